This is an optimization exercise on Yosys and OpenROAD, whose aim is small area, a short achievable clock period and few clock cycles per item, not a production implementation. Where RTL was checked, it was by simulation tests only, not by an equivalence proof against the original. Runs are listed by start time; runs that overlapped did not see each other's results, and the first one shown may already differ from the original design. Some runs may be left out. An edit can pass the tests and still lose a function that they never use. Function not checked in runs 6 to 9, 11 to 13, 16 to 23 and 38: the RTL went through the layout flow alone.

==> design/flow/design.v <==
`default_nettype none
package fir_pkg;
	typedef logic signed [5-1:0] sample_t;  
	typedef logic signed [9-1:0] coef_t;    
	typedef logic signed [17-1:0] acc_t;      
	typedef enum logic [2:0] {
		PH_INIT,
		PH0,
		PH1,
		PH2,
		PH3,
		PH4
	} phase_t;
endpackage
`default_nettype wire
`default_nettype none
module fir_decimator_top
(
	input wire logic clk,
	input wire logic resetn,
	input wire logic in_valid,
	input wire fir_pkg::sample_t data_in,
	input wire logic out_credit,
	output logic in_credit,
	output logic out_valid,
	output fir_pkg::sample_t data_out
);
	logic v_r;                   
	logic signed [4:0] x_r;      
	logic [2:0] ph;              
	logic pend;                  
	logic [1:0] ocred;           
	logic [2:0] owe;             
	logic icr;
	logic [13:0] acc1;
	logic [13:0] acc2;
	logic [13:0] acc3;
	logic [10:0] acc4;
	logic first;
	logic signed [13:0] p1, p2, p3, p4;
	logic [1:0] ocred_nx;
	logic [2:0] owe_acc;
	logic icr_nx;
	assign first = v_r && (ph == 3'd0);
	always_comb
	begin
		case (ph)
			3'd0: begin p1 = x_r * 14'sd14; p2 = x_r * 14'sd193; p3 = x_r * -14'sd14; p4 = x_r * 14'sd1; end
			3'd1: begin p1 = x_r * 14'sd13; p2 = x_r * 14'sd99; p3 = x_r * -14'sd39; p4 = x_r * -14'sd9; end
			3'd2: begin p1 = x_r * -14'sd2; p2 = x_r * -14'sd3; p3 = x_r * -14'sd3; p4 = x_r * -14'sd2; end
			3'd3: begin p1 = x_r * -14'sd9; p2 = x_r * -14'sd39; p3 = x_r * 14'sd99; p4 = x_r * 14'sd13; end
			default: begin p1 = x_r * 14'sd1; p2 = x_r * -14'sd14; p3 = x_r * 14'sd193; p4 = x_r * 14'sd14; end
		endcase
	end
	assign out_valid = pend && (ocred != 2'd0);
	assign data_out = acc1[13:9];
	assign in_credit = icr;
	assign ocred_nx = ocred - {1'b0, out_valid} + {1'b0, out_credit};
	assign owe_acc = owe + {2'b0, in_valid};
	assign icr_nx = (owe_acc != 3'd0) && (ocred_nx != 2'd0);
	always_ff @(posedge clk)
	begin
		x_r <= in_valid ? data_in : 5'd0;
		acc1 <= (first ? acc2 : acc1) + p1;
	end
	always_ff @(posedge clk, negedge resetn)
	begin
		if (!resetn)
		begin
			v_r <= 1'b0;
			ph <= 3'd0;
			pend <= 1'b0;
			ocred <= 2'd2;
			owe <= 3'd0;
			icr <= 1'b0;
			acc2 <= '0;
			acc3 <= '0;
			acc4 <= '0;
		end
		else
		begin
			v_r <= in_valid;
			if (v_r)
				ph <= (ph == 3'd4) ? 3'd0 : ph + 3'd1;
			pend <= (v_r && ph == 3'd4) || (pend && !out_valid);
			ocred <= ocred_nx;
			owe <= owe_acc - {2'b0, icr_nx};
			icr <= icr_nx;
			acc2 <= (first ? acc3 : acc2) + p2;
			acc3 <= (first ? {{3{acc4[10]}}, acc4} : acc3) + p3;
			acc4 <= (first ? 11'd0 : acc4) + p4[10:0];
		end
	end
endmodule
`default_nettype wire
==> design/flow/run.sh <==
#!/bin/bash
# synth_recipe.tcl (not shown) runs the flow's synth.tcl, then flattens the netlist and writes it again
# the make line also repeats each setting of config.mk as NAME=value (left out here)
make -C /OpenROAD-flow-scripts/flow DESIGN_CONFIG=/design/flow/config.mk WORK_HOME=/design/flow/orfs CLKGATE_MAP_FILE= SYNTH_SCRIPT=/design/flow/synth_recipe.tcl finish
==> design/flow/config.mk <==
export PLATFORM = sky130hd
export DESIGN_NAME = fir_decimator_top
export DESIGN_NICKNAME = fir_decimator_top
export VERILOG_FILES = /design/flow/design.v
export SDC_FILE = /design/flow/constraint.sdc
export NUM_CORES = 4
export LEC_CHECK = 0
export CAP_MARGIN = 20
export CORE_MARGIN = 2
export CORE_UTILIZATION = 40
export SLEW_MARGIN = 20
==> design/flow/constraint.sdc <==
create_clock -name core_clock -period 6.5 [get_ports {clk}]
set_input_delay 1.3000 -clock core_clock [delete_from_list [all_inputs] [get_ports {clk}]]
set_output_delay 1.3000 -clock core_clock [all_outputs]
set_load 0.01 [all_outputs]
==> metrics.log, run 1 <==
INFO  metric syn-mean-instance-area = 8.87 um^2
INFO  metric globalRouteOverflowTotal = 0
INFO  metric ctsResizeCount = 0
INFO  metric worst_slew_pin_slew = 1050 ps
INFO  metric nFillCells = 2070
INFO  metric ys_async_sr_fraction = 72.5%
INFO  metric synth_enable_flop_cells = 0
INFO  metric floorplan.die_area = 22500 um^2
INFO  metric finish.utilization = 44.6%
INFO  metric post_syn_area = 8530 um^2
INFO  metric timing.slew.headroom = 30.0%
INFO  metric worst_setup_path_start_kind = flip-flop
INFO  metric setup.worst_path.end_class = flip-flop
INFO  metric drv_slew = 0
INFO  metric timing.setup.critical_path_class = reg2reg
INFO  metric max_clock_freq = around 180 MHz
INFO  metric post-synth-top-count-cell = sky130_fd_sc_hd__ha_1
INFO  metric grt_setup_unrepaired = no
INFO  metric synth_cell_type_count = 78
INFO  metric chipWidth = 150 um
INFO  metric cts_hold_repair.buffers = 0
INFO  metric post-route-period-util = 87.1%
INFO  metric core_area = 21000 um^2
INFO  metric drt_pass1_iterations = 6
INFO  metric num_vias = 6853
INFO  metric placement.io_buffers = 15
INFO  metric outcome = no timing/DRC/antenna violations
INFO  metric number_of_buffers_created_by_cts = 9
INFO  metric timing.setup.tns = 0 ps
INFO  metric clock_sinks = between 60 and 70
INFO  metric postCtsSetupRepairBufs = 0
INFO  metric netlist.top_cell.by_area = sky130_fd_sc_hd__ha_1
INFO  metric yosysTopAreaCellShare = 21.0%
INFO  metric synth_nets = about 1100
INFO  metric cp.required = about 6700 ps
INFO  metric ctsHtreeMaxLevel = 3
INFO  metric finClkSkew = 9.82 ps
INFO  metric antenna_diode_count = 0
INFO  metric setup_viol = 0
INFO  metric post_drt_via_cell_ratio = 5.48
INFO  metric vias_in_the_first_global_route = 6678
INFO  metric syn_inst = 961
INFO  metric grt_first_pass_wirelength = 35500 um
INFO  metric clock_tree.buffer_depth = 2
INFO  metric grt_start_max_net_pins = ~50
INFO  metric crit_fanout = 7
INFO  metric synth.yosys.warnings = 1
INFO  metric drcViolationCount = 0
INFO  metric gp_congestion = 0.909
INFO  metric drive_above_1_share = roughly a tenth
INFO  metric hold_viol = 0
INFO  metric clkTransAtPathRegs = 60 ps
INFO  metric postSynthRegisterBits = 69
INFO  metric antenna_found_initial = 0
INFO  metric ys_seq_area_share = 19.2%
INFO  metric drtAntennaViolNets = 0
INFO  metric chipHeight = 150 um
INFO  metric mean_routed_wirelength_per_cell = approximately 18 um
INFO  metric finalCriticalPeriod = 5660 ps
INFO  metric placementRows = 53
INFO  metric initialDrtViolationCount = 609
INFO  metric post-dp-hpwl = 17700 um
INFO  metric net_count_of_the_finished_layout = around 1200
INFO  metric syn_to_final_growth = 9.51%
INFO  metric grt_usage = around a fifth
INFO  metric ios = 16
INFO  metric synth.top_cells.by_area = sky130_fd_sc_hd__ha_1, sky130_fd_sc_hd__dfrtp_1, sky130_fd_sc_hd__fa_1, sky130_fd_sc_hd__xnor2_1, sky130_fd_sc_hd__mux2_2
INFO  metric synth_flop_type = sky130_fd_sc_hd__dfrtp_1
INFO  metric ys_top_cells_by_count = sky130_fd_sc_hd__ha_1, sky130_fd_sc_hd__inv_1, sky130_fd_sc_hd__a21oi_1, sky130_fd_sc_hd__nor2_1, sky130_fd_sc_hd__nand2_1
INFO  metric initial_core_util = 40.7%
INFO  metric critPathArrivalTime = 5880 ps
INFO  metric min-delay-path-class = reg2reg
INFO  metric tritoncts_clock_tree = built
INFO  metric clk-insertion-delay-late = 340 ps
INFO  metric wirelength = roughly 22000 um
INFO  metric max_cap_violations = 0
INFO  metric clock-root-buffer = sky130_fd_sc_hd__clkbuf_16
==> worst max-delay path: stages (launching register included) <==
cell and delay, ps:
sky130_fd_sc_hd__dfxtp_1 490, sky130_fd_sc_hd__inv_1 190, sky130_fd_sc_hd__ha_1 400, sky130_fd_sc_hd__ha_1 300, sky130_fd_sc_hd__inv_1 50, sky130_fd_sc_hd__fa_1 500
sky130_fd_sc_hd__inv_1 40, sky130_fd_sc_hd__ha_1 220, sky130_fd_sc_hd__fa_1 420, sky130_fd_sc_hd__a211o_1 380, sky130_fd_sc_hd__a21oi_1 150, sky130_fd_sc_hd__o211ai_1 160
sky130_fd_sc_hd__a221oi_2 420, sky130_fd_sc_hd__a21oi_2 130, sky130_fd_sc_hd__ha_1 370, sky130_fd_sc_hd__o21ai_0 190, sky130_fd_sc_hd__or2b_2 320, sky130_fd_sc_hd__and3_2 220
sky130_fd_sc_hd__a221oi_2 240, sky130_fd_sc_hd__xnor3_1 330
==> path summary, 6_finish.rpt <==
| path | depth (start not counted) | slack, ps | start | endpoint |
|---|---|---|---|---|
| max in group asynchronous | 2 | 4970 | resetn | acc2[11] |
| hold / removal | 1 | 500 | pend | pend |
| min in group asynchronous | 2 | 1070 | resetn | acc3[0] |
| setup reg to reg | 19 | 840 | x_r[2] | acc1[13] |
| setup / recovery | 19 | 840 | x_r[2] | acc1[13] |
| hold reg to reg | 1 | 500 | pend | pend |
==> flip-flops by register name, summed over array words and instances (netlist names), 2 cells and up <==
signal and flops:
x_r 5, acc2 14, acc4 11, acc3 14, owe 3, acc1 14
ph 3, ocred 2
==> logic make-up after synthesis <==
| kind of cell | synth area share (%) |
|---|---|
| fa+ha+maj | 29.2 |
| compound gates | 20.5 |
| mux | 5.24 |
| buf+inv | 6.57 |
| simple gates | 10.8 |
| flops | 19.2 |
| xor+xnor | 8.54 |
==> final cells by class <==
| type | count | area [um^2] | share of cell area, % |
|---|---|---|---|
| inverters | 110 | 413 | 4.42 |
| flip-flops and latches | 69 | 1630 | 17.5 |
| repair buffers | 32 | 273 | 2.92 |
| clock buffers | 10 | 239 | 2.56 |
| multi-input cells | 749 | 6340 | 67.9 |
| clock inverters | 6 | 93.8 | 1.01 |
| well taps | 275 | 344 | 3.69 |
==> layer usage <==
metal / vias up / global-route usage (%) / wire [um]
met5: - / 0 / 0
met4: 0 / 5.99 / 578
met3: 39 / 3.51 / 1200
met2: 180 / 32.9 / 10100
met1: 3215 / 27.8 / 10200
li1: 3419 / - / -
==> per-stage QoR <==
step,cells,hold WS (ps),setup WS (ps),instance area (um^2)
6_report,1251,499,839,9340
3_3_place_gp,1235,477,1040,9000
3_5_place_dp,1235,481,865,9000
5_1_grt,1251,529,530,9340
4_1_cts,1251,497,837,9340
2_1_floorplan,961,458,933,8530
==> cell usage in the layout, fill, tap and decap left out, drive strengths merged, types with 12 or more instances in the layout <==
cell type / n
clkdlybuf4s50: 14
a21o: 17
nor2: 60
xor2: 23
dfxtp: 19
inv: 110
xnor2: 55
buf: 18
o21bai: 12
ha: 143
nand2: 59
a222oi: 12
mux2: 37
a31oi: 19
and2: 19
dfrtp: 49
fa: 35
o21ai: 40
nor2b: 12
o21a: 12
a22oi: 15
a21oi: 71
Testbench counts, summed over its fixed seeds: cycles 12,008, results 2,400.
Power of run 1 is not shown: the default activity estimate is doubtful for this run.
==> run 2: changes to the inputs <==
==> design/flow/design.v (replaced) <==
`default_nettype none
package fir_pkg;
	typedef logic signed [5-1:0] sample_t;  
	typedef logic signed [9-1:0] coef_t;    
	typedef logic signed [17-1:0] acc_t;      
	typedef enum logic [2:0] {
		PH_INIT,
		PH0,
		PH1,
		PH2,
		PH3,
		PH4
	} phase_t;
endpackage
`default_nettype wire
`default_nettype none
module fir_decimator_top
(
	input wire logic clk,
	input wire logic resetn,
	input wire logic in_valid,
	input wire fir_pkg::sample_t data_in,
	input wire logic out_credit,
	output logic in_credit,
	output logic out_valid,
	output fir_pkg::sample_t data_out
);
	logic v1;
	logic [4:0] x1;
	logic [4:0] m1;              
	logic [6:0] m3;              
	logic [7:0] m5;              
	logic [4:0] nph;             
	logic [4:0] sel2;            
	logic done1;                 
	logic pend;                  
	logic ov;
	logic [4:0] res;
	logic [1:0] ocred;           
	logic [2:0] owe;             
	logic [3:0] commit;          
	logic icr;
	logic [13:0] acc1, acc2, acc3, acc4;
	logic [1:0] cr1, cr2, cr3, cr4;    
	logic first;
	logic [4:0] u;
	logic [1:0] ocred_nx;
	logic [2:0] owe_acc;
	logic [3:0] commit_s;
	logic icr_nx;
	logic send;
	logic pend_nx;
	assign first = sel2[0];
	assign u = {~x1[4], x1[3:0]};
	logic [13:0] r10;
	assign r10 = ({14{sel2[0]}} & ({9'd0, 5'(m1)} << 4))
		| ({14{sel2[1]}} & ({9'd0, 5'(m1)} << 4))
		| ({14{sel2[2]}} & ({9'd0, 5'(~m1)} << 1))
		| ({14{sel2[3]}} & ({9'd0, 5'(~m1)} << 3))
		| ({14{sel2[4]}} & ({9'd0, 5'(m1)} << 0));
	logic [13:0] r11;
	assign r11 = ({14{sel2[0]}} & ({9'd0, 5'(~m1)} << 1))
		| ({14{sel2[1]}} & ({7'd0, 7'(~m3)} << 0))
		| ({14{sel2[3]}} & ({9'd0, 5'(~m1)} << 0));
	logic [13:0] r20;
	assign r20 = ({14{sel2[0]}} & ({7'd0, 7'(m3)} << 6))
		| ({14{sel2[1]}} & ({7'd0, 7'(m3)} << 5))
		| ({14{sel2[3]}} & ({6'd0, 8'(~m5)} << 3))
		| ({14{sel2[4]}} & ({9'd0, 5'(~m1)} << 4));
	logic [13:0] r21;
	assign r21 = ({14{sel2[0]}} & ({9'd0, 5'(m1)} << 0))
		| ({14{sel2[1]}} & ({7'd0, 7'(m3)} << 0))
		| ({14{sel2[2]}} & ({7'd0, 7'(~m3)} << 0))
		| ({14{sel2[3]}} & ({9'd0, 5'(m1)} << 0))
		| ({14{sel2[4]}} & ({9'd0, 5'(m1)} << 1));
	logic [13:0] r30;
	assign r30 = ({14{sel2[0]}} & ({9'd0, 5'(~m1)} << 4))
		| ({14{sel2[1]}} & ({6'd0, 8'(~m5)} << 3))
		| ({14{sel2[3]}} & ({7'd0, 7'(m3)} << 5))
		| ({14{sel2[4]}} & ({7'd0, 7'(m3)} << 6));
	logic [13:0] r31;
	assign r31 = ({14{sel2[0]}} & ({9'd0, 5'(m1)} << 1))
		| ({14{sel2[1]}} & ({9'd0, 5'(m1)} << 0))
		| ({14{sel2[2]}} & ({7'd0, 7'(~m3)} << 0))
		| ({14{sel2[3]}} & ({7'd0, 7'(m3)} << 0))
		| ({14{sel2[4]}} & ({9'd0, 5'(m1)} << 0));
	logic [13:0] r40;
	assign r40 = ({14{sel2[0]}} & ({9'd0, 5'(m1)} << 0))
		| ({14{sel2[1]}} & ({9'd0, 5'(~m1)} << 3))
		| ({14{sel2[2]}} & ({9'd0, 5'(~m1)} << 1))
		| ({14{sel2[3]}} & ({9'd0, 5'(m1)} << 4))
		| ({14{sel2[4]}} & ({9'd0, 5'(m1)} << 4));
	logic [13:0] r41;
	assign r41 = ({14{sel2[1]}} & ({9'd0, 5'(~m1)} << 0))
		| ({14{sel2[3]}} & ({7'd0, 7'(~m3)} << 0))
		| ({14{sel2[4]}} & ({9'd0, 5'(~m1)} << 1));
	logic [13:0] a1;
	logic [1:0] ca1;
	assign a1 = first ? acc2 : acc1;
	assign ca1 = first ? cr2 : cr1;
	logic [13:0] s1, c1;
	assign s1 = a1 ^ r10 ^ r11;
	assign c1 = {(a1[12:0] & r10[12:0]) | (a1[12:0] & r11[12:0]) | (r10[12:0] & r11[12:0]), 1'b0};
	logic [13:0] n1;
	logic [1:0] nc1;
	assign {nc1[0], n1[4:0]} = {1'b0, s1[4:0]} + {1'b0, c1[4:0]} + 6'(1'b0);
	assign {nc1[1], n1[8:5]} = {1'b0, s1[8:5]} + {1'b0, c1[8:5]} + 5'(ca1[0]);
	assign n1[13:9] = s1[13:9] + c1[13:9] + 5'(ca1[1]);
	logic [13:0] a2;
	logic [1:0] ca2;
	assign a2 = first ? acc3 : acc2;
	assign ca2 = first ? cr3 : cr2;
	logic [13:0] s2, c2;
	assign s2 = a2 ^ r20 ^ r21;
	assign c2 = {(a2[12:0] & r20[12:0]) | (a2[12:0] & r21[12:0]) | (r20[12:0] & r21[12:0]), 1'b0};
	logic [13:0] n2;
	logic [1:0] nc2;
	assign {nc2[0], n2[4:0]} = {1'b0, s2[4:0]} + {1'b0, c2[4:0]} + 6'(1'b0);
	assign {nc2[1], n2[8:5]} = {1'b0, s2[8:5]} + {1'b0, c2[8:5]} + 5'(ca2[0]);
	assign n2[13:9] = s2[13:9] + c2[13:9] + 5'(ca2[1]);
	logic [13:0] a3;
	logic [1:0] ca3;
	assign a3 = first ? acc4 : acc3;
	assign ca3 = first ? cr4 : cr3;
	logic [13:0] s3, c3;
	assign s3 = a3 ^ r30 ^ r31;
	assign c3 = {(a3[12:0] & r30[12:0]) | (a3[12:0] & r31[12:0]) | (r30[12:0] & r31[12:0]), 1'b0};
	logic [13:0] n3;
	logic [1:0] nc3;
	assign {nc3[0], n3[4:0]} = {1'b0, s3[4:0]} + {1'b0, c3[4:0]} + 6'(1'b0);
	assign {nc3[1], n3[8:5]} = {1'b0, s3[8:5]} + {1'b0, c3[8:5]} + 5'(ca3[0]);
	assign n3[13:9] = s3[13:9] + c3[13:9] + 5'(ca3[1]);
	logic [13:0] a4;
	logic [1:0] ca4;
	assign a4 = first ? 14'd1902 : acc4;
	assign ca4 = first ? 2'd0 : cr4;
	logic [13:0] s4, c4;
	assign s4 = a4 ^ r40 ^ r41;
	assign c4 = {(a4[12:0] & r40[12:0]) | (a4[12:0] & r41[12:0]) | (r40[12:0] & r41[12:0]), 1'b0};
	logic [13:0] n4;
	logic [1:0] nc4;
	assign {nc4[0], n4[4:0]} = {1'b0, s4[4:0]} + {1'b0, c4[4:0]} + 6'(1'b0);
	assign {nc4[1], n4[8:5]} = {1'b0, s4[8:5]} + {1'b0, c4[8:5]} + 5'(ca4[0]);
	assign n4[13:9] = s4[13:9] + c4[13:9] + 5'(ca4[1]);
	always_ff @(posedge clk)
	begin
		acc1 <= n1;
		cr1 <= nc1;
	end
	always_ff @(posedge clk, negedge resetn)
	begin
		if (!resetn)
		begin
			acc2 <= 14'd15582;
			cr2 <= '0;
			acc3 <= 14'd9143;
			cr3 <= '0;
			acc4 <= 14'd2704;
			cr4 <= '0;
		end
		else
		begin
			acc2 <= n2;
			cr2 <= nc2;
			acc3 <= n3;
			cr3 <= nc3;
			acc4 <= n4;
			cr4 <= nc4;
		end
	end
	assign out_valid = ov;
	assign data_out = res;
	assign in_credit = icr;
	assign send = ov;
	assign ocred_nx = ocred - {1'b0, send} + {1'b0, out_credit};
	assign owe_acc = owe + {2'b0, in_valid};
	assign commit_s = commit - (send ? 4'd5 : 4'd0);
	assign icr_nx = (owe_acc != 3'd0) && ((commit_s <= 4'd8) || ((ocred_nx != 2'd0) && (commit_s <= 4'd13)));
	assign pend_nx = done1 || (pend && !send);
	always_ff @(posedge clk)
	begin
		x1 <= data_in;
		m1 <= u;
		m3 <= {2'b0, u} + {1'b0, u, 1'b0};
		m5 <= {3'b0, u} + {1'b0, u, 2'b0};
		if (done1)
			res <= acc1[13:9] + 5'(cr1[1]) + 5'(cr1[0] & (&acc1[8:5]));
	end
	always_ff @(posedge clk, negedge resetn)
	begin
		if (!resetn)
		begin
			v1 <= 1'b0;
			nph <= 5'd1;
			sel2 <= 5'd0;
			done1 <= 1'b0;
			pend <= 1'b0;
			ov <= 1'b0;
			ocred <= 2'd2;
			owe <= 3'd0;
			commit <= 4'd4;
			icr <= 1'b0;
		end
		else
		begin
			v1 <= in_valid;
			sel2 <= v1 ? nph : 5'd0;
			if (v1)
				nph <= {nph[3:0], nph[4]};
			done1 <= sel2[4];
			pend <= pend_nx;
			ov <= pend_nx && (ocred_nx != 2'd0);
			ocred <= ocred_nx;
			owe <= owe_acc - {2'b0, icr_nx};
			commit <= commit_s + {3'b0, icr_nx};
			icr <= icr_nx;
		end
	end
endmodule
`default_nettype wire
==> metrics.log, run 2 <==
INFO  metric outcome = no timing/DRC/antenna violations
INFO  metric antenna_diode_count = 0 (unchanged)
INFO  metric initialDrtViolationCount = 284 (-53%)
INFO  metric ys_top_cells_by_count = sky130_fd_sc_hd__inv_1, sky130_fd_sc_hd__ha_1, sky130_fd_sc_hd__dfrtp_1, sky130_fd_sc_hd__fa_1, sky130_fd_sc_hd__dfxtp_1
INFO  metric setup_viol = 0 (unchanged)
INFO  metric min-delay-path-class = reg2reg
INFO  metric cts_hold_repair.buffers = 0 (unchanged)
INFO  metric grt_first_pass_wirelength = 26500 um (-25%)
INFO  metric post-synth-top-count-cell = sky130_fd_sc_hd__inv_1
INFO  metric number_of_buffers_created_by_cts = 17 (+8)
INFO  metric cp_top_family = adder cells
INFO  metric antenna_found_initial = 0 (unchanged)
INFO  metric path_cells = buf_4 > mux2_2 > fa_1 > fa_1 > fa_1 > a21o_1 > a21o_1
INFO  metric drcViolationCount = 0 (unchanged)
INFO  metric synth_flop_type = sky130_fd_sc_hd__dfrtp_1
INFO  metric cp_common_cell = sky130_fd_sc_hd__fa_1
INFO  metric synth_enable_flop_cells = 5 (+5)
INFO  metric post_syn_area = 7330 um^2 (-14%)
INFO  metric synth.yosys.warnings = 1 (unchanged)
INFO  metric timing.slew.headroom = 39.6% (+9.6 points)
INFO  metric wirelength = 15800 um (-28%)
INFO  metric timing.setup.tns = 0 ps (unchanged)
INFO  metric timing.setup.critical_path_class = reg2reg
INFO  metric chipWidth = 139 um (-7.1%)
INFO  metric gp_congestion = 0.904 (-0.45%)
INFO  metric netlist.top_cell.by_area = sky130_fd_sc_hd__dfrtp_1
INFO  metric post-dp-hpwl = 11700 um (-34%)
INFO  metric drv_slew = 0 (unchanged)
INFO  metric ctsResizeCount = 0 (unchanged)
INFO  metric syn_to_final_growth = 12.1%
INFO  metric grt_usage = 17.6% (-2.8 points)
INFO  metric cp.required = 6810 ps (+90 ps)
INFO  metric critPathMaxStageDelay = 850 ps (+350 ps)
INFO  metric placement.io_buffers = 15 (unchanged)
INFO  metric vias_in_the_first_global_route = 5093 (-24%)
INFO  metric worst_slew_pin_slew = 905 ps (-140 ps)
INFO  metric area_of_combinational_cells_with_multiple_inputs = 4110 um^2 (-35%)
INFO  metric globalRouteOverflowTotal = 0 (unchanged)
INFO  metric net_count_of_the_finished_layout = 809 (-30%)
INFO  metric mean_routed_wirelength_per_cell = 17.2 um (-2.7%)
INFO  metric synth_nets = 799 (-30%)
INFO  metric drt_pass1_iterations = 6 (unchanged)
INFO  metric mostFrequentLayoutCell = sky130_fd_sc_hd__inv_1
INFO  metric syn_inst = 670 (-30%)
INFO  metric critPathArrivalTime = 4120 ps (-1760 ps)
INFO  metric yosysTopAreaCellShare = 15.7% (-5.3 points)
INFO  metric clock_sinks = 115 (+67%)
INFO  metric layout_common_cells = sky130_fd_sc_hd__inv_1, sky130_fd_sc_hd__ha_1, sky130_fd_sc_hd__dfrtp_1
INFO  metric synth.top_cells.by_area = sky130_fd_sc_hd__dfrtp_1, sky130_fd_sc_hd__ha_1, sky130_fd_sc_hd__fa_1, sky130_fd_sc_hd__dfxtp_1, sky130_fd_sc_hd__dfstp_2
INFO  metric hold_viol = 0 (unchanged)
INFO  metric crit_fanout = 47 (+40)
INFO  metric crit_slowest_cell = sky130_fd_sc_hd__dfrtp_2
INFO  metric drive_above_1_share = 15.0% (+5.3 points)
INFO  metric chipHeight = 139 um (-7.1%)
INFO  metric ctsHtreeMaxLevel = 4 (+1)
INFO  metric worst_setup_path_start_kind = flip-flop
INFO  metric postCtsSetupRepairBufs = 0 (unchanged)
INFO  metric critical_path.startpoint = sel2[0]
INFO  metric ios = 16 (unchanged)
INFO  metric finClkSkew = 8.96 ps (-0.860 ps)
INFO  metric post_drt_via_cell_ratio = 5.21 (-4.9%)
INFO  metric grt_start_max_net_pins = 73 (+43%)
INFO  metric path_buf_inv = 1 (-2)
INFO  metric clock-root-buffer = sky130_fd_sc_hd__clkbuf_16
INFO  metric clkTransAtPathRegs = 50 ps (about the same)
INFO  metric synth_cell_type_count = 49 (-37%)
INFO  metric timing.hold.worst.start = x1[0]
INFO  metric post-route-period-util = 58.5% (-29 points)
INFO  metric placementRows = 49 (-7.5%)
INFO  metric num_vias = 4802 (-30%)
INFO  metric clk-insertion-delay-late = 430 ps (+90 ps)
INFO  metric setup.worst_path.end_class = flip-flop
INFO  metric max_cap_violations = 0 (unchanged)
INFO  metric postSynthRegisterBits = 115 (+67%)
INFO  metric critical_path.reg2reg.startpoint = sel2[0]
INFO  metric ys_async_sr_fraction = 62.6% (-9.9 points)
INFO  metric floorplan.die_area = 19400 um^2 (-14%)
INFO  metric finalCriticalPeriod = 3800 ps (-1860 ps)
INFO  metric drtAntennaViolNets = 0 (unchanged)
INFO  metric core_area = 18000 um^2 (-14%)
INFO  metric clock_tree.buffer_depth = 2 (unchanged)
INFO  metric max_clock_freq = 263 MHz (+49%)
INFO  metric syn-mean-instance-area = 10.9 um^2 (+23%)
INFO  metric initial_core_util = 40.8% (+0.12 points)
INFO  metric ys_seq_area_share = 37.4% (+18 points)
INFO  metric grt_setup_unrepaired = no
INFO  metric nFillCells = 1640 (-21%)
INFO  metric tritoncts_clock_tree = built
INFO  metric seq_area = 2750 um^2 (+68%)
-- run 2: logic make-up (layout without fill, tap and decap cells) --
kind of cell,after synthesis,after routing,synth area share (%)
compound gates,111,111,10.2
fa+ha+maj,120,120,24.8
buf+inv,112,135,6.52
flops,115,115,37.4
xor+xnor,48,48,5.94
mux,53,53,7.95
simple gates,111,111,7.15
-- run 2: final cells by class --
type | count | area share (%)
flip-flops and latches | 115 | 33.4
clock buffers | 19 | 5.27
inverters | 87 | 3.98
repair buffers | 16 | 1.89
multi-input cells | 443 | 50.0
clock inverters | 13 | 1.95
well taps | 229 | 3.49
-- run 2: metrics by stage --
step / instance area [um^2] / utilization, % / hold WS [ps] / setup WS (ps) / instances
2_1_floorplan: 7330 / - / 359 / 3630 / 670
3_3_place_gp: 7620 / 42.4 / 383 / 2780 / 890
3_5_place_dp: 7620 / 42.4 / 387 / 2730 / 890
4_1_cts: 8220 / 45.7 / 395 / 2730 / 922
5_1_grt: 8220 / 45.7 / 399 / 2540 / 922
6_report: 8220 / 45.7 / 390 / 2700 / 922
-- run 2: final timing paths --
| check | end | slack, ps | cells after the start |
|---|---|---|---|
| min in group asynchronous | icr | 1000 | 1 |
| max reg2reg | cr3[1] | 2700 | 7 |
| min reg2reg | m5[0] | 390 | 0 |
| max | cr3[1] | 2700 | 7 |
| max in group asynchronous | sel2[0] | 4880 | 1 |
| min | m5[0] | 390 | 0 |
-- run 2: metal layers --
layer	vias to the layer above	GRT usage [%]	share of wire, %
met5	-	0	0
met4	0	6.59	1.6
met3	20	4.30	5.3
met2	143	26.5	46
met1	2357	24.5	47
li1	2282	-	-
Testbench counts for the RTL of run 2, summed over its fixed seeds: cycles 12,024, results 2,400.
Power of run 2 is not shown: the default activity estimate is doubtful for this run.
==> run 3: changes to the inputs <==
--- a/design/flow/config.mk
+++ b/design/flow/config.mk
@@ -8,4 +8,5 @@
 export CAP_MARGIN = 20
 export CORE_MARGIN = 2
 export CORE_UTILIZATION = 40
+export SETUP_SLACK_MARGIN = 3.3
 export SLEW_MARGIN = 20
==> metrics.log, run 3 <==
INFO  metric outcome = no timing/DRC/antenna violations
INFO  metric worst_setup_path_start_kind = flip-flop
INFO  metric chipWidth = 139 um (unchanged)
INFO  metric synth_enable_flop_cells = 5 (unchanged)
INFO  metric critical_path.reg2reg.startpoint = m5[0]
INFO  metric antenna_found_initial = 0 (unchanged)
INFO  metric worst_slew_pin_slew = 916 ps (+10.6 ps)
INFO  metric grt_setup_unrepaired = yes
INFO  metric core_area = 18000 um^2 (unchanged)
INFO  metric ios = 16 (unchanged)
INFO  metric postSynthRegisterBits = 115 (unchanged)
INFO  metric area_of_combinational_cells_with_multiple_inputs = 4140 um^2 (+0.70%)
INFO  metric path_cells = inv_1 > o221ai_1 > fa_1 > fa_1 > fa_1 > a21o_1 > a21o_1
INFO  metric ys_top_cells_by_count = sky130_fd_sc_hd__inv_1, sky130_fd_sc_hd__ha_1, sky130_fd_sc_hd__dfrtp_1, sky130_fd_sc_hd__fa_1, sky130_fd_sc_hd__dfxtp_1
INFO  metric syn_to_final_growth = 14.1%
INFO  metric post_drt_via_cell_ratio = 5.20 (-0.25%)
INFO  metric net_count_of_the_finished_layout = 819 (+1.2%)
INFO  metric post-synth-top-count-cell = sky130_fd_sc_hd__inv_1
INFO  metric yosysTopAreaCellShare = 15.7% (unchanged)
INFO  metric drive_above_1_share = 17.6% (+2.6 points)
INFO  metric critical_path.startpoint = m5[0]
INFO  metric crit_slowest_cell = sky130_fd_sc_hd__dfxtp_1
INFO  metric timing.setup.critical_path_class = reg2reg
INFO  metric drcViolationCount = 0 (unchanged)
INFO  metric timing.hold.worst.start = x1[0]
INFO  metric wirelength = 16000 um (+1.1%)
INFO  metric synth_cell_type_count = 49 (unchanged)
INFO  metric placement.io_buffers = 15 (unchanged)
INFO  metric hold_viol = 0 (unchanged)
INFO  metric grt_first_pass_wirelength = 26600 um (+0.68%)
INFO  metric max_clock_freq = 324 MHz (+23%)
INFO  metric max_cap_violations = 0 (unchanged)
INFO  metric ctsHtreeMaxLevel = 4 (unchanged)
INFO  metric syn-mean-instance-area = 10.9 um^2 (unchanged)
INFO  metric hold_end = m5[0]
INFO  metric syn_inst = 670 (unchanged)
INFO  metric clk-insertion-delay-late = 420 ps (about the same)
INFO  metric ys_seq_area_share = 37.4% (unchanged)
INFO  metric synth_flop_type = sky130_fd_sc_hd__dfrtp_1
INFO  metric cp_common_cell = sky130_fd_sc_hd__fa_1
INFO  metric seq_area = 2760 um^2 (+0.46%)
INFO  metric vias_in_the_first_global_route = 5138 (+0.88%)
INFO  metric ys_async_sr_fraction = 62.6% (unchanged)
INFO  metric post_syn_area = 7330 um^2 (unchanged)
INFO  metric rr_endpoint = cr3[1]
INFO  metric initial_core_util = 40.8% (unchanged)
INFO  metric number_of_buffers_created_by_cts = 17 (unchanged)
INFO  metric antenna_diode_count = 0 (unchanged)
INFO  metric finClkSkew = 9.51 ps (+0.551 ps)
INFO  metric synth.yosys.warnings = 1 (unchanged)
INFO  metric globalRouteOverflowTotal = 0 (unchanged)
INFO  metric nFillCells = 1629 (-0.67%)
INFO  metric layout_common_cells = sky130_fd_sc_hd__inv_1, sky130_fd_sc_hd__ha_1, sky130_fd_sc_hd__fa_1
INFO  metric path_buf_inv = 1 (unchanged)
INFO  metric clock-root-buffer = sky130_fd_sc_hd__clkbuf_16
INFO  metric cp_top_family = adder cells
INFO  metric r2r.worst_path.cells = 7 (unchanged)
INFO  metric drv_slew = 0 (unchanged)
INFO  metric post-dp-hpwl = 11700 um (unchanged)
INFO  metric grt_start_max_net_pins = 73 (unchanged)
INFO  metric crit_fanout = 14 (-70%)
INFO  metric mostFrequentLayoutCell = sky130_fd_sc_hd__inv_1
INFO  metric chipHeight = 139 um (unchanged)
INFO  metric synth.top_cells.by_area = sky130_fd_sc_hd__dfrtp_1, sky130_fd_sc_hd__ha_1, sky130_fd_sc_hd__fa_1, sky130_fd_sc_hd__dfxtp_1, sky130_fd_sc_hd__dfstp_2
INFO  metric setup.worst_path.end_class = flip-flop
INFO  metric initialDrtViolationCount = 291 (+2.5%)
INFO  metric netlist.top_cell.by_area = sky130_fd_sc_hd__dfrtp_1
INFO  metric finalCriticalPeriod = 3080 ps (-722 ps)
INFO  metric placementRows = 49 (unchanged)
INFO  metric grt_usage = 17.7% (+0.096 points)
INFO  metric clock_sinks = 115 (unchanged)
INFO  metric gp_congestion = 0.904 (unchanged)
INFO  metric clkTransAtPathRegs = 50 ps (about the same)
INFO  metric post-route-period-util = 47.4% (-11 points)
INFO  metric hold-path-cell-count = 0 (unchanged)
INFO  metric min-delay-path-class = reg2reg
INFO  metric synth_nets = 799 (unchanged)
INFO  metric tritoncts_clock_tree = built
INFO  metric drtAntennaViolNets = 0 (unchanged)
INFO  metric timing.slew.headroom = 38.9% (-0.71 points)
INFO  metric cp.required = 6810 ps (about the same)
INFO  metric reg2reg_slack = 3420 ps (+720 ps)
INFO  metric num_vias = 4842 (+0.83%)
INFO  metric clock_tree.buffer_depth = 2 (unchanged)
INFO  metric floorplan.die_area = 19400 um^2 (unchanged)
INFO  metric critPathMaxStageDelay = 670 ps (-180 ps)
INFO  metric critPathArrivalTime = 3390 ps (-730 ps)
INFO  metric mean_routed_wirelength_per_cell = 17.2 um (about the same)
INFO  metric drt_pass1_iterations = 6 (unchanged)
INFO  metric timing.setup.tns = 0 ps (unchanged)
INFO  metric setup_viol = 0 (unchanged)
[run 3: worst max-delay path by stage]
stage / depth (start not counted) / slack [ps] / to
3_3_place_gp: 7 / 2780 / cr3[1]
2_1_floorplan: 9 / 3630 / cr3[1]
5_1_grt: 10 / 3280 / cr1[1]
3_5_place_dp: 7 / 2730 / cr3[1]
6_report: 7 / 3420 / cr3[1]
4_1_cts: 7 / 3310 / cr3[1]
[run 3: kinds of logic after synthesis]
kind of cell | Yosys count | share of synthesized area [%]
AND/OR/NAND/NOR | 111 | 7.15
buffers and inverters | 112 | 6.52
AO/OA/AOI/OAI | 111 | 10.2
multiplexers | 53 | 7.95
adder cells (fa/ha/maj) | 120 | 24.8
XOR/XNOR | 48 | 5.94
flip-flops | 115 | 37.4
[run 3: area by class of cell]
type | count | share of cell area (%)
multi-input cells | 443 | 49.5
clock inverters | 13 | 1.92
repair buffers | 26 | 2.99
clock buffers | 19 | 5.18
flip-flops and latches | 115 | 33.0
inverters | 87 | 4.04
well taps | 229 | 3.43
[run 3: metal layers]
layer | track usage, % | up-vias | part of all wire [%]
li1 | - | 2304 | -
met4 | 6.65 | 0 | 1.8
met1 | 24.6 | 2369 | 46
met5 | 0 | - | 0
met3 | 4.40 | 24 | 5.5
met2 | 26.6 | 145 | 46
[run 3: repair_timing]
action / in CTS / in global routing
setup buffers: 4 / 6
setup endpoints to repair: 26 / 10
resized for setup: 9 / 8
hold buffers: 0 / 0
pin swaps: 0 / 0
[run 3: through the flow]
step	setup WS (ps)	hold WS, ps	area [um^2]	util [%]	instances
after CTS	3310	395	8280	46.1	926
after global routing	3280	399	8360	46.6	932
after floorplan	3630	359	7330	-	670
after global placement	2780	383	7620	42.4	890
after detailed placement	2730	387	7620	42.4	890
final	3420	390	8360	46.6	932
Power of run 3 is not shown: the default activity estimate is doubtful for this run.
==> run 4: changes to the inputs <==
--- a/design/flow/config.mk
+++ b/design/flow/config.mk
@@ -8,5 +8,5 @@
 export CAP_MARGIN = 20
 export CORE_MARGIN = 2
 export CORE_UTILIZATION = 40
-export SETUP_SLACK_MARGIN = 3.3
+export SETUP_SLACK_MARGIN = 3.8
 export SLEW_MARGIN = 20
==> metrics.log, run 4 <==
INFO  metric grt_setup_unrepaired = yes
INFO  metric whs = 382 ps (-8.36 ps)
INFO  metric rr_endpoint = cr3[1]
INFO  metric timing.setup.critical_path_class = reg2reg
INFO  metric timing.slew.headroom = 37.5% (-1.4 points)
INFO  metric critical_path.reg2reg.startpoint = sel2[0]
INFO  metric drt_pass1_iterations = 5 (-1)
INFO  metric drive_above_1_share = 27.0% (+9.4 points)
INFO  metric core_area = 18000 um^2 (unchanged)
INFO  metric max_clock_freq = 369 MHz (+14%)
INFO  metric total_length_of_routed_met2_wires = 8140 um (+9.6%)
INFO  metric setup_ws = 3790 ps (+373 ps)
INFO  metric drcViolationCount = 0 (unchanged)
INFO  metric floorplan.die_area = 19400 um^2 (unchanged)
INFO  metric synth_nets = 799 (unchanged)
INFO  metric critPathArrivalTime = 3010 ps (-380 ps)
INFO  metric clock-root-buffer = sky130_fd_sc_hd__clkbuf_16
INFO  metric net_count_of_the_finished_layout = 845 (+3.2%)
INFO  metric initialDrtViolationCount = 296 (+1.7%)
INFO  metric synth.top_cells.by_area = sky130_fd_sc_hd__dfrtp_1, sky130_fd_sc_hd__ha_1, sky130_fd_sc_hd__fa_1, sky130_fd_sc_hd__dfxtp_1, sky130_fd_sc_hd__dfstp_2
INFO  metric top_layer_used = met4
INFO  metric post-dp-hpwl = 11800 um (+0.55%)
INFO  metric synth_fa_ha_area_share = 24.8% (unchanged)
INFO  metric vias_in_the_first_global_route = 5366 (+4.4%)
INFO  metric nFillCells = 1576 (-3.3%)
INFO  metric placementRows = 49 (unchanged)
INFO  metric synth-xor-area-share = 5.94% (unchanged)
INFO  metric postSynthRegisterBits = 115 (unchanged)
INFO  metric post_syn_area = 7330 um^2 (unchanged)
INFO  metric antenna_found_initial = 0 (unchanged)
INFO  metric ys_top_cells_by_count = sky130_fd_sc_hd__inv_1, sky130_fd_sc_hd__ha_1, sky130_fd_sc_hd__dfrtp_1, sky130_fd_sc_hd__fa_1, sky130_fd_sc_hd__dfxtp_1
INFO  metric initial_core_util = 40.8% (unchanged)
INFO  metric synth_enable_flop_cells = 5 (unchanged)
INFO  metric globalRouteOverflowTotal = 0 (unchanged)
INFO  metric tritoncts_clock_tree = built
INFO  metric setup.worst_path.end_class = flip-flop
INFO  metric clkTransAtPathRegs = 50 ps (about the same)
INFO  metric chipWidth = 139 um (unchanged)
INFO  metric min-delay-path-class = reg2reg
INFO  metric number_of_buffers_created_by_cts = 17 (unchanged)
INFO  metric grt_first_pass_wirelength = 28000 um (+5.2%)
INFO  metric syn-mean-instance-area = 10.9 um^2 (unchanged)
INFO  metric setup.worst_path.end = cr3[1]
INFO  metric chipHeight = 139 um (unchanged)
INFO  metric synth_flop_type = sky130_fd_sc_hd__dfrtp_1
INFO  metric cts_hold_repair.buffers = 0 (unchanged)
INFO  metric synthMuxAreaShare = 7.95% (unchanged)
INFO  metric synth_comb_area_leader = adder cells
INFO  metric mean_routed_wirelength_per_cell = 17.7 um (+2.7%)
INFO  metric placed_area = 7660 um^2 (+0.51%)
INFO  metric r2r.worst_path.cells = 7 (unchanged)
INFO  metric drv_slew = 0 (unchanged)
INFO  metric crit_fanout = 7 (-7)
INFO  metric clock_sinks = 115 (unchanged)
INFO  metric grt_start_max_net_pins = 73 (unchanged)
INFO  metric worst_setup_path_start_kind = flip-flop
INFO  metric num_vias = 5031 (+3.9%)
INFO  metric ctsHtreeMaxLevel = 4 (unchanged)
INFO  metric ios = 16 (unchanged)
INFO  metric max_cap_violations = 0 (unchanged)
INFO  metric dp_slack = 2830 ps (+102 ps)
INFO  metric post-route-period-util = 41.7% (-5.7 points)
INFO  metric clk-insertion-delay-late = 420 ps (about the same)
INFO  metric synthSimpleGateAreaFrac = 7.15% (unchanged)
INFO  metric syn_inst = 670 (unchanged)
INFO  metric finClkSkew = 10.1 ps (+0.542 ps)
INFO  metric hold_viol = 0 (unchanged)
INFO  metric fraction_of_the_mapped_netlist_area_in_compound_gates = 10.2% (unchanged)
INFO  metric outcome = no timing/DRC/antenna violations
INFO  metric netlist.top_cell.by_area = sky130_fd_sc_hd__dfrtp_1
INFO  metric postLayoutCellArea = 8920 um^2 (+6.6%)
INFO  metric cp.required = 6810 ps (about the same)
INFO  metric wirelength = 16900 um (+5.6%)
INFO  metric syn_to_final_growth = 21.6%
INFO  metric layout_common_cells = sky130_fd_sc_hd__inv_1, sky130_fd_sc_hd__ha_1, sky130_fd_sc_hd__dfrtp_1
INFO  metric gp_congestion = 0.930 (+2.8%)
INFO  metric setup_viol = 0 (unchanged)
INFO  metric clock_tree.buffer_depth = 2 (unchanged)
INFO  metric synth_cell_type_count = 49 (unchanged)
INFO  metric post_drt_via_cell_ratio = 5.25 (+1.1%)
INFO  metric antenna_diode_count = 0 (unchanged)
INFO  metric grt_usage = 18.6% (+0.96 points)
INFO  metric finalCriticalPeriod = 2710 ps (-373 ps)
INFO  metric routedLengthMet1 = 7470 um (+0.47%)
INFO  metric ys_async_sr_fraction = 62.6% (unchanged)
INFO  metric placement.io_buffers = 15 (unchanged)
INFO  metric reg2reg_slack = 3790 ps (+370 ps)
INFO  metric mostFrequentLayoutCell = sky130_fd_sc_hd__inv_1
INFO  metric critical_path.startpoint = sel2[0]
INFO  metric timing.setup.tns = 0 ps (unchanged)
INFO  metric yosysTopAreaCellShare = 15.7% (unchanged)
INFO  metric post-synth-top-count-cell = sky130_fd_sc_hd__inv_1
INFO  metric drtAntennaViolNets = 0 (unchanged)
INFO  metric worst_slew_pin_slew = 937 ps (+21.1 ps)
INFO  metric met3_length = 933 um (+5.9%)
INFO  metric ys_seq_area_share = 37.4% (unchanged)
INFO  metric synth.yosys.warnings = 1 (unchanged)
run 4: cell counts after synthesis:
No cell type changed its count.
run 4: worst min-delay path by stage:
stage / start / to / slack (ps) / depth (start not counted)
6_report: x1[0] / m5[0] / 380 / 0
2_1_floorplan: x1[0] / m5[0] / 360 / 0
3_5_place_dp: x1[0] / m5[0] / 380 / 0
4_1_cts: x1[0] / m5[0] / 390 / 0
3_3_place_gp: x1[0] / m5[0] / 380 / 0
5_1_grt: x1[0] / m5[0] / 400 / 0
run 4: through the flow:
| stage | util, % | instances |
|---|---|---|
| global route | 49.6 | 958 |
| CTS | 48.6 | 953 |
| floorplan | - | 670 |
| detailed placement | 42.6 | 890 |
| global placement | 42.6 | 890 |
| finish | 49.6 | 958 |
run 4: cells by family after synthesis:
logic type	count (synthesis)
fa+ha+maj	120
flops	115
buf+inv	112
compound gates	111
simple gates	111
mux	53
xor+xnor	48
run 4: critical path, stage by stage (launching register included):
cell,delay (ps)
sky130_fd_sc_hd__dfrtp_4,550
sky130_fd_sc_hd__buf_16,160
sky130_fd_sc_hd__mux2_2,340
sky130_fd_sc_hd__fa_1,460
sky130_fd_sc_hd__fa_2,380
sky130_fd_sc_hd__fa_2,360
sky130_fd_sc_hd__a21o_1,170
sky130_fd_sc_hd__a21o_1,170
run 4: repair_timing:
| action | in CTS | in global routing |
|---|---|---|
| endpoints found under the hold margin | 0 | 0 |
| setup endpoints to repair | 61 | 23 |
| setup buffers | 29 | 5 |
| gates cloned | 2 | 0 |
| pin swaps | 19 | 14 |
| resized for setup | 53 | 40 |
run 4: cell type report:
class,count,area [um^2],share of cell area [%]
repair buffers,52,526,5.89
multi-input cells,443,4380,49.1
flip-flops and latches,115,2770,31.1
clock buffers,21,460,5.16
clock inverters,11,151,1.70
well taps,229,287,3.21
inverters,87,344,3.86
run 4: per-layer routing:
layer	global-route usage, %	vias to the layer above
met1	24.4	2512
met4	7.28	0
met5	0	-
met2	29.4	144
met3	5.09	25
li1	-	2350
Power of run 4 is not shown: the default activity estimate is doubtful for this run.
==> run 5: changes to the inputs <==
==> design/flow/design.v (replaced) <==
`default_nettype none
package fir_pkg;
	typedef logic signed [5-1:0] sample_t;  
	typedef logic signed [9-1:0] coef_t;    
	typedef logic signed [17-1:0] acc_t;      
	typedef enum logic [2:0] {
		PH_INIT,
		PH0,
		PH1,
		PH2,
		PH3,
		PH4
	} phase_t;
endpackage
`default_nettype wire
`default_nettype none
module fir_decimator_top
(
	input wire logic clk,
	input wire logic resetn,
	input wire logic in_valid,
	input wire fir_pkg::sample_t data_in,
	input wire logic out_credit,
	output logic in_credit,
	output logic out_valid,
	output fir_pkg::sample_t data_out
);
	logic [4:0] m1;              
	logic [6:0] m3;              
	logic [7:0] m5;              
	logic [4:0] sel;             
	logic [4:0] nph;             
	logic done1;                 
	logic pend;                  
	logic ov;
	logic [4:0] res;
	logic [4:0] res_nx;
	logic [1:0] ocred;           
	logic [2:0] owe;             
	logic [3:0] commit;          
	logic icr;
	logic first;
	logic [4:0] u;
	logic [1:0] ocred_nx;
	logic [1:0] ocred_s;
	logic [3:0] commit_s;
	logic icr_nx;
	logic send;
	logic pend_nx;
	assign first = sel[0];
	assign u = {~data_in[4], data_in[3:0]};
	logic [13:0] r10;
	assign r10 = ({14{sel[0]}} & 14'({5'(m1), 4'd0}))
		| ({14{sel[1]}} & 14'({5'(m1), 4'd0}))
		| ({14{sel[2]}} & 14'({5'(~m1), 1'd0}))
		| ({14{sel[3]}} & 14'({5'(~m1), 3'd0}))
		| ({14{sel[4]}} & 14'(5'(m1)));
	logic [13:0] r11;
	assign r11 = ({14{sel[0]}} & 14'({5'(~m1), 1'd0}))
		| ({14{sel[1]}} & 14'(7'(~m3)))
		| ({14{sel[3]}} & 14'(5'(~m1)));
	logic [13:0] r20;
	assign r20 = ({14{sel[0]}} & 14'({7'(m3), 6'd0}))
		| ({14{sel[1]}} & 14'({7'(m3), 5'd0}))
		| ({14{sel[3]}} & 14'({8'(~m5), 3'd0}))
		| ({14{sel[4]}} & 14'({5'(~m1), 4'd0}));
	logic [13:0] r21;
	assign r21 = ({14{sel[0]}} & 14'(5'(m1)))
		| ({14{sel[1]}} & 14'(7'(m3)))
		| ({14{sel[2]}} & 14'(7'(~m3)))
		| ({14{sel[3]}} & 14'(5'(m1)))
		| ({14{sel[4]}} & 14'({5'(m1), 1'd0}));
	logic [13:0] r30;
	assign r30 = ({14{sel[0]}} & 14'({5'(~m1), 4'd0}))
		| ({14{sel[1]}} & 14'({8'(~m5), 3'd0}))
		| ({14{sel[3]}} & 14'({7'(m3), 5'd0}))
		| ({14{sel[4]}} & 14'({7'(m3), 6'd0}));
	logic [13:0] r31;
	assign r31 = ({14{sel[0]}} & 14'({5'(m1), 1'd0}))
		| ({14{sel[1]}} & 14'(5'(m1)))
		| ({14{sel[2]}} & 14'(7'(~m3)))
		| ({14{sel[3]}} & 14'(7'(m3)))
		| ({14{sel[4]}} & 14'(5'(m1)));
	logic [10:0] r40;
	assign r40 = ({11{sel[0]}} & 11'(5'(m1)))
		| ({11{sel[1]}} & 11'({5'(~m1), 3'd0}))
		| ({11{sel[2]}} & 11'({5'(~m1), 1'd0}))
		| ({11{sel[3]}} & 11'({5'(m1), 4'd0}))
		| ({11{sel[4]}} & 11'({5'(m1), 4'd0}));
	logic [10:0] r41;
	assign r41 = ({11{sel[1]}} & 11'(5'(~m1)))
		| ({11{sel[3]}} & 11'(7'(~m3)))
		| ({11{sel[4]}} & 11'({5'(~m1), 1'd0}));
	logic [13:0] acc1, a1, s1, c1, n1;
	logic [1:0] cr1, ca1, nc1;
	assign a1 = first ? acc2 : acc1;
	assign ca1 = first ? cr2 : cr1;
	assign s1 = a1 ^ r10 ^ r11;
	assign c1 = {(a1[12:0] & r10[12:0]) | (a1[12:0] & r11[12:0]) | (r10[12:0] & r11[12:0]), 1'b0};
	assign {nc1[0], n1[4:0]} = {1'b0, s1[4:0]} + {1'b0, c1[4:0]};
	assign {nc1[1], n1[8:5]} = {1'b0, s1[8:5]} + {1'b0, c1[8:5]} + 5'(ca1[0]);
	assign n1[13:9] = s1[13:9] + c1[13:9] + 5'(ca1[1]);
	logic [13:0] acc2, a2, s2, c2, n2;
	logic [1:0] cr2, ca2, nc2;
	assign a2 = first ? acc3 : acc2;
	assign ca2 = first ? cr3 : cr2;
	assign s2 = a2 ^ r20 ^ r21;
	assign c2 = {(a2[12:0] & r20[12:0]) | (a2[12:0] & r21[12:0]) | (r20[12:0] & r21[12:0]), 1'b0};
	assign {nc2[0], n2[4:0]} = {1'b0, s2[4:0]} + {1'b0, c2[4:0]};
	assign {nc2[1], n2[8:5]} = {1'b0, s2[8:5]} + {1'b0, c2[8:5]} + 5'(ca2[0]);
	assign n2[13:9] = s2[13:9] + c2[13:9] + 5'(ca2[1]);
	logic [13:0] acc3, a3, s3, c3, n3;
	logic [1:0] cr3, ca3, nc3;
	assign a3 = first ? 14'(acc4) : acc3;
	assign ca3 = first ? 2'(cr4) : cr3;
	assign s3 = a3 ^ r30 ^ r31;
	assign c3 = {(a3[12:0] & r30[12:0]) | (a3[12:0] & r31[12:0]) | (r30[12:0] & r31[12:0]), 1'b0};
	assign {nc3[0], n3[4:0]} = {1'b0, s3[4:0]} + {1'b0, c3[4:0]};
	assign {nc3[1], n3[8:5]} = {1'b0, s3[8:5]} + {1'b0, c3[8:5]} + 5'(ca3[0]);
	assign n3[13:9] = s3[13:9] + c3[13:9] + 5'(ca3[1]);
	logic [10:0] acc4, a4, s4, c4, n4;
	logic [1:0] cr4, ca4, nc4;
	assign a4 = first ? 11'd366 : acc4;
	assign ca4 = first ? 2'd0 : cr4;
	assign s4 = a4 ^ r40 ^ r41;
	assign c4 = {(a4[9:0] & r40[9:0]) | (a4[9:0] & r41[9:0]) | (r40[9:0] & r41[9:0]), 1'b0};
	assign {nc4[0], n4[4:0]} = {1'b0, s4[4:0]} + {1'b0, c4[4:0]};
	assign {nc4[1], n4[8:5]} = {1'b0, s4[8:5]} + {1'b0, c4[8:5]} + 5'(ca4[0]);
	assign n4[10:9] = s4[10:9] + c4[10:9] + 2'(ca4[1]);
	assign res_nx = 5'((acc1 + (14'(cr1[0]) << 5) + (14'(cr1[1]) << 9)) >> 9) + 5'd3;
	always_ff @(posedge clk)
	begin
		acc1 <= n1;
		cr1 <= nc1;
	end
	always_ff @(posedge clk, negedge resetn)
	begin
		if (!resetn)
		begin
			acc2 <= 14'd14046;
			cr2 <= '0;
			acc3 <= 14'd7607;
			cr3 <= '0;
			acc4 <= 11'd1168;
			cr4 <= '0;
		end
		else
		begin
			acc2 <= n2;
			cr2 <= nc2;
			acc3 <= n3;
			cr3 <= nc3;
			acc4 <= n4;
			cr4 <= nc4;
		end
	end
	assign out_valid = ov;
	assign data_out = res;
	assign in_credit = icr;
	assign send = ov;
	assign ocred_nx = ocred - {1'b0, send} + {1'b0, out_credit};
	assign ocred_s = ocred - {1'b0, send};
	assign commit_s = commit - (send ? 4'd5 : 4'd0);
	assign icr_nx = (owe != 3'd0) && ((commit_s <= 4'd8) || ((ocred_s != 2'd0) && (commit_s <= 4'd13)));
	assign pend_nx = done1 || (pend && !send);
	always_ff @(posedge clk)
	begin
		m1 <= u;
		m3 <= {2'b0, u} + {1'b0, u, 1'b0};
		m5 <= {3'b0, u} + {1'b0, u, 2'b0};
		if (done1)
			res <= res_nx;
	end
	always_ff @(posedge clk, negedge resetn)
	begin
		if (!resetn)
		begin
			nph <= 5'd1;
			sel <= 5'd0;
			done1 <= 1'b0;
			pend <= 1'b0;
			ov <= 1'b0;
			ocred <= 2'd2;
			owe <= 3'd0;
			commit <= 4'd4;
			icr <= 1'b0;
		end
		else
		begin
			sel <= in_valid ? nph : 5'd0;
			if (in_valid)
				nph <= {nph[3:0], nph[4]};
			done1 <= sel[4];
			pend <= pend_nx;
			ov <= pend_nx && (ocred_s != 2'd0);
			ocred <= ocred_nx;
			owe <= owe + {2'b0, in_valid} - {2'b0, icr_nx};
			commit <= commit_s + {3'b0, icr_nx};
			icr <= icr_nx;
		end
	end
endmodule
`default_nettype wire
--- a/design/flow/config.mk
+++ b/design/flow/config.mk
@@ -8,5 +8,5 @@
 export CAP_MARGIN = 20
 export CORE_MARGIN = 2
 export CORE_UTILIZATION = 40
-export SETUP_SLACK_MARGIN = 3.8
+export SETUP_SLACK_MARGIN = 4.2
 export SLEW_MARGIN = 20
==> metrics.log, run 5 <==
INFO  metric synthSimpleGateAreaFrac = 7.99% (+0.84 points)
INFO  metric synthMuxAreaShare = 7.86% (-0.089 points)
INFO  metric syn_to_final_growth = 34.1%
INFO  metric timing.setup.critical_path_class = reg2reg
INFO  metric ys_seq_area_share = 35.6% (-1.8 points)
INFO  metric critPathArrivalTime = 3010 ps (about the same)
INFO  metric post_syn_area = 7140 um^2 (-2.6%)
INFO  metric synth.top_cells.by_area = sky130_fd_sc_hd__dfrtp_1, sky130_fd_sc_hd__ha_1, sky130_fd_sc_hd__fa_1, sky130_fd_sc_hd__dfstp_2, sky130_fd_sc_hd__dfxtp_1
INFO  metric hold_viol = 0 (unchanged)
INFO  metric clock-root-buffer = sky130_fd_sc_hd__clkbuf_16
INFO  metric grt_setup_unrepaired = yes
INFO  metric nFillCells = 1451 (-7.9%)
INFO  metric setup.worst_path.end_class = flip-flop
INFO  metric clkTransAtPathRegs = 70 ps (+20 ps)
INFO  metric syn-mean-instance-area = 10.6 um^2 (-3.3%)
INFO  metric timing.slew.headroom = 41.1% (+3.5 points)
INFO  metric placed_area = 7690 um^2 (+0.39%)
INFO  metric post-synth-top-count-cell = sky130_fd_sc_hd__inv_1
INFO  metric grtUsageMet3 = 5.22% (+0.13 points)
INFO  metric cp.required = 6800 ps (about the same)
INFO  metric synth_cell_type_count = 48 (-2.0%)
INFO  metric timing.setup.tns = 0 ps (unchanged)
INFO  metric fraction_of_the_mapped_netlist_area_in_compound_gates = 11.0% (+0.79 points)
INFO  metric layout_common_cells = sky130_fd_sc_hd__inv_1, sky130_fd_sc_hd__ha_1, sky130_fd_sc_hd__buf_4
INFO  metric ios = 16 (unchanged)
INFO  metric grt_start_max_net_pins = 69 (-5.5%)
INFO  metric post-dp-hpwl = 11900 um (+1.5%)
INFO  metric chipHeight = 138 um (-1.3%)
INFO  metric critical_path.startpoint = sel[0]
INFO  metric gp_congestion = 0.868 (-6.6%)
INFO  metric initialDrtViolationCount = 327 (+10%)
INFO  metric grt_first_pass_wirelength = 29200 um (+4.2%)
INFO  metric clock_sinks = 106 (-7.8%)
INFO  metric drt_pass1_iterations = 5 (unchanged)
INFO  metric area_of_combinational_cells_with_multiple_inputs = 4980 um^2 (+14%)
INFO  metric drcViolationCount = 0 (unchanged)
INFO  metric gr-usage-met1 = 26.4% (+2.0 points)
INFO  metric synth_enable_flop_cells = 5 (unchanged)
INFO  metric mean_routed_wirelength_per_cell = 18.7 um (+5.6%)
INFO  metric number_of_buffers_created_by_cts = 9 (-8)
INFO  metric seq_area = 2570 um^2 (-7.0%)
INFO  metric worst_slew_pin_slew = 884 ps (-52.8 ps)
INFO  metric mostFrequentLayoutCell = sky130_fd_sc_hd__inv_1
INFO  metric max_clock_freq = 369 MHz (about the same)
INFO  metric crit_fanout = 6 (-1)
INFO  metric dp.cells = 894 (+0.45%)
INFO  metric synth-xor-area-share = 5.89% (-0.054 points)
INFO  metric synth_comb_area_leader = adder cells
INFO  metric clock_tree.buffer_depth = 2 (unchanged)
INFO  metric grt_usage = 20.8% (+2.2 points)
INFO  metric drive_above_1_share = 45.4% (+18 points)
INFO  metric vias_in_the_first_global_route = 5477 (+2.1%)
INFO  metric initial_core_util = 41.2% (+0.35 points)
INFO  metric synth_flop_type = sky130_fd_sc_hd__dfrtp_1
INFO  metric drtAntennaViolNets = 0 (unchanged)
INFO  metric yosysTopAreaCellShare = 14.7% (-0.99 points)
INFO  metric antenna_diode_count = 0 (unchanged)
INFO  metric critical_path.reg2reg.startpoint = sel[0]
INFO  metric worst_setup_path_start_kind = flip-flop
INFO  metric layoutNonFillerInstCount = 990 (+3.3%)
INFO  metric num_vias = 5258 (+4.5%)
INFO  metric post_drt_via_cell_ratio = 5.31 (+1.1%)
INFO  metric ys_top_cells_by_count = sky130_fd_sc_hd__inv_1, sky130_fd_sc_hd__ha_1, sky130_fd_sc_hd__dfrtp_1, sky130_fd_sc_hd__fa_1, sky130_fd_sc_hd__mux2_2
INFO  metric clk-insertion-delay-late = 360 ps (-60 ps)
INFO  metric postLayoutCellArea = 9580 um^2 (+7.4%)
INFO  metric biggestRegsByFlops = acc1: 14 flops, acc2: 14 flops, acc3: 14 flops
INFO  metric post-route-period-util = 41.7% (about the same)
INFO  metric floorplan.die_area = 18900 um^2 (-2.5%)
INFO  metric busiest_grt_layer = met2
INFO  metric finalCriticalPeriod = 2710 ps (-0.680 ps)
INFO  metric finish.utilization = 55.2% (+5.6 points)
INFO  metric ctsHtreeMaxLevel = 3 (-1)
INFO  metric min-delay-path-class = reg2reg
INFO  metric placement.io_buffers = 15 (unchanged)
INFO  metric synth.yosys.warnings = 1 (unchanged)
INFO  metric tritoncts_clock_tree = built
INFO  metric chipWidth = 138 um (-1.3%)
INFO  metric postSynthRegisterBits = 106 (-7.8%)
INFO  metric synth_fa_ha_area_share = 25.2% (+0.46 points)
INFO  metric synth_nets = 802 (+0.38%)
INFO  metric wirelength = 18500 um (+9.1%)
INFO  metric gr_util_met2 = 34.5% (+5.1 points)
INFO  metric max_cap_violations = 0 (unchanged)
INFO  metric globalRouteOverflowTotal = 0 (unchanged)
INFO  metric finClkSkew = 9.65 ps (-0.406 ps)
INFO  metric core_area = 17400 um^2 (-3.4%)
INFO  metric netlist.top_cell.by_area = sky130_fd_sc_hd__dfrtp_1
INFO  metric placementRows = 48 (-2.0%)
INFO  metric ys_async_sr_fraction = 64.2% (+1.5 points)
INFO  metric net_count_of_the_finished_layout = 887 (+5.0%)
INFO  metric antenna_found_initial = 0 (unchanged)
INFO  metric outcome = no timing/DRC/antenna violations
INFO  metric cts_hold_repair.buffers = 0 (unchanged)
INFO  metric setup_viol = 0 (unchanged)
INFO  metric timing.hold.worst.start = pend
INFO  metric drv_slew = 0 (unchanged)
INFO  metric syn_inst = 675 (+0.75%)
## run 5: cell type report
class / count / area share (%)
multi-input cells: 457 / 52.0
flip-flops and latches: 106 / 26.9
repair buffers: 98 / 11.3
inverters: 88 / 3.64
well taps: 225 / 2.94
clock buffers: 11 / 2.64
clock inverters: 5 / 0.653
## run 5: critical path, cell delays in order, from the launching register on
cell	delay, ps
sky130_fd_sc_hd__dfrtp_4	580
sky130_fd_sc_hd__buf_4	200
sky130_fd_sc_hd__mux2_4	300
sky130_fd_sc_hd__fa_1	490
sky130_fd_sc_hd__inv_2	40
sky130_fd_sc_hd__fa_2	380
sky130_fd_sc_hd__fa_2	400
sky130_fd_sc_hd__nor2b_1	130
sky130_fd_sc_hd__o21ai_1	70
sky130_fd_sc_hd__nand2b_1	60
## run 5: final timing paths
path                            endpoint  slack (ps)  cells after the start
worst max-delay path              cr3[1]        3790                      9
worst min-delay path                pend         480                      1
worst max register to register    cr3[1]        3790                      9
min in group asynchronous        acc2[0]        1150                      2
worst min register to register      pend         480                      1
max in group asynchronous         sel[4]        4710                      2
## run 5: stage by stage
step           setup slack [ps]  hold slack, ps
6_report                   3790             478
2_1_floorplan              3910             443
5_1_grt                    3720             483
4_1_cts                    3820             475
3_5_place_dp               3110             458
3_3_place_gp               3150             452
## run 5: cells by family after synthesis
group                      count (synthesis)
buffers and inverters                    112
DFF                                      106
AOI/OAI and AO/OA                        122
xor gates and xnor gates                  48
and+or+nand+nor                          117
adders and majority gates                119
muxes                                     51
## run 5: routing by layer
metal	vias up	routed length [um]	share of wire, %
li1	2450	-	-
met1	2621	8000	43
met2	145	8970	49
met3	42	1090	5.9
met4	0	405	2.2
met5	-	0	0
## run 5: what timing repair did
| action | CTS | global route |
|---|---|---|
| gates cloned | 6 | 0 |
| setup buffers | 51 | 23 |
| pin swaps | 57 | 81 |
| gates resized for setup | 143 | 104 |
| endpoints found under the setup margin | 73 | 58 |
Testbench counts for the RTL of run 5, summed over its fixed seeds: cycles 12,016, results 2,400.
Power of run 5 is not shown: the default activity estimate is doubtful for this run.
==> run 6: changes to the inputs <==
--- a/design/flow/design.v
+++ b/design/flow/design.v
@@ -92,42 +92,49 @@
 		| ({11{sel[3]}} & 11'(7'(~m3)))
 		| ({11{sel[4]}} & 11'({5'(~m1), 1'd0}));
 	logic [13:0] acc1, a1, s1, c1, n1;
-	logic [1:0] cr1, ca1, nc1;
+	logic [3:0] cr1, ca1, nc1;
 	assign a1 = first ? acc2 : acc1;
 	assign ca1 = first ? cr2 : cr1;
 	assign s1 = a1 ^ r10 ^ r11;
 	assign c1 = {(a1[12:0] & r10[12:0]) | (a1[12:0] & r11[12:0]) | (r10[12:0] & r11[12:0]), 1'b0};
-	assign {nc1[0], n1[4:0]} = {1'b0, s1[4:0]} + {1'b0, c1[4:0]};
-	assign {nc1[1], n1[8:5]} = {1'b0, s1[8:5]} + {1'b0, c1[8:5]} + 5'(ca1[0]);
-	assign n1[13:9] = s1[13:9] + c1[13:9] + 5'(ca1[1]);
+	assign {nc1[0], n1[2:0]} = {1'b0, s1[2:0]} + {1'b0, c1[2:0]};
+	assign {nc1[1], n1[5:3]} = {1'b0, s1[5:3]} + {1'b0, c1[5:3]} + 4'(ca1[0]);
+	assign {nc1[2], n1[8:6]} = {1'b0, s1[8:6]} + {1'b0, c1[8:6]} + 4'(ca1[1]);
+	assign {nc1[3], n1[11:9]} = {1'b0, s1[11:9]} + {1'b0, c1[11:9]} + 4'(ca1[2]);
+	assign n1[13:12] = s1[13:12] + c1[13:12] + 2'(ca1[3]);
 	logic [13:0] acc2, a2, s2, c2, n2;
-	logic [1:0] cr2, ca2, nc2;
+	logic [3:0] cr2, ca2, nc2;
 	assign a2 = first ? acc3 : acc2;
 	assign ca2 = first ? cr3 : cr2;
 	assign s2 = a2 ^ r20 ^ r21;
 	assign c2 = {(a2[12:0] & r20[12:0]) | (a2[12:0] & r21[12:0]) | (r20[12:0] & r21[12:0]), 1'b0};
-	assign {nc2[0], n2[4:0]} = {1'b0, s2[4:0]} + {1'b0, c2[4:0]};
-	assign {nc2[1], n2[8:5]} = {1'b0, s2[8:5]} + {1'b0, c2[8:5]} + 5'(ca2[0]);
-	assign n2[13:9] = s2[13:9] + c2[13:9] + 5'(ca2[1]);
+	assign {nc2[0], n2[2:0]} = {1'b0, s2[2:0]} + {1'b0, c2[2:0]};
+	assign {nc2[1], n2[5:3]} = {1'b0, s2[5:3]} + {1'b0, c2[5:3]} + 4'(ca2[0]);
+	assign {nc2[2], n2[8:6]} = {1'b0, s2[8:6]} + {1'b0, c2[8:6]} + 4'(ca2[1]);
+	assign {nc2[3], n2[11:9]} = {1'b0, s2[11:9]} + {1'b0, c2[11:9]} + 4'(ca2[2]);
+	assign n2[13:12] = s2[13:12] + c2[13:12] + 2'(ca2[3]);
 	logic [13:0] acc3, a3, s3, c3, n3;
-	logic [1:0] cr3, ca3, nc3;
+	logic [3:0] cr3, ca3, nc3;
 	assign a3 = first ? 14'(acc4) : acc3;
-	assign ca3 = first ? 2'(cr4) : cr3;
+	assign ca3 = first ? 4'(cr4) : cr3;
 	assign s3 = a3 ^ r30 ^ r31;
 	assign c3 = {(a3[12:0] & r30[12:0]) | (a3[12:0] & r31[12:0]) | (r30[12:0] & r31[12:0]), 1'b0};
-	assign {nc3[0], n3[4:0]} = {1'b0, s3[4:0]} + {1'b0, c3[4:0]};
-	assign {nc3[1], n3[8:5]} = {1'b0, s3[8:5]} + {1'b0, c3[8:5]} + 5'(ca3[0]);
-	assign n3[13:9] = s3[13:9] + c3[13:9] + 5'(ca3[1]);
+	assign {nc3[0], n3[2:0]} = {1'b0, s3[2:0]} + {1'b0, c3[2:0]};
+	assign {nc3[1], n3[5:3]} = {1'b0, s3[5:3]} + {1'b0, c3[5:3]} + 4'(ca3[0]);
+	assign {nc3[2], n3[8:6]} = {1'b0, s3[8:6]} + {1'b0, c3[8:6]} + 4'(ca3[1]);
+	assign {nc3[3], n3[11:9]} = {1'b0, s3[11:9]} + {1'b0, c3[11:9]} + 4'(ca3[2]);
+	assign n3[13:12] = s3[13:12] + c3[13:12] + 2'(ca3[3]);
 	logic [10:0] acc4, a4, s4, c4, n4;
-	logic [1:0] cr4, ca4, nc4;
+	logic [2:0] cr4, ca4, nc4;
 	assign a4 = first ? 11'd366 : acc4;
-	assign ca4 = first ? 2'd0 : cr4;
+	assign ca4 = first ? 3'd0 : cr4;
 	assign s4 = a4 ^ r40 ^ r41;
 	assign c4 = {(a4[9:0] & r40[9:0]) | (a4[9:0] & r41[9:0]) | (r40[9:0] & r41[9:0]), 1'b0};
-	assign {nc4[0], n4[4:0]} = {1'b0, s4[4:0]} + {1'b0, c4[4:0]};
-	assign {nc4[1], n4[8:5]} = {1'b0, s4[8:5]} + {1'b0, c4[8:5]} + 5'(ca4[0]);
-	assign n4[10:9] = s4[10:9] + c4[10:9] + 2'(ca4[1]);
-	assign res_nx = 5'((acc1 + (14'(cr1[0]) << 5) + (14'(cr1[1]) << 9)) >> 9) + 5'd3;
+	assign {nc4[0], n4[2:0]} = {1'b0, s4[2:0]} + {1'b0, c4[2:0]};
+	assign {nc4[1], n4[5:3]} = {1'b0, s4[5:3]} + {1'b0, c4[5:3]} + 4'(ca4[0]);
+	assign {nc4[2], n4[8:6]} = {1'b0, s4[8:6]} + {1'b0, c4[8:6]} + 4'(ca4[1]);
+	assign n4[10:9] = s4[10:9] + c4[10:9] + 2'(ca4[2]);
+	assign res_nx = 5'((acc1 + (14'(cr1[0]) << 3) + (14'(cr1[1]) << 6) + (14'(cr1[2]) << 9) + (14'(cr1[3]) << 12)) >> 9) + 5'd3;
 	always_ff @(posedge clk)
 	begin
 		acc1 <= n1;
--- a/design/flow/config.mk
+++ b/design/flow/config.mk
@@ -8,5 +8,5 @@
 export CAP_MARGIN = 20
 export CORE_MARGIN = 2
 export CORE_UTILIZATION = 40
-export SETUP_SLACK_MARGIN = 4.2
+export SETUP_SLACK_MARGIN = 4.0
 export SLEW_MARGIN = 20
==> metrics.log, run 6 <==
INFO  metric outcome = no timing/DRC/antenna violations
INFO  metric timing.setup.critical_path_class = reg2reg
INFO  metric yosysTopAreaCellShare = 15.9% (+1.2 points)
INFO  metric max_cap_violations = 0 (unchanged)
INFO  metric synth.yosys.warnings = 1 (unchanged)
INFO  metric vias_in_the_first_global_route = 5549 (+1.3%)
INFO  metric hold_viol = 0 (unchanged)
INFO  metric post_drt_via_cell_ratio = 5.39 (+1.5%)
INFO  metric num_vias = 5336 (+1.5%)
INFO  metric gp_congestion = 0.962 (+11%)
INFO  metric nFillCells = 1552 (+7.0%)
INFO  metric clock_sinks = 113 (+6.6%)
INFO  metric tritoncts_clock_tree = built
INFO  metric wirelength = 18700 um (+1.3%)
INFO  metric finClkSkew = 7.64 ps (-2.01 ps)
INFO  metric syn_inst = 679 (+0.59%)
INFO  metric placement.io_buffers = 15 (unchanged)
INFO  metric ios = 16 (unchanged)
INFO  metric worst_setup_path_start_kind = flip-flop
INFO  metric synth.top_cells.by_area = sky130_fd_sc_hd__dfrtp_1, sky130_fd_sc_hd__fa_1, sky130_fd_sc_hd__ha_1, sky130_fd_sc_hd__dfxtp_1, sky130_fd_sc_hd__dfstp_2
INFO  metric area_of_combinational_cells_with_multiple_inputs = 4690 um^2 (-5.9%)
INFO  metric grt_usage = 19.2% (-1.6 points)
INFO  metric clk-insertion-delay-late = 430 ps (+70 ps)
INFO  metric ys_seq_area_share = 36.7% (+1.1 points)
INFO  metric syn-mean-instance-area = 10.9 um^2 (+2.8%)
INFO  metric clock-root-buffer = sky130_fd_sc_hd__clkbuf_16
INFO  metric floorplan.die_area = 19600 um^2 (+3.3%)
INFO  metric synth_cell_type_count = 45 (-6.3%)
INFO  metric net_count_of_the_finished_layout = 878 (-1.0%)
INFO  metric min-delay-path-class = reg2reg
INFO  metric synth_enable_flop_cells = 5 (unchanged)
INFO  metric setup_viol = 0 (unchanged)
INFO  metric timing.hold.worst.start = pend
INFO  metric dp_slack = 3100 ps (-1.27 ps)
INFO  metric ys_top_cells_by_count = sky130_fd_sc_hd__inv_1, sky130_fd_sc_hd__ha_1, sky130_fd_sc_hd__fa_1, sky130_fd_sc_hd__dfrtp_1, sky130_fd_sc_hd__mux2_2
INFO  metric number_of_buffers_created_by_cts = 17 (+8)
INFO  metric timing.setup.tns = 0 ps (unchanged)
INFO  metric biggestRegsByFlops = acc1: 14 flops, acc2: 14 flops, acc3: 14 flops
INFO  metric clock_tree.buffer_depth = 2 (unchanged)
INFO  metric drtAntennaViolNets = 0 (unchanged)
INFO  metric cts_hold_repair.buffers = 0 (unchanged)
INFO  metric drive_above_1_share = 37.1% (-8.3 points)
INFO  metric globalRouteOverflowTotal = 0 (unchanged)
INFO  metric post-dp-hpwl = 11900 um (about the same)
INFO  metric cp.required = 6810 ps (about the same)
INFO  metric crit_fanout = 6 (unchanged)
INFO  metric post-route-period-util = 41.4% (-0.24 points)
INFO  metric synth_nets = 809 (+0.87%)
INFO  metric initial_core_util = 41.0% (-0.16 points)
INFO  metric mean_routed_wirelength_per_cell = 18.9 um (+1.3%)
INFO  metric placementRows = 49 (+2.1%)
INFO  metric reg2reg_slack = 3810 ps (+20 ps)
INFO  metric critical_path.reg2reg.startpoint = sel[0]
INFO  metric ys_async_sr_fraction = 64.6% (+0.45 points)
INFO  metric postLayoutCellArea = 9480 um^2 (-1.0%)
INFO  metric drv_slew = 0 (unchanged)
INFO  metric syn_to_final_growth = 28.4%
INFO  metric antenna_found_initial = 0 (unchanged)
INFO  metric core_area = 18000 um^2 (+3.8%)
INFO  metric mostFrequentLayoutCell = sky130_fd_sc_hd__inv_1
INFO  metric chipHeight = 140 um (+1.7%)
INFO  metric seq_area = 2740 um^2 (+6.3%)
INFO  metric critPathArrivalTime = 3010 ps (about the same)
INFO  metric netlist.top_cell.by_area = sky130_fd_sc_hd__dfrtp_1
INFO  metric placed_area = 7770 um^2 (+1.1%)
INFO  metric timing.slew.headroom = 35.5% (-5.5 points)
INFO  metric dp.cells = 895 (+0.11%)
INFO  metric drt_pass1_iterations = 5 (unchanged)
INFO  metric setup_ws = 3810 ps (+15.5 ps)
INFO  metric layout_common_cells = sky130_fd_sc_hd__inv_1, sky130_fd_sc_hd__ha_1, sky130_fd_sc_hd__mux2_2
INFO  metric grt_first_pass_wirelength = 29000 um (-0.71%)
INFO  metric clkTransAtPathRegs = 60 ps (about the same)
INFO  metric post-synth-top-count-cell = sky130_fd_sc_hd__inv_1
INFO  metric worst_slew_pin_slew = 967 ps (+83.2 ps)
INFO  metric critical_path.startpoint = sel[0]
INFO  metric chipWidth = 140 um (+1.7%)
INFO  metric synth_flop_type = sky130_fd_sc_hd__dfrtp_1
INFO  metric grt_setup_unrepaired = yes
INFO  metric finalCriticalPeriod = 2690 ps (-15.5 ps)
INFO  metric postSynthRegisterBits = 113 (+6.6%)
INFO  metric drcViolationCount = 0 (unchanged)
INFO  metric layoutNonFillerInstCount = 990 (unchanged)
INFO  metric setup.worst_path.end_class = flip-flop
INFO  metric initialDrtViolationCount = 509 (+56%)
INFO  metric antenna_diode_count = 0 (unchanged)
INFO  metric post_syn_area = 7390 um^2 (+3.4%)
INFO  metric max_clock_freq = 371 MHz (+0.58%)
INFO  metric ctsHtreeMaxLevel = 4 (+1)
INFO  metric grt_start_max_net_pins = 74 (+7.2%)
## run 6: through the flow
| stage | hold WS, ps | utilization [%] |
|---|---|---|
| 6_report | 484 | 52.6 |
| 5_1_grt | 498 | 52.6 |
| 4_1_cts | 478 | 49.7 |
| 3_5_place_dp | 465 | 43.1 |
| 3_3_place_gp | 459 | 43.1 |
| 2_1_floorplan | 411 | - |
## run 6: cell type report
| cell class | count | share of cell area [%] |
|---|---|---|
| clock buffer | 18 | 4.63 |
| timing repair buffer | 79 | 9.43 |
| inverter | 86 | 3.52 |
| multi-input combinational | 451 | 49.4 |
| tap | 229 | 3.02 |
| clock inverter | 14 | 1.13 |
| sequential | 113 | 28.9 |
## run 6: cells by family after synthesis
kind of cell	after synthesis	synth area share, %
AO/OA/AOI/OAI	100	9.21
flip-flops	113	36.7
adder cells (fa/ha/maj)	121	25.8
AND/OR/NAND/NOR	136	9.42
XOR/XNOR	37	4.39
multiplexers	57	8.48
buffers and inverters	115	6.05
## run 6: repair_timing
action                     CTS  global route
cloned                       4             3
setup endpoints to repair   63            40
setup buffers               35            21
resized for setup           77            88
pin swaps                   21            60
## run 6: critical path, stage by stage (launching register included)
cell and delay [ps]:
sky130_fd_sc_hd__dfrtp_4 500, sky130_fd_sc_hd__buf_12 150, sky130_fd_sc_hd__buf_6 120, sky130_fd_sc_hd__buf_6 130
sky130_fd_sc_hd__mux2_4 300, sky130_fd_sc_hd__fa_1 500, sky130_fd_sc_hd__fa_2 380, sky130_fd_sc_hd__fa_2 350
sky130_fd_sc_hd__xor2_1 140
## run 6: final timing paths
| check | endpoint | depth (start not counted) |
|---|---|---|
| worst max-delay path | acc1[5] | 8 |
| worst min-delay path | pend | 1 |
| worst max register to register | acc1[5] | 8 |
| worst min register to register | pend | 1 |
| max in group asynchronous | sel[3] | 1 |
| min in group asynchronous | commit[0] | 1 |
## run 6: layer usage
layer / share of wire (%) / vias to the layer above / wire, um / global-route usage (%)
met3: 6.7 / 85 / 1250 / 4.62
li1: - / 2429 / - / -
met5: 0 / - / 0 / 0
met1: 41 / 2580 / 7660 / 24.6
met2: 47 / 242 / 8820 / 29.7
met4: 5.2 / 0 / 968 / 11.1
Power of run 6 is not shown: the default activity estimate is doubtful for this run.
==> run 7: changes to the inputs <==
--- a/design/flow/design.v
+++ b/design/flow/design.v
@@ -92,49 +92,45 @@
 		| ({11{sel[3]}} & 11'(7'(~m3)))
 		| ({11{sel[4]}} & 11'({5'(~m1), 1'd0}));
 	logic [13:0] acc1, a1, s1, c1, n1;
-	logic [3:0] cr1, ca1, nc1;
+	logic [2:0] cr1, ca1, nc1;
 	assign a1 = first ? acc2 : acc1;
 	assign ca1 = first ? cr2 : cr1;
 	assign s1 = a1 ^ r10 ^ r11;
 	assign c1 = {(a1[12:0] & r10[12:0]) | (a1[12:0] & r11[12:0]) | (r10[12:0] & r11[12:0]), 1'b0};
-	assign {nc1[0], n1[2:0]} = {1'b0, s1[2:0]} + {1'b0, c1[2:0]};
-	assign {nc1[1], n1[5:3]} = {1'b0, s1[5:3]} + {1'b0, c1[5:3]} + 4'(ca1[0]);
-	assign {nc1[2], n1[8:6]} = {1'b0, s1[8:6]} + {1'b0, c1[8:6]} + 4'(ca1[1]);
-	assign {nc1[3], n1[11:9]} = {1'b0, s1[11:9]} + {1'b0, c1[11:9]} + 4'(ca1[2]);
-	assign n1[13:12] = s1[13:12] + c1[13:12] + 2'(ca1[3]);
+	assign {nc1[0], n1[3:0]} = {1'b0, s1[3:0]} + {1'b0, c1[3:0]};
+	assign {nc1[1], n1[7:4]} = {1'b0, s1[7:4]} + {1'b0, c1[7:4]} + 5'(ca1[0]);
+	assign {nc1[2], n1[10:8]} = {1'b0, s1[10:8]} + {1'b0, c1[10:8]} + 4'(ca1[1]);
+	assign n1[13:11] = s1[13:11] + c1[13:11] + 3'(ca1[2]);
 	logic [13:0] acc2, a2, s2, c2, n2;
-	logic [3:0] cr2, ca2, nc2;
+	logic [2:0] cr2, ca2, nc2;
 	assign a2 = first ? acc3 : acc2;
 	assign ca2 = first ? cr3 : cr2;
 	assign s2 = a2 ^ r20 ^ r21;
 	assign c2 = {(a2[12:0] & r20[12:0]) | (a2[12:0] & r21[12:0]) | (r20[12:0] & r21[12:0]), 1'b0};
-	assign {nc2[0], n2[2:0]} = {1'b0, s2[2:0]} + {1'b0, c2[2:0]};
-	assign {nc2[1], n2[5:3]} = {1'b0, s2[5:3]} + {1'b0, c2[5:3]} + 4'(ca2[0]);
-	assign {nc2[2], n2[8:6]} = {1'b0, s2[8:6]} + {1'b0, c2[8:6]} + 4'(ca2[1]);
-	assign {nc2[3], n2[11:9]} = {1'b0, s2[11:9]} + {1'b0, c2[11:9]} + 4'(ca2[2]);
-	assign n2[13:12] = s2[13:12] + c2[13:12] + 2'(ca2[3]);
+	assign {nc2[0], n2[3:0]} = {1'b0, s2[3:0]} + {1'b0, c2[3:0]};
+	assign {nc2[1], n2[7:4]} = {1'b0, s2[7:4]} + {1'b0, c2[7:4]} + 5'(ca2[0]);
+	assign {nc2[2], n2[10:8]} = {1'b0, s2[10:8]} + {1'b0, c2[10:8]} + 4'(ca2[1]);
+	assign n2[13:11] = s2[13:11] + c2[13:11] + 3'(ca2[2]);
 	logic [13:0] acc3, a3, s3, c3, n3;
-	logic [3:0] cr3, ca3, nc3;
+	logic [2:0] cr3, ca3, nc3;
 	assign a3 = first ? 14'(acc4) : acc3;
-	assign ca3 = first ? 4'(cr4) : cr3;
+	assign ca3 = first ? 3'(cr4) : cr3;
 	assign s3 = a3 ^ r30 ^ r31;
 	assign c3 = {(a3[12:0] & r30[12:0]) | (a3[12:0] & r31[12:0]) | (r30[12:0] & r31[12:0]), 1'b0};
-	assign {nc3[0], n3[2:0]} = {1'b0, s3[2:0]} + {1'b0, c3[2:0]};
-	assign {nc3[1], n3[5:3]} = {1'b0, s3[5:3]} + {1'b0, c3[5:3]} + 4'(ca3[0]);
-	assign {nc3[2], n3[8:6]} = {1'b0, s3[8:6]} + {1'b0, c3[8:6]} + 4'(ca3[1]);
-	assign {nc3[3], n3[11:9]} = {1'b0, s3[11:9]} + {1'b0, c3[11:9]} + 4'(ca3[2]);
-	assign n3[13:12] = s3[13:12] + c3[13:12] + 2'(ca3[3]);
+	assign {nc3[0], n3[3:0]} = {1'b0, s3[3:0]} + {1'b0, c3[3:0]};
+	assign {nc3[1], n3[7:4]} = {1'b0, s3[7:4]} + {1'b0, c3[7:4]} + 5'(ca3[0]);
+	assign {nc3[2], n3[10:8]} = {1'b0, s3[10:8]} + {1'b0, c3[10:8]} + 4'(ca3[1]);
+	assign n3[13:11] = s3[13:11] + c3[13:11] + 3'(ca3[2]);
 	logic [10:0] acc4, a4, s4, c4, n4;
-	logic [2:0] cr4, ca4, nc4;
+	logic [1:0] cr4, ca4, nc4;
 	assign a4 = first ? 11'd366 : acc4;
-	assign ca4 = first ? 3'd0 : cr4;
+	assign ca4 = first ? 2'd0 : cr4;
 	assign s4 = a4 ^ r40 ^ r41;
 	assign c4 = {(a4[9:0] & r40[9:0]) | (a4[9:0] & r41[9:0]) | (r40[9:0] & r41[9:0]), 1'b0};
-	assign {nc4[0], n4[2:0]} = {1'b0, s4[2:0]} + {1'b0, c4[2:0]};
-	assign {nc4[1], n4[5:3]} = {1'b0, s4[5:3]} + {1'b0, c4[5:3]} + 4'(ca4[0]);
-	assign {nc4[2], n4[8:6]} = {1'b0, s4[8:6]} + {1'b0, c4[8:6]} + 4'(ca4[1]);
-	assign n4[10:9] = s4[10:9] + c4[10:9] + 2'(ca4[2]);
-	assign res_nx = 5'((acc1 + (14'(cr1[0]) << 3) + (14'(cr1[1]) << 6) + (14'(cr1[2]) << 9) + (14'(cr1[3]) << 12)) >> 9) + 5'd3;
+	assign {nc4[0], n4[3:0]} = {1'b0, s4[3:0]} + {1'b0, c4[3:0]};
+	assign {nc4[1], n4[7:4]} = {1'b0, s4[7:4]} + {1'b0, c4[7:4]} + 5'(ca4[0]);
+	assign n4[10:8] = s4[10:8] + c4[10:8] + 3'(ca4[1]);
+	assign res_nx = 5'((acc1 + (14'(cr1[0]) << 4) + (14'(cr1[1]) << 8) + (14'(cr1[2]) << 11)) >> 9) + 5'd3;
 	always_ff @(posedge clk)
 	begin
 		acc1 <= n1;
==> metrics.log, run 7 <==
INFO  metric post-dp-hpwl = 11700 um (-1.6%)
INFO  metric antenna_found_initial = 0 (unchanged)
INFO  metric yosysTopAreaCellShare = 15.0% (-0.88 points)
INFO  metric num_vias = 5298 (-0.71%)
INFO  metric chipHeight = 139 um (-0.44%)
INFO  metric synth_flop_type = sky130_fd_sc_hd__dfrtp_1
INFO  metric grt_usage = 18.7% (-0.47 points)
INFO  metric synth_nets = 826 (+2.1%)
INFO  metric worst_slew_pin_slew = 919 ps (-48.7 ps)
INFO  metric fraction_of_the_mapped_netlist_area_in_compound_gates = 10.0% (+0.79 points)
INFO  metric number_of_buffers_created_by_cts = 9 (-8)
INFO  metric drv_slew = 0 (unchanged)
INFO  metric setup_ws = 3740 ps (-68.2 ps)
INFO  metric synth_cell_type_count = 54 (+20%)
INFO  metric grt_start_max_net_pins = 71 (-4.1%)
INFO  metric placed_area = 7730 um^2 (-0.61%)
INFO  metric timing.setup.critical_path_class = reg2reg
INFO  metric setup.worst_path.end_class = flip-flop
INFO  metric gp_congestion = 0.904 (-6.0%)
INFO  metric synth_comb_area_leader = adder cells
INFO  metric drcViolationCount = 0 (unchanged)
INFO  metric post-route-period-util = 42.5% (+1.0 points)
INFO  metric synth_enable_flop_cells = 5 (unchanged)
INFO  metric clock_tree.buffer_depth = 2 (unchanged)
INFO  metric initialDrtViolationCount = 379 (-26%)
INFO  metric max_cap_violations = 0 (unchanged)
INFO  metric synthMuxAreaShare = 7.84% (-0.64 points)
INFO  metric synth-xor-area-share = 5.13% (+0.74 points)
INFO  metric floorplan.die_area = 19400 um^2 (-0.88%)
INFO  metric ctsHtreeMaxLevel = 3 (-1)
INFO  metric cp.required = 6800 ps (about the same)
INFO  metric postLayoutCellArea = 9390 um^2 (-0.98%)
INFO  metric mostFrequentLayoutCell = sky130_fd_sc_hd__inv_1
INFO  metric synth.top_cells.by_area = sky130_fd_sc_hd__dfrtp_1, sky130_fd_sc_hd__fa_1, sky130_fd_sc_hd__ha_1, sky130_fd_sc_hd__dfstp_2, sky130_fd_sc_hd__dfxtp_1
INFO  metric crit_fanout = 7 (+1)
INFO  metric clk-insertion-delay-late = 360 ps (-70 ps)
INFO  metric timing.setup.tns = 0 ps (unchanged)
INFO  metric cts_hold_repair.buffers = 0 (unchanged)
INFO  metric placement.io_buffers = 15 (unchanged)
INFO  metric post_drt_via_cell_ratio = 5.29 (-1.9%)
INFO  metric worst_setup_path_start_kind = flip-flop
INFO  metric postSynthRegisterBits = 109 (-3.5%)
INFO  metric ys_async_sr_fraction = 64.2% (-0.38 points)
INFO  metric clkTransAtPathRegs = 70 ps (about the same)
INFO  metric synth_fa_ha_area_share = 25.3% (-0.51 points)
INFO  metric synthSimpleGateAreaFrac = 8.84% (-0.58 points)
INFO  metric grt_setup_unrepaired = yes
INFO  metric synth.yosys.warnings = 1 (unchanged)
INFO  metric tritoncts_clock_tree = built
INFO  metric placementRows = 49 (unchanged)
INFO  metric nFillCells = 1528 (-1.5%)
INFO  metric critPathArrivalTime = 3060 ps (+50 ps)
INFO  metric drive_above_1_share = 37.4% (+0.33 points)
INFO  metric clock-root-buffer = sky130_fd_sc_hd__clkbuf_16
INFO  metric initial_core_util = 40.8% (-0.24 points)
INFO  metric syn_to_final_growth = 28.3% (about the same)
INFO  metric globalRouteOverflowTotal = 0 (unchanged)
INFO  metric drt_pass1_iterations = 5 (unchanged)
INFO  metric ios = 16 (unchanged)
INFO  metric dp_slack = 3070 ps (-38.0 ps)
INFO  metric timing.slew.headroom = 38.8% (+3.2 points)
INFO  metric grt_first_pass_wirelength = 28500 um (-1.8%)
INFO  metric syn-mean-instance-area = 10.5 um^2 (-3.6%)
INFO  metric finalCriticalPeriod = 2760 ps (+68.2 ps)
INFO  metric drtAntennaViolNets = 0 (unchanged)
INFO  metric net_count_of_the_finished_layout = 896 (+2.1%)
INFO  metric core_area = 18000 um^2 (-0.34%)
INFO  metric wirelength = 18400 um (-1.7%)
INFO  metric layout_common_cells = sky130_fd_sc_hd__inv_1, sky130_fd_sc_hd__ha_1, sky130_fd_sc_hd__buf_4
INFO  metric outcome = no timing/DRC/antenna violations
INFO  metric post-synth-top-count-cell = sky130_fd_sc_hd__inv_1
INFO  metric ys_seq_area_share = 35.7% (-0.96 points)
INFO  metric setup_viol = 0 (unchanged)
INFO  metric syn_inst = 698 (+2.8%)
INFO  metric finClkSkew = 14.3 ps (+6.69 ps)
INFO  metric min-delay-path-class = reg2reg
INFO  metric netlist.top_cell.by_area = sky130_fd_sc_hd__dfrtp_1
INFO  metric whs = 504 ps (+19.6 ps)
INFO  metric hold_viol = 0 (unchanged)
INFO  metric vias_in_the_first_global_route = 5461 (-1.6%)
INFO  metric post_syn_area = 7320 um^2 (-0.91%)
INFO  metric antenna_diode_count = 0 (unchanged)
INFO  metric clock_sinks = 109 (-3.5%)
INFO  metric ys_top_cells_by_count = sky130_fd_sc_hd__inv_1, sky130_fd_sc_hd__ha_1, sky130_fd_sc_hd__fa_1, sky130_fd_sc_hd__dfrtp_1, sky130_fd_sc_hd__nand2_1
INFO  metric biggestRegsByFlops = acc1: 14 flops, acc2: 14 flops, acc3: 14 flops
INFO  metric mean_routed_wirelength_per_cell = 18.3 um (-2.9%)
INFO  metric chipWidth = 139 um (-0.44%)
INFO  metric max_clock_freq = 362 MHz (-2.5%)
-- run 7: cell types whose count changed after synthesis, moves of 6 or more --
cell                      delta
sky130_fd_sc_hd__a21oi_1    +13
sky130_fd_sc_hd__inv_1      +23
sky130_fd_sc_hd__mux2_2     -14
sky130_fd_sc_hd__mux2i_1     +9
sky130_fd_sc_hd__nand4_1     -6
sky130_fd_sc_hd__xnor2_1     +6
-- run 7: layout make-up --
cell class | instances | area [um^2] | share of cell area [%]
multi-input combinational | 451 | 4800 | 51.1
sequential | 109 | 2640 | 28.1
timing repair buffer | 87 | 938 | 9.99
inverter | 110 | 428 | 4.56
tap | 229 | 287 | 3.05
clock buffer | 11 | 233 | 2.48
clock inverter | 5 | 66.3 | 0.706
-- run 7: timing repair --
action	4_1_cts	5_1_grt
resized for setup	114	85
pin swaps	37	56
setup buffers	35	28
cloned	5	2
setup endpoints to repair	67	45
-- run 7: per-stage QoR --
step	std cells	utilization (%)
2_1_floorplan	698	-
6_report	1002	52.3
5_1_grt	1002	52.3
3_5_place_dp	916	43.0
4_1_cts	972	49.1
3_3_place_gp	916	43.0
-- run 7: worst paths after layout --
kind                         from  slack (ps)  cells past startpoint         to
hold / removal             owe[2]         500                      1     owe[2]
hold reg to reg            owe[2]         500                      1     owe[2]
min in group asynchronous  resetn        1140                      2  commit[0]
setup / recovery           sel[0]        3740                      9     cr2[1]
max in group asynchronous  resetn        4660                      2     sel[1]
setup reg to reg           sel[0]        3740                      9     cr2[1]
-- run 7: cell families (layout without fill, tap and decap cells) --
logic type	count (synthesis)	after routing
AOI/OAI and AO/OA	112	112
xor gates and xnor gates	42	42
adders and majority gates	119	119
buffers and inverters	138	213
DFF	109	109
muxes	53	53
and+or+nand+nor	125	125
-- run 7: layer usage --
metal / up-vias / routed length (um) / GRT usage (%)
met2: 190 / 8960 / 30.6
met1: 2619 / 7800 / 24.2
met3: 39 / 1080 / 3.92
met5: - / 0 / 0
li1: 2450 / - / -
met4: 0 / 537 / 7.81
-- run 7: worst max-delay path, stage by stage, from the launching register on --
cell and delay [ps]:
sky130_fd_sc_hd__dfrtp_4 570, sky130_fd_sc_hd__buf_16 170, sky130_fd_sc_hd__mux2_4 300, sky130_fd_sc_hd__fa_1 550, sky130_fd_sc_hd__inv_2 50, sky130_fd_sc_hd__fa_2 380
sky130_fd_sc_hd__fa_2 400, sky130_fd_sc_hd__nor2b_1 150, sky130_fd_sc_hd__o21ai_1 70, sky130_fd_sc_hd__nand2b_1 60
Power of run 7 is not shown: the default activity estimate is doubtful for this run.
==> run 8: changes to the inputs <==
==> design/flow/design.v (replaced) <==
`default_nettype none
package fir_pkg;
	typedef logic signed [5-1:0] sample_t;  
	typedef logic signed [9-1:0] coef_t;    
	typedef logic signed [17-1:0] acc_t;      
	typedef enum logic [2:0] {
		PH_INIT,
		PH0,
		PH1,
		PH2,
		PH3,
		PH4
	} phase_t;
endpackage
`default_nettype wire
`default_nettype none
module fir_decimator_top
(
	input wire logic clk,
	input wire logic resetn,
	input wire logic in_valid,
	input wire fir_pkg::sample_t data_in,
	input wire logic out_credit,
	output logic in_credit,
	output logic out_valid,
	output fir_pkg::sample_t data_out
);
	logic [4:0] m1;              
	logic [6:0] m3;              
	logic [7:0] m5;              
	logic [4:0] selA, selB;
	logic [4:0] nph;             
	logic [2:0] phb;             
	logic [4:0] phb_dec;
	logic done1;                 
	logic pend;                  
	logic ov;
	logic [4:0] res;
	logic [4:0] res_nx;
	logic [1:0] ocred;           
	logic [2:0] owe;             
	logic [3:0] commit;          
	logic icr;
	logic [4:0] u;
	logic [1:0] ocred_nx;
	logic [1:0] ocred_s;
	logic [3:0] commit_s;
	logic icr_nx;
	logic send;
	logic pend_nx;
	assign phb_dec = 5'd1 << phb;
	assign u = {~data_in[4], data_in[3:0]};
	logic [13:0] r10;
	assign r10 = ({14{selA[0]}} & 14'({5'(m1), 4'd0}))
		| ({14{selA[1]}} & 14'({5'(m1), 4'd0}))
		| ({14{selA[2]}} & 14'({5'(~m1), 1'd0}))
		| ({14{selA[3]}} & 14'({5'(~m1), 3'd0}))
		| ({14{selA[4]}} & 14'(5'(m1)));
	logic [13:0] r11;
	assign r11 = ({14{selA[0]}} & 14'({5'(~m1), 1'd0}))
		| ({14{selA[1]}} & 14'(7'(~m3)))
		| ({14{selA[3]}} & 14'(5'(~m1)));
	logic [13:0] r20;
	assign r20 = ({14{selA[0]}} & 14'({7'(m3), 6'd0}))
		| ({14{selA[1]}} & 14'({7'(m3), 5'd0}))
		| ({14{selA[3]}} & 14'({8'(~m5), 3'd0}))
		| ({14{selA[4]}} & 14'({5'(~m1), 4'd0}));
	logic [13:0] r21;
	assign r21 = ({14{selA[0]}} & 14'(5'(m1)))
		| ({14{selA[1]}} & 14'(7'(m3)))
		| ({14{selA[2]}} & 14'(7'(~m3)))
		| ({14{selA[3]}} & 14'(5'(m1)))
		| ({14{selA[4]}} & 14'({5'(m1), 1'd0}));
	logic [13:0] r30;
	assign r30 = ({14{selB[0]}} & 14'({5'(~m1), 4'd0}))
		| ({14{selB[1]}} & 14'({8'(~m5), 3'd0}))
		| ({14{selB[3]}} & 14'({7'(m3), 5'd0}))
		| ({14{selB[4]}} & 14'({7'(m3), 6'd0}));
	logic [13:0] r31;
	assign r31 = ({14{selB[0]}} & 14'({5'(m1), 1'd0}))
		| ({14{selB[1]}} & 14'(5'(m1)))
		| ({14{selB[2]}} & 14'(7'(~m3)))
		| ({14{selB[3]}} & 14'(7'(m3)))
		| ({14{selB[4]}} & 14'(5'(m1)));
	logic [10:0] r40;
	assign r40 = ({11{selB[0]}} & 11'(5'(m1)))
		| ({11{selB[1]}} & 11'({5'(~m1), 3'd0}))
		| ({11{selB[2]}} & 11'({5'(~m1), 1'd0}))
		| ({11{selB[3]}} & 11'({5'(m1), 4'd0}))
		| ({11{selB[4]}} & 11'({5'(m1), 4'd0}));
	logic [10:0] r41;
	assign r41 = ({11{selB[1]}} & 11'(5'(~m1)))
		| ({11{selB[3]}} & 11'(7'(~m3)))
		| ({11{selB[4]}} & 11'({5'(~m1), 1'd0}));
	logic [13:0] acc1, a1, s1, c1, n1;
	logic [1:0] cr1, ca1, nc1;
	assign a1 = selA[0] ? acc2 : acc1;
	assign ca1 = selA[0] ? cr2 : cr1;
	assign s1 = a1 ^ r10 ^ r11;
	assign c1 = {(a1[12:0] & r10[12:0]) | (a1[12:0] & r11[12:0]) | (r10[12:0] & r11[12:0]), 1'b0};
	assign {nc1[0], n1[4:0]} = {1'b0, s1[4:0]} + {1'b0, c1[4:0]};
	assign {nc1[1], n1[8:5]} = {1'b0, s1[8:5]} + {1'b0, c1[8:5]} + 5'(ca1[0]);
	assign n1[13:9] = s1[13:9] + c1[13:9] + 5'(ca1[1]);
	logic [13:0] acc2, a2, s2, c2, n2;
	logic [1:0] cr2, ca2, nc2;
	assign a2 = selA[0] ? acc3 : acc2;
	assign ca2 = selA[0] ? cr3 : cr2;
	assign s2 = a2 ^ r20 ^ r21;
	assign c2 = {(a2[12:0] & r20[12:0]) | (a2[12:0] & r21[12:0]) | (r20[12:0] & r21[12:0]), 1'b0};
	assign {nc2[0], n2[4:0]} = {1'b0, s2[4:0]} + {1'b0, c2[4:0]};
	assign {nc2[1], n2[8:5]} = {1'b0, s2[8:5]} + {1'b0, c2[8:5]} + 5'(ca2[0]);
	assign n2[13:9] = s2[13:9] + c2[13:9] + 5'(ca2[1]);
	logic [13:0] acc3, a3, s3, c3, n3;
	logic [1:0] cr3, ca3, nc3;
	assign a3 = selB[0] ? 14'(acc4) : acc3;
	assign ca3 = selB[0] ? 2'(cr4) : cr3;
	assign s3 = a3 ^ r30 ^ r31;
	assign c3 = {(a3[12:0] & r30[12:0]) | (a3[12:0] & r31[12:0]) | (r30[12:0] & r31[12:0]), 1'b0};
	assign {nc3[0], n3[4:0]} = {1'b0, s3[4:0]} + {1'b0, c3[4:0]};
	assign {nc3[1], n3[8:5]} = {1'b0, s3[8:5]} + {1'b0, c3[8:5]} + 5'(ca3[0]);
	assign n3[13:9] = s3[13:9] + c3[13:9] + 5'(ca3[1]);
	logic [10:0] acc4, a4, s4, c4, n4;
	logic [1:0] cr4, ca4, nc4;
	assign a4 = selB[0] ? 11'd366 : acc4;
	assign ca4 = selB[0] ? 2'd0 : cr4;
	assign s4 = a4 ^ r40 ^ r41;
	assign c4 = {(a4[9:0] & r40[9:0]) | (a4[9:0] & r41[9:0]) | (r40[9:0] & r41[9:0]), 1'b0};
	assign {nc4[0], n4[4:0]} = {1'b0, s4[4:0]} + {1'b0, c4[4:0]};
	assign {nc4[1], n4[8:5]} = {1'b0, s4[8:5]} + {1'b0, c4[8:5]} + 5'(ca4[0]);
	assign n4[10:9] = s4[10:9] + c4[10:9] + 2'(ca4[1]);
	assign res_nx = 5'((acc1 + (14'(cr1[0]) << 5) + (14'(cr1[1]) << 9)) >> 9) + 5'd3;
	always_ff @(posedge clk)
	begin
		acc1 <= n1;
		cr1 <= nc1;
	end
	always_ff @(posedge clk, negedge resetn)
	begin
		if (!resetn)
		begin
			acc2 <= 14'd14046;
			cr2 <= '0;
			acc3 <= 14'd7607;
			cr3 <= '0;
			acc4 <= 11'd1168;
			cr4 <= '0;
		end
		else
		begin
			acc2 <= n2;
			cr2 <= nc2;
			acc3 <= n3;
			cr3 <= nc3;
			acc4 <= n4;
			cr4 <= nc4;
		end
	end
	assign out_valid = ov;
	assign data_out = res;
	assign in_credit = icr;
	assign send = ov;
	assign ocred_nx = ocred - {1'b0, send} + {1'b0, out_credit};
	assign ocred_s = ocred - {1'b0, send};
	assign commit_s = commit - (send ? 4'd5 : 4'd0);
	assign icr_nx = (owe != 3'd0) && ((commit_s <= 4'd8) || ((ocred_s != 2'd0) && (commit_s <= 4'd13)));
	assign pend_nx = done1 || (pend && !send);
	always_ff @(posedge clk)
	begin
		m1 <= u;
		m3 <= {2'b0, u} + {1'b0, u, 1'b0};
		m5 <= {3'b0, u} + {1'b0, u, 2'b0};
		if (done1)
			res <= res_nx;
	end
	always_ff @(posedge clk, negedge resetn)
	begin
		if (!resetn)
		begin
			nph <= 5'd1;
			selA <= 5'd0;
			selB <= 5'd0;
			phb <= 3'd0;
			done1 <= 1'b0;
			pend <= 1'b0;
			ov <= 1'b0;
			ocred <= 2'd2;
			owe <= 3'd0;
			commit <= 4'd4;
			icr <= 1'b0;
		end
		else
		begin
			selA <= in_valid ? nph : 5'd0;
			selB <= in_valid ? phb_dec : 5'd0;
			if (in_valid)
			begin
				nph <= {nph[3:0], nph[4]};
				phb <= (phb == 3'd4) ? 3'd0 : phb + 3'd1;
			end
			done1 <= selA[4];
			pend <= pend_nx;
			ov <= pend_nx && (ocred_s != 2'd0);
			ocred <= ocred_nx;
			owe <= owe + {2'b0, in_valid} - {2'b0, icr_nx};
			commit <= commit_s + {3'b0, icr_nx};
			icr <= icr_nx;
		end
	end
endmodule
`default_nettype wire
--- a/design/flow/config.mk
+++ b/design/flow/config.mk
@@ -8,5 +8,5 @@
 export CAP_MARGIN = 20
 export CORE_MARGIN = 2
 export CORE_UTILIZATION = 40
-export SETUP_SLACK_MARGIN = 4.0
+export SETUP_SLACK_MARGIN = 3.9
 export SLEW_MARGIN = 20
==> metrics.log, run 8 <==
INFO  metric outcome = no timing/DRC/antenna violations
INFO  metric mean_routed_wirelength_per_cell = 17.4 um (-5.0%)
INFO  metric cts_hold_repair.buffers = 0 (unchanged)
INFO  metric post_drt_via_cell_ratio = 5.41 (+2.2%)
INFO  metric ys_seq_area_share = 36.7% (+0.93 points)
INFO  metric setup_ws = 3880 ps (+142 ps)
INFO  metric initialDrtViolationCount = 606 (+60%)
INFO  metric setup_viol = 0 (unchanged)
INFO  metric net_count_of_the_finished_layout = 875 (-2.3%)
INFO  metric netlist.top_cell.by_area = sky130_fd_sc_hd__dfrtp_1
INFO  metric drtAntennaViolNets = 0 (unchanged)
INFO  metric grt_setup_unrepaired = yes
INFO  metric grt_start_max_net_pins = 77 (+8.5%)
INFO  metric placement.io_buffers = 15 (unchanged)
INFO  metric dp_slack = 3280 ps (+210 ps)
INFO  metric cp.required = 6820 ps (+20 ps)
INFO  metric biggestRegsByFlops = acc1: 14 flops, acc2: 14 flops, acc3: 14 flops
INFO  metric synth_cell_type_count = 53 (-1.9%)
INFO  metric postSynthRegisterBits = 114 (+4.6%)
INFO  metric setup.worst_path.end_class = flip-flop
INFO  metric finalCriticalPeriod = 2620 ps (-142 ps)
INFO  metric clock_tree.buffer_depth = 2 (unchanged)
INFO  metric worst_slew_pin_slew = 985 ps (+66.7 ps)
INFO  metric max_clock_freq = 382 MHz (+5.4%)
INFO  metric ys_async_sr_fraction = 66.7% (+2.4 points)
INFO  metric timing.setup.critical_path_class = reg2reg
INFO  metric ctsHtreeMaxLevel = 4 (+1)
INFO  metric grt_first_pass_wirelength = 27900 um (-2.1%)
INFO  metric hold-path-cell-count = 1 (unchanged)
INFO  metric nFillCells = 1586 (+3.8%)
INFO  metric dp.cells = 910 (-0.66%)
INFO  metric ys_top_cells_by_count = sky130_fd_sc_hd__ha_1, sky130_fd_sc_hd__inv_1, sky130_fd_sc_hd__dfrtp_1, sky130_fd_sc_hd__fa_1, sky130_fd_sc_hd__mux2_2
INFO  metric floorplan.die_area = 19800 um^2 (+2.2%)
INFO  metric syn_to_final_growth = 23.6%
INFO  metric drv_slew = 0 (unchanged)
INFO  metric clock_sinks = 114 (+4.6%)
INFO  metric mostFrequentLayoutCell = sky130_fd_sc_hd__inv_1
INFO  metric wirelength = 17200 um (-6.2%)
INFO  metric chipHeight = 141 um (+1.1%)
INFO  metric crit_fanout = 4 (-3)
INFO  metric gp_congestion = 0.898 (-0.72%)
INFO  metric initial_core_util = 40.4% (-0.31 points)
INFO  metric critPathArrivalTime = 2940 ps (-120 ps)
INFO  metric min-delay-path-class = reg2reg
INFO  metric synth.yosys.warnings = 1 (unchanged)
INFO  metric hold_viol = 0 (unchanged)
INFO  metric post_syn_area = 7490 um^2 (+2.3%)
INFO  metric timing.setup.tns = 0 ps (unchanged)
INFO  metric max_cap_violations = 0 (unchanged)
INFO  metric layout_common_cells = sky130_fd_sc_hd__inv_1, sky130_fd_sc_hd__ha_1, sky130_fd_sc_hd__dfrtp_1
INFO  metric finish.utilization = 50.0% (-2.3 points)
INFO  metric chipWidth = 141 um (+1.1%)
INFO  metric seq_area = 2780 um^2 (+5.3%)
INFO  metric synth_nets = 821 (-0.61%)
INFO  metric worst_setup_path_start_kind = flip-flop
INFO  metric reg2reg_slack = 3880 ps (+140 ps)
INFO  metric clock-root-buffer = sky130_fd_sc_hd__clkbuf_16
INFO  metric layoutNonFillerInstCount = 989 (-1.3%)
INFO  metric timing.slew.headroom = 34.3% (-4.4 points)
INFO  metric num_vias = 5346 (+0.91%)
INFO  metric finClkSkew = 11.8 ps (-2.56 ps)
INFO  metric syn_inst = 688 (-1.4%)
INFO  metric vias_in_the_first_global_route = 5493 (+0.59%)
INFO  metric drt_pass1_iterations = 8 (+3)
INFO  metric drcViolationCount = 0 (unchanged)
INFO  metric clk-insertion-delay-late = 430 ps (+70 ps)
INFO  metric antenna_found_initial = 0 (unchanged)
INFO  metric ios = 16 (unchanged)
INFO  metric yosysTopAreaCellShare = 16.7% (+1.7 points)
INFO  metric core_area = 18500 um^2 (+3.1%)
INFO  metric drive_above_1_share = 30.7% (-6.7 points)
INFO  metric clkTransAtPathRegs = 50 ps (-20 ps)
INFO  metric synth_enable_flop_cells = 5 (unchanged)
INFO  metric tritoncts_clock_tree = built
INFO  metric placementRows = 50 (+2.0%)
INFO  metric synth.top_cells.by_area = sky130_fd_sc_hd__dfrtp_1, sky130_fd_sc_hd__ha_1, sky130_fd_sc_hd__fa_1, sky130_fd_sc_hd__dfstp_2, sky130_fd_sc_hd__dfxtp_1
INFO  metric post-dp-hpwl = 11700 um (-0.31%)
INFO  metric globalRouteOverflowTotal = 0 (unchanged)
INFO  metric post-route-period-util = 40.3% (-2.2 points)
INFO  metric synth_flop_type = sky130_fd_sc_hd__dfrtp_1
INFO  metric area_of_combinational_cells_with_multiple_inputs = 4590 um^2 (-4.3%)
INFO  metric syn-mean-instance-area = 10.9 um^2 (+3.8%)
INFO  metric antenna_diode_count = 0 (unchanged)
INFO  metric grt_usage = 18.0% (-0.70 points)
INFO  metric r2r.worst_path.cells = 8 (-1)
INFO  metric number_of_buffers_created_by_cts = 17 (+8)
-- run 8: changes by cell type after synthesis, sizes merged, moves of 6 or more --
cell    previous run  this run
mux2i             21        12
dfrtp             44        50
mux2              32        40
nand2b            14         6
inv              109        82
nand4              6         0
ha                71        82
a21o              17        23
a22oi              4        12
nor2              22        14
nor2b             19        13
fa                48        42
-- run 8: layout make-up --
class | instances | area share [%]
timing repair buffer | 63 | 6.84
tap | 234 | 3.16
multi-input combinational | 459 | 49.6
inverter | 87 | 3.81
clock inverter | 12 | 1.72
clock buffer | 20 | 4.83
sequential | 114 | 30.0
-- run 8: worst max-delay path: stages (launching register included) --
cell	delay, ps
sky130_fd_sc_hd__dfrtp_4	520
sky130_fd_sc_hd__inv_4	90
sky130_fd_sc_hd__nand2_4	40
sky130_fd_sc_hd__a221o_1	310
sky130_fd_sc_hd__fa_1	500
sky130_fd_sc_hd__fa_2	380
sky130_fd_sc_hd__fa_2	360
sky130_fd_sc_hd__a21o_1	160
sky130_fd_sc_hd__a21o_1	140
-- run 8: worst paths after layout --
kind                         start      end
setup reg to reg           selA[0]   cr1[1]
min in group asynchronous   resetn   phb[2]
hold / removal                pend     pend
setup / recovery           selA[0]   cr1[1]
max in group asynchronous   resetn  selA[0]
hold reg to reg               pend     pend
-- run 8: logic make-up after synthesis --
family | synth area share [%]
AO/OA/AOI/OAI | 12.6
adder cells (fa/ha/maj) | 24.9
buffers and inverters | 6.05
flip-flops | 36.7
AND/OR/NAND/NOR | 6.67
multiplexers | 7.62
XOR/XNOR | 5.50
-- run 8: metal layers --
| metal | share of wire, % | vias up | GRT usage [%] | routed length (um) |
|---|---|---|---|---|
| met1 | 43 | 2620 | 23.1 | 7420 |
| met3 | 4.9 | 50 | 3.19 | 847 |
| li1 | - | 2473 | - | - |
| met5 | 0 | - | 0 | 0 |
| met4 | 3.0 | 0 | 7.84 | 523 |
| met2 | 49 | 203 | 29.9 | 8450 |
-- run 8: metrics by stage --
step | cell area (um^2) | hold slack [ps]
final | 9260 | 475
after floorplan | 7540 | 352
after global placement | 7840 | 458
after detailed placement | 7840 | 471
after CTS | 8820 | 479
after global routing | 9260 | 500
-- run 8: repair_timing --
item,in CTS,in global routing
setup buffers,28,17
pin swaps,14,32
cloned,0,2
resized for setup,57,67
endpoints found under the setup margin,39,30
Power of run 8 is not shown: the default activity estimate is doubtful for this run.
==> run 9: changes to the inputs <==
--- a/design/flow/design.v
+++ b/design/flow/design.v
@@ -93,42 +93,49 @@
 		| ({11{selB[3]}} & 11'(7'(~m3)))
 		| ({11{selB[4]}} & 11'({5'(~m1), 1'd0}));
 	logic [13:0] acc1, a1, s1, c1, n1;
-	logic [1:0] cr1, ca1, nc1;
+	logic [3:0] cr1, ca1, nc1;
 	assign a1 = selA[0] ? acc2 : acc1;
 	assign ca1 = selA[0] ? cr2 : cr1;
 	assign s1 = a1 ^ r10 ^ r11;
 	assign c1 = {(a1[12:0] & r10[12:0]) | (a1[12:0] & r11[12:0]) | (r10[12:0] & r11[12:0]), 1'b0};
-	assign {nc1[0], n1[4:0]} = {1'b0, s1[4:0]} + {1'b0, c1[4:0]};
-	assign {nc1[1], n1[8:5]} = {1'b0, s1[8:5]} + {1'b0, c1[8:5]} + 5'(ca1[0]);
-	assign n1[13:9] = s1[13:9] + c1[13:9] + 5'(ca1[1]);
+	assign {nc1[0], n1[2:0]} = {1'b0, s1[2:0]} + {1'b0, c1[2:0]};
+	assign {nc1[1], n1[5:3]} = {1'b0, s1[5:3]} + {1'b0, c1[5:3]} + 4'(ca1[0]);
+	assign {nc1[2], n1[8:6]} = {1'b0, s1[8:6]} + {1'b0, c1[8:6]} + 4'(ca1[1]);
+	assign {nc1[3], n1[11:9]} = {1'b0, s1[11:9]} + {1'b0, c1[11:9]} + 4'(ca1[2]);
+	assign n1[13:12] = s1[13:12] + c1[13:12] + 2'(ca1[3]);
 	logic [13:0] acc2, a2, s2, c2, n2;
-	logic [1:0] cr2, ca2, nc2;
+	logic [3:0] cr2, ca2, nc2;
 	assign a2 = selA[0] ? acc3 : acc2;
 	assign ca2 = selA[0] ? cr3 : cr2;
 	assign s2 = a2 ^ r20 ^ r21;
 	assign c2 = {(a2[12:0] & r20[12:0]) | (a2[12:0] & r21[12:0]) | (r20[12:0] & r21[12:0]), 1'b0};
-	assign {nc2[0], n2[4:0]} = {1'b0, s2[4:0]} + {1'b0, c2[4:0]};
-	assign {nc2[1], n2[8:5]} = {1'b0, s2[8:5]} + {1'b0, c2[8:5]} + 5'(ca2[0]);
-	assign n2[13:9] = s2[13:9] + c2[13:9] + 5'(ca2[1]);
+	assign {nc2[0], n2[2:0]} = {1'b0, s2[2:0]} + {1'b0, c2[2:0]};
+	assign {nc2[1], n2[5:3]} = {1'b0, s2[5:3]} + {1'b0, c2[5:3]} + 4'(ca2[0]);
+	assign {nc2[2], n2[8:6]} = {1'b0, s2[8:6]} + {1'b0, c2[8:6]} + 4'(ca2[1]);
+	assign {nc2[3], n2[11:9]} = {1'b0, s2[11:9]} + {1'b0, c2[11:9]} + 4'(ca2[2]);
+	assign n2[13:12] = s2[13:12] + c2[13:12] + 2'(ca2[3]);
 	logic [13:0] acc3, a3, s3, c3, n3;
-	logic [1:0] cr3, ca3, nc3;
+	logic [3:0] cr3, ca3, nc3;
 	assign a3 = selB[0] ? 14'(acc4) : acc3;
-	assign ca3 = selB[0] ? 2'(cr4) : cr3;
+	assign ca3 = selB[0] ? 4'(cr4) : cr3;
 	assign s3 = a3 ^ r30 ^ r31;
 	assign c3 = {(a3[12:0] & r30[12:0]) | (a3[12:0] & r31[12:0]) | (r30[12:0] & r31[12:0]), 1'b0};
-	assign {nc3[0], n3[4:0]} = {1'b0, s3[4:0]} + {1'b0, c3[4:0]};
-	assign {nc3[1], n3[8:5]} = {1'b0, s3[8:5]} + {1'b0, c3[8:5]} + 5'(ca3[0]);
-	assign n3[13:9] = s3[13:9] + c3[13:9] + 5'(ca3[1]);
+	assign {nc3[0], n3[2:0]} = {1'b0, s3[2:0]} + {1'b0, c3[2:0]};
+	assign {nc3[1], n3[5:3]} = {1'b0, s3[5:3]} + {1'b0, c3[5:3]} + 4'(ca3[0]);
+	assign {nc3[2], n3[8:6]} = {1'b0, s3[8:6]} + {1'b0, c3[8:6]} + 4'(ca3[1]);
+	assign {nc3[3], n3[11:9]} = {1'b0, s3[11:9]} + {1'b0, c3[11:9]} + 4'(ca3[2]);
+	assign n3[13:12] = s3[13:12] + c3[13:12] + 2'(ca3[3]);
 	logic [10:0] acc4, a4, s4, c4, n4;
-	logic [1:0] cr4, ca4, nc4;
+	logic [2:0] cr4, ca4, nc4;
 	assign a4 = selB[0] ? 11'd366 : acc4;
-	assign ca4 = selB[0] ? 2'd0 : cr4;
+	assign ca4 = selB[0] ? 3'd0 : cr4;
 	assign s4 = a4 ^ r40 ^ r41;
 	assign c4 = {(a4[9:0] & r40[9:0]) | (a4[9:0] & r41[9:0]) | (r40[9:0] & r41[9:0]), 1'b0};
-	assign {nc4[0], n4[4:0]} = {1'b0, s4[4:0]} + {1'b0, c4[4:0]};
-	assign {nc4[1], n4[8:5]} = {1'b0, s4[8:5]} + {1'b0, c4[8:5]} + 5'(ca4[0]);
-	assign n4[10:9] = s4[10:9] + c4[10:9] + 2'(ca4[1]);
-	assign res_nx = 5'((acc1 + (14'(cr1[0]) << 5) + (14'(cr1[1]) << 9)) >> 9) + 5'd3;
+	assign {nc4[0], n4[2:0]} = {1'b0, s4[2:0]} + {1'b0, c4[2:0]};
+	assign {nc4[1], n4[5:3]} = {1'b0, s4[5:3]} + {1'b0, c4[5:3]} + 4'(ca4[0]);
+	assign {nc4[2], n4[8:6]} = {1'b0, s4[8:6]} + {1'b0, c4[8:6]} + 4'(ca4[1]);
+	assign n4[10:9] = s4[10:9] + c4[10:9] + 2'(ca4[2]);
+	assign res_nx = 5'((acc1 + (14'(cr1[0]) << 3) + (14'(cr1[1]) << 6) + (14'(cr1[2]) << 9) + (14'(cr1[3]) << 12)) >> 9) + 5'd3;
 	always_ff @(posedge clk)
 	begin
 		acc1 <= n1;
==> metrics.log, run 9 <==
INFO  metric max_clock_freq = 378 MHz (-1.0%)
INFO  metric finalCriticalPeriod = 2650 ps (+27.3 ps)
INFO  metric syn-mean-instance-area = 11.0 um^2 (+1.4%)
INFO  metric cp.required = 6810 ps (about the same)
INFO  metric crit_slowest_cell = sky130_fd_sc_hd__dfrtp_2
INFO  metric clock_tree.buffer_depth = 2 (unchanged)
INFO  metric timing.setup.tns = 0 ps (unchanged)
INFO  metric min-delay-path-class = reg2reg
INFO  metric max_cap_violations = 0 (unchanged)
INFO  metric ios = 16 (unchanged)
INFO  metric mean_routed_wirelength_per_cell = 17.7 um (+1.3%)
INFO  metric crit_fanout = 4 (unchanged)
INFO  metric drive_above_1_share = 27.9% (-2.8 points)
INFO  metric synth_nets = 829 (+0.97%)
INFO  metric postLayoutCellArea = 9240 um^2 (-0.20%)
INFO  metric syn_inst = 694 (+0.87%)
INFO  metric yosysTopAreaCellShare = 18.0% (+1.3 points)
INFO  metric wirelength = 17300 um (+0.34%)
INFO  metric postSynthRegisterBits = 121 (+6.1%)
INFO  metric placement.io_buffers = 15 (unchanged)
INFO  metric biggestRegsByFlops = acc1: 14 flops, acc2: 14 flops, acc3: 14 flops
INFO  metric setup_viol = 0 (unchanged)
INFO  metric clk-insertion-delay-late = 430 ps (about the same)
INFO  metric synth_enable_flop_cells = 5 (unchanged)
INFO  metric grt_usage = 17.9% (-0.048 points)
INFO  metric path_cells = ha_4 > ha_4 > inv_2 > o211ai_1 > a221oi_2 > nor2_2 > ha_1 > inv_1 > ha_2 > inv_2 > fa_2 > xnor2_2 > xnor2_1
INFO  metric layoutNonFillerInstCount = 980 (-0.91%)
INFO  metric antenna_found_initial = 0 (unchanged)
INFO  metric gr-usage-met1 = 22.8% (-0.34 points)
INFO  metric layout_common_cells = sky130_fd_sc_hd__inv_1, sky130_fd_sc_hd__ha_1, sky130_fd_sc_hd__mux2_2, sky130_fd_sc_hd__dfrtp_1
INFO  metric dp.cells = 914 (+0.44%)
INFO  metric drcViolationCount = 0 (unchanged)
INFO  metric timing.slew.headroom = 49.9% (+16 points)
INFO  metric synth_cell_type_count = 52 (-1.9%)
INFO  metric grtUsageMet3 = 4.10% (+0.91 points)
INFO  metric netlist.top_cell.by_area = sky130_fd_sc_hd__dfrtp_1
INFO  metric drt_pass1_iterations = 5 (-3)
INFO  metric post-synth-top-count-cell = sky130_fd_sc_hd__inv_1
INFO  metric drtAntennaViolNets = 0 (unchanged)
INFO  metric clkTransAtPathRegs = 60 ps (about the same)
INFO  metric vias_in_the_first_global_route = 5368 (-2.3%)
INFO  metric critPathMaxStageDelay = 460 ps (-60 ps)
INFO  metric ys_top_cells_by_count = sky130_fd_sc_hd__inv_1, sky130_fd_sc_hd__ha_1, sky130_fd_sc_hd__dfrtp_1, sky130_fd_sc_hd__fa_1, sky130_fd_sc_hd__mux2_2
INFO  metric initialDrtViolationCount = 541 (-11%)
INFO  metric clock-root-buffer = sky130_fd_sc_hd__clkbuf_16
INFO  metric num_vias = 5264 (-1.5%)
INFO  metric syn_to_final_growth = 20.6%
INFO  metric ys_async_sr_fraction = 66.9% (+0.28 points)
INFO  metric worst_setup_path_start_kind = flip-flop
INFO  metric post_syn_area = 7660 um^2 (+2.3%)
INFO  metric mostFrequentLayoutCell = sky130_fd_sc_hd__inv_1
INFO  metric floorplan.die_area = 20300 um^2 (+2.2%)
INFO  metric synth.top_cells.by_area = sky130_fd_sc_hd__dfrtp_1, sky130_fd_sc_hd__fa_1, sky130_fd_sc_hd__ha_1, sky130_fd_sc_hd__dfxtp_1, sky130_fd_sc_hd__dfstp_2
INFO  metric worst_slew_pin_slew = 752 ps (-233 ps)
INFO  metric hold_viol = 0 (unchanged)
INFO  metric timing.setup.critical_path_class = reg2reg
INFO  metric chipHeight = 142 um (+1.1%)
INFO  metric finClkSkew = 7.17 ps (-4.60 ps)
INFO  metric drv_slew = 0 (unchanged)
INFO  metric core_area = 18800 um^2 (+1.4%)
INFO  metric tritoncts_clock_tree = built
INFO  metric initial_core_util = 40.8% (+0.38 points)
INFO  metric synth_flop_type = sky130_fd_sc_hd__dfrtp_1
INFO  metric net_count_of_the_finished_layout = 868 (-0.80%)
INFO  metric setup.worst_path.end_class = flip-flop
INFO  metric placed_area = 8010 um^2 (+2.2%)
INFO  metric grt_first_pass_wirelength = 27800 um (-0.32%)
INFO  metric gr_util_met2 = 30.0% (+0.067 points)
INFO  metric number_of_buffers_created_by_cts = 17 (unchanged)
INFO  metric gp_congestion = 0.899 (+0.11%)
INFO  metric post-route-period-util = 40.7% (+0.42 points)
INFO  metric ys_seq_area_share = 38.0% (+1.3 points)
INFO  metric outcome = no timing/DRC/antenna violations
INFO  metric critPathArrivalTime = 2960 ps (+20 ps)
INFO  metric globalRouteOverflowTotal = 0 (unchanged)
INFO  metric post-dp-hpwl = 12000 um (+2.3%)
INFO  metric busiest_grt_layer = met2
INFO  metric post_drt_via_cell_ratio = 5.37 (-0.63%)
INFO  metric synth.yosys.warnings = 1 (unchanged)
INFO  metric grt_start_max_net_pins = 82 (+6.5%)
INFO  metric clock_sinks = 121 (+6.1%)
INFO  metric placementRows = 50 (unchanged)
INFO  metric ctsHtreeMaxLevel = 4 (unchanged)
INFO  metric antenna_diode_count = 0 (unchanged)
INFO  metric grt_setup_unrepaired = yes
INFO  metric chipWidth = 142 um (+1.1%)
[run 9: cell types whose count changed in the layout (fill, tap and decap cells not counted), sizes merged, moves of 8 or more]
cell | previous run | this run
a21oi | 24 | 9
buf | 47 | 33
fa | 42 | 52
ha | 82 | 74
inv | 85 | 95
o21ai | 30 | 39
xnor2 | 34 | 25
[run 9: final timing paths]
kind                             start      end  slack, ps  depth (start not counted)
worst max-delay path                ov   owe[2]       3850                         13
worst min-delay path              pend     pend        490                          1
worst max register to register      ov   owe[2]       3850                         13
worst min register to register    pend     pend        490                          1
max in group asynchronous       resetn  selA[0]       5010                          1
min in group asynchronous       resetn   phb[0]        900                          1
[run 9: area by class of cell]
type                    instances  area [um^2]
clock buffers                  17          425
clock inverters                15          245
fillers                      1677         9530
inverters                      95          368
multi-input cells             447         4440
flip-flops and latches        121         2940
well taps                     234          293
repair buffers                 51          519
[run 9: routing by layer]
layer,vias up,routed length [um]
met4,0,416
met3,35,834
met2,172,8660
li1,2435,-
met1,2622,7380
met5,-,0
[run 9: cell families (layout without fill, tap and decap cells)]
kind of cell,after synthesis,after routing,share of synthesized area (%)
xor gates and xnor gates,37,37,4.23
and+or+nand+nor,106,106,6.78
buffers and inverters,126,178,6.27
adders and majority gates,127,127,25.8
AOI/OAI and AO/OA,121,121,10.9
DFF,121,121,38.0
muxes,56,56,8.05
[run 9: critical path, delay by kind of cell, from the launching register on]
kind            cells  cell delay, ps
buf+inv             3             150
xor+xnor            2             270
compound gates      2             400
fa+ha+maj           5            1180
simple gates        1              70
flops               1             460
[run 9: timing repair]
item | in CTS | in global routing
pin swaps | 6 | 12
hold buffers | 0 | 0
setup endpoints to repair | 36 | 23
setup buffers | 11 | 20
endpoints found under the hold margin | 0 | 0
resized for setup | 43 | 44
gates cloned | 1 | 2
[run 9: per-stage QoR]
stage / hold WS, ps / utilization, % / setup slack, ps
floorplan: 443 / - / 3910
global placement: 459 / 42.7 / 3350
detailed placement: 468 / 42.7 / 3300
CTS: 487 / 47.5 / 3870
global route: 527 / 49.2 / 3720
finish: 489 / 49.2 / 3850
Power of run 9 is not shown: the default activity estimate is doubtful for this run.
==> run 10: changes to the inputs <==
==> design/flow/design.v: back to that of run 5 <==
--- a/design/flow/config.mk
+++ b/design/flow/config.mk
@@ -8,5 +8,5 @@
 export CAP_MARGIN = 20
 export CORE_MARGIN = 2
 export CORE_UTILIZATION = 40
-export SETUP_SLACK_MARGIN = 3.9
+export SETUP_SLACK_MARGIN = 3.8
 export SLEW_MARGIN = 20
==> metrics.log, run 10 <==
INFO  metric outcome = no timing/DRC/antenna violations
INFO  metric initialDrtViolationCount = 437 (-19%)
INFO  metric core_area = 17400 um^2 (-7.5%)
INFO  metric finalCriticalPeriod = 2770 ps (+124 ps)
INFO  metric min-delay-path-class = reg2reg
INFO  metric yosysTopAreaCellShare = 14.7% (-3.2 points)
INFO  metric synth_comb_area_leader = adder cells
INFO  metric cp.required = 6790 ps (-20 ps)
INFO  metric clk-insertion-delay-late = 360 ps (-70 ps)
INFO  metric synth_cell_type_count = 48 (-7.7%)
INFO  metric grt_first_pass_wirelength = 27300 um (-1.8%)
INFO  metric tritoncts_clock_tree = built
INFO  metric max_clock_freq = 361 MHz (-4.5%)
INFO  metric synth_flop_type = sky130_fd_sc_hd__dfrtp_1
INFO  metric postLayoutCellArea = 8640 um^2 (-6.4%)
INFO  metric ios = 16 (unchanged)
INFO  metric finClkSkew = 8.25 ps (+1.08 ps)
INFO  metric setup.worst_path.end_class = flip-flop
INFO  metric synth_nets = 802 (-3.3%)
INFO  metric post-dp-hpwl = 12000 um (+0.64%)
INFO  metric hold_viol = 0 (unchanged)
INFO  metric netlist.top_cell.by_area = sky130_fd_sc_hd__dfrtp_1
INFO  metric grt_start_max_net_pins = 36 (-56%)
INFO  metric placementRows = 48 (-4.0%)
INFO  metric drcViolationCount = 0 (unchanged)
INFO  metric post_drt_via_cell_ratio = 5.34 (-0.63%)
INFO  metric syn_to_final_growth = 21.0%
INFO  metric chipHeight = 138 um (-3.4%)
INFO  metric synth.top_cells.by_area = sky130_fd_sc_hd__dfrtp_1, sky130_fd_sc_hd__ha_1, sky130_fd_sc_hd__fa_1, sky130_fd_sc_hd__dfstp_2, sky130_fd_sc_hd__dfxtp_1
INFO  metric path_cells = buf_12 > buf_16 > mux2_4 > fa_1 > inv_2 > fa_2 > fa_2 > buf_4 > xnor2_2
INFO  metric syn_inst = 675 (-2.7%)
INFO  metric antenna_diode_count = 0 (unchanged)
INFO  metric post-route-period-util = 42.6% (+1.9 points)
INFO  metric placement.io_buffers = 15 (unchanged)
INFO  metric ys_top_cells_by_count = sky130_fd_sc_hd__inv_1, sky130_fd_sc_hd__ha_1, sky130_fd_sc_hd__dfrtp_1, sky130_fd_sc_hd__fa_1, sky130_fd_sc_hd__mux2_2
INFO  metric synthSimpleGateAreaFrac = 7.99% (+1.2 points)
INFO  metric crit_slowest_cell = sky130_fd_sc_hd__dfrtp_4
INFO  metric crit_fanout = 6 (+2)
INFO  metric cp_top_family = adder cells
INFO  metric wirelength = 17100 um (-1.1%)
INFO  metric drtAntennaViolNets = 0 (unchanged)
INFO  metric chipWidth = 138 um (-3.4%)
INFO  metric post_syn_area = 7140 um^2 (-6.8%)
INFO  metric floorplan.die_area = 18900 um^2 (-6.6%)
INFO  metric biggestRegsByFlops = acc1: 14 flops, acc2: 14 flops, acc3: 14 flops
INFO  metric num_vias = 5140 (-2.4%)
INFO  metric clock_tree.buffer_depth = 2 (unchanged)
INFO  metric antenna_found_initial = 0 (unchanged)
INFO  metric synth-xor-area-share = 5.89% (+1.7 points)
INFO  metric layout_common_cells = sky130_fd_sc_hd__inv_1, sky130_fd_sc_hd__ha_1, sky130_fd_sc_hd__buf_4
INFO  metric synth_fa_ha_area_share = 25.2% (-0.58 points)
INFO  metric number_of_buffers_created_by_cts = 9 (-8)
INFO  metric path_buf_inv = 4 (+1)
INFO  metric ys_seq_area_share = 35.6% (-2.4 points)
INFO  metric setup_ws = 3730 ps (-124 ps)
INFO  metric timing.setup.critical_path_class = reg2reg
INFO  metric drt_pass1_iterations = 6 (+1)
INFO  metric clock-root-buffer = sky130_fd_sc_hd__clkbuf_16
INFO  metric clkTransAtPathRegs = 80 ps (+20 ps)
INFO  metric syn-mean-instance-area = 10.6 um^2 (-4.2%)
INFO  metric timing.setup.tns = 0 ps (unchanged)
INFO  metric mostFrequentLayoutCell = sky130_fd_sc_hd__inv_1
INFO  metric critPathArrivalTime = 3060 ps (+100 ps)
INFO  metric clock_sinks = 106 (-12%)
INFO  metric fraction_of_the_mapped_netlist_area_in_compound_gates = 11.0% (+0.12 points)
INFO  metric cts_hold_repair.buffers = 0 (unchanged)
INFO  metric nFillCells = 1524 (-9.1%)
INFO  metric vias_in_the_first_global_route = 5237 (-2.4%)
INFO  metric initial_core_util = 41.2% (+0.33 points)
INFO  metric globalRouteOverflowTotal = 0 (unchanged)
INFO  metric postSynthRegisterBits = 106 (-12%)
INFO  metric ys_async_sr_fraction = 64.2% (-2.8 points)
INFO  metric setup_viol = 0 (unchanged)
INFO  metric finish.utilization = 49.8% (+0.58 points)
INFO  metric worst_slew_pin_slew = 836 ps (+83.9 ps)
INFO  metric critPathMaxStageDelay = 550 ps (+90 ps)
INFO  metric timing.slew.headroom = 44.3% (-5.6 points)
INFO  metric grt_usage = 19.1% (+1.1 points)
INFO  metric dp_slack = 2820 ps (-482 ps)
INFO  metric drv_slew = 0 (unchanged)
INFO  metric synthMuxAreaShare = 7.86% (-0.19 points)
INFO  metric synth_enable_flop_cells = 5 (unchanged)
INFO  metric cp_common_cell = sky130_fd_sc_hd__fa_2
INFO  metric worst_setup_path_start_kind = flip-flop
INFO  metric placed_area = 7470 um^2 (-6.7%)
INFO  metric post-synth-top-count-cell = sky130_fd_sc_hd__inv_1
INFO  metric ctsHtreeMaxLevel = 3 (-1)
INFO  metric mean_routed_wirelength_per_cell = 17.8 um (+0.67%)
INFO  metric synth.yosys.warnings = 1 (unchanged)
INFO  metric grt_setup_unrepaired = yes
INFO  metric net_count_of_the_finished_layout = 860 (-0.92%)
INFO  metric gp_congestion = 0.935 (+4.0%)
INFO  metric drive_above_1_share = 29.9% (+2.1 points)
INFO  metric max_cap_violations = 0 (unchanged)
-- run 10: area by class of cell --
class,instances,area (um^2),area share [%]
clock buffers,9,225,2.61
clock inverters,7,57.6,0.666
inverters,88,342,3.95
multi-input cells,457,4440,51.4
flip-flops and latches,106,2570,29.7
well taps,225,282,3.26
repair buffers,71,731,8.45
-- run 10: kinds of logic (layout without fill, tap and decap cells) --
kind of cell               after synthesis  in the layout
AOI/OAI and AO/OA                      122            122
xor gates and xnor gates                48             48
adders and majority gates              119            119
buffers and inverters                  112            175
DFF                                    106            106
muxes                                   51             51
and+or+nand+nor                        117            117
-- run 10: path summary, 6_finish.rpt --
path                             start  endpoint  slack [ps]  cells after the start
min in group asynchronous       resetn    owe[0]        1020                      1
worst max-delay path            sel[0]   acc3[7]        3730                      9
max in group asynchronous       resetn    sel[1]        4470                      2
worst min-delay path              pend      pend         500                      1
worst max register to register  sel[0]   acc3[7]        3730                      9
worst min register to register    pend      pend         500                      1
-- run 10: timing repair --
| item | 4_1_cts | 5_1_grt |
|---|---|---|
| resized for setup | 44 | 66 |
| setup endpoints to repair | 51 | 22 |
| hold endpoints to repair | 0 | 0 |
| pin swaps | 8 | 45 |
| cloned | 2 | 2 |
| setup buffers | 28 | 22 |
-- run 10: per-layer routing --
layer	routed length, um	GRT usage [%]
met2	7810	30.0
met5	0	0
met3	1130	4.60
met4	662	8.13
met1	7510	25.2
-- run 10: metrics by stage --
| step | hold slack [ps] | instances |
|---|---|---|
| floorplan | 443 | 675 |
| global placement | 458 | 893 |
| detailed placement | 487 | 893 |
| CTS | 505 | 939 |
| global route | 527 | 963 |
| finish | 497 | 963 |
Testbench counts for the RTL of run 10, summed over its fixed seeds: cycles 12,016, results 2,400.
Power of run 10 is not shown: the default activity estimate is doubtful for this run.
==> run 11: changes to the inputs <==
==> design/flow/design.v (replaced) <==
`default_nettype none
package fir_pkg;
	typedef logic signed [5-1:0] sample_t;  
	typedef logic signed [9-1:0] coef_t;    
	typedef logic signed [17-1:0] acc_t;      
	typedef enum logic [2:0] {
		PH_INIT,
		PH0,
		PH1,
		PH2,
		PH3,
		PH4
	} phase_t;
endpackage
`default_nettype wire
`default_nettype none
module fir_decimator_top
(
	input wire logic clk,
	input wire logic resetn,
	input wire logic in_valid,
	input wire fir_pkg::sample_t data_in,
	input wire logic out_credit,
	output logic in_credit,
	output logic out_valid,
	output fir_pkg::sample_t data_out
);
	logic [4:0] m1;              
	logic [6:0] m3;              
	logic [7:0] m5;              
	logic [4:0] selA, selB;
	logic [4:0] nph;             
	logic [2:0] phb;             
	logic [4:0] phb_dec;
	logic done1;                 
	logic pend;                  
	logic ov;
	logic [4:0] res;
	logic [4:0] res_nx;
	logic [1:0] ocred;           
	logic [2:0] owe;             
	logic [3:0] commit;          
	logic icr;
	logic [4:0] u;
	logic [1:0] ocred_nx;
	logic [1:0] ocred_s;
	logic [3:0] commit_d;
	logic [2:0] owe_d;
	logic c_le8, c_le13;
	logic icr_nx;
	logic send;
	logic pend_nx;
	assign phb_dec = 5'd1 << phb;
	assign u = {~data_in[4], data_in[3:0]};
	logic [13:0] r10;
	assign r10 = ({14{selA[0]}} & 14'({5'(m1), 4'd0}))
		| ({14{selA[1]}} & 14'({5'(m1), 4'd0}))
		| ({14{selA[2]}} & 14'({5'(~m1), 1'd0}))
		| ({14{selA[3]}} & 14'({5'(~m1), 3'd0}))
		| ({14{selA[4]}} & 14'(5'(m1)));
	logic [13:0] r11;
	assign r11 = ({14{selA[0]}} & 14'({5'(~m1), 1'd0}))
		| ({14{selA[1]}} & 14'(7'(~m3)))
		| ({14{selA[3]}} & 14'(5'(~m1)));
	logic [13:0] r20;
	assign r20 = ({14{selA[0]}} & 14'({7'(m3), 6'd0}))
		| ({14{selA[1]}} & 14'({7'(m3), 5'd0}))
		| ({14{selA[3]}} & 14'({8'(~m5), 3'd0}))
		| ({14{selA[4]}} & 14'({5'(~m1), 4'd0}));
	logic [13:0] r21;
	assign r21 = ({14{selA[0]}} & 14'(5'(m1)))
		| ({14{selA[1]}} & 14'(7'(m3)))
		| ({14{selA[2]}} & 14'(7'(~m3)))
		| ({14{selA[3]}} & 14'(5'(m1)))
		| ({14{selA[4]}} & 14'({5'(m1), 1'd0}));
	logic [13:0] r30;
	assign r30 = ({14{selB[0]}} & 14'({5'(~m1), 4'd0}))
		| ({14{selB[1]}} & 14'({8'(~m5), 3'd0}))
		| ({14{selB[3]}} & 14'({7'(m3), 5'd0}))
		| ({14{selB[4]}} & 14'({7'(m3), 6'd0}));
	logic [13:0] r31;
	assign r31 = ({14{selB[0]}} & 14'({5'(m1), 1'd0}))
		| ({14{selB[1]}} & 14'(5'(m1)))
		| ({14{selB[2]}} & 14'(7'(~m3)))
		| ({14{selB[3]}} & 14'(7'(m3)))
		| ({14{selB[4]}} & 14'(5'(m1)));
	logic [10:0] r40;
	assign r40 = ({11{selB[0]}} & 11'(5'(m1)))
		| ({11{selB[1]}} & 11'({5'(~m1), 3'd0}))
		| ({11{selB[2]}} & 11'({5'(~m1), 1'd0}))
		| ({11{selB[3]}} & 11'({5'(m1), 4'd0}))
		| ({11{selB[4]}} & 11'({5'(m1), 4'd0}));
	logic [10:0] r41;
	assign r41 = ({11{selB[1]}} & 11'(5'(~m1)))
		| ({11{selB[3]}} & 11'(7'(~m3)))
		| ({11{selB[4]}} & 11'({5'(~m1), 1'd0}));
	logic [13:0] s1, as1, ns1;
	logic [13:1] c1, ac1, nc1;
	assign as1 = selA[0] ? s2 : s1;
	assign ac1 = selA[0] ? c2 : c1;
	logic t1_1, t1_2, t1_3, t1_4, t1_5, t1_6, t1_7, t1_8, t1_9, t1_10, t1_11, t1_12, t1_13, t1_14, t1_15, t1_16, t1_17, t1_18;
	assign t1_1 = as1[0] ^ r10[0] ^ r11[0];
	assign t1_2 = (as1[0] & r10[0]) | (as1[0] & r11[0]) | (r10[0] & r11[0]);
	assign ns1[0] = t1_1;
	assign nc1[1] = 1'b0;
	assign t1_3 = as1[1] ^ ac1[1] ^ r10[1];
	assign t1_4 = (as1[1] & ac1[1]) | (as1[1] & r10[1]) | (ac1[1] & r10[1]);
	assign ns1[1] = t1_3 ^ r11[1] ^ t1_2;
	assign nc1[2] = (t1_3 & r11[1]) | (t1_3 & t1_2) | (r11[1] & t1_2);
	assign t1_5 = as1[2] ^ ac1[2] ^ r10[2];
	assign t1_6 = (as1[2] & ac1[2]) | (as1[2] & r10[2]) | (ac1[2] & r10[2]);
	assign ns1[2] = t1_5 ^ r11[2] ^ t1_4;
	assign nc1[3] = (t1_5 & r11[2]) | (t1_5 & t1_4) | (r11[2] & t1_4);
	assign t1_7 = as1[3] ^ ac1[3] ^ r10[3];
	assign t1_8 = (as1[3] & ac1[3]) | (as1[3] & r10[3]) | (ac1[3] & r10[3]);
	assign ns1[3] = t1_7 ^ r11[3] ^ t1_6;
	assign nc1[4] = (t1_7 & r11[3]) | (t1_7 & t1_6) | (r11[3] & t1_6);
	assign t1_9 = as1[4] ^ ac1[4] ^ r10[4];
	assign t1_10 = (as1[4] & ac1[4]) | (as1[4] & r10[4]) | (ac1[4] & r10[4]);
	assign ns1[4] = t1_9 ^ r11[4] ^ t1_8;
	assign nc1[5] = (t1_9 & r11[4]) | (t1_9 & t1_8) | (r11[4] & t1_8);
	assign t1_11 = as1[5] ^ ac1[5] ^ r10[5];
	assign t1_12 = (as1[5] & ac1[5]) | (as1[5] & r10[5]) | (ac1[5] & r10[5]);
	assign ns1[5] = t1_11 ^ r11[5] ^ t1_10;
	assign nc1[6] = (t1_11 & r11[5]) | (t1_11 & t1_10) | (r11[5] & t1_10);
	assign t1_13 = as1[6] ^ ac1[6] ^ r10[6];
	assign t1_14 = (as1[6] & ac1[6]) | (as1[6] & r10[6]) | (ac1[6] & r10[6]);
	assign ns1[6] = t1_13 ^ r11[6] ^ t1_12;
	assign nc1[7] = (t1_13 & r11[6]) | (t1_13 & t1_12) | (r11[6] & t1_12);
	assign t1_15 = as1[7] ^ ac1[7] ^ r10[7];
	assign t1_16 = (as1[7] & ac1[7]) | (as1[7] & r10[7]) | (ac1[7] & r10[7]);
	assign ns1[7] = t1_15 ^ t1_14;
	assign nc1[8] = t1_15 & t1_14;
	assign t1_17 = as1[8] ^ ac1[8] ^ r10[8];
	assign t1_18 = (as1[8] & ac1[8]) | (as1[8] & r10[8]) | (ac1[8] & r10[8]);
	assign ns1[8] = t1_17 ^ t1_16;
	assign nc1[9] = t1_17 & t1_16;
	assign ns1[9] = as1[9] ^ ac1[9] ^ t1_18;
	assign nc1[10] = (as1[9] & ac1[9]) | (as1[9] & t1_18) | (ac1[9] & t1_18);
	assign ns1[10] = as1[10] ^ ac1[10];
	assign nc1[11] = as1[10] & ac1[10];
	assign ns1[11] = as1[11] ^ ac1[11];
	assign nc1[12] = as1[11] & ac1[11];
	assign ns1[12] = as1[12] ^ ac1[12];
	assign nc1[13] = as1[12] & ac1[12];
	assign ns1[13] = as1[13] ^ ac1[13];
	logic [13:0] s2, as2, ns2;
	logic [13:1] c2, ac2, nc2;
	assign as2 = selA[0] ? s3 : s2;
	assign ac2 = selA[0] ? c3 : c2;
	logic t2_1, t2_2, t2_3, t2_4, t2_5, t2_6, t2_7, t2_8, t2_9, t2_10, t2_11, t2_12, t2_13, t2_14, t2_15, t2_16, t2_17, t2_18, t2_19, t2_20, t2_21, t2_22, t2_23, t2_24;
	assign ns2[0] = as2[0] ^ r21[0];
	assign nc2[1] = as2[0] & r21[0];
	assign t2_1 = as2[1] ^ ac2[1] ^ r21[1];
	assign t2_2 = (as2[1] & ac2[1]) | (as2[1] & r21[1]) | (ac2[1] & r21[1]);
	assign ns2[1] = t2_1;
	assign nc2[2] = 1'b0;
	assign t2_3 = as2[2] ^ ac2[2] ^ r21[2];
	assign t2_4 = (as2[2] & ac2[2]) | (as2[2] & r21[2]) | (ac2[2] & r21[2]);
	assign ns2[2] = t2_3 ^ t2_2;
	assign nc2[3] = t2_3 & t2_2;
	assign t2_5 = as2[3] ^ ac2[3] ^ r20[3];
	assign t2_6 = (as2[3] & ac2[3]) | (as2[3] & r20[3]) | (ac2[3] & r20[3]);
	assign ns2[3] = t2_5 ^ r21[3] ^ t2_4;
	assign nc2[4] = (t2_5 & r21[3]) | (t2_5 & t2_4) | (r21[3] & t2_4);
	assign t2_7 = as2[4] ^ ac2[4] ^ r20[4];
	assign t2_8 = (as2[4] & ac2[4]) | (as2[4] & r20[4]) | (ac2[4] & r20[4]);
	assign ns2[4] = t2_7 ^ r21[4] ^ t2_6;
	assign nc2[5] = (t2_7 & r21[4]) | (t2_7 & t2_6) | (r21[4] & t2_6);
	assign t2_9 = as2[5] ^ ac2[5] ^ r20[5];
	assign t2_10 = (as2[5] & ac2[5]) | (as2[5] & r20[5]) | (ac2[5] & r20[5]);
	assign ns2[5] = t2_9 ^ r21[5] ^ t2_8;
	assign nc2[6] = (t2_9 & r21[5]) | (t2_9 & t2_8) | (r21[5] & t2_8);
	assign t2_11 = as2[6] ^ ac2[6] ^ r20[6];
	assign t2_12 = (as2[6] & ac2[6]) | (as2[6] & r20[6]) | (ac2[6] & r20[6]);
	assign ns2[6] = t2_11 ^ r21[6] ^ t2_10;
	assign nc2[7] = (t2_11 & r21[6]) | (t2_11 & t2_10) | (r21[6] & t2_10);
	assign t2_13 = as2[7] ^ ac2[7] ^ r20[7];
	assign t2_14 = (as2[7] & ac2[7]) | (as2[7] & r20[7]) | (ac2[7] & r20[7]);
	assign ns2[7] = t2_13 ^ t2_12;
	assign nc2[8] = t2_13 & t2_12;
	assign t2_15 = as2[8] ^ ac2[8] ^ r20[8];
	assign t2_16 = (as2[8] & ac2[8]) | (as2[8] & r20[8]) | (ac2[8] & r20[8]);
	assign ns2[8] = t2_15 ^ t2_14;
	assign nc2[9] = t2_15 & t2_14;
	assign t2_17 = as2[9] ^ ac2[9] ^ r20[9];
	assign t2_18 = (as2[9] & ac2[9]) | (as2[9] & r20[9]) | (ac2[9] & r20[9]);
	assign ns2[9] = t2_17 ^ t2_16;
	assign nc2[10] = t2_17 & t2_16;
	assign t2_19 = as2[10] ^ ac2[10] ^ r20[10];
	assign t2_20 = (as2[10] & ac2[10]) | (as2[10] & r20[10]) | (ac2[10] & r20[10]);
	assign ns2[10] = t2_19 ^ t2_18;
	assign nc2[11] = t2_19 & t2_18;
	assign t2_21 = as2[11] ^ ac2[11] ^ r20[11];
	assign t2_22 = (as2[11] & ac2[11]) | (as2[11] & r20[11]) | (ac2[11] & r20[11]);
	assign ns2[11] = t2_21 ^ t2_20;
	assign nc2[12] = t2_21 & t2_20;
	assign t2_23 = as2[12] ^ ac2[12] ^ r20[12];
	assign t2_24 = (as2[12] & ac2[12]) | (as2[12] & r20[12]) | (ac2[12] & r20[12]);
	assign ns2[12] = t2_23 ^ t2_22;
	assign nc2[13] = t2_23 & t2_22;
	assign ns2[13] = as2[13] ^ ac2[13] ^ t2_24;
	logic [13:0] s3, as3, ns3;
	logic [13:1] c3, ac3, nc3;
	assign as3 = selB[0] ? 14'(s4) : s3;
	assign ac3 = selB[0] ? 13'(c4) : c3;
	logic t3_1, t3_2, t3_3, t3_4, t3_5, t3_6, t3_7, t3_8, t3_9, t3_10, t3_11, t3_12, t3_13, t3_14, t3_15, t3_16, t3_17, t3_18, t3_19, t3_20, t3_21, t3_22, t3_23, t3_24;
	assign ns3[0] = as3[0] ^ r31[0];
	assign nc3[1] = as3[0] & r31[0];
	assign t3_1 = as3[1] ^ ac3[1] ^ r31[1];
	assign t3_2 = (as3[1] & ac3[1]) | (as3[1] & r31[1]) | (ac3[1] & r31[1]);
	assign ns3[1] = t3_1;
	assign nc3[2] = 1'b0;
	assign t3_3 = as3[2] ^ ac3[2] ^ r31[2];
	assign t3_4 = (as3[2] & ac3[2]) | (as3[2] & r31[2]) | (ac3[2] & r31[2]);
	assign ns3[2] = t3_3 ^ t3_2;
	assign nc3[3] = t3_3 & t3_2;
	assign t3_5 = as3[3] ^ ac3[3] ^ r30[3];
	assign t3_6 = (as3[3] & ac3[3]) | (as3[3] & r30[3]) | (ac3[3] & r30[3]);
	assign ns3[3] = t3_5 ^ r31[3] ^ t3_4;
	assign nc3[4] = (t3_5 & r31[3]) | (t3_5 & t3_4) | (r31[3] & t3_4);
	assign t3_7 = as3[4] ^ ac3[4] ^ r30[4];
	assign t3_8 = (as3[4] & ac3[4]) | (as3[4] & r30[4]) | (ac3[4] & r30[4]);
	assign ns3[4] = t3_7 ^ r31[4] ^ t3_6;
	assign nc3[5] = (t3_7 & r31[4]) | (t3_7 & t3_6) | (r31[4] & t3_6);
	assign t3_9 = as3[5] ^ ac3[5] ^ r30[5];
	assign t3_10 = (as3[5] & ac3[5]) | (as3[5] & r30[5]) | (ac3[5] & r30[5]);
	assign ns3[5] = t3_9 ^ r31[5] ^ t3_8;
	assign nc3[6] = (t3_9 & r31[5]) | (t3_9 & t3_8) | (r31[5] & t3_8);
	assign t3_11 = as3[6] ^ ac3[6] ^ r30[6];
	assign t3_12 = (as3[6] & ac3[6]) | (as3[6] & r30[6]) | (ac3[6] & r30[6]);
	assign ns3[6] = t3_11 ^ r31[6] ^ t3_10;
	assign nc3[7] = (t3_11 & r31[6]) | (t3_11 & t3_10) | (r31[6] & t3_10);
	assign t3_13 = as3[7] ^ ac3[7] ^ r30[7];
	assign t3_14 = (as3[7] & ac3[7]) | (as3[7] & r30[7]) | (ac3[7] & r30[7]);
	assign ns3[7] = t3_13 ^ t3_12;
	assign nc3[8] = t3_13 & t3_12;
	assign t3_15 = as3[8] ^ ac3[8] ^ r30[8];
	assign t3_16 = (as3[8] & ac3[8]) | (as3[8] & r30[8]) | (ac3[8] & r30[8]);
	assign ns3[8] = t3_15 ^ t3_14;
	assign nc3[9] = t3_15 & t3_14;
	assign t3_17 = as3[9] ^ ac3[9] ^ r30[9];
	assign t3_18 = (as3[9] & ac3[9]) | (as3[9] & r30[9]) | (ac3[9] & r30[9]);
	assign ns3[9] = t3_17 ^ t3_16;
	assign nc3[10] = t3_17 & t3_16;
	assign t3_19 = as3[10] ^ ac3[10] ^ r30[10];
	assign t3_20 = (as3[10] & ac3[10]) | (as3[10] & r30[10]) | (ac3[10] & r30[10]);
	assign ns3[10] = t3_19 ^ t3_18;
	assign nc3[11] = t3_19 & t3_18;
	assign t3_21 = as3[11] ^ ac3[11] ^ r30[11];
	assign t3_22 = (as3[11] & ac3[11]) | (as3[11] & r30[11]) | (ac3[11] & r30[11]);
	assign ns3[11] = t3_21 ^ t3_20;
	assign nc3[12] = t3_21 & t3_20;
	assign t3_23 = as3[12] ^ ac3[12] ^ r30[12];
	assign t3_24 = (as3[12] & ac3[12]) | (as3[12] & r30[12]) | (ac3[12] & r30[12]);
	assign ns3[12] = t3_23 ^ t3_22;
	assign nc3[13] = t3_23 & t3_22;
	assign ns3[13] = as3[13] ^ ac3[13] ^ t3_24;
	logic [10:0] s4, as4, ns4;
	logic [10:1] c4, ac4, nc4;
	assign as4 = selB[0] ? 11'd366 : s4;
	assign ac4 = selB[0] ? 10'd0 : c4;
	logic t4_1, t4_2, t4_3, t4_4, t4_5, t4_6, t4_7, t4_8, t4_9, t4_10, t4_11, t4_12, t4_13, t4_14, t4_15, t4_16, t4_17, t4_18;
	assign t4_1 = as4[0] ^ r40[0] ^ r41[0];
	assign t4_2 = (as4[0] & r40[0]) | (as4[0] & r41[0]) | (r40[0] & r41[0]);
	assign ns4[0] = t4_1;
	assign nc4[1] = 1'b0;
	assign t4_3 = as4[1] ^ ac4[1] ^ r40[1];
	assign t4_4 = (as4[1] & ac4[1]) | (as4[1] & r40[1]) | (ac4[1] & r40[1]);
	assign ns4[1] = t4_3 ^ r41[1] ^ t4_2;
	assign nc4[2] = (t4_3 & r41[1]) | (t4_3 & t4_2) | (r41[1] & t4_2);
	assign t4_5 = as4[2] ^ ac4[2] ^ r40[2];
	assign t4_6 = (as4[2] & ac4[2]) | (as4[2] & r40[2]) | (ac4[2] & r40[2]);
	assign ns4[2] = t4_5 ^ r41[2] ^ t4_4;
	assign nc4[3] = (t4_5 & r41[2]) | (t4_5 & t4_4) | (r41[2] & t4_4);
	assign t4_7 = as4[3] ^ ac4[3] ^ r40[3];
	assign t4_8 = (as4[3] & ac4[3]) | (as4[3] & r40[3]) | (ac4[3] & r40[3]);
	assign ns4[3] = t4_7 ^ r41[3] ^ t4_6;
	assign nc4[4] = (t4_7 & r41[3]) | (t4_7 & t4_6) | (r41[3] & t4_6);
	assign t4_9 = as4[4] ^ ac4[4] ^ r40[4];
	assign t4_10 = (as4[4] & ac4[4]) | (as4[4] & r40[4]) | (ac4[4] & r40[4]);
	assign ns4[4] = t4_9 ^ r41[4] ^ t4_8;
	assign nc4[5] = (t4_9 & r41[4]) | (t4_9 & t4_8) | (r41[4] & t4_8);
	assign t4_11 = as4[5] ^ ac4[5] ^ r40[5];
	assign t4_12 = (as4[5] & ac4[5]) | (as4[5] & r40[5]) | (ac4[5] & r40[5]);
	assign ns4[5] = t4_11 ^ r41[5] ^ t4_10;
	assign nc4[6] = (t4_11 & r41[5]) | (t4_11 & t4_10) | (r41[5] & t4_10);
	assign t4_13 = as4[6] ^ ac4[6] ^ r40[6];
	assign t4_14 = (as4[6] & ac4[6]) | (as4[6] & r40[6]) | (ac4[6] & r40[6]);
	assign ns4[6] = t4_13 ^ r41[6] ^ t4_12;
	assign nc4[7] = (t4_13 & r41[6]) | (t4_13 & t4_12) | (r41[6] & t4_12);
	assign t4_15 = as4[7] ^ ac4[7] ^ r40[7];
	assign t4_16 = (as4[7] & ac4[7]) | (as4[7] & r40[7]) | (ac4[7] & r40[7]);
	assign ns4[7] = t4_15 ^ t4_14;
	assign nc4[8] = t4_15 & t4_14;
	assign t4_17 = as4[8] ^ ac4[8] ^ r40[8];
	assign t4_18 = (as4[8] & ac4[8]) | (as4[8] & r40[8]) | (ac4[8] & r40[8]);
	assign ns4[8] = t4_17 ^ t4_16;
	assign nc4[9] = t4_17 & t4_16;
	assign ns4[9] = as4[9] ^ ac4[9] ^ t4_18;
	assign nc4[10] = (as4[9] & ac4[9]) | (as4[9] & t4_18) | (ac4[9] & t4_18);
	assign ns4[10] = as4[10] ^ ac4[10];
	assign res_nx = 5'((s1 + {c1, 1'b0}) >> 9) + 5'd3;
	always_ff @(posedge clk)
	begin
		s1 <= ns1;
		c1 <= nc1;
	end
	always_ff @(posedge clk, negedge resetn)
	begin
		if (!resetn)
		begin
			s2 <= 14'd14046;
			c2 <= '0;
			s3 <= 14'd7607;
			c3 <= '0;
			s4 <= 11'd1168;
			c4 <= '0;
		end
		else
		begin
			s2 <= ns2;
			c2 <= nc2;
			s3 <= ns3;
			c3 <= nc3;
			s4 <= ns4;
			c4 <= nc4;
		end
	end
	assign out_valid = ov;
	assign data_out = res;
	assign in_credit = icr;
	assign send = ov;
	assign ocred_s = ocred - {1'b0, send};
	assign ocred_nx = out_credit ? ocred_s + 2'd1 : ocred_s;
	assign c_le8 = commit <= 4'd8;
	assign c_le13 = commit <= 4'd13;
	assign icr_nx = (owe != 3'd0) && (send ? (c_le13 || ocred[1]) : (c_le8 || ((ocred != 2'd0) && c_le13)));
	assign pend_nx = done1 || (pend && !send);
	assign owe_d = owe - {2'b0, icr_nx};
	assign commit_d = commit - (send ? 4'd5 : 4'd0) + {3'b0, icr_nx};
	always_ff @(posedge clk)
	begin
		m1 <= u;
		m3 <= {2'b0, u} + {1'b0, u, 1'b0};
		m5 <= {3'b0, u} + {1'b0, u, 2'b0};
		if (done1)
			res <= res_nx;
	end
	always_ff @(posedge clk, negedge resetn)
	begin
		if (!resetn)
		begin
			nph <= 5'd1;
			selA <= 5'd0;
			selB <= 5'd0;
			phb <= 3'd0;
			done1 <= 1'b0;
			pend <= 1'b0;
			ov <= 1'b0;
			ocred <= 2'd2;
			owe <= 3'd0;
			commit <= 4'd4;
			icr <= 1'b0;
		end
		else
		begin
			selA <= in_valid ? nph : 5'd0;
			selB <= in_valid ? phb_dec : 5'd0;
			if (in_valid)
			begin
				nph <= {nph[3:0], nph[4]};
				phb <= (phb == 3'd4) ? 3'd0 : phb + 3'd1;
			end
			done1 <= selA[4];
			pend <= pend_nx;
			ov <= pend_nx && (ocred_s != 2'd0);
			ocred <= ocred_nx;
			owe <= in_valid ? owe_d + 3'd1 : owe_d;
			commit <= commit_d;
			icr <= icr_nx;
		end
	end
endmodule
`default_nettype wire
--- a/design/flow/config.mk
+++ b/design/flow/config.mk
@@ -8,5 +8,5 @@
 export CAP_MARGIN = 20
 export CORE_MARGIN = 2
 export CORE_UTILIZATION = 40
-export SETUP_SLACK_MARGIN = 3.8
+export SETUP_SLACK_MARGIN = 4.2
 export SLEW_MARGIN = 20
==> metrics.log, run 11 <==
INFO  metric vias_in_the_first_global_route = 5771 (+10%)
INFO  metric clock-root-buffer = sky130_fd_sc_hd__clkbuf_16
INFO  metric post_drt_via_cell_ratio = 5.16 (-3.4%)
INFO  metric worst_setup_path_start_kind = flip-flop
INFO  metric max_cap_violations = 0 (unchanged)
INFO  metric post_syn_area = 8680 um^2 (+21%)
INFO  metric critical_path.reg2reg.startpoint = c1[7]
INFO  metric ys_top_cells_by_count = sky130_fd_sc_hd__inv_1, sky130_fd_sc_hd__dfrtp_1, sky130_fd_sc_hd__fa_1, sky130_fd_sc_hd__ha_1, sky130_fd_sc_hd__nand2_1
INFO  metric r2r.worst_path.cells = 12 (+3)
INFO  metric floorplan.die_area = 22900 um^2 (+21%)
INFO  metric chipWidth = 151 um (+9.9%)
INFO  metric antenna_diode_count = 0 (unchanged)
INFO  metric post-synth-top-count-cell = sky130_fd_sc_hd__inv_1
INFO  metric grt_usage = 17.3% (-1.8 points)
INFO  metric hold_end = pend
INFO  metric clock_sinks = 151 (+42%)
INFO  metric wirelength = 18200 um (+6.5%)
INFO  metric hold_viol = 0 (unchanged)
INFO  metric globalRouteOverflowTotal = 0 (unchanged)
INFO  metric antenna_found_initial = 0 (unchanged)
INFO  metric grt_start_max_net_pins = 60 (+67%)
INFO  metric post-route-period-util = 40.4% (-2.3 points)
INFO  metric timing.setup.critical_path_class = reg2reg
INFO  metric cp.required = 6670 ps (-120 ps)
INFO  metric mean_routed_wirelength_per_cell = 16.9 um (-4.7%)
INFO  metric ys_seq_area_share = 41.7% (+6.1 points)
INFO  metric biggestRegsByFlops = s1: 14 flops, s2: 14 flops, s3: 14 flops
INFO  metric yosysTopAreaCellShare = 22.2% (+7.5 points)
INFO  metric gp_congestion = 0.865 (-7.5%)
INFO  metric synth.top_cells.by_area = sky130_fd_sc_hd__dfrtp_1, sky130_fd_sc_hd__fa_1, sky130_fd_sc_hd__dfxtp_1, sky130_fd_sc_hd__ha_1, sky130_fd_sc_hd__dfstp_2
INFO  metric critPathArrivalTime = 2790 ps (-270 ps)
INFO  metric ctsHtreeMaxLevel = 4 (+1)
INFO  metric grt_first_pass_wirelength = 30200 um (+11%)
INFO  metric synth_cell_type_count = 61 (+27%)
INFO  metric syn_inst = 755 (+12%)
INFO  metric crit_slowest_cell = sky130_fd_sc_hd__o41a_1
INFO  metric drcViolationCount = 0 (unchanged)
INFO  metric critPathMaxStageDelay = 350 ps (-200 ps)
INFO  metric post-dp-hpwl = 12900 um (+7.4%)
INFO  metric number_of_buffers_created_by_cts = 17 (+8)
INFO  metric worst_slew_pin_slew = 790 ps (-45.5 ps)
INFO  metric synth_nets = 887 (+11%)
INFO  metric max_clock_freq = 381 MHz (+5.6%)
INFO  metric finalCriticalPeriod = 2620 ps (-148 ps)
INFO  metric syn_to_final_growth = 16.5%
INFO  metric min-delay-path-class = reg2reg
INFO  metric reg2reg_slack = 3880 ps (+150 ps)
INFO  metric layout_common_cells = sky130_fd_sc_hd__inv_1, sky130_fd_sc_hd__dfrtp_1, sky130_fd_sc_hd__fa_1
INFO  metric cts_hold_repair.buffers = 0 (unchanged)
INFO  metric clk-insertion-delay-late = 430 ps (+70 ps)
INFO  metric placementRows = 53 (+10%)
INFO  metric drt_pass1_iterations = 5 (-1)
INFO  metric net_count_of_the_finished_layout = 921 (+7.1%)
INFO  metric finClkSkew = 10.0 ps (+1.75 ps)
INFO  metric path_cells = ha_4 > a21o_4 > a21oi_4 > o21ai_2 > a21oi_2 > xnor2_1 > ha_2 > o41a_1 > and3_1 > o21ai_1 > a21boi_1 > xor2_1
INFO  metric netlist.top_cell.by_area = sky130_fd_sc_hd__dfrtp_1
INFO  metric core_area = 21200 um^2 (+22%)
INFO  metric clkTransAtPathRegs = 70 ps (about the same)
INFO  metric timing.slew.headroom = 47.3% (+3.0 points)
INFO  metric synth.yosys.warnings = 1 (unchanged)
INFO  metric nFillCells = 1868 (+23%)
INFO  metric drive_above_1_share = 26.6% (-3.4 points)
INFO  metric setup_viol = 0 (unchanged)
INFO  metric crit_fanout = 3 (-3)
INFO  metric grt_setup_unrepaired = yes
INFO  metric outcome = no timing/DRC/antenna violations
INFO  metric setup.worst_path.end_class = flip-flop
INFO  metric hold-path-cell-count = 1 (unchanged)
INFO  metric placement.io_buffers = 15 (unchanged)
INFO  metric clock_tree.buffer_depth = 2 (unchanged)
INFO  metric ios = 16 (unchanged)
INFO  metric drv_slew = 0 (unchanged)
INFO  metric postSynthRegisterBits = 151 (+42%)
INFO  metric ys_async_sr_fraction = 68.2% (+4.1 points)
INFO  metric initialDrtViolationCount = 451 (+3.2%)
INFO  metric synth_enable_flop_cells = 5 (unchanged)
INFO  metric rr_endpoint = res[4]
INFO  metric timing.hold.worst.start = pend
INFO  metric timing.setup.tns = 0 ps (unchanged)
INFO  metric chipHeight = 151 um (+9.9%)
INFO  metric mostFrequentLayoutCell = sky130_fd_sc_hd__inv_1
INFO  metric tritoncts_clock_tree = built
INFO  metric syn-mean-instance-area = 11.5 um^2 (+8.6%)
INFO  metric drtAntennaViolNets = 0 (unchanged)
INFO  metric synth_flop_type = sky130_fd_sc_hd__dfrtp_1
INFO  metric num_vias = 5552 (+8.0%)
INFO  metric initial_core_util = 41.0% (-0.14 points)
[run 11: worst max path at each step]
stage          cells past startpoint      to  slack, ps     from
2_1_floorplan                     12  res[4]       3940    c1[7]
3_3_place_gp                       6   s3[6]       3510  selB[0]
3_5_place_dp                       7   s1[4]       3450  selA[0]
4_1_cts                           12  res[4]       3880    c1[7]
5_1_grt                           12  res[4]       3750    c1[7]
6_report                          12  res[4]       3880    c1[7]
[run 11: metrics by stage]
step,hold WS (ps),cell area [um^2],utilization [%],cells,setup slack (ps)
6_report,477,10100,47.8,1077,3880
5_1_grt,489,10100,47.8,1077,3750
4_1_cts,481,9850,46.6,1056,3880
3_5_place_dp,464,9120,43.1,1013,3450
3_3_place_gp,453,9120,43.1,1013,3510
2_1_floorplan,352,8750,-,755,3940
[run 11: kinds of logic after synthesis]
logic type	share of synthesized area (%)
compound gates	10.7
xor+xnor	2.52
fa+ha+maj	23.3
buf+inv	5.74
flops	41.7
mux	9.53
simple gates	6.49
[run 11: final cells by class]
cell class / count / area (um^2) / area share, %
clock buffer: 18 / 439 / 4.35
clock inverter: 14 / 114 / 1.13
inverter: 97 / 387 / 3.83
multi-input combinational: 472 / 4720 / 46.7
sequential: 151 / 3650 / 36.2
tap: 275 / 344 / 3.41
timing repair buffer: 50 / 444 / 4.40
[run 11: timing repair]
| action | CTS | global route |
|---|---|---|
| gates cloned | 1 | 0 |
| gates resized for setup | 66 | 37 |
| pin swaps | 4 | 14 |
| setup buffers | 10 | 21 |
| endpoints found under the setup margin | 99 | 36 |
[run 11: critical path: cells and delay by family, from the launching register on]
family                     cells  cell delay [ps]
DFF                            1              340
AOI/OAI and AO/OA              7             1160
xor gates and xnor gates       2              230
and+or+nand+nor                1              180
adders and majority gates      2              460
[run 11: per-layer routing]
metal	global-route usage [%]	vias up	wire length, um
met5	0	-	0
met4	6.50	0	543
met2	26.6	176	8230
met3	3.58	40	1020
li1	-	2632	-
met1	24.2	2704	8440
Power of run 11 is not shown: the default activity estimate is doubtful for this run.
==> run 12: changes to the inputs <==
--- a/design/flow/design.v
+++ b/design/flow/design.v
@@ -33,6 +33,9 @@
 	logic [2:0] phb;             
 	logic [4:0] phb_dec;
 	logic done1;                 
+	logic done2;                 
+	logic [4:0] hi_r, hi_nx;     
+	logic k9_r, k9_nx;           
 	logic pend;                  
 	logic ov;
 	logic [4:0] res;
@@ -300,7 +303,9 @@
 	assign ns4[9] = as4[9] ^ ac4[9] ^ t4_18;
 	assign nc4[10] = (as4[9] & ac4[9]) | (as4[9] & t4_18) | (ac4[9] & t4_18);
 	assign ns4[10] = as4[10] ^ ac4[10];
-	assign res_nx = 5'((s1 + {c1, 1'b0}) >> 9) + 5'd3;
+	assign hi_nx = s1[13:9] + c1[13:9];
+	assign k9_nx = 10'({1'b0, s1[8:0]} + {1'b0, c1[8:1], 1'b0}) >> 9;
+	assign res_nx = hi_r + 5'(k9_r) + 5'd3;
 	always_ff @(posedge clk)
 	begin
 		s1 <= ns1;
@@ -336,7 +341,7 @@
 	assign c_le8 = commit <= 4'd8;
 	assign c_le13 = commit <= 4'd13;
 	assign icr_nx = (owe != 3'd0) && (send ? (c_le13 || ocred[1]) : (c_le8 || ((ocred != 2'd0) && c_le13)));
-	assign pend_nx = done1 || (pend && !send);
+	assign pend_nx = done2 || (pend && !send);
 	assign owe_d = owe - {2'b0, icr_nx};
 	assign commit_d = commit - (send ? 4'd5 : 4'd0) + {3'b0, icr_nx};
 	always_ff @(posedge clk)
@@ -345,6 +350,11 @@
 		m3 <= {2'b0, u} + {1'b0, u, 1'b0};
 		m5 <= {3'b0, u} + {1'b0, u, 2'b0};
 		if (done1)
+		begin
+			hi_r <= hi_nx;
+			k9_r <= k9_nx;
+		end
+		if (done2)
 			res <= res_nx;
 	end
 	always_ff @(posedge clk, negedge resetn)
@@ -356,6 +366,7 @@
 			selB <= 5'd0;
 			phb <= 3'd0;
 			done1 <= 1'b0;
+			done2 <= 1'b0;
 			pend <= 1'b0;
 			ov <= 1'b0;
 			ocred <= 2'd2;
@@ -373,6 +384,7 @@
 				phb <= (phb == 3'd4) ? 3'd0 : phb + 3'd1;
 			end
 			done1 <= selA[4];
+			done2 <= done1;
 			pend <= pend_nx;
 			ov <= pend_nx && (ocred_s != 2'd0);
 			ocred <= ocred_nx;
--- a/design/flow/config.mk
+++ b/design/flow/config.mk
@@ -8,5 +8,5 @@
 export CAP_MARGIN = 20
 export CORE_MARGIN = 2
 export CORE_UTILIZATION = 40
-export SETUP_SLACK_MARGIN = 4.2
+export SETUP_SLACK_MARGIN = 4.05
 export SLEW_MARGIN = 20
==> metrics.log, run 12 <==
INFO  metric ys_seq_area_share = 43.9% (+2.2 points)
INFO  metric nFillCells = 1934 (+3.5%)
INFO  metric min-delay-path-class = reg2reg
INFO  metric hold_viol = 0 (unchanged)
INFO  metric biggestRegsByFlops = s1: 14 flops, s2: 14 flops, s3: 14 flops
INFO  metric yosysTopAreaCellShare = 22.4% (+0.20 points)
INFO  metric syn_inst = 727 (-3.7%)
INFO  metric num_vias = 5406 (-2.6%)
INFO  metric grt_start_max_net_pins = 59 (-1.7%)
INFO  metric postSynthRegisterBits = 158 (+4.6%)
INFO  metric setup_viol = 0 (unchanged)
INFO  metric gp_congestion = 0.889 (+2.8%)
INFO  metric drtAntennaViolNets = 0 (unchanged)
INFO  metric timing.setup.tns = 0 ps (unchanged)
INFO  metric setup_ws = 4100 ps (+222 ps)
INFO  metric ios = 16 (unchanged)
INFO  metric vias_in_the_first_global_route = 5982 (+3.7%)
INFO  metric path_buf_inv = 1 (+1)
INFO  metric dp_slack = 3310 ps (-142 ps)
INFO  metric setup.worst_path.end = s1[2]
INFO  metric grt_usage = 17.5% (+0.18 points)
INFO  metric grt_first_pass_wirelength = 30600 um (+1.5%)
INFO  metric r2r.worst_path.cells = 4 (-8)
INFO  metric post_drt_via_cell_ratio = 5.27 (+2.3%)
INFO  metric synth_enable_flop_cells = 11 (+6)
INFO  metric floorplan.die_area = 23000 um^2 (+0.36%)
INFO  metric clk-insertion-delay-late = 430 ps (about the same)
INFO  metric finalCriticalPeriod = 2400 ps (-222 ps)
INFO  metric clock-root-buffer = sky130_fd_sc_hd__clkbuf_16
INFO  metric worst_slew_pin_slew = 784 ps (-6.73 ps)
INFO  metric layout_common_cells = sky130_fd_sc_hd__inv_1, sky130_fd_sc_hd__dfrtp_1, sky130_fd_sc_hd__fa_1
INFO  metric ys_async_sr_fraction = 65.8% (-2.4 points)
INFO  metric seq_area = 3840 um^2 (+5.0%)
INFO  metric crit_fanout = 38 (+35)
INFO  metric mostFrequentLayoutCell = sky130_fd_sc_hd__inv_1
INFO  metric critical_path.startpoint = selA[0]
INFO  metric globalRouteOverflowTotal = 0 (unchanged)
INFO  metric post-route-period-util = 36.9% (-3.4 points)
INFO  metric ctsHtreeMaxLevel = 4 (unchanged)
INFO  metric worst_setup_path_start_kind = flip-flop
INFO  metric core_area = 21200 um^2 (+0.31%)
INFO  metric mean_routed_wirelength_per_cell = 17.7 um (+4.3%)
INFO  metric syn_to_final_growth = 12.4%
INFO  metric initialDrtViolationCount = 404 (-10%)
INFO  metric net_count_of_the_finished_layout = 871 (-5.4%)
INFO  metric synth.top_cells.by_area = sky130_fd_sc_hd__dfrtp_1, sky130_fd_sc_hd__fa_1, sky130_fd_sc_hd__dfxtp_1, sky130_fd_sc_hd__ha_1, sky130_fd_sc_hd__dfstp_2
INFO  metric cp_common_cell = sky130_fd_sc_hd__fa_1
INFO  metric drcViolationCount = 0 (unchanged)
INFO  metric cts_hold_repair.buffers = 0 (unchanged)
INFO  metric path_cells = buf_12 > mux2_2 > fa_1 > fa_1
INFO  metric number_of_buffers_created_by_cts = 17 (unchanged)
INFO  metric post_syn_area = 8710 um^2 (+0.37%)
INFO  metric grt_setup_unrepaired = yes
INFO  metric drive_above_1_share = 16.7% (-9.9 points)
INFO  metric ys_top_cells_by_count = sky130_fd_sc_hd__inv_1, sky130_fd_sc_hd__dfrtp_1, sky130_fd_sc_hd__fa_1, sky130_fd_sc_hd__ha_1, sky130_fd_sc_hd__nand2_1
INFO  metric critical_path.reg2reg.startpoint = selA[0]
INFO  metric rr_endpoint = s1[2]
INFO  metric outcome = no timing/DRC/antenna violations
INFO  metric clock_tree.buffer_depth = 2 (unchanged)
INFO  metric critPathArrivalTime = 2710 ps (-80 ps)
INFO  metric antenna_found_initial = 0 (unchanged)
INFO  metric timing.setup.critical_path_class = reg2reg
INFO  metric critPathMaxStageDelay = 570 ps (+220 ps)
INFO  metric clock_sinks = 158 (+4.6%)
INFO  metric synth_cell_type_count = 50 (-18%)
INFO  metric depth_of_the_critical_timing_path_with_buffers_and_inverters_included = 4 (-8)
INFO  metric placement.io_buffers = 15 (unchanged)
INFO  metric finClkSkew = 9.40 ps (-0.608 ps)
INFO  metric drt_pass1_iterations = 5 (unchanged)
INFO  metric synth.yosys.warnings = 1 (unchanged)
INFO  metric reg2reg_slack = 4100 ps (+220 ps)
INFO  metric netlist.top_cell.by_area = sky130_fd_sc_hd__dfrtp_1
INFO  metric post-synth-top-count-cell = sky130_fd_sc_hd__inv_1
INFO  metric crit_slowest_cell = sky130_fd_sc_hd__dfrtp_4
INFO  metric whs = 467 ps (-10.4 ps)
INFO  metric area_of_combinational_cells_with_multiple_inputs = 4320 um^2 (-8.5%)
INFO  metric drv_slew = 0 (unchanged)
INFO  metric max_cap_violations = 0 (unchanged)
INFO  metric syn-mean-instance-area = 12.0 um^2 (+4.2%)
INFO  metric tritoncts_clock_tree = built
INFO  metric clkTransAtPathRegs = 60 ps (about the same)
INFO  metric cp_top_family = adder cells
INFO  metric placementRows = 53 (unchanged)
INFO  metric antenna_diode_count = 0 (unchanged)
INFO  metric post-dp-hpwl = 13200 um (+2.0%)
INFO  metric setup.worst_path.end_class = flip-flop
INFO  metric chipWidth = 152 um (+0.18%)
INFO  metric cp.required = 6800 ps (+130 ps)
INFO  metric max_clock_freq = 416 MHz (+9.2%)
INFO  metric synth_nets = 861 (-2.9%)
INFO  metric chipHeight = 152 um (+0.18%)
INFO  metric initial_core_util = 41.0% (about the same)
INFO  metric synth_flop_type = sky130_fd_sc_hd__dfrtp_1
INFO  metric timing.slew.headroom = 47.8% (+0.45 points)
INFO  metric wirelength = 18100 um (-0.73%)
## run 12: changes by cell type after synthesis, sizes merged, moves of 3 or more
cell	previous run	this run
a2111oi	5	0
a211oi	4	1
buf	9	23
clkbuf	26	10
edfxtp	5	11
mux2	45	42
nand2	50	46
nand3	4	1
nor2	24	18
## run 12: stage by stage
step	utilization, %	cells	area [um^2]
5_1_grt	46.1	1025	9790
2_1_floorplan	-	727	8710
6_report	46.1	1025	9790
3_5_place_dp	42.5	987	9020
3_3_place_gp	42.5	987	9020
4_1_cts	46.0	1025	9770
## run 12: kinds of logic after synthesis
logic type	count (synthesis)	synth area share [%]
AND/OR/NAND/NOR	102	5.47
buffers and inverters	131	6.61
adder cells (fa/ha/maj)	125	23.6
XOR/XNOR	26	2.61
multiplexers	73	9.43
flip-flops	158	43.9
AO/OA/AOI/OAI	112	8.38
## run 12: per-layer routing
metal  vias to the layer above  wire length [um]  GRT usage, %
li1                       2440                 -             -
met1                      2767              7820          22.6
met2                       162              9010          28.8
met5                         -                 0             0
met3                        37               825          3.80
met4                         0               448          6.76
## run 12: cell type report
class	count	share of cell area (%)
multi-input combinational	438	44.1
sequential	158	39.2
clock buffer	23	5.21
inverter	98	3.82
tap	275	3.51
timing repair buffer	24	2.36
clock inverter	9	1.79
## run 12: repair_timing
action / in CTS / in global routing
setup buffers: 6 / 0
endpoints found under the setup margin: 55 / 22
gates resized for setup: 24 / 9
## run 12: worst min path at each step
stage	startpoint	endpoint	slack, ps	cells past startpoint
after detailed placement	pend	pend	460	1
after global routing	pend	pend	500	1
after global placement	pend	pend	460	1
after floorplan	selA[4]	done1	350	0
after CTS	pend	pend	480	1
final	pend	pend	470	1
Power of run 12 is not shown: the default activity estimate is doubtful for this run.
==> run 13: changes to the inputs <==
--- a/design/flow/config.mk
+++ b/design/flow/config.mk
@@ -8,5 +8,5 @@
 export CAP_MARGIN = 20
 export CORE_MARGIN = 2
 export CORE_UTILIZATION = 40
-export SETUP_SLACK_MARGIN = 4.05
+export SETUP_SLACK_MARGIN = 4.25
 export SLEW_MARGIN = 20
==> metrics.log, run 13 <==
INFO  metric outcome = no timing/DRC/antenna violations
INFO  metric critPathMaxStageDelay = 420 ps (-150 ps)
INFO  metric ios = 16 (unchanged)
INFO  metric postLayoutCellArea = 10100 um^2 (+2.8%)
INFO  metric timing.setup.tns = 0 ps (unchanged)
INFO  metric hold-path-cell-count = 1 (unchanged)
INFO  metric layoutNonFillerInstCount = 1053 (+2.7%)
INFO  metric ys_async_sr_fraction = 65.8% (unchanged)
INFO  metric hold_viol = 0 (unchanged)
INFO  metric vias_in_the_first_global_route = 5869 (-1.9%)
INFO  metric synth_flop_type = sky130_fd_sc_hd__dfrtp_1
INFO  metric critPathArrivalTime = 970 ps (-1740 ps)
INFO  metric drcViolationCount = 0 (unchanged)
INFO  metric biggestRegsByFlops = s1: 14 flops, s2: 14 flops, s3: 14 flops
INFO  metric initial_core_util = 41.0% (unchanged)
INFO  metric max_cap_violations = 0 (unchanged)
INFO  metric clock_tree.buffer_depth = 2 (unchanged)
INFO  metric worst_slew_pin_slew = 696 ps (-87.3 ps)
INFO  metric tritoncts_clock_tree = built
INFO  metric timing.setup.critical_path_class = reg2out
INFO  metric grt_setup_unrepaired = yes
INFO  metric ys_top_cells_by_count = sky130_fd_sc_hd__inv_1, sky130_fd_sc_hd__dfrtp_1, sky130_fd_sc_hd__fa_1, sky130_fd_sc_hd__ha_1, sky130_fd_sc_hd__nand2_1
INFO  metric placementRows = 53 (unchanged)
INFO  metric r2r.worst_path.cells = 5 (+1)
INFO  metric grt_start_max_net_pins = 57 (-3.4%)
INFO  metric wirelength = 19000 um (+4.9%)
INFO  metric antenna_diode_count = 0 (unchanged)
INFO  metric crit_slowest_cell = sky130_fd_sc_hd__dfrtp_2
INFO  metric post_syn_area = 8710 um^2 (unchanged)
INFO  metric dp.cells = 987 (unchanged)
INFO  metric syn_to_final_growth = 15.6%
INFO  metric synth.yosys.warnings = 1 (unchanged)
INFO  metric chipWidth = 152 um (unchanged)
INFO  metric mean_routed_wirelength_per_cell = 18.0 um (+2.1%)
INFO  metric cp.required = 5200 ps (-1600 ps)
INFO  metric post-dp-hpwl = 13200 um (+0.11%)
INFO  metric net_count_of_the_finished_layout = 899 (+3.2%)
INFO  metric timing.slew.headroom = 53.6% (+5.8 points)
INFO  metric min-delay-path-class = reg2reg
INFO  metric post-synth-top-count-cell = sky130_fd_sc_hd__inv_1
INFO  metric worst_setup_path_start_kind = flip-flop
INFO  metric max_clock_freq = 441 MHz (+6.0%)
INFO  metric setup.worst_path.end_class = output port
INFO  metric chipHeight = 152 um (unchanged)
INFO  metric post-route-period-util = 34.9% (-2.1 points)
INFO  metric netlist.top_cell.by_area = sky130_fd_sc_hd__dfrtp_1
INFO  metric antenna_found_initial = 0 (unchanged)
INFO  metric placement.io_buffers = 15 (unchanged)
INFO  metric clock-root-buffer = sky130_fd_sc_hd__clkbuf_16
INFO  metric yosysTopAreaCellShare = 22.4% (unchanged)
INFO  metric mostFrequentLayoutCell = sky130_fd_sc_hd__inv_1
INFO  metric ctsHtreeMaxLevel = 4 (unchanged)
INFO  metric whs = 471 ps (+3.49 ps)
INFO  metric post_drt_via_cell_ratio = 5.20 (-1.3%)
INFO  metric cp_top_family = flip-flops
INFO  metric syn-mean-instance-area = 12.0 um^2 (unchanged)
INFO  metric finClkSkew = 6.34 ps (-3.06 ps)
INFO  metric number_of_buffers_created_by_cts = 17 (unchanged)
INFO  metric path_buf_inv = 1 (unchanged)
INFO  metric synth_enable_flop_cells = 11 (unchanged)
INFO  metric synth_cell_type_count = 50 (unchanged)
INFO  metric cts_hold_repair.buffers = 0 (unchanged)
INFO  metric grt_usage = 17.8% (+0.29 points)
INFO  metric core_area = 21200 um^2 (unchanged)
INFO  metric seq_area = 3850 um^2 (+0.33%)
INFO  metric layout_common_cells = sky130_fd_sc_hd__inv_1, sky130_fd_sc_hd__dfrtp_1, sky130_fd_sc_hd__fa_1
INFO  metric syn_inst = 727 (unchanged)
INFO  metric crit_fanout = 2 (-95%)
INFO  metric initialDrtViolationCount = 492 (+22%)
INFO  metric reg2reg_slack = 4280 ps (+180 ps)
INFO  metric synth_nets = 861 (unchanged)
INFO  metric nFillCells = 1909 (-1.3%)
INFO  metric globalRouteOverflowTotal = 0 (unchanged)
INFO  metric placed_area = 9040 um^2 (+0.19%)
INFO  metric synth.top_cells.by_area = sky130_fd_sc_hd__dfrtp_1, sky130_fd_sc_hd__fa_1, sky130_fd_sc_hd__dfxtp_1, sky130_fd_sc_hd__ha_1, sky130_fd_sc_hd__dfstp_2
INFO  metric path_cells = buf_6
INFO  metric floorplan.die_area = 23000 um^2 (unchanged)
INFO  metric drt_pass1_iterations = 5 (unchanged)
INFO  metric area_of_combinational_cells_with_multiple_inputs = 4400 um^2 (+1.8%)
INFO  metric clk-insertion-delay-late = 430 ps (about the same)
INFO  metric depth_of_the_critical_timing_path_with_buffers_and_inverters_included = 1 (-3)
INFO  metric gp_congestion = 0.887 (-0.20%)
INFO  metric drtAntennaViolNets = 0 (unchanged)
INFO  metric setup_viol = 0 (unchanged)
INFO  metric drive_above_1_share = 23.9% (+7.2 points)
INFO  metric postSynthRegisterBits = 158 (unchanged)
INFO  metric clkTransAtPathRegs = 60 ps (about the same)
INFO  metric ys_seq_area_share = 43.9% (unchanged)
INFO  metric num_vias = 5480 (+1.4%)
INFO  metric clock_sinks = 158 (unchanged)
INFO  metric finalCriticalPeriod = 2270 ps (-136 ps)
INFO  metric drv_slew = 0 (unchanged)
INFO  metric grt_first_pass_wirelength = 31000 um (+1.3%)
==> run 13: stage by stage <==
step	util (%)	setup slack, ps
2_1_floorplan	-	4250
3_3_place_gp	42.6	3560
3_5_place_dp	42.6	3470
4_1_cts	46.6	4200
5_1_grt	47.4	4200
6_report	47.4	4230
==> run 13: what timing repair did <==
action | in CTS | in global routing
resized for setup | 67 | 33
endpoints found under the setup margin | 94 | 77
cloned | 2 | 1
hold endpoints to repair | 0 | 0
pin swaps | 1 | 7
setup buffers | 18 | 13
==> run 13: logic make-up after synthesis <==
| group | share of synthesized area, % |
|---|---|
| AOI/OAI and AO/OA | 8.38 |
| adders and majority gates | 23.6 |
| xor gates and xnor gates | 2.61 |
| DFF | 43.9 |
| and+or+nand+nor | 5.47 |
| buffers and inverters | 6.61 |
| muxes | 9.43 |
==> run 13: path summary, 6_finish.rpt <==
check / start / end
setup / recovery: ov / out_valid
hold / removal: pend / pend
min in group asynchronous: resetn / c2[11]
hold reg to reg: pend / pend
max in group asynchronous: resetn / selA[0]
setup reg to reg: selA[0] / s1[5]
==> run 13: cell type report <==
type / instances / area share (%)
multi-input combinational: 438 / 43.7
sequential: 158 / 38.2
timing repair buffer: 52 / 4.97
clock buffer: 19 / 4.30
inverter: 98 / 3.78
tap: 275 / 3.42
clock inverter: 13 / 1.62
==> run 13: per-layer routing <==
layer  part of all wire, %  up-vias  GRT usage [%]  wire length [um]
met2                    50      208           30.3              9470
met3                   5.6       39           2.84              1060
met4                   2.2        0           6.39               409
met1                    42     2732           23.0              8050
li1                      -     2501              -                 -
met5                     0        -              0                 0
Power of run 13 is not shown: the default activity estimate is doubtful for this run.
==> run 14: changes to the inputs <==
--- a/design/flow/design.v
+++ b/design/flow/design.v
@@ -349,11 +349,12 @@
 		m1 <= u;
 		m3 <= {2'b0, u} + {1'b0, u, 1'b0};
 		m5 <= {3'b0, u} + {1'b0, u, 2'b0};
-		if (done1)
-		begin
-			hi_r <= hi_nx;
-			k9_r <= k9_nx;
-		end
+		selA <= in_valid ? nph : 5'd0;
+		selB <= in_valid ? phb_dec : 5'd0;
+		ov <= pend_nx && (ocred_s != 2'd0);
+		icr <= icr_nx;
+		hi_r <= hi_nx;
+		k9_r <= k9_nx;
 		if (done2)
 			res <= res_nx;
 	end
@@ -362,22 +363,16 @@
 		if (!resetn)
 		begin
 			nph <= 5'd1;
-			selA <= 5'd0;
-			selB <= 5'd0;
 			phb <= 3'd0;
 			done1 <= 1'b0;
 			done2 <= 1'b0;
 			pend <= 1'b0;
-			ov <= 1'b0;
 			ocred <= 2'd2;
 			owe <= 3'd0;
 			commit <= 4'd4;
-			icr <= 1'b0;
 		end
 		else
 		begin
-			selA <= in_valid ? nph : 5'd0;
-			selB <= in_valid ? phb_dec : 5'd0;
 			if (in_valid)
 			begin
 				nph <= {nph[3:0], nph[4]};
@@ -386,11 +381,9 @@
 			done1 <= selA[4];
 			done2 <= done1;
 			pend <= pend_nx;
-			ov <= pend_nx && (ocred_s != 2'd0);
 			ocred <= ocred_nx;
 			owe <= in_valid ? owe_d + 3'd1 : owe_d;
 			commit <= commit_d;
-			icr <= icr_nx;
 		end
 	end
 endmodule
--- a/design/flow/config.mk
+++ b/design/flow/config.mk
@@ -8,5 +8,5 @@
 export CAP_MARGIN = 20
 export CORE_MARGIN = 2
 export CORE_UTILIZATION = 40
-export SETUP_SLACK_MARGIN = 4.25
+export SETUP_SLACK_MARGIN = 4.35
 export SLEW_MARGIN = 20
==> metrics.log, run 14 <==
INFO  metric core_area = 21000 um^2 (-1.3%)
INFO  metric path_buf_inv = 1 (unchanged)
INFO  metric drcViolationCount = 0 (unchanged)
INFO  metric mean_routed_wirelength_per_cell = 17.2 um (-4.8%)
INFO  metric timing.slew.headroom = 54.7% (+1.1 points)
INFO  metric tritoncts_clock_tree = built
INFO  metric grt_setup_unrepaired = yes
INFO  metric synth_flop_type = sky130_fd_sc_hd__dfrtp_1
INFO  metric ys_top_cells_by_count = sky130_fd_sc_hd__inv_1, sky130_fd_sc_hd__dfrtp_1, sky130_fd_sc_hd__fa_1, sky130_fd_sc_hd__dfxtp_1, sky130_fd_sc_hd__ha_1
INFO  metric worst_slew_pin_slew = 679 ps (-17.1 ps)
INFO  metric ys_seq_area_share = 43.6% (-0.33 points)
INFO  metric post-route-period-util = 34.3% (-0.58 points)
INFO  metric clock_tree.buffer_depth = 2 (unchanged)
INFO  metric wirelength = 17900 um (-5.7%)
INFO  metric ios = 16 (unchanged)
INFO  metric num_vias = 5362 (-2.2%)
INFO  metric finClkSkew = 9.51 ps (+3.17 ps)
INFO  metric outcome = no timing/DRC/antenna violations
INFO  metric post-dp-hpwl = 12600 um (-4.2%)
INFO  metric gp_congestion = 0.914 (+3.0%)
INFO  metric placement.io_buffers = 15 (unchanged)
INFO  metric clkTransAtPathRegs = 60 ps (about the same)
INFO  metric floorplan.die_area = 22400 um^2 (-2.4%)
INFO  metric min-delay-path-class = reg2reg
INFO  metric antenna_found_initial = 0 (unchanged)
INFO  metric path_cells = buf_2
INFO  metric finalCriticalPeriod = 2230 ps (-37.5 ps)
INFO  metric number_of_buffers_created_by_cts = 17 (unchanged)
INFO  metric drv_slew = 0 (unchanged)
INFO  metric cts_hold_repair.buffers = 0 (unchanged)
INFO  metric synth.top_cells.by_area = sky130_fd_sc_hd__dfrtp_1, sky130_fd_sc_hd__fa_1, sky130_fd_sc_hd__dfxtp_1, sky130_fd_sc_hd__ha_1, sky130_fd_sc_hd__dfstp_2
INFO  metric antenna_diode_count = 0 (unchanged)
INFO  metric net_count_of_the_finished_layout = 886 (-1.4%)
INFO  metric grt_start_max_net_pins = 75 (+32%)
INFO  metric ys_async_sr_fraction = 58.2% (-7.6 points)
INFO  metric post_syn_area = 8500 um^2 (-2.4%)
INFO  metric hold_viol = 0 (unchanged)
INFO  metric finish.utilization = 47.0% (-0.45 points)
INFO  metric globalRouteOverflowTotal = 0 (unchanged)
INFO  metric placementRows = 53 (unchanged)
INFO  metric max_clock_freq = 449 MHz (+1.7%)
INFO  metric whs = 366 ps (-104 ps)
INFO  metric crit_slowest_cell = sky130_fd_sc_hd__edfxtp_1
INFO  metric cp.required = 5200 ps (about the same)
INFO  metric syn_to_final_growth = 15.8%
INFO  metric critPathMaxStageDelay = 350 ps (-70 ps)
INFO  metric chipWidth = 150 um (-1.2%)
INFO  metric post-synth-top-count-cell = sky130_fd_sc_hd__inv_1
INFO  metric cp_top_family = flip-flops
INFO  metric setup_viol = 0 (unchanged)
INFO  metric chipHeight = 150 um (-1.2%)
INFO  metric clock_sinks = 158 (unchanged)
INFO  metric worst_setup_path_start_kind = flip-flop
INFO  metric grt_usage = 16.9% (-0.89 points)
INFO  metric synth_enable_flop_cells = 5 (-6)
INFO  metric clk-insertion-delay-late = 430 ps (about the same)
INFO  metric clock-root-buffer = sky130_fd_sc_hd__clkbuf_16
INFO  metric biggestRegsByFlops = s1: 14 flops, s2: 14 flops, s3: 14 flops
INFO  metric timing.setup.critical_path_class = reg2out
INFO  metric setup.worst_path.end_class = output port
INFO  metric drtAntennaViolNets = 0 (unchanged)
INFO  metric critPathArrivalTime = 930 ps (-40 ps)
INFO  metric drive_above_1_share = 25.4% (+1.5 points)
INFO  metric ctsHtreeMaxLevel = 4 (unchanged)
INFO  metric postSynthRegisterBits = 158 (unchanged)
INFO  metric crit_fanout = 1 (-1)
INFO  metric layout_common_cells = sky130_fd_sc_hd__inv_1, sky130_fd_sc_hd__dfrtp_1, sky130_fd_sc_hd__fa_1
INFO  metric synth_cell_type_count = 52 (+4.0%)
INFO  metric yosysTopAreaCellShare = 19.4% (-3.0 points)
INFO  metric syn-mean-instance-area = 11.8 um^2 (-1.6%)
INFO  metric grt_first_pass_wirelength = 29000 um (-6.4%)
INFO  metric netlist.top_cell.by_area = sky130_fd_sc_hd__dfrtp_1
INFO  metric syn_inst = 721 (-0.83%)
INFO  metric vias_in_the_first_global_route = 5579 (-4.9%)
INFO  metric mostFrequentLayoutCell = sky130_fd_sc_hd__inv_1
INFO  metric synth_nets = 852 (-1.0%)
INFO  metric drt_pass1_iterations = 6 (+1)
INFO  metric post_drt_via_cell_ratio = 5.14 (-1.2%)
INFO  metric timing.setup.tns = 0 ps (unchanged)
INFO  metric synth.yosys.warnings = 1 (unchanged)
INFO  metric max_cap_violations = 0 (unchanged)
INFO  metric initial_core_util = 40.6% (-0.48 points)
INFO  metric initialDrtViolationCount = 452 (-8.1%)
-- run 14: final cells by class --
class | count | area (um^2)
clock buffers | 19 | 453
well taps | 275 | 344
inverters | 96 | 385
fillers | 1925 | 11100
repair buffers | 49 | 443
multi-input cells | 433 | 4340
clock inverters | 13 | 129
flip-flops and latches | 158 | 3750
-- run 14: final timing paths --
path	from	slack, ps	end	depth (start not counted)
setup / recovery	res[3]	4270	data_out[3]	1
hold / removal	done1	370	done2	0
setup reg to reg	selA[0]	4310	s2[6]	6
hold reg to reg	done1	370	done2	0
max in group asynchronous	resetn	4820	c4[4]	2
min in group asynchronous	resetn	730	commit[0]	1
-- run 14: cells by family after synthesis --
logic type / Yosys count / synth area share (%)
multiplexers: 75 / 9.47
AO/OA/AOI/OAI: 106 / 8.33
XOR/XNOR: 28 / 2.89
AND/OR/NAND/NOR: 102 / 5.54
flip-flops: 158 / 43.6
adder cells (fa/ha/maj): 122 / 23.7
buffers and inverters: 130 / 6.46
-- run 14: per-layer routing --
metal / share of wire (%) / vias to the layer above / global-route usage [%]
li1: - / 2469 / -
met1: 42 / 2677 / 22.1
met2: 50 / 179 / 27.5
met3: 5.3 / 37 / 4.02
met4: 2.4 / 0 / 5.80
met5: 0 / - / 0
-- run 14: through the flow --
| step | setup WS (ps) | cells | instance area [um^2] |
|---|---|---|---|
| after CTS | 4250 | 1025 | 9580 |
| final | 4270 | 1043 | 9840 |
| after floorplan | 4250 | 721 | 8530 |
| after global placement | 3500 | 980 | 8850 |
| after global routing | 4210 | 1043 | 9840 |
| after detailed placement | 3460 | 980 | 8850 |
-- run 14: repair_timing --
| action | 4_1_cts | 5_1_grt |
|---|---|---|
| pin swaps | 2 | 8 |
| setup endpoints to repair | 113 | 68 |
| cloned | 0 | 2 |
| gates resized for setup | 78 | 33 |
| setup buffers | 13 | 16 |
Testbench counts for the RTL of run 14, summed over its fixed seeds: cycles 12,024, results 2,400.
Power of run 14 is not shown: the default activity estimate is doubtful for this run.
==> run 15: changes to the inputs <==
--- a/design/flow/config.mk
+++ b/design/flow/config.mk
@@ -8,5 +8,5 @@
 export CAP_MARGIN = 20
 export CORE_MARGIN = 2
 export CORE_UTILIZATION = 40
-export SETUP_SLACK_MARGIN = 4.35
+export SETUP_SLACK_MARGIN = 4.25
 export SLEW_MARGIN = 20
==> metrics.log, run 15 <==
INFO  metric outcome = no timing/DRC/antenna violations
INFO  metric ys_top_cells_by_count = sky130_fd_sc_hd__inv_1, sky130_fd_sc_hd__dfrtp_1, sky130_fd_sc_hd__fa_1, sky130_fd_sc_hd__dfxtp_1, sky130_fd_sc_hd__ha_1
INFO  metric number_of_buffers_created_by_cts = 17 (unchanged)
INFO  metric max_clock_freq = 447 MHz (-0.29%)
INFO  metric syn_inst = 721 (unchanged)
INFO  metric post_syn_area = 8500 um^2 (unchanged)
INFO  metric grt_start_max_net_pins = 74 (-1.3%)
INFO  metric postLayoutCellArea = 9560 um^2 (-2.9%)
INFO  metric tritoncts_clock_tree = built
INFO  metric clock-root-buffer = sky130_fd_sc_hd__clkbuf_16
INFO  metric timing.setup.critical_path_class = reg2reg
INFO  metric mostFrequentLayoutCell = sky130_fd_sc_hd__inv_1
INFO  metric setup.worst_path.end_class = flip-flop
INFO  metric ys_async_sr_fraction = 58.2% (unchanged)
INFO  metric wirelength = 17500 um (-2.3%)
INFO  metric critPathArrivalTime = 2600 ps (+1670 ps)
INFO  metric path_buf_inv = 3 (+2)
INFO  metric hold_viol = 0 (unchanged)
INFO  metric min-delay-path-class = reg2reg
INFO  metric grt_usage = 17.1% (+0.21 points)
INFO  metric finClkSkew = 6.32 ps (-3.19 ps)
INFO  metric grt_first_pass_wirelength = 29400 um (+1.4%)
INFO  metric cp_top_family = adder cells
INFO  metric post-synth-top-count-cell = sky130_fd_sc_hd__inv_1
INFO  metric worst_slew_pin_slew = 939 ps (+260 ps)
INFO  metric cp_common_cell = sky130_fd_sc_hd__inv_1
INFO  metric setup_ws = 4270 ps (-6.55 ps)
INFO  metric worst_setup_path_start_kind = flip-flop
INFO  metric initialDrtViolationCount = 387 (-14%)
INFO  metric synth_nets = 852 (unchanged)
INFO  metric synth.yosys.warnings = 1 (unchanged)
INFO  metric ctsHtreeMaxLevel = 4 (unchanged)
INFO  metric timing.slew.headroom = 37.4% (-17 points)
INFO  metric synth.top_cells.by_area = sky130_fd_sc_hd__dfrtp_1, sky130_fd_sc_hd__fa_1, sky130_fd_sc_hd__dfxtp_1, sky130_fd_sc_hd__ha_1, sky130_fd_sc_hd__dfstp_2
INFO  metric placed_area = 8840 um^2 (-0.14%)
INFO  metric synth_enable_flop_cells = 5 (unchanged)
INFO  metric grt_setup_unrepaired = yes
INFO  metric drtAntennaViolNets = 0 (unchanged)
INFO  metric synth_cell_type_count = 52 (unchanged)
INFO  metric gp_congestion = 0.911 (-0.31%)
INFO  metric placementRows = 53 (unchanged)
INFO  metric drive_above_1_share = 20.5% (-4.9 points)
INFO  metric layout_common_cells = sky130_fd_sc_hd__inv_1, sky130_fd_sc_hd__dfrtp_1, sky130_fd_sc_hd__fa_1
INFO  metric drv_slew = 0 (unchanged)
INFO  metric post-dp-hpwl = 12700 um (+0.91%)
INFO  metric crit_fanout = 11 (+10)
INFO  metric vias_in_the_first_global_route = 5690 (+2.0%)
INFO  metric path_cells = inv_1 > a221o_1 > fa_1 > inv_1 > fa_1 > inv_1
INFO  metric num_vias = 5216 (-2.7%)
INFO  metric ys_seq_area_share = 43.6% (unchanged)
INFO  metric setup_viol = 0 (unchanged)
INFO  metric post-route-period-util = 34.4% (+0.10 points)
INFO  metric placement.io_buffers = 15 (unchanged)
INFO  metric core_area = 21000 um^2 (unchanged)
INFO  metric chipWidth = 150 um (unchanged)
INFO  metric clock_sinks = 158 (unchanged)
INFO  metric antenna_diode_count = 0 (unchanged)
INFO  metric floorplan.die_area = 22400 um^2 (unchanged)
INFO  metric syn_to_final_growth = 12.5%
INFO  metric timing.setup.tns = 0 ps (unchanged)
INFO  metric initial_core_util = 40.6% (unchanged)
INFO  metric biggestRegsByFlops = s1: 14 flops, s2: 14 flops, s3: 14 flops
INFO  metric yosysTopAreaCellShare = 19.4% (unchanged)
INFO  metric dp_slack = 3460 ps (+4.00 ps)
INFO  metric finalCriticalPeriod = 2230 ps (+6.55 ps)
INFO  metric drt_pass1_iterations = 5 (-1)
INFO  metric clkTransAtPathRegs = 60 ps (about the same)
INFO  metric cp.required = 6860 ps (+1660 ps)
INFO  metric critPathMaxStageDelay = 520 ps (+170 ps)
INFO  metric syn-mean-instance-area = 11.8 um^2 (unchanged)
INFO  metric whs = 348 ps (-18.4 ps)
INFO  metric max_cap_violations = 0 (unchanged)
INFO  metric netlist.top_cell.by_area = sky130_fd_sc_hd__dfrtp_1
INFO  metric globalRouteOverflowTotal = 0 (unchanged)
INFO  metric net_count_of_the_finished_layout = 863 (-2.6%)
INFO  metric crit_slowest_cell = sky130_fd_sc_hd__fa_1
INFO  metric mean_routed_wirelength_per_cell = 17.2 um (-0.15%)
INFO  metric drcViolationCount = 0 (unchanged)
INFO  metric synth_flop_type = sky130_fd_sc_hd__dfrtp_1
INFO  metric antenna_found_initial = 0 (unchanged)
INFO  metric postSynthRegisterBits = 158 (unchanged)
INFO  metric ios = 16 (unchanged)
INFO  metric clock_tree.buffer_depth = 2 (unchanged)
INFO  metric clk-insertion-delay-late = 430 ps (about the same)
INFO  metric post_drt_via_cell_ratio = 5.11 (-0.53%)
INFO  metric chipHeight = 150 um (unchanged)
[run 15: metal layers]
layer	GRT usage [%]	vias to the layer above	part of all wire, %
li1	-	2421	-
met1	21.9	2606	44
met2	28.3	156	49
met3	3.08	33	4.2
met4	7.69	0	2.6
met5	0	-	0
[run 15: timing repair]
item,CTS,global route
hold buffers,0,0
setup buffers,7,0
endpoints found under the hold margin,0,0
endpoints found under the setup margin,94,20
gates cloned,1,0
gates resized for setup,60,18
pin swaps,0,1
[run 15: final timing paths]
| kind | start | to | slack [ps] | cells after the start |
|---|---|---|---|---|
| max | m1[2] | s2[6] | 4270 | 6 |
| min | done1 | done2 | 350 | 0 |
| max reg2reg | m1[2] | s2[6] | 4270 | 6 |
| min reg2reg | done1 | done2 | 350 | 0 |
| max in group asynchronous | resetn | s3[3] | 4540 | 2 |
| min in group asynchronous | resetn | ocred[0] | 740 | 1 |
[run 15: final cells by class]
type                            count  area (um^2)
Clock buffer                       20          457
Clock inverter                     12          135
Fill cell                        1926        11400
Inverter                           96          369
Multi-Input combinational cell    433         4280
Sequential cell                   158         3730
Tap cell                          275          344
Timing Repair Buffer               26          240
[run 15: through the flow]
stage	utilization [%]	std cells
final	45.6	1020
after global routing	45.6	1020
after CTS	45.6	1020
after detailed placement	42.2	980
after global placement	42.2	980
after floorplan	-	721
[run 15: cell families (layout without fill, tap and decap cells)]
family | after synthesis | count (layout) | synth area share, %
AOI/OAI and AO/OA | 106 | 106 | 8.33
adders and majority gates | 122 | 122 | 23.7
DFF | 158 | 158 | 43.6
and+or+nand+nor | 102 | 102 | 5.54
buffers and inverters | 130 | 154 | 6.46
xor gates and xnor gates | 28 | 28 | 2.89
muxes | 75 | 75 | 9.47
Power of run 15 is not shown: the default activity estimate is doubtful for this run.
==> run 16: changes to the inputs <==
--- a/design/flow/design.v
+++ b/design/flow/design.v
@@ -28,10 +28,8 @@
 	logic [4:0] m1;              
 	logic [6:0] m3;              
 	logic [7:0] m5;              
-	logic [4:0] selA, selB;
+	logic [4:0] selA;            
 	logic [4:0] nph;             
-	logic [2:0] phb;             
-	logic [4:0] phb_dec;
 	logic done1;                 
 	logic done2;                 
 	logic [4:0] hi_r, hi_nx;     
@@ -53,7 +51,6 @@
 	logic icr_nx;
 	logic send;
 	logic pend_nx;
-	assign phb_dec = 5'd1 << phb;
 	assign u = {~data_in[4], data_in[3:0]};
 	logic [13:0] r10;
 	assign r10 = ({14{selA[0]}} & 14'({5'(m1), 4'd0}))
@@ -77,26 +74,26 @@
 		| ({14{selA[3]}} & 14'(5'(m1)))
 		| ({14{selA[4]}} & 14'({5'(m1), 1'd0}));
 	logic [13:0] r30;
-	assign r30 = ({14{selB[0]}} & 14'({5'(~m1), 4'd0}))
-		| ({14{selB[1]}} & 14'({8'(~m5), 3'd0}))
-		| ({14{selB[3]}} & 14'({7'(m3), 5'd0}))
-		| ({14{selB[4]}} & 14'({7'(m3), 6'd0}));
+	assign r30 = ({14{selA[0]}} & 14'({5'(~m1), 4'd0}))
+		| ({14{selA[1]}} & 14'({8'(~m5), 3'd0}))
+		| ({14{selA[3]}} & 14'({7'(m3), 5'd0}))
+		| ({14{selA[4]}} & 14'({7'(m3), 6'd0}));
 	logic [13:0] r31;
-	assign r31 = ({14{selB[0]}} & 14'({5'(m1), 1'd0}))
-		| ({14{selB[1]}} & 14'(5'(m1)))
-		| ({14{selB[2]}} & 14'(7'(~m3)))
-		| ({14{selB[3]}} & 14'(7'(m3)))
-		| ({14{selB[4]}} & 14'(5'(m1)));
+	assign r31 = ({14{selA[0]}} & 14'({5'(m1), 1'd0}))
+		| ({14{selA[1]}} & 14'(5'(m1)))
+		| ({14{selA[2]}} & 14'(7'(~m3)))
+		| ({14{selA[3]}} & 14'(7'(m3)))
+		| ({14{selA[4]}} & 14'(5'(m1)));
 	logic [10:0] r40;
-	assign r40 = ({11{selB[0]}} & 11'(5'(m1)))
-		| ({11{selB[1]}} & 11'({5'(~m1), 3'd0}))
-		| ({11{selB[2]}} & 11'({5'(~m1), 1'd0}))
-		| ({11{selB[3]}} & 11'({5'(m1), 4'd0}))
-		| ({11{selB[4]}} & 11'({5'(m1), 4'd0}));
+	assign r40 = ({11{selA[0]}} & 11'(5'(m1)))
+		| ({11{selA[1]}} & 11'({5'(~m1), 3'd0}))
+		| ({11{selA[2]}} & 11'({5'(~m1), 1'd0}))
+		| ({11{selA[3]}} & 11'({5'(m1), 4'd0}))
+		| ({11{selA[4]}} & 11'({5'(m1), 4'd0}));
 	logic [10:0] r41;
-	assign r41 = ({11{selB[1]}} & 11'(5'(~m1)))
-		| ({11{selB[3]}} & 11'(7'(~m3)))
-		| ({11{selB[4]}} & 11'({5'(~m1), 1'd0}));
+	assign r41 = ({11{selA[1]}} & 11'(5'(~m1)))
+		| ({11{selA[3]}} & 11'(7'(~m3)))
+		| ({11{selA[4]}} & 11'({5'(~m1), 1'd0}));
 	logic [13:0] s1, as1, ns1;
 	logic [13:1] c1, ac1, nc1;
 	assign as1 = selA[0] ? s2 : s1;
@@ -205,8 +202,8 @@
 	assign ns2[13] = as2[13] ^ ac2[13] ^ t2_24;
 	logic [13:0] s3, as3, ns3;
 	logic [13:1] c3, ac3, nc3;
-	assign as3 = selB[0] ? 14'(s4) : s3;
-	assign ac3 = selB[0] ? 13'(c4) : c3;
+	assign as3 = selA[0] ? 14'(s4) : s3;
+	assign ac3 = selA[0] ? 13'(c4) : c3;
 	logic t3_1, t3_2, t3_3, t3_4, t3_5, t3_6, t3_7, t3_8, t3_9, t3_10, t3_11, t3_12, t3_13, t3_14, t3_15, t3_16, t3_17, t3_18, t3_19, t3_20, t3_21, t3_22, t3_23, t3_24;
 	assign ns3[0] = as3[0] ^ r31[0];
 	assign nc3[1] = as3[0] & r31[0];
@@ -261,8 +258,8 @@
 	assign ns3[13] = as3[13] ^ ac3[13] ^ t3_24;
 	logic [10:0] s4, as4, ns4;
 	logic [10:1] c4, ac4, nc4;
-	assign as4 = selB[0] ? 11'd366 : s4;
-	assign ac4 = selB[0] ? 10'd0 : c4;
+	assign as4 = selA[0] ? 11'd366 : s4;
+	assign ac4 = selA[0] ? 10'd0 : c4;
 	logic t4_1, t4_2, t4_3, t4_4, t4_5, t4_6, t4_7, t4_8, t4_9, t4_10, t4_11, t4_12, t4_13, t4_14, t4_15, t4_16, t4_17, t4_18;
 	assign t4_1 = as4[0] ^ r40[0] ^ r41[0];
 	assign t4_2 = (as4[0] & r40[0]) | (as4[0] & r41[0]) | (r40[0] & r41[0]);
@@ -350,7 +347,6 @@
 		m3 <= {2'b0, u} + {1'b0, u, 1'b0};
 		m5 <= {3'b0, u} + {1'b0, u, 2'b0};
 		selA <= in_valid ? nph : 5'd0;
-		selB <= in_valid ? phb_dec : 5'd0;
 		ov <= pend_nx && (ocred_s != 2'd0);
 		icr <= icr_nx;
 		hi_r <= hi_nx;
@@ -363,7 +359,6 @@
 		if (!resetn)
 		begin
 			nph <= 5'd1;
-			phb <= 3'd0;
 			done1 <= 1'b0;
 			done2 <= 1'b0;
 			pend <= 1'b0;
@@ -374,10 +369,7 @@
 		else
 		begin
 			if (in_valid)
-			begin
 				nph <= {nph[3:0], nph[4]};
-				phb <= (phb == 3'd4) ? 3'd0 : phb + 3'd1;
-			end
 			done1 <= selA[4];
 			done2 <= done1;
 			pend <= pend_nx;
==> metrics.log, run 16 <==
INFO  metric placement.io_buffers = 15 (unchanged)
INFO  metric chipWidth = 147 um (-1.5%)
INFO  metric setup_viol = 0 (unchanged)
INFO  metric timing.setup.tns = 0 ps (unchanged)
INFO  metric cp.required = 5200 ps (-1660 ps)
INFO  metric mean_routed_wirelength_per_cell = 17.9 um (+4.2%)
INFO  metric clock_tree.buffer_depth = 2 (unchanged)
INFO  metric whs = 353 ps (+4.81 ps)
INFO  metric synth_nets = 827 (-2.9%)
INFO  metric crit_fanout = 1 (-10)
INFO  metric wirelength = 18100 um (+3.5%)
INFO  metric post-synth-top-count-cell = sky130_fd_sc_hd__inv_1
INFO  metric critPathArrivalTime = 920 ps (-1680 ps)
INFO  metric post_syn_area = 8230 um^2 (-3.1%)
INFO  metric outcome = no timing/DRC/antenna violations
INFO  metric ios = 16 (unchanged)
INFO  metric ys_top_cells_by_count = sky130_fd_sc_hd__inv_1, sky130_fd_sc_hd__fa_1, sky130_fd_sc_hd__dfrtp_1, sky130_fd_sc_hd__dfxtp_1, sky130_fd_sc_hd__ha_1
INFO  metric finish.utilization = 47.2% (+1.6 points)
INFO  metric layout_common_cells = sky130_fd_sc_hd__inv_1, sky130_fd_sc_hd__fa_1, sky130_fd_sc_hd__dfrtp_1
INFO  metric core_area = 20200 um^2 (-3.4%)
INFO  metric clock-root-buffer = sky130_fd_sc_hd__clkbuf_16
INFO  metric syn_inst = 697 (-3.3%)
INFO  metric path_cells = buf_2
INFO  metric cts_hold_repair.buffers = 0 (unchanged)
INFO  metric layoutNonFillerInstCount = 1013 (-0.69%)
INFO  metric worst_setup_path_start_kind = flip-flop
INFO  metric num_vias = 5193 (-0.44%)
INFO  metric max_clock_freq = 450 MHz (+0.50%)
INFO  metric nFillCells = 1872 (-2.8%)
INFO  metric timing.slew.headroom = 57.9% (+21 points)
INFO  metric synth.top_cells.by_area = sky130_fd_sc_hd__dfrtp_1, sky130_fd_sc_hd__fa_1, sky130_fd_sc_hd__dfxtp_1, sky130_fd_sc_hd__ha_1, sky130_fd_sc_hd__dfstp_2
INFO  metric yosysTopAreaCellShare = 19.1% (-0.29 points)
INFO  metric floorplan.die_area = 21700 um^2 (-3.0%)
INFO  metric crit_slowest_cell = sky130_fd_sc_hd__edfxtp_1
INFO  metric cp_top_family = flip-flops
INFO  metric path_buf_inv = 1 (-2)
INFO  metric synth_enable_flop_cells = 5 (unchanged)
INFO  metric drive_above_1_share = 22.9% (+2.3 points)
INFO  metric finClkSkew = 8.90 ps (+2.58 ps)
INFO  metric globalRouteOverflowTotal = 0 (unchanged)
INFO  metric ys_async_sr_fraction = 59.3% (+1.1 points)
INFO  metric vias_in_the_first_global_route = 5563 (-2.2%)
INFO  metric initial_core_util = 40.7% (+0.13 points)
INFO  metric min-delay-path-class = reg2reg
INFO  metric net_count_of_the_finished_layout = 860 (-0.35%)
INFO  metric syn_to_final_growth = 15.9%
INFO  metric mostFrequentLayoutCell = sky130_fd_sc_hd__inv_1
INFO  metric drt_pass1_iterations = 6 (+1)
INFO  metric finalCriticalPeriod = 2220 ps (-11.2 ps)
INFO  metric synth_cell_type_count = 53 (+1.9%)
INFO  metric ctsHtreeMaxLevel = 4 (unchanged)
INFO  metric grt_first_pass_wirelength = 29500 um (+0.19%)
INFO  metric number_of_buffers_created_by_cts = 17 (unchanged)
INFO  metric gp_congestion = 0.889 (-2.4%)
INFO  metric antenna_diode_count = 0 (unchanged)
INFO  metric synth_flop_type = sky130_fd_sc_hd__dfrtp_1
INFO  metric post_drt_via_cell_ratio = 5.13 (+0.25%)
INFO  metric antenna_found_initial = 0 (unchanged)
INFO  metric post-route-period-util = 34.2% (-0.17 points)
INFO  metric drtAntennaViolNets = 0 (unchanged)
INFO  metric timing.setup.critical_path_class = reg2out
INFO  metric drcViolationCount = 0 (unchanged)
INFO  metric max_cap_violations = 0 (unchanged)
INFO  metric grt_start_max_net_pins = 48 (-35%)
INFO  metric critPathMaxStageDelay = 350 ps (-170 ps)
INFO  metric tritoncts_clock_tree = built
INFO  metric grt_setup_unrepaired = yes
INFO  metric clock_sinks = 150 (-5.1%)
INFO  metric initialDrtViolationCount = 367 (-5.2%)
INFO  metric biggestRegsByFlops = s1: 14 flops, s2: 14 flops, s3: 14 flops
INFO  metric clk-insertion-delay-late = 430 ps (about the same)
INFO  metric drv_slew = 0 (unchanged)
INFO  metric chipHeight = 147 um (-1.5%)
INFO  metric synth.yosys.warnings = 1 (unchanged)
INFO  metric setup.worst_path.end_class = output port
INFO  metric post-dp-hpwl = 12400 um (-2.6%)
INFO  metric dp.cells = 956 (-2.4%)
INFO  metric grt_usage = 17.8% (+0.71 points)
INFO  metric syn-mean-instance-area = 11.8 um^2 (+0.21%)
INFO  metric placementRows = 52 (-1.9%)
INFO  metric netlist.top_cell.by_area = sky130_fd_sc_hd__dfrtp_1
INFO  metric postSynthRegisterBits = 150 (-5.1%)
INFO  metric hold_viol = 0 (unchanged)
INFO  metric clkTransAtPathRegs = 60 ps (about the same)
INFO  metric ys_seq_area_share = 42.9% (-0.72 points)
INFO  metric worst_slew_pin_slew = 631 ps (-308 ps)
==> run 16: cell types whose count changed in the layout (fill, tap and decap cells not counted), sizes merged, moves of 5 or more <==
cell,before,now
clkbuf,21,28
nand4,0,8
nand2,48,56
dfxtp,61,56
nand2b,2,9
buf,20,35
o21ai,32,24
o2111ai,8,1
==> run 16: kinds of logic (layout without fill, tap and decap cells) <==
| family | count (synthesis) | after routing | synth area share [%] |
|---|---|---|---|
| flops | 150 | 150 | 42.9 |
| simple gates | 120 | 120 | 6.98 |
| mux | 72 | 72 | 9.35 |
| xor+xnor | 27 | 27 | 2.87 |
| buf+inv | 124 | 170 | 6.98 |
| compound gates | 83 | 83 | 6.63 |
| fa+ha+maj | 121 | 121 | 24.3 |
==> run 16: area by class of cell <==
type                       instances  area, um^2  share of cell area [%]
clock buffer                      25         505                    5.30
clock inverter                     7         140                    1.47
inverter                          95         373                    3.91
multi-input combinational        423        4220                    44.2
sequential                       150        3550                    37.2
tap                              270         338                    3.54
timing repair buffer              43         417                    4.37
==> run 16: per-stage QoR <==
stage	cell area [um^2]	setup WS, ps
6_report	9540	4280
3_3_place_gp	8550	3310
5_1_grt	9540	4200
3_5_place_dp	8550	3280
2_1_floorplan	8250	4250
4_1_cts	9360	4180
==> run 16: layer usage <==
| metal | GRT usage, % | wire, um |
|---|---|---|
| met5 | 0 | 0 |
| met2 | 29.8 | 8900 |
| met3 | 4.66 | 1130 |
| met1 | 22.3 | 7550 |
| met4 | 6.59 | 520 |
==> run 16: what timing repair did <==
action                     in CTS  in global routing
resized for setup              55                 22
setup endpoints to repair     104                 24
pin swaps                       0                  2
setup buffers                   9                 14
gates cloned                    1                  1
==> run 16: worst paths after layout <==
path	from	end	slack [ps]	cells after the start
max in group asynchronous	resetn	c4[2]	4600	2
hold reg to reg	done1	done2	350	0
min in group asynchronous	resetn	commit[1]	850	1
hold / removal	done1	done2	350	0
setup / recovery	res[0]	data_out[0]	4280	1
setup reg to reg	selA[0]	s3[6]	4280	6
==> run 16: worst reg2reg max path: stages, from the launching register on <==
cell                      delay (ps)
sky130_fd_sc_hd__dfxtp_4         420
sky130_fd_sc_hd__buf_16          170
sky130_fd_sc_hd__mux2_2          370
sky130_fd_sc_hd__fa_1            540
sky130_fd_sc_hd__inv_1            60
sky130_fd_sc_hd__fa_1            530
sky130_fd_sc_hd__inv_1            40
Power of run 16 is not shown: the default activity estimate is doubtful for this run.
==> run 17: changes to the inputs <==
--- a/design/flow/config.mk
+++ b/design/flow/config.mk
@@ -7,6 +7,6 @@
 export LEC_CHECK = 0
 export CAP_MARGIN = 20
 export CORE_MARGIN = 2
-export CORE_UTILIZATION = 40
+export CORE_UTILIZATION = 55
 export SETUP_SLACK_MARGIN = 4.25
 export SLEW_MARGIN = 20
==> metrics.log, run 17 <==
INFO  metric synth.top_cells.by_area = sky130_fd_sc_hd__dfrtp_1, sky130_fd_sc_hd__fa_1, sky130_fd_sc_hd__dfxtp_1, sky130_fd_sc_hd__ha_1, sky130_fd_sc_hd__dfstp_2
INFO  metric vias_in_the_first_global_route = 5443 (-2.2%)
INFO  metric finalCriticalPeriod = 2230 ps (+9.08 ps)
INFO  metric globalRouteOverflowTotal = 0 (unchanged)
INFO  metric finClkSkew = 8.01 ps (-0.888 ps)
INFO  metric grt_setup_unrepaired = yes
INFO  metric clock-root-buffer = sky130_fd_sc_hd__clkbuf_16
INFO  metric drv_slew = 0 (unchanged)
INFO  metric number_of_buffers_created_by_cts = 17 (unchanged)
INFO  metric mean_routed_wirelength_per_cell = 19.0 um (+6.4%)
INFO  metric hold-path-cell-count = 0 (unchanged)
INFO  metric clock_tree.buffer_depth = 2 (unchanged)
INFO  metric antenna_diode_count = 0 (unchanged)
INFO  metric chipWidth = 126 um (-14%)
INFO  metric initial_core_util = 56.4% (+16 points)
INFO  metric synth_flop_type = sky130_fd_sc_hd__dfrtp_1
INFO  metric placementRows = 44 (-15%)
INFO  metric netlist.top_cell.by_area = sky130_fd_sc_hd__dfrtp_1
INFO  metric post_drt_via_cell_ratio = 5.52 (+7.8%)
INFO  metric finish.utilization = 64.6% (+17 points)
INFO  metric ios = 16 (unchanged)
INFO  metric wirelength = 17700 um (-2.2%)
INFO  metric hold_viol = 0 (unchanged)
INFO  metric net_count_of_the_finished_layout = 864 (+0.47%)
INFO  metric gp_congestion = 0.895 (+0.63%)
INFO  metric ctsHtreeMaxLevel = 4 (unchanged)
INFO  metric drcViolationCount = 0 (unchanged)
INFO  metric clk-insertion-delay-late = 420 ps (about the same)
INFO  metric grt_usage = 23.6% (+5.8 points)
INFO  metric max_clock_freq = 448 MHz (-0.41%)
INFO  metric drive_above_1_share = 22.8% (-0.12 points)
INFO  metric placement.io_buffers = 15 (unchanged)
INFO  metric mostFrequentLayoutCell = sky130_fd_sc_hd__inv_1
INFO  metric min-delay-path-class = reg2reg
INFO  metric drt_pass1_iterations = 7 (+1)
INFO  metric cts_hold_repair.buffers = 0 (unchanged)
INFO  metric crit_fanout = 8 (+7)
INFO  metric post-route-period-util = 34.3% (+0.14 points)
INFO  metric post_syn_area = 8230 um^2 (unchanged)
INFO  metric syn_to_final_growth = 14.4%
INFO  metric num_vias = 5143 (-0.96%)
INFO  metric ys_seq_area_share = 42.9% (unchanged)
INFO  metric post-synth-top-count-cell = sky130_fd_sc_hd__inv_1
INFO  metric clkTransAtPathRegs = 60 ps (about the same)
INFO  metric synth_cell_type_count = 53 (unchanged)
INFO  metric syn_inst = 697 (unchanged)
INFO  metric antenna_found_initial = 0 (unchanged)
INFO  metric ys_top_cells_by_count = sky130_fd_sc_hd__inv_1, sky130_fd_sc_hd__fa_1, sky130_fd_sc_hd__dfrtp_1, sky130_fd_sc_hd__dfxtp_1, sky130_fd_sc_hd__ha_1
INFO  metric timing.setup.critical_path_class = reg2reg
INFO  metric post-dp-hpwl = 12200 um (-2.1%)
INFO  metric reg2reg_slack = 4270 ps (about the same)
INFO  metric floorplan.die_area = 16000 um^2 (-27%)
INFO  metric syn-mean-instance-area = 11.8 um^2 (unchanged)
INFO  metric worst_slew_pin_slew = 647 ps (+15.9 ps)
INFO  metric core_area = 14600 um^2 (-28%)
INFO  metric nFillCells = 1137 (-39%)
INFO  metric max_cap_violations = 0 (unchanged)
INFO  metric grt_first_pass_wirelength = 28600 um (-2.9%)
INFO  metric layout_common_cells = sky130_fd_sc_hd__inv_1, sky130_fd_sc_hd__fa_1, sky130_fd_sc_hd__dfrtp_1
INFO  metric yosysTopAreaCellShare = 19.1% (unchanged)
INFO  metric timing.setup.tns = 0 ps (unchanged)
INFO  metric cp.required = 6790 ps (+1590 ps)
INFO  metric outcome = no timing/DRC/antenna violations
INFO  metric setup_viol = 0 (unchanged)
INFO  metric biggestRegsByFlops = s1: 14 flops, s2: 14 flops, s3: 14 flops
INFO  metric clock_sinks = 150 (unchanged)
INFO  metric r2r.worst_path.cells = 4 (-2)
INFO  metric worst_setup_path_start_kind = flip-flop
INFO  metric synth.yosys.warnings = 1 (unchanged)
INFO  metric timing.slew.headroom = 56.9% (-1.1 points)
INFO  metric initialDrtViolationCount = 504 (+37%)
INFO  metric synth_enable_flop_cells = 5 (unchanged)
INFO  metric chipHeight = 126 um (-14%)
INFO  metric postSynthRegisterBits = 150 (unchanged)
INFO  metric critPathArrivalTime = 2520 ps (+1600 ps)
INFO  metric setup.worst_path.end_class = flip-flop
INFO  metric grt_start_max_net_pins = 49 (+2.1%)
INFO  metric synth_nets = 827 (unchanged)
INFO  metric drtAntennaViolNets = 0 (unchanged)
INFO  metric tritoncts_clock_tree = built
INFO  metric ys_async_sr_fraction = 59.3% (unchanged)
## run 17: cell counts after synthesis
Identical to the previous run, type by type.
## run 17: timing repair
| action | 4_1_cts | 5_1_grt |
|---|---|---|
| cloned | 1 | 2 |
| setup buffers | 14 | 13 |
| resized for setup | 52 | 22 |
| pin swaps | 0 | 6 |
| setup endpoints to repair | 106 | 31 |
## run 17: stage by stage
step           hold slack [ps]  std cells  setup WS, ps  instance area [um^2]
2_1_floorplan              331        697          4250                  8250
3_3_place_gp               334        869          3500                  8430
3_5_place_dp               343        869          3450                  8430
4_1_cts                    356        916          4230                  9230
5_1_grt                    370        931          4230                  9420
6_report                   354        931          4270                  9420
## run 17: final timing paths
| kind | start | endpoint |
|---|---|---|
| min reg2reg | done1 | done2 |
| min in group asynchronous | resetn | commit[1] |
| max reg2reg | m5[0] | s2[5] |
| max | m5[0] | s2[5] |
| max in group asynchronous | resetn | c3[7] |
| min | done1 | done2 |
## run 17: cell type report
class	instances	area (um^2)	area share (%)
Sequential cell	150	3550	37.7
Multi-Input combinational cell	423	4190	44.5
Clock buffer	21	460	4.89
Tap cell	184	230	2.44
Inverter	95	369	3.92
Clock inverter	11	174	1.85
Timing Repair Buffer	47	443	4.70
## run 17: kinds of logic (layout without fill, tap and decap cells)
kind of cell,after synthesis,in the layout,share of synthesized area (%)
flip-flops,150,150,42.9
buffers and inverters,124,174,6.98
adder cells (fa/ha/maj),121,121,24.3
AND/OR/NAND/NOR,120,120,6.98
AO/OA/AOI/OAI,83,83,6.63
multiplexers,72,72,9.35
XOR/XNOR,27,27,2.87
## run 17: per-layer routing
metal	up-vias	global-route usage, %	share of wire, %
met5	-	0	0
met4	0	6.66	2.5
met3	38	5.44	5.8
met2	180	37.0	47
met1	2552	33.2	45
li1	2373	-	-
## run 17: worst max-delay path: stages (launching register included)
cell and delay, ps:
sky130_fd_sc_hd__dfxtp_1 540, sky130_fd_sc_hd__inv_2 160, sky130_fd_sc_hd__o221ai_1 390, sky130_fd_sc_hd__fa_1 520
sky130_fd_sc_hd__fa_1 490
Power of run 17 is not shown: the default activity estimate is doubtful for this run.
==> run 18: changes to the inputs <==
--- a/design/flow/design.v
+++ b/design/flow/design.v
@@ -53,15 +53,15 @@
 	logic pend_nx;
 	assign u = {~data_in[4], data_in[3:0]};
 	logic [13:0] r10;
-	assign r10 = ({14{selA[0]}} & 14'({5'(m1), 4'd0}))
-		| ({14{selA[1]}} & 14'({5'(m1), 4'd0}))
+	assign r10 = ({14{selA[0]}} & 14'({5'(m1), 1'd0}))
+		| ({14{selA[1]}} & 14'(5'(m1)))
 		| ({14{selA[2]}} & 14'({5'(~m1), 1'd0}))
-		| ({14{selA[3]}} & 14'({5'(~m1), 3'd0}))
+		| ({14{selA[3]}} & 14'(5'(~m1)))
 		| ({14{selA[4]}} & 14'(5'(m1)));
 	logic [13:0] r11;
-	assign r11 = ({14{selA[0]}} & 14'({5'(~m1), 1'd0}))
-		| ({14{selA[1]}} & 14'(7'(~m3)))
-		| ({14{selA[3]}} & 14'(5'(~m1)));
+	assign r11 = ({14{selA[0]}} & 14'({7'(m3), 2'd0}))
+		| ({14{selA[1]}} & 14'({7'(m3), 2'd0}))
+		| ({14{selA[3]}} & 14'({5'(~m1), 3'd0}));
 	logic [13:0] r20;
 	assign r20 = ({14{selA[0]}} & 14'({7'(m3), 6'd0}))
 		| ({14{selA[1]}} & 14'({7'(m3), 5'd0}))
@@ -86,57 +86,55 @@
 		| ({14{selA[4]}} & 14'(5'(m1)));
 	logic [10:0] r40;
 	assign r40 = ({11{selA[0]}} & 11'(5'(m1)))
-		| ({11{selA[1]}} & 11'({5'(~m1), 3'd0}))
+		| ({11{selA[1]}} & 11'(5'(~m1)))
 		| ({11{selA[2]}} & 11'({5'(~m1), 1'd0}))
-		| ({11{selA[3]}} & 11'({5'(m1), 4'd0}))
-		| ({11{selA[4]}} & 11'({5'(m1), 4'd0}));
+		| ({11{selA[3]}} & 11'(5'(m1)))
+		| ({11{selA[4]}} & 11'({5'(m1), 1'd0}));
 	logic [10:0] r41;
-	assign r41 = ({11{selA[1]}} & 11'(5'(~m1)))
-		| ({11{selA[3]}} & 11'(7'(~m3)))
-		| ({11{selA[4]}} & 11'({5'(~m1), 1'd0}));
+	assign r41 = ({11{selA[1]}} & 11'({5'(~m1), 3'd0}))
+		| ({11{selA[3]}} & 11'({7'(m3), 2'd0}))
+		| ({11{selA[4]}} & 11'({7'(m3), 2'd0}));
 	logic [13:0] s1, as1, ns1;
 	logic [13:1] c1, ac1, nc1;
 	assign as1 = selA[0] ? s2 : s1;
 	assign ac1 = selA[0] ? c2 : c1;
-	logic t1_1, t1_2, t1_3, t1_4, t1_5, t1_6, t1_7, t1_8, t1_9, t1_10, t1_11, t1_12, t1_13, t1_14, t1_15, t1_16, t1_17, t1_18;
-	assign t1_1 = as1[0] ^ r10[0] ^ r11[0];
-	assign t1_2 = (as1[0] & r10[0]) | (as1[0] & r11[0]) | (r10[0] & r11[0]);
-	assign ns1[0] = t1_1;
-	assign nc1[1] = 1'b0;
-	assign t1_3 = as1[1] ^ ac1[1] ^ r10[1];
-	assign t1_4 = (as1[1] & ac1[1]) | (as1[1] & r10[1]) | (ac1[1] & r10[1]);
-	assign ns1[1] = t1_3 ^ r11[1] ^ t1_2;
-	assign nc1[2] = (t1_3 & r11[1]) | (t1_3 & t1_2) | (r11[1] & t1_2);
-	assign t1_5 = as1[2] ^ ac1[2] ^ r10[2];
-	assign t1_6 = (as1[2] & ac1[2]) | (as1[2] & r10[2]) | (ac1[2] & r10[2]);
-	assign ns1[2] = t1_5 ^ r11[2] ^ t1_4;
-	assign nc1[3] = (t1_5 & r11[2]) | (t1_5 & t1_4) | (r11[2] & t1_4);
-	assign t1_7 = as1[3] ^ ac1[3] ^ r10[3];
-	assign t1_8 = (as1[3] & ac1[3]) | (as1[3] & r10[3]) | (ac1[3] & r10[3]);
-	assign ns1[3] = t1_7 ^ r11[3] ^ t1_6;
-	assign nc1[4] = (t1_7 & r11[3]) | (t1_7 & t1_6) | (r11[3] & t1_6);
-	assign t1_9 = as1[4] ^ ac1[4] ^ r10[4];
-	assign t1_10 = (as1[4] & ac1[4]) | (as1[4] & r10[4]) | (ac1[4] & r10[4]);
-	assign ns1[4] = t1_9 ^ r11[4] ^ t1_8;
-	assign nc1[5] = (t1_9 & r11[4]) | (t1_9 & t1_8) | (r11[4] & t1_8);
-	assign t1_11 = as1[5] ^ ac1[5] ^ r10[5];
-	assign t1_12 = (as1[5] & ac1[5]) | (as1[5] & r10[5]) | (ac1[5] & r10[5]);
-	assign ns1[5] = t1_11 ^ r11[5] ^ t1_10;
-	assign nc1[6] = (t1_11 & r11[5]) | (t1_11 & t1_10) | (r11[5] & t1_10);
-	assign t1_13 = as1[6] ^ ac1[6] ^ r10[6];
-	assign t1_14 = (as1[6] & ac1[6]) | (as1[6] & r10[6]) | (ac1[6] & r10[6]);
-	assign ns1[6] = t1_13 ^ r11[6] ^ t1_12;
-	assign nc1[7] = (t1_13 & r11[6]) | (t1_13 & t1_12) | (r11[6] & t1_12);
-	assign t1_15 = as1[7] ^ ac1[7] ^ r10[7];
-	assign t1_16 = (as1[7] & ac1[7]) | (as1[7] & r10[7]) | (ac1[7] & r10[7]);
-	assign ns1[7] = t1_15 ^ t1_14;
-	assign nc1[8] = t1_15 & t1_14;
-	assign t1_17 = as1[8] ^ ac1[8] ^ r10[8];
-	assign t1_18 = (as1[8] & ac1[8]) | (as1[8] & r10[8]) | (ac1[8] & r10[8]);
-	assign ns1[8] = t1_17 ^ t1_16;
-	assign nc1[9] = t1_17 & t1_16;
-	assign ns1[9] = as1[9] ^ ac1[9] ^ t1_18;
-	assign nc1[10] = (as1[9] & ac1[9]) | (as1[9] & t1_18) | (ac1[9] & t1_18);
+	logic t1_1, t1_2, t1_3, t1_4, t1_5, t1_6, t1_7, t1_8, t1_9, t1_10, t1_11, t1_12, t1_13, t1_14, t1_15, t1_16;
+	assign ns1[0] = as1[0] ^ r10[0];
+	assign nc1[1] = as1[0] & r10[0];
+	assign t1_1 = as1[1] ^ ac1[1] ^ r10[1];
+	assign t1_2 = (as1[1] & ac1[1]) | (as1[1] & r10[1]) | (ac1[1] & r10[1]);
+	assign ns1[1] = t1_1;
+	assign nc1[2] = 1'b0;
+	assign t1_3 = as1[2] ^ ac1[2] ^ r10[2];
+	assign t1_4 = (as1[2] & ac1[2]) | (as1[2] & r10[2]) | (ac1[2] & r10[2]);
+	assign ns1[2] = t1_3 ^ r11[2] ^ t1_2;
+	assign nc1[3] = (t1_3 & r11[2]) | (t1_3 & t1_2) | (r11[2] & t1_2);
+	assign t1_5 = as1[3] ^ ac1[3] ^ r10[3];
+	assign t1_6 = (as1[3] & ac1[3]) | (as1[3] & r10[3]) | (ac1[3] & r10[3]);
+	assign ns1[3] = t1_5 ^ r11[3] ^ t1_4;
+	assign nc1[4] = (t1_5 & r11[3]) | (t1_5 & t1_4) | (r11[3] & t1_4);
+	assign t1_7 = as1[4] ^ ac1[4] ^ r10[4];
+	assign t1_8 = (as1[4] & ac1[4]) | (as1[4] & r10[4]) | (ac1[4] & r10[4]);
+	assign ns1[4] = t1_7 ^ r11[4] ^ t1_6;
+	assign nc1[5] = (t1_7 & r11[4]) | (t1_7 & t1_6) | (r11[4] & t1_6);
+	assign t1_9 = as1[5] ^ ac1[5] ^ r10[5];
+	assign t1_10 = (as1[5] & ac1[5]) | (as1[5] & r10[5]) | (ac1[5] & r10[5]);
+	assign ns1[5] = t1_9 ^ r11[5] ^ t1_8;
+	assign nc1[6] = (t1_9 & r11[5]) | (t1_9 & t1_8) | (r11[5] & t1_8);
+	assign t1_11 = as1[6] ^ ac1[6] ^ r11[6];
+	assign t1_12 = (as1[6] & ac1[6]) | (as1[6] & r11[6]) | (ac1[6] & r11[6]);
+	assign ns1[6] = t1_11 ^ t1_10;
+	assign nc1[7] = t1_11 & t1_10;
+	assign t1_13 = as1[7] ^ ac1[7] ^ r11[7];
+	assign t1_14 = (as1[7] & ac1[7]) | (as1[7] & r11[7]) | (ac1[7] & r11[7]);
+	assign ns1[7] = t1_13 ^ t1_12;
+	assign nc1[8] = t1_13 & t1_12;
+	assign t1_15 = as1[8] ^ ac1[8] ^ r11[8];
+	assign t1_16 = (as1[8] & ac1[8]) | (as1[8] & r11[8]) | (ac1[8] & r11[8]);
+	assign ns1[8] = t1_15 ^ t1_14;
+	assign nc1[9] = t1_15 & t1_14;
+	assign ns1[9] = as1[9] ^ ac1[9] ^ t1_16;
+	assign nc1[10] = (as1[9] & ac1[9]) | (as1[9] & t1_16) | (ac1[9] & t1_16);
 	assign ns1[10] = as1[10] ^ ac1[10];
 	assign nc1[11] = as1[10] & ac1[10];
 	assign ns1[11] = as1[11] ^ ac1[11];
@@ -258,51 +256,49 @@
 	assign ns3[13] = as3[13] ^ ac3[13] ^ t3_24;
 	logic [10:0] s4, as4, ns4;
 	logic [10:1] c4, ac4, nc4;
-	assign as4 = selA[0] ? 11'd366 : s4;
+	assign as4 = selA[0] ? 11'd232 : s4;
 	assign ac4 = selA[0] ? 10'd0 : c4;
-	logic t4_1, t4_2, t4_3, t4_4, t4_5, t4_6, t4_7, t4_8, t4_9, t4_10, t4_11, t4_12, t4_13, t4_14, t4_15, t4_16, t4_17, t4_18;
-	assign t4_1 = as4[0] ^ r40[0] ^ r41[0];
-	assign t4_2 = (as4[0] & r40[0]) | (as4[0] & r41[0]) | (r40[0] & r41[0]);
-	assign ns4[0] = t4_1;
-	assign nc4[1] = 1'b0;
-	assign t4_3 = as4[1] ^ ac4[1] ^ r40[1];
-	assign t4_4 = (as4[1] & ac4[1]) | (as4[1] & r40[1]) | (ac4[1] & r40[1]);
-	assign ns4[1] = t4_3 ^ r41[1] ^ t4_2;
-	assign nc4[2] = (t4_3 & r41[1]) | (t4_3 & t4_2) | (r41[1] & t4_2);
-	assign t4_5 = as4[2] ^ ac4[2] ^ r40[2];
-	assign t4_6 = (as4[2] & ac4[2]) | (as4[2] & r40[2]) | (ac4[2] & r40[2]);
-	assign ns4[2] = t4_5 ^ r41[2] ^ t4_4;
-	assign nc4[3] = (t4_5 & r41[2]) | (t4_5 & t4_4) | (r41[2] & t4_4);
-	assign t4_7 = as4[3] ^ ac4[3] ^ r40[3];
-	assign t4_8 = (as4[3] & ac4[3]) | (as4[3] & r40[3]) | (ac4[3] & r40[3]);
-	assign ns4[3] = t4_7 ^ r41[3] ^ t4_6;
-	assign nc4[4] = (t4_7 & r41[3]) | (t4_7 & t4_6) | (r41[3] & t4_6);
-	assign t4_9 = as4[4] ^ ac4[4] ^ r40[4];
-	assign t4_10 = (as4[4] & ac4[4]) | (as4[4] & r40[4]) | (ac4[4] & r40[4]);
-	assign ns4[4] = t4_9 ^ r41[4] ^ t4_8;
-	assign nc4[5] = (t4_9 & r41[4]) | (t4_9 & t4_8) | (r41[4] & t4_8);
-	assign t4_11 = as4[5] ^ ac4[5] ^ r40[5];
-	assign t4_12 = (as4[5] & ac4[5]) | (as4[5] & r40[5]) | (ac4[5] & r40[5]);
-	assign ns4[5] = t4_11 ^ r41[5] ^ t4_10;
-	assign nc4[6] = (t4_11 & r41[5]) | (t4_11 & t4_10) | (r41[5] & t4_10);
-	assign t4_13 = as4[6] ^ ac4[6] ^ r40[6];
-	assign t4_14 = (as4[6] & ac4[6]) | (as4[6] & r40[6]) | (ac4[6] & r40[6]);
-	assign ns4[6] = t4_13 ^ r41[6] ^ t4_12;
-	assign nc4[7] = (t4_13 & r41[6]) | (t4_13 & t4_12) | (r41[6] & t4_12);
-	assign t4_15 = as4[7] ^ ac4[7] ^ r40[7];
-	assign t4_16 = (as4[7] & ac4[7]) | (as4[7] & r40[7]) | (ac4[7] & r40[7]);
-	assign ns4[7] = t4_15 ^ t4_14;
-	assign nc4[8] = t4_15 & t4_14;
-	assign t4_17 = as4[8] ^ ac4[8] ^ r40[8];
-	assign t4_18 = (as4[8] & ac4[8]) | (as4[8] & r40[8]) | (ac4[8] & r40[8]);
-	assign ns4[8] = t4_17 ^ t4_16;
-	assign nc4[9] = t4_17 & t4_16;
-	assign ns4[9] = as4[9] ^ ac4[9] ^ t4_18;
-	assign nc4[10] = (as4[9] & ac4[9]) | (as4[9] & t4_18) | (ac4[9] & t4_18);
+	logic t4_1, t4_2, t4_3, t4_4, t4_5, t4_6, t4_7, t4_8, t4_9, t4_10, t4_11, t4_12, t4_13, t4_14, t4_15, t4_16;
+	assign ns4[0] = as4[0] ^ r40[0];
+	assign nc4[1] = as4[0] & r40[0];
+	assign t4_1 = as4[1] ^ ac4[1] ^ r40[1];
+	assign t4_2 = (as4[1] & ac4[1]) | (as4[1] & r40[1]) | (ac4[1] & r40[1]);
+	assign ns4[1] = t4_1;
+	assign nc4[2] = 1'b0;
+	assign t4_3 = as4[2] ^ ac4[2] ^ r40[2];
+	assign t4_4 = (as4[2] & ac4[2]) | (as4[2] & r40[2]) | (ac4[2] & r40[2]);
+	assign ns4[2] = t4_3 ^ r41[2] ^ t4_2;
+	assign nc4[3] = (t4_3 & r41[2]) | (t4_3 & t4_2) | (r41[2] & t4_2);
+	assign t4_5 = as4[3] ^ ac4[3] ^ r40[3];
+	assign t4_6 = (as4[3] & ac4[3]) | (as4[3] & r40[3]) | (ac4[3] & r40[3]);
+	assign ns4[3] = t4_5 ^ r41[3] ^ t4_4;
+	assign nc4[4] = (t4_5 & r41[3]) | (t4_5 & t4_4) | (r41[3] & t4_4);
+	assign t4_7 = as4[4] ^ ac4[4] ^ r40[4];
+	assign t4_8 = (as4[4] & ac4[4]) | (as4[4] & r40[4]) | (ac4[4] & r40[4]);
+	assign ns4[4] = t4_7 ^ r41[4] ^ t4_6;
+	assign nc4[5] = (t4_7 & r41[4]) | (t4_7 & t4_6) | (r41[4] & t4_6);
+	assign t4_9 = as4[5] ^ ac4[5] ^ r40[5];
+	assign t4_10 = (as4[5] & ac4[5]) | (as4[5] & r40[5]) | (ac4[5] & r40[5]);
+	assign ns4[5] = t4_9 ^ r41[5] ^ t4_8;
+	assign nc4[6] = (t4_9 & r41[5]) | (t4_9 & t4_8) | (r41[5] & t4_8);
+	assign t4_11 = as4[6] ^ ac4[6] ^ r41[6];
+	assign t4_12 = (as4[6] & ac4[6]) | (as4[6] & r41[6]) | (ac4[6] & r41[6]);
+	assign ns4[6] = t4_11 ^ t4_10;
+	assign nc4[7] = t4_11 & t4_10;
+	assign t4_13 = as4[7] ^ ac4[7] ^ r41[7];
+	assign t4_14 = (as4[7] & ac4[7]) | (as4[7] & r41[7]) | (ac4[7] & r41[7]);
+	assign ns4[7] = t4_13 ^ t4_12;
+	assign nc4[8] = t4_13 & t4_12;
+	assign t4_15 = as4[8] ^ ac4[8] ^ r41[8];
+	assign t4_16 = (as4[8] & ac4[8]) | (as4[8] & r41[8]) | (ac4[8] & r41[8]);
+	assign ns4[8] = t4_15 ^ t4_14;
+	assign nc4[9] = t4_15 & t4_14;
+	assign ns4[9] = as4[9] ^ ac4[9] ^ t4_16;
+	assign nc4[10] = (as4[9] & ac4[9]) | (as4[9] & t4_16) | (ac4[9] & t4_16);
 	assign ns4[10] = as4[10] ^ ac4[10];
 	assign hi_nx = s1[13:9] + c1[13:9];
 	assign k9_nx = 10'({1'b0, s1[8:0]} + {1'b0, c1[8:1], 1'b0}) >> 9;
-	assign res_nx = hi_r + 5'(k9_r) + 5'd3;
+	assign res_nx = hi_r + 5'(k9_r) + 5'd4;
 	always_ff @(posedge clk)
 	begin
 		s1 <= ns1;
@@ -312,11 +308,11 @@
 	begin
 		if (!resetn)
 		begin
-			s2 <= 14'd14046;
+			s2 <= 14'd13723;
 			c2 <= '0;
-			s3 <= 14'd7607;
+			s3 <= 14'd7284;
 			c3 <= '0;
-			s4 <= 11'd1168;
+			s4 <= 11'd845;
 			c4 <= '0;
 		end
 		else
--- a/design/flow/config.mk
+++ b/design/flow/config.mk
@@ -7,6 +7,6 @@
 export LEC_CHECK = 0
 export CAP_MARGIN = 20
 export CORE_MARGIN = 2
-export CORE_UTILIZATION = 55
+export CORE_UTILIZATION = 40
 export SETUP_SLACK_MARGIN = 4.25
 export SLEW_MARGIN = 20
==> metrics.log, run 18 <==
INFO  metric outcome = no timing/DRC/antenna violations
INFO  metric syn-mean-instance-area = 11.9 um^2 (+0.64%)
INFO  metric yosysTopAreaCellShare = 19.8% (+0.69 points)
INFO  metric synth_enable_flop_cells = 5 (unchanged)
INFO  metric synth_nets = 808 (-2.3%)
INFO  metric biggestRegsByFlops = s1: 14 flops, s2: 14 flops, s3: 14 flops
INFO  metric chipHeight = 146 um (+16%)
INFO  metric tritoncts_clock_tree = built
INFO  metric reg2reg_slack = 4300 ps (+30 ps)
INFO  metric finClkSkew = 7.64 ps (-0.370 ps)
INFO  metric wirelength = 17200 um (-2.9%)
INFO  metric synth_cell_type_count = 48 (-9.4%)
INFO  metric number_of_buffers_created_by_cts = 17 (unchanged)
INFO  metric synth_flop_type = sky130_fd_sc_hd__dfrtp_1
INFO  metric drt_pass1_iterations = 5 (-2)
INFO  metric clock_sinks = 150 (unchanged)
INFO  metric post-dp-hpwl = 12000 um (-1.5%)
INFO  metric finalCriticalPeriod = 2240 ps (+8.40 ps)
INFO  metric setup_viol = 0 (unchanged)
INFO  metric placementRows = 51 (+16%)
INFO  metric timing.setup.tns = 0 ps (unchanged)
INFO  metric ios = 16 (unchanged)
INFO  metric core_area = 19700 um^2 (+35%)
INFO  metric grt_first_pass_wirelength = 27800 um (-2.8%)
INFO  metric layout_common_cells = sky130_fd_sc_hd__inv_1, sky130_fd_sc_hd__dfrtp_1, sky130_fd_sc_hd__nand2_1
INFO  metric globalRouteOverflowTotal = 0 (unchanged)
INFO  metric ys_top_cells_by_count = sky130_fd_sc_hd__inv_1, sky130_fd_sc_hd__dfrtp_1, sky130_fd_sc_hd__nand2_1, sky130_fd_sc_hd__ha_1, sky130_fd_sc_hd__fa_1
INFO  metric min-delay-path-class = reg2reg
INFO  metric mean_routed_wirelength_per_cell = 17.1 um (-10%)
INFO  metric initialDrtViolationCount = 343 (-32%)
INFO  metric critPathMaxStageDelay = 370 ps (-170 ps)
INFO  metric path_cells = buf_2
INFO  metric hold_viol = 0 (unchanged)
INFO  metric critPathArrivalTime = 940 ps (-1580 ps)
INFO  metric path_buf_inv = 1 (unchanged)
INFO  metric drtAntennaViolNets = 0 (unchanged)
INFO  metric initial_core_util = 41.1% (-15 points)
INFO  metric drcViolationCount = 0 (unchanged)
INFO  metric timing.slew.headroom = 39.8% (-17 points)
INFO  metric mostFrequentLayoutCell = sky130_fd_sc_hd__inv_1
INFO  metric num_vias = 5046 (-1.9%)
INFO  metric crit_slowest_cell = sky130_fd_sc_hd__edfxtp_1
INFO  metric chipWidth = 146 um (+16%)
INFO  metric synth.yosys.warnings = 1 (unchanged)
INFO  metric timing.setup.critical_path_class = reg2out
INFO  metric syn_inst = 679 (-2.6%)
INFO  metric antenna_found_initial = 0 (unchanged)
INFO  metric drv_slew = 0 (unchanged)
INFO  metric syn_to_final_growth = 18.1%
INFO  metric clkTransAtPathRegs = 70 ps (about the same)
INFO  metric vias_in_the_first_global_route = 5394 (-0.90%)
INFO  metric max_clock_freq = 446 MHz (-0.37%)
INFO  metric clock-root-buffer = sky130_fd_sc_hd__clkbuf_16
INFO  metric ys_async_sr_fraction = 59.3% (unchanged)
INFO  metric cp.required = 5200 ps (-1590 ps)
INFO  metric postSynthRegisterBits = 150 (unchanged)
INFO  metric gr_util_met2 = 26.7% (-10 points)
INFO  metric ys_seq_area_share = 43.7% (+0.84 points)
INFO  metric post-synth-top-count-cell = sky130_fd_sc_hd__inv_1
INFO  metric clock_tree.buffer_depth = 2 (unchanged)
INFO  metric grt_start_max_net_pins = 73 (+49%)
INFO  metric grt_setup_unrepaired = yes
INFO  metric drive_above_1_share = 25.9% (+3.1 points)
INFO  metric gp_congestion = 0.862 (-3.6%)
INFO  metric worst_setup_path_start_kind = flip-flop
INFO  metric gr-usage-met1 = 22.5% (-11 points)
INFO  metric crit_fanout = 1 (-7)
INFO  metric worst_slew_pin_slew = 903 ps (+256 ps)
INFO  metric placement.io_buffers = 15 (unchanged)
INFO  metric netlist.top_cell.by_area = sky130_fd_sc_hd__dfrtp_1
INFO  metric floorplan.die_area = 21300 um^2 (+34%)
INFO  metric post_syn_area = 8070 um^2 (-2.0%)
INFO  metric antenna_diode_count = 0 (unchanged)
INFO  metric net_count_of_the_finished_layout = 858 (-0.69%)
INFO  metric setup.worst_path.end_class = output port
INFO  metric cp_top_family = flip-flops
INFO  metric post_drt_via_cell_ratio = 5.01 (-9.3%)
INFO  metric post-route-period-util = 34.5% (+0.13 points)
INFO  metric clk-insertion-delay-late = 430 ps (about the same)
INFO  metric busiest_grt_layer = met2
INFO  metric cts_hold_repair.buffers = 0 (unchanged)
INFO  metric grt_usage = 16.7% (-6.8 points)
INFO  metric grtUsageMet3 = 4.00% (-1.4 points)
INFO  metric ctsHtreeMaxLevel = 4 (unchanged)
INFO  metric synth.top_cells.by_area = sky130_fd_sc_hd__dfrtp_1, sky130_fd_sc_hd__fa_1, sky130_fd_sc_hd__dfxtp_1, sky130_fd_sc_hd__ha_1, sky130_fd_sc_hd__dfstp_2
INFO  metric max_cap_violations = 0 (unchanged)
## run 18: cell types whose count changed after synthesis, sizes merged, moves of 6 or more
cell	before	now
inv	95	74
nand2b	9	17
nand2	56	63
ha	56	62
fa	65	58
o21ai	24	16
buf	26	20
## run 18: cell families after synthesis
kind of cell | synth area share, %
AND/OR/NAND/NOR | 9.27
adder cells (fa/ha/maj) | 24.0
AO/OA/AOI/OAI | 4.67
XOR/XNOR | 2.82
flip-flops | 43.7
multiplexers | 9.86
buffers and inverters | 5.66
## run 18: cell type report
cell class	instances	area [um^2]
Fill cell	1805	10100
Multi-Input combinational cell	428	4200
Sequential cell	150	3550
Timing Repair Buffer	58	596
Clock buffer	18	429
Tap cell	265	332
Inverter	74	297
Clock inverter	14	133
## run 18: metal layers
metal / wire [um] / part of all wire (%) / up-vias
met4: 367 / 2.1 / 0
met3: 845 / 4.9 / 31
met1: 7810 / 46 / 2533
met2: 8150 / 47 / 133
li1: - / - / 2349
met5: 0 / 0 / -
## run 18: per-stage QoR
stage	instance area, um^2	util (%)	hold WS [ps]	setup WS (ps)	instances
detailed placement	8420	42.8	340	3340	934
CTS	9180	46.7	352	4200	979
global placement	8420	42.8	338	3360	934
floorplan	8100	-	331	4240	679
finish	9540	48.5	352	4260	1007
global route	9540	48.5	358	4210	1007
## run 18: path summary, 6_finish.rpt
path | to | from | cells past startpoint
worst max-delay path | data_out[2] | res[2] | 1
worst min-delay path | done2 | done1 | 0
worst max register to register | s2[3] | selA[0] | 6
worst min register to register | done2 | done1 | 0
max in group asynchronous | c4[3] | resetn | 2
min in group asynchronous | ocred[0] | resetn | 1
## run 18: timing repair
action | CTS | global route
cloned | 1 | 3
pin swaps | 1 | 12
setup buffers | 12 | 25
setup endpoints to repair | 85 | 24
resized for setup | 54 | 33
endpoints found under the hold margin | 0 | 0
Power of run 18 is not shown: the default activity estimate is doubtful for this run.
==> run 19: changes to the inputs <==
--- a/design/flow/config.mk
+++ b/design/flow/config.mk
@@ -8,5 +8,6 @@
 export CAP_MARGIN = 20
 export CORE_MARGIN = 2
 export CORE_UTILIZATION = 40
+export CTS_BUF_LIST = sky130_fd_sc_hd__clkbuf_8
 export SETUP_SLACK_MARGIN = 4.25
 export SLEW_MARGIN = 20
==> metrics.log, run 19 <==
INFO  metric clock_tree.buffer_depth = 2 (unchanged)
INFO  metric rr_endpoint = s2[6]
INFO  metric grt_usage = 16.5% (-0.19 points)
INFO  metric worst_setup_path_start_kind = flip-flop
INFO  metric area_of_combinational_cells_with_multiple_inputs = 4180 um^2 (-0.39%)
INFO  metric drcViolationCount = 0 (unchanged)
INFO  metric grt_start_max_net_pins = 73 (unchanged)
INFO  metric floorplan.die_area = 21300 um^2 (unchanged)
INFO  metric placementRows = 51 (unchanged)
INFO  metric globalRouteOverflowTotal = 0 (unchanged)
INFO  metric finalCriticalPeriod = 2290 ps (+50.3 ps)
INFO  metric net_count_of_the_finished_layout = 856 (-0.23%)
INFO  metric hold_viol = 0 (unchanged)
INFO  metric post_drt_via_cell_ratio = 4.97 (-0.89%)
INFO  metric gp_congestion = 0.862 (unchanged)
INFO  metric finClkSkew = 13.1 ps (+5.46 ps)
INFO  metric timing.setup.tns = 0 ps (unchanged)
INFO  metric timing.slew.headroom = 39.8% (about the same)
INFO  metric drive_above_1_share = 25.1% (-0.74 points)
INFO  metric clkTransAtPathRegs = 100 ps (+30 ps)
INFO  metric min-delay-path-class = reg2reg
INFO  metric setup_ws = 4210 ps (-50.3 ps)
INFO  metric mean_routed_wirelength_per_cell = 17.0 um (-0.51%)
INFO  metric seq_area = 3550 um^2 (about the same)
INFO  metric syn_inst = 679 (unchanged)
INFO  metric drtAntennaViolNets = 0 (unchanged)
INFO  metric vias_in_the_first_global_route = 5351 (-0.80%)
INFO  metric setup_viol = 0 (unchanged)
INFO  metric synth_cell_type_count = 48 (unchanged)
INFO  metric path_buf_inv = 1 (unchanged)
INFO  metric placement.io_buffers = 15 (unchanged)
INFO  metric setup.worst_path.end_class = output port
INFO  metric timing.hold.worst.start = done1
INFO  metric post-dp-hpwl = 12000 um (unchanged)
INFO  metric clock-root-buffer = sky130_fd_sc_hd__clkbuf_8
INFO  metric hold-path-cell-count = 0 (unchanged)
INFO  metric netlist.top_cell.by_area = sky130_fd_sc_hd__dfrtp_1
INFO  metric synth_flop_type = sky130_fd_sc_hd__dfrtp_1
INFO  metric antenna_diode_count = 0 (unchanged)
INFO  metric ios = 16 (unchanged)
INFO  metric nFillCells = 1829 (+1.3%)
INFO  metric core_area = 19700 um^2 (unchanged)
INFO  metric timing.setup.critical_path_class = reg2out
INFO  metric max_cap_violations = 0 (unchanged)
INFO  metric antenna_found_initial = 0 (unchanged)
INFO  metric post_syn_area = 8070 um^2 (unchanged)
INFO  metric dp_slack = 3340 ps (unchanged)
INFO  metric cp_top_family = flip-flops
INFO  metric drv_slew = 0 (unchanged)
INFO  metric synth_enable_flop_cells = 5 (unchanged)
INFO  metric layout_common_cells = sky130_fd_sc_hd__inv_1, sky130_fd_sc_hd__dfrtp_1, sky130_fd_sc_hd__nand2_1, sky130_fd_sc_hd__ha_1, sky130_fd_sc_hd__fa_1
INFO  metric initialDrtViolationCount = 333 (-2.9%)
INFO  metric critical_path.reg2reg.startpoint = selA[0]
INFO  metric path_cells = buf_2
INFO  metric worst_slew_pin_slew = 903 ps (+0.0655 ps)
INFO  metric ys_top_cells_by_count = sky130_fd_sc_hd__inv_1, sky130_fd_sc_hd__dfrtp_1, sky130_fd_sc_hd__nand2_1, sky130_fd_sc_hd__ha_1, sky130_fd_sc_hd__fa_1
INFO  metric grt_setup_unrepaired = yes
INFO  metric synth.top_cells.by_area = sky130_fd_sc_hd__dfrtp_1, sky130_fd_sc_hd__fa_1, sky130_fd_sc_hd__dfxtp_1, sky130_fd_sc_hd__ha_1, sky130_fd_sc_hd__dfstp_2
INFO  metric synth.yosys.warnings = 1 (unchanged)
INFO  metric wirelength = 17100 um (-0.70%)
INFO  metric grt_first_pass_wirelength = 27500 um (-1.1%)
INFO  metric initial_core_util = 41.1% (unchanged)
INFO  metric biggestRegsByFlops = s1: 14 flops, s2: 14 flops, s3: 14 flops
INFO  metric post-synth-top-count-cell = sky130_fd_sc_hd__inv_1
INFO  metric yosysTopAreaCellShare = 19.8% (unchanged)
INFO  metric drt_pass1_iterations = 5 (unchanged)
INFO  metric hold_end = done2
INFO  metric ys_seq_area_share = 43.7% (unchanged)
INFO  metric cp.required = 5200 ps (about the same)
INFO  metric crit_slowest_cell = sky130_fd_sc_hd__edfxtp_1
INFO  metric crit_fanout = 1 (unchanged)
INFO  metric syn-mean-instance-area = 11.9 um^2 (unchanged)
INFO  metric chipWidth = 146 um (unchanged)
INFO  metric post-route-period-util = 35.3% (+0.77 points)
INFO  metric mostFrequentLayoutCell = sky130_fd_sc_hd__inv_1
INFO  metric critPathArrivalTime = 990 ps (+50 ps)
INFO  metric clk-insertion-delay-late = 470 ps (+40 ps)
INFO  metric tritoncts_clock_tree = built
INFO  metric ys_async_sr_fraction = 59.3% (unchanged)
INFO  metric syn_to_final_growth = 15.7%
INFO  metric num_vias = 4991 (-1.1%)
INFO  metric outcome = no timing/DRC/antenna violations
INFO  metric chipHeight = 146 um (unchanged)
INFO  metric reg2reg_slack = 4310 ps (about the same)
INFO  metric number_of_buffers_created_by_cts = 17 (unchanged)
INFO  metric clock_sinks = 150 (unchanged)
INFO  metric ctsHtreeMaxLevel = 4 (unchanged)
INFO  metric r2r.worst_path.cells = 7 (+1)
INFO  metric max_clock_freq = 436 MHz (-2.2%)
INFO  metric critPathMaxStageDelay = 380 ps (about the same)
INFO  metric synth_nets = 808 (unchanged)
INFO  metric postSynthRegisterBits = 150 (unchanged)
INFO  metric cts_hold_repair.buffers = 0 (unchanged)
-- run 19: cell counts after synthesis --
No cell type changed its count.
-- run 19: worst max-delay path by stage --
stage / startpoint / cells after the start / end
finish: res[2] / 1 / data_out[2]
global route: res[3] / 1 / data_out[3]
CTS: res[1] / 1 / data_out[1]
detailed placement: selA[0] / 6 / s2[6]
global placement: selA[0] / 6 / s2[6]
floorplan: data_in[0] / 6 / m3[5]
-- run 19: per-layer routing --
layer	track usage [%]	part of all wire (%)	vias to the layer above
li1	-	-	2350
met1	22.5	46	2511
met2	26.7	47	104
met3	3.72	4.7	26
met4	4.90	1.6	0
met5	0	0	-
-- run 19: area by class of cell --
class | count | area share, %
clock buffer | 17 | 2.51
clock inverter | 15 | 1.46
inverter | 74 | 3.18
multi-input combinational | 428 | 44.8
sequential | 150 | 38.0
tap | 265 | 3.55
timing repair buffer | 56 | 6.48
-- run 19: through the flow --
| step | hold slack (ps) | instances | util, % | instance area (um^2) |
|---|---|---|---|---|
| final | 358 | 1005 | 47.5 | 9340 |
| after global routing | 374 | 1005 | 47.5 | 9340 |
| after CTS | 359 | 979 | 45.7 | 8980 |
| after detailed placement | 340 | 934 | 42.8 | 8420 |
| after global placement | 338 | 934 | 42.8 | 8420 |
| after floorplan | 331 | 679 | - | 8100 |
-- run 19: logic make-up (layout without fill, tap and decap cells) --
logic type | Yosys count | count (layout) | share of synthesized area [%]
AOI/OAI and AO/OA | 59 | 59 | 4.67
xor gates and xnor gates | 26 | 26 | 2.82
adders and majority gates | 120 | 120 | 24.0
buffers and inverters | 101 | 162 | 5.66
DFF | 150 | 150 | 43.7
muxes | 74 | 74 | 9.86
and+or+nand+nor | 149 | 149 | 9.27
-- run 19: repair_timing --
action / in CTS / in global routing
setup buffers: 12 / 22
cloned: 1 / 4
setup endpoints to repair: 85 / 26
pin swaps: 1 / 10
resized for setup: 51 / 31
Power of run 19 is not shown: the default activity estimate is doubtful for this run.
==> run 20: changes to the inputs <==
--- a/design/flow/config.mk
+++ b/design/flow/config.mk
@@ -8,6 +8,6 @@
 export CAP_MARGIN = 20
 export CORE_MARGIN = 2
 export CORE_UTILIZATION = 40
-export CTS_BUF_LIST = sky130_fd_sc_hd__clkbuf_8
+export CTS_BUF_LIST = sky130_fd_sc_hd__clkbuf_4 sky130_fd_sc_hd__clkbuf_8
 export SETUP_SLACK_MARGIN = 4.25
 export SLEW_MARGIN = 20
==> metrics.log, run 20 <==
INFO  metric outcome = no timing/DRC/antenna violations
INFO  metric initial_core_util = 41.1% (unchanged)
INFO  metric cp_top_family = flip-flops
INFO  metric tritoncts_clock_tree = built
INFO  metric critical_path.reg2reg.startpoint = selA[0]
INFO  metric timing.setup.tns = 0 ps (unchanged)
INFO  metric hold-path-cell-count = 0 (unchanged)
INFO  metric yosysTopAreaCellShare = 19.8% (unchanged)
INFO  metric nFillCells = 1826 (-0.16%)
INFO  metric gr_util_met2 = 26.7% (unchanged)
INFO  metric core_area = 19700 um^2 (unchanged)
INFO  metric clk-insertion-delay-late = 470 ps (about the same)
INFO  metric post_syn_area = 8070 um^2 (unchanged)
INFO  metric drtAntennaViolNets = 0 (unchanged)
INFO  metric rr_endpoint = s2[6]
INFO  metric timing.hold.worst.start = done1
INFO  metric r2r.worst_path.cells = 7 (unchanged)
INFO  metric drive_above_1_share = 25.3% (+0.14 points)
INFO  metric grt_start_max_net_pins = 73 (unchanged)
INFO  metric synth_flop_type = sky130_fd_sc_hd__dfrtp_1
INFO  metric chipWidth = 146 um (unchanged)
INFO  metric antenna_found_initial = 0 (unchanged)
INFO  metric path_buf_inv = 1 (unchanged)
INFO  metric min-delay-path-class = reg2reg
INFO  metric crit_slowest_cell = sky130_fd_sc_hd__edfxtp_1
INFO  metric vias_in_the_first_global_route = 5351 (unchanged)
INFO  metric reg2reg_slack = 4310 ps (about the same)
INFO  metric initialDrtViolationCount = 341 (+2.4%)
INFO  metric setup.worst_path.end_class = output port
INFO  metric finalCriticalPeriod = 2290 ps (+0.470 ps)
INFO  metric antenna_diode_count = 0 (unchanged)
INFO  metric ios = 16 (unchanged)
INFO  metric biggestRegsByFlops = s1: 14 flops, s2: 14 flops, s3: 14 flops
INFO  metric synth_enable_flop_cells = 5 (unchanged)
INFO  metric path_cells = buf_2
INFO  metric grtUsageMet3 = 3.72% (unchanged)
INFO  metric grt_usage = 16.5% (unchanged)
INFO  metric mostFrequentLayoutCell = sky130_fd_sc_hd__inv_1
INFO  metric post-synth-top-count-cell = sky130_fd_sc_hd__inv_1
INFO  metric synth_cell_type_count = 48 (unchanged)
INFO  metric num_vias = 4977 (-0.28%)
INFO  metric cp.required = 5200 ps (about the same)
INFO  metric synth.top_cells.by_area = sky130_fd_sc_hd__dfrtp_1, sky130_fd_sc_hd__fa_1, sky130_fd_sc_hd__dfxtp_1, sky130_fd_sc_hd__ha_1, sky130_fd_sc_hd__dfstp_2
INFO  metric post_drt_via_cell_ratio = 4.95 (-0.28%)
INFO  metric clkTransAtPathRegs = 100 ps (about the same)
INFO  metric wirelength = 17000 um (-0.11%)
INFO  metric drv_slew = 0 (unchanged)
INFO  metric ctsHtreeMaxLevel = 4 (unchanged)
INFO  metric placement.io_buffers = 15 (unchanged)
INFO  metric worst_setup_path_start_kind = flip-flop
INFO  metric gp_congestion = 0.862 (unchanged)
INFO  metric synth_nets = 808 (unchanged)
INFO  metric max_cap_violations = 0 (unchanged)
INFO  metric setup_viol = 0 (unchanged)
INFO  metric crit_fanout = 1 (unchanged)
INFO  metric clock_tree.buffer_depth = 2 (unchanged)
INFO  metric post-route-period-util = 35.3% (about the same)
INFO  metric syn_to_final_growth = 15.7% (about the same)
INFO  metric mean_routed_wirelength_per_cell = 16.9 um (-0.11%)
INFO  metric grt_setup_unrepaired = yes
INFO  metric ys_top_cells_by_count = sky130_fd_sc_hd__inv_1, sky130_fd_sc_hd__dfrtp_1, sky130_fd_sc_hd__nand2_1, sky130_fd_sc_hd__ha_1, sky130_fd_sc_hd__fa_1
INFO  metric net_count_of_the_finished_layout = 856 (unchanged)
INFO  metric syn-mean-instance-area = 11.9 um^2 (unchanged)
INFO  metric netlist.top_cell.by_area = sky130_fd_sc_hd__dfrtp_1
INFO  metric gr-usage-met1 = 22.5% (unchanged)
INFO  metric ys_async_sr_fraction = 59.3% (unchanged)
INFO  metric worst_slew_pin_slew = 899 ps (-3.58 ps)
INFO  metric chipHeight = 146 um (unchanged)
INFO  metric syn_inst = 679 (unchanged)
INFO  metric timing.slew.headroom = 40.1% (+0.24 points)
INFO  metric critPathMaxStageDelay = 380 ps (about the same)
INFO  metric postSynthRegisterBits = 150 (unchanged)
INFO  metric number_of_buffers_created_by_cts = 17 (unchanged)
INFO  metric busiest_grt_layer = met2
INFO  metric globalRouteOverflowTotal = 0 (unchanged)
INFO  metric placementRows = 51 (unchanged)
INFO  metric timing.setup.critical_path_class = reg2out
INFO  metric area_of_combinational_cells_with_multiple_inputs = 4180 um^2 (unchanged)
INFO  metric drt_pass1_iterations = 6 (+1)
INFO  metric floorplan.die_area = 21300 um^2 (unchanged)
INFO  metric synth.yosys.warnings = 1 (unchanged)
INFO  metric drcViolationCount = 0 (unchanged)
INFO  metric seq_area = 3550 um^2 (unchanged)
INFO  metric hold_viol = 0 (unchanged)
INFO  metric max_clock_freq = 436 MHz (about the same)
INFO  metric hold_end = done2
INFO  metric post-dp-hpwl = 12000 um (unchanged)
INFO  metric ys_seq_area_share = 43.7% (unchanged)
INFO  metric finClkSkew = 13.7 ps (+0.567 ps)
INFO  metric cts_hold_repair.buffers = 0 (unchanged)
INFO  metric grt_first_pass_wirelength = 27500 um (unchanged)
INFO  metric clock-root-buffer = sky130_fd_sc_hd__clkbuf_8
INFO  metric critPathArrivalTime = 990 ps (about the same)
INFO  metric layout_common_cells = sky130_fd_sc_hd__inv_1, sky130_fd_sc_hd__dfrtp_1, sky130_fd_sc_hd__nand2_1, sky130_fd_sc_hd__ha_1, sky130_fd_sc_hd__fa_1
INFO  metric clock_sinks = 150 (unchanged)
run 20: worst max path at each step:
stage / cells after the start / slack (ps) / start / end
after CTS: 1 / 4180 / res[1] / data_out[1]
after global placement: 6 / 3360 / selA[0] / s2[6]
after detailed placement: 6 / 3340 / selA[0] / s2[6]
after global routing: 1 / 4150 / res[3] / data_out[3]
final: 1 / 4210 / res[2] / data_out[2]
after floorplan: 6 / 4240 / data_in[0] / m3[5]
run 20: metal layers:
| layer | vias to the layer above | part of all wire [%] |
|---|---|---|
| li1 | 2349 | - |
| met3 | 22 | 4.5 |
| met5 | - | 0 |
| met4 | 0 | 1.6 |
| met2 | 96 | 48 |
| met1 | 2510 | 46 |
run 20: cell families (layout without fill, tap and decap cells):
| logic type | after synthesis | in the layout | synth area share, % |
|---|---|---|---|
| flops | 150 | 150 | 43.7 |
| mux | 74 | 74 | 9.86 |
| simple gates | 149 | 149 | 9.27 |
| buf+inv | 101 | 162 | 5.66 |
| xor+xnor | 26 | 26 | 2.82 |
| compound gates | 59 | 59 | 4.67 |
| fa+ha+maj | 120 | 120 | 24.0 |
run 20: cell type report:
type                            count  area share (%)
Multi-Input combinational cell    428            44.8
Sequential cell                   150            38.0
Timing Repair Buffer               56            6.48
Tap cell                          265            3.55
Inverter                           74            3.17
Clock buffer                       18            2.58
Clock inverter                     14            1.42
run 20: repair_timing:
action / CTS / global route
gates cloned: 1 / 4
pin swaps: 1 / 10
resized for setup: 51 / 31
setup buffers: 12 / 22
hold endpoints to repair: 0 / 0
setup endpoints to repair: 85 / 26
run 20: metrics by stage:
step | setup slack, ps | instance area, um^2 | std cells | util (%) | hold slack (ps)
after global placement | 3360 | 8420 | 934 | 42.8 | 338
after global routing | 4150 | 9340 | 1005 | 47.5 | 374
final | 4210 | 9340 | 1005 | 47.5 | 358
after floorplan | 4240 | 8100 | 679 | - | 331
after CTS | 4180 | 8980 | 979 | 45.7 | 359
after detailed placement | 3340 | 8420 | 934 | 42.8 | 340
Power of run 20 is not shown: the default activity estimate is doubtful for this run.
==> run 21: changes to the inputs <==
--- a/design/flow/config.mk
+++ b/design/flow/config.mk
@@ -8,6 +8,5 @@
 export CAP_MARGIN = 20
 export CORE_MARGIN = 2
 export CORE_UTILIZATION = 40
-export CTS_BUF_LIST = sky130_fd_sc_hd__clkbuf_4 sky130_fd_sc_hd__clkbuf_8
-export SETUP_SLACK_MARGIN = 4.25
+export SETUP_SLACK_MARGIN = 4.32
 export SLEW_MARGIN = 20
==> metrics.log, run 21 <==
INFO  metric initialDrtViolationCount = 372 (+9.1%)
INFO  metric synth_cell_type_count = 48 (unchanged)
INFO  metric min-delay-path-class = reg2reg
INFO  metric drv_slew = 0 (unchanged)
INFO  metric floorplan.die_area = 21300 um^2 (unchanged)
INFO  metric placed_area = 8440 um^2 (+0.19%)
INFO  metric finalCriticalPeriod = 2260 ps (-33.7 ps)
INFO  metric grt_start_max_net_pins = 75 (+2.7%)
INFO  metric globalRouteOverflowTotal = 0 (unchanged)
INFO  metric setup.worst_path.end_class = output port
INFO  metric number_of_buffers_created_by_cts = 17 (unchanged)
INFO  metric clock_tree.buffer_depth = 2 (unchanged)
INFO  metric post-dp-hpwl = 11700 um (-2.0%)
INFO  metric drt_pass1_iterations = 5 (-1)
INFO  metric chipWidth = 146 um (unchanged)
INFO  metric r2r.worst_path.cells = 6 (-1)
INFO  metric synth_enable_flop_cells = 5 (unchanged)
INFO  metric clock_sinks = 150 (unchanged)
INFO  metric synth_fa_ha_area_share = 24.0% (unchanged)
INFO  metric antenna_found_initial = 0 (unchanged)
INFO  metric core_area = 19700 um^2 (unchanged)
INFO  metric depth_of_the_critical_timing_path_with_buffers_and_inverters_included = 1 (unchanged)
INFO  metric whs = 350 ps (-7.71 ps)
INFO  metric tritoncts_clock_tree = built
INFO  metric reg2reg_slack = 4290 ps (-20 ps)
INFO  metric syn_inst = 679 (unchanged)
INFO  metric post-route-period-util = 34.7% (-0.52 points)
INFO  metric gp_congestion = 0.890 (+3.2%)
INFO  metric cp.required = 5200 ps (about the same)
INFO  metric clk-insertion-delay-late = 430 ps (-40 ps)
INFO  metric timing.slew.headroom = 37.5% (-2.5 points)
INFO  metric critPathArrivalTime = 960 ps (-30 ps)
INFO  metric grt_first_pass_wirelength = 27600 um (+0.20%)
INFO  metric synth.yosys.warnings = 1 (unchanged)
INFO  metric postSynthRegisterBits = 150 (unchanged)
INFO  metric synthSimpleGateAreaFrac = 9.27% (unchanged)
INFO  metric post-synth-top-count-cell = sky130_fd_sc_hd__inv_1
INFO  metric worst_slew_pin_slew = 937 ps (+37.7 ps)
INFO  metric hold_viol = 0 (unchanged)
INFO  metric postLayoutCellArea = 9430 um^2 (+0.92%)
INFO  metric synthMuxAreaShare = 9.86% (unchanged)
INFO  metric syn-mean-instance-area = 11.9 um^2 (unchanged)
INFO  metric netlist.top_cell.by_area = sky130_fd_sc_hd__dfrtp_1
INFO  metric initial_core_util = 41.1% (unchanged)
INFO  metric synth.top_cells.by_area = sky130_fd_sc_hd__dfrtp_1, sky130_fd_sc_hd__fa_1, sky130_fd_sc_hd__dfxtp_1, sky130_fd_sc_hd__ha_1, sky130_fd_sc_hd__dfstp_2
INFO  metric vias_in_the_first_global_route = 5249 (-1.9%)
INFO  metric setup_viol = 0 (unchanged)
INFO  metric grt_usage = 16.8% (+0.28 points)
INFO  metric rr_endpoint = s3[6]
INFO  metric worst_setup_path_start_kind = flip-flop
INFO  metric crit_slowest_cell = sky130_fd_sc_hd__edfxtp_1
INFO  metric synth_comb_area_leader = adder cells
INFO  metric ios = 16 (unchanged)
INFO  metric path_cells = buf_2
INFO  metric timing.setup.tns = 0 ps (unchanged)
INFO  metric biggestRegsByFlops = s1: 14 flops, s2: 14 flops, s3: 14 flops
INFO  metric ys_async_sr_fraction = 59.3% (unchanged)
INFO  metric chipHeight = 146 um (unchanged)
INFO  metric ctsHtreeMaxLevel = 4 (unchanged)
INFO  metric synth_nets = 808 (unchanged)
INFO  metric net_count_of_the_finished_layout = 846 (-1.2%)
INFO  metric critical_path.startpoint = res[4]
INFO  metric path_buf_inv = 1 (unchanged)
INFO  metric ys_seq_area_share = 43.7% (unchanged)
INFO  metric antenna_diode_count = 0 (unchanged)
INFO  metric clock-root-buffer = sky130_fd_sc_hd__clkbuf_16
INFO  metric synth_flop_type = sky130_fd_sc_hd__dfrtp_1
INFO  metric mostFrequentLayoutCell = sky130_fd_sc_hd__inv_1
INFO  metric yosysTopAreaCellShare = 19.8% (unchanged)
INFO  metric synth-xor-area-share = 2.82% (unchanged)
INFO  metric fraction_of_the_mapped_netlist_area_in_compound_gates = 4.67% (unchanged)
INFO  metric placement.io_buffers = 15 (unchanged)
INFO  metric drive_above_1_share = 24.4% (-0.89 points)
INFO  metric mean_routed_wirelength_per_cell = 17.1 um (+0.75%)
INFO  metric drtAntennaViolNets = 0 (unchanged)
INFO  metric critical_path.reg2reg.startpoint = selA[0]
INFO  metric layout_common_cells = sky130_fd_sc_hd__inv_1, sky130_fd_sc_hd__dfrtp_1, sky130_fd_sc_hd__nand2_1
INFO  metric crit_fanout = 1 (unchanged)
INFO  metric critPathMaxStageDelay = 380 ps (about the same)
INFO  metric wirelength = 17000 um (-0.25%)
INFO  metric syn_to_final_growth = 16.8%
INFO  metric drcViolationCount = 0 (unchanged)
INFO  metric max_cap_violations = 0 (unchanged)
INFO  metric cp_top_family = flip-flops
INFO  metric nFillCells = 1777 (-2.7%)
INFO  metric post_syn_area = 8070 um^2 (unchanged)
INFO  metric post_drt_via_cell_ratio = 4.99 (+0.80%)
INFO  metric ys_top_cells_by_count = sky130_fd_sc_hd__inv_1, sky130_fd_sc_hd__dfrtp_1, sky130_fd_sc_hd__nand2_1, sky130_fd_sc_hd__ha_1, sky130_fd_sc_hd__fa_1
INFO  metric outcome = no timing/DRC/antenna violations
INFO  metric grt_setup_unrepaired = yes
INFO  metric timing.setup.critical_path_class = reg2out
INFO  metric num_vias = 4967 (-0.20%)
INFO  metric setup.worst_path.end = data_out[4]
INFO  metric max_clock_freq = 443 MHz (+1.5%)
INFO  metric placementRows = 51 (unchanged)
INFO  metric clkTransAtPathRegs = 70 ps (-30 ps)
INFO  metric finClkSkew = 3.70 ps (-9.96 ps)
[run 21: cell families after synthesis]
logic type,after synthesis
buffers and inverters,101
flip-flops,150
adder cells (fa/ha/maj),120
XOR/XNOR,26
AND/OR/NAND/NOR,149
multiplexers,74
AO/OA/AOI/OAI,59
[run 21: final cells by class]
cell class	count	area [um^2]	share of cell area, %
Tap cell	265	332	3.52
Multi-Input combinational cell	428	4200	44.5
Inverter	74	293	3.11
Clock inverter	14	135	1.43
Sequential cell	150	3550	37.6
Timing Repair Buffer	46	484	5.14
Clock buffer	18	439	4.66
[run 21: layer usage]
layer  GRT usage (%)  up-vias  wire [um]
met5               0        -          0
met4            6.60        0        479
met3            4.41       41        905
met2            26.0      137       7940
met1            22.7     2464       7660
li1                -     2325          -
[run 21: worst min path at each step]
| stage | start | to | cells past startpoint |
|---|---|---|---|
| 4_1_cts | done1 | done2 | 0 |
| 3_5_place_dp | done1 | done2 | 0 |
| 2_1_floorplan | done1 | done2 | 0 |
| 5_1_grt | done1 | done2 | 0 |
| 6_report | done1 | done2 | 0 |
| 3_3_place_gp | done1 | done2 | 0 |
[run 21: stage by stage]
| step | worst slack, ps | utilization [%] | cells |
|---|---|---|---|
| floorplan | 4240 | - | 679 |
| global placement | 3510 | 42.9 | 934 |
| detailed placement | 3470 | 42.9 | 934 |
| CTS | 4210 | 47.3 | 988 |
| global route | 4190 | 48.0 | 995 |
| finish | 4240 | 48.0 | 995 |
[run 21: timing repair]
| action | CTS | global route |
|---|---|---|
| resized for setup | 67 | 19 |
| cloned | 0 | 3 |
| setup buffers | 22 | 4 |
| pin swaps | 4 | 11 |
| endpoints found under the setup margin | 95 | 28 |
| hold buffers | 0 | 0 |
Power of run 21 is not shown: the default activity estimate is doubtful for this run.
==> run 22: changes to the inputs <==
--- a/design/flow/config.mk
+++ b/design/flow/config.mk
@@ -8,5 +8,7 @@
 export CAP_MARGIN = 20
 export CORE_MARGIN = 2
 export CORE_UTILIZATION = 40
-export SETUP_SLACK_MARGIN = 4.32
+export CTS_CLUSTER_DIAMETER = 100
+export CTS_CLUSTER_SIZE = 50
+export SETUP_SLACK_MARGIN = 4.35
 export SLEW_MARGIN = 20
==> metrics.log, run 22 <==
INFO  metric outcome = no timing/DRC/antenna violations
INFO  metric floorplan.die_area = 21300 um^2 (unchanged)
INFO  metric area_of_combinational_cells_with_multiple_inputs = 4260 um^2 (+1.4%)
INFO  metric path_cells = buf_2
INFO  metric synth_cell_type_count = 48 (unchanged)
INFO  metric antenna_found_initial = 0 (unchanged)
INFO  metric max_cap_violations = 0 (unchanged)
INFO  metric hold_viol = 0 (unchanged)
INFO  metric num_vias = 4989 (+0.44%)
INFO  metric cp.required = 5200 ps (about the same)
INFO  metric max_clock_freq = 445 MHz (+0.58%)
INFO  metric grt_start_max_net_pins = 77 (+2.7%)
INFO  metric clock-root-buffer = sky130_fd_sc_hd__clkbuf_16
INFO  metric critPathArrivalTime = 950 ps (about the same)
INFO  metric synth_enable_flop_cells = 5 (unchanged)
INFO  metric wirelength = 16800 um (-1.2%)
INFO  metric drive_above_1_share = 25.9% (+1.5 points)
INFO  metric ys_async_sr_fraction = 59.3% (unchanged)
INFO  metric nFillCells = 1785 (+0.45%)
INFO  metric grt_first_pass_wirelength = 27400 um (-0.80%)
INFO  metric finalCriticalPeriod = 2250 ps (-13.0 ps)
INFO  metric worst_setup_path_start_kind = flip-flop
INFO  metric drv_slew = 0 (unchanged)
INFO  metric ctsHtreeMaxLevel = 4 (unchanged)
INFO  metric timing.setup.tns = 0 ps (unchanged)
INFO  metric layout_common_cells = sky130_fd_sc_hd__inv_1, sky130_fd_sc_hd__dfrtp_1, sky130_fd_sc_hd__nand2_1
INFO  metric finClkSkew = 8.10 ps (+4.39 ps)
INFO  metric cts_hold_repair.buffers = 0 (unchanged)
INFO  metric postSynthRegisterBits = 150 (unchanged)
INFO  metric mostFrequentLayoutCell = sky130_fd_sc_hd__inv_1
INFO  metric syn_inst = 679 (unchanged)
INFO  metric timing.setup.critical_path_class = reg2out
INFO  metric post-route-period-util = 34.5% (-0.20 points)
INFO  metric syn_to_final_growth = 17.5%
INFO  metric mean_routed_wirelength_per_cell = 16.8 um (-1.6%)
INFO  metric core_area = 19700 um^2 (unchanged)
INFO  metric ys_seq_area_share = 43.7% (unchanged)
INFO  metric grt_usage = 16.3% (-0.47 points)
INFO  metric initialDrtViolationCount = 326 (-12%)
INFO  metric clkTransAtPathRegs = 70 ps (about the same)
INFO  metric ys_top_cells_by_count = sky130_fd_sc_hd__inv_1, sky130_fd_sc_hd__dfrtp_1, sky130_fd_sc_hd__nand2_1, sky130_fd_sc_hd__ha_1, sky130_fd_sc_hd__fa_1
INFO  metric path_buf_inv = 1 (unchanged)
INFO  metric crit_fanout = 1 (unchanged)
INFO  metric crit_slowest_cell = sky130_fd_sc_hd__edfxtp_1
INFO  metric cp_top_family = flip-flops
INFO  metric biggestRegsByFlops = s1: 14 flops, s2: 14 flops, s3: 14 flops
INFO  metric syn-mean-instance-area = 11.9 um^2 (unchanged)
INFO  metric grt_setup_unrepaired = yes
INFO  metric clk-insertion-delay-late = 430 ps (about the same)
INFO  metric drcViolationCount = 0 (unchanged)
INFO  metric yosysTopAreaCellShare = 19.8% (unchanged)
INFO  metric drtAntennaViolNets = 0 (unchanged)
INFO  metric chipWidth = 146 um (unchanged)
INFO  metric synth_nets = 808 (unchanged)
INFO  metric synth.yosys.warnings = 1 (unchanged)
INFO  metric globalRouteOverflowTotal = 0 (unchanged)
INFO  metric tritoncts_clock_tree = built
INFO  metric drt_pass1_iterations = 5 (unchanged)
INFO  metric chipHeight = 146 um (unchanged)
INFO  metric post_drt_via_cell_ratio = 4.99 (about the same)
INFO  metric post-dp-hpwl = 11900 um (+1.7%)
INFO  metric timing.slew.headroom = 34.9% (-2.6 points)
INFO  metric min-delay-path-class = reg2reg
INFO  metric netlist.top_cell.by_area = sky130_fd_sc_hd__dfrtp_1
INFO  metric gp_congestion = 0.883 (-0.75%)
INFO  metric clock_tree.buffer_depth = 2 (unchanged)
INFO  metric placementRows = 51 (unchanged)
INFO  metric critPathMaxStageDelay = 370 ps (about the same)
INFO  metric seq_area = 3550 um^2 (about the same)
INFO  metric net_count_of_the_finished_layout = 850 (+0.47%)
INFO  metric worst_slew_pin_slew = 976 ps (+39.1 ps)
INFO  metric post-synth-top-count-cell = sky130_fd_sc_hd__inv_1
INFO  metric setup_viol = 0 (unchanged)
INFO  metric number_of_buffers_created_by_cts = 17 (unchanged)
INFO  metric synth_flop_type = sky130_fd_sc_hd__dfrtp_1
INFO  metric initial_core_util = 41.1% (unchanged)
INFO  metric post_syn_area = 8070 um^2 (unchanged)
INFO  metric antenna_diode_count = 0 (unchanged)
INFO  metric placement.io_buffers = 15 (unchanged)
INFO  metric setup.worst_path.end_class = output port
INFO  metric vias_in_the_first_global_route = 5180 (-1.3%)
INFO  metric clock_sinks = 150 (unchanged)
INFO  metric ios = 16 (unchanged)
INFO  metric synth.top_cells.by_area = sky130_fd_sc_hd__dfrtp_1, sky130_fd_sc_hd__fa_1, sky130_fd_sc_hd__dfxtp_1, sky130_fd_sc_hd__ha_1, sky130_fd_sc_hd__dfstp_2
==> run 22: metal layers <==
layer  global-route usage (%)  routed length [um]  vias up
li1                         -                   -     2338
met1                     22.7                7680     2500
met2                     25.7                7930      119
met3                     2.50                 720       32
met4                     6.94                 466        0
met5                        0                   0        -
==> run 22: timing repair <==
item                       CTS  global route
gates resized for setup     67            35
setup buffers               14            15
setup endpoints to repair   95            44
pin swaps                    0            18
gates cloned                 1             3
==> run 22: cells by family (layout without fill, tap and decap cells) <==
group	count (synthesis)	count (layout)	share of synthesized area, %
mux	74	74	9.86
fa+ha+maj	120	120	24.0
compound gates	59	59	4.67
simple gates	149	149	9.27
buf+inv	101	156	5.66
flops	150	150	43.7
xor+xnor	26	26	2.82
==> run 22: layout make-up <==
| type | instances | area share, % |
|---|---|---|
| Timing Repair Buffer | 49 | 5.09 |
| Tap cell | 265 | 3.50 |
| Multi-Input combinational cell | 428 | 44.9 |
| Clock buffer | 17 | 4.49 |
| Clock inverter | 15 | 1.41 |
| Timing Repair inverter | 1 | 0.0528 |
| Sequential cell | 150 | 37.5 |
| Inverter | 74 | 3.11 |
==> run 22: final timing paths <==
kind	startpoint	endpoint	slack (ps)	cells past startpoint
max	res[3]	data_out[3]	4250	1
min	done1	done2	350	0
max reg2reg	selA[0]	s3[6]	4280	6
min reg2reg	done1	done2	350	0
max in group asynchronous	resetn	s2[9]	4580	2
min in group asynchronous	resetn	commit[1]	700	1
==> run 22: per-stage QoR <==
stage | utilization [%] | setup slack [ps] | instances | hold WS [ps] | instance area [um^2]
3_3_place_gp | 42.9 | 3550 | 934 | 336 | 8440
2_1_floorplan | - | 4240 | 679 | 331 | 8120
4_1_cts | 46.7 | 4220 | 981 | 349 | 9190
5_1_grt | 48.2 | 4220 | 999 | 353 | 9480
6_report | 48.2 | 4250 | 999 | 349 | 9480
3_5_place_dp | 42.9 | 3430 | 934 | 337 | 8440
Power of run 22 is not shown: the default activity estimate is doubtful for this run.
==> run 23: changes to the inputs <==
--- a/design/flow/config.mk
+++ b/design/flow/config.mk
@@ -8,7 +8,7 @@
 export CAP_MARGIN = 20
 export CORE_MARGIN = 2
 export CORE_UTILIZATION = 40
-export CTS_CLUSTER_DIAMETER = 100
-export CTS_CLUSTER_SIZE = 50
+export CTS_CLUSTER_DIAMETER = 60
+export CTS_CLUSTER_SIZE = 30
 export SETUP_SLACK_MARGIN = 4.35
 export SLEW_MARGIN = 20
==> metrics.log, run 23 <==
INFO  metric outcome = no timing/DRC/antenna violations
INFO  metric worst_slew_pin_slew = 976 ps (unchanged)
INFO  metric drcViolationCount = 0 (unchanged)
INFO  metric yosysTopAreaCellShare = 19.8% (unchanged)
INFO  metric tritoncts_clock_tree = built
INFO  metric finalCriticalPeriod = 2250 ps (unchanged)
INFO  metric grtUsageMet3 = 2.50% (unchanged)
INFO  metric globalRouteOverflowTotal = 0 (unchanged)
INFO  metric fraction_of_the_mapped_netlist_area_in_compound_gates = 4.67% (unchanged)
INFO  metric clock_sinks = 150 (unchanged)
INFO  metric worst_setup_path_start_kind = flip-flop
INFO  metric postSynthRegisterBits = 150 (unchanged)
INFO  metric setup_viol = 0 (unchanged)
INFO  metric mostFrequentLayoutCell = sky130_fd_sc_hd__inv_1
INFO  metric max_cap_violations = 0 (unchanged)
INFO  metric timing.setup.tns = 0 ps (unchanged)
INFO  metric depth_of_the_critical_timing_path_with_buffers_and_inverters_included = 1 (unchanged)
INFO  metric gr_util_met2 = 25.7% (unchanged)
INFO  metric num_vias = 4989 (unchanged)
INFO  metric post-dp-hpwl = 11900 um (unchanged)
INFO  metric timing.setup.critical_path_class = reg2out
INFO  metric critPathArrivalTime = 950 ps (about the same)
INFO  metric core_area = 19700 um^2 (unchanged)
INFO  metric cts_hold_repair.buffers = 0 (unchanged)
INFO  metric synthMuxAreaShare = 9.86% (unchanged)
INFO  metric post_drt_via_cell_ratio = 4.99 (unchanged)
INFO  metric initial_core_util = 41.1% (unchanged)
INFO  metric synth_cell_type_count = 48 (unchanged)
INFO  metric post_syn_area = 8070 um^2 (unchanged)
INFO  metric grt_setup_unrepaired = yes
INFO  metric max_clock_freq = 445 MHz (unchanged)
INFO  metric grt_first_pass_wirelength = 27400 um (unchanged)
INFO  metric synth-xor-area-share = 2.82% (unchanged)
INFO  metric crit_fanout = 1 (unchanged)
INFO  metric ys_seq_area_share = 43.7% (unchanged)
INFO  metric ios = 16 (unchanged)
INFO  metric timing.slew.headroom = 34.9% (unchanged)
INFO  metric finClkSkew = 8.10 ps (unchanged)
INFO  metric antenna_found_initial = 0 (unchanged)
INFO  metric initialDrtViolationCount = 326 (unchanged)
INFO  metric placementRows = 51 (unchanged)
INFO  metric net_count_of_the_finished_layout = 850 (unchanged)
INFO  metric setup.worst_path.end_class = output port
INFO  metric critical_path.reg2reg.startpoint = selA[0]
INFO  metric floorplan.die_area = 21300 um^2 (unchanged)
INFO  metric synth_comb_area_leader = adder cells
INFO  metric synthSimpleGateAreaFrac = 9.27% (unchanged)
INFO  metric setup.worst_path.end = data_out[3]
INFO  metric grt_start_max_net_pins = 77 (unchanged)
INFO  metric synth.yosys.warnings = 1 (unchanged)
INFO  metric path_buf_inv = 1 (unchanged)
INFO  metric chipHeight = 146 um (unchanged)
INFO  metric busiest_grt_layer = met2
INFO  metric clkTransAtPathRegs = 70 ps (about the same)
INFO  metric ys_top_cells_by_count = sky130_fd_sc_hd__inv_1, sky130_fd_sc_hd__dfrtp_1, sky130_fd_sc_hd__nand2_1, sky130_fd_sc_hd__ha_1, sky130_fd_sc_hd__fa_1
INFO  metric netlist.top_cell.by_area = sky130_fd_sc_hd__dfrtp_1
INFO  metric nFillCells = 1785 (unchanged)
INFO  metric post-route-period-util = 34.5% (unchanged)
INFO  metric biggestRegsByFlops = s1: 14 flops, s2: 14 flops, s3: 14 flops
INFO  metric critical_path.startpoint = res[3]
INFO  metric drtAntennaViolNets = 0 (unchanged)
INFO  metric cp_top_family = flip-flops
INFO  metric synth.top_cells.by_area = sky130_fd_sc_hd__dfrtp_1, sky130_fd_sc_hd__fa_1, sky130_fd_sc_hd__dfxtp_1, sky130_fd_sc_hd__ha_1, sky130_fd_sc_hd__dfstp_2
INFO  metric antenna_diode_count = 0 (unchanged)
INFO  metric mean_routed_wirelength_per_cell = 16.8 um (unchanged)
INFO  metric r2r.worst_path.cells = 6 (unchanged)
INFO  metric number_of_buffers_created_by_cts = 17 (unchanged)
INFO  metric ys_async_sr_fraction = 59.3% (unchanged)
INFO  metric layout_common_cells = sky130_fd_sc_hd__inv_1, sky130_fd_sc_hd__dfrtp_1, sky130_fd_sc_hd__nand2_1
INFO  metric rr_endpoint = s3[6]
INFO  metric drv_slew = 0 (unchanged)
INFO  metric cp.required = 5200 ps (about the same)
INFO  metric min-delay-path-class = reg2reg
INFO  metric drt_pass1_iterations = 5 (unchanged)
INFO  metric syn_to_final_growth = 17.5% (unchanged)
INFO  metric synth_fa_ha_area_share = 24.0% (unchanged)
INFO  metric post-synth-top-count-cell = sky130_fd_sc_hd__inv_1
INFO  metric gp_congestion = 0.883 (unchanged)
INFO  metric path_cells = buf_2
INFO  metric gr-usage-met1 = 22.7% (unchanged)
INFO  metric clk-insertion-delay-late = 430 ps (about the same)
INFO  metric syn-mean-instance-area = 11.9 um^2 (unchanged)
INFO  metric synth_nets = 808 (unchanged)
INFO  metric reg2reg_slack = 4280 ps (about the same)
INFO  metric clock-root-buffer = sky130_fd_sc_hd__clkbuf_16
INFO  metric critPathMaxStageDelay = 370 ps (about the same)
INFO  metric ctsHtreeMaxLevel = 4 (unchanged)
INFO  metric grt_usage = 16.3% (unchanged)
INFO  metric synth_flop_type = sky130_fd_sc_hd__dfrtp_1
INFO  metric chipWidth = 146 um (unchanged)
INFO  metric crit_slowest_cell = sky130_fd_sc_hd__edfxtp_1
INFO  metric clock_tree.buffer_depth = 2 (unchanged)
INFO  metric hold_viol = 0 (unchanged)
INFO  metric syn_inst = 679 (unchanged)
INFO  metric wirelength = 16800 um (unchanged)
INFO  metric placement.io_buffers = 15 (unchanged)
INFO  metric vias_in_the_first_global_route = 5180 (unchanged)
INFO  metric drive_above_1_share = 25.9% (unchanged)
INFO  metric synth_enable_flop_cells = 5 (unchanged)
-- run 23: area by class of cell --
cell class	instances	area (um^2)	share of cell area, %
Clock buffer	17	425	4.49
Clock inverter	15	134	1.41
Inverter	74	295	3.11
Multi-Input combinational cell	428	4260	44.9
Sequential cell	150	3550	37.5
Tap cell	265	332	3.50
Timing Repair Buffer	49	483	5.09
Timing Repair inverter	1	5.00	0.0528
-- run 23: worst min path at each step --
| stage | startpoint | to | depth (start not counted) |
|---|---|---|---|
| final | done1 | done2 | 0 |
| after global routing | done1 | done2 | 0 |
| after CTS | done1 | done2 | 0 |
| after detailed placement | done1 | done2 | 0 |
| after global placement | done1 | done2 | 0 |
| after floorplan | done1 | done2 | 0 |
-- run 23: through the flow --
| stage | utilization (%) | std cells | instance area [um^2] | worst slack, ps | hold WS [ps] |
|---|---|---|---|---|---|
| finish | 48.2 | 999 | 9480 | 4250 | 349 |
| global route | 48.2 | 999 | 9480 | 4220 | 353 |
| CTS | 46.7 | 981 | 9190 | 4220 | 349 |
| detailed placement | 42.9 | 934 | 8440 | 3430 | 337 |
| global placement | 42.9 | 934 | 8440 | 3550 | 336 |
| floorplan | - | 679 | 8120 | 4240 | 331 |
-- run 23: what timing repair did --
action,4_1_cts,5_1_grt
endpoints found under the setup margin,95,44
setup buffers,14,15
resized for setup,67,35
pin swaps,0,18
cloned,1,3
-- run 23: metal layers --
layer | up-vias | wire length (um)
met2 | 119 | 7930
met3 | 32 | 720
met4 | 0 | 466
li1 | 2338 | -
met1 | 2500 | 7680
met5 | - | 0
-- run 23: cells by family (layout without fill, tap and decap cells) --
kind of cell | after synthesis | in the layout
flip-flops | 150 | 150
AND/OR/NAND/NOR | 149 | 149
adder cells (fa/ha/maj) | 120 | 120
buffers and inverters | 101 | 156
multiplexers | 74 | 74
AO/OA/AOI/OAI | 59 | 59
XOR/XNOR | 26 | 26
Power of run 23 is not shown: the default activity estimate is doubtful for this run.
==> run 24: changes to the inputs <==
--- a/design/flow/design.v
+++ b/design/flow/design.v
@@ -345,10 +345,12 @@
 		selA <= in_valid ? nph : 5'd0;
 		ov <= pend_nx && (ocred_s != 2'd0);
 		icr <= icr_nx;
-		hi_r <= hi_nx;
-		k9_r <= k9_nx;
-		if (done2)
-			res <= res_nx;
+		if (done1)
+		begin
+			hi_r <= hi_nx;
+			k9_r <= k9_nx;
+		end
+		res <= res_nx;
 	end
 	always_ff @(posedge clk, negedge resetn)
 	begin
--- a/design/flow/config.mk
+++ b/design/flow/config.mk
@@ -8,7 +8,5 @@
 export CAP_MARGIN = 20
 export CORE_MARGIN = 2
 export CORE_UTILIZATION = 40
-export CTS_CLUSTER_DIAMETER = 60
-export CTS_CLUSTER_SIZE = 30
-export SETUP_SLACK_MARGIN = 4.35
+export SETUP_SLACK_MARGIN = 4.32
 export SLEW_MARGIN = 20
==> metrics.log, run 24 <==
INFO  metric synth_cell_type_count = 48 (unchanged)
INFO  metric finClkSkew = 16.4 ps (+8.29 ps)
INFO  metric post-synth-top-count-cell = sky130_fd_sc_hd__inv_1
INFO  metric wirelength = 16600 um (-1.1%)
INFO  metric max_clock_freq = 456 MHz (+2.3%)
INFO  metric clk-insertion-delay-late = 430 ps (about the same)
INFO  metric post-dp-hpwl = 11700 um (-2.3%)
INFO  metric timing.setup.tns = 0 ps (unchanged)
INFO  metric drtAntennaViolNets = 0 (unchanged)
INFO  metric placement.io_buffers = 15 (unchanged)
INFO  metric core_area = 19700 um^2 (unchanged)
INFO  metric syn_to_final_growth = 17.6%
INFO  metric num_vias = 4969 (-0.40%)
INFO  metric netlist.top_cell.by_area = sky130_fd_sc_hd__dfrtp_1
INFO  metric syn-mean-instance-area = 11.9 um^2 (+0.12%)
INFO  metric path_cells = buf_12 > or2_4 > nand2_1 > and4b_1 > fa_1 > inv_1 > fa_1
INFO  metric synth.top_cells.by_area = sky130_fd_sc_hd__dfrtp_1, sky130_fd_sc_hd__fa_1, sky130_fd_sc_hd__dfxtp_1, sky130_fd_sc_hd__ha_1, sky130_fd_sc_hd__dfstp_2
INFO  metric antenna_found_initial = 0 (unchanged)
INFO  metric worst_setup_path_start_kind = flip-flop
INFO  metric ys_async_sr_fraction = 59.3% (unchanged)
INFO  metric grt_usage = 16.4% (+0.048 points)
INFO  metric seq_area = 3560 um^2 (+0.39%)
INFO  metric crit_fanout = 9 (+8)
INFO  metric net_count_of_the_finished_layout = 848 (-0.24%)
INFO  metric hold_viol = 0 (unchanged)
INFO  metric nFillCells = 1802 (+0.95%)
INFO  metric clock-root-buffer = sky130_fd_sc_hd__clkbuf_16
INFO  metric cp.required = 6860 ps (+1660 ps)
INFO  metric yosysTopAreaCellShare = 19.8% (-0.025 points)
INFO  metric post_syn_area = 8080 um^2 (+0.12%)
INFO  metric postSynthRegisterBits = 150 (unchanged)
INFO  metric cp_common_cell = sky130_fd_sc_hd__fa_1
INFO  metric synth_enable_flop_cells = 6 (+1)
INFO  metric min-delay-path-class = reg2reg
INFO  metric chipHeight = 146 um (about the same)
INFO  metric antenna_diode_count = 0 (unchanged)
INFO  metric finalCriticalPeriod = 2200 ps (-50.0 ps)
INFO  metric setup_viol = 0 (unchanged)
INFO  metric tritoncts_clock_tree = built
INFO  metric clkTransAtPathRegs = 60 ps (about the same)
INFO  metric cts_hold_repair.buffers = 0 (unchanged)
INFO  metric area_of_combinational_cells_with_multiple_inputs = 4190 um^2 (-1.5%)
INFO  metric grt_start_max_net_pins = 77 (unchanged)
INFO  metric crit_slowest_cell = sky130_fd_sc_hd__fa_1
INFO  metric post-route-period-util = 33.8% (-0.77 points)
INFO  metric placementRows = 51 (unchanged)
INFO  metric post_drt_via_cell_ratio = 4.98 (-0.20%)
INFO  metric ys_seq_area_share = 43.8% (+0.070 points)
INFO  metric biggestRegsByFlops = s1: 14 flops, s2: 14 flops, s3: 14 flops
INFO  metric floorplan.die_area = 21400 um^2 (+0.12%)
INFO  metric ios = 16 (unchanged)
INFO  metric mostFrequentLayoutCell = sky130_fd_sc_hd__inv_1
INFO  metric timing.setup.critical_path_class = reg2reg
INFO  metric worst_slew_pin_slew = 959 ps (-16.5 ps)
INFO  metric mean_routed_wirelength_per_cell = 16.6 um (-0.95%)
INFO  metric drive_above_1_share = 25.1% (-0.75 points)
INFO  metric synth.yosys.warnings = 1 (unchanged)
INFO  metric setup.worst_path.end_class = flip-flop
INFO  metric drt_pass1_iterations = 5 (unchanged)
INFO  metric critPathArrivalTime = 2560 ps (+1610 ps)
INFO  metric clock_sinks = 150 (unchanged)
INFO  metric drv_slew = 0 (unchanged)
INFO  metric vias_in_the_first_global_route = 5236 (+1.1%)
INFO  metric clock_tree.buffer_depth = 2 (unchanged)
INFO  metric ctsHtreeMaxLevel = 4 (unchanged)
INFO  metric drcViolationCount = 0 (unchanged)
INFO  metric gp_congestion = 0.874 (-1.0%)
INFO  metric synth_nets = 808 (unchanged)
INFO  metric grt_setup_unrepaired = yes
INFO  metric critical_path.startpoint = selA[0]
INFO  metric critPathMaxStageDelay = 530 ps (+160 ps)
INFO  metric critical_path.reg2reg.startpoint = selA[0]
INFO  metric ys_top_cells_by_count = sky130_fd_sc_hd__inv_1, sky130_fd_sc_hd__dfrtp_1, sky130_fd_sc_hd__nand2_1, sky130_fd_sc_hd__ha_1, sky130_fd_sc_hd__fa_1
INFO  metric syn_inst = 679 (unchanged)
INFO  metric chipWidth = 146 um (about the same)
INFO  metric grt_first_pass_wirelength = 27200 um (-0.53%)
INFO  metric initialDrtViolationCount = 404 (+24%)
INFO  metric number_of_buffers_created_by_cts = 17 (unchanged)
INFO  metric layout_common_cells = sky130_fd_sc_hd__inv_1, sky130_fd_sc_hd__dfrtp_1, sky130_fd_sc_hd__nand2_1
INFO  metric timing.hold.worst.start = done2
INFO  metric synth_flop_type = sky130_fd_sc_hd__dfrtp_1
INFO  metric timing.slew.headroom = 36.0% (+1.1 points)
INFO  metric initial_core_util = 41.1% (+0.051 points)
INFO  metric max_cap_violations = 0 (unchanged)
INFO  metric globalRouteOverflowTotal = 0 (unchanged)
INFO  metric outcome = no timing/DRC/antenna violations
## run 24: path summary, 6_finish.rpt
path / slack [ps] / cells past startpoint / to
hold reg to reg: 450 / 1 / pend
setup / recovery: 4300 / 7 / s4[3]
hold / removal: 450 / 1 / pend
min in group asynchronous: 710 / 1 / nph[2]
setup reg to reg: 4300 / 7 / s4[3]
max in group asynchronous: 4590 / 2 / c4[1]
## run 24: metrics by stage
stage               setup WS, ps  hold slack (ps)  utilization, %  area, um^2  instances
global placement            3410              436            43.0        8450        934
finish                      4300              454            48.4        9510        997
floorplan                   4240              369               -        8130        679
detailed placement          3380              443            43.0        8450        934
global route                4260              478            48.4        9510        997
CTS                         4260              464            47.4        9310        984
## run 24: routing by layer
layer	up-vias	global-route usage, %	wire length [um]
li1	2331	-	-
met1	2456	22.8	7700
met2	152	24.6	7560
met3	30	4.16	934
met4	0	6.55	399
met5	-	0	0
## run 24: repair_timing
action                     in CTS  in global routing
pin swaps                       0                 11
setup endpoints to repair      96                 33
gates resized for setup        66                 23
gates cloned                    0                  3
setup buffers                  18                 10
## run 24: critical path, delay by kind of cell, from the launching register on
kind,cells,cell delay [ps]
buffers and inverters,2,220
AND/OR/NAND/NOR,3,490
flip-flops,1,400
adder cells (fa/ha/maj),2,1020
## run 24: area by class of cell
| type | count | share of cell area, % |
|---|---|---|
| repair buffers | 48 | 5.04 |
| clock inverters | 13 | 1.92 |
| well taps | 265 | 3.49 |
| multi-input cells | 428 | 44.1 |
| clock buffers | 19 | 4.78 |
| inverters | 74 | 3.17 |
| flip-flops and latches | 150 | 37.5 |
## run 24: kinds of logic after synthesis
group | share of synthesized area (%)
adder cells (fa/ha/maj) | 24.0
buffers and inverters | 5.65
multiplexers | 9.85
XOR/XNOR | 2.82
AND/OR/NAND/NOR | 9.26
AO/OA/AOI/OAI | 4.66
flip-flops | 43.8
Testbench counts for the RTL of run 24, summed over its fixed seeds: cycles 12,024, results 2,400.
Power of run 24 is not shown: the default activity estimate is doubtful for this run.
==> run 25: changes to the inputs <==
--- a/design/flow/config.mk
+++ b/design/flow/config.mk
@@ -5,6 +5,7 @@
 export SDC_FILE = /design/flow/constraint.sdc
 export NUM_CORES = 4
 export LEC_CHECK = 0
+export ABC_AREA = 1
 export CAP_MARGIN = 20
 export CORE_MARGIN = 2
 export CORE_UTILIZATION = 40
==> metrics.log, run 25 <==
INFO  metric outcome = no timing/DRC/antenna violations
INFO  metric max_cap_violations = 0 (unchanged)
INFO  metric clock_sinks = 150 (unchanged)
INFO  metric synth_cell_type_count = 35 (-27%)
INFO  metric synth_enable_flop_cells = 6 (unchanged)
INFO  metric initialDrtViolationCount = 473 (+17%)
INFO  metric mean_routed_wirelength_per_cell = 14.3 um (-14%)
INFO  metric crit_fanout = 2 (-7)
INFO  metric whs = 449 ps (-4.95 ps)
INFO  metric ctsHtreeMaxLevel = 4 (unchanged)
INFO  metric initial_core_util = 40.6% (-0.50 points)
INFO  metric placementRows = 52 (+2.0%)
INFO  metric globalRouteOverflowTotal = 0 (unchanged)
INFO  metric timing.setup.tns = 0 ps (unchanged)
INFO  metric post_drt_via_cell_ratio = 4.72 (-5.4%)
INFO  metric placed_area = 8570 um^2 (+1.4%)
INFO  metric critPathArrivalTime = 890 ps (-1670 ps)
INFO  metric mostFrequentLayoutCell = sky130_fd_sc_hd__nand2_1
INFO  metric post-route-period-util = 33.7% (-0.090 points)
INFO  metric setup_ws = 4310 ps (+5.86 ps)
INFO  metric synth_flop_type = sky130_fd_sc_hd__dfrtp_1
INFO  metric cp.required = 5200 ps (-1660 ps)
INFO  metric gp_congestion = 0.894 (+2.3%)
INFO  metric timing.setup.critical_path_class = reg2out
INFO  metric setup_viol = 0 (unchanged)
INFO  metric fraction_of_the_mapped_netlist_area_in_compound_gates = 6.99% (+2.3 points)
INFO  metric synth_comb_area_leader = adder cells
INFO  metric antenna_diode_count = 0 (unchanged)
INFO  metric drtAntennaViolNets = 0 (unchanged)
INFO  metric ys_async_sr_fraction = 59.3% (unchanged)
INFO  metric dp_slack = 3540 ps (+158 ps)
INFO  metric critPathMaxStageDelay = 350 ps (-180 ps)
INFO  metric hold_viol = 0 (unchanged)
INFO  metric core_area = 20200 um^2 (+2.6%)
INFO  metric finClkSkew = 9.29 ps (-7.09 ps)
INFO  metric worst_slew_pin_slew = 644 ps (-315 ps)
INFO  metric clock-root-buffer = sky130_fd_sc_hd__clkbuf_16
INFO  metric grt_start_max_net_pins = 54 (-30%)
INFO  metric chipHeight = 147 um (+0.67%)
INFO  metric post_syn_area = 8190 um^2 (+1.4%)
INFO  metric synth.yosys.warnings = 1 (unchanged)
INFO  metric area_of_combinational_cells_with_multiple_inputs = 4000 um^2 (-4.6%)
INFO  metric syn_inst = 849 (+25%)
INFO  metric chipWidth = 147 um (+0.67%)
INFO  metric synth_nets = 978 (+21%)
INFO  metric postSynthRegisterBits = 150 (unchanged)
INFO  metric number_of_buffers_created_by_cts = 17 (unchanged)
INFO  metric synth.top_cells.by_area = sky130_fd_sc_hd__dfrtp_1, sky130_fd_sc_hd__fa_1, sky130_fd_sc_hd__dfxtp_1, sky130_fd_sc_hd__ha_1, sky130_fd_sc_hd__nand2_1
INFO  metric synth-xor-area-share = 1.60% (-1.2 points)
INFO  metric worst_setup_path_start_kind = flip-flop
INFO  metric max_clock_freq = 457 MHz (+0.27%)
INFO  metric ys_top_cells_by_count = sky130_fd_sc_hd__nand2_1, sky130_fd_sc_hd__inv_1, sky130_fd_sc_hd__o21ai_0, sky130_fd_sc_hd__dfrtp_1, sky130_fd_sc_hd__ha_1
INFO  metric finalCriticalPeriod = 2190 ps (-5.86 ps)
INFO  metric timing.slew.headroom = 57.0% (+21 points)
INFO  metric clk-insertion-delay-late = 430 ps (about the same)
INFO  metric syn_to_final_growth = 15.5%
INFO  metric synthSimpleGateAreaFrac = 13.3% (+4.0 points)
INFO  metric grt_setup_unrepaired = yes
INFO  metric path_cells = buf_6
INFO  metric yosysTopAreaCellShare = 19.5% (-0.27 points)
INFO  metric cp_top_family = flip-flops
INFO  metric wirelength = 16700 um (+0.37%)
INFO  metric post-dp-hpwl = 11900 um (+2.5%)
INFO  metric antenna_found_initial = 0 (unchanged)
INFO  metric num_vias = 5495 (+11%)
INFO  metric ios = 16 (unchanged)
INFO  metric clkTransAtPathRegs = 70 ps (about the same)
INFO  metric postLayoutCellArea = 9470 um^2 (-0.43%)
INFO  metric min-delay-path-class = reg2reg
INFO  metric grt_usage = 16.2% (-0.22 points)
INFO  metric crit_slowest_cell = sky130_fd_sc_hd__dfxtp_4
INFO  metric path_buf_inv = 1 (-1)
INFO  metric clock_tree.buffer_depth = 2 (unchanged)
INFO  metric ys_seq_area_share = 43.2% (-0.60 points)
INFO  metric grt_first_pass_wirelength = 27000 um (-0.66%)
INFO  metric post-synth-top-count-cell = sky130_fd_sc_hd__nand2_1
INFO  metric synthMuxAreaShare = 2.44% (-7.4 points)
INFO  metric floorplan.die_area = 21600 um^2 (+1.3%)
INFO  metric drv_slew = 0 (unchanged)
INFO  metric vias_in_the_first_global_route = 5319 (+1.6%)
INFO  metric syn-mean-instance-area = 9.65 um^2 (-19%)
INFO  metric drive_above_1_share = 13.7% (-11 points)
INFO  metric drt_pass1_iterations = 5 (unchanged)
INFO  metric setup.worst_path.end_class = output port
INFO  metric netlist.top_cell.by_area = sky130_fd_sc_hd__dfrtp_1
INFO  metric nFillCells = 1919 (+6.5%)
INFO  metric net_count_of_the_finished_layout = 1011 (+19%)
INFO  metric tritoncts_clock_tree = built
INFO  metric placement.io_buffers = 15 (unchanged)
INFO  metric drcViolationCount = 0 (unchanged)
INFO  metric layout_common_cells = sky130_fd_sc_hd__nand2_1, sky130_fd_sc_hd__inv_1, sky130_fd_sc_hd__o21ai_0, sky130_fd_sc_hd__dfrtp_1, sky130_fd_sc_hd__ha_1
INFO  metric biggestRegsByFlops = s1: 14 flops, s2: 14 flops, s3: 14 flops
INFO  metric seq_area = 3560 um^2 (about the same)
INFO  metric synth_fa_ha_area_share = 23.6% (-0.33 points)
-- run 25: cell types whose count changed after synthesis, moves of 5 or more --
cell	change
sky130_fd_sc_hd__a21o_1	-8
sky130_fd_sc_hd__and2_1	-8
sky130_fd_sc_hd__inv_1	+72
sky130_fd_sc_hd__mux2_2	-44
sky130_fd_sc_hd__mux2i_1	-10
sky130_fd_sc_hd__nand2_1	+116
sky130_fd_sc_hd__nand2b_1	-17
sky130_fd_sc_hd__nand3_1	+32
sky130_fd_sc_hd__nand4_1	-5
sky130_fd_sc_hd__nor2_1	+20
sky130_fd_sc_hd__nor2b_1	-16
sky130_fd_sc_hd__o21ai_0	+56
sky130_fd_sc_hd__xnor2_1	-9
-- run 25: what timing repair did --
action	in CTS	in global routing
cloned	0	4
setup buffers	7	11
setup endpoints to repair	90	27
hold buffers	0	0
pin swaps	0	4
resized for setup	59	26
-- run 25: metal layers --
metal  track usage (%)  part of all wire, %
met1              23.6                   49
met2              23.9                   44
met3              3.23                  4.1
met4              6.01                  2.0
met5                 0                    0
-- run 25: metrics by stage --
step	util, %	cells
3_5_place_dp	42.5	1111
6_report	46.9	1165
5_1_grt	46.9	1165
4_1_cts	45.9	1150
2_1_floorplan	-	849
3_3_place_gp	42.5	1111
-- run 25: final cells by class --
type	instances	area share, %
clock buffer	18	4.53
clock inverter	14	1.73
inverter	147	6.00
multi-input combinational	526	42.3
sequential	150	37.6
tap	270	3.57
timing repair buffer	38	4.14
timing repair inverter	2	0.145
-- run 25: path summary, 6_finish.rpt --
| check | start | end | slack, ps | depth (start not counted) |
|---|---|---|---|---|
| worst max-delay path | ov | out_valid | 4310 | 1 |
| min in group asynchronous | resetn | commit[3] | 840 | 1 |
| worst max register to register | selA[0] | s2[6] | 4320 | 7 |
| max in group asynchronous | resetn | s2[5] | 4600 | 2 |
| worst min-delay path | hi_r[4] | res[4] | 450 | 1 |
| worst min register to register | hi_r[4] | res[4] | 450 | 1 |
-- run 25: cells by family after synthesis --
logic type                 count (synthesis)
and+or+nand+nor                          265
xor gates and xnor gates                  15
adders and majority gates                120
muxes                                     20
buffers and inverters                    173
AOI/OAI and AO/OA                        106
DFF                                      150
Power of run 25 is not shown: the default activity estimate is doubtful for this run.
==> run 26: changes to the inputs <==
--- a/design/flow/config.mk
+++ b/design/flow/config.mk
@@ -9,5 +9,5 @@
 export CAP_MARGIN = 20
 export CORE_MARGIN = 2
 export CORE_UTILIZATION = 40
-export SETUP_SLACK_MARGIN = 4.32
+export SETUP_SLACK_MARGIN = 4.1
 export SLEW_MARGIN = 20
==> metrics.log, run 26 <==
INFO  metric syn_inst = 849 (unchanged)
INFO  metric num_vias = 5414 (-1.5%)
INFO  metric mostFrequentLayoutCell = sky130_fd_sc_hd__nand2_1
INFO  metric floorplan.die_area = 21600 um^2 (unchanged)
INFO  metric post-dp-hpwl = 11900 um (-0.59%)
INFO  metric layout_common_cells = sky130_fd_sc_hd__nand2_1, sky130_fd_sc_hd__inv_1, sky130_fd_sc_hd__o21ai_0
INFO  metric worst_setup_path_start_kind = flip-flop
INFO  metric post-route-period-util = 36.4% (+2.7 points)
INFO  metric path_cells = clkdlybuf4s15_1
INFO  metric ys_top_cells_by_count = sky130_fd_sc_hd__nand2_1, sky130_fd_sc_hd__inv_1, sky130_fd_sc_hd__o21ai_0, sky130_fd_sc_hd__dfrtp_1, sky130_fd_sc_hd__ha_1
INFO  metric dp_slack = 3380 ps (-163 ps)
INFO  metric crit_fanout = 5 (+3)
INFO  metric reg2reg_slack = 4190 ps (-130 ps)
INFO  metric syn_to_final_growth = 12.2%
INFO  metric antenna_found_initial = 0 (unchanged)
INFO  metric gp_congestion = 0.923 (+3.3%)
INFO  metric ctsHtreeMaxLevel = 4 (unchanged)
INFO  metric grt_setup_unrepaired = yes
INFO  metric synth_cell_type_count = 35 (unchanged)
INFO  metric cp.required = 5200 ps (about the same)
INFO  metric drt_pass1_iterations = 5 (unchanged)
INFO  metric setup_ws = 4130 ps (-178 ps)
INFO  metric met3_length = 713 um (+4.4%)
INFO  metric top_layer_used = met4
INFO  metric drcViolationCount = 0 (unchanged)
INFO  metric placement.io_buffers = 15 (unchanged)
INFO  metric clkTransAtPathRegs = 60 ps (about the same)
INFO  metric timing.setup.tns = 0 ps (unchanged)
INFO  metric total_length_of_routed_met2_wires = 7280 um (-1.8%)
INFO  metric outcome = no timing/DRC/antenna violations
INFO  metric clock_tree.buffer_depth = 2 (unchanged)
INFO  metric critical_path.startpoint = ov
INFO  metric grt_first_pass_wirelength = 27400 um (+1.3%)
INFO  metric initialDrtViolationCount = 438 (-7.4%)
INFO  metric synth.yosys.warnings = 1 (unchanged)
INFO  metric vias_in_the_first_global_route = 5319 (unchanged)
INFO  metric finalCriticalPeriod = 2370 ps (+178 ps)
INFO  metric tritoncts_clock_tree = built
INFO  metric cts_hold_repair.buffers = 0 (unchanged)
INFO  metric biggestRegsByFlops = s1: 14 flops, s2: 14 flops, s3: 14 flops
INFO  metric depth_of_the_critical_timing_path_with_buffers_and_inverters_included = 1 (unchanged)
INFO  metric synth_enable_flop_cells = 6 (unchanged)
INFO  metric synth.top_cells.by_area = sky130_fd_sc_hd__dfrtp_1, sky130_fd_sc_hd__fa_1, sky130_fd_sc_hd__dfxtp_1, sky130_fd_sc_hd__ha_1, sky130_fd_sc_hd__nand2_1
INFO  metric postLayoutCellArea = 9200 um^2 (-2.9%)
INFO  metric net_count_of_the_finished_layout = 994 (-1.7%)
INFO  metric finClkSkew = 11.3 ps (+2.03 ps)
INFO  metric post-synth-top-count-cell = sky130_fd_sc_hd__nand2_1
INFO  metric routedLengthMet1 = 8190 um (-0.46%)
INFO  metric crit_slowest_cell = sky130_fd_sc_hd__dfxtp_2
INFO  metric cp_top_family = flip-flops
INFO  metric globalRouteOverflowTotal = 0 (unchanged)
INFO  metric mean_routed_wirelength_per_cell = 14.4 um (+0.71%)
INFO  metric setup.worst_path.end = out_valid
INFO  metric placementRows = 52 (unchanged)
INFO  metric hold_viol = 0 (unchanged)
INFO  metric critPathArrivalTime = 1070 ps (+180 ps)
INFO  metric initial_core_util = 40.6% (unchanged)
INFO  metric chipHeight = 147 um (unchanged)
INFO  metric grt_usage = 16.3% (+0.14 points)
INFO  metric ios = 16 (unchanged)
INFO  metric ys_async_sr_fraction = 59.3% (unchanged)
INFO  metric max_cap_violations = 0 (unchanged)
INFO  metric timing.slew.headroom = 51.8% (-5.3 points)
INFO  metric post_drt_via_cell_ratio = 4.72 (about the same)
INFO  metric synth_flop_type = sky130_fd_sc_hd__dfrtp_1
INFO  metric drv_slew = 0 (unchanged)
INFO  metric whs = 445 ps (-3.93 ps)
INFO  metric syn-mean-instance-area = 9.65 um^2 (unchanged)
INFO  metric clock_sinks = 150 (unchanged)
INFO  metric min-delay-path-class = reg2reg
INFO  metric clk-insertion-delay-late = 430 ps (about the same)
INFO  metric setup.worst_path.end_class = output port
INFO  metric timing.setup.critical_path_class = reg2out
INFO  metric r2r.worst_path.cells = 6 (-1)
INFO  metric setup_viol = 0 (unchanged)
INFO  metric clock-root-buffer = sky130_fd_sc_hd__clkbuf_16
INFO  metric timing.hold.worst.start = hi_r[4]
INFO  metric grt_start_max_net_pins = 79 (+46%)
INFO  metric ys_seq_area_share = 43.2% (unchanged)
INFO  metric path_buf_inv = 1 (unchanged)
INFO  metric chipWidth = 147 um (unchanged)
INFO  metric wirelength = 16500 um (-0.76%)
INFO  metric critPathMaxStageDelay = 380 ps (+30 ps)
INFO  metric drive_above_1_share = 9.23% (-4.5 points)
INFO  metric worst_slew_pin_slew = 723 ps (+79.0 ps)
INFO  metric core_area = 20200 um^2 (unchanged)
INFO  metric postSynthRegisterBits = 150 (unchanged)
INFO  metric number_of_buffers_created_by_cts = 17 (unchanged)
INFO  metric antenna_diode_count = 0 (unchanged)
INFO  metric post_syn_area = 8190 um^2 (unchanged)
INFO  metric rr_endpoint = s4[3]
INFO  metric critical_path.reg2reg.startpoint = selA[1]
INFO  metric placed_area = 8530 um^2 (-0.39%)
INFO  metric netlist.top_cell.by_area = sky130_fd_sc_hd__dfrtp_1
INFO  metric max_clock_freq = 422 MHz (-7.5%)
INFO  metric synth_nets = 978 (unchanged)
INFO  metric drtAntennaViolNets = 0 (unchanged)
INFO  metric yosysTopAreaCellShare = 19.5% (unchanged)
[run 26: changes by cell type in the layout (fill, tap and decap cells not counted), sizes merged]
cell           previous run  this run
buf                      30         8
clkinv                    3         5
clkbuf                   23        19
dlygate4sd2               1         9
bufbuf                    0         1
inv                     154       151
clkdlybuf4s15             0         1
bufinv                    2         1
clkdlybuf4s50             2         3
[run 26: cell families (layout without fill, tap and decap cells)]
| group | after synthesis | after routing | share of synthesized area (%) |
|---|---|---|---|
| compound gates | 106 | 106 | 6.99 |
| xor+xnor | 15 | 15 | 1.60 |
| fa+ha+maj | 120 | 120 | 23.6 |
| buf+inv | 173 | 202 | 8.84 |
| flops | 150 | 150 | 43.2 |
| mux | 20 | 20 | 2.44 |
| simple gates | 265 | 265 | 13.3 |
[run 26: stage by stage]
| stage | instances | utilization (%) |
|---|---|---|
| finish | 1148 | 45.6 |
| global route | 1148 | 45.6 |
| CTS | 1145 | 45.4 |
| detailed placement | 1111 | 42.3 |
| global placement | 1111 | 42.3 |
| floorplan | 849 | - |
[run 26: worst reg2reg max path: cells and delay by family (launching register included)]
family,cells,cell delay [ps]
fa+ha+maj,2,1030
simple gates,1,80
buf+inv,2,340
flops,1,560
compound gates,1,230
[run 26: layer usage]
| layer | GRT usage, % | up-vias |
|---|---|---|
| li1 | - | 2710 |
| met1 | 24.2 | 2555 |
| met2 | 23.9 | 125 |
| met3 | 2.48 | 24 |
| met4 | 6.83 | 0 |
| met5 | 0 | - |
[run 26: area by class of cell]
| class | count | area [um^2] |
|---|---|---|
| clock buffers | 18 | 429 |
| clock inverters | 14 | 125 |
| fillers | 1968 | 11000 |
| inverters | 147 | 554 |
| multi-input cells | 526 | 3960 |
| flip-flops and latches | 150 | 3550 |
| well taps | 270 | 338 |
| repair buffers | 23 | 244 |
[run 26: what timing repair did]
item	in CTS	in global routing
hold endpoints to repair	0	0
gates resized for setup	23	7
setup endpoints to repair	63	17
setup buffers	1	3
gates cloned	1	0
[run 26: how the worst min path moves through the flow]
stage               endpoint  slack (ps)  cells after the start
detailed placement    res[4]         440                      1
finish                res[4]         440                      1
global placement        pend         430                      2
global route          res[4]         470                      1
floorplan              done1         370                      0
CTS                   res[4]         450                      1
Power of run 26 is not shown: the default activity estimate is doubtful for this run.
==> run 27: changes to the inputs <==
--- a/design/flow/config.mk
+++ b/design/flow/config.mk
@@ -9,5 +9,5 @@
 export CAP_MARGIN = 20
 export CORE_MARGIN = 2
 export CORE_UTILIZATION = 40
-export SETUP_SLACK_MARGIN = 4.1
+export SETUP_SLACK_MARGIN = 4.2
 export SLEW_MARGIN = 20
==> metrics.log, run 27 <==
INFO  metric critPathArrivalTime = 950 ps (-120 ps)
INFO  metric synth_nets = 978 (unchanged)
INFO  metric layoutNonFillerInstCount = 1148 (unchanged)
INFO  metric netlist.top_cell.by_area = sky130_fd_sc_hd__dfrtp_1
INFO  metric ios = 16 (unchanged)
INFO  metric min-delay-path-class = reg2reg
INFO  metric dp_slack = 3430 ps (+48.1 ps)
INFO  metric grt_first_pass_wirelength = 27500 um (+0.43%)
INFO  metric drt_pass1_iterations = 5 (unchanged)
INFO  metric ys_top_cells_by_count = sky130_fd_sc_hd__nand2_1, sky130_fd_sc_hd__inv_1, sky130_fd_sc_hd__o21ai_0, sky130_fd_sc_hd__dfrtp_1, sky130_fd_sc_hd__ha_1
INFO  metric dp.cells = 1111 (unchanged)
INFO  metric worst_slew_pin_slew = 801 ps (+78.0 ps)
INFO  metric busiest_grt_layer = met1
INFO  metric synth.yosys.warnings = 1 (unchanged)
INFO  metric outcome = no timing/DRC/antenna violations
INFO  metric initial_core_util = 40.6% (unchanged)
INFO  metric setup_viol = 0 (unchanged)
INFO  metric mostFrequentLayoutCell = sky130_fd_sc_hd__nand2_1
INFO  metric post_syn_area = 8190 um^2 (unchanged)
INFO  metric chipHeight = 147 um (unchanged)
INFO  metric wirelength = 16300 um (-1.6%)
INFO  metric worst_setup_path_start_kind = flip-flop
INFO  metric num_vias = 5415 (+0.018%)
INFO  metric synth_enable_flop_cells = 6 (unchanged)
INFO  metric clock_tree.buffer_depth = 2 (unchanged)
INFO  metric ys_async_sr_fraction = 59.3% (unchanged)
INFO  metric clock_sinks = 150 (unchanged)
INFO  metric crit_slowest_cell = sky130_fd_sc_hd__dfxtp_1
INFO  metric gp_congestion = 0.914 (-1.0%)
INFO  metric placement.io_buffers = 15 (unchanged)
INFO  metric finClkSkew = 10.5 ps (-0.843 ps)
INFO  metric floorplan.die_area = 21600 um^2 (unchanged)
INFO  metric ctsHtreeMaxLevel = 4 (unchanged)
INFO  metric synth_cell_type_count = 35 (unchanged)
INFO  metric vias_in_the_first_global_route = 5396 (+1.4%)
INFO  metric drive_above_1_share = 10.3% (+1.0 points)
INFO  metric max_cap_violations = 0 (unchanged)
INFO  metric cp.required = 5200 ps (about the same)
INFO  metric cts_hold_repair.buffers = 0 (unchanged)
INFO  metric synth.top_cells.by_area = sky130_fd_sc_hd__dfrtp_1, sky130_fd_sc_hd__fa_1, sky130_fd_sc_hd__dfxtp_1, sky130_fd_sc_hd__ha_1, sky130_fd_sc_hd__nand2_1
INFO  metric finalCriticalPeriod = 2250 ps (-121 ps)
INFO  metric cp_top_family = flip-flops
INFO  metric timing.setup.tns = 0 ps (unchanged)
INFO  metric yosysTopAreaCellShare = 19.5% (unchanged)
INFO  metric timing.slew.headroom = 46.6% (-5.2 points)
INFO  metric path_cells = clkdlybuf4s15_1
INFO  metric hold_viol = 0 (unchanged)
INFO  metric core_area = 20200 um^2 (unchanged)
INFO  metric postSynthRegisterBits = 150 (unchanged)
INFO  metric drcViolationCount = 0 (unchanged)
INFO  metric crit_fanout = 1 (-4)
INFO  metric critPathMaxStageDelay = 310 ps (-70 ps)
INFO  metric max_clock_freq = 445 MHz (+5.4%)
INFO  metric post-dp-hpwl = 11600 um (-2.6%)
INFO  metric gr_util_met2 = 23.8% (about the same)
INFO  metric nFillCells = 1941 (-1.4%)
INFO  metric clkTransAtPathRegs = 60 ps (about the same)
INFO  metric syn-mean-instance-area = 9.65 um^2 (unchanged)
INFO  metric net_count_of_the_finished_layout = 994 (unchanged)
INFO  metric post_drt_via_cell_ratio = 4.72 (about the same)
INFO  metric path_buf_inv = 1 (unchanged)
INFO  metric clock-root-buffer = sky130_fd_sc_hd__clkbuf_16
INFO  metric post-route-period-util = 34.6% (-1.9 points)
INFO  metric placementRows = 52 (unchanged)
INFO  metric setup.worst_path.end_class = output port
INFO  metric drv_slew = 0 (unchanged)
INFO  metric clk-insertion-delay-late = 430 ps (about the same)
INFO  metric drtAntennaViolNets = 0 (unchanged)
INFO  metric chipWidth = 147 um (unchanged)
INFO  metric grt_start_max_net_pins = 64 (-19%)
INFO  metric initialDrtViolationCount = 460 (+5.0%)
INFO  metric setup_ws = 4250 ps (+121 ps)
INFO  metric syn_to_final_growth = 12.7%
INFO  metric mean_routed_wirelength_per_cell = 14.2 um (-1.6%)
INFO  metric grt_setup_unrepaired = yes
INFO  metric antenna_found_initial = 0 (unchanged)
INFO  metric number_of_buffers_created_by_cts = 17 (unchanged)
INFO  metric timing.setup.critical_path_class = reg2out
INFO  metric ys_seq_area_share = 43.2% (unchanged)
INFO  metric tritoncts_clock_tree = built
INFO  metric post-synth-top-count-cell = sky130_fd_sc_hd__nand2_1
INFO  metric grt_usage = 16.2% (-0.055 points)
INFO  metric layout_common_cells = sky130_fd_sc_hd__nand2_1, sky130_fd_sc_hd__inv_1, sky130_fd_sc_hd__o21ai_0
INFO  metric grtUsageMet3 = 3.35% (+0.87 points)
INFO  metric gr-usage-met1 = 23.9% (-0.26 points)
INFO  metric globalRouteOverflowTotal = 0 (unchanged)
INFO  metric syn_inst = 849 (unchanged)
INFO  metric synth_flop_type = sky130_fd_sc_hd__dfrtp_1
INFO  metric antenna_diode_count = 0 (unchanged)
INFO  metric biggestRegsByFlops = s1: 14 flops, s2: 14 flops, s3: 14 flops
-- run 27: cell counts after synthesis --
Identical to the previous run, type by type.
-- run 27: per-stage QoR --
step | util, % | hold slack [ps] | instance area [um^2]
6_report | 45.8 | 449 | 9240
5_1_grt | 45.8 | 473 | 9240
4_1_cts | 45.8 | 453 | 9230
3_5_place_dp | 42.3 | 444 | 8530
3_3_place_gp | 42.3 | 437 | 8530
2_1_floorplan | - | 367 | 8190
-- run 27: timing repair --
action,in CTS,in global routing
setup buffers,4,0
resized for setup,34,19
gates cloned,1,0
setup endpoints to repair,87,22
pin swaps,0,1
-- run 27: cells by family after synthesis --
kind of cell / Yosys count / synth area share (%)
buffers and inverters: 173 / 8.84
xor gates and xnor gates: 15 / 1.60
and+or+nand+nor: 265 / 13.3
DFF: 150 / 43.2
adders and majority gates: 120 / 23.6
AOI/OAI and AO/OA: 106 / 6.99
muxes: 20 / 2.44
-- run 27: area by class of cell --
cell class	instances	area, um^2	share of cell area, %
repair buffers	23	240	2.60
multi-input cells	526	3960	42.8
clock inverters	14	164	1.77
well taps	270	338	3.66
flip-flops and latches	150	3550	38.5
clock buffers	18	429	4.65
inverters	147	554	6.00
-- run 27: final timing paths --
| path | end | slack, ps | cells after the start | start |
|---|---|---|---|---|
| min in group asynchronous | c4[4] | 780 | 1 | resetn |
| max in group asynchronous | s3[9] | 4590 | 2 | resetn |
| min reg2reg | res[4] | 450 | 1 | hi_r[4] |
| max reg2reg | s2[6] | 4290 | 6 | selA[0] |
| min | res[4] | 450 | 1 | hi_r[4] |
| max | data_out[3] | 4250 | 1 | res[3] |
-- run 27: metal layers --
layer | routed length [um] | up-vias
met5 | 0 | -
met4 | 324 | 0
met3 | 780 | 30
met2 | 7110 | 129
met1 | 8050 | 2537
li1 | - | 2719
Power of run 27 is not shown: the default activity estimate is doubtful for this run.
==> run 28: changes to the inputs <==
--- a/design/flow/config.mk
+++ b/design/flow/config.mk
@@ -9,5 +9,5 @@
 export CAP_MARGIN = 20
 export CORE_MARGIN = 2
 export CORE_UTILIZATION = 40
-export SETUP_SLACK_MARGIN = 4.2
+export SETUP_SLACK_MARGIN = 4.3
 export SLEW_MARGIN = 20
==> metrics.log, run 28 <==
INFO  metric biggestRegsByFlops = s1: 14 flops, s2: 14 flops, s3: 14 flops
INFO  metric met3_length = 736 um (-5.6%)
INFO  metric finClkSkew = 9.02 ps (-1.45 ps)
INFO  metric timing.slew.headroom = 47.2% (+0.59 points)
INFO  metric ys_top_cells_by_count = sky130_fd_sc_hd__nand2_1, sky130_fd_sc_hd__inv_1, sky130_fd_sc_hd__o21ai_0, sky130_fd_sc_hd__dfrtp_1, sky130_fd_sc_hd__ha_1
INFO  metric critical_path.startpoint = ov
INFO  metric layoutNonFillerInstCount = 1163 (+1.3%)
INFO  metric gp_congestion = 0.920 (+0.61%)
INFO  metric post-route-period-util = 33.6% (-0.98 points)
INFO  metric tritoncts_clock_tree = built
INFO  metric drtAntennaViolNets = 0 (unchanged)
INFO  metric netlist.top_cell.by_area = sky130_fd_sc_hd__dfrtp_1
INFO  metric nFillCells = 1932 (-0.46%)
INFO  metric drcViolationCount = 0 (unchanged)
INFO  metric synth_flop_type = sky130_fd_sc_hd__dfrtp_1
INFO  metric mean_routed_wirelength_per_cell = 14.3 um (+0.86%)
INFO  metric outcome = no timing/DRC/antenna violations
INFO  metric critical_path.reg2reg.startpoint = selA[0]
INFO  metric clock-root-buffer = sky130_fd_sc_hd__clkbuf_16
INFO  metric setup.worst_path.end_class = output port
INFO  metric grt_setup_unrepaired = yes
INFO  metric cts_hold_repair.buffers = 0 (unchanged)
INFO  metric drt_pass1_iterations = 5 (unchanged)
INFO  metric synth_cell_type_count = 35 (unchanged)
INFO  metric ctsHtreeMaxLevel = 4 (unchanged)
INFO  metric cp.required = 5200 ps (about the same)
INFO  metric floorplan.die_area = 21600 um^2 (unchanged)
INFO  metric dp_slack = 3550 ps (+123 ps)
INFO  metric min-delay-path-class = reg2reg
INFO  metric max_cap_violations = 0 (unchanged)
INFO  metric grt_usage = 16.5% (+0.27 points)
INFO  metric timing.setup.tns = 0 ps (unchanged)
INFO  metric worst_slew_pin_slew = 792 ps (-8.88 ps)
INFO  metric post-dp-hpwl = 11800 um (+1.9%)
INFO  metric clock_tree.buffer_depth = 2 (unchanged)
INFO  metric total_length_of_routed_met2_wires = 7450 um (+4.7%)
INFO  metric post-synth-top-count-cell = sky130_fd_sc_hd__nand2_1
INFO  metric path_buf_inv = 1 (unchanged)
INFO  metric number_of_buffers_created_by_cts = 17 (unchanged)
INFO  metric core_area = 20200 um^2 (unchanged)
INFO  metric crit_fanout = 2 (+1)
INFO  metric drive_above_1_share = 13.1% (+2.9 points)
INFO  metric antenna_found_initial = 0 (unchanged)
INFO  metric timing.hold.worst.start = hi_r[4]
INFO  metric yosysTopAreaCellShare = 19.5% (unchanged)
INFO  metric net_count_of_the_finished_layout = 1009 (+1.5%)
INFO  metric post_drt_via_cell_ratio = 4.76 (+0.82%)
INFO  metric antenna_diode_count = 0 (unchanged)
INFO  metric reg2reg_slack = 4350 ps (+60 ps)
INFO  metric top_layer_used = met4
INFO  metric globalRouteOverflowTotal = 0 (unchanged)
INFO  metric ys_async_sr_fraction = 59.3% (unchanged)
INFO  metric num_vias = 5531 (+2.1%)
INFO  metric vias_in_the_first_global_route = 5534 (+2.6%)
INFO  metric setup_ws = 4320 ps (+63.7 ps)
INFO  metric routedLengthMet1 = 8160 um (+1.3%)
INFO  metric synth_enable_flop_cells = 6 (unchanged)
INFO  metric initialDrtViolationCount = 438 (-4.8%)
INFO  metric initial_core_util = 40.6% (unchanged)
INFO  metric placementRows = 52 (unchanged)
INFO  metric r2r.worst_path.cells = 10 (+4)
INFO  metric post_syn_area = 8190 um^2 (unchanged)
INFO  metric hold_end = res[4]
INFO  metric postLayoutCellArea = 9420 um^2 (+2.0%)
INFO  metric clkTransAtPathRegs = 70 ps (about the same)
INFO  metric placement.io_buffers = 15 (unchanged)
INFO  metric hold-path-cell-count = 1 (unchanged)
INFO  metric synth.top_cells.by_area = sky130_fd_sc_hd__dfrtp_1, sky130_fd_sc_hd__fa_1, sky130_fd_sc_hd__dfxtp_1, sky130_fd_sc_hd__ha_1, sky130_fd_sc_hd__nand2_1
INFO  metric grt_first_pass_wirelength = 27900 um (+1.3%)
INFO  metric clock_sinks = 150 (unchanged)
INFO  metric worst_setup_path_start_kind = flip-flop
INFO  metric ios = 16 (unchanged)
INFO  metric max_clock_freq = 458 MHz (+2.9%)
INFO  metric dp.cells = 1111 (unchanged)
INFO  metric postSynthRegisterBits = 150 (unchanged)
INFO  metric finalCriticalPeriod = 2180 ps (-63.7 ps)
INFO  metric grt_start_max_net_pins = 64 (unchanged)
INFO  metric synth_nets = 978 (unchanged)
INFO  metric chipHeight = 147 um (unchanged)
INFO  metric wirelength = 16600 um (+2.2%)
INFO  metric setup_viol = 0 (unchanged)
INFO  metric drv_slew = 0 (unchanged)
INFO  metric layout_common_cells = sky130_fd_sc_hd__nand2_1, sky130_fd_sc_hd__inv_1, sky130_fd_sc_hd__o21ai_0
INFO  metric ys_seq_area_share = 43.2% (unchanged)
INFO  metric critPathMaxStageDelay = 350 ps (+40 ps)
INFO  metric path_cells = buf_6
INFO  metric crit_slowest_cell = sky130_fd_sc_hd__dfxtp_4
INFO  metric mostFrequentLayoutCell = sky130_fd_sc_hd__nand2_1
INFO  metric chipWidth = 147 um (unchanged)
INFO  metric placed_area = 8550 um^2 (+0.25%)
INFO  metric clk-insertion-delay-late = 420 ps (about the same)
INFO  metric syn_to_final_growth = 15.0%
INFO  metric rr_endpoint = s1[2]
INFO  metric critPathArrivalTime = 880 ps (-70 ps)
INFO  metric synth.yosys.warnings = 1 (unchanged)
INFO  metric timing.setup.critical_path_class = reg2out
INFO  metric cp_top_family = flip-flops
INFO  metric syn_inst = 849 (unchanged)
INFO  metric hold_viol = 0 (unchanged)
INFO  metric syn-mean-instance-area = 9.65 um^2 (unchanged)
run 28: changes by cell type in the layout (fill, tap and decap cells not counted), moves of 2 or more:
cell	previous run	this run
sky130_fd_sc_hd__buf_2	2	6
sky130_fd_sc_hd__buf_16	0	2
sky130_fd_sc_hd__clkdlybuf4s15_1	4	0
sky130_fd_sc_hd__ha_1	61	59
sky130_fd_sc_hd__buf_4	4	14
sky130_fd_sc_hd__o21ai_0	69	67
sky130_fd_sc_hd__o21ai_1	6	8
sky130_fd_sc_hd__clkinv_8	0	2
sky130_fd_sc_hd__inv_1	144	142
sky130_fd_sc_hd__clkbuf_16	17	19
run 28: repair_timing:
item / 4_1_cts / 5_1_grt
pin swaps: 0 / 2
setup buffers: 8 / 8
gates cloned: 2 / 2
resized for setup: 58 / 20
endpoints found under the setup margin: 93 / 15
run 28: how the worst max path moves through the flow:
| stage | end | slack, ps | depth (start not counted) |
|---|---|---|---|
| floorplan | m5[6] | 4290 | 7 |
| global placement | m5[6] | 3550 | 7 |
| detailed placement | m5[6] | 3550 | 7 |
| CTS | out_valid | 4290 | 1 |
| global route | s1[2] | 4260 | 10 |
| finish | out_valid | 4320 | 1 |
run 28: cell families after synthesis:
kind of cell / synth area share [%]
compound gates: 6.99
xor+xnor: 1.60
fa+ha+maj: 23.6
buf+inv: 8.84
flops: 43.2
mux: 2.44
simple gates: 13.3
run 28: per-stage QoR:
stage,hold slack (ps),utilization [%]
2_1_floorplan,367,-
3_3_place_gp,440,42.4
3_5_place_dp,442,42.4
4_1_cts,451,46.0
5_1_grt,474,46.7
6_report,448,46.7
run 28: routing by layer:
metal	track usage [%]	vias up
met4	5.67	0
li1	-	2740
met1	24.3	2615
met5	0	-
met3	2.89	22
met2	24.7	154
run 28: final cells by class:
cell class                 instances  area, um^2  area share, %
clock inverter                    14         158           1.67
clock buffer                      18         429           4.55
inverter                         147         568           6.03
sequential                       150        3560           37.8
timing repair inverter             1        6.26         0.0664
tap                              270         338           3.59
timing repair buffer              37         382           4.05
multi-input combinational        526        3980           42.3
Power of run 28 is not shown: the default activity estimate is doubtful for this run.
==> run 29: changes to the inputs <==
--- a/design/flow/config.mk
+++ b/design/flow/config.mk
@@ -9,5 +9,6 @@
 export CAP_MARGIN = 20
 export CORE_MARGIN = 2
 export CORE_UTILIZATION = 40
-export SETUP_SLACK_MARGIN = 4.3
+export SETUP_SLACK_MARGIN = 4.27
 export SLEW_MARGIN = 20
+export TNS_END_PERCENT = 10
==> metrics.log, run 29 <==
INFO  metric yosysTopAreaCellShare = 19.5% (unchanged)
INFO  metric post_syn_area = 8190 um^2 (unchanged)
INFO  metric drive_above_1_share = 11.7% (-1.4 points)
INFO  metric cts_hold_repair.buffers = 0 (unchanged)
INFO  metric hold_viol = 0 (unchanged)
INFO  metric synth_nets = 978 (unchanged)
INFO  metric critical_path.reg2reg.startpoint = selA[0]
INFO  metric finalCriticalPeriod = 2270 ps (+88.4 ps)
INFO  metric finClkSkew = 9.84 ps (+0.817 ps)
INFO  metric post-dp-hpwl = 12100 um (+2.5%)
INFO  metric drv_slew = 0 (unchanged)
INFO  metric synth_flop_type = sky130_fd_sc_hd__dfrtp_1
INFO  metric wirelength = 16700 um (+0.55%)
INFO  metric biggestRegsByFlops = s1: 14 flops, s2: 14 flops, s3: 14 flops
INFO  metric grt_usage = 16.2% (-0.31 points)
INFO  metric chipHeight = 147 um (unchanged)
INFO  metric gp_congestion = 0.938 (+1.9%)
INFO  metric reg2reg_slack = 4230 ps (-120 ps)
INFO  metric layout_common_cells = sky130_fd_sc_hd__nand2_1, sky130_fd_sc_hd__inv_1, sky130_fd_sc_hd__o21ai_0
INFO  metric antenna_diode_count = 0 (unchanged)
INFO  metric grt_setup_unrepaired = yes
INFO  metric rr_endpoint = s2[6]
INFO  metric grt_start_max_net_pins = 63 (-1.6%)
INFO  metric post-synth-top-count-cell = sky130_fd_sc_hd__nand2_1
INFO  metric tritoncts_clock_tree = built
INFO  metric mostFrequentLayoutCell = sky130_fd_sc_hd__nand2_1
INFO  metric drcViolationCount = 0 (unchanged)
INFO  metric number_of_buffers_created_by_cts = 17 (unchanged)
INFO  metric min-delay-path-class = reg2reg
INFO  metric timing.setup.critical_path_class = reg2reg
INFO  metric placementRows = 52 (unchanged)
INFO  metric globalRouteOverflowTotal = 0 (unchanged)
INFO  metric net_count_of_the_finished_layout = 1006 (-0.30%)
INFO  metric antenna_found_initial = 0 (unchanged)
INFO  metric critPathMaxStageDelay = 530 ps (+180 ps)
INFO  metric grt_first_pass_wirelength = 27500 um (-1.5%)
INFO  metric synth.yosys.warnings = 1 (unchanged)
INFO  metric mean_routed_wirelength_per_cell = 14.4 um (+0.81%)
INFO  metric cp.required = 6820 ps (+1620 ps)
INFO  metric critical_path.startpoint = selA[0]
INFO  metric synth.top_cells.by_area = sky130_fd_sc_hd__dfrtp_1, sky130_fd_sc_hd__fa_1, sky130_fd_sc_hd__dfxtp_1, sky130_fd_sc_hd__ha_1, sky130_fd_sc_hd__nand2_1
INFO  metric ctsHtreeMaxLevel = 4 (unchanged)
INFO  metric clk-insertion-delay-late = 420 ps (about the same)
INFO  metric max_clock_freq = 440 MHz (-3.9%)
INFO  metric finish.utilization = 46.2% (-0.55 points)
INFO  metric setup_viol = 0 (unchanged)
INFO  metric setup.worst_path.end = s2[6]
INFO  metric netlist.top_cell.by_area = sky130_fd_sc_hd__dfrtp_1
INFO  metric placement.io_buffers = 15 (unchanged)
INFO  metric crit_fanout = 7 (+5)
INFO  metric timing.setup.tns = 0 ps (unchanged)
INFO  metric ys_top_cells_by_count = sky130_fd_sc_hd__nand2_1, sky130_fd_sc_hd__inv_1, sky130_fd_sc_hd__o21ai_0, sky130_fd_sc_hd__dfrtp_1, sky130_fd_sc_hd__ha_1
INFO  metric initialDrtViolationCount = 411 (-6.2%)
INFO  metric postSynthRegisterBits = 150 (unchanged)
INFO  metric max_cap_violations = 0 (unchanged)
INFO  metric drt_pass1_iterations = 5 (unchanged)
INFO  metric r2r.worst_path.cells = 8 (-2)
INFO  metric ys_seq_area_share = 43.2% (unchanged)
INFO  metric post-route-period-util = 34.9% (+1.4 points)
INFO  metric chipWidth = 147 um (unchanged)
INFO  metric crit_slowest_cell = sky130_fd_sc_hd__fa_1
INFO  metric setup.worst_path.end_class = flip-flop
INFO  metric path_cells = buf_2 > buf_4 > nand2_2 > o2111ai_1 > fa_1 > inv_1 > fa_1 > inv_1
INFO  metric initial_core_util = 40.6% (unchanged)
INFO  metric worst_slew_pin_slew = 782 ps (-10.8 ps)
INFO  metric num_vias = 5483 (-0.87%)
INFO  metric critPathArrivalTime = 2590 ps (+1710 ps)
INFO  metric synth_enable_flop_cells = 6 (unchanged)
INFO  metric synth_cell_type_count = 35 (unchanged)
INFO  metric timing.slew.headroom = 47.9% (+0.72 points)
INFO  metric syn_to_final_growth = 13.7%
INFO  metric worst_setup_path_start_kind = flip-flop
INFO  metric ios = 16 (unchanged)
INFO  metric nFillCells = 1971 (+2.0%)
INFO  metric clock_sinks = 150 (unchanged)
INFO  metric post_drt_via_cell_ratio = 4.73 (-0.61%)
INFO  metric syn-mean-instance-area = 9.65 um^2 (unchanged)
INFO  metric vias_in_the_first_global_route = 5361 (-3.1%)
INFO  metric floorplan.die_area = 21600 um^2 (unchanged)
INFO  metric clock_tree.buffer_depth = 2 (unchanged)
INFO  metric drtAntennaViolNets = 0 (unchanged)
INFO  metric ys_async_sr_fraction = 59.3% (unchanged)
INFO  metric core_area = 20200 um^2 (unchanged)
INFO  metric syn_inst = 849 (unchanged)
INFO  metric outcome = no timing/DRC/antenna violations
INFO  metric clkTransAtPathRegs = 70 ps (about the same)
INFO  metric clock-root-buffer = sky130_fd_sc_hd__clkbuf_16
## run 29: cell count changes in the layout (fill, tap and decap cells not counted), moves of 2 or more
cell,delta
sky130_fd_sc_hd__clkdlybuf4s15_1,+6
sky130_fd_sc_hd__buf_2,-4
sky130_fd_sc_hd__a21oi_1,-2
sky130_fd_sc_hd__a21oi_2,+2
sky130_fd_sc_hd__buf_16,-2
sky130_fd_sc_hd__buf_8,-2
sky130_fd_sc_hd__clkbuf_16,-2
## run 29: metal layers
layer	up-vias	wire [um]	global-route usage, %
met5	-	0	0
met4	0	258	4.76
met3	21	723	3.26
met2	122	7440	24.2
met1	2606	8290	23.9
li1	2734	-	-
## run 29: worst min path at each step
stage	from	end	slack, ps	cells after the start
after floorplan	selA[4]	done1	370	0
after global placement	done2	pend	440	2
after detailed placement	hi_r[4]	res[4]	450	1
after CTS	hi_r[4]	res[4]	450	1
after global routing	nph[0]	nph[0]	480	2
final	hi_r[4]	res[4]	450	1
## run 29: per-stage QoR
step | cell area, um^2 | cells | hold WS [ps] | worst slack (ps)
2_1_floorplan | 8200 | 849 | 367 | 4220
3_3_place_gp | 8530 | 1111 | 440 | 3520
4_1_cts | 9190 | 1146 | 455 | 4210
5_1_grt | 9310 | 1160 | 484 | 4180
6_report | 9310 | 1160 | 450 | 4230
3_5_place_dp | 8530 | 1111 | 445 | 3500
## run 29: layout make-up
cell class | count | area (um^2) | area share (%)
inverter | 147 | 568 | 6.10
clock buffer | 18 | 429 | 4.61
tap | 270 | 338 | 3.63
multi-input combinational | 526 | 3960 | 42.6
timing repair buffer | 34 | 295 | 3.17
timing repair inverter | 1 | 8.76 | 0.0941
clock inverter | 14 | 153 | 1.64
sequential | 150 | 3560 | 38.2
## run 29: worst max-delay path, delay by kind of cell (launching register included)
kind / cells / cell delay, ps
AO/OA/AOI/OAI: 1 / 210
adder cells (fa/ha/maj): 2 / 1050
buffers and inverters: 4 / 420
flip-flops: 1 / 410
AND/OR/NAND/NOR: 1 / 70
## run 29: timing repair
action	in CTS	in global routing
setup endpoints to repair	81	33
resized for setup	40	16
setup buffers	3	13
cloned	0	1
pin swaps	0	0
## run 29: kinds of logic after synthesis
family	share of synthesized area (%)
and+or+nand+nor	13.3
xor gates and xnor gates	1.60
adders and majority gates	23.6
DFF	43.2
AOI/OAI and AO/OA	6.99
buffers and inverters	8.84
muxes	2.44
Power of run 29 is not shown: the default activity estimate is doubtful for this run.
==> run 30: changes to the inputs <==
--- a/design/flow/design.v
+++ b/design/flow/design.v
@@ -42,6 +42,7 @@
 	logic [2:0] owe;             
 	logic [3:0] commit;          
 	logic icr;
+	logic fresh;               
 	logic [4:0] u;
 	logic [1:0] ocred_nx;
 	logic [1:0] ocred_s;
@@ -96,8 +97,8 @@
 		| ({11{selA[4]}} & 11'({7'(m3), 2'd0}));
 	logic [13:0] s1, as1, ns1;
 	logic [13:1] c1, ac1, nc1;
-	assign as1 = selA[0] ? s2 : s1;
-	assign ac1 = selA[0] ? c2 : c1;
+	assign as1 = selA[0] ? (fresh ? 14'd13723 : s2) : s1;
+	assign ac1 = selA[0] ? (fresh ? 13'd0 : c2) : c1;
 	logic t1_1, t1_2, t1_3, t1_4, t1_5, t1_6, t1_7, t1_8, t1_9, t1_10, t1_11, t1_12, t1_13, t1_14, t1_15, t1_16;
 	assign ns1[0] = as1[0] ^ r10[0];
 	assign nc1[1] = as1[0] & r10[0];
@@ -144,8 +145,8 @@
 	assign ns1[13] = as1[13] ^ ac1[13];
 	logic [13:0] s2, as2, ns2;
 	logic [13:1] c2, ac2, nc2;
-	assign as2 = selA[0] ? s3 : s2;
-	assign ac2 = selA[0] ? c3 : c2;
+	assign as2 = selA[0] ? (fresh ? 14'd7284 : s3) : s2;
+	assign ac2 = selA[0] ? (fresh ? 13'd0 : c3) : c2;
 	logic t2_1, t2_2, t2_3, t2_4, t2_5, t2_6, t2_7, t2_8, t2_9, t2_10, t2_11, t2_12, t2_13, t2_14, t2_15, t2_16, t2_17, t2_18, t2_19, t2_20, t2_21, t2_22, t2_23, t2_24;
 	assign ns2[0] = as2[0] ^ r21[0];
 	assign nc2[1] = as2[0] & r21[0];
@@ -200,8 +201,8 @@
 	assign ns2[13] = as2[13] ^ ac2[13] ^ t2_24;
 	logic [13:0] s3, as3, ns3;
 	logic [13:1] c3, ac3, nc3;
-	assign as3 = selA[0] ? 14'(s4) : s3;
-	assign ac3 = selA[0] ? 13'(c4) : c3;
+	assign as3 = selA[0] ? 14'((fresh ? 11'd845 : s4)) : s3;
+	assign ac3 = selA[0] ? 13'((fresh ? 10'd0 : c4)) : c3;
 	logic t3_1, t3_2, t3_3, t3_4, t3_5, t3_6, t3_7, t3_8, t3_9, t3_10, t3_11, t3_12, t3_13, t3_14, t3_15, t3_16, t3_17, t3_18, t3_19, t3_20, t3_21, t3_22, t3_23, t3_24;
 	assign ns3[0] = as3[0] ^ r31[0];
 	assign nc3[1] = as3[0] & r31[0];
@@ -303,27 +304,19 @@
 	begin
 		s1 <= ns1;
 		c1 <= nc1;
+		s2 <= ns2;
+		c2 <= nc2;
+		s3 <= ns3;
+		c3 <= nc3;
+		s4 <= ns4;
+		c4 <= nc4;
 	end
 	always_ff @(posedge clk, negedge resetn)
 	begin
 		if (!resetn)
-		begin
-			s2 <= 14'd13723;
-			c2 <= '0;
-			s3 <= 14'd7284;
-			c3 <= '0;
-			s4 <= 11'd845;
-			c4 <= '0;
-		end
-		else
-		begin
-			s2 <= ns2;
-			c2 <= nc2;
-			s3 <= ns3;
-			c3 <= nc3;
-			s4 <= ns4;
-			c4 <= nc4;
-		end
+			fresh <= 1'b1;
+		else if (selA[0])
+			fresh <= 1'b0;
 	end
 	assign out_valid = ov;
 	assign data_out = res;
--- a/design/flow/config.mk
+++ b/design/flow/config.mk
@@ -9,6 +9,5 @@
 export CAP_MARGIN = 20
 export CORE_MARGIN = 2
 export CORE_UTILIZATION = 40
-export SETUP_SLACK_MARGIN = 4.27
+export SETUP_SLACK_MARGIN = 4.3
 export SLEW_MARGIN = 20
-export TNS_END_PERCENT = 10
==> metrics.log, run 30 <==
INFO  metric timing.slew.headroom = 46.9% (-0.99 points)
INFO  metric globalRouteOverflowTotal = 0 (unchanged)
INFO  metric setup.worst_path.end_class = flip-flop
INFO  metric r2r.worst_path.cells = 7 (-1)
INFO  metric synth_flop_type = sky130_fd_sc_hd__dfxtp_1
INFO  metric wirelength = 16900 um (+1.1%)
INFO  metric biggestRegsByFlops = s1: 14 flops, s2: 14 flops, s3: 14 flops
INFO  metric finalCriticalPeriod = 2220 ps (-49.7 ps)
INFO  metric clock_tree.buffer_depth = 2 (unchanged)
INFO  metric ys_seq_area_share = 40.5% (-2.7 points)
INFO  metric drive_above_1_share = 12.4% (+0.76 points)
INFO  metric nFillCells = 1829 (-7.2%)
INFO  metric net_count_of_the_finished_layout = 1015 (+0.89%)
INFO  metric critical_path.reg2reg.startpoint = selA[0]
INFO  metric synth_enable_flop_cells = 6 (unchanged)
INFO  metric post_syn_area = 7850 um^2 (-4.2%)
INFO  metric initialDrtViolationCount = 512 (+25%)
INFO  metric synth_comb_area_leader = adder cells
INFO  metric ios = 16 (unchanged)
INFO  metric core_area = 19300 um^2 (-4.1%)
INFO  metric syn_inst = 857 (+0.94%)
INFO  metric dp_slack = 3530 ps (+25.2 ps)
INFO  metric post_drt_via_cell_ratio = 4.80 (+1.5%)
INFO  metric vias_in_the_first_global_route = 5486 (+2.3%)
INFO  metric num_vias = 5591 (+2.0%)
INFO  metric grt_first_pass_wirelength = 27900 um (+1.4%)
INFO  metric reg2reg_slack = 4280 ps (+50 ps)
INFO  metric number_of_buffers_created_by_cts = 17 (unchanged)
INFO  metric max_cap_violations = 0 (unchanged)
INFO  metric crit_fanout = 34 (+27)
INFO  metric mean_routed_wirelength_per_cell = 14.5 um (+0.70%)
INFO  metric synthMuxAreaShare = 0% (-2.4 points)
INFO  metric outcome = no timing/DRC/antenna violations
INFO  metric hold_viol = 0 (unchanged)
INFO  metric chipHeight = 144 um (-2.0%)
INFO  metric clkTransAtPathRegs = 60 ps (about the same)
INFO  metric post-synth-top-count-cell = sky130_fd_sc_hd__inv_1
INFO  metric fraction_of_the_mapped_netlist_area_in_compound_gates = 10.4% (+3.4 points)
INFO  metric synth-xor-area-share = 1.56% (-0.042 points)
INFO  metric clk-insertion-delay-late = 430 ps (about the same)
INFO  metric postLayoutCellArea = 9110 um^2 (-2.2%)
INFO  metric placement.io_buffers = 15 (unchanged)
INFO  metric rr_endpoint = s2[6]
INFO  metric tritoncts_clock_tree = built
INFO  metric post-route-period-util = 34.2% (-0.76 points)
INFO  metric min-delay-path-class = reg2reg
INFO  metric layout_common_cells = sky130_fd_sc_hd__inv_1, sky130_fd_sc_hd__nand2_1, sky130_fd_sc_hd__dfxtp_1
INFO  metric syn_to_final_growth = 16.0%
INFO  metric timing.setup.tns = 0 ps (unchanged)
INFO  metric placementRows = 51 (-1.9%)
INFO  metric worst_setup_path_start_kind = flip-flop
INFO  metric drv_slew = 0 (unchanged)
INFO  metric grt_usage = 17.6% (+1.4 points)
INFO  metric antenna_found_initial = 0 (unchanged)
INFO  metric hold-path-cell-count = 1 (unchanged)
INFO  metric yosysTopAreaCellShare = 32.4% (+13 points)
INFO  metric synthSimpleGateAreaFrac = 12.6% (-0.71 points)
INFO  metric synth_nets = 985 (+0.72%)
INFO  metric gp_congestion = 0.923 (-1.5%)
INFO  metric chipWidth = 144 um (-2.0%)
INFO  metric cp.required = 6820 ps (about the same)
INFO  metric clock_sinks = 151 (+0.67%)
INFO  metric post-dp-hpwl = 11600 um (-3.9%)
INFO  metric ys_top_cells_by_count = sky130_fd_sc_hd__inv_1, sky130_fd_sc_hd__nand2_1, sky130_fd_sc_hd__dfxtp_1, sky130_fd_sc_hd__ha_1, sky130_fd_sc_hd__fa_1
INFO  metric mostFrequentLayoutCell = sky130_fd_sc_hd__inv_1
INFO  metric antenna_diode_count = 0 (unchanged)
INFO  metric floorplan.die_area = 20800 um^2 (-4.1%)
INFO  metric grt_setup_unrepaired = yes
INFO  metric timing.setup.critical_path_class = reg2reg
INFO  metric synth_fa_ha_area_share = 24.5% (+0.87 points)
INFO  metric clock-root-buffer = sky130_fd_sc_hd__clkbuf_16
INFO  metric ys_async_sr_fraction = 11.9% (-47 points)
INFO  metric netlist.top_cell.by_area = sky130_fd_sc_hd__dfxtp_1
INFO  metric worst_slew_pin_slew = 794 ps (+12.4 ps)
INFO  metric synth.yosys.warnings = 1 (unchanged)
INFO  metric drtAntennaViolNets = 0 (unchanged)
INFO  metric finClkSkew = 10.1 ps (+0.248 ps)
INFO  metric initial_core_util = 40.6% (about the same)
INFO  metric drt_pass1_iterations = 6 (+1)
INFO  metric synth.top_cells.by_area = sky130_fd_sc_hd__dfxtp_1, sky130_fd_sc_hd__fa_1, sky130_fd_sc_hd__ha_1, sky130_fd_sc_hd__inv_1, sky130_fd_sc_hd__nand2_1
INFO  metric postSynthRegisterBits = 151 (+0.67%)
INFO  metric critPathArrivalTime = 2540 ps (-50 ps)
INFO  metric max_clock_freq = 450 MHz (+2.2%)
INFO  metric drcViolationCount = 0 (unchanged)
INFO  metric syn-mean-instance-area = 9.16 um^2 (-5.1%)
INFO  metric setup_viol = 0 (unchanged)
INFO  metric grt_start_max_net_pins = 68 (+7.9%)
INFO  metric timing.hold.worst.start = hi_r[4]
INFO  metric hold_end = res[4]
INFO  metric placed_area = 8220 um^2 (-3.7%)
INFO  metric setup_ws = 4280 ps (+49.7 ps)
INFO  metric synth_cell_type_count = 35 (unchanged)
INFO  metric ctsHtreeMaxLevel = 4 (unchanged)
run 30: cell count changes after synthesis, sizes merged, moves of 4 or more:
cell,previous run,this run
dfxtp,55,127
inv,147,181
a21oi,20,28
mux2i,20,0
a22oi,0,7
dfstp,25,4
dfrtp,64,14
nor2,33,37
nand4,7,11
o21ai,76,49
nand2,180,144
o211ai,2,7
o22ai,0,30
run 30: cell families (layout without fill, tap and decap cells):
| group | Yosys count | count (layout) |
|---|---|---|
| XOR/XNOR | 14 | 14 |
| AO/OA/AOI/OAI | 130 | 130 |
| buffers and inverters | 208 | 250 |
| AND/OR/NAND/NOR | 235 | 236 |
| adder cells (fa/ha/maj) | 119 | 119 |
| flip-flops | 151 | 151 |
run 30: layout make-up:
class                           count  area [um^2]  share of cell area, %
Clock inverter                     11         88.8                  0.975
Inverter                          181          703                   7.72
Clock buffer                       21          482                   5.29
Tap cell                          265          332                   3.64
Multi-Input combinational cell    499         3930                   43.1
Timing Repair inverter              2         22.5                  0.247
Sequential cell                   151         3200                   35.1
Timing Repair Buffer               35          359                   3.94
run 30: per-stage QoR:
step                hold WS [ps]  util [%]  std cells
global route                 476      47.1       1165
detailed placement           438      42.5       1112
floorplan                    331         -        857
CTS                          446      46.2       1151
global placement             437      42.5       1112
finish                       443      47.1       1165
run 30: worst max-delay path by stage:
stage | from | end | depth (start not counted)
6_report | selA[0] | s2[6] | 7
5_1_grt | selA[0] | s2[6] | 7
4_1_cts | selA[0] | s2[6] | 7
3_5_place_dp | data_in[2] | m5[6] | 8
3_3_place_gp | data_in[2] | m5[6] | 8
2_1_floorplan | data_in[0] | m5[6] | 7
run 30: metal layers:
| metal | up-vias | part of all wire [%] | track usage, % |
|---|---|---|---|
| met5 | - | 0 | 0 |
| met2 | 184 | 44 | 26.1 |
| met3 | 32 | 5.7 | 3.87 |
| li1 | 2793 | - | - |
| met4 | 0 | 1.8 | 6.50 |
| met1 | 2582 | 48 | 25.2 |
run 30: what timing repair did:
action / CTS / global route
gates resized for setup: 61 / 29
hold buffers: 0 / 0
endpoints found under the setup margin: 86 / 35
setup buffers: 3 / 13
endpoints found under the hold margin: 0 / 0
gates cloned: 4 / 1
pin swaps: 2 / 4
run 30: worst max-delay path, stage by stage (launching register included):
cell                       delay (ps)
sky130_fd_sc_hd__dfxtp_4          360
sky130_fd_sc_hd__buf_12           160
sky130_fd_sc_hd__nand2_1          120
sky130_fd_sc_hd__o211ai_1         100
sky130_fd_sc_hd__a21oi_1          260
sky130_fd_sc_hd__fa_1             500
sky130_fd_sc_hd__fa_1             550
sky130_fd_sc_hd__inv_1             40
Testbench counts for the RTL of run 30, summed over its fixed seeds: cycles 12,024, results 2,400.
Power of run 30 is not shown: the default activity estimate is doubtful for this run.
==> run 31: changes to the inputs <==
--- a/design/flow/config.mk
+++ b/design/flow/config.mk
@@ -9,5 +9,5 @@
 export CAP_MARGIN = 20
 export CORE_MARGIN = 2
 export CORE_UTILIZATION = 40
-export SETUP_SLACK_MARGIN = 4.3
+export SETUP_SLACK_MARGIN = 4.27
 export SLEW_MARGIN = 20
==> metrics.log, run 31 <==
INFO  metric outcome = no timing/DRC/antenna violations
INFO  metric synth_nets = 985 (unchanged)
INFO  metric antenna_found_initial = 0 (unchanged)
INFO  metric drive_above_1_share = 11.2% (-1.2 points)
INFO  metric drcViolationCount = 0 (unchanged)
INFO  metric path_cells = inv_4 > nor2_4 > buf_12 > inv_12 > o22ai_1 > inv_1 > fa_1 > fa_1 > inv_1
INFO  metric timing.setup.critical_path_class = reg2reg
INFO  metric globalRouteOverflowTotal = 0 (unchanged)
INFO  metric placementRows = 51 (unchanged)
INFO  metric grt_start_max_net_pins = 35 (-49%)
INFO  metric synth_enable_flop_cells = 6 (unchanged)
INFO  metric crit_slowest_cell = sky130_fd_sc_hd__fa_1
INFO  metric clkTransAtPathRegs = 60 ps (about the same)
INFO  metric syn-mean-instance-area = 9.16 um^2 (unchanged)
INFO  metric ys_seq_area_share = 40.5% (unchanged)
INFO  metric syn_to_final_growth = 16.1% (about the same)
INFO  metric post_drt_via_cell_ratio = 4.84 (+0.80%)
INFO  metric grt_usage = 17.8% (+0.20 points)
INFO  metric placed_area = 8210 um^2 (-0.15%)
INFO  metric post_syn_area = 7850 um^2 (unchanged)
INFO  metric netlist.top_cell.by_area = sky130_fd_sc_hd__dfxtp_1
INFO  metric placement.io_buffers = 15 (unchanged)
INFO  metric setup_ws = 4280 ps (+6.35 ps)
INFO  metric synth.yosys.warnings = 1 (unchanged)
INFO  metric hold_viol = 0 (unchanged)
INFO  metric net_count_of_the_finished_layout = 1013 (-0.20%)
INFO  metric min-delay-path-class = reg2reg
INFO  metric synth.top_cells.by_area = sky130_fd_sc_hd__dfxtp_1, sky130_fd_sc_hd__fa_1, sky130_fd_sc_hd__ha_1, sky130_fd_sc_hd__inv_1, sky130_fd_sc_hd__nand2_1
INFO  metric fraction_of_the_mapped_netlist_area_in_compound_gates = 10.4% (unchanged)
INFO  metric drt_pass1_iterations = 6 (unchanged)
INFO  metric chipHeight = 144 um (unchanged)
INFO  metric finalCriticalPeriod = 2220 ps (-6.35 ps)
INFO  metric crit_fanout = 13 (-62%)
INFO  metric clock_tree.buffer_depth = 2 (unchanged)
INFO  metric mean_routed_wirelength_per_cell = 14.7 um (+1.3%)
INFO  metric clk-insertion-delay-late = 420 ps (about the same)
INFO  metric gp_congestion = 0.943 (+2.2%)
INFO  metric num_vias = 5626 (+0.63%)
INFO  metric synth_fa_ha_area_share = 24.5% (unchanged)
INFO  metric max_clock_freq = 451 MHz (+0.29%)
INFO  metric layout_common_cells = sky130_fd_sc_hd__inv_1, sky130_fd_sc_hd__nand2_1, sky130_fd_sc_hd__dfxtp_1
INFO  metric chipWidth = 144 um (unchanged)
INFO  metric post-synth-top-count-cell = sky130_fd_sc_hd__inv_1
INFO  metric clock-root-buffer = sky130_fd_sc_hd__clkbuf_16
INFO  metric max_cap_violations = 0 (unchanged)
INFO  metric wirelength = 17100 um (+1.1%)
INFO  metric finish.utilization = 47.1% (about the same)
INFO  metric cp_top_family = adder cells
INFO  metric worst_slew_pin_slew = 828 ps (+33.6 ps)
INFO  metric ys_top_cells_by_count = sky130_fd_sc_hd__inv_1, sky130_fd_sc_hd__nand2_1, sky130_fd_sc_hd__dfxtp_1, sky130_fd_sc_hd__ha_1, sky130_fd_sc_hd__fa_1
INFO  metric setup_viol = 0 (unchanged)
INFO  metric core_area = 19300 um^2 (unchanged)
INFO  metric postSynthRegisterBits = 151 (unchanged)
INFO  metric drv_slew = 0 (unchanged)
INFO  metric synth-xor-area-share = 1.56% (unchanged)
INFO  metric path_buf_inv = 5 (+3)
INFO  metric initial_core_util = 40.6% (unchanged)
INFO  metric clock_sinks = 151 (unchanged)
INFO  metric grt_first_pass_wirelength = 28000 um (+0.32%)
INFO  metric synth_cell_type_count = 35 (unchanged)
INFO  metric synth_flop_type = sky130_fd_sc_hd__dfxtp_1
INFO  metric synth_comb_area_leader = adder cells
INFO  metric synthMuxAreaShare = 0% (unchanged)
INFO  metric vias_in_the_first_global_route = 5515 (+0.53%)
INFO  metric postLayoutCellArea = 9110 um^2 (about the same)
INFO  metric finClkSkew = 8.72 ps (-1.37 ps)
INFO  metric setup.worst_path.end_class = flip-flop
INFO  metric syn_inst = 857 (unchanged)
INFO  metric synthSimpleGateAreaFrac = 12.6% (unchanged)
INFO  metric drtAntennaViolNets = 0 (unchanged)
INFO  metric ctsHtreeMaxLevel = 4 (unchanged)
INFO  metric timing.slew.headroom = 44.7% (-2.2 points)
INFO  metric initialDrtViolationCount = 420 (-18%)
INFO  metric timing.setup.tns = 0 ps (unchanged)
INFO  metric ys_async_sr_fraction = 11.9% (unchanged)
INFO  metric floorplan.die_area = 20800 um^2 (unchanged)
INFO  metric worst_setup_path_start_kind = flip-flop
INFO  metric post-route-period-util = 34.1% (-0.098 points)
INFO  metric biggestRegsByFlops = s1: 14 flops, s2: 14 flops, s3: 14 flops
INFO  metric grt_setup_unrepaired = yes
INFO  metric yosysTopAreaCellShare = 32.4% (unchanged)
INFO  metric critPathArrivalTime = 2540 ps (about the same)
INFO  metric critPathMaxStageDelay = 550 ps (about the same)
INFO  metric mostFrequentLayoutCell = sky130_fd_sc_hd__inv_1
INFO  metric cp.required = 6830 ps (about the same)
INFO  metric post-dp-hpwl = 11600 um (about the same)
INFO  metric ios = 16 (unchanged)
INFO  metric antenna_diode_count = 0 (unchanged)
INFO  metric dp_slack = 3500 ps (-28.5 ps)
INFO  metric tritoncts_clock_tree = built
INFO  metric number_of_buffers_created_by_cts = 17 (unchanged)
-- run 31: cell counts after synthesis --
Identical to the previous run, type by type.
-- run 31: cell families (layout without fill, tap and decap cells) --
family	after synthesis	after routing
AND/OR/NAND/NOR	235	236
adder cells (fa/ha/maj)	119	119
flip-flops	151	151
buffers and inverters	208	248
XOR/XNOR	14	14
AO/OA/AOI/OAI	130	130
-- run 31: area by class of cell --
class / count / area [um^2]
clock buffer: 19 / 433
clock inverter: 13 / 169
sequential: 151 / 3200
timing repair inverter: 4 / 41.3
timing repair buffer: 31 / 335
inverter: 181 / 698
multi-input combinational: 499 / 3910
tap: 265 / 332
fill: 1837 / 10200
-- run 31: what timing repair did --
action | in CTS | in global routing
hold buffers | 0 | 0
setup buffers | 3 | 8
cloned | 4 | 4
setup endpoints to repair | 87 | 38
gates resized for setup | 59 | 26
pin swaps | 1 | 5
-- run 31: through the flow --
stage	std cells	hold WS [ps]
floorplan	857	331
global placement	1112	437
detailed placement	1112	440
CTS	1151	448
global route	1163	475
finish	1163	446
-- run 31: final timing paths --
| check | from | end | slack, ps | cells past startpoint |
|---|---|---|---|---|
| setup reg to reg | selA[0] | s2[6] | 4280 | 9 |
| setup / recovery | selA[0] | s2[6] | 4280 | 9 |
| max in group asynchronous | resetn | pend | 4640 | 1 |
| min in group asynchronous | resetn | nph[3] | 1350 | 1 |
| hold / removal | hi_r[4] | res[4] | 450 | 1 |
| hold reg to reg | hi_r[4] | res[4] | 450 | 1 |
-- run 31: layer usage --
| metal | up-vias | wire (um) | global-route usage (%) |
|---|---|---|---|
| met4 | 0 | 492 | 8.10 |
| li1 | 2765 | - | - |
| met5 | - | 0 | 0 |
| met2 | 175 | 7620 | 27.0 |
| met1 | 2648 | 8080 | 24.7 |
| met3 | 38 | 901 | 3.51 |
Power of run 31 is not shown: the default activity estimate is doubtful for this run.
==> run 32: changes to the inputs <==
--- a/design/flow/design.v
+++ b/design/flow/design.v
@@ -42,7 +42,6 @@
 	logic [2:0] owe;             
 	logic [3:0] commit;          
 	logic icr;
-	logic fresh;               
 	logic [4:0] u;
 	logic [1:0] ocred_nx;
 	logic [1:0] ocred_s;
@@ -97,8 +96,8 @@
 		| ({11{selA[4]}} & 11'({7'(m3), 2'd0}));
 	logic [13:0] s1, as1, ns1;
 	logic [13:1] c1, ac1, nc1;
-	assign as1 = selA[0] ? (fresh ? 14'd13723 : s2) : s1;
-	assign ac1 = selA[0] ? (fresh ? 13'd0 : c2) : c1;
+	assign as1 = selA[0] ? s2 : s1;
+	assign ac1 = selA[0] ? c2 : c1;
 	logic t1_1, t1_2, t1_3, t1_4, t1_5, t1_6, t1_7, t1_8, t1_9, t1_10, t1_11, t1_12, t1_13, t1_14, t1_15, t1_16;
 	assign ns1[0] = as1[0] ^ r10[0];
 	assign nc1[1] = as1[0] & r10[0];
@@ -145,8 +144,8 @@
 	assign ns1[13] = as1[13] ^ ac1[13];
 	logic [13:0] s2, as2, ns2;
 	logic [13:1] c2, ac2, nc2;
-	assign as2 = selA[0] ? (fresh ? 14'd7284 : s3) : s2;
-	assign ac2 = selA[0] ? (fresh ? 13'd0 : c3) : c2;
+	assign as2 = selA[0] ? s3 : s2;
+	assign ac2 = selA[0] ? c3 : c2;
 	logic t2_1, t2_2, t2_3, t2_4, t2_5, t2_6, t2_7, t2_8, t2_9, t2_10, t2_11, t2_12, t2_13, t2_14, t2_15, t2_16, t2_17, t2_18, t2_19, t2_20, t2_21, t2_22, t2_23, t2_24;
 	assign ns2[0] = as2[0] ^ r21[0];
 	assign nc2[1] = as2[0] & r21[0];
@@ -201,8 +200,8 @@
 	assign ns2[13] = as2[13] ^ ac2[13] ^ t2_24;
 	logic [13:0] s3, as3, ns3;
 	logic [13:1] c3, ac3, nc3;
-	assign as3 = selA[0] ? 14'((fresh ? 11'd845 : s4)) : s3;
-	assign ac3 = selA[0] ? 13'((fresh ? 10'd0 : c4)) : c3;
+	assign as3 = selA[0] ? 14'(s4) : s3;
+	assign ac3 = selA[0] ? 13'(c4) : c3;
 	logic t3_1, t3_2, t3_3, t3_4, t3_5, t3_6, t3_7, t3_8, t3_9, t3_10, t3_11, t3_12, t3_13, t3_14, t3_15, t3_16, t3_17, t3_18, t3_19, t3_20, t3_21, t3_22, t3_23, t3_24;
 	assign ns3[0] = as3[0] ^ r31[0];
 	assign nc3[1] = as3[0] & r31[0];
@@ -304,19 +303,27 @@
 	begin
 		s1 <= ns1;
 		c1 <= nc1;
-		s2 <= ns2;
-		c2 <= nc2;
-		s3 <= ns3;
-		c3 <= nc3;
-		s4 <= ns4;
-		c4 <= nc4;
 	end
 	always_ff @(posedge clk, negedge resetn)
 	begin
 		if (!resetn)
-			fresh <= 1'b1;
-		else if (selA[0])
-			fresh <= 1'b0;
+		begin
+			s2 <= 14'd13723;
+			c2 <= '0;
+			s3 <= 14'd7284;
+			c3 <= '0;
+			s4 <= 11'd845;
+			c4 <= '0;
+		end
+		else
+		begin
+			s2 <= ns2;
+			c2 <= nc2;
+			s3 <= ns3;
+			c3 <= nc3;
+			s4 <= ns4;
+			c4 <= nc4;
+		end
 	end
 	assign out_valid = ov;
 	assign data_out = res;
==> metrics.log, run 32 <==
INFO  metric worst_slew_pin_slew = 468 ps (-360 ps)
INFO  metric r2r.worst_path.cells = 7 (-2)
INFO  metric drtAntennaViolNets = 0 (unchanged)
INFO  metric critPathArrivalTime = 900 ps (-1640 ps)
INFO  metric ys_seq_area_share = 43.2% (+2.7 points)
INFO  metric grtUsageMet3 = 3.48% (-0.032 points)
INFO  metric tritoncts_clock_tree = built
INFO  metric wirelength = 16400 um (-4.1%)
INFO  metric gp_congestion = 0.895 (-5.1%)
INFO  metric grt_start_max_net_pins = 79 (+130%)
INFO  metric yosysTopAreaCellShare = 19.5% (-13 points)
INFO  metric placementRows = 52 (+2.0%)
INFO  metric biggestRegsByFlops = s1: 14 flops, s2: 14 flops, s3: 14 flops
INFO  metric critical_path.reg2reg.startpoint = selA[0]
INFO  metric min-delay-path-class = reg2reg
INFO  metric synth.top_cells.by_area = sky130_fd_sc_hd__dfrtp_1, sky130_fd_sc_hd__fa_1, sky130_fd_sc_hd__dfxtp_1, sky130_fd_sc_hd__ha_1, sky130_fd_sc_hd__nand2_1
INFO  metric syn_inst = 849 (-0.93%)
INFO  metric ys_async_sr_fraction = 59.3% (+47 points)
INFO  metric post_syn_area = 8190 um^2 (+4.4%)
INFO  metric crit_fanout = 2 (-11)
INFO  metric grt_first_pass_wirelength = 27500 um (-1.6%)
INFO  metric netlist.top_cell.by_area = sky130_fd_sc_hd__dfrtp_1
INFO  metric finish.utilization = 46.2% (-0.98 points)
INFO  metric cp_top_family = flip-flops
INFO  metric clk-insertion-delay-late = 430 ps (about the same)
INFO  metric synth_enable_flop_cells = 6 (unchanged)
INFO  metric timing.slew.headroom = 68.6% (+24 points)
INFO  metric grt_usage = 16.3% (-1.5 points)
INFO  metric path_cells = buf_6
INFO  metric clock-root-buffer = sky130_fd_sc_hd__clkbuf_16
INFO  metric vias_in_the_first_global_route = 5345 (-3.1%)
INFO  metric placement.io_buffers = 15 (unchanged)
INFO  metric net_count_of_the_finished_layout = 1002 (-1.1%)
INFO  metric post-route-period-util = 33.9% (-0.21 points)
INFO  metric grt_setup_unrepaired = yes
INFO  metric postSynthRegisterBits = 150 (-0.66%)
INFO  metric critPathMaxStageDelay = 360 ps (-190 ps)
INFO  metric ctsHtreeMaxLevel = 4 (unchanged)
INFO  metric worst_setup_path_start_kind = flip-flop
INFO  metric synth.yosys.warnings = 1 (unchanged)
INFO  metric critical_path.startpoint = ov
INFO  metric drt_pass1_iterations = 5 (-1)
INFO  metric chipWidth = 147 um (+2.1%)
INFO  metric ys_top_cells_by_count = sky130_fd_sc_hd__nand2_1, sky130_fd_sc_hd__inv_1, sky130_fd_sc_hd__o21ai_0, sky130_fd_sc_hd__dfrtp_1, sky130_fd_sc_hd__ha_1
INFO  metric drcViolationCount = 0 (unchanged)
INFO  metric chipHeight = 147 um (+2.1%)
INFO  metric finClkSkew = 7.28 ps (-1.43 ps)
INFO  metric core_area = 20200 um^2 (+4.3%)
INFO  metric drive_above_1_share = 11.7% (+0.49 points)
INFO  metric mean_routed_wirelength_per_cell = 14.2 um (-3.5%)
INFO  metric gr-usage-met1 = 23.8% (-0.84 points)
INFO  metric syn_to_final_growth = 13.6%
INFO  metric finalCriticalPeriod = 2200 ps (-13.6 ps)
INFO  metric timing.setup.critical_path_class = reg2out
INFO  metric synth_cell_type_count = 35 (unchanged)
INFO  metric outcome = no timing/DRC/antenna violations
INFO  metric max_cap_violations = 0 (unchanged)
INFO  metric gr_util_met2 = 24.5% (-2.5 points)
INFO  metric number_of_buffers_created_by_cts = 17 (unchanged)
INFO  metric ios = 16 (unchanged)
INFO  metric post_drt_via_cell_ratio = 4.71 (-2.5%)
INFO  metric synth_nets = 978 (-0.71%)
INFO  metric mostFrequentLayoutCell = sky130_fd_sc_hd__nand2_1
INFO  metric clock_tree.buffer_depth = 2 (unchanged)
INFO  metric clock_sinks = 150 (-0.66%)
INFO  metric clkTransAtPathRegs = 70 ps (about the same)
INFO  metric num_vias = 5450 (-3.1%)
INFO  metric post-dp-hpwl = 11800 um (+1.9%)
INFO  metric max_clock_freq = 454 MHz (+0.62%)
INFO  metric initialDrtViolationCount = 387 (-7.9%)
INFO  metric post-synth-top-count-cell = sky130_fd_sc_hd__nand2_1
INFO  metric hold_viol = 0 (unchanged)
INFO  metric cp.required = 5200 ps (-1630 ps)
INFO  metric rr_endpoint = s1[3]
INFO  metric antenna_diode_count = 0 (unchanged)
INFO  metric setup.worst_path.end = out_valid
INFO  metric setup.worst_path.end_class = output port
INFO  metric synth_flop_type = sky130_fd_sc_hd__dfrtp_1
INFO  metric globalRouteOverflowTotal = 0 (unchanged)
INFO  metric depth_of_the_critical_timing_path_with_buffers_and_inverters_included = 1 (-8)
INFO  metric drv_slew = 0 (unchanged)
INFO  metric busiest_grt_layer = met2
INFO  metric reg2reg_slack = 4360 ps (+80 ps)
INFO  metric path_buf_inv = 1 (-4)
INFO  metric crit_slowest_cell = sky130_fd_sc_hd__dfxtp_4
INFO  metric timing.setup.tns = 0 ps (unchanged)
INFO  metric floorplan.die_area = 21600 um^2 (+4.2%)
INFO  metric initial_core_util = 40.6% (about the same)
INFO  metric setup_viol = 0 (unchanged)
INFO  metric layout_common_cells = sky130_fd_sc_hd__nand2_1, sky130_fd_sc_hd__inv_1, sky130_fd_sc_hd__o21ai_0
INFO  metric syn-mean-instance-area = 9.65 um^2 (+5.3%)
INFO  metric antenna_found_initial = 0 (unchanged)
## run 32: worst min path at each step
stage / start / endpoint / cells after the start
after floorplan: selA[4] / done1 / 0
after global placement: done2 / pend / 2
after detailed placement: hi_r[4] / res[4] / 1
after CTS: hi_r[4] / res[4] / 1
after global routing: hi_r[4] / res[4] / 1
final: hi_r[4] / res[4] / 1
## run 32: what timing repair did
item,4_1_cts,5_1_grt
endpoints found under the setup margin,84,15
setup buffers,5,5
cloned,1,1
gates resized for setup,55,15
hold buffers,0,0
## run 32: through the flow
stage | cells | hold slack, ps | cell area, um^2 | worst slack (ps)
floorplan | 849 | 367 | 8200 | 4270
global route | 1156 | 471 | 9310 | 4260
finish | 1156 | 445 | 9310 | 4300
global placement | 1111 | 440 | 8540 | 3510
CTS | 1149 | 450 | 9210 | 4260
detailed placement | 1111 | 440 | 8540 | 3510
## run 32: logic make-up (layout without fill, tap and decap cells)
family	Yosys count	count (layout)	synth area share [%]
AND/OR/NAND/NOR	265	265	13.3
buffers and inverters	173	210	8.84
flip-flops	150	150	43.2
adder cells (fa/ha/maj)	120	120	23.6
AO/OA/AOI/OAI	106	106	6.99
multiplexers	20	20	2.44
XOR/XNOR	15	15	1.60
## run 32: area by class of cell
class | instances | area [um^2]
Clock buffer | 19 | 433
Clock inverter | 13 | 138
Fill cell | 1952 | 10900
Inverter | 147 | 564
Multi-Input combinational cell | 526 | 3970
Sequential cell | 150 | 3560
Tap cell | 270 | 338
Timing Repair Buffer | 30 | 304
Timing Repair inverter | 1 | 8.76
## run 32: metal layers
| layer | up-vias | part of all wire [%] |
|---|---|---|
| li1 | 2732 | - |
| met1 | 2594 | 50 |
| met2 | 107 | 44 |
| met3 | 17 | 4.4 |
| met4 | 0 | 1.2 |
| met5 | - | 0 |
Testbench counts for the RTL of run 32, summed over its fixed seeds: cycles 12,024, results 2,400.
Power of run 32 is not shown: the default activity estimate is doubtful for this run.
==> run 33: changes to the inputs <==
--- a/design/flow/design.v
+++ b/design/flow/design.v
@@ -42,6 +42,7 @@
 	logic [2:0] owe;             
 	logic [3:0] commit;          
 	logic icr;
+	logic fresh;               
 	logic [4:0] u;
 	logic [1:0] ocred_nx;
 	logic [1:0] ocred_s;
@@ -96,8 +97,8 @@
 		| ({11{selA[4]}} & 11'({7'(m3), 2'd0}));
 	logic [13:0] s1, as1, ns1;
 	logic [13:1] c1, ac1, nc1;
-	assign as1 = selA[0] ? s2 : s1;
-	assign ac1 = selA[0] ? c2 : c1;
+	assign as1 = selA[0] ? (fresh ? 14'd13723 : s2) : s1;
+	assign ac1 = selA[0] ? (fresh ? 13'd0 : c2) : c1;
 	logic t1_1, t1_2, t1_3, t1_4, t1_5, t1_6, t1_7, t1_8, t1_9, t1_10, t1_11, t1_12, t1_13, t1_14, t1_15, t1_16;
 	assign ns1[0] = as1[0] ^ r10[0];
 	assign nc1[1] = as1[0] & r10[0];
@@ -144,8 +145,8 @@
 	assign ns1[13] = as1[13] ^ ac1[13];
 	logic [13:0] s2, as2, ns2;
 	logic [13:1] c2, ac2, nc2;
-	assign as2 = selA[0] ? s3 : s2;
-	assign ac2 = selA[0] ? c3 : c2;
+	assign as2 = selA[0] ? (fresh ? 14'd7284 : s3) : s2;
+	assign ac2 = selA[0] ? (fresh ? 13'd0 : c3) : c2;
 	logic t2_1, t2_2, t2_3, t2_4, t2_5, t2_6, t2_7, t2_8, t2_9, t2_10, t2_11, t2_12, t2_13, t2_14, t2_15, t2_16, t2_17, t2_18, t2_19, t2_20, t2_21, t2_22, t2_23, t2_24;
 	assign ns2[0] = as2[0] ^ r21[0];
 	assign nc2[1] = as2[0] & r21[0];
@@ -200,8 +201,8 @@
 	assign ns2[13] = as2[13] ^ ac2[13] ^ t2_24;
 	logic [13:0] s3, as3, ns3;
 	logic [13:1] c3, ac3, nc3;
-	assign as3 = selA[0] ? 14'(s4) : s3;
-	assign ac3 = selA[0] ? 13'(c4) : c3;
+	assign as3 = selA[0] ? 14'((fresh ? 11'd845 : s4)) : s3;
+	assign ac3 = selA[0] ? 13'((fresh ? 10'd0 : c4)) : c3;
 	logic t3_1, t3_2, t3_3, t3_4, t3_5, t3_6, t3_7, t3_8, t3_9, t3_10, t3_11, t3_12, t3_13, t3_14, t3_15, t3_16, t3_17, t3_18, t3_19, t3_20, t3_21, t3_22, t3_23, t3_24;
 	assign ns3[0] = as3[0] ^ r31[0];
 	assign nc3[1] = as3[0] & r31[0];
@@ -303,27 +304,19 @@
 	begin
 		s1 <= ns1;
 		c1 <= nc1;
+		s2 <= ns2;
+		c2 <= nc2;
+		s3 <= ns3;
+		c3 <= nc3;
+		s4 <= ns4;
+		c4 <= nc4;
 	end
 	always_ff @(posedge clk, negedge resetn)
 	begin
 		if (!resetn)
-		begin
-			s2 <= 14'd13723;
-			c2 <= '0;
-			s3 <= 14'd7284;
-			c3 <= '0;
-			s4 <= 11'd845;
-			c4 <= '0;
-		end
-		else
-		begin
-			s2 <= ns2;
-			c2 <= nc2;
-			s3 <= ns3;
-			c3 <= nc3;
-			s4 <= ns4;
-			c4 <= nc4;
-		end
+			fresh <= 1'b1;
+		else if (selA[0])
+			fresh <= 1'b0;
 	end
 	assign out_valid = ov;
 	assign data_out = res;
--- a/design/flow/config.mk
+++ b/design/flow/config.mk
@@ -5,9 +5,9 @@
 export SDC_FILE = /design/flow/constraint.sdc
 export NUM_CORES = 4
 export LEC_CHECK = 0
-export ABC_AREA = 1
 export CAP_MARGIN = 20
 export CORE_MARGIN = 2
 export CORE_UTILIZATION = 40
+export CTS_BUF_LIST = sky130_fd_sc_hd__clkbuf_8
 export SETUP_SLACK_MARGIN = 4.27
 export SLEW_MARGIN = 20
==> metrics.log, run 33 <==
INFO  metric postSynthRegisterBits = 151 (+0.67%)
INFO  metric top_layer_used = met4
INFO  metric clock_tree.buffer_depth = 2 (unchanged)
INFO  metric synth.top_cells.by_area = sky130_fd_sc_hd__dfxtp_1, sky130_fd_sc_hd__fa_1, sky130_fd_sc_hd__ha_1, sky130_fd_sc_hd__dfrtp_1, sky130_fd_sc_hd__inv_1
INFO  metric wirelength = 17700 um (+8.1%)
INFO  metric path_cells = buf_6
INFO  metric post_drt_via_cell_ratio = 5.30 (+12%)
INFO  metric synth_nets = 821 (-16%)
INFO  metric yosysTopAreaCellShare = 33.9% (+14 points)
INFO  metric critPathMaxStageDelay = 360 ps (about the same)
INFO  metric ys_async_sr_fraction = 11.9% (-47 points)
INFO  metric max_cap_violations = 0 (unchanged)
INFO  metric whs = 457 ps (+12.1 ps)
INFO  metric timing.setup.tns = 0 ps (unchanged)
INFO  metric hold_viol = 0 (unchanged)
INFO  metric timing.setup.critical_path_class = reg2out
INFO  metric netlist.top_cell.by_area = sky130_fd_sc_hd__dfxtp_1
INFO  metric initial_core_util = 40.4% (-0.20 points)
INFO  metric setup_viol = 0 (unchanged)
INFO  metric synth_cell_type_count = 47 (+34%)
INFO  metric outcome = no timing/DRC/antenna violations
INFO  metric synth_enable_flop_cells = 6 (unchanged)
INFO  metric drv_slew = 0 (unchanged)
INFO  metric synthSimpleGateAreaFrac = 8.71% (-4.6 points)
INFO  metric vias_in_the_first_global_route = 5393 (+0.90%)
INFO  metric worst_slew_pin_slew = 783 ps (+316 ps)
INFO  metric syn_inst = 693 (-18%)
INFO  metric total_length_of_routed_met2_wires = 8410 um (+15%)
INFO  metric min-delay-path-class = reg2reg
INFO  metric routedLengthMet1 = 7850 um (-4.0%)
INFO  metric globalRouteOverflowTotal = 0 (unchanged)
INFO  metric placement.io_buffers = 15 (unchanged)
INFO  metric clkTransAtPathRegs = 90 ps (+20 ps)
INFO  metric num_vias = 5184 (-4.9%)
INFO  metric ctsHtreeMaxLevel = 4 (unchanged)
INFO  metric number_of_buffers_created_by_cts = 17 (unchanged)
INFO  metric gp_congestion = 0.858 (-4.2%)
INFO  metric setup.worst_path.end_class = output port
INFO  metric worst_setup_path_start_kind = flip-flop
INFO  metric post-synth-top-count-cell = sky130_fd_sc_hd__dfxtp_1
INFO  metric met3_length = 1140 um (+57%)
INFO  metric mostFrequentLayoutCell = sky130_fd_sc_hd__dfxtp_1
INFO  metric synth-xor-area-share = 3.03% (+1.4 points)
INFO  metric synth_fa_ha_area_share = 25.6% (+2.0 points)
INFO  metric placementRows = 50 (-3.8%)
INFO  metric net_count_of_the_finished_layout = 860 (-14%)
INFO  metric synth.yosys.warnings = 1 (unchanged)
INFO  metric ys_top_cells_by_count = sky130_fd_sc_hd__dfxtp_1, sky130_fd_sc_hd__inv_1, sky130_fd_sc_hd__nand2_1, sky130_fd_sc_hd__ha_1, sky130_fd_sc_hd__fa_1
INFO  metric synth_flop_type = sky130_fd_sc_hd__dfxtp_1
INFO  metric drtAntennaViolNets = 0 (unchanged)
INFO  metric reg2reg_slack = 4280 ps (-80 ps)
INFO  metric mean_routed_wirelength_per_cell = 18.1 um (+28%)
INFO  metric syn-mean-instance-area = 10.8 um^2 (+12%)
INFO  metric grt_setup_unrepaired = yes
INFO  metric clk-insertion-delay-late = 460 ps (+30 ps)
INFO  metric chipWidth = 141 um (-4.1%)
INFO  metric biggestRegsByFlops = s1: 14 flops, s2: 14 flops, s3: 14 flops
INFO  metric ios = 16 (unchanged)
INFO  metric crit_slowest_cell = sky130_fd_sc_hd__dfxtp_4
INFO  metric grt_start_max_net_pins = 30 (-62%)
INFO  metric cp.required = 5200 ps (about the same)
INFO  metric post_syn_area = 7510 um^2 (-8.3%)
INFO  metric drcViolationCount = 0 (unchanged)
INFO  metric setup_ws = 4270 ps (-26.5 ps)
INFO  metric synth_comb_area_leader = adder cells
INFO  metric dp_slack = 3300 ps (-210 ps)
INFO  metric initialDrtViolationCount = 475 (+23%)
INFO  metric finalCriticalPeriod = 2230 ps (+26.5 ps)
INFO  metric fraction_of_the_mapped_netlist_area_in_compound_gates = 13.2% (+6.2 points)
INFO  metric grt_first_pass_wirelength = 28400 um (+3.1%)
INFO  metric clock-root-buffer = sky130_fd_sc_hd__clkbuf_8
INFO  metric crit_fanout = 2 (unchanged)
INFO  metric chipHeight = 141 um (-4.1%)
INFO  metric tritoncts_clock_tree = built
INFO  metric placed_area = 7860 um^2 (-7.9%)
INFO  metric ys_seq_area_share = 42.3% (-0.88 points)
INFO  metric drive_above_1_share = 19.2% (+7.5 points)
INFO  metric path_buf_inv = 1 (unchanged)
INFO  metric antenna_diode_count = 0 (unchanged)
INFO  metric finClkSkew = 15.0 ps (+7.73 ps)
INFO  metric timing.slew.headroom = 47.6% (-21 points)
INFO  metric synthMuxAreaShare = 1.03% (-1.4 points)
INFO  metric clock_sinks = 151 (+0.67%)
INFO  metric grt_usage = 18.6% (+2.3 points)
INFO  metric postLayoutCellArea = 8900 um^2 (-4.4%)
INFO  metric drt_pass1_iterations = 5 (unchanged)
INFO  metric syn_to_final_growth = 18.5%
INFO  metric layout_common_cells = sky130_fd_sc_hd__dfxtp_1, sky130_fd_sc_hd__inv_1, sky130_fd_sc_hd__nand2_1
INFO  metric post-route-period-util = 34.3% (+0.41 points)
INFO  metric cts_hold_repair.buffers = 0 (unchanged)
INFO  metric post-dp-hpwl = 11600 um (-2.3%)
INFO  metric core_area = 18600 um^2 (-7.9%)
INFO  metric antenna_found_initial = 0 (unchanged)
INFO  metric floorplan.die_area = 19900 um^2 (-8.1%)
INFO  metric critPathArrivalTime = 930 ps (+30 ps)
INFO  metric max_clock_freq = 449 MHz (-1.2%)
INFO  metric cp_top_family = flip-flops
run 33: cell types whose count changed in the layout (fill, tap and decap cells not counted), moves of 18 or more:
| cell | delta |
|---|---|
| sky130_fd_sc_hd__clkbuf_8 | +18 |
| sky130_fd_sc_hd__o21ai_0 | -59 |
| sky130_fd_sc_hd__dfstp_2 | -21 |
| sky130_fd_sc_hd__nor2_1 | -19 |
| sky130_fd_sc_hd__nand3_1 | -30 |
| sky130_fd_sc_hd__a22o_1 | +23 |
| sky130_fd_sc_hd__dfrtp_1 | -50 |
| sky130_fd_sc_hd__nand2_1 | -114 |
| sky130_fd_sc_hd__mux2i_1 | -19 |
| sky130_fd_sc_hd__dfxtp_1 | +70 |
| sky130_fd_sc_hd__inv_1 | -77 |
run 33: worst paths after layout:
kind                             end  startpoint  cells after the start
max                        out_valid          ov                      1
min in group asynchronous     nph[4]      resetn                      1
max reg2reg                    s1[5]       fresh                      6
max in group asynchronous      done1      resetn                      1
min                           res[4]     hi_r[4]                      1
min reg2reg                   res[4]     hi_r[4]                      1
run 33: layout make-up:
cell class | instances | area (um^2)
fill | 1660 | 9680
multi-input combinational | 431 | 4060
sequential | 151 | 3200
timing repair buffer | 53 | 636
inverter | 78 | 309
tap | 234 | 293
clock buffer | 18 | 248
clock inverter | 14 | 160
run 33: cell families (layout without fill, tap and decap cells):
kind of cell               count (synthesis)  in the layout
AOI/OAI and AO/OA                        140            140
xor gates and xnor gates                  26             26
adders and majority gates                119            119
buffers and inverters                    112            163
DFF                                      151            151
muxes                                      7              7
and+or+nand+nor                          138            139
run 33: timing repair:
action	CTS	global route
pin swaps	12	37
gates cloned	7	1
gates resized for setup	80	39
endpoints found under the hold margin	0	0
setup buffers	15	11
setup endpoints to repair	101	49
run 33: per-layer routing:
metal  vias to the layer above  global-route usage [%]
met1                      2562                    24.8
li1                       2428                       -
met3                        31                    3.94
met4                         0                    7.11
met5                         -                       0
met2                       163                    29.9
run 33: through the flow:
stage,util [%],instances
2_1_floorplan,-,693
3_3_place_gp,42.3,913
3_5_place_dp,42.3,913
4_1_cts,46.8,967
5_1_grt,47.9,979
6_report,47.9,979
Testbench counts for the RTL of run 33, summed over its fixed seeds: cycles 12,024, results 2,400.
Power of run 33 is not shown: the default activity estimate is doubtful for this run.
==> run 34: changes to the inputs <==
--- a/design/flow/config.mk
+++ b/design/flow/config.mk
@@ -8,6 +8,5 @@
 export CAP_MARGIN = 20
 export CORE_MARGIN = 2
 export CORE_UTILIZATION = 40
-export CTS_BUF_LIST = sky130_fd_sc_hd__clkbuf_8
-export SETUP_SLACK_MARGIN = 4.27
+export SETUP_SLACK_MARGIN = 4.31
 export SLEW_MARGIN = 20
==> metrics.log, run 34 <==
INFO  metric finClkSkew = 10.0 ps (-5.01 ps)
INFO  metric chipHeight = 141 um (unchanged)
INFO  metric synth.top_cells.by_area = sky130_fd_sc_hd__dfxtp_1, sky130_fd_sc_hd__fa_1, sky130_fd_sc_hd__ha_1, sky130_fd_sc_hd__dfrtp_1, sky130_fd_sc_hd__inv_1
INFO  metric rr_endpoint = s2[5]
INFO  metric drv_slew = 0 (unchanged)
INFO  metric globalRouteOverflowTotal = 0 (unchanged)
INFO  metric cp.required = 6870 ps (+1670 ps)
INFO  metric outcome = no timing/DRC/antenna violations
INFO  metric grt_start_max_net_pins = 30 (unchanged)
INFO  metric syn-mean-instance-area = 10.8 um^2 (unchanged)
INFO  metric layoutNonFillerInstCount = 979 (unchanged)
INFO  metric r2r.worst_path.cells = 8 (+2)
INFO  metric setup_viol = 0 (unchanged)
INFO  metric clock_tree.buffer_depth = 2 (unchanged)
INFO  metric post-synth-top-count-cell = sky130_fd_sc_hd__dfxtp_1
INFO  metric ys_async_sr_fraction = 11.9% (unchanged)
INFO  metric syn_inst = 693 (unchanged)
INFO  metric crit_fanout = 6 (+4)
INFO  metric path_cells = buf_12 > inv_4 > nor2_4 > buf_12 > a22oi_2 > fa_2 > inv_1 > fa_2
INFO  metric post-dp-hpwl = 11800 um (+2.0%)
INFO  metric reg2reg_slack = 4230 ps (-50 ps)
INFO  metric clkTransAtPathRegs = 70 ps (-20 ps)
INFO  metric synth_cell_type_count = 47 (unchanged)
INFO  metric mean_routed_wirelength_per_cell = 18.5 um (+2.2%)
INFO  metric setup.worst_path.end = s2[5]
INFO  metric number_of_buffers_created_by_cts = 17 (unchanged)
INFO  metric grt_first_pass_wirelength = 28800 um (+1.6%)
INFO  metric clk-insertion-delay-late = 430 ps (-30 ps)
INFO  metric critPathArrivalTime = 2650 ps (+1720 ps)
INFO  metric critical_path.startpoint = selA[0]
INFO  metric timing.setup.tns = 0 ps (unchanged)
INFO  metric yosysTopAreaCellShare = 33.9% (unchanged)
INFO  metric netlist.top_cell.by_area = sky130_fd_sc_hd__dfxtp_1
INFO  metric biggestRegsByFlops = s1: 14 flops, s2: 14 flops, s3: 14 flops
INFO  metric timing.slew.headroom = 46.2% (-1.4 points)
INFO  metric post-route-period-util = 35.0% (+0.71 points)
INFO  metric gp_congestion = 0.879 (+2.4%)
INFO  metric placementRows = 50 (unchanged)
INFO  metric drtAntennaViolNets = 0 (unchanged)
INFO  metric synth_flop_type = sky130_fd_sc_hd__dfxtp_1
INFO  metric clock_sinks = 151 (unchanged)
INFO  metric worst_slew_pin_slew = 804 ps (+20.3 ps)
INFO  metric setup.worst_path.end_class = flip-flop
INFO  metric ctsHtreeMaxLevel = 4 (unchanged)
INFO  metric path_buf_inv = 4 (+3)
INFO  metric clock-root-buffer = sky130_fd_sc_hd__clkbuf_16
INFO  metric dp.cells = 912 (-0.11%)
INFO  metric antenna_diode_count = 0 (unchanged)
INFO  metric antenna_found_initial = 0 (unchanged)
INFO  metric worst_setup_path_start_kind = flip-flop
INFO  metric chipWidth = 141 um (unchanged)
INFO  metric layout_common_cells = sky130_fd_sc_hd__dfxtp_1, sky130_fd_sc_hd__inv_1, sky130_fd_sc_hd__nand2_1
INFO  metric crit_slowest_cell = sky130_fd_sc_hd__fa_2
INFO  metric syn_to_final_growth = 19.9%
INFO  metric grt_usage = 19.1% (+0.46 points)
INFO  metric post_syn_area = 7510 um^2 (unchanged)
INFO  metric placement.io_buffers = 15 (unchanged)
INFO  metric timing.setup.critical_path_class = reg2reg
INFO  metric depth_of_the_critical_timing_path_with_buffers_and_inverters_included = 8 (+7)
INFO  metric net_count_of_the_finished_layout = 860 (unchanged)
INFO  metric post_drt_via_cell_ratio = 5.36 (+1.2%)
INFO  metric min-delay-path-class = reg2reg
INFO  metric drive_above_1_share = 19.7% (+0.54 points)
INFO  metric ys_seq_area_share = 42.3% (unchanged)
INFO  metric synth_nets = 821 (unchanged)
INFO  metric grt_setup_unrepaired = yes
INFO  metric whs = 455 ps (-2.13 ps)
INFO  metric ys_top_cells_by_count = sky130_fd_sc_hd__dfxtp_1, sky130_fd_sc_hd__inv_1, sky130_fd_sc_hd__nand2_1, sky130_fd_sc_hd__ha_1, sky130_fd_sc_hd__fa_1
INFO  metric hold_viol = 0 (unchanged)
INFO  metric drt_pass1_iterations = 5 (unchanged)
INFO  metric synth.yosys.warnings = 1 (unchanged)
INFO  metric cp_top_family = adder cells
INFO  metric vias_in_the_first_global_route = 5448 (+1.0%)
INFO  metric initialDrtViolationCount = 437 (-8.0%)
INFO  metric synth_enable_flop_cells = 6 (unchanged)
INFO  metric num_vias = 5246 (+1.2%)
INFO  metric max_clock_freq = 440 MHz (-2.0%)
INFO  metric ios = 16 (unchanged)
INFO  metric finalCriticalPeriod = 2270 ps (+45.9 ps)
INFO  metric core_area = 18600 um^2 (unchanged)
INFO  metric max_cap_violations = 0 (unchanged)
INFO  metric wirelength = 18100 um (+2.2%)
INFO  metric initial_core_util = 40.4% (unchanged)
INFO  metric drcViolationCount = 0 (unchanged)
INFO  metric critPathMaxStageDelay = 560 ps (+200 ps)
INFO  metric tritoncts_clock_tree = built
INFO  metric mostFrequentLayoutCell = sky130_fd_sc_hd__dfxtp_1
INFO  metric critical_path.reg2reg.startpoint = selA[0]
INFO  metric floorplan.die_area = 19900 um^2 (unchanged)
INFO  metric postSynthRegisterBits = 151 (unchanged)
[run 34: cell counts after synthesis]
No cell type changed its count.
[run 34: logic make-up (layout without fill, tap and decap cells)]
kind of cell             count (synthesis)  after routing  share of synthesized area, %
XOR/XNOR                                26             26                          3.03
adder cells (fa/ha/maj)                119            119                          25.6
multiplexers                             7              7                          1.03
AO/OA/AOI/OAI                          140            140                          13.2
buffers and inverters                  112            162                          6.10
AND/OR/NAND/NOR                        138            140                          8.71
flip-flops                             151            151                          42.3
[run 34: worst min path at each step]
| stage | startpoint | endpoint | slack (ps) | cells past startpoint |
|---|---|---|---|---|
| 2_1_floorplan | selA[4] | done1 | 340 | 0 |
| 3_3_place_gp | done2 | pend | 440 | 1 |
| 3_5_place_dp | done2 | pend | 450 | 1 |
| 4_1_cts | hi_r[4] | res[4] | 460 | 1 |
| 5_1_grt | hi_r[4] | res[4] | 470 | 1 |
| 6_report | hi_r[4] | res[4] | 460 | 1 |
[run 34: cell type report]
class,instances,area (um^2)
Tap cell,234,293
Fill cell,1633,9570
Timing Repair Buffer,51,571
Clock inverter,12,96.3
Clock buffer,20,447
Multi-Input combinational cell,432,4100
Sequential cell,151,3200
Inverter,78,299
Timing Repair inverter,1,7.51
[run 34: metrics by stage]
step | util, % | setup WS (ps) | cell area, um^2
6_report | 48.5 | 4230 | 9010
5_1_grt | 48.5 | 4190 | 9010
4_1_cts | 47.6 | 4260 | 8840
3_5_place_dp | 42.3 | 3320 | 7850
3_3_place_gp | 42.3 | 3390 | 7850
2_1_floorplan | - | 4250 | 7540
[run 34: layer usage]
layer	vias to the layer above	track usage [%]	part of all wire, %
met5	-	0	0
met4	0	9.84	4.0
met3	45	4.38	6.7
met2	188	29.5	45
met1	2594	25.1	44
li1	2419	-	-
[run 34: what timing repair did]
item | 4_1_cts | 5_1_grt
pin swaps | 8 | 28
setup endpoints to repair | 105 | 41
cloned | 8 | 1
setup buffers | 22 | 4
hold buffers | 0 | 0
resized for setup | 76 | 45
Power of run 34 is not shown: the default activity estimate is doubtful for this run.
==> run 35: changes to the inputs <==
--- a/design/flow/config.mk
+++ b/design/flow/config.mk
@@ -8,5 +8,5 @@
 export CAP_MARGIN = 20
 export CORE_MARGIN = 2
 export CORE_UTILIZATION = 40
-export SETUP_SLACK_MARGIN = 4.31
+export SETUP_SLACK_MARGIN = 4.27
 export SLEW_MARGIN = 20
==> metrics.log, run 35 <==
INFO  metric outcome = no timing/DRC/antenna violations
INFO  metric hold_viol = 0 (unchanged)
INFO  metric drtAntennaViolNets = 0 (unchanged)
INFO  metric yosysTopAreaCellShare = 33.9% (unchanged)
INFO  metric grt_first_pass_wirelength = 28300 um (-1.8%)
INFO  metric net_count_of_the_finished_layout = 853 (-0.81%)
INFO  metric synth.yosys.warnings = 1 (unchanged)
INFO  metric drt_pass1_iterations = 5 (unchanged)
INFO  metric area_of_combinational_cells_with_multiple_inputs = 4010 um^2 (-2.2%)
INFO  metric post-synth-top-count-cell = sky130_fd_sc_hd__dfxtp_1
INFO  metric ios = 16 (unchanged)
INFO  metric drive_above_1_share = 16.5% (-3.2 points)
INFO  metric ys_async_sr_fraction = 11.9% (unchanged)
INFO  metric worst_slew_pin_slew = 782 ps (-21.5 ps)
INFO  metric finClkSkew = 8.57 ps (-1.43 ps)
INFO  metric reg2reg_slack = 4290 ps (+70 ps)
INFO  metric cp.required = 6830 ps (-40 ps)
INFO  metric timing.setup.critical_path_class = reg2reg
INFO  metric ctsHtreeMaxLevel = 4 (unchanged)
INFO  metric finish.utilization = 48.2% (-0.31 points)
INFO  metric crit_fanout = 8 (+2)
INFO  metric synth.top_cells.by_area = sky130_fd_sc_hd__dfxtp_1, sky130_fd_sc_hd__fa_1, sky130_fd_sc_hd__ha_1, sky130_fd_sc_hd__dfrtp_1, sky130_fd_sc_hd__inv_1
INFO  metric clock_sinks = 151 (unchanged)
INFO  metric chipWidth = 141 um (unchanged)
INFO  metric worst_setup_path_start_kind = flip-flop
INFO  metric clkTransAtPathRegs = 70 ps (about the same)
INFO  metric biggestRegsByFlops = s1: 14 flops, s2: 14 flops, s3: 14 flops
INFO  metric tritoncts_clock_tree = built
INFO  metric nFillCells = 1666 (+2.0%)
INFO  metric grt_usage = 18.6% (-0.49 points)
INFO  metric post-dp-hpwl = 11600 um (-2.0%)
INFO  metric setup_ws = 4290 ps (+67.7 ps)
INFO  metric timing.setup.tns = 0 ps (unchanged)
INFO  metric synth_enable_flop_cells = 6 (unchanged)
INFO  metric globalRouteOverflowTotal = 0 (unchanged)
INFO  metric mostFrequentLayoutCell = sky130_fd_sc_hd__dfxtp_1
INFO  metric syn_inst = 693 (unchanged)
INFO  metric post-route-period-util = 33.9% (-1.0 points)
INFO  metric postSynthRegisterBits = 151 (unchanged)
INFO  metric finalCriticalPeriod = 2210 ps (-67.7 ps)
INFO  metric num_vias = 5153 (-1.8%)
INFO  metric r2r.worst_path.cells = 8 (unchanged)
INFO  metric clock-root-buffer = sky130_fd_sc_hd__clkbuf_16
INFO  metric synth_flop_type = sky130_fd_sc_hd__dfxtp_1
INFO  metric floorplan.die_area = 19900 um^2 (unchanged)
INFO  metric setup.worst_path.end_class = flip-flop
INFO  metric synth_nets = 821 (unchanged)
INFO  metric initialDrtViolationCount = 582 (+33%)
INFO  metric number_of_buffers_created_by_cts = 17 (unchanged)
INFO  metric initial_core_util = 40.4% (unchanged)
INFO  metric mean_routed_wirelength_per_cell = 18.1 um (-2.4%)
INFO  metric min-delay-path-class = reg2reg
INFO  metric post_syn_area = 7510 um^2 (unchanged)
INFO  metric vias_in_the_first_global_route = 5365 (-1.5%)
INFO  metric grt_start_max_net_pins = 30 (unchanged)
INFO  metric syn_to_final_growth = 19.2%
INFO  metric wirelength = 17600 um (-3.1%)
INFO  metric layout_common_cells = sky130_fd_sc_hd__dfxtp_1, sky130_fd_sc_hd__inv_1, sky130_fd_sc_hd__nand2_1
INFO  metric clock_tree.buffer_depth = 2 (unchanged)
INFO  metric drcViolationCount = 0 (unchanged)
INFO  metric drv_slew = 0 (unchanged)
INFO  metric hold-path-cell-count = 1 (unchanged)
INFO  metric chipHeight = 141 um (unchanged)
INFO  metric gp_congestion = 0.858 (-2.3%)
INFO  metric ys_top_cells_by_count = sky130_fd_sc_hd__dfxtp_1, sky130_fd_sc_hd__inv_1, sky130_fd_sc_hd__nand2_1, sky130_fd_sc_hd__ha_1, sky130_fd_sc_hd__fa_1
INFO  metric antenna_diode_count = 0 (unchanged)
INFO  metric ys_seq_area_share = 42.3% (unchanged)
INFO  metric max_clock_freq = 453 MHz (+3.1%)
INFO  metric placementRows = 50 (unchanged)
INFO  metric netlist.top_cell.by_area = sky130_fd_sc_hd__dfxtp_1
INFO  metric setup_viol = 0 (unchanged)
INFO  metric timing.slew.headroom = 47.7% (+1.4 points)
INFO  metric core_area = 18600 um^2 (unchanged)
INFO  metric post_drt_via_cell_ratio = 5.30 (-1.1%)
INFO  metric antenna_found_initial = 0 (unchanged)
INFO  metric grt_setup_unrepaired = yes
INFO  metric clk-insertion-delay-late = 430 ps (about the same)
INFO  metric syn-mean-instance-area = 10.8 um^2 (unchanged)
INFO  metric synth_cell_type_count = 47 (unchanged)
INFO  metric max_cap_violations = 0 (unchanged)
INFO  metric critPathArrivalTime = 2530 ps (-120 ps)
INFO  metric dp_slack = 3300 ps (-19.9 ps)
INFO  metric placement.io_buffers = 15 (unchanged)
INFO  metric seq_area = 3200 um^2 (about the same)
==> run 35: cell count changes in the layout (fill, tap and decap cells not counted), sizes merged, moves of 2 or more <==
| cell | change |
|---|---|
| clkinvlp | -4 |
| buf | -8 |
| inv | +4 |
| clkdlybuf4s15 | +2 |
| nand2b | -2 |
| clkbuf | -2 |
==> run 35: area by class of cell <==
type | instances | area share (%)
Clock buffer | 18 | 4.91
Clock inverter | 14 | 1.79
Inverter | 78 | 3.34
Multi-Input combinational cell | 431 | 44.8
Sequential cell | 151 | 35.7
Tap cell | 234 | 3.27
Timing Repair Buffer | 46 | 6.22
==> run 35: timing repair <==
action / 4_1_cts / 5_1_grt
setup buffers: 15 / 5
hold buffers: 0 / 0
gates resized for setup: 69 / 27
cloned: 6 / 1
pin swaps: 1 / 17
endpoints found under the setup margin: 101 / 30
==> run 35: cell families after synthesis <==
logic type               count (synthesis)  share of synthesized area (%)
AO/OA/AOI/OAI                          140                           13.2
adder cells (fa/ha/maj)                119                           25.6
multiplexers                             7                           1.03
buffers and inverters                  112                           6.10
AND/OR/NAND/NOR                        138                           8.71
flip-flops                             151                           42.3
XOR/XNOR                                26                           3.03
==> run 35: worst paths after layout <==
path,startpoint,to
max,selA[0],s3[6]
min,hi_r[4],res[4]
max reg2reg,selA[0],s3[6]
min reg2reg,hi_r[4],res[4]
max in group asynchronous,resetn,done1
min in group asynchronous,resetn,nph[4]
==> run 35: critical path: stages (launching register included) <==
cell and delay [ps]:
sky130_fd_sc_hd__dfxtp_4 360, sky130_fd_sc_hd__buf_12 120, sky130_fd_sc_hd__inv_4 70, sky130_fd_sc_hd__buf_12 140, sky130_fd_sc_hd__o22ai_2 150, sky130_fd_sc_hd__and3b_2 250, sky130_fd_sc_hd__fa_1 490, sky130_fd_sc_hd__fa_1 490
sky130_fd_sc_hd__inv_1 40
==> run 35: layer usage <==
layer	wire length, um	GRT usage, %
met3	1010	4.62
met4	335	6.53
met2	8190	29.3
met1	8030	25.0
met5	0	0
==> run 35: through the flow <==
| stage | hold WS (ps) | std cells | area (um^2) |
|---|---|---|---|
| 2_1_floorplan | 342 | 693 | 7540 |
| 3_3_place_gp | 439 | 913 | 7860 |
| 3_5_place_dp | 437 | 913 | 7860 |
| 4_1_cts | 457 | 966 | 8820 |
| 5_1_grt | 468 | 972 | 8950 |
| 6_report | 453 | 972 | 8950 |
Power of run 35 is not shown: the default activity estimate is doubtful for this run.
==> run 36: changes to the inputs <==
--- a/design/flow/config.mk
+++ b/design/flow/config.mk
@@ -5,8 +5,8 @@
 export SDC_FILE = /design/flow/constraint.sdc
 export NUM_CORES = 4
 export LEC_CHECK = 0
-export CAP_MARGIN = 20
+export CAP_MARGIN = 5
 export CORE_MARGIN = 2
 export CORE_UTILIZATION = 40
 export SETUP_SLACK_MARGIN = 4.27
-export SLEW_MARGIN = 20
+export SLEW_MARGIN = 5
==> metrics.log, run 36 <==
INFO  metric outcome = no timing/DRC/antenna violations
INFO  metric post-synth-top-count-cell = sky130_fd_sc_hd__dfxtp_1
INFO  metric net_count_of_the_finished_layout = 853 (unchanged)
INFO  metric hold-path-cell-count = 1 (unchanged)
INFO  metric worst_setup_path_start_kind = flip-flop
INFO  metric synth.top_cells.by_area = sky130_fd_sc_hd__dfxtp_1, sky130_fd_sc_hd__fa_1, sky130_fd_sc_hd__ha_1, sky130_fd_sc_hd__dfrtp_1, sky130_fd_sc_hd__inv_1
INFO  metric drv_slew = 0 (unchanged)
INFO  metric gp_congestion = 0.858 (unchanged)
INFO  metric grt_start_max_net_pins = 30 (unchanged)
INFO  metric post_drt_via_cell_ratio = 5.30 (unchanged)
INFO  metric timing.setup.critical_path_class = reg2reg
INFO  metric setup.worst_path.end_class = flip-flop
INFO  metric placed_area = 7860 um^2 (unchanged)
INFO  metric num_vias = 5153 (unchanged)
INFO  metric finalCriticalPeriod = 2210 ps (unchanged)
INFO  metric yosysTopAreaCellShare = 33.9% (unchanged)
INFO  metric netlist.top_cell.by_area = sky130_fd_sc_hd__dfxtp_1
INFO  metric placementRows = 50 (unchanged)
INFO  metric hold_viol = 0 (unchanged)
INFO  metric wirelength = 17600 um (unchanged)
INFO  metric core_area = 18600 um^2 (unchanged)
INFO  metric post-route-period-util = 33.9% (unchanged)
INFO  metric timing.setup.tns = 0 ps (unchanged)
INFO  metric vias_in_the_first_global_route = 5365 (unchanged)
INFO  metric layout_common_cells = sky130_fd_sc_hd__dfxtp_1, sky130_fd_sc_hd__inv_1, sky130_fd_sc_hd__nand2_1
INFO  metric timing.slew.headroom = 47.7% (unchanged)
INFO  metric synth_flop_type = sky130_fd_sc_hd__dfxtp_1
INFO  metric chipWidth = 141 um (unchanged)
INFO  metric clock-root-buffer = sky130_fd_sc_hd__clkbuf_16
INFO  metric postSynthRegisterBits = 151 (unchanged)
INFO  metric setup_viol = 0 (unchanged)
INFO  metric min-delay-path-class = reg2reg
INFO  metric crit_fanout = 8 (unchanged)
INFO  metric placement.io_buffers = 15 (unchanged)
INFO  metric postLayoutCellArea = 8950 um^2 (unchanged)
INFO  metric cts_hold_repair.buffers = 0 (unchanged)
INFO  metric globalRouteOverflowTotal = 0 (unchanged)
INFO  metric ios = 16 (unchanged)
INFO  metric drcViolationCount = 0 (unchanged)
INFO  metric synth_enable_flop_cells = 6 (unchanged)
INFO  metric drt_pass1_iterations = 5 (unchanged)
INFO  metric ys_top_cells_by_count = sky130_fd_sc_hd__dfxtp_1, sky130_fd_sc_hd__inv_1, sky130_fd_sc_hd__nand2_1, sky130_fd_sc_hd__ha_1, sky130_fd_sc_hd__fa_1
INFO  metric post-dp-hpwl = 11600 um (unchanged)
INFO  metric clkTransAtPathRegs = 70 ps (about the same)
INFO  metric synth_nets = 821 (unchanged)
INFO  metric mostFrequentLayoutCell = sky130_fd_sc_hd__dfxtp_1
INFO  metric ys_async_sr_fraction = 11.9% (unchanged)
INFO  metric synth_cell_type_count = 47 (unchanged)
INFO  metric drive_above_1_share = 16.5% (unchanged)
INFO  metric critPathMaxStageDelay = 490 ps (about the same)
INFO  metric clock_tree.buffer_depth = 2 (unchanged)
INFO  metric r2r.worst_path.cells = 8 (unchanged)
INFO  metric max_cap_violations = 0 (unchanged)
INFO  metric synth.yosys.warnings = 1 (unchanged)
INFO  metric clock_sinks = 151 (unchanged)
INFO  metric cp.required = 6830 ps (about the same)
INFO  metric path_cells = buf_12 > inv_4 > buf_12 > o22ai_2 > and3b_2 > fa_1 > fa_1 > inv_1
INFO  metric syn_inst = 693 (unchanged)
INFO  metric finish.utilization = 48.2% (unchanged)
INFO  metric grt_usage = 18.6% (unchanged)
INFO  metric grt_first_pass_wirelength = 28300 um (unchanged)
INFO  metric finClkSkew = 8.57 ps (unchanged)
INFO  metric number_of_buffers_created_by_cts = 17 (unchanged)
INFO  metric critPathArrivalTime = 2530 ps (about the same)
INFO  metric mean_routed_wirelength_per_cell = 18.1 um (unchanged)
INFO  metric initial_core_util = 40.4% (unchanged)
INFO  metric initialDrtViolationCount = 582 (unchanged)
INFO  metric post_syn_area = 7510 um^2 (unchanged)
INFO  metric whs = 453 ps (unchanged)
INFO  metric floorplan.die_area = 19900 um^2 (unchanged)
INFO  metric clk-insertion-delay-late = 430 ps (about the same)
INFO  metric antenna_diode_count = 0 (unchanged)
INFO  metric drtAntennaViolNets = 0 (unchanged)
INFO  metric syn_to_final_growth = 19.2% (unchanged)
INFO  metric worst_slew_pin_slew = 782 ps (unchanged)
INFO  metric chipHeight = 141 um (unchanged)
INFO  metric max_clock_freq = 453 MHz (unchanged)
INFO  metric ys_seq_area_share = 42.3% (unchanged)
INFO  metric ctsHtreeMaxLevel = 4 (unchanged)
INFO  metric antenna_found_initial = 0 (unchanged)
INFO  metric syn-mean-instance-area = 10.8 um^2 (unchanged)
INFO  metric tritoncts_clock_tree = built
INFO  metric crit_slowest_cell = sky130_fd_sc_hd__fa_1
INFO  metric grt_setup_unrepaired = yes
INFO  metric biggestRegsByFlops = s1: 14 flops, s2: 14 flops, s3: 14 flops
## run 36: cell counts after synthesis
No cell type changed its count.
## run 36: cell type report
| class | count | area, um^2 |
|---|---|---|
| Inverter | 78 | 299 |
| Multi-Input combinational cell | 431 | 4010 |
| Fill cell | 1666 | 9630 |
| Timing Repair Buffer | 46 | 557 |
| Sequential cell | 151 | 3200 |
| Clock inverter | 14 | 160 |
| Clock buffer | 18 | 439 |
| Tap cell | 234 | 293 |
## run 36: logic make-up (layout without fill, tap and decap cells)
kind of cell / Yosys count / in the layout / share of synthesized area [%]
xor gates and xnor gates: 26 / 26 / 3.03
adders and majority gates: 119 / 119 / 25.6
buffers and inverters: 112 / 156 / 6.10
DFF: 151 / 151 / 42.3
AOI/OAI and AO/OA: 140 / 140 / 13.2
and+or+nand+nor: 138 / 139 / 8.71
muxes: 7 / 7 / 1.03
## run 36: path summary, 6_finish.rpt
check	slack [ps]	endpoint	from
max	4290	s3[6]	selA[0]
min	450	res[4]	hi_r[4]
max reg2reg	4290	s3[6]	selA[0]
min reg2reg	450	res[4]	hi_r[4]
max in group asynchronous	4680	done1	resetn
min in group asynchronous	1330	nph[4]	resetn
## run 36: routing by layer
metal / share of wire, % / GRT usage, %
met1: 46 / 25.0
met2: 47 / 29.3
met3: 5.8 / 4.62
met4: 1.9 / 6.53
met5: 0 / 0
## run 36: stage by stage
step	instances	worst slack [ps]
detailed placement	913	3300
global route	972	4220
global placement	913	3370
CTS	966	4270
finish	972	4290
floorplan	693	4250
## run 36: worst max-delay path: cells and delay by family, from the launching register on
kind	cells	cell delay (ps)
AND/OR/NAND/NOR	1	250
buffers and inverters	4	370
flip-flops	1	360
adder cells (fa/ha/maj)	2	980
AO/OA/AOI/OAI	1	150
## run 36: repair_timing
item                       in CTS  in global routing
setup endpoints to repair     101                 30
gates cloned                    6                  1
gates resized for setup        69                 27
pin swaps                       1                 17
setup buffers                  15                  5
Power of run 36 is not shown: the default activity estimate is doubtful for this run.
==> run 37: changes to the inputs <==
--- a/design/flow/config.mk
+++ b/design/flow/config.mk
@@ -5,8 +5,9 @@
 export SDC_FILE = /design/flow/constraint.sdc
 export NUM_CORES = 4
 export LEC_CHECK = 0
-export CAP_MARGIN = 5
+export CAP_MARGIN = 20
 export CORE_MARGIN = 2
 export CORE_UTILIZATION = 40
+export PLACE_DENSITY = 0.75
 export SETUP_SLACK_MARGIN = 4.27
-export SLEW_MARGIN = 5
+export SLEW_MARGIN = 20
==> metrics.log, run 37 <==
INFO  metric hold-path-cell-count = 1 (unchanged)
INFO  metric ys_top_cells_by_count = sky130_fd_sc_hd__dfxtp_1, sky130_fd_sc_hd__inv_1, sky130_fd_sc_hd__nand2_1, sky130_fd_sc_hd__ha_1, sky130_fd_sc_hd__fa_1
INFO  metric layoutNonFillerInstCount = 975 (+0.31%)
INFO  metric finClkSkew = 9.86 ps (+1.28 ps)
INFO  metric post_drt_via_cell_ratio = 5.45 (+2.8%)
INFO  metric max_clock_freq = 454 MHz (+0.16%)
INFO  metric finalCriticalPeriod = 2200 ps (-3.58 ps)
INFO  metric tritoncts_clock_tree = built
INFO  metric dp.cells = 911 (-0.22%)
INFO  metric outcome = no timing/DRC/antenna violations
INFO  metric clk-insertion-delay-late = 430 ps (about the same)
INFO  metric grt_setup_unrepaired = yes
INFO  metric r2r.worst_path.cells = 8 (unchanged)
INFO  metric ys_seq_area_share = 42.3% (unchanged)
INFO  metric clock_tree.buffer_depth = 2 (unchanged)
INFO  metric antenna_found_initial = 0 (unchanged)
INFO  metric drcViolationCount = 0 (unchanged)
INFO  metric ys_async_sr_fraction = 11.9% (unchanged)
INFO  metric depth_of_the_critical_timing_path_with_buffers_and_inverters_included = 8 (unchanged)
INFO  metric chipHeight = 141 um (unchanged)
INFO  metric post-synth-top-count-cell = sky130_fd_sc_hd__dfxtp_1
INFO  metric wirelength = 17400 um (-0.98%)
INFO  metric synth_flop_type = sky130_fd_sc_hd__dfxtp_1
INFO  metric core_area = 18600 um^2 (unchanged)
INFO  metric initial_core_util = 40.4% (unchanged)
INFO  metric worst_slew_pin_slew = 796 ps (+13.7 ps)
INFO  metric chipWidth = 141 um (unchanged)
INFO  metric layout_common_cells = sky130_fd_sc_hd__dfxtp_1, sky130_fd_sc_hd__inv_1, sky130_fd_sc_hd__nand2_1
INFO  metric clkTransAtPathRegs = 70 ps (about the same)
INFO  metric gp_congestion = 0.958 (+12%)
INFO  metric crit_fanout = 7 (-1)
INFO  metric timing.slew.headroom = 46.8% (-0.92 points)
INFO  metric clock-root-buffer = sky130_fd_sc_hd__clkbuf_16
INFO  metric cp.required = 6830 ps (about the same)
INFO  metric number_of_buffers_created_by_cts = 17 (unchanged)
INFO  metric post-route-period-util = 33.9% (-0.055 points)
INFO  metric max_cap_violations = 0 (unchanged)
INFO  metric biggestRegsByFlops = s1: 14 flops, s2: 14 flops, s3: 14 flops
INFO  metric cts_hold_repair.buffers = 0 (unchanged)
INFO  metric grt_start_max_net_pins = 30 (unchanged)
INFO  metric timing.setup.critical_path_class = reg2reg
INFO  metric yosysTopAreaCellShare = 33.9% (unchanged)
INFO  metric synth.top_cells.by_area = sky130_fd_sc_hd__dfxtp_1, sky130_fd_sc_hd__fa_1, sky130_fd_sc_hd__ha_1, sky130_fd_sc_hd__dfrtp_1, sky130_fd_sc_hd__inv_1
INFO  metric netlist.top_cell.by_area = sky130_fd_sc_hd__dfxtp_1
INFO  metric grt_usage = 18.0% (-0.57 points)
INFO  metric net_count_of_the_finished_layout = 856 (+0.35%)
INFO  metric worst_setup_path_start_kind = flip-flop
INFO  metric mean_routed_wirelength_per_cell = 17.8 um (-1.3%)
INFO  metric post-dp-hpwl = 10600 um (-8.2%)
INFO  metric floorplan.die_area = 19900 um^2 (unchanged)
INFO  metric critPathArrivalTime = 2540 ps (about the same)
INFO  metric nFillCells = 1592 (-4.4%)
INFO  metric vias_in_the_first_global_route = 5249 (-2.2%)
INFO  metric ios = 16 (unchanged)
INFO  metric critPathMaxStageDelay = 500 ps (about the same)
INFO  metric path_buf_inv = 4 (unchanged)
INFO  metric drv_slew = 0 (unchanged)
INFO  metric ctsHtreeMaxLevel = 4 (unchanged)
INFO  metric whs = 449 ps (-4.52 ps)
INFO  metric seq_area = 3200 um^2 (+0.12%)
INFO  metric setup.worst_path.end_class = flip-flop
INFO  metric initialDrtViolationCount = 771 (+32%)
INFO  metric post_syn_area = 7510 um^2 (unchanged)
INFO  metric timing.setup.tns = 0 ps (unchanged)
INFO  metric drive_above_1_share = 17.4% (+0.88 points)
INFO  metric postSynthRegisterBits = 151 (unchanged)
INFO  metric synth_enable_flop_cells = 6 (unchanged)
INFO  metric path_cells = buf_12 > inv_6 > buf_12 > o22ai_1 > and3b_2 > fa_1 > fa_1 > inv_1
INFO  metric crit_slowest_cell = sky130_fd_sc_hd__fa_1
INFO  metric synth_nets = 821 (unchanged)
INFO  metric num_vias = 5315 (+3.1%)
INFO  metric cp_top_family = adder cells
INFO  metric globalRouteOverflowTotal = 0 (unchanged)
INFO  metric mostFrequentLayoutCell = sky130_fd_sc_hd__dfxtp_1
INFO  metric synth_cell_type_count = 47 (unchanged)
INFO  metric synth.yosys.warnings = 1 (unchanged)
INFO  metric placementRows = 50 (unchanged)
INFO  metric grt_first_pass_wirelength = 27500 um (-2.8%)
INFO  metric drtAntennaViolNets = 0 (unchanged)
INFO  metric placement.io_buffers = 15 (unchanged)
INFO  metric area_of_combinational_cells_with_multiple_inputs = 4070 um^2 (+1.5%)
INFO  metric setup_viol = 0 (unchanged)
INFO  metric syn_to_final_growth = 19.0%
INFO  metric drt_pass1_iterations = 8 (+3)
INFO  metric syn-mean-instance-area = 10.8 um^2 (unchanged)
INFO  metric antenna_diode_count = 0 (unchanged)
INFO  metric min-delay-path-class = reg2reg
INFO  metric clock_sinks = 151 (unchanged)
INFO  metric hold_viol = 0 (unchanged)
INFO  metric syn_inst = 693 (unchanged)
-- run 37: cell counts after synthesis --
Identical to the previous run, type by type.
-- run 37: worst reg2reg max path, delay by kind of cell, from the launching register on --
family / cells / cell delay, ps
adders and majority gates: 2 / 980
buffers and inverters: 4 / 370
DFF: 1 / 360
and+or+nand+nor: 1 / 250
AOI/OAI and AO/OA: 1 / 140
-- run 37: worst paths after layout --
| kind | start | to | slack [ps] |
|---|---|---|---|
| hold / removal | hi_r[4] | res[4] | 450 |
| hold reg to reg | hi_r[4] | res[4] | 450 |
| setup reg to reg | selA[0] | s3[6] | 4300 |
| max in group asynchronous | resetn | done2 | 4670 |
| setup / recovery | selA[0] | s3[6] | 4300 |
| min in group asynchronous | resetn | nph[2] | 1330 |
-- run 37: logic make-up after synthesis --
family	Yosys count	share of synthesized area (%)
DFF	151	42.3
AOI/OAI and AO/OA	140	13.2
and+or+nand+nor	138	8.71
adders and majority gates	119	25.6
buffers and inverters	112	6.10
xor gates and xnor gates	26	3.03
muxes	7	1.03
-- run 37: per-layer routing --
metal  vias to the layer above  track usage, %  share of wire, %
met5                         -               0                 0
met2                       293            27.4                45
met4                         0            9.37               5.0
met3                        86            4.86               8.6
met1                      2517            23.5                41
li1                       2419               -                 -
-- run 37: cell type report --
class,instances,area share (%)
repair buffers,47,5.62
well taps,234,3.28
inverters,78,3.42
multi-input cells,433,45.5
clock inverters,15,1.61
flip-flops and latches,151,35.8
clock buffers,17,4.76
-- run 37: metrics by stage --
stage / worst slack, ps / util [%] / cell area (um^2)
2_1_floorplan: 4250 / - / 7540
3_3_place_gp: 3350 / 42.2 / 7850
3_5_place_dp: 3260 / 42.2 / 7850
4_1_cts: 4270 / 47.1 / 8740
5_1_grt: 4230 / 48.1 / 8930
6_report: 4300 / 48.1 / 8930
-- run 37: what timing repair did --
item                                    4_1_cts  5_1_grt
setup buffers                                16        9
endpoints found under the setup margin      102       24
pin swaps                                     1       20
gates resized for setup                      61       34
hold endpoints to repair                      0        0
gates cloned                                  6        1
Power of run 37 is not shown: the default activity estimate is doubtful for this run.
==> run 38: changes to the inputs <==
--- a/design/flow/design.v
+++ b/design/flow/design.v
@@ -28,8 +28,10 @@
 	logic [4:0] m1;              
 	logic [6:0] m3;              
 	logic [7:0] m5;              
-	logic [4:0] selA;            
+	logic [4:0] selA, selB;
 	logic [4:0] nph;             
+	logic [2:0] phb;             
+	logic [4:0] phb_dec;
 	logic done1;                 
 	logic done2;                 
 	logic [4:0] hi_r, hi_nx;     
@@ -53,6 +55,7 @@
 	logic send;
 	logic pend_nx;
 	assign u = {~data_in[4], data_in[3:0]};
+	assign phb_dec = 5'd1 << phb;
 	logic [13:0] r10;
 	assign r10 = ({14{selA[0]}} & 14'({5'(m1), 1'd0}))
 		| ({14{selA[1]}} & 14'(5'(m1)))
@@ -75,26 +78,26 @@
 		| ({14{selA[3]}} & 14'(5'(m1)))
 		| ({14{selA[4]}} & 14'({5'(m1), 1'd0}));
 	logic [13:0] r30;
-	assign r30 = ({14{selA[0]}} & 14'({5'(~m1), 4'd0}))
-		| ({14{selA[1]}} & 14'({8'(~m5), 3'd0}))
-		| ({14{selA[3]}} & 14'({7'(m3), 5'd0}))
-		| ({14{selA[4]}} & 14'({7'(m3), 6'd0}));
+	assign r30 = ({14{selB[0]}} & 14'({5'(~m1), 4'd0}))
+		| ({14{selB[1]}} & 14'({8'(~m5), 3'd0}))
+		| ({14{selB[3]}} & 14'({7'(m3), 5'd0}))
+		| ({14{selB[4]}} & 14'({7'(m3), 6'd0}));
 	logic [13:0] r31;
-	assign r31 = ({14{selA[0]}} & 14'({5'(m1), 1'd0}))
-		| ({14{selA[1]}} & 14'(5'(m1)))
-		| ({14{selA[2]}} & 14'(7'(~m3)))
-		| ({14{selA[3]}} & 14'(7'(m3)))
-		| ({14{selA[4]}} & 14'(5'(m1)));
+	assign r31 = ({14{selB[0]}} & 14'({5'(m1), 1'd0}))
+		| ({14{selB[1]}} & 14'(5'(m1)))
+		| ({14{selB[2]}} & 14'(7'(~m3)))
+		| ({14{selB[3]}} & 14'(7'(m3)))
+		| ({14{selB[4]}} & 14'(5'(m1)));
 	logic [10:0] r40;
-	assign r40 = ({11{selA[0]}} & 11'(5'(m1)))
-		| ({11{selA[1]}} & 11'(5'(~m1)))
-		| ({11{selA[2]}} & 11'({5'(~m1), 1'd0}))
-		| ({11{selA[3]}} & 11'(5'(m1)))
-		| ({11{selA[4]}} & 11'({5'(m1), 1'd0}));
+	assign r40 = ({11{selB[0]}} & 11'(5'(m1)))
+		| ({11{selB[1]}} & 11'(5'(~m1)))
+		| ({11{selB[2]}} & 11'({5'(~m1), 1'd0}))
+		| ({11{selB[3]}} & 11'(5'(m1)))
+		| ({11{selB[4]}} & 11'({5'(m1), 1'd0}));
 	logic [10:0] r41;
-	assign r41 = ({11{selA[1]}} & 11'({5'(~m1), 3'd0}))
-		| ({11{selA[3]}} & 11'({7'(m3), 2'd0}))
-		| ({11{selA[4]}} & 11'({7'(m3), 2'd0}));
+	assign r41 = ({11{selB[1]}} & 11'({5'(~m1), 3'd0}))
+		| ({11{selB[3]}} & 11'({7'(m3), 2'd0}))
+		| ({11{selB[4]}} & 11'({7'(m3), 2'd0}));
 	logic [13:0] s1, as1, ns1;
 	logic [13:1] c1, ac1, nc1;
 	assign as1 = selA[0] ? (fresh ? 14'd13723 : s2) : s1;
@@ -201,8 +204,8 @@
 	assign ns2[13] = as2[13] ^ ac2[13] ^ t2_24;
 	logic [13:0] s3, as3, ns3;
 	logic [13:1] c3, ac3, nc3;
-	assign as3 = selA[0] ? 14'((fresh ? 11'd845 : s4)) : s3;
-	assign ac3 = selA[0] ? 13'((fresh ? 10'd0 : c4)) : c3;
+	assign as3 = selB[0] ? 14'((fresh ? 11'd845 : s4)) : s3;
+	assign ac3 = selB[0] ? 13'((fresh ? 10'd0 : c4)) : c3;
 	logic t3_1, t3_2, t3_3, t3_4, t3_5, t3_6, t3_7, t3_8, t3_9, t3_10, t3_11, t3_12, t3_13, t3_14, t3_15, t3_16, t3_17, t3_18, t3_19, t3_20, t3_21, t3_22, t3_23, t3_24;
 	assign ns3[0] = as3[0] ^ r31[0];
 	assign nc3[1] = as3[0] & r31[0];
@@ -257,8 +260,8 @@
 	assign ns3[13] = as3[13] ^ ac3[13] ^ t3_24;
 	logic [10:0] s4, as4, ns4;
 	logic [10:1] c4, ac4, nc4;
-	assign as4 = selA[0] ? 11'd232 : s4;
-	assign ac4 = selA[0] ? 10'd0 : c4;
+	assign as4 = selB[0] ? 11'd232 : s4;
+	assign ac4 = selB[0] ? 10'd0 : c4;
 	logic t4_1, t4_2, t4_3, t4_4, t4_5, t4_6, t4_7, t4_8, t4_9, t4_10, t4_11, t4_12, t4_13, t4_14, t4_15, t4_16;
 	assign ns4[0] = as4[0] ^ r40[0];
 	assign nc4[1] = as4[0] & r40[0];
@@ -336,6 +339,7 @@
 		m3 <= {2'b0, u} + {1'b0, u, 1'b0};
 		m5 <= {3'b0, u} + {1'b0, u, 2'b0};
 		selA <= in_valid ? nph : 5'd0;
+		selB <= in_valid ? phb_dec : 5'd0;
 		ov <= pend_nx && (ocred_s != 2'd0);
 		icr <= icr_nx;
 		if (done1)
@@ -350,6 +354,7 @@
 		if (!resetn)
 		begin
 			nph <= 5'd1;
+			phb <= 3'd0;
 			done1 <= 1'b0;
 			done2 <= 1'b0;
 			pend <= 1'b0;
@@ -360,7 +365,10 @@
 		else
 		begin
 			if (in_valid)
+			begin
 				nph <= {nph[3:0], nph[4]};
+				phb <= (phb == 3'd4) ? 3'd0 : phb + 3'd1;
+			end
 			done1 <= selA[4];
 			done2 <= done1;
 			pend <= pend_nx;
--- a/design/flow/config.mk
+++ b/design/flow/config.mk
@@ -8,6 +8,5 @@
 export CAP_MARGIN = 20
 export CORE_MARGIN = 2
 export CORE_UTILIZATION = 40
-export PLACE_DENSITY = 0.75
 export SETUP_SLACK_MARGIN = 4.27
 export SLEW_MARGIN = 20
==> metrics.log, run 38 <==
INFO  metric outcome = no timing/DRC/antenna violations
INFO  metric antenna_diode_count = 0 (unchanged)
INFO  metric min-delay-path-class = reg2reg
INFO  metric grt_usage = 17.0% (-1.0 points)
INFO  metric mean_routed_wirelength_per_cell = 16.4 um (-7.8%)
INFO  metric worst_slew_pin_slew = 647 ps (-149 ps)
INFO  metric finClkSkew = 5.41 ps (-4.44 ps)
INFO  metric area_of_combinational_cells_with_multiple_inputs = 4240 um^2 (+4.2%)
INFO  metric yosysTopAreaCellShare = 32.8% (-1.1 points)
INFO  metric synth_enable_flop_cells = 6 (unchanged)
INFO  metric finalCriticalPeriod = 2210 ps (+6.43 ps)
INFO  metric grt_first_pass_wirelength = 28400 um (+3.3%)
INFO  metric setup.worst_path.end_class = output port
INFO  metric wirelength = 17500 um (+0.71%)
INFO  metric ys_async_sr_fraction = 13.2% (+1.3 points)
INFO  metric clkTransAtPathRegs = 60 ps (about the same)
INFO  metric tritoncts_clock_tree = built
INFO  metric post-route-period-util = 34.0% (+0.099 points)
INFO  metric netlist.top_cell.by_area = sky130_fd_sc_hd__dfxtp_1
INFO  metric post-synth-top-count-cell = sky130_fd_sc_hd__dfxtp_1
INFO  metric path_cells = buf_2
INFO  metric seq_area = 3380 um^2 (+5.7%)
INFO  metric clock_tree.buffer_depth = 2 (unchanged)
INFO  metric clock-root-buffer = sky130_fd_sc_hd__clkbuf_16
INFO  metric number_of_buffers_created_by_cts = 17 (unchanged)
INFO  metric floorplan.die_area = 21300 um^2 (+7.2%)
INFO  metric synth.yosys.warnings = 1 (unchanged)
INFO  metric synth_nets = 900 (+9.6%)
INFO  metric crit_slowest_cell = sky130_fd_sc_hd__dfxtp_4
INFO  metric timing.setup.critical_path_class = reg2out
INFO  metric drv_slew = 0 (unchanged)
INFO  metric antenna_found_initial = 0 (unchanged)
INFO  metric timing.slew.headroom = 56.8% (+10 points)
INFO  metric syn_to_final_growth = 15.6%
INFO  metric hold_viol = 0 (unchanged)
INFO  metric postSynthRegisterBits = 159 (+5.3%)
INFO  metric max_clock_freq = 453 MHz (-0.29%)
INFO  metric syn_inst = 770 (+11%)
INFO  metric setup_viol = 0 (unchanged)
INFO  metric max_cap_violations = 0 (unchanged)
INFO  metric placement.io_buffers = 15 (unchanged)
INFO  metric syn-mean-instance-area = 10.5 um^2 (-3.3%)
INFO  metric gp_congestion = 0.819 (-14%)
INFO  metric drive_above_1_share = 14.9% (-2.5 points)
INFO  metric grt_setup_unrepaired = yes
INFO  metric clock_sinks = 159 (+5.3%)
INFO  metric mostFrequentLayoutCell = sky130_fd_sc_hd__dfxtp_1
INFO  metric clk-insertion-delay-late = 430 ps (about the same)
INFO  metric chipWidth = 146 um (+3.5%)
INFO  metric drcViolationCount = 0 (unchanged)
INFO  metric post_syn_area = 8070 um^2 (+7.4%)
INFO  metric synth_flop_type = sky130_fd_sc_hd__dfxtp_1
INFO  metric net_count_of_the_finished_layout = 917 (+7.1%)
INFO  metric placementRows = 51 (+2.0%)
INFO  metric post-dp-hpwl = 11800 um (+11%)
INFO  metric globalRouteOverflowTotal = 0 (unchanged)
INFO  metric cp.required = 5200 ps (-1630 ps)
INFO  metric drtAntennaViolNets = 0 (unchanged)
INFO  metric num_vias = 5409 (+1.8%)
INFO  metric critPathArrivalTime = 910 ps (-1630 ps)
INFO  metric cp_top_family = flip-flops
INFO  metric crit_fanout = 2 (-5)
INFO  metric critPathMaxStageDelay = 350 ps (-150 ps)
INFO  metric nFillCells = 1879 (+18%)
INFO  metric timing.setup.tns = 0 ps (unchanged)
INFO  metric ys_seq_area_share = 41.6% (-0.74 points)
INFO  metric chipHeight = 146 um (+3.5%)
INFO  metric drt_pass1_iterations = 5 (-3)
INFO  metric ys_top_cells_by_count = sky130_fd_sc_hd__dfxtp_1, sky130_fd_sc_hd__inv_1, sky130_fd_sc_hd__ha_1, sky130_fd_sc_hd__nand2_1, sky130_fd_sc_hd__fa_1
INFO  metric vias_in_the_first_global_route = 5361 (+2.1%)
INFO  metric synth_cell_type_count = 48 (+2.1%)
INFO  metric synth.top_cells.by_area = sky130_fd_sc_hd__dfxtp_1, sky130_fd_sc_hd__fa_1, sky130_fd_sc_hd__ha_1, sky130_fd_sc_hd__dfrtp_1, sky130_fd_sc_hd__inv_1
INFO  metric core_area = 19700 um^2 (+5.8%)
INFO  metric ctsHtreeMaxLevel = 4 (unchanged)
INFO  metric biggestRegsByFlops = s1: 14 flops, s2: 14 flops, s3: 14 flops
INFO  metric layout_common_cells = sky130_fd_sc_hd__dfxtp_1, sky130_fd_sc_hd__inv_1, sky130_fd_sc_hd__ha_1
INFO  metric initial_core_util = 41.0% (+0.62 points)
INFO  metric grt_start_max_net_pins = 37 (+23%)
INFO  metric worst_setup_path_start_kind = flip-flop
INFO  metric ios = 16 (unchanged)
INFO  metric path_buf_inv = 1 (-3)
INFO  metric initialDrtViolationCount = 375 (-51%)
INFO  metric post_drt_via_cell_ratio = 5.08 (-6.8%)
## run 38: changes by cell type after synthesis, moves of 6 or more
cell                      before  now
sky130_fd_sc_hd__nand4_1       8    1
sky130_fd_sc_hd__o21ai_0      13   39
sky130_fd_sc_hd__inv_1        76   95
sky130_fd_sc_hd__nand2_1      66   60
sky130_fd_sc_hd__a22oi_1      25    8
sky130_fd_sc_hd__nor2_1       16   23
sky130_fd_sc_hd__nor2b_1      15   33
sky130_fd_sc_hd__a22o_1       23   10
sky130_fd_sc_hd__a21oi_1      20   36
## run 38: final timing paths
| check | cells after the start | start | endpoint | slack [ps] |
|---|---|---|---|---|
| max in group asynchronous | 1 | resetn | fresh | 5320 |
| worst min register to register | 0 | selA[4] | done1 | 430 |
| worst max register to register | 6 | fresh | s2[3] | 4330 |
| worst min-delay path | 0 | selA[4] | done1 | 430 |
| min in group asynchronous | 1 | resetn | commit[1] | 820 |
| worst max-delay path | 1 | ov | out_valid | 4290 |
## run 38: kinds of logic (layout without fill, tap and decap cells)
kind of cell	after synthesis	after routing	share of synthesized area, %
AOI/OAI and AO/OA	166	166	13.4
DFF	159	159	41.6
and+or+nand+nor	147	147	8.94
buffers and inverters	136	166	7.12
adders and majority gates	121	121	24.2
xor gates and xnor gates	27	27	2.93
muxes	14	14	1.86
## run 38: timing repair
| action | CTS | global route |
|---|---|---|
| setup endpoints to repair | 91 | 24 |
| pin swaps | 1 | 5 |
| cloned | 2 | 2 |
| hold buffers | 0 | 0 |
| gates resized for setup | 66 | 24 |
| setup buffers | 8 | 8 |
## run 38: final cells by class
class / instances / share of cell area (%)
repair buffers: 38 / 4.32
flip-flops and latches: 159 / 36.3
clock buffers: 21 / 5.06
clock inverters: 11 / 1.38
multi-input cells: 475 / 45.4
well taps: 265 / 3.56
inverters: 96 / 3.95
## run 38: through the flow
step	util [%]	cell area [um^2]	cells	worst slack (ps)	hold slack (ps)
after floorplan	-	8100	770	4250	369
after global placement	42.7	8390	1013	3510	435
after detailed placement	42.7	8390	1013	3490	441
after CTS	46.6	9160	1055	4200	449
after global routing	47.4	9320	1065	4230	434
final	47.4	9320	1065	4290	433
## run 38: metal layers
layer	up-vias	wire length, um	track usage [%]
li1	2596	-	-
met1	2622	8190	23.6
met2	160	7970	25.8
met3	31	913	3.57
met4	0	446	6.99
met5	-	0	0
Power of run 38 is not shown: the default activity estimate is doubtful for this run.
==> run 39: changes to the inputs <==
==> design/flow/design.v: back to that of run 30 <==
--- a/design/flow/config.mk
+++ b/design/flow/config.mk
@@ -8,5 +8,5 @@
 export CAP_MARGIN = 20
 export CORE_MARGIN = 2
 export CORE_UTILIZATION = 40
-export SETUP_SLACK_MARGIN = 4.27
+export SETUP_SLACK_MARGIN = 4.23
 export SLEW_MARGIN = 20
==> metrics.log, run 39 <==
INFO  metric ys_seq_area_share = 42.3% (+0.74 points)
INFO  metric netlist.top_cell.by_area = sky130_fd_sc_hd__dfxtp_1
INFO  metric drtAntennaViolNets = 0 (unchanged)
INFO  metric finalCriticalPeriod = 2240 ps (+29.1 ps)
INFO  metric mean_routed_wirelength_per_cell = 17.7 um (+7.7%)
INFO  metric syn_inst = 693 (-10%)
INFO  metric synth_flop_type = sky130_fd_sc_hd__dfxtp_1
INFO  metric timing.setup.critical_path_class = reg2reg
INFO  metric reg2reg_slack = 4260 ps (-70 ps)
INFO  metric postSynthRegisterBits = 151 (-5.0%)
INFO  metric r2r.worst_path.cells = 8 (+2)
INFO  metric tritoncts_clock_tree = built
INFO  metric synth_cell_type_count = 47 (-2.1%)
INFO  metric net_count_of_the_finished_layout = 850 (-7.3%)
INFO  metric gp_congestion = 0.897 (+9.4%)
INFO  metric clk-insertion-delay-late = 430 ps (about the same)
INFO  metric setup.worst_path.end = s3[6]
INFO  metric layout_common_cells = sky130_fd_sc_hd__dfxtp_1, sky130_fd_sc_hd__inv_1, sky130_fd_sc_hd__nand2_1
INFO  metric crit_fanout = 15 (+13)
INFO  metric finClkSkew = 7.78 ps (+2.37 ps)
INFO  metric placementRows = 50 (-2.0%)
INFO  metric placement.io_buffers = 15 (unchanged)
INFO  metric grt_usage = 18.6% (+1.6 points)
INFO  metric max_cap_violations = 0 (unchanged)
INFO  metric post-dp-hpwl = 11500 um (-2.4%)
INFO  metric chipWidth = 141 um (-3.4%)
INFO  metric synth.yosys.warnings = 1 (unchanged)
INFO  metric rr_endpoint = s3[6]
INFO  metric grt_setup_unrepaired = yes
INFO  metric timing.setup.tns = 0 ps (unchanged)
INFO  metric syn_to_final_growth = 17.4%
INFO  metric number_of_buffers_created_by_cts = 17 (unchanged)
INFO  metric post_drt_via_cell_ratio = 5.32 (+4.7%)
INFO  metric ios = 16 (unchanged)
INFO  metric drv_slew = 0 (unchanged)
INFO  metric clkTransAtPathRegs = 60 ps (about the same)
INFO  metric initial_core_util = 40.4% (-0.62 points)
INFO  metric critPathArrivalTime = 2570 ps (+1660 ps)
INFO  metric chipHeight = 141 um (-3.4%)
INFO  metric grt_start_max_net_pins = 30 (-19%)
INFO  metric outcome = no timing/DRC/antenna violations
INFO  metric clock_tree.buffer_depth = 2 (unchanged)
INFO  metric grt_first_pass_wirelength = 28300 um (-0.32%)
INFO  metric max_clock_freq = 447 MHz (-1.3%)
INFO  metric critical_path.startpoint = selA[0]
INFO  metric antenna_found_initial = 0 (unchanged)
INFO  metric mostFrequentLayoutCell = sky130_fd_sc_hd__dfxtp_1
INFO  metric floorplan.die_area = 19900 um^2 (-6.7%)
INFO  metric cp.required = 6830 ps (+1630 ps)
INFO  metric synth_nets = 821 (-8.8%)
INFO  metric clock_sinks = 151 (-5.0%)
INFO  metric worst_slew_pin_slew = 801 ps (+154 ps)
INFO  metric antenna_diode_count = 0 (unchanged)
INFO  metric post-synth-top-count-cell = sky130_fd_sc_hd__dfxtp_1
INFO  metric initialDrtViolationCount = 502 (+34%)
INFO  metric timing.slew.headroom = 46.4% (-10 points)
INFO  metric worst_setup_path_start_kind = flip-flop
INFO  metric wirelength = 17200 um (-2.0%)
INFO  metric synth.top_cells.by_area = sky130_fd_sc_hd__dfxtp_1, sky130_fd_sc_hd__fa_1, sky130_fd_sc_hd__ha_1, sky130_fd_sc_hd__dfrtp_1, sky130_fd_sc_hd__inv_1
INFO  metric vias_in_the_first_global_route = 5343 (-0.34%)
INFO  metric ys_top_cells_by_count = sky130_fd_sc_hd__dfxtp_1, sky130_fd_sc_hd__inv_1, sky130_fd_sc_hd__nand2_1, sky130_fd_sc_hd__ha_1, sky130_fd_sc_hd__fa_1
INFO  metric ys_async_sr_fraction = 11.9% (-1.3 points)
INFO  metric drt_pass1_iterations = 6 (+1)
INFO  metric setup_viol = 0 (unchanged)
INFO  metric setup.worst_path.end_class = flip-flop
INFO  metric globalRouteOverflowTotal = 0 (unchanged)
INFO  metric ctsHtreeMaxLevel = 4 (unchanged)
INFO  metric clock-root-buffer = sky130_fd_sc_hd__clkbuf_16
INFO  metric post-route-period-util = 34.4% (+0.45 points)
INFO  metric num_vias = 5152 (-4.8%)
INFO  metric synth_enable_flop_cells = 6 (unchanged)
INFO  metric hold_viol = 0 (unchanged)
INFO  metric critical_path.reg2reg.startpoint = selA[0]
INFO  metric drcViolationCount = 0 (unchanged)
INFO  metric drive_above_1_share = 14.7% (-0.18 points)
INFO  metric post_syn_area = 7510 um^2 (-6.9%)
INFO  metric min-delay-path-class = reg2reg
INFO  metric core_area = 18600 um^2 (-5.5%)
INFO  metric yosysTopAreaCellShare = 33.9% (+1.1 points)
INFO  metric biggestRegsByFlops = s1: 14 flops, s2: 14 flops, s3: 14 flops
INFO  metric syn-mean-instance-area = 10.8 um^2 (+3.5%)
[run 39: cell types whose count changed in the layout (fill, tap and decap cells not counted), sizes merged, moves of 7 or more]
cell	before	now
inv	98	81
nand4	1	8
a22oi	8	25
a22o	10	23
nor2b	33	15
a21oi	37	20
o21ai	46	22
[run 39: logic make-up (layout without fill, tap and decap cells)]
logic type      count (synthesis)  in the layout  share of synthesized area [%]
compound gates                140            140                           13.2
fa+ha+maj                     119            119                           25.6
flops                         151            151                           42.3
xor+xnor                       26             26                           3.03
mux                             7              7                           1.03
buf+inv                       112            152                           6.10
simple gates                  138            140                           8.71
[run 39: metal layers]
metal  vias up  track usage, %  part of all wire, %  wire, um
met2       192            28.3                   45      7780
met5         -               0                    0         0
met4         0            8.32                  2.9       497
li1       2412               -                    -         -
met3        40            3.84                  6.3      1090
met1      2508            25.7                   45      7800
[run 39: how the worst min path moves through the flow]
stage | start | endpoint | slack [ps] | cells after the start
after global routing | hi_r[4] | res[4] | 490 | 1
final | hi_r[4] | res[4] | 450 | 1
after floorplan | selA[4] | done1 | 340 | 0
after global placement | done2 | pend | 440 | 1
after CTS | hi_r[4] | res[4] | 460 | 1
after detailed placement | done2 | pend | 440 | 1
[run 39: per-stage QoR]
| stage | hold slack, ps | std cells | instance area (um^2) | setup slack, ps | util (%) |
|---|---|---|---|---|---|
| 5_1_grt | 486 | 969 | 8820 | 4170 | 47.5 |
| 2_1_floorplan | 342 | 693 | 7510 | 4240 | - |
| 6_report | 453 | 969 | 8820 | 4260 | 47.5 |
| 3_5_place_dp | 439 | 912 | 7830 | 3230 | 42.1 |
| 3_3_place_gp | 436 | 912 | 7830 | 3280 | 42.1 |
| 4_1_cts | 458 | 962 | 8740 | 4170 | 47.0 |
[run 39: critical path, stage by stage (launching register included)]
cell                      delay (ps)
sky130_fd_sc_hd__dfxtp_4         360
sky130_fd_sc_hd__buf_12          120
sky130_fd_sc_hd__inv_4            70
sky130_fd_sc_hd__buf_12          160
sky130_fd_sc_hd__o22ai_4         160
sky130_fd_sc_hd__and3b_2         250
sky130_fd_sc_hd__fa_1            490
sky130_fd_sc_hd__fa_1            490
sky130_fd_sc_hd__inv_1            40
[run 39: timing repair]
action,4_1_cts,5_1_grt
gates resized for setup,51,27
setup endpoints to repair,99,31
cloned,6,0
hold buffers,0,0
setup buffers,12,7
pin swaps,1,7
[run 39: area by class of cell]
class / count / area, um^2
well taps: 234 / 293
inverters: 78 / 299
clock buffers: 20 / 457
flip-flops and latches: 151 / 3200
fillers: 1650 / 9760
multi-input cells: 432 / 3990
clock inverters: 12 / 143
repair buffers: 42 / 439
Testbench counts for the RTL of run 39, summed over its fixed seeds: cycles 12,024, results 2,400.
Power of run 39 is not shown: the default activity estimate is doubtful for this run.
==> run 40: changes to the inputs <==
--- a/design/flow/config.mk
+++ b/design/flow/config.mk
@@ -8,5 +8,5 @@
 export CAP_MARGIN = 20
 export CORE_MARGIN = 2
 export CORE_UTILIZATION = 40
-export SETUP_SLACK_MARGIN = 4.23
+export SETUP_SLACK_MARGIN = 4.29
 export SLEW_MARGIN = 20
==> metrics.log, run 40 <==
INFO  metric grt_setup_unrepaired = yes
INFO  metric placementRows = 50 (unchanged)
INFO  metric synth_nets = 821 (unchanged)
INFO  metric crit_slowest_cell = sky130_fd_sc_hd__dfstp_2
INFO  metric core_area = 18600 um^2 (unchanged)
INFO  metric ys_seq_area_share = 42.3% (unchanged)
INFO  metric initial_core_util = 40.4% (unchanged)
INFO  metric setup_viol = 0 (unchanged)
INFO  metric drtAntennaViolNets = 0 (unchanged)
INFO  metric ios = 16 (unchanged)
INFO  metric grt_first_pass_wirelength = 28600 um (+1.1%)
INFO  metric worst_slew_pin_slew = 797 ps (-4.58 ps)
INFO  metric ys_top_cells_by_count = sky130_fd_sc_hd__dfxtp_1, sky130_fd_sc_hd__inv_1, sky130_fd_sc_hd__nand2_1, sky130_fd_sc_hd__ha_1, sky130_fd_sc_hd__fa_1
INFO  metric wirelength = 17400 um (+1.1%)
INFO  metric antenna_found_initial = 0 (unchanged)
INFO  metric mean_routed_wirelength_per_cell = 17.9 um (+0.79%)
INFO  metric syn-mean-instance-area = 10.8 um^2 (unchanged)
INFO  metric net_count_of_the_finished_layout = 853 (+0.35%)
INFO  metric layout_common_cells = sky130_fd_sc_hd__dfxtp_1, sky130_fd_sc_hd__inv_1, sky130_fd_sc_hd__nand2_1
INFO  metric clk-insertion-delay-late = 420 ps (about the same)
INFO  metric clkTransAtPathRegs = 60 ps (about the same)
INFO  metric biggestRegsByFlops = s1: 14 flops, s2: 14 flops, s3: 14 flops
INFO  metric post_drt_via_cell_ratio = 5.26 (-1.0%)
INFO  metric drcViolationCount = 0 (unchanged)
INFO  metric min-delay-path-class = reg2reg
INFO  metric cts_hold_repair.buffers = 0 (unchanged)
INFO  metric syn_inst = 693 (unchanged)
INFO  metric hold_viol = 0 (unchanged)
INFO  metric nFillCells = 1669 (+1.2%)
INFO  metric num_vias = 5114 (-0.74%)
INFO  metric mostFrequentLayoutCell = sky130_fd_sc_hd__dfxtp_1
INFO  metric synth.top_cells.by_area = sky130_fd_sc_hd__dfxtp_1, sky130_fd_sc_hd__fa_1, sky130_fd_sc_hd__ha_1, sky130_fd_sc_hd__dfrtp_1, sky130_fd_sc_hd__inv_1
INFO  metric drv_slew = 0 (unchanged)
INFO  metric clock-root-buffer = sky130_fd_sc_hd__clkbuf_16
INFO  metric timing.setup.tns = 0 ps (unchanged)
INFO  metric path_buf_inv = 2 (-2)
INFO  metric number_of_buffers_created_by_cts = 17 (unchanged)
INFO  metric critPathMaxStageDelay = 590 ps (+100 ps)
INFO  metric finalCriticalPeriod = 2180 ps (-58.1 ps)
INFO  metric critPathArrivalTime = 2480 ps (-90 ps)
INFO  metric post-dp-hpwl = 11700 um (+1.8%)
INFO  metric chipWidth = 141 um (unchanged)
INFO  metric synth.yosys.warnings = 1 (unchanged)
INFO  metric vias_in_the_first_global_route = 5372 (+0.54%)
INFO  metric netlist.top_cell.by_area = sky130_fd_sc_hd__dfxtp_1
INFO  metric yosysTopAreaCellShare = 33.9% (unchanged)
INFO  metric timing.slew.headroom = 46.7% (+0.31 points)
INFO  metric post-route-period-util = 33.5% (-0.89 points)
INFO  metric worst_setup_path_start_kind = flip-flop
INFO  metric syn_to_final_growth = 18.3%
INFO  metric cp_top_family = adder cells
INFO  metric setup.worst_path.end_class = flip-flop
INFO  metric globalRouteOverflowTotal = 0 (unchanged)
INFO  metric postSynthRegisterBits = 151 (unchanged)
INFO  metric ys_async_sr_fraction = 11.9% (unchanged)
INFO  metric drive_above_1_share = 16.7% (+2.0 points)
INFO  metric placement.io_buffers = 15 (unchanged)
INFO  metric cp.required = 6800 ps (-30 ps)
INFO  metric floorplan.die_area = 19900 um^2 (unchanged)
INFO  metric clock_sinks = 151 (unchanged)
INFO  metric finClkSkew = 6.47 ps (-1.32 ps)
INFO  metric drt_pass1_iterations = 5 (-1)
INFO  metric post_syn_area = 7510 um^2 (unchanged)
INFO  metric clock_tree.buffer_depth = 2 (unchanged)
INFO  metric area_of_combinational_cells_with_multiple_inputs = 4030 um^2 (+0.97%)
INFO  metric grt_start_max_net_pins = 38 (+27%)
INFO  metric cp_common_cell = sky130_fd_sc_hd__fa_1
INFO  metric reg2reg_slack = 4320 ps (+60 ps)
INFO  metric outcome = no timing/DRC/antenna violations
INFO  metric path_cells = nand2b_4 > buf_12 > o22ai_1 > fa_1 > inv_1 > fa_1
INFO  metric synth_enable_flop_cells = 6 (unchanged)
INFO  metric post-synth-top-count-cell = sky130_fd_sc_hd__dfxtp_1
INFO  metric timing.setup.critical_path_class = reg2reg
INFO  metric initialDrtViolationCount = 449 (-11%)
INFO  metric grt_usage = 18.7% (+0.13 points)
INFO  metric crit_fanout = 11 (-4)
INFO  metric synth_flop_type = sky130_fd_sc_hd__dfxtp_1
INFO  metric max_cap_violations = 0 (unchanged)
INFO  metric antenna_diode_count = 0 (unchanged)
INFO  metric ctsHtreeMaxLevel = 4 (unchanged)
INFO  metric tritoncts_clock_tree = built
INFO  metric synth_cell_type_count = 47 (unchanged)
INFO  metric max_clock_freq = 459 MHz (+2.7%)
INFO  metric chipHeight = 141 um (unchanged)
INFO  metric gp_congestion = 0.871 (-2.9%)
INFO  metric seq_area = 3200 um^2 (about the same)
## run 40: cell count changes in the layout (fill, tap and decap cells not counted), sizes merged
| cell | change |
|---|---|
| buf | +6 |
| clkinvlp | -1 |
| clkbuf | +1 |
| bufinv | -2 |
| clkdlybuf4s15 | -1 |
| dlymetal6s2s | -1 |
| nor2 | -1 |
| clkinv | +5 |
| nand2b | -1 |
| bufbuf | +1 |
| dlygate4sd2 | -1 |
| inv | -2 |
## run 40: metal layers
layer | share of wire (%) | wire length (um) | track usage (%) | vias to the layer above
met5 | 0 | 0 | 0 | -
met4 | 2.0 | 352 | 7.37 | 0
met3 | 5.3 | 915 | 4.11 | 26
met2 | 47 | 8170 | 29.9 | 157
met1 | 46 | 7910 | 25.0 | 2516
li1 | - | - | - | 2415
## run 40: path summary, 6_finish.rpt
check / cells after the start / startpoint / to
max: 6 / fresh / s2[5]
min: 1 / hi_r[4] / res[4]
max reg2reg: 6 / fresh / s2[5]
min reg2reg: 1 / hi_r[4] / res[4]
max in group asynchronous: 1 / resetn / pend
min in group asynchronous: 1 / resetn / nph[4]
## run 40: worst register-to-register path, cell delays in order, from the launching register on
cell,delay (ps)
sky130_fd_sc_hd__dfstp_2,590
sky130_fd_sc_hd__nand2b_4,160
sky130_fd_sc_hd__buf_12,140
sky130_fd_sc_hd__o22ai_1,100
sky130_fd_sc_hd__fa_1,540
sky130_fd_sc_hd__inv_1,50
sky130_fd_sc_hd__fa_1,470
## run 40: layout make-up
type | count | share of cell area [%]
flip-flops and latches | 151 | 36.0
clock buffers | 20 | 4.91
multi-input cells | 430 | 45.3
inverters | 78 | 3.36
clock inverters | 12 | 0.901
repair buffers | 47 | 6.22
well taps | 234 | 3.29
## run 40: through the flow
stage	worst slack [ps]	hold slack (ps)	util, %	cell area (um^2)	cells
2_1_floorplan	4250	342	-	7540	693
3_3_place_gp	3530	439	42.3	7860	913
3_5_place_dp	3450	447	42.3	7860	913
4_1_cts	4280	458	47.1	8740	965
5_1_grt	4240	481	47.8	8890	972
6_report	4320	450	47.8	8890	972
## run 40: kinds of logic (layout without fill, tap and decap cells)
kind of cell,Yosys count,count (layout),synth area share [%]
compound gates,140,140,13.2
simple gates,138,138,8.71
xor+xnor,26,26,3.03
flops,151,151,42.3
buf+inv,112,157,6.10
fa+ha+maj,119,119,25.6
mux,7,7,1.03
## run 40: timing repair
action,CTS,global route
gates resized for setup,74,27
setup endpoints to repair,101,28
gates cloned,5,1
setup buffers,15,6
pin swaps,3,12
Power of run 40 is not shown: the default activity estimate is doubtful for this run.

==> what the ideal ports hide <==
Ports are ideal in the flow. The routed layouts listed here were re-timed in OpenROAD.
Step 1 sets driving cells, clkbuf_16 on the clock port and buf_2 on the other inputs (assumed; they add their load-dependent delay and slew).
Step 2, shift: input delay + t, output delay - t, t = (earliest + latest rising clock arrival at the registers) / 2. This alone moves slack from input paths to output paths.
Slacks: ideal / step 1 / step 2; pairs: ideal / step 1.
run	t, ns	slack for setup (ns)	hold WS [ns]	worst register clock-pin slew, ns	pins driven straight from the clock port
run 1	0.379	0.839 / 0.839 / 0.839	0.499 / 0.499 / 0.499	0.06 / 0.06	1
run 2	0.460	2.696 / 2.696 / 2.696	0.390 / 0.390 / 0.390	0.06 / 0.06	1
run 3	0.458	3.417 / 3.417 / 3.046	0.390 / 0.390 / 0.390	0.06 / 0.06	1
run 4	0.458	3.791 / 3.791 / 3.442	0.382 / 0.382 / 0.382	0.06 / 0.06	1
run 5	0.400	3.791 / 3.791 / 3.791	0.478 / 0.478 / 0.478	0.07 / 0.07	1
run 6	0.461	3.807 / 3.807 / 3.461	0.484 / 0.484 / 0.484	0.06 / 0.06	1
run 7	0.391	3.739 / 3.739 / 3.739	0.504 / 0.504 / 0.504	0.08 / 0.08	1
run 8	0.464	3.880 / 3.880 / 3.607	0.475 / 0.475 / 0.475	0.06 / 0.06	1
run 9	0.465	3.853 / 3.853 / 3.522	0.489 / 0.489 / 0.489	0.06 / 0.06	1
run 10	0.396	3.729 / 3.705 / 3.492	0.497 / 0.497 / 0.497	0.08 / 0.08	1
run 11	0.463	3.877 / 3.877 / 3.864	0.477 / 0.477 / 0.477	0.07 / 0.07	1
run 12	0.464	4.098 / 4.085 / 3.659	0.467 / 0.467 / 0.467	0.06 / 0.06	1
run 13	0.468	4.234 / 4.190 / 3.933	0.471 / 0.471 / 0.471	0.06 / 0.06	1
run 14	0.469	4.272 / 4.230 / 3.980	0.366 / 0.366 / 0.366	0.07 / 0.07	1
run 15	0.467	4.265 / 4.227 / 3.849	0.348 / 0.348 / 0.348	0.06 / 0.06	1
run 16	0.469	4.276 / 4.231 / 3.868	0.353 / 0.353 / 0.353	0.06 / 0.06	1
run 17	0.456	4.267 / 4.248 / 3.865	0.354 / 0.354 / 0.354	0.06 / 0.06	1
run 18	0.466	4.259 / 4.215 / 3.944	0.352 / 0.352 / 0.352	0.07 / 0.07	1
run 19	0.495	4.209 / 4.172 / 3.860	0.358 / 0.358 / 0.358	0.10 / 0.10	1
run 20	0.495	4.208 / 4.171 / 3.860	0.358 / 0.358 / 0.358	0.10 / 0.10	1
run 21	0.469	4.242 / 4.200 / 3.937	0.350 / 0.350 / 0.350	0.07 / 0.07	1
run 22	0.468	4.255 / 4.213 / 3.977	0.349 / 0.349 / 0.349	0.07 / 0.07	1
run 23	0.468	4.255 / 4.213 / 3.977	0.349 / 0.349 / 0.349	0.07 / 0.07	1
run 24	0.465	4.305 / 4.274 / 3.959	0.454 / 0.454 / 0.454	0.07 / 0.07	1
run 25	0.465	4.311 / 4.266 / 4.027	0.449 / 0.449 / 0.449	0.07 / 0.07	1
run 26	0.466	4.133 / 4.089 / 3.716	0.445 / 0.445 / 0.445	0.06 / 0.06	1
run 27	0.462	4.253 / 4.211 / 3.899	0.449 / 0.449 / 0.449	0.07 / 0.07	1
run 28	0.462	4.317 / 4.274 / 3.974	0.448 / 0.448 / 0.448	0.07 / 0.07	1
run 29	0.461	4.229 / 4.207 / 3.885	0.450 / 0.450 / 0.450	0.07 / 0.07	1
run 30	0.465	4.278 / 4.267 / 3.943	0.443 / 0.443 / 0.443	0.06 / 0.06	1
run 31	0.465	4.285 / 4.260 / 3.961	0.446 / 0.446 / 0.446	0.06 / 0.06	1
run 32	0.470	4.298 / 4.255 / 3.916	0.445 / 0.445 / 0.445	0.07 / 0.07	1
run 33	0.490	4.272 / 4.234 / 3.842	0.457 / 0.457 / 0.457	0.10 / 0.10	1
run 34	0.471	4.226 / 4.226 / 3.922	0.455 / 0.455 / 0.455	0.07 / 0.07	1
run 35	0.462	4.294 / 4.274 / 3.895	0.453 / 0.453 / 0.453	0.07 / 0.07	1
run 36	0.462	4.294 / 4.274 / 3.895	0.453 / 0.453 / 0.453	0.07 / 0.07	1
run 37	0.471	4.297 / 4.268 / 3.888	0.449 / 0.449 / 0.449	0.07 / 0.07	1
run 38	0.471	4.291 / 4.246 / 3.857	0.433 / 0.433 / 0.433	0.07 / 0.07	1
run 39	0.465	4.262 / 4.255 / 3.880	0.453 / 0.453 / 0.453	0.06 / 0.06	1
run 40	0.463	4.320 / 4.278 / 3.948	0.450 / 0.450 / 0.450	0.06 / 0.06	1
After both steps setup and hold are still met in every run listed. The setup slack of run 12, which loses most, moves by -0.013 ns with the drivers and by -0.439 ns with both steps.
